This design comes from an exercise in tuning for small area and few clock cycles per item on the open sky130 flow, not from production work.
Where RTL was checked, it was by simulation tests only, not by an equivalence proof against the original.
Runs are listed by start time; runs that overlapped did not see each other's results, and the first one shown may already differ from the original design.
Not every run is shown, and edits may drop behaviour that the tests do not exercise.
The RTL of runs 9 to 14 was laid out without a check of its function.
Power figures rest on the tool's default switching activity, not on a simulated workload.

==> design/flow/design.v <==
module barrel_math_pipe #(
  parameter int H_RES   = 1080,
  parameter int V_RES   = 960,
  parameter int COORD_W = 12,
  parameter int FRAC_W  = 3,
  parameter int K_SHIFT = 24
) (
  input  logic               clk,
  input  logic               reset,
  input  logic               gen_en,
  input  logic [1:0]         mode,
  input  logic [15:0]        k_coef,
  output logic [31:0]        tIn_tdata,
  output logic               tIn_tvalid,
  input  logic               tIn_tready,
  input  logic [31:0]        tOut_tdata,
  input  logic               tOut_tvalid,
  output logic               tOut_tready,
  output logic [31:0]        rCin_tdata,
  output logic [15:0]        rPin_tdata,
  output logic               rCin_tvalid,
  output logic               rPin_tvalid,
  input  logic               rCin_tready,
  input  logic               rPin_tready,
  input  logic [31:0]        rOut_tdata,
  input  logic               rOut_tvalid,
  output logic               rOut_tready,
  output logic [COORD_W-1:0] xOut,
  output logic [COORD_W-1:0] yOut,
  output logic               addr_vld,
  input  logic               mem_ready,
  output logic               clipped,
  output logic               frame_done
);
  localparam logic signed [COORD_W-1:0] X_MIN = COORD_W'(-(H_RES / 2));
  localparam logic signed [COORD_W-1:0] X_MAX = COORD_W'(H_RES / 2 - 1);
  localparam logic signed [COORD_W-1:0] Y_TOP = COORD_W'(V_RES / 2);
  localparam logic signed [COORD_W-1:0] Y_BOT = COORD_W'(-(V_RES / 2) + 1);
  logic signed [COORD_W-1:0] gx, gy;
  logic [15:0] gx16, gy16;
  logic        gen_hs, last_col, last_row;
  assign gen_hs    = tIn_tvalid & tIn_tready;
  assign last_col  = (gx == X_MAX);
  assign last_row  = (gy == Y_BOT);
  assign gx16      = {{(16 - COORD_W){gx[COORD_W-1]}}, gx} << FRAC_W;
  assign gy16      = {{(16 - COORD_W){gy[COORD_W-1]}}, gy} << FRAC_W;
  assign tIn_tdata = {gy16, gx16};
  always_ff @(posedge clk) begin
    if (reset) begin
      gx         <= X_MIN;
      gy         <= Y_TOP;
      tIn_tvalid <= 1'b0;
      frame_done <= 1'b0;
    end else begin
      frame_done <= gen_hs & last_col & last_row;
      if (!tIn_tvalid || tIn_tready) tIn_tvalid <= gen_en;
      if (gen_hs) begin
        if (last_col) begin
          gx <= X_MIN;
          gy <= last_row ? Y_TOP : gy - COORD_W'(1);
        end else begin
          gx <= gx + COORD_W'(1);
        end
      end
    end
  end
  logic        en;
  logic        v1, v2, v3, v4, v5, v6;
  logic [15:0] r1, r2, r3, r4;
  logic [15:0] ph1, ph2, ph3, ph4, ph5, ph6;
  logic [1:0]  m1, m2, m3;
  logic [15:0] k1, k2;
  logic [31:0] sq2;
  logic [14:0] d3, scale4;
  logic [30:0] p5;
  logic [15:0] rout6;
  logic [31:0] sq_n;
  logic [47:0] prod_n, sh_n;
  logic [14:0] d_n, scale_n;
  logic [15:0] add_n;
  logic [30:0] p_n, q_n;
  logic [15:0] rout_n;
  assign en          = ~v6 | (rCin_tready & rPin_tready);
  assign tOut_tready = en;
  assign rCin_tdata  = {16'b0, rout6};
  assign rPin_tdata  = ph6;
  assign rCin_tvalid = v6;
  assign rPin_tvalid = v6;
  always_comb begin
    sq_n    = 32'(r1) * 32'(r1);
    prod_n  = 48'(sq2) * 48'(k2);
    sh_n    = prod_n >> K_SHIFT;
    d_n     = (sh_n > 48'd32767) ? 15'h7FFF : sh_n[14:0];
    add_n   = 16'd16384 + {1'b0, d3};
    scale_n = 15'd16384;
    case (m3)
      2'd1:    scale_n = (add_n > 16'd32767) ? 15'h7FFF : add_n[14:0];
      2'd2:    scale_n = ({1'b0, d3} > 16'd16384) ? 15'd0 : 15'(16'd16384 - {1'b0, d3});
      default: scale_n = 15'd16384;
    endcase
    p_n    = 31'(r4) * 31'(scale4);
    q_n    = p5 >> 14;
    rout_n = (q_n > 31'h0000_FFFF) ? 16'hFFFF : q_n[15:0];
  end
  always_ff @(posedge clk) begin
    if (reset) begin
      {v1, v2, v3, v4, v5, v6} <= '0;
      {r1, r2, r3, r4}         <= '0;
      {ph1, ph2, ph3, ph4, ph5, ph6} <= '0;
      {m1, m2, m3}             <= '0;
      {k1, k2}                 <= '0;
      sq2    <= '0;
      d3     <= '0;
      scale4 <= '0;
      p5     <= '0;
      rout6  <= '0;
    end else if (en) begin
      v1 <= tOut_tvalid; r1 <= tOut_tdata[15:0]; ph1 <= tOut_tdata[31:16];
      m1 <= mode;        k1 <= k_coef;
      v2 <= v1; r2 <= r1; ph2 <= ph1; m2 <= m1; k2 <= k1; sq2 <= sq_n;
      v3 <= v2; r3 <= r2; ph3 <= ph2; m3 <= m2; d3 <= d_n;
      v4 <= v3; r4 <= r3; ph4 <= ph3; scale4 <= scale_n;
      v5 <= v4; ph5 <= ph4; p5 <= p_n;
      v6 <= v5; ph6 <= ph5; rout6 <= rout_n;
    end
  end
  localparam logic signed [16:0] H_HALF = 17'(H_RES / 2);
  localparam logic signed [16:0] V_HALF = 17'(V_RES / 2);
  localparam logic signed [16:0] H_MAX  = 17'(H_RES - 1);
  localparam logic signed [16:0] V_MAX  = 17'(V_RES - 1);
  logic signed [16:0] rxe, rye, xa, ya;
  logic [COORD_W-1:0] xc, yc;
  logic               clip_n, load;
  assign rOut_tready = ~addr_vld | mem_ready;
  assign load        = rOut_tvalid & rOut_tready;
  always_comb begin
    rxe    = {rOut_tdata[15], rOut_tdata[15:0]};
    rye    = {rOut_tdata[31], rOut_tdata[31:16]};
    xa     = (rxe >>> FRAC_W) + H_HALF;
    ya     = V_HALF - (rye >>> FRAC_W);
    clip_n = 1'b0;
    xc     = xa[COORD_W-1:0];
    yc     = ya[COORD_W-1:0];
    if (xa < 0) begin
      xc = '0; clip_n = 1'b1;
    end else if (xa > H_MAX) begin
      xc = H_MAX[COORD_W-1:0]; clip_n = 1'b1;
    end
    if (ya < 0) begin
      yc = '0; clip_n = 1'b1;
    end else if (ya > V_MAX) begin
      yc = V_MAX[COORD_W-1:0]; clip_n = 1'b1;
    end
  end
  always_ff @(posedge clk) begin
    if (reset) begin
      addr_vld <= 1'b0;
      xOut     <= '0;
      yOut     <= '0;
      clipped  <= 1'b0;
    end else if (load) begin
      addr_vld <= 1'b1;
      xOut     <= xc;
      yOut     <= yc;
      clipped  <= clip_n;
    end else if (mem_ready) begin
      addr_vld <= 1'b0;
    end
  end
endmodule
==> design/flow/run.sh <==
#!/bin/bash
# synth_recipe.tcl (not shown) runs the flow's synth.tcl, then flattens the netlist and writes it again
# the make line also repeats each setting of config.mk as NAME=value (left out here)
make -C /OpenROAD-flow-scripts/flow DESIGN_CONFIG=/design/flow/config.mk WORK_HOME=/design/flow/orfs CLKGATE_MAP_FILE= SYNTH_SCRIPT=/design/flow/synth_recipe.tcl finish
==> design/flow/config.mk <==
export PLATFORM = sky130hd
export DESIGN_NAME = barrel_math_pipe
export DESIGN_NICKNAME = barrel_math_pipe
export VERILOG_FILES = /design/flow/design.v
export SDC_FILE = /design/flow/constraint.sdc
export NUM_CORES = 4
export LEC_CHECK = 0
export CAP_MARGIN = 20
export CORE_MARGIN = 2
export CORE_UTILIZATION = 40
export SLEW_MARGIN = 20
==> design/flow/constraint.sdc <==
create_clock -name core_clock -period 9.0 [get_ports {clk}]
set_input_delay 1.8000 -clock core_clock [delete_from_list [all_inputs] [get_ports {clk}]]
set_output_delay 1.8000 -clock core_clock [all_outputs]
set_load 0.01 [all_outputs]
==> results of run 1 <==
-- final timing paths --
check | start | end | slack, ns | depth (start not counted)
worst max-delay path | k2[5]$_SDFFE_PP0P_ | d3[5]$_SDFFE_PP0P_ | 1.39 | 23
worst min-delay path | r3[10]$_SDFFE_PP0P_ | r4[10]$_SDFFE_PP0P_ | 0.44 | 2
worst max register to register | k2[5]$_SDFFE_PP0P_ | d3[5]$_SDFFE_PP0P_ | 1.39 | 23
worst min register to register | r3[10]$_SDFFE_PP0P_ | r4[10]$_SDFFE_PP0P_ | 0.44 | 2
-- cell families after synthesis --
| kind of cell | after synthesis | share of synthesized area, % |
|---|---|---|
| buf+inv | 1180 | 10.5 |
| simple gates | 1791 | 18.6 |
| other cells | 2 | 0.0174 |
| flops | 349 | 16.2 |
| xor+xnor | 100 | 2.03 |
| compound gates | 590 | 8.43 |
| mux | 3 | 0.0724 |
| fa+ha+maj | 1075 | 44.2 |
-- worst register-to-register path: stages, from the launching register on --
cell and delay [ns]:
dfxtp_1 0.94, buf_4 0.35, nand2_1 0.11, fa_1 0.56, inv_1 0.06, fa_1 0.53
inv_1 0.05, fa_1 0.43, fa_1 0.55, inv_1 0.05, fa_1 0.48, inv_1 0.06
fa_1 0.53, inv_1 0.04, ha_1 0.35, a211oi_1 0.25, o21ai_0 0.12, a211oi_1 0.36
a211o_4 0.27, o21ai_4 0.12, a41o_1 0.26, a2111o_1 0.43, o21ai_2 0.35, a311oi_2 0.21
-- flip-flops by register name (all words and copies together) (netlist names), 12 cells and up --
name and count:
sq2 31, p5 17, k1 16, k2 16, ph1 16, ph2 16
ph3 16, ph4 16, ph5 16, ph6 16, r1 16, r3 16
r4 16, rout6 16, d3 15, r2 15, scale4 15, gx 12
gy 12, xOut 12, yOut 12
-- power groups by stage --
stage / combinational (mW) / sequential, mW / clock, mW
2_1_floorplan: 1.83 / 1.76 / 0
3_3_place_gp: 2.29 / 1.98 / 0
3_5_place_dp: 2.32 / 1.98 / 0
4_1_cts: 2.33 / 1.94 / 1.77
5_1_grt: 2.68 / 1.97 / 1.83
6_report: 2.31 / 1.96 / 1.72
-- cells in the final DEF (no fill, tap or decap), types with 50 or more instances in the layout --
cell type	n
nor2_1	171
inv_1	891
and2_1	333
buf_4	50
dfxtp_1	341
xnor2_1	63
nor3_1	64
nand2_1	1067
ha_1	323
clkdlybuf4s50_1	173
a21oi_1	332
fa_1	752
-- layout make-up --
| class | count | area share (%) |
|---|---|---|
| Timing Repair Buffer | 224 | 4.48 |
| Clock inverter | 21 | 0.478 |
| Clock buffer | 53 | 2.45 |
| Sequential cell | 349 | 14.8 |
| Multi-Input combinational cell | 3588 | 67.1 |
| Tap cell | 1403 | 3.70 |
| Inverter | 892 | 7.08 |
-- metal layers --
metal | vias up | global-route usage (%) | part of all wire (%)
li1 | 15500 | - | -
met1 | 16100 | 27.2 | 46
met2 | 696 | 31.8 | 45
met3 | 112 | 3.74 | 6.3
met4 | 2 | 4.53 | 2.2
met5 | - | 0 | 0.012
-- through the flow --
stage	setup slack, ns	instances	cell area [sq um]	hold WS, ns
4_1_cts	1.45	6530	47400	0.444
5_1_grt	1.07	6530	47400	0.465
3_3_place_gp	1.53	6456	46000	0.437
2_1_floorplan	2.48	5117	43300	0.425
3_5_place_dp	1.48	6456	46000	0.443
6_report	1.39	6530	47400	0.441
==> metrics.cfg, run 1 <==
[drt]
routed_wl_mm=105
viasPerCell=4.97
ant_nets=0
dr_total_vias=32500
post_drt_wl_per_cell_um=16.1
drt_pass1_iterations=5
first_iter_violations=1781
drc=0

[floorplan]
die_w_um=333
dieArea_sq_um=111000
core_area_sq_um=107000
initial_utilization_pct=40.4
rows=120
die_h_um=333
pin_count=203

[logic_synthesis]
synthArstFlopShare_pct=0
synth-seq-cells=349
yosys.cell_count.top_type=nand2_1
synthTopCellsByCount=nand2_1, inv_1, fa_1, dfxtp_1, and2_1
postSynthAreaPerCell_sq_um=8.49
synthFlopType=dfxtp_1
yosys_warnings=1
synth_area_leaders=fa_1, dfxtp_1, ha_1
seq_area_frac_synth_pct=16.2
synth_cells=5090
synth_edf_count=0
syn-cell-area_sq_um=43200
synth_top_cell_by_area=fa_1
yosysTopAreaCellShare_pct=34.8
synthDistinctLibCells=80

[placed_design]
hpwlAfterDp_mm=80.2
numPortBuffers=174
globalplace.congestion=0.870

[clock_tree]
root_buffer=clkbuf_16
clock_path_buffers=3
path_clk_slew_ns=0.06
cts-hold-fix-buffers=0
h-tree-depth=2
clock-sinks=349
cts_resized=0
clock_latency_ns=0.61
post-cts-setup-buffer-count=0
numCtsBuffers=41
cts_tree=done

[global_route]
overflow=0
antenna_found_initial=4
grt_max_degree=108
track_usage_pct=19.7
grt_pass1_wl_mm=178
grt_pass1_vias=34000

[worst_setup_path]
cp_common_cell=fa_1
worstPathCellList=buf_4 -> nand2_1 -> fa_1 -> inv_1 -> fa_1 -> inv_1 -> fa_1 -> fa_1 -> inv_1 -> fa_1 -> inv_1 -> fa_1 -> inv_1 -> ha_1 -> a211oi_1 -> o21ai_0 -> a211oi_1 -> a211o_4 -> o21ai_4 -> a41o_1 -> a2111o_1 -> o21ai_2 -> a311oi_2
path_class=reg -> reg
crit_buf_inv=6
worstSetupStartpointType=flip-flop
end_kind=flip-flop
required_ns=9.42
cp_slowest_cell=dfxtp_1
crit_family=adder cells
critPathArrivalTime_ns=8.03
cp_max_fo=19
slowest_delay_ns=0.94

[layout]
fin_nets=6262
area.growth.synth_to_final_pct=9.71
multi_input_area_sq_um=31800
seq_area_sq_um=7000
drive_above_1_share_pct=3.24
fill_cells=10700
num_antenna_cells=0
fin_util_pct=44.3

[sta]
maxSlewHeadroom_pct=32.9
period_share_pct=84.5
setup_viol=0
tightest_slew_ns=1.00
fin_skew_ns=0.0319
max_freq_ghz=0.131
timing.final.crit_period_ns=7.61
finalSetupTns_ns=0
maxSlewViolCount=0
finalHoldViolCount=0
rsz0062_at_grt=false

[outcome]
status=no timing/DRC/antenna violations

[power]
cellLeakagePower_nw=22.3
totalPowerFinal_mw=5.98
comb_power_share_pct=38.6
p_int_mw=3.58
p_sw_share_pct=40.2
switching_power_mw=2.40
seqPwrFrac_pct=32.7
ir_drop_v=0.000121
power_frac_clock_pct=28.7
p_per_area_nw_per_um2=126

[worst_hold_path]
worstHoldPathType=reg -> reg

[flow_run]
maxCapViolations=0

Testbench counts, summed over its fixed seeds: cycles 16,048, items 16,000.
==> inputs of run 2 (changes only) <==
==> design/flow/design.v (replaced) <==
module barrel_math_pipe #(
  parameter int H_RES   = 1080,
  parameter int V_RES   = 960,
  parameter int COORD_W = 12,
  parameter int FRAC_W  = 3,
  parameter int K_SHIFT = 24
) (
  input  logic               clk,
  input  logic               reset,
  input  logic               gen_en,
  input  logic [1:0]         mode,
  input  logic [15:0]        k_coef,
  output logic [31:0]        tIn_tdata,
  output logic               tIn_tvalid,
  input  logic               tIn_tready,
  input  logic [31:0]        tOut_tdata,
  input  logic               tOut_tvalid,
  output logic               tOut_tready,
  output logic [31:0]        rCin_tdata,
  output logic [15:0]        rPin_tdata,
  output logic               rCin_tvalid,
  output logic               rPin_tvalid,
  input  logic               rCin_tready,
  input  logic               rPin_tready,
  input  logic [31:0]        rOut_tdata,
  input  logic               rOut_tvalid,
  output logic               rOut_tready,
  output logic [COORD_W-1:0] xOut,
  output logic [COORD_W-1:0] yOut,
  output logic               addr_vld,
  input  logic               mem_ready,
  output logic               clipped,
  output logic               frame_done
);
  logic signed [10:0] gx;
  logic signed [9:0]  gy;
  logic               gen_hs, last_col, last_row;
  assign gen_hs    = tIn_tvalid & tIn_tready;
  assign last_col  = (gx == 11'sd539);
  assign last_row  = (gy == -10'sd479);
  assign tIn_tdata = {{3{gy[9]}}, gy, 3'b000, {2{gx[10]}}, gx, 3'b000};
  always_ff @(posedge clk) begin
    if (reset) begin
      gx         <= -11'sd540;
      gy         <= 10'sd480;
      tIn_tvalid <= 1'b0;
      frame_done <= 1'b0;
    end else begin
      frame_done <= gen_hs & last_col & last_row;
      if (!tIn_tvalid || tIn_tready) tIn_tvalid <= gen_en;
      if (gen_hs) begin
        if (last_col) begin
          gx <= -11'sd540;
          gy <= last_row ? 10'sd480 : gy - 10'sd1;
        end else begin
          gx <= gx + 11'sd1;
        end
      end
    end
  end
  logic        en;
  logic        va, vb;
  logic [15:0] ra, pha, ka, rb, phb;
  logic [1:0]  ma;
  logic [31:2] sqa;
  logic [14:0] scb;
  logic [31:0] sq_n, sq;
  logic [47:0] prod;
  logic [14:0] d, sc_n;
  logic [15:0] add;
  logic [30:0] p;
  logic [16:0] q;
  assign en          = ~vb | (rCin_tready & rPin_tready);
  assign tOut_tready = en;
  always_comb begin
    sq_n = '0;
    for (int i = 0; i < 16; i++)
      sq_n = sq_n + ({32{tOut_tdata[i]}} & (((32'(tOut_tdata[15:0]) >> (i + 1)) << (2 * i + 2)) | (32'd1 << (2 * i))));
  end
  assign sq          = {sqa, 1'b0, ra[0]};
  always_comb begin
    prod = sq * ka;
    d    = (prod[47:39] != 9'd0) ? 15'h7FFF : prod[38:24];
    add  = 16'd16384 + {1'b0, d};
    case (ma)
      2'd1:    sc_n = add[15] ? 15'h7FFF : add[14:0];
      2'd2:    sc_n = d[14] ? 15'd0 : 15'd16384 - d;
      default: sc_n = 15'd16384;
    endcase
  end
  always_ff @(posedge clk) begin
    if (reset) begin
      va <= 1'b0;
      vb <= 1'b0;
    end else if (en) begin
      va <= tOut_tvalid;
      vb <= va;
    end
  end
  always_ff @(posedge clk) begin
    if (en) begin
      ra  <= tOut_tdata[15:0];
      pha <= tOut_tdata[31:16];
      ma  <= mode;
      ka  <= k_coef;
      sqa <= sq_n[31:2];
      rb  <= ra;
      phb <= pha;
      scb <= sc_n;
    end
  end
  assign p           = rb * scb;
  assign q           = p[30:14];
  assign rCin_tdata  = {16'b0, q[16] ? 16'hFFFF : q[15:0]};
  assign rPin_tdata  = phb;
  assign rCin_tvalid = vb;
  assign rPin_tvalid = vb;
  logic signed [12:0] sx, sy;
  logic [10:0]        xc;
  logic [9:0]         yc;
  logic               clip_n, load;
  logic [10:0]        xs;
  logic [9:0]         ys;
  assign rOut_tready = ~addr_vld | mem_ready;
  assign load        = rOut_tvalid & rOut_tready;
  assign sx          = rOut_tdata[15:3];
  assign sy          = rOut_tdata[31:19];
  assign xs          = 11'(sx + 13'sd540);
  assign ys          = 10'(13'sd480 - sy);
  always_comb begin
    clip_n = 1'b0;
    xc     = xs;
    yc     = ys;
    if (sx < -13'sd540) begin
      xc = 11'd0; clip_n = 1'b1;
    end else if (sx > 13'sd539) begin
      xc = 11'd1079; clip_n = 1'b1;
    end
    if (sy > 13'sd480) begin
      yc = 10'd0; clip_n = 1'b1;
    end else if (sy < -13'sd479) begin
      yc = 10'd959; clip_n = 1'b1;
    end
  end
  logic [10:0] xr;
  logic [9:0]  yr;
  always_ff @(posedge clk) begin
    if (reset)          addr_vld <= 1'b0;
    else if (load)      addr_vld <= 1'b1;
    else if (mem_ready) addr_vld <= 1'b0;
  end
  always_ff @(posedge clk) begin
    if (load) begin
      xr      <= xc;
      yr      <= yc;
      clipped <= clip_n;
    end
  end
  assign xOut = {1'b0, xr};
  assign yOut = {2'b00, yr};
endmodule
==> metrics.cfg, run 2 <==
[worst_setup_path]
end_kind=output pin
critPathArrivalTime_ns=6.91  ; -1.12 ns
cp_common_cell=fa_1
required_ns=7.20  ; -2.22 ns
path_class=reg -> out
worstPathCellList=and2_1 -> fa_1 -> fa_1 -> fa_1 -> inv_1 -> fa_1 -> fa_1 -> inv_1 -> fa_2 -> ha_1 -> a21o_1 -> a21o_1 -> a21oi_2 -> o211ai_1 -> a311oi_1 -> buf_4 -> o21ai_2 -> a221oi_2 -> buf_4 -> o21bai_2 -> a21oi_2 -> xor2_1 -> nand2_1 -> clkbuf_2
cp_max_fo=5  ; -14
slowest_delay_ns=0.56  ; -0.38 ns
cp_slowest_cell=fa_1
worstSetupStartpointType=flip-flop

[sta]
maxSlewHeadroom_pct=32.5  ; -0.48 points
period_share_pct=96.8  ; +12 points
max_freq_ghz=0.115  ; -13%
finalHoldViolCount=0  ; unchanged
fin_skew_ns=0.0142  ; -0.0177 ns
timing.final.crit_period_ns=8.71  ; +1.10 ns
hold_slack_ns=0.421  ; -0.0203 ns
rsz0062_at_grt=true
setup_viol=0  ; unchanged
tightest_slew_ns=1.01  ; +0.00858 ns
finalSetupTns_ns=0  ; unchanged
maxSlewViolCount=0  ; unchanged

[drt]
ant_nets=0  ; unchanged
dr_total_vias=24500  ; -25%
post_drt_wl_per_cell_um=16.7  ; +3.7%
routed_wl_mm=82.9  ; -21%
viasPerCell=4.94  ; -0.65%
first_iter_violations=1259  ; -29%
drt_pass1_iterations=5  ; unchanged
drc=0  ; unchanged

[logic_synthesis]
yosys.cell_count.top_type=inv_1
synthFlopType=edfxtp_1
synthArstFlopShare_pct=0  ; unchanged
yosys_warnings=1  ; unchanged
synth_edf_count=149  ; +149
seq_area_frac_synth_pct=14.6  ; -1.6 points
postSynthAreaPerCell_sq_um=9.49  ; +12%
synth-seq-cells=175  ; -50%
synth_cells=3601  ; -29%
synthTopCellsByCount=inv_1, fa_1, nand2_1, and2_1, ha_1
synth_area_leaders=fa_1, edfxtp_1, ha_1
synthDistinctLibCells=83  ; +3.8%
synth_top_cell_by_area=fa_1
yosysTopAreaCellShare_pct=38.6  ; +3.8 points
syn-cell-area_sq_um=34200  ; -21%

[global_route]
track_usage_pct=19.9  ; +0.27 points
grt_max_degree=64  ; -41%
antenna_found_initial=2  ; -2
overflow=0  ; unchanged
grt_pass1_vias=26000  ; -24%
grt_pass1_wl_mm=138  ; -23%

[clock_tree]
h-tree-depth=4  ; +2
cts-hold-fix-buffers=0  ; unchanged
clock_path_buffers=2  ; -1
clock-sinks=175  ; -50%
clock_latency_ns=0.50  ; -0.11 ns
path_clk_slew_ns=0.07  ; about the same
numCtsBuffers=17  ; -59%
cts_tree=done
root_buffer=clkbuf_16

[worst_hold_path]
worstHoldPathType=reg -> reg

[layout]
drive_above_1_share_pct=6.50  ; +3.3 points
final_common_cell=inv_1
area.growth.synth_to_final_pct=13.2
fin_nets=4851  ; -23%
num_antenna_cells=0  ; unchanged
fin_util_pct=45.6  ; +1.3 points
largest_register_ff_count=30  ; -3.2%
final_cell_mix=inv_1, fa_1, nand2_1
top_register=sqa

[placed_design]
globalplace.congestion=0.914  ; +5.0%
hpwlAfterDp_mm=67.5  ; -16%
numPortBuffers=171  ; -1.7%

[floorplan]
die_w_um=296  ; -11%
die_h_um=296  ; -11%
rows=107  ; -11%
pin_count=203  ; unchanged
core_area_sq_um=84900  ; -21%
initial_utilization_pct=40.3  ; -0.090 points
dieArea_sq_um=87800  ; -21%

[outcome]
status=no timing/DRC/antenna violations

[flow_run]
maxCapViolations=0  ; unchanged

[run 2: changes by cell type after synthesis, moves of 72 or more]
cell,previous run,this run
nand2_1,1067,548
dfxtp_1,349,26
a21oi_1,332,87
inv_1,891,706
edfxtp_1,0,149
clkbuf_1,258,131
fa_1,752,660
nor2_1,171,85
and2_1,334,406
[run 2: through the flow]
stage	setup WS, ns	instances	cell area (sq um)
2_1_floorplan	0.889	3625	34300
3_3_place_gp	0.0523	4891	37600
3_5_place_dp	-0.00451	4891	37600
4_1_cts	-0.0591	4926	38300
5_1_grt	-0.0149	4960	38700
6_report	0.290	4960	38700
[run 2: worst paths after layout]
check / endpoint / depth (start not counted) / from / slack (ns)
hold / removal: rb[9]$_DFFE_PP_ / 0 / ra[9]$_DFFE_PP_ / 0.42
setup reg to reg: scb[12]$_DFFE_PP_ / 29 / sqa[15]$_DFFE_PP_ / 0.48
setup / recovery: rCin_tdata[10] / 24 / scb[2]$_DFFE_PP_ / 0.29
hold reg to reg: rb[9]$_DFFE_PP_ / 0 / ra[9]$_DFFE_PP_ / 0.42
[run 2: area by class of cell]
type                    count  area, sq um
inverters                 706         2650
well taps                1144         1430
clock inverters            15          186
flip-flops and latches    175         4990
multi-input cells        2570        25900
fillers                  8215        46200
repair buffers            333         3140
clock buffers              17          425
[run 2: kinds of logic after synthesis]
kind of cell	share of synthesized area, %
and+or+nand+nor	17.5
adders and majority gates	49.5
muxes	0.183
other	0.0110
xor gates and xnor gates	2.38
DFF	14.6
buffers and inverters	10.1
AOI/OAI and AO/OA	5.68
[run 2: layer usage]
| metal | vias to the layer above | global-route usage, % | routed length [um] |
|---|---|---|---|
| li1 | 11400 | - | - |
| met1 | 12300 | 27.5 | 37600 |
| met2 | 669 | 32.4 | 38600 |
| met3 | 88 | 4.08 | 5250 |
| met4 | 0 | 4.53 | 1380 |
| met5 | - | 0 | 0 |
[run 2: critical path: cells and delay by family (launching register included)]
family	cells	cell delay (ns)
adders and majority gates	7	3.22
AOI/OAI and AO/OA	9	1.61
buffers and inverters	5	0.60
DFF	1	0.52
and+or+nand+nor	2	0.30
xor gates and xnor gates	1	0.15
[run 2: what timing repair did]
item / in CTS / in global routing
gates resized for setup: 27 / 20
setup buffers: 3 / 34
setup endpoints to repair: 16 / 20
pin swaps: 3 / 10
Testbench counts for the RTL of run 2, summed over its fixed seeds: cycles 16,016, items 16,000.
Power of run 2 is left out: the tool's default activity adds up to more than one toggle a clock period on the data nets, which glitch-free logic cannot reach.
==> run 3: too many edits to list; what changed since run 2 <==
design/flow/design.v: 161 -> 964 lines; modules unchanged: 0
  barrel_math_pipe: edited, 161 -> 952 lines, shown in part
  bmp_fa: new, 4 lines
  bmp_ha: new, 4 lines
  bmp_hn: new, 4 lines
==> module barrel_math_pipe, changes in run 3, first 18 of 817 lines <==
@@ -73,12 +73,583 @@
   assign en          = ~vb | (rCin_tready & rPin_tready);
   assign tOut_tready = en;
-  always_comb begin
-    sq_n = '0;
-    for (int i = 0; i < 16; i++)
-      sq_n = sq_n + ({32{tOut_tdata[i]}} & (((32'(tOut_tdata[15:0]) >> (i + 1)) << (2 * i + 2)) | (32'd1 << (2 * i))));
-  end
+  logic sqt_0, sqt_1, sqt_2, sqt_3, sqt_4, sqt_5, sqt_6, sqt_7, sqt_8, sqt_9, sqt_10, sqt_11, sqt_12, sqt_13, sqt_14, sqt_15;
+  logic sqt_16, sqt_17, sqt_18, sqt_19, sqt_20, sqt_21, sqt_22, sqt_23, sqt_24, sqt_25, sqt_26, sqt_27, sqt_28, sqt_29, sqt_30, sqt_31;
+  logic sqt_32, sqt_33, sqt_34, sqt_35, sqt_36, sqt_37, sqt_38, sqt_39, sqt_40, sqt_41, sqt_42, sqt_43, sqt_44, sqt_45, sqt_46, sqt_47;
+  logic sqt_48, sqt_49, sqt_50, sqt_51, sqt_52, sqt_53, sqt_54, sqt_55, sqt_56, sqt_57, sqt_58, sqt_59, sqt_60, sqt_61, sqt_62, sqt_63;
+  logic sqt_64, sqt_65, sqt_66, sqt_67, sqt_68, sqt_69, sqt_70, sqt_71, sqt_72, sqt_73, sqt_74, sqt_75, sqt_76, sqt_77, sqt_78, sqt_79;
+  logic sqt_80, sqt_81, sqt_82, sqt_83, sqt_84, sqt_85, sqt_86, sqt_87, sqt_88, sqt_89, sqt_90, sqt_91, sqt_92, sqt_93, sqt_94, sqt_95;
+  logic sqt_96, sqt_97, sqt_98, sqt_99, sqt_100, sqt_101, sqt_102, sqt_103, sqt_104, sqt_105, sqt_106, sqt_107, sqt_108, sqt_109, sqt_110, sqt_111;
+  logic sqt_112, sqt_113, sqt_114, sqt_115, sqt_116, sqt_117, sqt_118, sqt_119, sqt_120, sqt_121, sqt_122, sqt_123, sqt_124, sqt_125, sqt_126, sqt_127;
+  logic sqt_128, sqt_129, sqt_130, sqt_131, sqt_132, sqt_133, sqt_134, sqt_135, sqt_136, sqt_137, sqt_138, sqt_139, sqt_140, sqt_141, sqt_142, sqt_143;
+  logic sqt_144, sqt_145, sqt_146, sqt_147, sqt_148, sqt_149, sqt_150, sqt_151, sqt_152, sqt_153, sqt_154, sqt_155, sqt_156, sqt_157, sqt_158, sqt_159;
==> module bmp_fa as of run 3 <==
module bmp_fa (input logic a, input logic b, input logic c, output logic s, output logic co);
  assign s  = a ^ b ^ c;
  assign co = (a & b) | (a & c) | (b & c);
endmodule
==> module bmp_ha as of run 3 <==
module bmp_ha (input logic a, input logic b, output logic s, output logic co);
  assign s  = a ^ b;
  assign co = a & b;
endmodule
==> module bmp_hn as of run 3 <==
module bmp_hn (input logic a, input logic b, output logic s, output logic co);
  assign s  = a ^ b;
  assign co = ~(a | b);
endmodule
--- a/design/flow/config.mk
+++ b/design/flow/config.mk
@@ -10,2 +10,4 @@
 export CORE_UTILIZATION = 40
 export SLEW_MARGIN = 20
+export SYNTH_HIERARCHICAL = 1
+export SYNTH_MINIMUM_KEEP_SIZE = 0
==> metrics.cfg, run 3 <==
[outcome]
status=no timing/DRC/antenna violations

[global_route]
antenna_found_initial=0  ; -2
grt_pass1_wl_mm=132  ; -3.8%
grt_busiest_layer=met2
grt_pass1_vias=23900  ; -7.7%
use_met1_pct=28.3  ; +0.88 points
groute.layer.met3.usage_pct=3.95  ; -0.13 points
track_usage_pct=21.9  ; +2.0 points
grt_max_degree=74  ; +16%
use_met2_pct=37.7  ; +5.3 points
overflow=0  ; unchanged

[clock_tree]
clock-sinks=175  ; unchanged
clock_latency_ns=0.50  ; about the same
numCtsBuffers=17  ; unchanged
cts_tree=done
h-tree-depth=4  ; unchanged
clock_path_buffers=2  ; unchanged
path_clk_slew_ns=0.08  ; about the same
root_buffer=clkbuf_16

[layout]
final_cell_mix=nand2_1, fa_1, inv_1
fin_nets=4060  ; -16%
drive_above_1_share_pct=4.67  ; -1.8 points
top_register=sqa
num_antenna_cells=0  ; unchanged
area.growth.synth_to_final_pct=11.3
final_common_cell=nand2_1
largest_register_ff_count=30  ; unchanged

[sta]
fin_skew_ns=0.0150  ; +0.000781 ns
rsz0062_at_grt=false
setup_viol=0  ; unchanged
period_share_pct=95.9  ; -0.91 points
maxSlewViolCount=0  ; unchanged
tightest_slew_ns=1.11  ; +0.0968 ns
finalSetupTns_ns=0  ; unchanged
timing.final.crit_period_ns=8.63  ; -0.0822 ns
maxSlewHeadroom_pct=26.0  ; -6.5 points
finalHoldViolCount=0  ; unchanged
max_freq_ghz=0.116  ; +0.95%

[logic_synthesis]
synthFlopType=edfxtp_1
synthDistinctLibCells=69  ; -17%
yosysTopAreaCellShare_pct=44.4  ; +5.8 points
synth_cells=3084  ; -14%
synth_area_leaders=fa_1, edfxtp_1, nand2_1
synthTopCellsByCount=nand2_1, fa_1, inv_1, clkbuf_1, ha_1
syn-cell-area_sq_um=29900  ; -13%
postSynthAreaPerCell_sq_um=9.69  ; +2.0%
seq_area_frac_synth_pct=16.7  ; +2.1 points
synth_top_cell_by_area=fa_1
synth_edf_count=149  ; unchanged
synthArstFlopShare_pct=0  ; unchanged
yosys_warnings=7  ; +6
yosys.cell_count.top_type=nand2_1
synth-seq-cells=175  ; unchanged

[drt]
ant_nets=0  ; unchanged
dr_total_vias=22200  ; -9.4%
drt_pass1_iterations=5  ; unchanged
viasPerCell=5.37  ; +8.6%
first_iter_violations=1461  ; +16%
routed_wl_mm=82.0  ; -1.0%
drc=0  ; unchanged
post_drt_wl_per_cell_um=19.8  ; +19%

[placed_design]
numPortBuffers=171  ; unchanged
hpwlAfterDp_mm=62.8  ; -6.9%
globalplace.congestion=0.911  ; -0.30%

[worst_setup_path]
critPathArrivalTime_ns=6.83  ; -0.08 ns
r2r_start=sqa[11]$_DFFE_PP_
rr_worst_depth=22  ; -24%
crit_start=rb[6]$_DFFE_PP_
path_class=reg -> out
required_ns=7.20  ; about the same
cp_max_fo=15  ; +10
end_kind=output pin
worstSetupStartpointType=flip-flop

[flow_run]
maxCapViolations=0  ; unchanged

[floorplan]
die_h_um=277  ; -6.4%
core_area_sq_um=74200  ; -13%
die_w_um=277  ; -6.4%
rows=100  ; -6.5%
pin_count=203  ; unchanged
dieArea_sq_um=76900  ; -12%
initial_utilization_pct=40.3  ; about the same

[worst_hold_path]
worstHoldPathType=reg -> reg
hp-start=pha[4]$_DFFE_PP_
hold_path_depth=0  ; unchanged

-- run 3: worst max-delay path: stages, from the launching register on --
cell and delay (ns):
edfxtp_1 0.65, nand2_1 0.13, fa_1 0.51, fa_1 0.42
fa_1 0.49, fa_1 0.43, fa_1 0.52, fa_1 0.41
ha_1 0.36, o21ai_0 0.11, nand2b_1 0.08, a21oi_1 0.07
or2_2 0.29, nor3_1 0.31, o21ai_1 0.21, a31oi_1 0.25
a21oi_1 0.13, o21bai_1 0.14, buf_4 0.21, nand4_1 0.10
clkdlybuf4s50_1 0.50
-- run 3: metal layers --
metal	up-vias	routed length, um
li1	9878	-
met1	11400	33700
met2	808	40700
met3	137	5640
met4	0	1940
met5	-	0
-- run 3: what timing repair did --
action                                  4_1_cts  5_1_grt
endpoints found under the setup margin        0       16
gates resized for setup                       0        2
hold buffers                                  0        0
setup buffers                                 0       17
-- run 3: kinds of logic (layout without fill, tap and decap cells) --
logic type               count (synthesis)  after routing  share of synthesized area [%]
AND/OR/NAND/NOR                       1216           1216                           16.9
adder cells (fa/ha/maj)                813            813                           50.7
buffers and inverters                  469            530                           6.32
AO/OA/AOI/OAI                          313            313                           6.47
flip-flops                             175            175                           16.7
XOR/XNOR                                91             91                           2.67
multiplexers                             6              6                          0.205
other                                    1             25                         0.0126
-- run 3: stage by stage --
stage | worst slack [ns] | hold slack, ns | util (%) | instance area (sq um) | cells
2_1_floorplan | 1.21 | 0.400 | - | 30000 | 3108
3_3_place_gp | 0.675 | 0.400 | 43.8 | 32500 | 4088
3_5_place_dp | 0.645 | 0.405 | 43.8 | 32500 | 4088
4_1_cts | 0.0575 | 0.424 | 44.6 | 33100 | 4120
5_1_grt | 0.00695 | 0.431 | 44.8 | 33300 | 4138
6_report | 0.372 | 0.422 | 44.8 | 33300 | 4138
-- run 3: cell type report --
| type | instances | area (sq um) |
|---|---|---|
| repair buffers | 268 | 2470 |
| clock buffers | 17 | 425 |
| fillers | 7058 | 40900 |
| multi-input cells | 2464 | 23100 |
| well taps | 969 | 1210 |
| clock inverters | 15 | 206 |
| flip-flops and latches | 175 | 4990 |
| inverters | 230 | 868 |
-- run 3: final timing paths --
kind / endpoint / slack (ns)
max reg2reg: scb[14]$_DFFE_PP_ / 0.81
max: rCin_tdata[11] / 0.37
min reg2reg: phb[4]$_DFFE_PP_ / 0.42
min: phb[4]$_DFFE_PP_ / 0.42
-- run 3: Yosys stat by module (local to each module, per instance) --
module | flops+latches | cells | area (sq um) | copies in the design
barrel_math_pipe | 175 | 2295 | 15800 | 1
bmp_fa | 0 | 1 | 20.0 | 663
bmp_hn | 0 | 3 | 20.0 | 42
Testbench counts for the RTL of run 3, summed over its fixed seeds: cycles 16,016, items 16,000.
Power of run 3 is left out for the same reason.
==> inputs of run 4 (changes only) <==
--- a/design/flow/design.v
+++ b/design/flow/design.v
@@ -176,5 +176,333 @@
   bmp_fa u_sqt_178 (.a(~(tOut_tdata[11] & tOut_tdata[15])), .b(~(tOut_tdata[12] & tOut_tdata[14])), .c(sqt_131), .s(sqt_178), .co(sqt_179));
   bmp_fa u_sqt_180 (.a(~(tOut_tdata[12] & tOut_tdata[15])), .b(~(tOut_tdata[13] & tOut_tdata[14])), .c(~tOut_tdata[14]), .s(sqt_180), .co(sqt_181));
-  assign sq_n = ~({1'b1, ~(tOut_tdata[14] & tOut_tdata[15]), ~(tOut_tdata[13] & tOut_tdata[15]), sqt_179, sqt_177, sqt_175, sqt_173, sqt_171, sqt_169, sqt_167, sqt_165, sqt_163, sqt_161, sqt_159, sqt_157, sqt_155, ~sqt_153, sqt_151, ~sqt_104, ~sqt_147, sqt_145, ~sqt_143, sqt_96, ~sqt_139, ~sqt_137, ~sqt_135, ~sqt_133, ~tOut_tdata[2], ~(tOut_tdata[0] & tOut_tdata[2]), ~(tOut_tdata[0] & tOut_tdata[1]), 1'b1, ~tOut_tdata[0]} + {1'b1, ~tOut_tdata[15], sqt_181, sqt_180, sqt_178, sqt_176, sqt_174, sqt_172, sqt_170, sqt_168, sqt_166, sqt_164, sqt_162, sqt_160, sqt_158, sqt_156, sqt_154, ~sqt_152, sqt_150, sqt_148, ~sqt_146, sqt_144, ~sqt_142, ~sqt_140, ~sqt_138, ~sqt_136, ~sqt_134, ~sqt_132, 1'b1, ~tOut_tdata[1], 1'b1, 1'b1} + 32'd1);
+  logic [31:0] sqt_sn;
+  logic [31:0] sqt_pp, sqt_gg, sqt_c;
+  assign sqt_pp[0] = ~tOut_tdata[0] ^ 1'b1;
+  assign sqt_gg[0] = ~tOut_tdata[0] & 1'b1;
+  assign sqt_pp[1] = 1'b1 ^ 1'b1;
+  assign sqt_gg[1] = 1'b1 & 1'b1;
+  assign sqt_pp[2] = ~(tOut_tdata[0] & tOut_tdata[1]) ^ ~tOut_tdata[1];
+  assign sqt_gg[2] = ~(tOut_tdata[0] & tOut_tdata[1]) & ~tOut_tdata[1];
+  assign sqt_pp[3] = ~(tOut_tdata[0] & tOut_tdata[2]) ^ 1'b1;
+  assign sqt_gg[3] = ~(tOut_tdata[0] & tOut_tdata[2]) & 1'b1;
+  assign sqt_pp[4] = ~tOut_tdata[2] ^ ~sqt_132;
+  assign sqt_gg[4] = ~tOut_tdata[2] & ~sqt_132;
+  assign sqt_pp[5] = ~sqt_133 ^ ~sqt_134;
+  assign sqt_gg[5] = ~sqt_133 & ~sqt_134;
+  assign sqt_pp[6] = ~sqt_135 ^ ~sqt_136;
+  assign sqt_gg[6] = ~sqt_135 & ~sqt_136;
+  assign sqt_pp[7] = ~sqt_137 ^ ~sqt_138;
+  assign sqt_gg[7] = ~sqt_137 & ~sqt_138;
+  assign sqt_pp[8] = ~sqt_139 ^ ~sqt_140;
+  assign sqt_gg[8] = ~sqt_139 & ~sqt_140;
+  assign sqt_pp[9] = sqt_96 ^ ~sqt_142;
+  assign sqt_gg[9] = sqt_96 & ~sqt_142;
+  assign sqt_pp[10] = ~sqt_143 ^ sqt_144;
+  assign sqt_gg[10] = ~sqt_143 & sqt_144;
+  assign sqt_pp[11] = sqt_145 ^ ~sqt_146;
+  assign sqt_gg[11] = sqt_145 & ~sqt_146;
+  assign sqt_pp[12] = ~sqt_147 ^ sqt_148;
+  assign sqt_gg[12] = ~sqt_147 & sqt_148;
+  assign sqt_pp[13] = ~sqt_104 ^ sqt_150;
+  assign sqt_gg[13] = ~sqt_104 & sqt_150;
+  assign sqt_pp[14] = sqt_151 ^ ~sqt_152;
+  assign sqt_gg[14] = sqt_151 & ~sqt_152;
+  assign sqt_pp[15] = ~sqt_153 ^ sqt_154;
+  assign sqt_gg[15] = ~sqt_153 & sqt_154;
+  assign sqt_pp[16] = sqt_155 ^ sqt_156;
+  assign sqt_gg[16] = sqt_155 & sqt_156;
+  assign sqt_pp[17] = sqt_157 ^ sqt_158;
+  assign sqt_gg[17] = sqt_157 & sqt_158;
+  assign sqt_pp[18] = sqt_159 ^ sqt_160;
+  assign sqt_gg[18] = sqt_159 & sqt_160;
+  assign sqt_pp[19] = sqt_161 ^ sqt_162;
+  assign sqt_gg[19] = sqt_161 & sqt_162;
+  assign sqt_pp[20] = sqt_163 ^ sqt_164;
+  assign sqt_gg[20] = sqt_163 & sqt_164;
+  assign sqt_pp[21] = sqt_165 ^ sqt_166;
+  assign sqt_gg[21] = sqt_165 & sqt_166;
+  assign sqt_pp[22] = sqt_167 ^ sqt_168;
+  assign sqt_gg[22] = sqt_167 & sqt_168;
+  assign sqt_pp[23] = sqt_169 ^ sqt_170;
+  assign sqt_gg[23] = sqt_169 & sqt_170;
+  assign sqt_pp[24] = sqt_171 ^ sqt_172;
+  assign sqt_gg[24] = sqt_171 & sqt_172;
+  assign sqt_pp[25] = sqt_173 ^ sqt_174;
+  assign sqt_gg[25] = sqt_173 & sqt_174;
+  assign sqt_pp[26] = sqt_175 ^ sqt_176;
+  assign sqt_gg[26] = sqt_175 & sqt_176;
+  assign sqt_pp[27] = sqt_177 ^ sqt_178;
+  assign sqt_gg[27] = sqt_177 & sqt_178;
+  assign sqt_pp[28] = sqt_179 ^ sqt_180;
+  assign sqt_gg[28] = sqt_179 & sqt_180;
+  assign sqt_pp[29] = ~(tOut_tdata[13] & tOut_tdata[15]) ^ sqt_181;
+  assign sqt_gg[29] = ~(tOut_tdata[13] & tOut_tdata[15]) & sqt_181;
+  assign sqt_pp[30] = ~(tOut_tdata[14] & tOut_tdata[15]) ^ ~tOut_tdata[15];
+  assign sqt_gg[30] = ~(tOut_tdata[14] & tOut_tdata[15]) & ~tOut_tdata[15];
+  assign sqt_pp[31] = 1'b1 ^ 1'b1;
+  assign sqt_gg[31] = 1'b1 & 1'b1;
+  logic sqt_bg0;
+  assign sqt_bg0 = sqt_gg[0] | (sqt_pp[0] & 1'b1);
+  logic sqt_bg1;
+  assign sqt_bg1 = sqt_gg[1] | (sqt_pp[1] & sqt_bg0);
+  logic sqt_bp1;
+  assign sqt_bp1 = sqt_pp[1] & sqt_pp[0];
+  logic sqt_bg2;
+  assign sqt_bg2 = sqt_gg[3] | (sqt_pp[3] & sqt_gg[2]);
+  logic sqt_bp2;
+  assign sqt_bp2 = sqt_pp[3] & sqt_pp[2];
+  logic sqt_bg3;
+  assign sqt_bg3 = sqt_gg[5] | (sqt_pp[5] & sqt_gg[4]);
+  logic sqt_bp3;
+  assign sqt_bp3 = sqt_pp[5] & sqt_pp[4];
+  logic sqt_bg4;
+  assign sqt_bg4 = sqt_gg[7] | (sqt_pp[7] & sqt_gg[6]);
+  logic sqt_bp4;
+  assign sqt_bp4 = sqt_pp[7] & sqt_pp[6];
+  logic sqt_bg5;
+  assign sqt_bg5 = sqt_gg[9] | (sqt_pp[9] & sqt_gg[8]);
+  logic sqt_bp5;
+  assign sqt_bp5 = sqt_pp[9] & sqt_pp[8];
+  logic sqt_bg6;
+  assign sqt_bg6 = sqt_gg[11] | (sqt_pp[11] & sqt_gg[10]);
+  logic sqt_bp6;
+  assign sqt_bp6 = sqt_pp[11] & sqt_pp[10];
+  logic sqt_bg7;
+  assign sqt_bg7 = sqt_gg[13] | (sqt_pp[13] & sqt_gg[12]);
+  logic sqt_bp7;
+  assign sqt_bp7 = sqt_pp[13] & sqt_pp[12];
+  logic sqt_bg8;
+  assign sqt_bg8 = sqt_gg[15] | (sqt_pp[15] & sqt_gg[14]);
+  logic sqt_bp8;
+  assign sqt_bp8 = sqt_pp[15] & sqt_pp[14];
+  logic sqt_bg9;
+  assign sqt_bg9 = sqt_gg[17] | (sqt_pp[17] & sqt_gg[16]);
+  logic sqt_bp9;
+  assign sqt_bp9 = sqt_pp[17] & sqt_pp[16];
+  logic sqt_bg10;
+  assign sqt_bg10 = sqt_gg[19] | (sqt_pp[19] & sqt_gg[18]);
+  logic sqt_bp10;
+  assign sqt_bp10 = sqt_pp[19] & sqt_pp[18];
+  logic sqt_bg11;
+  assign sqt_bg11 = sqt_gg[21] | (sqt_pp[21] & sqt_gg[20]);
+  logic sqt_bp11;
+  assign sqt_bp11 = sqt_pp[21] & sqt_pp[20];
+  logic sqt_bg12;
+  assign sqt_bg12 = sqt_gg[23] | (sqt_pp[23] & sqt_gg[22]);
+  logic sqt_bp12;
+  assign sqt_bp12 = sqt_pp[23] & sqt_pp[22];
+  logic sqt_bg13;
+  assign sqt_bg13 = sqt_gg[25] | (sqt_pp[25] & sqt_gg[24]);
+  logic sqt_bp13;
+  assign sqt_bp13 = sqt_pp[25] & sqt_pp[24];
+  logic sqt_bg14;
+  assign sqt_bg14 = sqt_gg[27] | (sqt_pp[27] & sqt_gg[26]);
+  logic sqt_bp14;
+  assign sqt_bp14 = sqt_pp[27] & sqt_pp[26];
+  logic sqt_bg15;
+  assign sqt_bg15 = sqt_gg[29] | (sqt_pp[29] & sqt_gg[28]);
+  logic sqt_bp15;
+  assign sqt_bp15 = sqt_pp[29] & sqt_pp[28];
+  logic sqt_bg16;
+  assign sqt_bg16 = sqt_gg[31] | (sqt_pp[31] & sqt_gg[30]);
+  logic sqt_bp16;
+  assign sqt_bp16 = sqt_pp[31] & sqt_pp[30];
+  logic sqt_bg17;
+  assign sqt_bg17 = sqt_bg2 | (sqt_bp2 & sqt_bg1);
+  logic sqt_bp17;
+  assign sqt_bp17 = sqt_bp2 & sqt_bp1;
+  logic sqt_bg18;
+  assign sqt_bg18 = sqt_bg4 | (sqt_bp4 & sqt_bg3);
+  logic sqt_bp18;
+  assign sqt_bp18 = sqt_bp4 & sqt_bp3;
+  logic sqt_bg19;
+  assign sqt_bg19 = sqt_bg6 | (sqt_bp6 & sqt_bg5);
+  logic sqt_bp19;
+  assign sqt_bp19 = sqt_bp6 & sqt_bp5;
+  logic sqt_bg20;
+  assign sqt_bg20 = sqt_bg8 | (sqt_bp8 & sqt_bg7);
+  logic sqt_bp20;
+  assign sqt_bp20 = sqt_bp8 & sqt_bp7;
+  logic sqt_bg21;
+  assign sqt_bg21 = sqt_bg10 | (sqt_bp10 & sqt_bg9);
+  logic sqt_bp21;
+  assign sqt_bp21 = sqt_bp10 & sqt_bp9;
+  logic sqt_bg22;
+  assign sqt_bg22 = sqt_bg12 | (sqt_bp12 & sqt_bg11);
+  logic sqt_bp22;
+  assign sqt_bp22 = sqt_bp12 & sqt_bp11;
+  logic sqt_bg23;
+  assign sqt_bg23 = sqt_bg14 | (sqt_bp14 & sqt_bg13);
+  logic sqt_bp23;
+  assign sqt_bp23 = sqt_bp14 & sqt_bp13;
+  logic sqt_bg24;
+  assign sqt_bg24 = sqt_bg16 | (sqt_bp16 & sqt_bg15);
+  logic sqt_bp24;
+  assign sqt_bp24 = sqt_bp16 & sqt_bp15;
+  logic sqt_bg25;
+  assign sqt_bg25 = sqt_bg18 | (sqt_bp18 & sqt_bg17);
+  logic sqt_bp25;
+  assign sqt_bp25 = sqt_bp18 & sqt_bp17;
+  logic sqt_bg26;
+  assign sqt_bg26 = sqt_bg20 | (sqt_bp20 & sqt_bg19);
+  logic sqt_bp26;
+  assign sqt_bp26 = sqt_bp20 & sqt_bp19;
+  logic sqt_bg27;
+  assign sqt_bg27 = sqt_bg22 | (sqt_bp22 & sqt_bg21);
+  logic sqt_bp27;
+  assign sqt_bp27 = sqt_bp22 & sqt_bp21;
+  logic sqt_bg28;
+  assign sqt_bg28 = sqt_bg24 | (sqt_bp24 & sqt_bg23);
+  logic sqt_bp28;
+  assign sqt_bp28 = sqt_bp24 & sqt_bp23;
+  logic sqt_bg29;
+  assign sqt_bg29 = sqt_bg26 | (sqt_bp26 & sqt_bg25);
+  logic sqt_bp29;
+  assign sqt_bp29 = sqt_bp26 & sqt_bp25;
+  logic sqt_bg30;
+  assign sqt_bg30 = sqt_bg28 | (sqt_bp28 & sqt_bg27);
+  logic sqt_bp30;
+  assign sqt_bp30 = sqt_bp28 & sqt_bp27;
+  logic sqt_bg31;
+  assign sqt_bg31 = sqt_bg30 | (sqt_bp30 & sqt_bg29);
+  logic sqt_bp31;
+  assign sqt_bp31 = sqt_bp30 & sqt_bp29;
+  logic sqt_bg32;
+  assign sqt_bg32 = sqt_bg27 | (sqt_bp27 & sqt_bg29);
+  logic sqt_bp32;
+  assign sqt_bp32 = sqt_bp27 & sqt_bp29;
+  logic sqt_bg33;
+  assign sqt_bg33 = sqt_bg19 | (sqt_bp19 & sqt_bg25);
+  logic sqt_bp33;
+  assign sqt_bp33 = sqt_bp19 & sqt_bp25;
+  logic sqt_bg34;
+  assign sqt_bg34 = sqt_bg21 | (sqt_bp21 & sqt_bg29);
+  logic sqt_bp34;
+  assign sqt_bp34 = sqt_bp21 & sqt_bp29;
+  logic sqt_bg35;
+  assign sqt_bg35 = sqt_bg23 | (sqt_bp23 & sqt_bg32);
+  logic sqt_bp35;
+  assign sqt_bp35 = sqt_bp23 & sqt_bp32;
+  logic sqt_bg36;
+  assign sqt_bg36 = sqt_bg3 | (sqt_bp3 & sqt_bg17);
+  logic sqt_bp36;
+  assign sqt_bp36 = sqt_bp3 & sqt_bp17;
+  logic sqt_bg37;
+  assign sqt_bg37 = sqt_bg5 | (sqt_bp5 & sqt_bg25);
+  logic sqt_bp37;
+  assign sqt_bp37 = sqt_bp5 & sqt_bp25;
+  logic sqt_bg38;
+  assign sqt_bg38 = sqt_bg7 | (sqt_bp7 & sqt_bg33);
+  logic sqt_bp38;
+  assign sqt_bp38 = sqt_bp7 & sqt_bp33;
+  logic sqt_bg39;
+  assign sqt_bg39 = sqt_bg9 | (sqt_bp9 & sqt_bg29);
+  logic sqt_bp39;
+  assign sqt_bp39 = sqt_bp9 & sqt_bp29;
+  logic sqt_bg40;
+  assign sqt_bg40 = sqt_bg11 | (sqt_bp11 & sqt_bg34);
+  logic sqt_bp40;
+  assign sqt_bp40 = sqt_bp11 & sqt_bp34;
+  logic sqt_bg41;
+  assign sqt_bg41 = sqt_bg13 | (sqt_bp13 & sqt_bg32);
+  logic sqt_bp41;
+  assign sqt_bp41 = sqt_bp13 & sqt_bp32;
+  logic sqt_bg42;
+  assign sqt_bg42 = sqt_bg15 | (sqt_bp15 & sqt_bg35);
+  logic sqt_bp42;
+  assign sqt_bp42 = sqt_bp15 & sqt_bp35;
+  logic sqt_bg43;
+  assign sqt_bg43 = sqt_gg[2] | (sqt_pp[2] & sqt_bg1);
+  logic sqt_bp43;
+  assign sqt_bp43 = sqt_pp[2] & sqt_bp1;
+  logic sqt_bg44;
+  assign sqt_bg44 = sqt_gg[4] | (sqt_pp[4] & sqt_bg17);
+  logic sqt_bp44;
+  assign sqt_bp44 = sqt_pp[4] & sqt_bp17;
+  logic sqt_bg45;
+  assign sqt_bg45 = sqt_gg[6] | (sqt_pp[6] & sqt_bg36);
+  logic sqt_bp45;
+  assign sqt_bp45 = sqt_pp[6] & sqt_bp36;
+  logic sqt_bg46;
+  assign sqt_bg46 = sqt_gg[8] | (sqt_pp[8] & sqt_bg25);
+  logic sqt_bp46;
+  assign sqt_bp46 = sqt_pp[8] & sqt_bp25;
+  logic sqt_bg47;
+  assign sqt_bg47 = sqt_gg[10] | (sqt_pp[10] & sqt_bg37);
+  logic sqt_bp47;
+  assign sqt_bp47 = sqt_pp[10] & sqt_bp37;
+  logic sqt_bg48;
+  assign sqt_bg48 = sqt_gg[12] | (sqt_pp[12] & sqt_bg33);
+  logic sqt_bp48;
+  assign sqt_bp48 = sqt_pp[12] & sqt_bp33;
+  logic sqt_bg49;
+  assign sqt_bg49 = sqt_gg[14] | (sqt_pp[14] & sqt_bg38);
+  logic sqt_bp49;
+  assign sqt_bp49 = sqt_pp[14] & sqt_bp38;
+  logic sqt_bg50;
+  assign sqt_bg50 = sqt_gg[16] | (sqt_pp[16] & sqt_bg29);
+  logic sqt_bp50;
+  assign sqt_bp50 = sqt_pp[16] & sqt_bp29;
+  logic sqt_bg51;
+  assign sqt_bg51 = sqt_gg[18] | (sqt_pp[18] & sqt_bg39);
+  logic sqt_bp51;
+  assign sqt_bp51 = sqt_pp[18] & sqt_bp39;
+  logic sqt_bg52;
+  assign sqt_bg52 = sqt_gg[20] | (sqt_pp[20] & sqt_bg34);
+  logic sqt_bp52;
+  assign sqt_bp52 = sqt_pp[20] & sqt_bp34;
+  logic sqt_bg53;
+  assign sqt_bg53 = sqt_gg[22] | (sqt_pp[22] & sqt_bg40);
+  logic sqt_bp53;
+  assign sqt_bp53 = sqt_pp[22] & sqt_bp40;
+  logic sqt_bg54;
+  assign sqt_bg54 = sqt_gg[24] | (sqt_pp[24] & sqt_bg32);
+  logic sqt_bp54;
+  assign sqt_bp54 = sqt_pp[24] & sqt_bp32;
+  logic sqt_bg55;
+  assign sqt_bg55 = sqt_gg[26] | (sqt_pp[26] & sqt_bg41);
+  logic sqt_bp55;
+  assign sqt_bp55 = sqt_pp[26] & sqt_bp41;
+  logic sqt_bg56;
+  assign sqt_bg56 = sqt_gg[28] | (sqt_pp[28] & sqt_bg35);
+  logic sqt_bp56;
+  assign sqt_bp56 = sqt_pp[28] & sqt_bp35;
+  logic sqt_bg57;
+  assign sqt_bg57 = sqt_gg[30] | (sqt_pp[30] & sqt_bg42);
+  logic sqt_bp57;
+  assign sqt_bp57 = sqt_pp[30] & sqt_bp42;
+  assign sqt_sn[0] = sqt_pp[0] ^ 1'b1;
+  assign sqt_sn[1] = sqt_pp[1] ^ sqt_bg0;
+  assign sqt_sn[2] = sqt_pp[2] ^ sqt_bg1;
+  assign sqt_sn[3] = sqt_pp[3] ^ sqt_bg43;
+  assign sqt_sn[4] = sqt_pp[4] ^ sqt_bg17;
+  assign sqt_sn[5] = sqt_pp[5] ^ sqt_bg44;
+  assign sqt_sn[6] = sqt_pp[6] ^ sqt_bg36;
+  assign sqt_sn[7] = sqt_pp[7] ^ sqt_bg45;
+  assign sqt_sn[8] = sqt_pp[8] ^ sqt_bg25;
+  assign sqt_sn[9] = sqt_pp[9] ^ sqt_bg46;
+  assign sqt_sn[10] = sqt_pp[10] ^ sqt_bg37;
+  assign sqt_sn[11] = sqt_pp[11] ^ sqt_bg47;
+  assign sqt_sn[12] = sqt_pp[12] ^ sqt_bg33;
+  assign sqt_sn[13] = sqt_pp[13] ^ sqt_bg48;
+  assign sqt_sn[14] = sqt_pp[14] ^ sqt_bg38;
+  assign sqt_sn[15] = sqt_pp[15] ^ sqt_bg49;
+  assign sqt_sn[16] = sqt_pp[16] ^ sqt_bg29;
+  assign sqt_sn[17] = sqt_pp[17] ^ sqt_bg50;
+  assign sqt_sn[18] = sqt_pp[18] ^ sqt_bg39;
+  assign sqt_sn[19] = sqt_pp[19] ^ sqt_bg51;
+  assign sqt_sn[20] = sqt_pp[20] ^ sqt_bg34;
+  assign sqt_sn[21] = sqt_pp[21] ^ sqt_bg52;
+  assign sqt_sn[22] = sqt_pp[22] ^ sqt_bg40;
+  assign sqt_sn[23] = sqt_pp[23] ^ sqt_bg53;
+  assign sqt_sn[24] = sqt_pp[24] ^ sqt_bg32;
+  assign sqt_sn[25] = sqt_pp[25] ^ sqt_bg54;
+  assign sqt_sn[26] = sqt_pp[26] ^ sqt_bg41;
+  assign sqt_sn[27] = sqt_pp[27] ^ sqt_bg55;
+  assign sqt_sn[28] = sqt_pp[28] ^ sqt_bg35;
+  assign sqt_sn[29] = sqt_pp[29] ^ sqt_bg56;
+  assign sqt_sn[30] = sqt_pp[30] ^ sqt_bg42;
+  assign sqt_sn[31] = sqt_pp[31] ^ sqt_bg57;
+  assign sq_n = ~sqt_sn;
   assign sq          = {sqa, 1'b0, ra[0]};
   logic pkt_0, pkt_1, pkt_2, pkt_3, pkt_4, pkt_5, pkt_6, pkt_7, pkt_8, pkt_9, pkt_10, pkt_11, pkt_12, pkt_13, pkt_14, pkt_15;
@@ -650,5 +978,505 @@
   bmp_fa u_pkt_834 (.a(pkt_669), .b(pkt_750), .c(pkt_749), .s(pkt_834), .co(pkt_835));
   bmp_fa u_pkt_836 (.a(~(sqa[30] & ka[15])), .b(~(sqa[31] & ka[14])), .c(pkt_751), .s(pkt_836), .co(pkt_837));
-  assign prod = ~({1'b1, ~(sqa[31] & ka[15]), pkt_835, pkt_833, pkt_831, pkt_829, pkt_827, pkt_825, pkt_823, pkt_821, pkt_819, pkt_817, pkt_815, pkt_813, pkt_811, pkt_809, pkt_807, pkt_805, pkt_803, pkt_801, pkt_799, pkt_797, pkt_795, pkt_793, pkt_791, pkt_789, pkt_787, pkt_785, pkt_783, pkt_781, pkt_779, pkt_777, pkt_775, pkt_773, pkt_771, pkt_769, pkt_767, pkt_765, pkt_763, ~pkt_678, ~pkt_759, pkt_674, pkt_755, ~pkt_753, ~(sqa[3] & ka[0]), ~(ra[0] & ka[2]), ~(ra[0] & ka[1]), ~(ra[0] & ka[0])} + {1'b1, pkt_837, pkt_836, pkt_834, pkt_832, pkt_830, pkt_828, pkt_826, pkt_824, pkt_822, pkt_820, pkt_818, pkt_816, pkt_814, pkt_812, pkt_810, pkt_808, pkt_806, pkt_804, pkt_802, pkt_800, pkt_798, pkt_796, pkt_794, pkt_792, pkt_790, pkt_788, pkt_786, pkt_784, pkt_782, pkt_780, pkt_778, pkt_776, pkt_774, pkt_772, pkt_770, pkt_768, pkt_766, pkt_764, pkt_762, pkt_760, ~pkt_758, ~pkt_756, pkt_754, ~pkt_752, ~(sqa[2] & ka[0]), 1'b1, 1'b1} + 48'd1);
+  logic [47:0] pkt_sn;
+  logic [47:0] pkt_pp, pkt_gg, pkt_c;
+  assign pkt_pp[0] = ~(ra[0] & ka[0]) ^ 1'b1;
+  assign pkt_gg[0] = ~(ra[0] & ka[0]) & 1'b1;
+  assign pkt_pp[1] = ~(ra[0] & ka[1]) ^ 1'b1;
+  assign pkt_gg[1] = ~(ra[0] & ka[1]) & 1'b1;
+  assign pkt_pp[2] = ~(ra[0] & ka[2]) ^ ~(sqa[2] & ka[0]);
+  assign pkt_gg[2] = ~(ra[0] & ka[2]) & ~(sqa[2] & ka[0]);
+  assign pkt_pp[3] = ~(sqa[3] & ka[0]) ^ ~pkt_752;
+  assign pkt_gg[3] = ~(sqa[3] & ka[0]) & ~pkt_752;
+  assign pkt_pp[4] = ~pkt_753 ^ pkt_754;
+  assign pkt_gg[4] = ~pkt_753 & pkt_754;
+  assign pkt_pp[5] = pkt_755 ^ ~pkt_756;
+  assign pkt_gg[5] = pkt_755 & ~pkt_756;
+  assign pkt_pp[6] = pkt_674 ^ ~pkt_758;
+  assign pkt_gg[6] = pkt_674 & ~pkt_758;
+  assign pkt_pp[7] = ~pkt_759 ^ pkt_760;
+  assign pkt_gg[7] = ~pkt_759 & pkt_760;
+  assign pkt_pp[8] = ~pkt_678 ^ pkt_762;
+  assign pkt_gg[8] = ~pkt_678 & pkt_762;
+  assign pkt_pp[9] = pkt_763 ^ pkt_764;
+  assign pkt_gg[9] = pkt_763 & pkt_764;
+  assign pkt_pp[10] = pkt_765 ^ pkt_766;
+  assign pkt_gg[10] = pkt_765 & pkt_766;
+  assign pkt_pp[11] = pkt_767 ^ pkt_768;
+  assign pkt_gg[11] = pkt_767 & pkt_768;
+  assign pkt_pp[12] = pkt_769 ^ pkt_770;
+  assign pkt_gg[12] = pkt_769 & pkt_770;
+  assign pkt_pp[13] = pkt_771 ^ pkt_772;
+  assign pkt_gg[13] = pkt_771 & pkt_772;
+  assign pkt_pp[14] = pkt_773 ^ pkt_774;
+  assign pkt_gg[14] = pkt_773 & pkt_774;
+  assign pkt_pp[15] = pkt_775 ^ pkt_776;
+  assign pkt_gg[15] = pkt_775 & pkt_776;
+  assign pkt_pp[16] = pkt_777 ^ pkt_778;
+  assign pkt_gg[16] = pkt_777 & pkt_778;
+  assign pkt_pp[17] = pkt_779 ^ pkt_780;
+  assign pkt_gg[17] = pkt_779 & pkt_780;
+  assign pkt_pp[18] = pkt_781 ^ pkt_782;
+  assign pkt_gg[18] = pkt_781 & pkt_782;
+  assign pkt_pp[19] = pkt_783 ^ pkt_784;
+  assign pkt_gg[19] = pkt_783 & pkt_784;
+  assign pkt_pp[20] = pkt_785 ^ pkt_786;
+  assign pkt_gg[20] = pkt_785 & pkt_786;
+  assign pkt_pp[21] = pkt_787 ^ pkt_788;
+  assign pkt_gg[21] = pkt_787 & pkt_788;
+  assign pkt_pp[22] = pkt_789 ^ pkt_790;
+  assign pkt_gg[22] = pkt_789 & pkt_790;
+  assign pkt_pp[23] = pkt_791 ^ pkt_792;
+  assign pkt_gg[23] = pkt_791 & pkt_792;
+  assign pkt_pp[24] = pkt_793 ^ pkt_794;
+  assign pkt_gg[24] = pkt_793 & pkt_794;
+  assign pkt_pp[25] = pkt_795 ^ pkt_796;
+  assign pkt_gg[25] = pkt_795 & pkt_796;
+  assign pkt_pp[26] = pkt_797 ^ pkt_798;
+  assign pkt_gg[26] = pkt_797 & pkt_798;
+  assign pkt_pp[27] = pkt_799 ^ pkt_800;
+  assign pkt_gg[27] = pkt_799 & pkt_800;
+  assign pkt_pp[28] = pkt_801 ^ pkt_802;
+  assign pkt_gg[28] = pkt_801 & pkt_802;
+  assign pkt_pp[29] = pkt_803 ^ pkt_804;
+  assign pkt_gg[29] = pkt_803 & pkt_804;
+  assign pkt_pp[30] = pkt_805 ^ pkt_806;
+  assign pkt_gg[30] = pkt_805 & pkt_806;
+  assign pkt_pp[31] = pkt_807 ^ pkt_808;
+  assign pkt_gg[31] = pkt_807 & pkt_808;
+  assign pkt_pp[32] = pkt_809 ^ pkt_810;
+  assign pkt_gg[32] = pkt_809 & pkt_810;
+  assign pkt_pp[33] = pkt_811 ^ pkt_812;
+  assign pkt_gg[33] = pkt_811 & pkt_812;
+  assign pkt_pp[34] = pkt_813 ^ pkt_814;
+  assign pkt_gg[34] = pkt_813 & pkt_814;
+  assign pkt_pp[35] = pkt_815 ^ pkt_816;
+  assign pkt_gg[35] = pkt_815 & pkt_816;
+  assign pkt_pp[36] = pkt_817 ^ pkt_818;
+  assign pkt_gg[36] = pkt_817 & pkt_818;
+  assign pkt_pp[37] = pkt_819 ^ pkt_820;
+  assign pkt_gg[37] = pkt_819 & pkt_820;
+  assign pkt_pp[38] = pkt_821 ^ pkt_822;
+  assign pkt_gg[38] = pkt_821 & pkt_822;
+  assign pkt_pp[39] = pkt_823 ^ pkt_824;
+  assign pkt_gg[39] = pkt_823 & pkt_824;
+  assign pkt_pp[40] = pkt_825 ^ pkt_826;
+  assign pkt_gg[40] = pkt_825 & pkt_826;
+  assign pkt_pp[41] = pkt_827 ^ pkt_828;
+  assign pkt_gg[41] = pkt_827 & pkt_828;
+  assign pkt_pp[42] = pkt_829 ^ pkt_830;
+  assign pkt_gg[42] = pkt_829 & pkt_830;
+  assign pkt_pp[43] = pkt_831 ^ pkt_832;
+  assign pkt_gg[43] = pkt_831 & pkt_832;
+  assign pkt_pp[44] = pkt_833 ^ pkt_834;
+  assign pkt_gg[44] = pkt_833 & pkt_834;
+  assign pkt_pp[45] = pkt_835 ^ pkt_836;
+  assign pkt_gg[45] = pkt_835 & pkt_836;
+  assign pkt_pp[46] = ~(sqa[31] & ka[15]) ^ pkt_837;
+  assign pkt_gg[46] = ~(sqa[31] & ka[15]) & pkt_837;
+  assign pkt_pp[47] = 1'b1 ^ 1'b1;
+  assign pkt_gg[47] = 1'b1 & 1'b1;
+  logic pkt_bg0;
+  assign pkt_bg0 = pkt_gg[0] | (pkt_pp[0] & 1'b1);
+  logic pkt_bg1;
+  assign pkt_bg1 = pkt_gg[1] | (pkt_pp[1] & pkt_bg0);
+  logic pkt_bp1;
+  assign pkt_bp1 = pkt_pp[1] & pkt_pp[0];
+  logic pkt_bg2;
+  assign pkt_bg2 = pkt_gg[3] | (pkt_pp[3] & pkt_gg[2]);
+  logic pkt_bp2;
+  assign pkt_bp2 = pkt_pp[3] & pkt_pp[2];
+  logic pkt_bg3;
+  assign pkt_bg3 = pkt_gg[5] | (pkt_pp[5] & pkt_gg[4]);
+  logic pkt_bp3;
+  assign pkt_bp3 = pkt_pp[5] & pkt_pp[4];
+  logic pkt_bg4;
+  assign pkt_bg4 = pkt_gg[7] | (pkt_pp[7] & pkt_gg[6]);
+  logic pkt_bp4;
+  assign pkt_bp4 = pkt_pp[7] & pkt_pp[6];
+  logic pkt_bg5;
+  assign pkt_bg5 = pkt_gg[9] | (pkt_pp[9] & pkt_gg[8]);
+  logic pkt_bp5;
+  assign pkt_bp5 = pkt_pp[9] & pkt_pp[8];
+  logic pkt_bg6;
+  assign pkt_bg6 = pkt_gg[11] | (pkt_pp[11] & pkt_gg[10]);
+  logic pkt_bp6;
+  assign pkt_bp6 = pkt_pp[11] & pkt_pp[10];
+  logic pkt_bg7;
+  assign pkt_bg7 = pkt_gg[13] | (pkt_pp[13] & pkt_gg[12]);
+  logic pkt_bp7;
+  assign pkt_bp7 = pkt_pp[13] & pkt_pp[12];
+  logic pkt_bg8;
+  assign pkt_bg8 = pkt_gg[15] | (pkt_pp[15] & pkt_gg[14]);
+  logic pkt_bp8;
+  assign pkt_bp8 = pkt_pp[15] & pkt_pp[14];
+  logic pkt_bg9;
+  assign pkt_bg9 = pkt_gg[17] | (pkt_pp[17] & pkt_gg[16]);
+  logic pkt_bp9;
+  assign pkt_bp9 = pkt_pp[17] & pkt_pp[16];
+  logic pkt_bg10;
+  assign pkt_bg10 = pkt_gg[19] | (pkt_pp[19] & pkt_gg[18]);
+  logic pkt_bp10;
+  assign pkt_bp10 = pkt_pp[19] & pkt_pp[18];
+  logic pkt_bg11;
+  assign pkt_bg11 = pkt_gg[21] | (pkt_pp[21] & pkt_gg[20]);
+  logic pkt_bp11;
+  assign pkt_bp11 = pkt_pp[21] & pkt_pp[20];
+  logic pkt_bg12;
+  assign pkt_bg12 = pkt_gg[23] | (pkt_pp[23] & pkt_gg[22]);
+  logic pkt_bp12;
+  assign pkt_bp12 = pkt_pp[23] & pkt_pp[22];
+  logic pkt_bg13;
+  assign pkt_bg13 = pkt_gg[25] | (pkt_pp[25] & pkt_gg[24]);
+  logic pkt_bp13;
+  assign pkt_bp13 = pkt_pp[25] & pkt_pp[24];
+  logic pkt_bg14;
+  assign pkt_bg14 = pkt_gg[27] | (pkt_pp[27] & pkt_gg[26]);
+  logic pkt_bp14;
+  assign pkt_bp14 = pkt_pp[27] & pkt_pp[26];
+  logic pkt_bg15;
+  assign pkt_bg15 = pkt_gg[29] | (pkt_pp[29] & pkt_gg[28]);
+  logic pkt_bp15;
+  assign pkt_bp15 = pkt_pp[29] & pkt_pp[28];
+  logic pkt_bg16;
+  assign pkt_bg16 = pkt_gg[31] | (pkt_pp[31] & pkt_gg[30]);
+  logic pkt_bp16;
+  assign pkt_bp16 = pkt_pp[31] & pkt_pp[30];
+  logic pkt_bg17;
+  assign pkt_bg17 = pkt_gg[33] | (pkt_pp[33] & pkt_gg[32]);
+  logic pkt_bp17;
+  assign pkt_bp17 = pkt_pp[33] & pkt_pp[32];
+  logic pkt_bg18;
+  assign pkt_bg18 = pkt_gg[35] | (pkt_pp[35] & pkt_gg[34]);
+  logic pkt_bp18;
+  assign pkt_bp18 = pkt_pp[35] & pkt_pp[34];
+  logic pkt_bg19;
+  assign pkt_bg19 = pkt_gg[37] | (pkt_pp[37] & pkt_gg[36]);
+  logic pkt_bp19;
+  assign pkt_bp19 = pkt_pp[37] & pkt_pp[36];
+  logic pkt_bg20;
+  assign pkt_bg20 = pkt_gg[39] | (pkt_pp[39] & pkt_gg[38]);
+  logic pkt_bp20;
+  assign pkt_bp20 = pkt_pp[39] & pkt_pp[38];
+  logic pkt_bg21;
+  assign pkt_bg21 = pkt_gg[41] | (pkt_pp[41] & pkt_gg[40]);
+  logic pkt_bp21;
+  assign pkt_bp21 = pkt_pp[41] & pkt_pp[40];
+  logic pkt_bg22;
+  assign pkt_bg22 = pkt_gg[43] | (pkt_pp[43] & pkt_gg[42]);
+  logic pkt_bp22;
+  assign pkt_bp22 = pkt_pp[43] & pkt_pp[42];
+  logic pkt_bg23;
+  assign pkt_bg23 = pkt_gg[45] | (pkt_pp[45] & pkt_gg[44]);
+  logic pkt_bp23;
+  assign pkt_bp23 = pkt_pp[45] & pkt_pp[44];
+  logic pkt_bg24;
+  assign pkt_bg24 = pkt_gg[47] | (pkt_pp[47] & pkt_gg[46]);
+  logic pkt_bp24;
+  assign pkt_bp24 = pkt_pp[47] & pkt_pp[46];
+  logic pkt_bg25;
+  assign pkt_bg25 = pkt_bg2 | (pkt_bp2 & pkt_bg1);
+  logic pkt_bp25;
+  assign pkt_bp25 = pkt_bp2 & pkt_bp1;
+  logic pkt_bg26;
+  assign pkt_bg26 = pkt_bg4 | (pkt_bp4 & pkt_bg3);
+  logic pkt_bp26;
+  assign pkt_bp26 = pkt_bp4 & pkt_bp3;
+  logic pkt_bg27;
+  assign pkt_bg27 = pkt_bg6 | (pkt_bp6 & pkt_bg5);
+  logic pkt_bp27;
+  assign pkt_bp27 = pkt_bp6 & pkt_bp5;
+  logic pkt_bg28;
+  assign pkt_bg28 = pkt_bg8 | (pkt_bp8 & pkt_bg7);
+  logic pkt_bp28;
+  assign pkt_bp28 = pkt_bp8 & pkt_bp7;
+  logic pkt_bg29;
+  assign pkt_bg29 = pkt_bg10 | (pkt_bp10 & pkt_bg9);
+  logic pkt_bp29;
+  assign pkt_bp29 = pkt_bp10 & pkt_bp9;
+  logic pkt_bg30;
+  assign pkt_bg30 = pkt_bg12 | (pkt_bp12 & pkt_bg11);
+  logic pkt_bp30;
+  assign pkt_bp30 = pkt_bp12 & pkt_bp11;
+  logic pkt_bg31;
+  assign pkt_bg31 = pkt_bg14 | (pkt_bp14 & pkt_bg13);
+  logic pkt_bp31;
+  assign pkt_bp31 = pkt_bp14 & pkt_bp13;
+  logic pkt_bg32;
+  assign pkt_bg32 = pkt_bg16 | (pkt_bp16 & pkt_bg15);
+  logic pkt_bp32;
+  assign pkt_bp32 = pkt_bp16 & pkt_bp15;
+  logic pkt_bg33;
+  assign pkt_bg33 = pkt_bg18 | (pkt_bp18 & pkt_bg17);
+  logic pkt_bp33;
+  assign pkt_bp33 = pkt_bp18 & pkt_bp17;
+  logic pkt_bg34;
+  assign pkt_bg34 = pkt_bg20 | (pkt_bp20 & pkt_bg19);
+  logic pkt_bp34;
+  assign pkt_bp34 = pkt_bp20 & pkt_bp19;
+  logic pkt_bg35;
+  assign pkt_bg35 = pkt_bg22 | (pkt_bp22 & pkt_bg21);
+  logic pkt_bp35;
+  assign pkt_bp35 = pkt_bp22 & pkt_bp21;
+  logic pkt_bg36;
+  assign pkt_bg36 = pkt_bg24 | (pkt_bp24 & pkt_bg23);
+  logic pkt_bp36;
+  assign pkt_bp36 = pkt_bp24 & pkt_bp23;
+  logic pkt_bg37;
+  assign pkt_bg37 = pkt_bg26 | (pkt_bp26 & pkt_bg25);
+  logic pkt_bp37;
+  assign pkt_bp37 = pkt_bp26 & pkt_bp25;
+  logic pkt_bg38;
+  assign pkt_bg38 = pkt_bg28 | (pkt_bp28 & pkt_bg27);
+  logic pkt_bp38;
+  assign pkt_bp38 = pkt_bp28 & pkt_bp27;
+  logic pkt_bg39;
+  assign pkt_bg39 = pkt_bg30 | (pkt_bp30 & pkt_bg29);
+  logic pkt_bp39;
+  assign pkt_bp39 = pkt_bp30 & pkt_bp29;
+  logic pkt_bg40;
+  assign pkt_bg40 = pkt_bg32 | (pkt_bp32 & pkt_bg31);
+  logic pkt_bp40;
+  assign pkt_bp40 = pkt_bp32 & pkt_bp31;
+  logic pkt_bg41;
+  assign pkt_bg41 = pkt_bg34 | (pkt_bp34 & pkt_bg33);
+  logic pkt_bp41;
+  assign pkt_bp41 = pkt_bp34 & pkt_bp33;
+  logic pkt_bg42;
+  assign pkt_bg42 = pkt_bg36 | (pkt_bp36 & pkt_bg35);
+  logic pkt_bp42;
+  assign pkt_bp42 = pkt_bp36 & pkt_bp35;
+  logic pkt_bg43;
+  assign pkt_bg43 = pkt_bg38 | (pkt_bp38 & pkt_bg37);
+  logic pkt_bp43;
+  assign pkt_bp43 = pkt_bp38 & pkt_bp37;
+  logic pkt_bg44;
+  assign pkt_bg44 = pkt_bg40 | (pkt_bp40 & pkt_bg39);
+  logic pkt_bp44;
+  assign pkt_bp44 = pkt_bp40 & pkt_bp39;
+  logic pkt_bg45;
+  assign pkt_bg45 = pkt_bg42 | (pkt_bp42 & pkt_bg41);
+  logic pkt_bp45;
+  assign pkt_bp45 = pkt_bp42 & pkt_bp41;
+  logic pkt_bg46;
+  assign pkt_bg46 = pkt_bg44 | (pkt_bp44 & pkt_bg43);
+  logic pkt_bp46;
+  assign pkt_bp46 = pkt_bp44 & pkt_bp43;
+  logic pkt_bg47;
+  assign pkt_bg47 = pkt_bg45 | (pkt_bp45 & pkt_bg46);
+  logic pkt_bp47;
+  assign pkt_bp47 = pkt_bp45 & pkt_bp46;
+  logic pkt_bg48;
+  assign pkt_bg48 = pkt_bg39 | (pkt_bp39 & pkt_bg43);
+  logic pkt_bp48;
+  assign pkt_bp48 = pkt_bp39 & pkt_bp43;
+  logic pkt_bg49;
+  assign pkt_bg49 = pkt_bg41 | (pkt_bp41 & pkt_bg46);
+  logic pkt_bp49;
+  assign pkt_bp49 = pkt_bp41 & pkt_bp46;
+  logic pkt_bg50;
+  assign pkt_bg50 = pkt_bg27 | (pkt_bp27 & pkt_bg37);
+  logic pkt_bp50;
+  assign pkt_bp50 = pkt_bp27 & pkt_bp37;
+  logic pkt_bg51;
+  assign pkt_bg51 = pkt_bg29 | (pkt_bp29 & pkt_bg43);
+  logic pkt_bp51;
+  assign pkt_bp51 = pkt_bp29 & pkt_bp43;
+  logic pkt_bg52;
+  assign pkt_bg52 = pkt_bg31 | (pkt_bp31 & pkt_bg48);
+  logic pkt_bp52;
+  assign pkt_bp52 = pkt_bp31 & pkt_bp48;
+  logic pkt_bg53;
+  assign pkt_bg53 = pkt_bg33 | (pkt_bp33 & pkt_bg46);
+  logic pkt_bp53;
+  assign pkt_bp53 = pkt_bp33 & pkt_bp46;
+  logic pkt_bg54;
+  assign pkt_bg54 = pkt_bg35 | (pkt_bp35 & pkt_bg49);
+  logic pkt_bp54;
+  assign pkt_bp54 = pkt_bp35 & pkt_bp49;
+  logic pkt_bg55;
+  assign pkt_bg55 = pkt_bg3 | (pkt_bp3 & pkt_bg25);
+  logic pkt_bp55;
+  assign pkt_bp55 = pkt_bp3 & pkt_bp25;
+  logic pkt_bg56;
+  assign pkt_bg56 = pkt_bg5 | (pkt_bp5 & pkt_bg37);
+  logic pkt_bp56;
+  assign pkt_bp56 = pkt_bp5 & pkt_bp37;
+  logic pkt_bg57;
+  assign pkt_bg57 = pkt_bg7 | (pkt_bp7 & pkt_bg50);
+  logic pkt_bp57;
+  assign pkt_bp57 = pkt_bp7 & pkt_bp50;
+  logic pkt_bg58;
+  assign pkt_bg58 = pkt_bg9 | (pkt_bp9 & pkt_bg43);
+  logic pkt_bp58;
+  assign pkt_bp58 = pkt_bp9 & pkt_bp43;
+  logic pkt_bg59;
+  assign pkt_bg59 = pkt_bg11 | (pkt_bp11 & pkt_bg51);
+  logic pkt_bp59;
+  assign pkt_bp59 = pkt_bp11 & pkt_bp51;
+  logic pkt_bg60;
+  assign pkt_bg60 = pkt_bg13 | (pkt_bp13 & pkt_bg48);
+  logic pkt_bp60;
+  assign pkt_bp60 = pkt_bp13 & pkt_bp48;
+  logic pkt_bg61;
+  assign pkt_bg61 = pkt_bg15 | (pkt_bp15 & pkt_bg52);
+  logic pkt_bp61;
+  assign pkt_bp61 = pkt_bp15 & pkt_bp52;
+  logic pkt_bg62;
+  assign pkt_bg62 = pkt_bg17 | (pkt_bp17 & pkt_bg46);
+  logic pkt_bp62;
+  assign pkt_bp62 = pkt_bp17 & pkt_bp46;
+  logic pkt_bg63;
+  assign pkt_bg63 = pkt_bg19 | (pkt_bp19 & pkt_bg53);
+  logic pkt_bp63;
+  assign pkt_bp63 = pkt_bp19 & pkt_bp53;
+  logic pkt_bg64;
+  assign pkt_bg64 = pkt_bg21 | (pkt_bp21 & pkt_bg49);
+  logic pkt_bp64;
+  assign pkt_bp64 = pkt_bp21 & pkt_bp49;
+  logic pkt_bg65;
+  assign pkt_bg65 = pkt_bg23 | (pkt_bp23 & pkt_bg54);
+  logic pkt_bp65;
+  assign pkt_bp65 = pkt_bp23 & pkt_bp54;
+  logic pkt_bg66;
+  assign pkt_bg66 = pkt_gg[2] | (pkt_pp[2] & pkt_bg1);
+  logic pkt_bp66;
+  assign pkt_bp66 = pkt_pp[2] & pkt_bp1;
+  logic pkt_bg67;
+  assign pkt_bg67 = pkt_gg[4] | (pkt_pp[4] & pkt_bg25);
+  logic pkt_bp67;
+  assign pkt_bp67 = pkt_pp[4] & pkt_bp25;
+  logic pkt_bg68;
+  assign pkt_bg68 = pkt_gg[6] | (pkt_pp[6] & pkt_bg55);
+  logic pkt_bp68;
+  assign pkt_bp68 = pkt_pp[6] & pkt_bp55;
+  logic pkt_bg69;
+  assign pkt_bg69 = pkt_gg[8] | (pkt_pp[8] & pkt_bg37);
+  logic pkt_bp69;
+  assign pkt_bp69 = pkt_pp[8] & pkt_bp37;
+  logic pkt_bg70;
+  assign pkt_bg70 = pkt_gg[10] | (pkt_pp[10] & pkt_bg56);
+  logic pkt_bp70;
+  assign pkt_bp70 = pkt_pp[10] & pkt_bp56;
+  logic pkt_bg71;
+  assign pkt_bg71 = pkt_gg[12] | (pkt_pp[12] & pkt_bg50);
+  logic pkt_bp71;
+  assign pkt_bp71 = pkt_pp[12] & pkt_bp50;
+  logic pkt_bg72;
+  assign pkt_bg72 = pkt_gg[14] | (pkt_pp[14] & pkt_bg57);
+  logic pkt_bp72;
+  assign pkt_bp72 = pkt_pp[14] & pkt_bp57;
+  logic pkt_bg73;
+  assign pkt_bg73 = pkt_gg[16] | (pkt_pp[16] & pkt_bg43);
+  logic pkt_bp73;
+  assign pkt_bp73 = pkt_pp[16] & pkt_bp43;
+  logic pkt_bg74;
+  assign pkt_bg74 = pkt_gg[18] | (pkt_pp[18] & pkt_bg58);
+  logic pkt_bp74;
+  assign pkt_bp74 = pkt_pp[18] & pkt_bp58;
+  logic pkt_bg75;
+  assign pkt_bg75 = pkt_gg[20] | (pkt_pp[20] & pkt_bg51);
+  logic pkt_bp75;
+  assign pkt_bp75 = pkt_pp[20] & pkt_bp51;
+  logic pkt_bg76;
+  assign pkt_bg76 = pkt_gg[22] | (pkt_pp[22] & pkt_bg59);
+  logic pkt_bp76;
+  assign pkt_bp76 = pkt_pp[22] & pkt_bp59;
+  logic pkt_bg77;
+  assign pkt_bg77 = pkt_gg[24] | (pkt_pp[24] & pkt_bg48);
+  logic pkt_bp77;
+  assign pkt_bp77 = pkt_pp[24] & pkt_bp48;
+  logic pkt_bg78;
+  assign pkt_bg78 = pkt_gg[26] | (pkt_pp[26] & pkt_bg60);
+  logic pkt_bp78;
+  assign pkt_bp78 = pkt_pp[26] & pkt_bp60;
+  logic pkt_bg79;
+  assign pkt_bg79 = pkt_gg[28] | (pkt_pp[28] & pkt_bg52);
+  logic pkt_bp79;
+  assign pkt_bp79 = pkt_pp[28] & pkt_bp52;
+  logic pkt_bg80;
+  assign pkt_bg80 = pkt_gg[30] | (pkt_pp[30] & pkt_bg61);
+  logic pkt_bp80;
+  assign pkt_bp80 = pkt_pp[30] & pkt_bp61;
+  logic pkt_bg81;
+  assign pkt_bg81 = pkt_gg[32] | (pkt_pp[32] & pkt_bg46);
+  logic pkt_bp81;
+  assign pkt_bp81 = pkt_pp[32] & pkt_bp46;
+  logic pkt_bg82;
+  assign pkt_bg82 = pkt_gg[34] | (pkt_pp[34] & pkt_bg62);
+  logic pkt_bp82;
+  assign pkt_bp82 = pkt_pp[34] & pkt_bp62;
+  logic pkt_bg83;
+  assign pkt_bg83 = pkt_gg[36] | (pkt_pp[36] & pkt_bg53);
+  logic pkt_bp83;
+  assign pkt_bp83 = pkt_pp[36] & pkt_bp53;
+  logic pkt_bg84;
+  assign pkt_bg84 = pkt_gg[38] | (pkt_pp[38] & pkt_bg63);
+  logic pkt_bp84;
+  assign pkt_bp84 = pkt_pp[38] & pkt_bp63;
+  logic pkt_bg85;
+  assign pkt_bg85 = pkt_gg[40] | (pkt_pp[40] & pkt_bg49);
+  logic pkt_bp85;
+  assign pkt_bp85 = pkt_pp[40] & pkt_bp49;
+  logic pkt_bg86;
+  assign pkt_bg86 = pkt_gg[42] | (pkt_pp[42] & pkt_bg64);
+  logic pkt_bp86;
+  assign pkt_bp86 = pkt_pp[42] & pkt_bp64;
+  logic pkt_bg87;
+  assign pkt_bg87 = pkt_gg[44] | (pkt_pp[44] & pkt_bg54);
+  logic pkt_bp87;
+  assign pkt_bp87 = pkt_pp[44] & pkt_bp54;
+  logic pkt_bg88;
+  assign pkt_bg88 = pkt_gg[46] | (pkt_pp[46] & pkt_bg65);
+  logic pkt_bp88;
+  assign pkt_bp88 = pkt_pp[46] & pkt_bp65;
+  assign pkt_sn[0] = pkt_pp[0] ^ 1'b1;
+  assign pkt_sn[1] = pkt_pp[1] ^ pkt_bg0;
+  assign pkt_sn[2] = pkt_pp[2] ^ pkt_bg1;
+  assign pkt_sn[3] = pkt_pp[3] ^ pkt_bg66;
+  assign pkt_sn[4] = pkt_pp[4] ^ pkt_bg25;
+  assign pkt_sn[5] = pkt_pp[5] ^ pkt_bg67;
+  assign pkt_sn[6] = pkt_pp[6] ^ pkt_bg55;
+  assign pkt_sn[7] = pkt_pp[7] ^ pkt_bg68;
+  assign pkt_sn[8] = pkt_pp[8] ^ pkt_bg37;
+  assign pkt_sn[9] = pkt_pp[9] ^ pkt_bg69;
+  assign pkt_sn[10] = pkt_pp[10] ^ pkt_bg56;
+  assign pkt_sn[11] = pkt_pp[11] ^ pkt_bg70;
+  assign pkt_sn[12] = pkt_pp[12] ^ pkt_bg50;
+  assign pkt_sn[13] = pkt_pp[13] ^ pkt_bg71;
+  assign pkt_sn[14] = pkt_pp[14] ^ pkt_bg57;
+  assign pkt_sn[15] = pkt_pp[15] ^ pkt_bg72;
+  assign pkt_sn[16] = pkt_pp[16] ^ pkt_bg43;
+  assign pkt_sn[17] = pkt_pp[17] ^ pkt_bg73;
+  assign pkt_sn[18] = pkt_pp[18] ^ pkt_bg58;
+  assign pkt_sn[19] = pkt_pp[19] ^ pkt_bg74;
+  assign pkt_sn[20] = pkt_pp[20] ^ pkt_bg51;
+  assign pkt_sn[21] = pkt_pp[21] ^ pkt_bg75;
+  assign pkt_sn[22] = pkt_pp[22] ^ pkt_bg59;
+  assign pkt_sn[23] = pkt_pp[23] ^ pkt_bg76;
+  assign pkt_sn[24] = pkt_pp[24] ^ pkt_bg48;
+  assign pkt_sn[25] = pkt_pp[25] ^ pkt_bg77;
+  assign pkt_sn[26] = pkt_pp[26] ^ pkt_bg60;
+  assign pkt_sn[27] = pkt_pp[27] ^ pkt_bg78;
+  assign pkt_sn[28] = pkt_pp[28] ^ pkt_bg52;
+  assign pkt_sn[29] = pkt_pp[29] ^ pkt_bg79;
+  assign pkt_sn[30] = pkt_pp[30] ^ pkt_bg61;
+  assign pkt_sn[31] = pkt_pp[31] ^ pkt_bg80;
+  assign pkt_sn[32] = pkt_pp[32] ^ pkt_bg46;
+  assign pkt_sn[33] = pkt_pp[33] ^ pkt_bg81;
+  assign pkt_sn[34] = pkt_pp[34] ^ pkt_bg62;
+  assign pkt_sn[35] = pkt_pp[35] ^ pkt_bg82;
+  assign pkt_sn[36] = pkt_pp[36] ^ pkt_bg53;
+  assign pkt_sn[37] = pkt_pp[37] ^ pkt_bg83;
+  assign pkt_sn[38] = pkt_pp[38] ^ pkt_bg63;
+  assign pkt_sn[39] = pkt_pp[39] ^ pkt_bg84;
+  assign pkt_sn[40] = pkt_pp[40] ^ pkt_bg49;
+  assign pkt_sn[41] = pkt_pp[41] ^ pkt_bg85;
+  assign pkt_sn[42] = pkt_pp[42] ^ pkt_bg64;
+  assign pkt_sn[43] = pkt_pp[43] ^ pkt_bg86;
+  assign pkt_sn[44] = pkt_pp[44] ^ pkt_bg54;
+  assign pkt_sn[45] = pkt_pp[45] ^ pkt_bg87;
+  assign pkt_sn[46] = pkt_pp[46] ^ pkt_bg65;
+  assign pkt_sn[47] = pkt_pp[47] ^ pkt_bg88;
+  assign prod = ~pkt_sn;
   always_comb begin
     d    = (prod[47:39] != 9'd0) ? 15'h7FFF : prod[38:24];
@@ -901,5 +1729,310 @@
   bmp_fa u_pst_386 (.a(pst_285), .b(pst_334), .c(pst_333), .s(pst_386), .co(pst_387));
   bmp_fa u_pst_388 (.a(~(rb[14] & scb[14])), .b(~(rb[15] & scb[13])), .c(pst_335), .s(pst_388), .co(pst_389));
-  assign p = ~({1'b1, ~(rb[15] & scb[14]), pst_387, pst_385, pst_383, pst_381, pst_379, pst_377, pst_375, pst_373, pst_371, pst_369, pst_367, pst_365, pst_363, pst_361, pst_359, pst_357, pst_355, pst_353, pst_351, pst_349, pst_347, ~pst_294, ~pst_343, pst_290, pst_339, ~pst_337, ~(rb[2] & scb[0]), ~(rb[0] & scb[1]), ~(rb[0] & scb[0])} + {1'b1, pst_389, pst_388, pst_386, pst_384, pst_382, pst_380, pst_378, pst_376, pst_374, pst_372, pst_370, pst_368, pst_366, pst_364, pst_362, pst_360, pst_358, pst_356, pst_354, pst_352, pst_350, pst_348, pst_346, pst_344, ~pst_342, ~pst_340, pst_338, ~pst_336, ~(rb[1] & scb[0]), 1'b1} + 31'd1);
+  logic [30:0] pst_sn;
+  logic [30:0] pst_pp, pst_gg, pst_c;
+  assign pst_pp[0] = ~(rb[0] & scb[0]) ^ 1'b1;
+  assign pst_gg[0] = ~(rb[0] & scb[0]) & 1'b1;
+  assign pst_pp[1] = ~(rb[0] & scb[1]) ^ ~(rb[1] & scb[0]);
+  assign pst_gg[1] = ~(rb[0] & scb[1]) & ~(rb[1] & scb[0]);
+  assign pst_pp[2] = ~(rb[2] & scb[0]) ^ ~pst_336;
+  assign pst_gg[2] = ~(rb[2] & scb[0]) & ~pst_336;
+  assign pst_pp[3] = ~pst_337 ^ pst_338;
+  assign pst_gg[3] = ~pst_337 & pst_338;
+  assign pst_pp[4] = pst_339 ^ ~pst_340;
+  assign pst_gg[4] = pst_339 & ~pst_340;
+  assign pst_pp[5] = pst_290 ^ ~pst_342;
+  assign pst_gg[5] = pst_290 & ~pst_342;
+  assign pst_pp[6] = ~pst_343 ^ pst_344;
+  assign pst_gg[6] = ~pst_343 & pst_344;
+  assign pst_pp[7] = ~pst_294 ^ pst_346;
+  assign pst_gg[7] = ~pst_294 & pst_346;
+  assign pst_pp[8] = pst_347 ^ pst_348;
+  assign pst_gg[8] = pst_347 & pst_348;
+  assign pst_pp[9] = pst_349 ^ pst_350;
+  assign pst_gg[9] = pst_349 & pst_350;
+  assign pst_pp[10] = pst_351 ^ pst_352;
+  assign pst_gg[10] = pst_351 & pst_352;
+  assign pst_pp[11] = pst_353 ^ pst_354;
+  assign pst_gg[11] = pst_353 & pst_354;
+  assign pst_pp[12] = pst_355 ^ pst_356;
+  assign pst_gg[12] = pst_355 & pst_356;
+  assign pst_pp[13] = pst_357 ^ pst_358;
+  assign pst_gg[13] = pst_357 & pst_358;
+  assign pst_pp[14] = pst_359 ^ pst_360;
+  assign pst_gg[14] = pst_359 & pst_360;
+  assign pst_pp[15] = pst_361 ^ pst_362;
+  assign pst_gg[15] = pst_361 & pst_362;
+  assign pst_pp[16] = pst_363 ^ pst_364;
+  assign pst_gg[16] = pst_363 & pst_364;
+  assign pst_pp[17] = pst_365 ^ pst_366;
+  assign pst_gg[17] = pst_365 & pst_366;
+  assign pst_pp[18] = pst_367 ^ pst_368;
+  assign pst_gg[18] = pst_367 & pst_368;
+  assign pst_pp[19] = pst_369 ^ pst_370;
+  assign pst_gg[19] = pst_369 & pst_370;
+  assign pst_pp[20] = pst_371 ^ pst_372;
+  assign pst_gg[20] = pst_371 & pst_372;
+  assign pst_pp[21] = pst_373 ^ pst_374;
+  assign pst_gg[21] = pst_373 & pst_374;
+  assign pst_pp[22] = pst_375 ^ pst_376;
+  assign pst_gg[22] = pst_375 & pst_376;
+  assign pst_pp[23] = pst_377 ^ pst_378;
+  assign pst_gg[23] = pst_377 & pst_378;
+  assign pst_pp[24] = pst_379 ^ pst_380;
+  assign pst_gg[24] = pst_379 & pst_380;
+  assign pst_pp[25] = pst_381 ^ pst_382;
+  assign pst_gg[25] = pst_381 & pst_382;
+  assign pst_pp[26] = pst_383 ^ pst_384;
+  assign pst_gg[26] = pst_383 & pst_384;
+  assign pst_pp[27] = pst_385 ^ pst_386;
+  assign pst_gg[27] = pst_385 & pst_386;
+  assign pst_pp[28] = pst_387 ^ pst_388;
+  assign pst_gg[28] = pst_387 & pst_388;
+  assign pst_pp[29] = ~(rb[15] & scb[14]) ^ pst_389;
+  assign pst_gg[29] = ~(rb[15] & scb[14]) & pst_389;
+  assign pst_pp[30] = 1'b1 ^ 1'b1;
+  assign pst_gg[30] = 1'b1 & 1'b1;
+  logic pst_bg0;
+  assign pst_bg0 = pst_gg[0] | (pst_pp[0] & 1'b1);
+  logic pst_bg1;
+  assign pst_bg1 = pst_gg[1] | (pst_pp[1] & pst_bg0);
+  logic pst_bp1;
+  assign pst_bp1 = pst_pp[1] & pst_pp[0];
+  logic pst_bg2;
+  assign pst_bg2 = pst_gg[3] | (pst_pp[3] & pst_gg[2]);
+  logic pst_bp2;
+  assign pst_bp2 = pst_pp[3] & pst_pp[2];
+  logic pst_bg3;
+  assign pst_bg3 = pst_gg[5] | (pst_pp[5] & pst_gg[4]);
+  logic pst_bp3;
+  assign pst_bp3 = pst_pp[5] & pst_pp[4];
+  logic pst_bg4;
+  assign pst_bg4 = pst_gg[7] | (pst_pp[7] & pst_gg[6]);
+  logic pst_bp4;
+  assign pst_bp4 = pst_pp[7] & pst_pp[6];
+  logic pst_bg5;
+  assign pst_bg5 = pst_gg[9] | (pst_pp[9] & pst_gg[8]);
+  logic pst_bp5;
+  assign pst_bp5 = pst_pp[9] & pst_pp[8];
+  logic pst_bg6;
+  assign pst_bg6 = pst_gg[11] | (pst_pp[11] & pst_gg[10]);
+  logic pst_bp6;
+  assign pst_bp6 = pst_pp[11] & pst_pp[10];
+  logic pst_bg7;
+  assign pst_bg7 = pst_gg[13] | (pst_pp[13] & pst_gg[12]);
+  logic pst_bp7;
+  assign pst_bp7 = pst_pp[13] & pst_pp[12];
+  logic pst_bg8;
+  assign pst_bg8 = pst_gg[15] | (pst_pp[15] & pst_gg[14]);
+  logic pst_bp8;
+  assign pst_bp8 = pst_pp[15] & pst_pp[14];
+  logic pst_bg9;
+  assign pst_bg9 = pst_gg[17] | (pst_pp[17] & pst_gg[16]);
+  logic pst_bp9;
+  assign pst_bp9 = pst_pp[17] & pst_pp[16];
+  logic pst_bg10;
+  assign pst_bg10 = pst_gg[19] | (pst_pp[19] & pst_gg[18]);
+  logic pst_bp10;
+  assign pst_bp10 = pst_pp[19] & pst_pp[18];
+  logic pst_bg11;
+  assign pst_bg11 = pst_gg[21] | (pst_pp[21] & pst_gg[20]);
+  logic pst_bp11;
+  assign pst_bp11 = pst_pp[21] & pst_pp[20];
+  logic pst_bg12;
+  assign pst_bg12 = pst_gg[23] | (pst_pp[23] & pst_gg[22]);
+  logic pst_bp12;
+  assign pst_bp12 = pst_pp[23] & pst_pp[22];
+  logic pst_bg13;
+  assign pst_bg13 = pst_gg[25] | (pst_pp[25] & pst_gg[24]);
+  logic pst_bp13;
+  assign pst_bp13 = pst_pp[25] & pst_pp[24];
+  logic pst_bg14;
+  assign pst_bg14 = pst_gg[27] | (pst_pp[27] & pst_gg[26]);
+  logic pst_bp14;
+  assign pst_bp14 = pst_pp[27] & pst_pp[26];
+  logic pst_bg15;
+  assign pst_bg15 = pst_gg[29] | (pst_pp[29] & pst_gg[28]);
+  logic pst_bp15;
+  assign pst_bp15 = pst_pp[29] & pst_pp[28];
+  logic pst_bg16;
+  assign pst_bg16 = pst_bg2 | (pst_bp2 & pst_bg1);
+  logic pst_bp16;
+  assign pst_bp16 = pst_bp2 & pst_bp1;
+  logic pst_bg17;
+  assign pst_bg17 = pst_bg4 | (pst_bp4 & pst_bg3);
+  logic pst_bp17;
+  assign pst_bp17 = pst_bp4 & pst_bp3;
+  logic pst_bg18;
+  assign pst_bg18 = pst_bg6 | (pst_bp6 & pst_bg5);
+  logic pst_bp18;
+  assign pst_bp18 = pst_bp6 & pst_bp5;
+  logic pst_bg19;
+  assign pst_bg19 = pst_bg8 | (pst_bp8 & pst_bg7);
+  logic pst_bp19;
+  assign pst_bp19 = pst_bp8 & pst_bp7;
+  logic pst_bg20;
+  assign pst_bg20 = pst_bg10 | (pst_bp10 & pst_bg9);
+  logic pst_bp20;
+  assign pst_bp20 = pst_bp10 & pst_bp9;
+  logic pst_bg21;
+  assign pst_bg21 = pst_bg12 | (pst_bp12 & pst_bg11);
+  logic pst_bp21;
+  assign pst_bp21 = pst_bp12 & pst_bp11;
+  logic pst_bg22;
+  assign pst_bg22 = pst_bg14 | (pst_bp14 & pst_bg13);
+  logic pst_bp22;
+  assign pst_bp22 = pst_bp14 & pst_bp13;
+  logic pst_bg23;
+  assign pst_bg23 = pst_bg17 | (pst_bp17 & pst_bg16);
+  logic pst_bp23;
+  assign pst_bp23 = pst_bp17 & pst_bp16;
+  logic pst_bg24;
+  assign pst_bg24 = pst_bg19 | (pst_bp19 & pst_bg18);
+  logic pst_bp24;
+  assign pst_bp24 = pst_bp19 & pst_bp18;
+  logic pst_bg25;
+  assign pst_bg25 = pst_bg21 | (pst_bp21 & pst_bg20);
+  logic pst_bp25;
+  assign pst_bp25 = pst_bp21 & pst_bp20;
+  logic pst_bg26;
+  assign pst_bg26 = pst_bg24 | (pst_bp24 & pst_bg23);
+  logic pst_bp26;
+  assign pst_bp26 = pst_bp24 & pst_bp23;
+  logic pst_bg27;
+  assign pst_bg27 = pst_bg25 | (pst_bp25 & pst_bg26);
+  logic pst_bp27;
+  assign pst_bp27 = pst_bp25 & pst_bp26;
+  logic pst_bg28;
+  assign pst_bg28 = pst_bg18 | (pst_bp18 & pst_bg23);
+  logic pst_bp28;
+  assign pst_bp28 = pst_bp18 & pst_bp23;
+  logic pst_bg29;
+  assign pst_bg29 = pst_bg20 | (pst_bp20 & pst_bg26);
+  logic pst_bp29;
+  assign pst_bp29 = pst_bp20 & pst_bp26;
+  logic pst_bg30;
+  assign pst_bg30 = pst_bg22 | (pst_bp22 & pst_bg27);
+  logic pst_bp30;
+  assign pst_bp30 = pst_bp22 & pst_bp27;
+  logic pst_bg31;
+  assign pst_bg31 = pst_bg3 | (pst_bp3 & pst_bg16);
+  logic pst_bp31;
+  assign pst_bp31 = pst_bp3 & pst_bp16;
+  logic pst_bg32;
+  assign pst_bg32 = pst_bg5 | (pst_bp5 & pst_bg23);
+  logic pst_bp32;
+  assign pst_bp32 = pst_bp5 & pst_bp23;
+  logic pst_bg33;
+  assign pst_bg33 = pst_bg7 | (pst_bp7 & pst_bg28);
+  logic pst_bp33;
+  assign pst_bp33 = pst_bp7 & pst_bp28;
+  logic pst_bg34;
+  assign pst_bg34 = pst_bg9 | (pst_bp9 & pst_bg26);
+  logic pst_bp34;
+  assign pst_bp34 = pst_bp9 & pst_bp26;
+  logic pst_bg35;
+  assign pst_bg35 = pst_bg11 | (pst_bp11 & pst_bg29);
+  logic pst_bp35;
+  assign pst_bp35 = pst_bp11 & pst_bp29;
+  logic pst_bg36;
+  assign pst_bg36 = pst_bg13 | (pst_bp13 & pst_bg27);
+  logic pst_bp36;
+  assign pst_bp36 = pst_bp13 & pst_bp27;
+  logic pst_bg37;
+  assign pst_bg37 = pst_bg15 | (pst_bp15 & pst_bg30);
+  logic pst_bp37;
+  assign pst_bp37 = pst_bp15 & pst_bp30;
+  logic pst_bg38;
+  assign pst_bg38 = pst_gg[2] | (pst_pp[2] & pst_bg1);
+  logic pst_bp38;
+  assign pst_bp38 = pst_pp[2] & pst_bp1;
+  logic pst_bg39;
+  assign pst_bg39 = pst_gg[4] | (pst_pp[4] & pst_bg16);
+  logic pst_bp39;
+  assign pst_bp39 = pst_pp[4] & pst_bp16;
+  logic pst_bg40;
+  assign pst_bg40 = pst_gg[6] | (pst_pp[6] & pst_bg31);
+  logic pst_bp40;
+  assign pst_bp40 = pst_pp[6] & pst_bp31;
+  logic pst_bg41;
+  assign pst_bg41 = pst_gg[8] | (pst_pp[8] & pst_bg23);
+  logic pst_bp41;
+  assign pst_bp41 = pst_pp[8] & pst_bp23;
+  logic pst_bg42;
+  assign pst_bg42 = pst_gg[10] | (pst_pp[10] & pst_bg32);
+  logic pst_bp42;
+  assign pst_bp42 = pst_pp[10] & pst_bp32;
+  logic pst_bg43;
+  assign pst_bg43 = pst_gg[12] | (pst_pp[12] & pst_bg28);
+  logic pst_bp43;
+  assign pst_bp43 = pst_pp[12] & pst_bp28;
+  logic pst_bg44;
+  assign pst_bg44 = pst_gg[14] | (pst_pp[14] & pst_bg33);
+  logic pst_bp44;
+  assign pst_bp44 = pst_pp[14] & pst_bp33;
+  logic pst_bg45;
+  assign pst_bg45 = pst_gg[16] | (pst_pp[16] & pst_bg26);
+  logic pst_bp45;
+  assign pst_bp45 = pst_pp[16] & pst_bp26;
+  logic pst_bg46;
+  assign pst_bg46 = pst_gg[18] | (pst_pp[18] & pst_bg34);
+  logic pst_bp46;
+  assign pst_bp46 = pst_pp[18] & pst_bp34;
+  logic pst_bg47;
+  assign pst_bg47 = pst_gg[20] | (pst_pp[20] & pst_bg29);
+  logic pst_bp47;
+  assign pst_bp47 = pst_pp[20] & pst_bp29;
+  logic pst_bg48;
+  assign pst_bg48 = pst_gg[22] | (pst_pp[22] & pst_bg35);
+  logic pst_bp48;
+  assign pst_bp48 = pst_pp[22] & pst_bp35;
+  logic pst_bg49;
+  assign pst_bg49 = pst_gg[24] | (pst_pp[24] & pst_bg27);
+  logic pst_bp49;
+  assign pst_bp49 = pst_pp[24] & pst_bp27;
+  logic pst_bg50;
+  assign pst_bg50 = pst_gg[26] | (pst_pp[26] & pst_bg36);
+  logic pst_bp50;
+  assign pst_bp50 = pst_pp[26] & pst_bp36;
+  logic pst_bg51;
+  assign pst_bg51 = pst_gg[28] | (pst_pp[28] & pst_bg30);
+  logic pst_bp51;
+  assign pst_bp51 = pst_pp[28] & pst_bp30;
+  logic pst_bg52;
+  assign pst_bg52 = pst_gg[30] | (pst_pp[30] & pst_bg37);
+  logic pst_bp52;
+  assign pst_bp52 = pst_pp[30] & pst_bp37;
+  assign pst_sn[0] = pst_pp[0] ^ 1'b1;
+  assign pst_sn[1] = pst_pp[1] ^ pst_bg0;
+  assign pst_sn[2] = pst_pp[2] ^ pst_bg1;
+  assign pst_sn[3] = pst_pp[3] ^ pst_bg38;
+  assign pst_sn[4] = pst_pp[4] ^ pst_bg16;
+  assign pst_sn[5] = pst_pp[5] ^ pst_bg39;
+  assign pst_sn[6] = pst_pp[6] ^ pst_bg31;
+  assign pst_sn[7] = pst_pp[7] ^ pst_bg40;
+  assign pst_sn[8] = pst_pp[8] ^ pst_bg23;
+  assign pst_sn[9] = pst_pp[9] ^ pst_bg41;
+  assign pst_sn[10] = pst_pp[10] ^ pst_bg32;
+  assign pst_sn[11] = pst_pp[11] ^ pst_bg42;
+  assign pst_sn[12] = pst_pp[12] ^ pst_bg28;
+  assign pst_sn[13] = pst_pp[13] ^ pst_bg43;
+  assign pst_sn[14] = pst_pp[14] ^ pst_bg33;
+  assign pst_sn[15] = pst_pp[15] ^ pst_bg44;
+  assign pst_sn[16] = pst_pp[16] ^ pst_bg26;
+  assign pst_sn[17] = pst_pp[17] ^ pst_bg45;
+  assign pst_sn[18] = pst_pp[18] ^ pst_bg34;
+  assign pst_sn[19] = pst_pp[19] ^ pst_bg46;
+  assign pst_sn[20] = pst_pp[20] ^ pst_bg29;
+  assign pst_sn[21] = pst_pp[21] ^ pst_bg47;
+  assign pst_sn[22] = pst_pp[22] ^ pst_bg35;
+  assign pst_sn[23] = pst_pp[23] ^ pst_bg48;
+  assign pst_sn[24] = pst_pp[24] ^ pst_bg27;
+  assign pst_sn[25] = pst_pp[25] ^ pst_bg49;
+  assign pst_sn[26] = pst_pp[26] ^ pst_bg36;
+  assign pst_sn[27] = pst_pp[27] ^ pst_bg50;
+  assign pst_sn[28] = pst_pp[28] ^ pst_bg30;
+  assign pst_sn[29] = pst_pp[29] ^ pst_bg51;
+  assign pst_sn[30] = pst_pp[30] ^ pst_bg37;
+  assign p = ~pst_sn;
   assign q           = p[30:14];
   assign rCin_tdata  = {16'b0, q[16] ? 16'hFFFF : q[15:0]};
==> metrics.cfg, run 4 <==
[global_route]
grt_pass1_wl_mm=123  ; -6.7%
overflow=0  ; unchanged
grt_max_degree=67  ; -9.5%
track_usage_pct=21.4  ; -0.55 points
antenna_found_initial=0  ; unchanged
grt_pass1_vias=23100  ; -3.5%

[placed_design]
numPortBuffers=171  ; unchanged
hpwlAfterDp_mm=61.0  ; -3.0%
globalplace.congestion=0.883  ; -3.0%

[sta]
maxSlewViolCount=0  ; unchanged
tightest_slew_ns=0.967  ; -0.143 ns
setup_viol=0  ; unchanged
maxSlewHeadroom_pct=35.5  ; +9.5 points
fin_skew_ns=0.0167  ; +0.00178 ns
period_share_pct=96.6  ; +0.74 points
finalSetupTns_ns=0  ; unchanged
finalHoldViolCount=0  ; unchanged
max_freq_ghz=0.115  ; -0.76%
timing.final.crit_period_ns=8.69  ; +0.0663 ns

[logic_synthesis]
synth_area_leaders=fa_1, edfxtp_1, nand2_1
synth_top_cell_by_area=fa_1
synth-seq-cells=175  ; unchanged
synth_edf_count=149  ; unchanged
yosys_warnings=7  ; unchanged
yosys.cell_count.top_type=nand2_1
synthArstFlopShare_pct=0  ; unchanged
synth_cells=2830  ; -8.2%
postSynthAreaPerCell_sq_um=10.2  ; +5.1%
yosysTopAreaCellShare_pct=48.3  ; +3.9 points
syn-cell-area_sq_um=28800  ; -3.5%
synthDistinctLibCells=59  ; -14%
synthTopCellsByCount=nand2_1, fa_1, inv_1, clkbuf_1, ha_1
seq_area_frac_synth_pct=17.3  ; +0.61 points
synthFlopType=edfxtp_1

[worst_setup_path]
r2r-end=scb[13]$_DFFE_PP_
path_class=reg -> out
required_ns=7.20  ; about the same
rr_worst_depth=32  ; +45%
end_kind=output pin
worstSetupStartpointType=flip-flop
r2r_start=ka[8]$_DFFE_PP_
cp_max_fo=6  ; -9
rrSetupSlack_ns=0.31  ; -0.50 ns
critPathArrivalTime_ns=6.89  ; +0.06 ns

[layout]
fill_cells=6637  ; -6.0%
final_cell_mix=nand2_1, fa_1, inv_1
num_antenna_cells=0  ; unchanged
final_common_cell=nand2_1
drive_above_1_share_pct=7.31  ; +2.6 points
fin_nets=3934  ; -3.1%
top_register=sqa
area.growth.synth_to_final_pct=14.4
largest_register_ff_count=30  ; unchanged

[floorplan]
pin_count=203  ; unchanged
dieArea_sq_um=74200  ; -3.5%
rows=98  ; -2.0%
core_area_sq_um=71400  ; -3.8%
die_w_um=272  ; -1.7%
die_h_um=272  ; -1.7%
initial_utilization_pct=40.4  ; +0.13 points

[drt]
routed_wl_mm=77.1  ; -6.0%
ant_nets=0  ; unchanged
post_drt_wl_per_cell_um=19.5  ; -1.8%
drt_pass1_iterations=5  ; unchanged
dr_total_vias=20800  ; -6.3%
drc=0  ; unchanged
viasPerCell=5.25  ; -2.1%
first_iter_violations=1557  ; +6.6%

[clock_tree]
clock_path_buffers=2  ; unchanged
clock_latency_ns=0.50  ; about the same
h-tree-depth=4  ; unchanged
numCtsBuffers=17  ; unchanged
cts_tree=done
root_buffer=clkbuf_16
cts-hold-fix-buffers=0  ; unchanged
path_clk_slew_ns=0.08  ; about the same
clock-sinks=175  ; unchanged

[outcome]
status=no timing/DRC/antenna violations

[worst_hold_path]
min_to=phb[10]$_DFFE_PP_
worstHoldPathType=reg -> reg
hp-start=pha[10]$_DFFE_PP_
hold_path_depth=0  ; unchanged

[flow_run]
maxCapViolations=0  ; unchanged

run 4: cell types whose count changed in the layout (fill, tap and decap cells not counted), moves of 10 or more:
cell and change:
a21oi_1 -48, buf_4 +62, fa_1 +33, inv_1 +26, nand2_1 -35, nand3_1 -17
nand4_1 -18, nor2_1 -27, o21a_1 -12, o21ai_0 -26, o21ai_1 -10, xnor2_1 -17
run 4: critical path: stages (launching register included):
cell and delay, ns:
edfxtp_1 0.53, nand2_1 0.15, fa_1 0.48, fa_1 0.57
fa_1 0.47, fa_1 0.42, fa_1 0.53, fa_1 0.42
ha_1 0.33, a21o_1 0.19, a21o_1 0.19, a21oi_2 0.20
o21ai_0 0.10, a21o_1 0.18, nand2_1 0.07, o41ai_2 0.08
o41ai_2 0.39, fa_1 0.47, nand2b_1 0.15, clkdlybuf4s50_1 0.47
run 4: repair_timing:
item	CTS	global route
gates resized for setup	1	11
pin swaps	0	4
setup buffers	6	44
endpoints found under the setup margin	3	24
run 4: final cells by class:
| cell class | instances | area, sq um | area share (%) |
|---|---|---|---|
| Tap cell | 950 | 1190 | 3.61 |
| Timing Repair Buffer | 341 | 3130 | 9.50 |
| Clock inverter | 15 | 205 | 0.622 |
| Inverter | 255 | 957 | 2.90 |
| Sequential cell | 175 | 4990 | 15.1 |
| Multi-Input combinational cell | 2207 | 22100 | 66.9 |
| Clock buffer | 17 | 425 | 1.29 |
run 4: worst max-delay path by stage:
| stage | start | cells after the start | slack (ns) | end |
|---|---|---|---|---|
| floorplan | sqa[3]$_DFFE_PP_ | 33 | 0.92 | scb[12]$_DFFE_PP_ |
| global placement | ka[12]$_DFFE_PP_ | 31 | 0.007 | scb[14]$_DFFE_PP_ |
| detailed placement | ka[12]$_DFFE_PP_ | 30 | -0.07 | scb[14]$_DFFE_PP_ |
| CTS | rb[7]$_DFFE_PP_ | 19 | 0.02 | rCin_tdata[14] |
| global route | ka[11]$_DFFE_PP_ | 33 | -0.1 | scb[13]$_DFFE_PP_ |
| finish | rb[1]$_DFFE_PP_ | 19 | 0.31 | rCin_tdata[14] |
run 4: per-module statistics from Yosys (local to each module, per instance):
module	times used	cell area, sq um	flops+latches	cells inside
bmp_fa	663	20.0	0	1
barrel_math_pipe	1	14700	175	2041
bmp_hn	42	20.0	0	3
run 4: cells by family after synthesis:
family | synth area share (%)
compound gates | 3.98
xor+xnor | 2.04
fa+ha+maj | 54.9
buf+inv | 6.58
flops | 17.3
mux | 0.0695
other cells | 0.0130
simple gates | 15.1
run 4: routing by layer:
layer	GRT usage, %	vias to the layer above	share of wire, %
li1	-	9002	-
met1	27.0	10800	40
met2	36.2	894	50
met3	4.83	133	8.0
met4	7.45	0	2.8
met5	0	-	0
run 4: metrics by stage:
step / setup slack, ns / util [%] / instance area [sq um] / hold WS, ns / cells
6_report: 0.306 / 46.2 / 33000 / 0.422 / 3960
5_1_grt: -0.0963 / 46.2 / 33000 / 0.427 / 3960
4_1_cts: 0.0240 / 45.6 / 32500 / 0.425 / 3916
3_5_place_dp: -0.0730 / 44.5 / 31800 / 0.405 / 3878
3_3_place_gp: 0.00676 / 44.5 / 31800 / 0.401 / 3878
2_1_floorplan: 0.923 / - / 28900 / 0.400 / 2854
Testbench counts for the RTL of run 4, summed over its fixed seeds: cycles 16,016, items 16,000.
Power of run 4 is left out for the same reason.
==> inputs of run 5 (changes only) <==
==> design/flow/flow/run.sh (new file) <==
#!/bin/bash
# Standard layout with smaller port buffers, no CTS dummy loads and area recovery after
# global routing. Each ORFS step keeps its own log under orfs/logs/; make's output goes to
# flow_make.log.
set -euo pipefail
bash standard.sh \
  'BUFFER_PORTS_ARGS=-buffer_cell sky130_fd_sc_hd__buf_1' \
  'CTS_ARGS=-sink_clustering_enable -repair_clock_nets -dont_use_dummy_load' \
  'RECOVER_POWER=100' \
  finish > flow_make.log 2>&1
==> design/flow/standard.sh (new file) <==
#!/bin/bash
# synth_recipe.tcl (not shown) runs the flow's synth.tcl, then flattens the netlist and writes it again
# the make line also repeats each setting of config.mk as NAME=value (left out here)
make -C /OpenROAD-flow-scripts/flow DESIGN_CONFIG=/design/flow/config.mk WORK_HOME=/design/flow/orfs CLKGATE_MAP_FILE= SYNTH_SCRIPT=/design/flow/synth_recipe.tcl "${@:-finish}"
removed: design/flow/run.sh
==> metrics.cfg, run 5 <==
[clock_tree]
cts-hold-fix-buffers=0  ; unchanged
clock-sinks=175  ; unchanged
path_clk_slew_ns=0.07  ; about the same
cts_tree=done
numCtsBuffers=17  ; unchanged
clock_path_buffers=2  ; unchanged
root_buffer=clkbuf_16
h-tree-depth=4  ; unchanged
clock_latency_ns=0.47  ; -0.03 ns

[layout]
final_common_cell=nand2_1
drive_above_1_share_pct=4.88  ; -2.4 points
area.growth.synth_to_final_pct=8.27
largest_register_ff_count=30  ; unchanged
final_cell_mix=nand2_1, fa_1, inv_1
num_antenna_cells=0  ; unchanged
top_register=sqa
fill_cells=6812  ; +2.6%
fin_util_pct=43.7  ; -2.5 points
fin_nets=3889  ; -1.1%

[sta]
period_share_pct=95.4  ; -1.2 points
fin_skew_ns=0.0268  ; +0.0100 ns
maxSlewHeadroom_pct=-146  ; -180 points
tightest_slew_ns=3.69  ; +2.72 ns
finalHoldViolCount=0  ; unchanged
timing.final.crit_period_ns=8.58  ; -0.111 ns
maxSlewViolCount=133  ; +133
finalSetupTns_ns=0  ; unchanged
max_freq_ghz=0.117  ; +1.3%
setup_viol=0  ; unchanged
rsz0062_at_grt=false

[global_route]
groute.layer.met3.usage_pct=4.04  ; -0.79 points
grt_pass1_wl_mm=118  ; -4.4%
track_usage_pct=20.4  ; -1.0 points
antenna_found_initial=0  ; unchanged
overflow=0  ; unchanged
use_met1_pct=27.9  ; +0.89 points
grt_max_degree=72  ; +7.5%
grt_busiest_layer=met2
grt_pass1_vias=21900  ; -5.4%
use_met2_pct=33.3  ; -2.9 points

[worst_setup_path]
slowest_delay_ns=0.58  ; about the same
required_ns=9.32  ; +2.12 ns
end_kind=flip-flop
worstSetupStartpointType=flip-flop
critPathArrivalTime_ns=8.91  ; +2.02 ns
rrSetupSlack_ns=0.42  ; +0.11 ns
cp_common_cell=fa_1
cp_slowest_cell=edfxtp_1
r2r_start=ra[0]$_DFFE_PP_
path_class=reg -> reg
rr_worst_depth=31  ; -3.1%
r2r-end=scb[13]$_DFFE_PP_
cp_max_fo=10  ; +4

[drt]
routed_wl_mm=71.9  ; -6.8%
drc=0  ; unchanged
first_iter_violations=1498  ; -3.8%
drt_pass1_iterations=7  ; +2
viasPerCell=5.13  ; -2.3%
dr_total_vias=20000  ; -3.8%
ant_nets=0  ; unchanged
post_drt_wl_per_cell_um=18.4  ; -5.4%

[floorplan]
pin_count=203  ; unchanged
rows=98  ; unchanged
initial_utilization_pct=40.4  ; unchanged
die_h_um=272  ; unchanged
dieArea_sq_um=74200  ; unchanged
die_w_um=272  ; unchanged
core_area_sq_um=71400  ; unchanged

[logic_synthesis]
synth_edf_count=149  ; unchanged
synth-seq-cells=175  ; unchanged
synthDistinctLibCells=59  ; unchanged
syn-cell-area_sq_um=28800  ; unchanged
postSynthAreaPerCell_sq_um=10.2  ; unchanged
yosysTopAreaCellShare_pct=48.3  ; unchanged
synthArstFlopShare_pct=0  ; unchanged
yosys_warnings=7  ; unchanged
synth_area_leaders=fa_1, edfxtp_1, nand2_1
seq_area_frac_synth_pct=17.3  ; unchanged
synthFlopType=edfxtp_1
synthTopCellsByCount=nand2_1, fa_1, inv_1, clkbuf_1, ha_1
yosys.cell_count.top_type=nand2_1
synth_cells=2830  ; unchanged
synth_top_cell_by_area=fa_1

[worst_hold_path]
hold_path_depth=0  ; unchanged
hp-start=ra[9]$_DFFE_PP_
min_to=rb[9]$_DFFE_PP_
worstHoldPathType=reg -> reg

[flow_run]
maxCapViolations=2  ; +2

[outcome]
status=failed layout checks
check.faults=max-capacitance violations, max-slew violations

[placed_design]
numPortBuffers=171  ; unchanged
globalplace.congestion=0.863  ; -2.3%
hpwlAfterDp_mm=57.4  ; -5.7%

-- run 5: cell counts after synthesis --
No cell type changed its count.
-- run 5: per-stage QoR --
step           hold WS [ns]  cell area [sq um]  std cells  setup slack, ns
2_1_floorplan         0.400              28900       2854            0.923
3_3_place_gp          0.400              30700       3875            0.120
3_5_place_dp          0.405              30700       3875           0.0781
4_1_cts               0.405              31200       3892           0.0592
5_1_grt               0.425              31200       3900          0.00711
6_report              0.409              31200       3900            0.417
-- run 5: area by class of cell --
class / instances / area (sq um) / share of cell area [%]
well taps: 950 / 1190 / 3.81
inverters: 255 / 957 / 3.07
multi-input cells: 2207 / 22000 / 70.6
repair buffers: 296 / 1620 / 5.20
flip-flops and latches: 175 / 4990 / 16.0
clock buffers: 17 / 425 / 1.36
-- run 5: kinds of logic (layout without fill, tap and decap cells) --
kind of cell / after synthesis / after routing / synth area share, %
muxes: 2 / 2 / 0.0695
buffers and inverters: 472 / 568 / 6.58
xor gates and xnor gates: 67 / 67 / 2.04
AOI/OAI and AO/OA: 185 / 185 / 3.98
DFF: 175 / 175 / 17.3
other: 1 / 25 / 0.0130
and+or+nand+nor: 1082 / 1082 / 15.1
adders and majority gates: 846 / 846 / 54.9
-- run 5: what timing repair did --
item,4_1_cts,5_1_grt
setup endpoints to repair,0,10
gates resized for setup,0,3
setup buffers,0,8
-- run 5: worst max-delay path by stage --
stage,cells past startpoint,to,start,slack (ns)
after floorplan,33,scb[12]$_DFFE_PP_,sqa[3]$_DFFE_PP_,0.92
after global placement,33,scb[12]$_DFFE_PP_,ka[15]$_DFFE_PP_,0.12
after detailed placement,31,scb[14]$_DFFE_PP_,ka[15]$_DFFE_PP_,0.08
after CTS,31,scb[14]$_DFFE_PP_,ka[15]$_DFFE_PP_,0.06
after global routing,30,scb[14]$_DFFE_PP_,ka[11]$_DFFE_PP_,0.007
final,31,scb[13]$_DFFE_PP_,ra[0]$_DFFE_PP_,0.42
-- run 5: critical path: cells and delay by family (launching register included) --
kind / cells / cell delay [ns]
AOI/OAI and AO/OA: 11 / 1.88
and+or+nand+nor: 8 / 1.74
buffers and inverters: 2 / 0.37
adders and majority gates: 8 / 3.57
xor gates and xnor gates: 2 / 0.30
DFF: 1 / 0.58
-- run 5: per-module statistics from Yosys (local to each module, per instance) --
module            times used  cells inside  flip-flops and latches
barrel_math_pipe           1          2041                     175
bmp_fa                   663             1                       0
bmp_hn                    42             3                       0
-- run 5: routing by layer --
metal  part of all wire (%)  routed length [um]
met5                      0                   0
met4                    1.9                1370
met3                    7.3                5270
met2                     48               34200
met1                     43               31000
Power of run 5 is left out for the same reason.
==> inputs of run 6 (changes only) <==
==> design/flow/flow/run.sh (replaced) <==
#!/bin/bash
# Standard layout with smaller port buffers, and no CTS dummy loads.
# Each ORFS step keeps its own log under orfs/logs/; make's output goes to
# flow_make.log.
set -euo pipefail
bash standard.sh \
  'BUFFER_PORTS_ARGS=-buffer_cell sky130_fd_sc_hd__buf_1' \
  'CTS_ARGS=-sink_clustering_enable -repair_clock_nets -dont_use_dummy_load' \
  finish > flow_make.log 2>&1
==> metrics.cfg, run 6 <==
[global_route]
use_met1_pct=27.9  ; unchanged
grt_pass1_vias=21900  ; unchanged
grt_max_degree=72  ; unchanged
track_usage_pct=20.4  ; unchanged
grt_busiest_layer=met2
groute.layer.met3.usage_pct=4.04  ; unchanged
grt_pass1_wl_mm=118  ; unchanged
antenna_found_initial=0  ; unchanged
use_met2_pct=33.3  ; unchanged
overflow=0  ; unchanged

[floorplan]
core_area_sq_um=71400  ; unchanged
dieArea_sq_um=74200  ; unchanged
die_w_um=272  ; unchanged
rows=98  ; unchanged
pin_count=203  ; unchanged
initial_utilization_pct=40.4  ; unchanged
die_h_um=272  ; unchanged

[worst_setup_path]
slowest_delay_ns=0.71  ; +0.13 ns
worstSetupStartpointType=flip-flop
cp_common_cell=fa_1
worstPathCellList=nand2_1 -> fa_1 -> fa_1 -> fa_1 -> fa_1 -> fa_1 -> fa_1 -> ha_1 -> a21o_1 -> a21o_1 -> a21oi_1 -> o21ai_0 -> a21o_1 -> nand2_1 -> o41ai_1 -> o41ai_2 -> fa_1 -> nand2b_1 -> buf_1
path_class=reg -> out
crit_family=adder cells
critPathArrivalTime_ns=6.80  ; -2.11 ns
crit_buf_inv=1  ; -1
required_ns=7.20  ; -2.12 ns
cp_slowest_cell=edfxtp_1
rr_worst_depth=31  ; unchanged
end_kind=output pin
crit_cells=19  ; -39%
cp_max_fo=9  ; -1

[logic_synthesis]
synthDistinctLibCells=59  ; unchanged
yosys_warnings=7  ; unchanged
syn-cell-area_sq_um=28800  ; unchanged
yosys.cell_count.top_type=nand2_1
synth_top_cell_by_area=fa_1
synth_edf_count=149  ; unchanged
synth-seq-cells=175  ; unchanged
yosysTopAreaCellShare_pct=48.3  ; unchanged
seq_area_frac_synth_pct=17.3  ; unchanged
synth_area_leaders=fa_1, edfxtp_1, nand2_1
synth_cells=2830  ; unchanged
synthArstFlopShare_pct=0  ; unchanged
synthTopCellsByCount=nand2_1, fa_1, inv_1, clkbuf_1, ha_1
postSynthAreaPerCell_sq_um=10.2  ; unchanged
synthFlopType=edfxtp_1

[sta]
maxSlewViolCount=0  ; -100%
fin_skew_ns=0.0273  ; +0.000506 ns
maxSlewHeadroom_pct=37.2  ; +180 points
tightest_slew_ns=0.943  ; -2.74 ns
max_freq_ghz=0.116  ; -0.14%
timing.final.crit_period_ns=8.60  ; +0.0124 ns
period_share_pct=95.5  ; +0.14 points
rsz0062_at_grt=false
setup_viol=0  ; unchanged
finalSetupTns_ns=0  ; unchanged
finalHoldViolCount=0  ; unchanged

[drt]
dr_total_vias=20100  ; +0.44%
drt_pass1_iterations=5  ; -2
first_iter_violations=1591  ; +6.2%
ant_nets=0  ; unchanged
viasPerCell=5.16  ; +0.44%
post_drt_wl_per_cell_um=18.4  ; +0.12%
routed_wl_mm=71.9  ; +0.12%
drc=0  ; unchanged

[outcome]
status=no timing/DRC/antenna violations

[clock_tree]
cts-hold-fix-buffers=0  ; unchanged
h-tree-depth=4  ; unchanged
path_clk_slew_ns=0.08  ; about the same
numCtsBuffers=17  ; unchanged
root_buffer=clkbuf_16
clock_path_buffers=2  ; unchanged
clock_latency_ns=0.48  ; about the same
cts_tree=done
clock-sinks=175  ; unchanged

[layout]
final_cell_mix=nand2_1, fa_1, inv_1
final_common_cell=nand2_1
area.growth.synth_to_final_pct=8.43
top_register=sqa
fin_nets=3889  ; unchanged
num_antenna_cells=0  ; unchanged
largest_register_ff_count=30  ; unchanged
drive_above_1_share_pct=5.25  ; +0.37 points

[placed_design]
hpwlAfterDp_mm=57.4  ; unchanged
globalplace.congestion=0.863  ; unchanged
numPortBuffers=171  ; unchanged

[worst_hold_path]
hold_path_depth=0  ; unchanged
worstHoldPathType=reg -> reg

[flow_run]
maxCapViolations=0  ; -2

[run 6: changes by cell type in the layout (fill, tap and decap cells not counted), sizes merged]
cell	change
buf	+20
clkbuf	-20
[run 6: worst register-to-register path, delay by kind of cell (launching register included)]
kind / cells / cell delay (ns)
adder cells (fa/ha/maj): 9 / 3.75
AND/OR/NAND/NOR: 8 / 1.48
buffers and inverters: 2 / 0.37
XOR/XNOR: 1 / 0.15
AO/OA/AOI/OAI: 11 / 2.02
flip-flops: 1 / 0.58
[run 6: stage by stage]
step           area (sq um)  instances  worst slack (ns)  hold WS (ns)  util (%)
5_1_grt               31300       3900           0.00570         0.425      43.8
3_5_place_dp          30700       3875            0.0781         0.405      43.1
2_1_floorplan         28900       2854             0.923         0.400         -
3_3_place_gp          30700       3875             0.120         0.400      43.1
4_1_cts               31200       3892            0.0592         0.405      43.7
6_report              31300       3900             0.405         0.409      43.8
[run 6: per-layer routing]
metal	part of all wire [%]	wire length [um]
met5	0	0
met4	1.8	1310
met3	7.5	5370
met2	48	34300
met1	43	31000
[run 6: layout make-up]
class                           instances  area (sq um)
Fill cell                            6799         40100
Clock buffer                           17           425
Sequential cell                       175          4990
Multi-Input combinational cell       2207         22000
Timing Repair Buffer                  296          1660
Inverter                              255           957
Tap cell                              950          1190
[run 6: worst paths after layout]
check	from	to	slack, ns
max	rb[6]$_DFFE_PP_	rCin_tdata[14]	0.40
min	ra[9]$_DFFE_PP_	rb[9]$_DFFE_PP_	0.41
max reg2reg	ra[0]$_DFFE_PP_	scb[14]$_DFFE_PP_	0.46
min reg2reg	ra[9]$_DFFE_PP_	rb[9]$_DFFE_PP_	0.41
[run 6: cell families (layout without fill, tap and decap cells)]
group / Yosys count / after routing / share of synthesized area [%]
other: 1 / 25 / 0.0130
AND/OR/NAND/NOR: 1082 / 1082 / 15.1
buffers and inverters: 472 / 568 / 6.58
flip-flops: 175 / 175 / 17.3
XOR/XNOR: 67 / 67 / 2.04
AO/OA/AOI/OAI: 185 / 185 / 3.98
multiplexers: 2 / 2 / 0.0695
adder cells (fa/ha/maj): 846 / 846 / 54.9
[run 6: modules after synthesis (local to each module, per instance)]
module	cell area, sq um	flip-flops and latches	cells inside	copies in the design
barrel_math_pipe	14700	175	2041	1
bmp_fa	20.0	0	1	663
bmp_hn	20.0	0	3	42
[run 6: repair_timing]
item	in CTS	in global routing
resized for setup	0	3
setup buffers	0	8
endpoints found under the setup margin	0	10
Power of run 6 is left out for the same reason.
==> inputs of run 7 (changes only) <==
--- a/design/flow/config.mk
+++ b/design/flow/config.mk
@@ -9,4 +9,5 @@
 export CORE_MARGIN = 2
 export CORE_UTILIZATION = 40
+export CTS_BUF_LIST = sky130_fd_sc_hd__clkbuf_8
 export SLEW_MARGIN = 20
 export SYNTH_HIERARCHICAL = 1
==> metrics.cfg, run 7 <==
[clock_tree]
root_buffer=clkbuf_16
clock_latency_ns=0.48  ; about the same
numCtsBuffers=17  ; unchanged
cts_tree=done
cts-hold-fix-buffers=0  ; unchanged
clock-sinks=175  ; unchanged
h-tree-depth=4  ; unchanged
path_clk_slew_ns=0.08  ; about the same
clock_path_buffers=2  ; unchanged

[global_route]
grt_pass1_wl_mm=118  ; unchanged
overflow=0  ; unchanged
track_usage_pct=20.4  ; unchanged
antenna_found_initial=0  ; unchanged
grt_pass1_vias=21900  ; unchanged
grt_max_degree=72  ; unchanged

[drt]
post_drt_wl_per_cell_um=18.4  ; unchanged
first_iter_violations=1591  ; unchanged
routed_wl_mm=71.9  ; unchanged
ant_nets=0  ; unchanged
drt_pass1_iterations=5  ; unchanged
viasPerCell=5.16  ; unchanged
drc=0  ; unchanged
dr_total_vias=20100  ; unchanged

[worst_setup_path]
slowest_delay_ns=0.71  ; about the same
worstSetupStartpointType=flip-flop
r2r-end=scb[14]$_DFFE_PP_
rrSetupSlack_ns=0.46  ; about the same
crit_family=adder cells
path_class=reg -> out
rr_worst_depth=31  ; unchanged
critPathArrivalTime_ns=6.80  ; about the same
worstPathCellList=nand2_1 -> fa_1 -> fa_1 -> fa_1 -> fa_1 -> fa_1 -> fa_1 -> ha_1 -> a21o_1 -> a21o_1 -> a21oi_1 -> o21ai_0 -> a21o_1 -> nand2_1 -> o41ai_1 -> o41ai_2 -> fa_1 -> nand2b_1 -> buf_1
cp_common_cell=fa_1
cp_max_fo=9  ; unchanged
crit_cells=19  ; unchanged
end_kind=output pin
required_ns=7.20  ; about the same
cp_slowest_cell=edfxtp_1
r2r_start=ra[0]$_DFFE_PP_
crit_buf_inv=1  ; unchanged

[logic_synthesis]
synthArstFlopShare_pct=0  ; unchanged
synthTopCellsByCount=nand2_1, fa_1, inv_1, clkbuf_1, ha_1
postSynthAreaPerCell_sq_um=10.2  ; unchanged
synth-seq-cells=175  ; unchanged
synthDistinctLibCells=59  ; unchanged
synth_cells=2830  ; unchanged
synth_edf_count=149  ; unchanged
syn-cell-area_sq_um=28800  ; unchanged
synthFlopType=edfxtp_1
synth_top_cell_by_area=fa_1
yosys_warnings=7  ; unchanged
yosys.cell_count.top_type=nand2_1
yosysTopAreaCellShare_pct=48.3  ; unchanged
seq_area_frac_synth_pct=17.3  ; unchanged
synth_area_leaders=fa_1, edfxtp_1, nand2_1

[layout]
fill_cells=6799  ; unchanged
final_cell_mix=nand2_1, fa_1, inv_1
drive_above_1_share_pct=5.25  ; unchanged
num_antenna_cells=0  ; unchanged
top_register=sqa
largest_register_ff_count=30  ; unchanged
final_common_cell=nand2_1
fin_nets=3889  ; unchanged
area.growth.synth_to_final_pct=8.43  ; unchanged

[sta]
setup_viol=0  ; unchanged
fin_skew_ns=0.0273  ; unchanged
finalHoldViolCount=0  ; unchanged
maxSlewViolCount=0  ; unchanged
period_share_pct=95.5  ; unchanged
tightest_slew_ns=0.943  ; unchanged
max_freq_ghz=0.116  ; unchanged
finalSetupTns_ns=0  ; unchanged
timing.final.crit_period_ns=8.60  ; unchanged
rsz0062_at_grt=false
maxSlewHeadroom_pct=37.2  ; unchanged

[worst_hold_path]
hold_path_depth=0  ; unchanged
hp-start=ra[9]$_DFFE_PP_
worstHoldPathType=reg -> reg
min_to=rb[9]$_DFFE_PP_

[floorplan]
initial_utilization_pct=40.4  ; unchanged
die_h_um=272  ; unchanged
core_area_sq_um=71400  ; unchanged
pin_count=203  ; unchanged
dieArea_sq_um=74200  ; unchanged
rows=98  ; unchanged
die_w_um=272  ; unchanged

[outcome]
status=no timing/DRC/antenna violations

[placed_design]
numPortBuffers=171  ; unchanged
hpwlAfterDp_mm=57.4  ; unchanged
globalplace.congestion=0.863  ; unchanged

[flow_run]
maxCapViolations=0  ; unchanged

==> run 7: cell counts in the layout (fill, tap and decap cells not counted) <==
Identical to the previous run, type by type.
==> run 7: kinds of logic after synthesis <==
kind of cell,count (synthesis),share of synthesized area [%]
AOI/OAI and AO/OA,185,3.98
xor gates and xnor gates,67,2.04
adders and majority gates,846,54.9
buffers and inverters,472,6.58
DFF,175,17.3
muxes,2,0.0695
other,1,0.0130
and+or+nand+nor,1082,15.1
==> run 7: repair_timing <==
action,CTS,global route
endpoints found under the hold margin,0,0
gates resized for setup,0,3
setup buffers,0,8
setup endpoints to repair,0,10
==> run 7: Yosys stat by module, one instance, submodules excluded <==
module | copies in the design | flip-flops and latches
barrel_math_pipe | 1 | 175
bmp_fa | 663 | 0
bmp_hn | 42 | 0
==> run 7: metrics by stage <==
stage                     hold slack [ns]  area [sq um]  util (%)  setup slack [ns]  cells
after floorplan                     0.400         28900         -             0.923   2854
after global placement              0.400         30700      43.1             0.120   3875
after detailed placement            0.405         30700      43.1            0.0781   3875
after CTS                           0.405         31200      43.7            0.0592   3892
after global routing                0.425         31300      43.8           0.00570   3900
final                               0.409         31300      43.8             0.405   3900
==> run 7: per-layer routing <==
layer	up-vias	GRT usage, %	wire [um]
met1	10400	27.9	31000
met5	-	0	0
met4	0	5.00	1310
met3	76	4.04	5370
met2	752	33.3	34300
li1	8909	-	-
==> run 7: area by class of cell <==
cell class	count	area [sq um]	share of cell area [%]
sequential	175	4990	16.0
multi-input combinational	2207	22000	70.5
tap	950	1190	3.80
clock buffer	17	425	1.36
inverter	255	957	3.06
timing repair buffer	296	1660	5.30
==> run 7: worst max path at each step <==
stage | from | endpoint | slack [ns]
3_5_place_dp | ka[15]$_DFFE_PP_ | scb[14]$_DFFE_PP_ | 0.08
6_report | rb[6]$_DFFE_PP_ | rCin_tdata[14] | 0.40
5_1_grt | ka[11]$_DFFE_PP_ | scb[14]$_DFFE_PP_ | 0.006
4_1_cts | ka[15]$_DFFE_PP_ | scb[14]$_DFFE_PP_ | 0.06
3_3_place_gp | ka[15]$_DFFE_PP_ | scb[12]$_DFFE_PP_ | 0.12
2_1_floorplan | sqa[3]$_DFFE_PP_ | scb[12]$_DFFE_PP_ | 0.92
==> run 7: worst reg2reg max path, delay by kind of cell (launching register included) <==
| family | cells | cell delay [ns] |
|---|---|---|
| buffers and inverters | 2 | 0.37 |
| AND/OR/NAND/NOR | 8 | 1.48 |
| XOR/XNOR | 1 | 0.15 |
| AO/OA/AOI/OAI | 11 | 2.02 |
| flip-flops | 1 | 0.58 |
| adder cells (fa/ha/maj) | 9 | 3.75 |
Power of run 7 is left out for the same reason.
==> inputs of run 8 (changes only) <==
--- a/design/flow/config.mk
+++ b/design/flow/config.mk
@@ -6,9 +6,9 @@
 export NUM_CORES = 4
 export LEC_CHECK = 0
-export CAP_MARGIN = 20
+export CAP_MARGIN = 5
 export CORE_MARGIN = 2
 export CORE_UTILIZATION = 40
 export CTS_BUF_LIST = sky130_fd_sc_hd__clkbuf_8
-export SLEW_MARGIN = 20
+export SLEW_MARGIN = 5
 export SYNTH_HIERARCHICAL = 1
 export SYNTH_MINIMUM_KEEP_SIZE = 0
==> metrics.cfg, run 8 <==
[clock_tree]
numCtsBuffers=17  ; unchanged
clock-sinks=175  ; unchanged
path_clk_slew_ns=0.08  ; about the same
root_buffer=clkbuf_16
h-tree-depth=4  ; unchanged
cts_tree=done
clock_path_buffers=2  ; unchanged
clock_latency_ns=0.48  ; about the same

[drt]
ant_nets=0  ; unchanged
post_drt_wl_per_cell_um=18.4  ; unchanged
first_iter_violations=1591  ; unchanged
routed_wl_mm=71.9  ; unchanged
dr_total_vias=20100  ; unchanged
viasPerCell=5.16  ; unchanged
drt_pass1_iterations=5  ; unchanged
drc=0  ; unchanged

[sta]
max_freq_ghz=0.116  ; unchanged
fin_ws_ns=0.405  ; unchanged
maxSlewViolCount=0  ; unchanged
fin_skew_ns=0.0273  ; unchanged
finalSetupTns_ns=0  ; unchanged
period_share_pct=95.5  ; unchanged
setup_viol=0  ; unchanged
tightest_slew_ns=0.943  ; unchanged
timing.final.crit_period_ns=8.60  ; unchanged
rsz0062_at_grt=false
finalHoldViolCount=0  ; unchanged
maxSlewHeadroom_pct=37.2  ; unchanged

[floorplan]
pin_count=203  ; unchanged
core_area_sq_um=71400  ; unchanged
initial_utilization_pct=40.4  ; unchanged
die_w_um=272  ; unchanged
die_h_um=272  ; unchanged
rows=98  ; unchanged
dieArea_sq_um=74200  ; unchanged

[logic_synthesis]
yosysTopAreaCellShare_pct=48.3  ; unchanged
synth_compound_area_share_pct=3.98  ; unchanged
synthFlopType=edfxtp_1
synth_comb_area_leader=adder cells
synth-seq-cells=175  ; unchanged
synth_top_cell_by_area=fa_1
muxShareOfSynthArea_pct=0.0695  ; unchanged
synth-adder-area-share_pct=54.9  ; unchanged
synth_cells=2830  ; unchanged
synth-simple-area-share_pct=15.1  ; unchanged
synth_edf_count=149  ; unchanged
synthArstFlopShare_pct=0  ; unchanged
syn-cell-area_sq_um=28800  ; unchanged
synth_area_leaders=fa_1, edfxtp_1, nand2_1
yosys_warnings=7  ; unchanged
postSynthAreaPerCell_sq_um=10.2  ; unchanged
synth-xor-area-share_pct=2.04  ; unchanged
seq_area_frac_synth_pct=17.3  ; unchanged
synthTopCellsByCount=nand2_1, fa_1, inv_1, clkbuf_1, ha_1
yosys.cell_count.top_type=nand2_1
synthDistinctLibCells=59  ; unchanged

[layout]
area.growth.synth_to_final_pct=8.43  ; unchanged
num_antenna_cells=0  ; unchanged
final_common_cell=nand2_1
fill_cells=6799  ; unchanged
drive_above_1_share_pct=5.25  ; unchanged
top_register=sqa
fin_nets=3889  ; unchanged
final_cell_mix=nand2_1, fa_1, inv_1
largest_register_ff_count=30  ; unchanged

[worst_setup_path]
worstPathCellList=nand2_1 -> fa_1 -> fa_1 -> fa_1 -> fa_1 -> fa_1 -> fa_1 -> ha_1 -> a21o_1 -> a21o_1 -> a21oi_1 -> o21ai_0 -> a21o_1 -> nand2_1 -> o41ai_1 -> o41ai_2 -> fa_1 -> nand2b_1 -> buf_1
cp_max_fo=9  ; unchanged
rrSetupSlack_ns=0.46  ; about the same
critPathArrivalTime_ns=6.80  ; about the same
r2r_start=ra[0]$_DFFE_PP_
required_ns=7.20  ; about the same
r2r-end=scb[14]$_DFFE_PP_
path_class=reg -> out
worstSetupStartpointType=flip-flop
crit_cells=19  ; unchanged
crit_family=adder cells
cp_common_cell=fa_1
crit_buf_inv=1  ; unchanged
cp_slowest_cell=edfxtp_1
slowest_delay_ns=0.71  ; about the same
rr_worst_depth=31  ; unchanged
end_kind=output pin

[placed_design]
globalplace.congestion=0.863  ; unchanged
numPortBuffers=171  ; unchanged
dp_slack_ns=0.0781  ; unchanged
hpwlAfterDp_mm=57.4  ; unchanged

[worst_hold_path]
min_to=rb[9]$_DFFE_PP_
worstHoldPathType=reg -> reg
hp-start=ra[9]$_DFFE_PP_
hold_path_depth=0  ; unchanged

[outcome]
status=no timing/DRC/antenna violations

[global_route]
antenna_found_initial=0  ; unchanged
overflow=0  ; unchanged
grt_pass1_vias=21900  ; unchanged
grt_pass1_wl_mm=118  ; unchanged
grt_max_degree=72  ; unchanged
track_usage_pct=20.4  ; unchanged

[flow_run]
maxCapViolations=0  ; unchanged

[run 8: modules after synthesis, one instance, submodules excluded]
module            cell area, sq um  times used  flops+latches
barrel_math_pipe             14700           1            175
bmp_fa                        20.0         663              0
bmp_hn                        20.0          42              0
[run 8: worst register-to-register path: cells and delay by family, from the launching register on]
family | cells | cell delay (ns)
flip-flops | 1 | 0.58
buffers and inverters | 2 | 0.37
XOR/XNOR | 1 | 0.15
adder cells (fa/ha/maj) | 9 | 3.75
AO/OA/AOI/OAI | 11 | 2.02
AND/OR/NAND/NOR | 8 | 1.48
[run 8: layout make-up]
type	instances	area [sq um]	area share, %
well taps	950	1190	3.80
multi-input cells	2207	22000	70.5
inverters	255	957	3.06
clock buffers	17	425	1.36
flip-flops and latches	175	4990	16.0
repair buffers	296	1660	5.30
[run 8: metal layers]
layer / global-route usage [%] / vias up / share of wire [%]
met4: 5.00 / 0 / 1.8
met5: 0 / - / 0
met1: 27.9 / 10400 / 43
met2: 33.3 / 752 / 48
li1: - / 8909 / -
met3: 4.04 / 76 / 7.5
[run 8: metrics by stage]
step                hold WS (ns)  cells  utilization (%)  cell area [sq um]
global route               0.425   3900             43.8              31300
floorplan                  0.400   2854                -              28900
global placement           0.400   3875             43.1              30700
CTS                        0.405   3892             43.7              31200
finish                     0.409   3900             43.8              31300
detailed placement         0.405   3875             43.1              30700
[run 8: logic make-up (layout without fill, tap and decap cells)]
family | count (synthesis) | after routing
fa+ha+maj | 846 | 846
compound gates | 185 | 185
xor+xnor | 67 | 67
simple gates | 1082 | 1082
buf+inv | 472 | 568
flops | 175 | 175
other cells | 1 | 25
mux | 2 | 2
[run 8: worst max path at each step]
stage | from | end | slack, ns
after floorplan | sqa[3]$_DFFE_PP_ | scb[12]$_DFFE_PP_ | 0.92
after global placement | ka[15]$_DFFE_PP_ | scb[12]$_DFFE_PP_ | 0.12
after detailed placement | ka[15]$_DFFE_PP_ | scb[14]$_DFFE_PP_ | 0.08
after CTS | ka[15]$_DFFE_PP_ | scb[14]$_DFFE_PP_ | 0.06
after global routing | ka[11]$_DFFE_PP_ | scb[14]$_DFFE_PP_ | 0.006
final | rb[6]$_DFFE_PP_ | rCin_tdata[14] | 0.40
[run 8: timing repair]
item                                   4_1_cts  5_1_grt
endpoints found under the hold margin        0        0
hold buffers                                 0        0
setup buffers                                0        8
resized for setup                            0        3
setup endpoints to repair                    0       10
Power of run 8 is left out for the same reason.
==> inputs of run 9 (changes only) <==
--- a/design/flow/design.v
+++ b/design/flow/design.v
@@ -67,6 +67,7 @@
   logic [31:0] sq_n, sq;
   logic [47:0] prod;
-  logic [14:0] d, sc_n;
-  logic [15:0] add;
+  logic [14:0] sc_n;
+  logic [13:0] x, negx;
+  logic        big;
   logic [30:0] p;
   logic [16:0] q;
@@ -1480,9 +1481,10 @@
   assign prod = ~pkt_sn;
   always_comb begin
-    d    = (prod[47:39] != 9'd0) ? 15'h7FFF : prod[38:24];
-    add  = 16'd16384 + {1'b0, d};
+    big = |prod[47:38];
+    x   = prod[37:24];
+    for (int i = 0; i < 14; i++) negx[i] = x[i] ^ (i > 0 && (x & ((14'd1 << i) - 14'd1)) != 14'd0);
     case (ma)
-      2'd1:    sc_n = add[15] ? 15'h7FFF : add[14:0];
-      2'd2:    sc_n = d[14] ? 15'd0 : 15'd16384 - d;
+      2'd1:    sc_n = big ? 15'h7FFF : {1'b1, x};
+      2'd2:    sc_n = big ? 15'd0 : {x == 14'd0, negx};
       default: sc_n = 15'd16384;
     endcase
@@ -2093,5 +2095,11 @@
 endmodule
 module bmp_hn (input logic a, input logic b, output logic s, output logic co);
-  assign s  = a ^ b;
-  assign co = ~(a | b);
+  bmp_xor2 u_s (.a(a), .b(b), .y(s));
+  bmp_nor2 u_c (.a(a), .b(b), .y(co));
+endmodule
+module bmp_xor2 (input logic a, input logic b, output logic y);
+  assign y = a ^ b;
+endmodule
+module bmp_nor2 (input logic a, input logic b, output logic y);
+  assign y = ~(a | b);
 endmodule
==> design/flow/flow/run.sh (replaced) <==
#!/bin/bash
# Standard layout with smaller port buffers and a clock tree of smaller buffers, without
# dummy loads. Each ORFS step keeps its own log under orfs/logs/; make's output goes to
# flow_make.log.
set -euo pipefail
bash standard.sh \
  'BUFFER_PORTS_ARGS=-buffer_cell sky130_fd_sc_hd__buf_1' \
  'CTS_ARGS=-sink_clustering_enable -repair_clock_nets -dont_use_dummy_load -buf_list {sky130_fd_sc_hd__clkbuf_4 sky130_fd_sc_hd__clkbuf_8}' \
  finish > flow_make.log 2>&1
--- a/design/flow/config.mk
+++ b/design/flow/config.mk
@@ -6,9 +6,8 @@
 export NUM_CORES = 4
 export LEC_CHECK = 0
-export CAP_MARGIN = 5
+export CAP_MARGIN = 20
 export CORE_MARGIN = 2
 export CORE_UTILIZATION = 40
-export CTS_BUF_LIST = sky130_fd_sc_hd__clkbuf_8
-export SLEW_MARGIN = 5
+export SLEW_MARGIN = 20
 export SYNTH_HIERARCHICAL = 1
 export SYNTH_MINIMUM_KEEP_SIZE = 0
==> metrics.cfg, run 9 <==
[outcome]
status=no timing/DRC/antenna violations

[clock_tree]
h-tree-depth=4  ; unchanged
clock_latency_ns=0.55  ; +0.07 ns
cts_tree=done
root_buffer=clkbuf_8
clock_path_buffers=2  ; unchanged
cts-hold-fix-buffers=0  ; unchanged
clock-sinks=175  ; unchanged
numCtsBuffers=17  ; unchanged
cts_resized=0  ; unchanged
path_clk_slew_ns=0.07  ; about the same
post-cts-setup-buffer-count=0  ; unchanged

[sta]
maxSlewHeadroom_pct=29.4  ; -7.7 points
tightest_slew_ns=1.06  ; +0.116 ns
rsz0062_at_grt=false
maxSlewViolCount=0  ; unchanged
timing.final.crit_period_ns=8.65  ; +0.0520 ns
finalSetupTns_ns=0  ; unchanged
finalHoldViolCount=0  ; unchanged
fin_skew_ns=0.0438  ; +0.0165 ns
max_freq_ghz=0.116  ; -0.60%
setup_viol=0  ; unchanged
period_share_pct=96.1  ; +0.58 points
fin_ws_ns=0.353  ; -0.0520 ns

[worst_setup_path]
worstPathCellList=nand2_1 -> fa_1 -> fa_1 -> fa_1 -> fa_1 -> fa_1 -> fa_1 -> ha_1 -> a21o_1 -> a21o_1 -> a21oi_1 -> o21a_1 -> o31ai_2 -> a21boi_2 -> inv_1 -> a21o_1 -> a21oi_1 -> fa_1 -> or3_1 -> buf_1
slowest_delay_ns=0.62  ; -0.09 ns
required_ns=7.20  ; about the same
critPathArrivalTime_ns=6.85  ; +0.05 ns
rrSetupSlack_ns=0.57  ; +0.11 ns
r2r_start=sqa[11]$_DFFE_PP_
crit_buf_inv=2  ; +1
crit_start=rb[3]$_DFFE_PP_
path_class=reg -> out
cp_slowest_cell=edfxtp_1
rr_worst_depth=26  ; -16%
cp_max_fo=9  ; unchanged
cp-endpoint=rCin_tdata[12]
worstSetupStartpointType=flip-flop
cp_common_cell=fa_1
crit_family=adder cells
crit_cells=20  ; +1
r2r-end=scb[10]$_DFFE_PP_
end_kind=output pin

[floorplan]
pin_count=203  ; unchanged
rows=97  ; -1.0%
initial_utilization_pct=40.5  ; +0.15 points
die_w_um=271  ; -0.49%
die_h_um=271  ; -0.49%
dieArea_sq_um=73500  ; -0.98%
core_area_sq_um=70400  ; -1.4%

[layout]
top_register=sqa
multi_input_area_sq_um=22100  ; +0.14%
finalInstanceArea_sq_um=30500  ; -2.4%
num_antenna_cells=0  ; unchanged
seq_area_sq_um=4990  ; unchanged
final_common_cell=nand2_1
fill_cells=6755  ; -0.65%
area.growth.synth_to_final_pct=6.90
instances_no_fill=3811  ; -2.3%
fin_nets=3771  ; -3.0%
drive_above_1_share_pct=4.81  ; -0.45 points
final_cell_mix=nand2_1, fa_1, buf_1
largest_register_ff_count=30  ; unchanged

[drt]
post_drt_wl_per_cell_um=19.4  ; +5.4%
drt_pass1_iterations=6  ; +1
drc=0  ; unchanged
ant_nets=0  ; unchanged
routed_wl_mm=74.1  ; +2.9%
drt-met1-wl_mm=29.8  ; -3.8%
wl_met2_mm=37.1  ; +8.2%
highest_layer=met5
dr_total_vias=20300  ; +1.2%
met3_length_mm=5.53  ; +2.9%
first_iter_violations=1433  ; -9.9%
viasPerCell=5.34  ; +3.5%

[placed_design]
hpwlAfterDp_mm=58.6  ; +1.9%
numPortBuffers=171  ; unchanged
place_area_sq_um=30300  ; -1.5%
globalplace.congestion=0.872  ; +1.0%
dp_slack_ns=0.576  ; +0.498 ns
post-place-cells=3794  ; -2.1%

[worst_hold_path]
worstHoldPathType=reg -> reg
hold_path_depth=0  ; unchanged
hp-start=ra[10]$_DFFE_PP_

[global_route]
antenna_found_initial=1  ; +1
grt_pass1_vias=22800  ; +4.5%
overflow=0  ; unchanged
grt_pass1_wl_mm=122  ; +3.2%
grt_max_degree=70  ; -2.8%
track_usage_pct=21.0  ; +0.66 points

[logic_synthesis]
synth_edf_count=149  ; unchanged
syn-cell-area_sq_um=28500  ; -0.99%
postSynthAreaPerCell_sq_um=10.3  ; +0.90%
synthFlopType=edfxtp_1
seq_area_frac_synth_pct=17.5  ; +0.17 points
synth_cells=2777  ; -1.9%
synthTopCellsByCount=nand2_1, fa_1, clkbuf_1, inv_1, edfxtp_1
synthDistinctLibCells=62  ; +5.1%
yosys.cell_count.top_type=nand2_1
synthArstFlopShare_pct=0  ; unchanged
synth_area_leaders=fa_1, edfxtp_1, nand2_1
synth_top_cell_by_area=fa_1
yosysTopAreaCellShare_pct=48.8  ; +0.49 points
synth-seq-cells=175  ; unchanged
yosys_warnings=7  ; unchanged

[flow_run]
maxCapViolations=0  ; unchanged

-- run 9: cell types whose count changed after synthesis, moves of 5 or more --
cell,before,now
xnor2_1,34,29
nor2_1,49,93
inv_1,255,164
xor2_1,33,77
nand3_1,18,13
a21oi_1,66,58
o21a_1,10,5
a21o_1,33,39
nand2b_1,15,10
ha_1,150,111
-- run 9: area by class of cell --
class / instances / area share, %
Clock buffer: 17 / 0.767
Inverter: 164 / 2.02
Multi-Input combinational cell: 2242 / 72.3
Sequential cell: 175 / 16.4
Tap cell: 940 / 3.86
Timing Repair Buffer: 273 / 4.66
-- run 9: worst reg2reg max path, cell delays in order, from the launching register on --
cell and delay, ns:
edfxtp_1 0.78, nand2_1 0.19, fa_1 0.50, fa_1 0.54, fa_1 0.46, fa_1 0.41, fa_1 0.54, fa_1 0.46
ha_1 0.35, nand4_1 0.22, nor2_1 0.09, a211oi_1 0.42, o211ai_2 0.22, o211ai_1 0.33, nand3_2 0.21, a31oi_4 0.29
o21bai_1 0.09, a21o_1 0.19, fa_1 0.48, and4b_1 0.18, nand3_1 0.09, or3_1 0.57, inv_1 0.14, nand2_1 0.13
o21ai_0 0.16, nand2_1 0.07, a21oi_1 0.18
-- run 9: how the worst min path moves through the flow --
stage	slack, ns	end
2_1_floorplan	0.40	phb[0]$_DFFE_PP_
3_3_place_gp	0.40	phb[2]$_DFFE_PP_
3_5_place_dp	0.40	rb[11]$_DFFE_PP_
4_1_cts	0.41	rb[10]$_DFFE_PP_
5_1_grt	0.41	rb[10]$_DFFE_PP_
6_report	0.41	rb[10]$_DFFE_PP_
-- run 9: kinds of logic after synthesis --
| family | Yosys count | synth area share (%) |
|---|---|---|
| fa+ha+maj | 807 | 53.7 |
| mux | 2 | 0.0702 |
| xor+xnor | 106 | 3.25 |
| flops | 175 | 17.5 |
| simple gates | 1125 | 15.9 |
| other cells | 1 | 0.0131 |
| buf+inv | 384 | 5.52 |
| compound gates | 177 | 4.08 |
-- run 9: through the flow --
| stage | utilization (%) | hold slack (ns) |
|---|---|---|
| CTS | 43.3 | 0.407 |
| detailed placement | 43.0 | 0.405 |
| floorplan | - | 0.400 |
| global route | 43.3 | 0.412 |
| finish | 43.3 | 0.410 |
| global placement | 43.0 | 0.401 |
-- run 9: per-module statistics from Yosys (local to each module, per instance), a selection --
module | cells | area, sq um | flip-flops and latches
bmp_nor2 | 1 | 3.75 | 0
bmp_xor2 | 1 | 8.76 | 0
barrel_math_pipe | 2030 | 14700 | 175
bmp_fa | 1 | 20.0 | 0
-- run 9: metal layers --
metal | GRT usage (%) | vias to the layer above
met2 | 35.7 | 836
met3 | 3.67 | 124
met5 | 0 | -
met1 | 27.7 | 10600
met4 | 6.02 | 2
li1 | - | 8746
Power of run 9 is left out for the same reason.
==> inputs of run 10 (changes only) <==
--- a/design/flow/config.mk
+++ b/design/flow/config.mk
@@ -9,4 +9,5 @@
 export CORE_MARGIN = 2
 export CORE_UTILIZATION = 40
+export GPL_TIMING_DRIVEN = 0
 export SLEW_MARGIN = 20
 export SYNTH_HIERARCHICAL = 1
==> metrics.cfg, run 10 <==
[clock_tree]
clock_path_buffers=2  ; unchanged
clock_latency_ns=0.56  ; about the same
path_clk_slew_ns=0.08  ; about the same
h-tree-depth=4  ; unchanged
cts_tree=done
clock-sinks=175  ; unchanged
numCtsBuffers=17  ; unchanged
root_buffer=clkbuf_8

[logic_synthesis]
synth_edf_count=149  ; unchanged
muxShareOfSynthArea_pct=0.0702  ; unchanged
syn-cell-area_sq_um=28500  ; unchanged
synth-adder-area-share_pct=53.7  ; unchanged
synth-simple-area-share_pct=15.9  ; unchanged
synth_compound_area_share_pct=4.08  ; unchanged
yosys.cell_count.top_type=nand2_1
synth-xor-area-share_pct=3.25  ; unchanged
postSynthAreaPerCell_sq_um=10.3  ; unchanged
synthTopCellsByCount=nand2_1, fa_1, clkbuf_1, inv_1, edfxtp_1
synthArstFlopShare_pct=0  ; unchanged
synth_cells=2777  ; unchanged
seq_area_frac_synth_pct=17.5  ; unchanged
yosys_warnings=7  ; unchanged
synth-seq-cells=175  ; unchanged
synthFlopType=edfxtp_1
synth_comb_area_leader=adder cells
synth_area_leaders=fa_1, edfxtp_1, nand2_1
yosysTopAreaCellShare_pct=48.8  ; unchanged
synth_top_cell_by_area=fa_1
synthDistinctLibCells=62  ; unchanged

[sta]
max_freq_ghz=0.115  ; -0.15%
finalSetupTns_ns=0  ; unchanged
timing.final.crit_period_ns=8.66  ; +0.0132 ns
period_share_pct=96.2  ; +0.15 points
finalHoldViolCount=0  ; unchanged
setup_viol=0  ; unchanged
maxSlewViolCount=0  ; unchanged
fin_ws_ns=0.340  ; -0.0132 ns
fin_skew_ns=0.0556  ; +0.0118 ns
hold_slack_ns=0.403  ; -0.00759 ns
maxSlewHeadroom_pct=36.5  ; +7.0 points
tightest_slew_ns=0.953  ; -0.106 ns

[floorplan]
pin_count=203  ; unchanged
initial_utilization_pct=40.5  ; unchanged
die_h_um=271  ; unchanged
die_w_um=271  ; unchanged
dieArea_sq_um=73500  ; unchanged
rows=97  ; unchanged
core_area_sq_um=70400  ; unchanged

[worst_setup_path]
slowest_delay_ns=0.50  ; -0.12 ns
cp_slowest_cell=fa_1
critPathArrivalTime_ns=9.03  ; +2.18 ns
cp_max_fo=10  ; +1
cp_common_cell=fa_1
worstSetupStartpointType=flip-flop
crit_buf_inv=5  ; +3
path_class=reg -> reg
required_ns=9.37  ; +2.17 ns
crit_family=adder cells
end_kind=flip-flop

[layout]
top_register=sqa
largest_register_ff_count=30  ; unchanged
fin_nets=3909  ; +3.7%
final_common_cell=nand2_1
finalInstanceArea_sq_um=31200  ; +2.2%
final_cell_mix=nand2_1, fa_1, buf_1
area.growth.synth_to_final_pct=9.24
num_antenna_cells=0  ; unchanged
drive_above_1_share_pct=6.08  ; +1.3 points

[global_route]
grt_max_degree=57  ; -19%
grt_pass1_wl_mm=122  ; +0.11%
grt_pass1_vias=22300  ; -2.4%
track_usage_pct=21.5  ; +0.45 points
antenna_found_initial=2  ; +1
overflow=0  ; unchanged

[drt]
routed_wl_mm=76.1  ; +2.7%
drt_pass1_iterations=5  ; -1
post_drt_wl_per_cell_um=19.3  ; -0.90%
dr_total_vias=20500  ; +0.80%
ant_nets=0  ; unchanged
first_iter_violations=1395  ; -2.7%
viasPerCell=5.19  ; -2.7%
drc=0  ; unchanged

[outcome]
status=no timing/DRC/antenna violations

[placed_design]
hpwlAfterDp_mm=61.7  ; +5.3%
globalplace.congestion=0.921  ; +5.5%
numPortBuffers=171  ; unchanged
dp_slack_ns=-1.04  ; -1.62 ns
place_area_sq_um=30500  ; +0.78%

[flow_run]
maxCapViolations=0  ; unchanged

[worst_hold_path]
worstHoldPathType=reg -> reg

run 10: worst paths after layout:
path	startpoint	to	slack, ns	cells past startpoint
setup / recovery	sqa[4]$_DFFE_PP_	scb[11]$_DFFE_PP_	0.34	29
hold / removal	ra[6]$_DFFE_PP_	rb[6]$_DFFE_PP_	0.40	0
setup reg to reg	sqa[4]$_DFFE_PP_	scb[11]$_DFFE_PP_	0.34	29
hold reg to reg	ra[6]$_DFFE_PP_	rb[6]$_DFFE_PP_	0.40	0
run 10: kinds of logic after synthesis:
| family | Yosys count |
|---|---|
| AO/OA/AOI/OAI | 177 |
| XOR/XNOR | 106 |
| adder cells (fa/ha/maj) | 807 |
| buffers and inverters | 384 |
| flip-flops | 175 |
| multiplexers | 2 |
| other | 1 |
| AND/OR/NAND/NOR | 1125 |
run 10: area by class of cell:
class | instances | area, sq um
plain buffers | 191 | 943
clock buffers | 17 | 234
fillers | 6868 | 39200
inverters | 164 | 616
multi-input cells | 2242 | 22100
flip-flops and latches | 175 | 4990
well taps | 940 | 1180
repair buffers | 220 | 1110
run 10: what timing repair did:
item,in CTS,in global routing
gates resized for setup,50,45
setup buffers,6,41
pin swaps,0,4
setup endpoints to repair,18,17
hold buffers,0,0
gates cloned,0,0
run 10: per-stage QoR:
step | util, % | instances
floorplan | - | 2801
global placement | 43.3 | 3912
detailed placement | 43.3 | 3914
CTS | 43.8 | 3918
global route | 44.3 | 3949
finish | 44.3 | 3949
run 10: metal layers:
layer	vias to the layer above	GRT usage [%]	wire length [um]
met2	746	35.5	36900
met1	10600	28.2	31600
met3	121	4.54	5390
li1	9046	-	-
met4	2	7.14	2240
met5	-	0	13
run 10: Yosys stat by module, one instance, submodules excluded, excerpt:
| module | copies in the design | flops+latches | cells inside | cell area, sq um |
|---|---|---|---|---|
| barrel_math_pipe | 1 | 175 | 2030 | 14700 |
| bmp_nor2 | 42 | 0 | 1 | 3.75 |
| bmp_xor2 | 42 | 0 | 1 | 8.76 |
| bmp_fa | 663 | 0 | 1 | 20.0 |
Power of run 10 is left out for the same reason.
==> inputs of run 11 (changes only) <==
--- a/design/flow/design.v
+++ b/design/flow/design.v
@@ -108,15 +108,15 @@
   bmp_hn u_sqt_40 (.a(~(tOut_tdata[3] & tOut_tdata[7])), .b(~(tOut_tdata[4] & tOut_tdata[6])), .s(sqt_40), .co(sqt_41));
   bmp_fa u_sqt_42 (.a(~(tOut_tdata[2] & tOut_tdata[9])), .b(~(tOut_tdata[3] & tOut_tdata[8])), .c(~(tOut_tdata[4] & tOut_tdata[7])), .s(sqt_42), .co(sqt_43));
-  bmp_fa u_sqt_44 (.a(~(tOut_tdata[5] & tOut_tdata[6])), .b(~tOut_tdata[6]), .c(sqt_39), .s(sqt_44), .co(sqt_45));
+  bmp_fa u_sqt_44 (.a(~(tOut_tdata[5] & tOut_tdata[6])), .b(~tOut_tdata[6]), .c(sqt_0), .s(sqt_44), .co(sqt_45));
   bmp_fa u_sqt_46 (.a(~(tOut_tdata[2] & tOut_tdata[10])), .b(~(tOut_tdata[3] & tOut_tdata[9])), .c(~(tOut_tdata[4] & tOut_tdata[8])), .s(sqt_46), .co(sqt_47));
-  bmp_fa u_sqt_48 (.a(~(tOut_tdata[5] & tOut_tdata[7])), .b(sqt_43), .c(sqt_46), .s(sqt_48), .co(sqt_49));
+  bmp_fa u_sqt_48 (.a(~(tOut_tdata[5] & tOut_tdata[7])), .b(sqt_1), .c(sqt_2), .s(sqt_48), .co(sqt_49));
   bmp_fa u_sqt_50 (.a(~(tOut_tdata[5] & tOut_tdata[8])), .b(~(tOut_tdata[6] & tOut_tdata[7])), .c(~tOut_tdata[7]), .s(sqt_50), .co(sqt_51));
-  bmp_fa u_sqt_52 (.a(sqt_4), .b(sqt_47), .c(sqt_50), .s(sqt_52), .co(sqt_53));
+  bmp_fa u_sqt_52 (.a(sqt_3), .b(sqt_4), .c(sqt_6), .s(sqt_52), .co(sqt_53));
   bmp_fa u_sqt_54 (.a(~(tOut_tdata[5] & tOut_tdata[9])), .b(~(tOut_tdata[6] & tOut_tdata[8])), .c(sqt_5), .s(sqt_54), .co(sqt_55));
-  bmp_fa u_sqt_56 (.a(sqt_8), .b(sqt_51), .c(~sqt_7), .s(sqt_56), .co(sqt_57));
-  bmp_fa u_sqt_58 (.a(tOut_tdata[8]), .b(sqt_11), .c(sqt_16), .s(sqt_58), .co(sqt_59));
-  bmp_fa u_sqt_60 (.a(sqt_9), .b(sqt_12), .c(sqt_14), .s(sqt_60), .co(sqt_61));
+  bmp_fa u_sqt_56 (.a(sqt_7), .b(sqt_8), .c(sqt_10), .s(sqt_56), .co(sqt_57));
+  bmp_fa u_sqt_58 (.a(~tOut_tdata[8]), .b(sqt_9), .c(sqt_11), .s(sqt_58), .co(sqt_59));
+  bmp_fa u_sqt_60 (.a(sqt_12), .b(sqt_14), .c(sqt_16), .s(sqt_60), .co(sqt_61));
   bmp_fa u_sqt_62 (.a(~(tOut_tdata[7] & tOut_tdata[9])), .b(sqt_13), .c(sqt_15), .s(sqt_62), .co(sqt_63));
-  bmp_fa u_sqt_64 (.a(sqt_18), .b(sqt_20), .c(~sqt_17), .s(sqt_64), .co(sqt_65));
+  bmp_fa u_sqt_64 (.a(sqt_17), .b(sqt_18), .c(sqt_20), .s(sqt_64), .co(sqt_65));
   bmp_fa u_sqt_66 (.a(~(tOut_tdata[8] & tOut_tdata[9])), .b(~tOut_tdata[9]), .c(sqt_19), .s(sqt_66), .co(sqt_67));
   bmp_fa u_sqt_68 (.a(sqt_21), .b(sqt_22), .c(sqt_24), .s(sqt_68), .co(sqt_69));
@@ -134,13 +134,13 @@
   bmp_hn u_sqt_92 (.a(~(tOut_tdata[0] & tOut_tdata[6])), .b(~(tOut_tdata[1] & tOut_tdata[5])), .s(sqt_92), .co(sqt_93));
   bmp_fa u_sqt_94 (.a(~(tOut_tdata[2] & tOut_tdata[5])), .b(~(tOut_tdata[3] & tOut_tdata[4])), .c(~tOut_tdata[4]), .s(sqt_94), .co(sqt_95));
-  bmp_fa u_sqt_96 (.a(~(tOut_tdata[2] & tOut_tdata[6])), .b(~(tOut_tdata[3] & tOut_tdata[5])), .c(sqt_95), .s(sqt_96), .co(sqt_97));
-  bmp_fa u_sqt_98 (.a(tOut_tdata[5]), .b(sqt_33), .c(sqt_36), .s(sqt_98), .co(sqt_99));
-  bmp_fa u_sqt_100 (.a(sqt_35), .b(sqt_38), .c(~sqt_37), .s(sqt_100), .co(sqt_101));
-  bmp_fa u_sqt_102 (.a(sqt_0), .b(sqt_41), .c(~sqt_42), .s(sqt_102), .co(sqt_103));
-  bmp_fa u_sqt_104 (.a(sqt_1), .b(sqt_2), .c(sqt_103), .s(sqt_104), .co(sqt_105));
-  bmp_fa u_sqt_106 (.a(sqt_3), .b(sqt_6), .c(~sqt_49), .s(sqt_106), .co(sqt_107));
-  bmp_fa u_sqt_108 (.a(~sqt_10), .b(sqt_53), .c(sqt_54), .s(sqt_108), .co(sqt_109));
-  bmp_fa u_sqt_110 (.a(sqt_55), .b(sqt_57), .c(sqt_60), .s(sqt_110), .co(sqt_111));
-  bmp_fa u_sqt_112 (.a(sqt_61), .b(sqt_62), .c(sqt_64), .s(sqt_112), .co(sqt_113));
+  bmp_fa u_sqt_96 (.a(~(tOut_tdata[2] & tOut_tdata[6])), .b(~(tOut_tdata[3] & tOut_tdata[5])), .c(sqt_31), .s(sqt_96), .co(sqt_97));
+  bmp_fa u_sqt_98 (.a(~tOut_tdata[5]), .b(sqt_33), .c(sqt_34), .s(sqt_98), .co(sqt_99));
+  bmp_fa u_sqt_100 (.a(sqt_35), .b(sqt_37), .c(sqt_38), .s(sqt_100), .co(sqt_101));
+  bmp_fa u_sqt_102 (.a(sqt_39), .b(sqt_41), .c(sqt_42), .s(sqt_102), .co(sqt_103));
+  bmp_fa u_sqt_104 (.a(sqt_43), .b(sqt_46), .c(sqt_45), .s(sqt_104), .co(sqt_105));
+  bmp_fa u_sqt_106 (.a(sqt_47), .b(sqt_50), .c(sqt_49), .s(sqt_106), .co(sqt_107));
+  bmp_fa u_sqt_108 (.a(sqt_51), .b(sqt_53), .c(sqt_54), .s(sqt_108), .co(sqt_109));
+  bmp_fa u_sqt_110 (.a(sqt_55), .b(sqt_57), .c(sqt_58), .s(sqt_110), .co(sqt_111));
+  bmp_fa u_sqt_112 (.a(sqt_59), .b(sqt_61), .c(sqt_62), .s(sqt_112), .co(sqt_113));
   bmp_fa u_sqt_114 (.a(sqt_63), .b(sqt_65), .c(sqt_66), .s(sqt_114), .co(sqt_115));
   bmp_fa u_sqt_116 (.a(sqt_70), .b(sqt_67), .c(sqt_69), .s(sqt_116), .co(sqt_117));
@@ -154,16 +154,16 @@
   bmp_hn u_sqt_132 (.a(~(tOut_tdata[0] & tOut_tdata[3])), .b(~(tOut_tdata[1] & tOut_tdata[2])), .s(sqt_132), .co(sqt_133));
   bmp_hn u_sqt_134 (.a(~(tOut_tdata[0] & tOut_tdata[4])), .b(~(tOut_tdata[1] & tOut_tdata[3])), .s(sqt_134), .co(sqt_135));
-  bmp_fa u_sqt_136 (.a(~~(tOut_tdata[2] & tOut_tdata[3])), .b(tOut_tdata[3]), .c(sqt_90), .s(sqt_136), .co(sqt_137));
-  bmp_fa u_sqt_138 (.a(~~(tOut_tdata[2] & tOut_tdata[4])), .b(sqt_91), .c(sqt_92), .s(sqt_138), .co(sqt_139));
-  bmp_fa u_sqt_140 (.a(sqt_30), .b(sqt_93), .c(~sqt_94), .s(sqt_140), .co(sqt_141));
-  bmp_fa u_sqt_142 (.a(sqt_31), .b(sqt_32), .c(sqt_141), .s(sqt_142), .co(sqt_143));
-  bmp_fa u_sqt_144 (.a(sqt_34), .b(sqt_97), .c(~sqt_98), .s(sqt_144), .co(sqt_145));
-  bmp_fa u_sqt_146 (.a(sqt_40), .b(sqt_99), .c(~sqt_100), .s(sqt_146), .co(sqt_147));
-  bmp_fa u_sqt_148 (.a(sqt_44), .b(sqt_101), .c(~sqt_102), .s(sqt_148), .co(sqt_149));
-  bmp_fa u_sqt_150 (.a(sqt_45), .b(sqt_48), .c(sqt_149), .s(sqt_150), .co(sqt_151));
-  bmp_fa u_sqt_152 (.a(~sqt_52), .b(sqt_105), .c(sqt_106), .s(sqt_152), .co(sqt_153));
-  bmp_fa u_sqt_154 (.a(sqt_56), .b(sqt_108), .c(~sqt_107), .s(sqt_154), .co(sqt_155));
-  bmp_fa u_sqt_156 (.a(~sqt_58), .b(sqt_109), .c(sqt_110), .s(sqt_156), .co(sqt_157));
-  bmp_fa u_sqt_158 (.a(~sqt_59), .b(sqt_111), .c(sqt_112), .s(sqt_158), .co(sqt_159));
+  bmp_fa u_sqt_136 (.a(~(tOut_tdata[2] & tOut_tdata[3])), .b(~tOut_tdata[3]), .c(sqt_90), .s(sqt_136), .co(sqt_137));
+  bmp_fa u_sqt_138 (.a(~(tOut_tdata[2] & tOut_tdata[4])), .b(sqt_91), .c(sqt_92), .s(sqt_138), .co(sqt_139));
+  bmp_fa u_sqt_140 (.a(sqt_30), .b(sqt_93), .c(sqt_94), .s(sqt_140), .co(sqt_141));
+  bmp_fa u_sqt_142 (.a(sqt_32), .b(sqt_95), .c(sqt_96), .s(sqt_142), .co(sqt_143));
+  bmp_fa u_sqt_144 (.a(sqt_36), .b(sqt_97), .c(sqt_98), .s(sqt_144), .co(sqt_145));
+  bmp_fa u_sqt_146 (.a(sqt_40), .b(sqt_99), .c(sqt_100), .s(sqt_146), .co(sqt_147));
+  bmp_fa u_sqt_148 (.a(sqt_44), .b(sqt_101), .c(sqt_102), .s(sqt_148), .co(sqt_149));
+  bmp_fa u_sqt_150 (.a(sqt_48), .b(sqt_103), .c(sqt_104), .s(sqt_150), .co(sqt_151));
+  bmp_fa u_sqt_152 (.a(sqt_52), .b(sqt_105), .c(sqt_106), .s(sqt_152), .co(sqt_153));
+  bmp_fa u_sqt_154 (.a(sqt_56), .b(sqt_107), .c(sqt_108), .s(sqt_154), .co(sqt_155));
+  bmp_fa u_sqt_156 (.a(sqt_60), .b(sqt_109), .c(sqt_110), .s(sqt_156), .co(sqt_157));
+  bmp_fa u_sqt_158 (.a(sqt_64), .b(sqt_111), .c(sqt_112), .s(sqt_158), .co(sqt_159));
   bmp_fa u_sqt_160 (.a(sqt_68), .b(sqt_113), .c(sqt_114), .s(sqt_160), .co(sqt_161));
   bmp_fa u_sqt_162 (.a(sqt_72), .b(sqt_115), .c(sqt_116), .s(sqt_162), .co(sqt_163));
@@ -187,28 +187,28 @@
   assign sqt_pp[3] = ~(tOut_tdata[0] & tOut_tdata[2]) ^ 1'b1;
   assign sqt_gg[3] = ~(tOut_tdata[0] & tOut_tdata[2]) & 1'b1;
-  assign sqt_pp[4] = ~tOut_tdata[2] ^ ~sqt_132;
-  assign sqt_gg[4] = ~tOut_tdata[2] & ~sqt_132;
-  assign sqt_pp[5] = ~sqt_133 ^ ~sqt_134;
-  assign sqt_gg[5] = ~sqt_133 & ~sqt_134;
-  assign sqt_pp[6] = ~sqt_135 ^ ~sqt_136;
-  assign sqt_gg[6] = ~sqt_135 & ~sqt_136;
-  assign sqt_pp[7] = ~sqt_137 ^ ~sqt_138;
-  assign sqt_gg[7] = ~sqt_137 & ~sqt_138;
-  assign sqt_pp[8] = ~sqt_139 ^ ~sqt_140;
-  assign sqt_gg[8] = ~sqt_139 & ~sqt_140;
-  assign sqt_pp[9] = sqt_96 ^ ~sqt_142;
-  assign sqt_gg[9] = sqt_96 & ~sqt_142;
-  assign sqt_pp[10] = ~sqt_143 ^ sqt_144;
-  assign sqt_gg[10] = ~sqt_143 & sqt_144;
-  assign sqt_pp[11] = sqt_145 ^ ~sqt_146;
-  assign sqt_gg[11] = sqt_145 & ~sqt_146;
-  assign sqt_pp[12] = ~sqt_147 ^ sqt_148;
-  assign sqt_gg[12] = ~sqt_147 & sqt_148;
-  assign sqt_pp[13] = ~sqt_104 ^ sqt_150;
-  assign sqt_gg[13] = ~sqt_104 & sqt_150;
-  assign sqt_pp[14] = sqt_151 ^ ~sqt_152;
-  assign sqt_gg[14] = sqt_151 & ~sqt_152;
-  assign sqt_pp[15] = ~sqt_153 ^ sqt_154;
-  assign sqt_gg[15] = ~sqt_153 & sqt_154;
+  assign sqt_pp[4] = ~tOut_tdata[2] ^ sqt_132;
+  assign sqt_gg[4] = ~tOut_tdata[2] & sqt_132;
+  assign sqt_pp[5] = sqt_133 ^ sqt_134;
+  assign sqt_gg[5] = sqt_133 & sqt_134;
+  assign sqt_pp[6] = sqt_135 ^ sqt_136;
+  assign sqt_gg[6] = sqt_135 & sqt_136;
+  assign sqt_pp[7] = sqt_137 ^ sqt_138;
+  assign sqt_gg[7] = sqt_137 & sqt_138;
+  assign sqt_pp[8] = sqt_139 ^ sqt_140;
+  assign sqt_gg[8] = sqt_139 & sqt_140;
+  assign sqt_pp[9] = sqt_141 ^ sqt_142;
+  assign sqt_gg[9] = sqt_141 & sqt_142;
+  assign sqt_pp[10] = sqt_143 ^ sqt_144;
+  assign sqt_gg[10] = sqt_143 & sqt_144;
+  assign sqt_pp[11] = sqt_145 ^ sqt_146;
+  assign sqt_gg[11] = sqt_145 & sqt_146;
+  assign sqt_pp[12] = sqt_147 ^ sqt_148;
+  assign sqt_gg[12] = sqt_147 & sqt_148;
+  assign sqt_pp[13] = sqt_149 ^ sqt_150;
+  assign sqt_gg[13] = sqt_149 & sqt_150;
+  assign sqt_pp[14] = sqt_151 ^ sqt_152;
+  assign sqt_gg[14] = sqt_151 & sqt_152;
+  assign sqt_pp[15] = sqt_153 ^ sqt_154;
+  assign sqt_gg[15] = sqt_153 & sqt_154;
   assign sqt_pp[16] = sqt_155 ^ sqt_156;
   assign sqt_gg[16] = sqt_155 & sqt_156;
@@ -633,9 +633,9 @@
   bmp_fa u_pkt_142 (.a(~(sqa[9] & ka[6])), .b(~(sqa[10] & ka[5])), .c(~(sqa[11] & ka[4])), .s(pkt_142), .co(pkt_143));
   bmp_fa u_pkt_144 (.a(~(sqa[12] & ka[3])), .b(~(sqa[13] & ka[2])), .c(~(sqa[14] & ka[1])), .s(pkt_144), .co(pkt_145));
-  bmp_fa u_pkt_146 (.a(~(sqa[15] & ka[0])), .b(pkt_2), .c(pkt_133), .s(pkt_146), .co(pkt_147));
+  bmp_fa u_pkt_146 (.a(~(sqa[15] & ka[0])), .b(pkt_1), .c(pkt_2), .s(pkt_146), .co(pkt_147));
   bmp_fa u_pkt_148 (.a(~(sqa[8] & ka[8])), .b(~(sqa[9] & ka[7])), .c(~(sqa[10] & ka[6])), .s(pkt_148), .co(pkt_149));
   bmp_fa u_pkt_150 (.a(~(sqa[11] & ka[5])), .b(~(sqa[12] & ka[4])), .c(~(sqa[13] & ka[3])), .s(pkt_150), .co(pkt_151));
   bmp_fa u_pkt_152 (.a(~(sqa[14] & ka[2])), .b(~(sqa[15] & ka[1])), .c(~(sqa[16] & ka[0])), .s(pkt_152), .co(pkt_153));
-  bmp_fa u_pkt_154 (.a(pkt_3), .b(pkt_6), .c(pkt_8), .s(pkt_154), .co(pkt_155));
+  bmp_fa u_pkt_154 (.a(pkt_3), .b(pkt_5), .c(pkt_6), .s(pkt_154), .co(pkt_155));
   bmp_fa u_pkt_156 (.a(~(sqa[10] & ka[7])), .b(~(sqa[11] & ka[6])), .c(~(sqa[12] & ka[5])), .s(pkt_156), .co(pkt_157));
   bmp_fa u_pkt_158 (.a(~(sqa[13] & ka[4])), .b(~(sqa[14] & ka[3])), .c(~(sqa[15] & ka[2])), .s(pkt_158), .co(pkt_159));
@@ -645,5 +645,5 @@
   bmp_fa u_pkt_166 (.a(~(sqa[15] & ka[3])), .b(~(sqa[16] & ka[2])), .c(~(sqa[17] & ka[1])), .s(pkt_166), .co(pkt_167));
   bmp_fa u_pkt_168 (.a(~(sqa[18] & ka[0])), .b(pkt_11), .c(pkt_13), .s(pkt_168), .co(pkt_169));
-  bmp_fa u_pkt_170 (.a(pkt_16), .b(pkt_18), .c(pkt_20), .s(pkt_170), .co(pkt_171));
+  bmp_fa u_pkt_170 (.a(pkt_15), .b(pkt_16), .c(pkt_18), .s(pkt_170), .co(pkt_171));
   bmp_fa u_pkt_172 (.a(~(sqa[13] & ka[6])), .b(~(sqa[14] & ka[5])), .c(~(sqa[15] & ka[4])), .s(pkt_172), .co(pkt_173));
   bmp_fa u_pkt_174 (.a(~(sqa[16] & ka[3])), .b(~(sqa[17] & ka[2])), .c(~(sqa[18] & ka[1])), .s(pkt_174), .co(pkt_175));
@@ -705,5 +705,5 @@
   bmp_fa u_pkt_286 (.a(~(sqa[27] & ka[6])), .b(~(sqa[28] & ka[5])), .c(~(sqa[29] & ka[4])), .s(pkt_286), .co(pkt_287));
   bmp_fa u_pkt_288 (.a(~(sqa[30] & ka[3])), .b(~(sqa[31] & ka[2])), .c(pkt_101), .s(pkt_288), .co(pkt_289));
-  bmp_fa u_pkt_290 (.a(pkt_103), .b(pkt_106), .c(pkt_108), .s(pkt_290), .co(pkt_291));
+  bmp_fa u_pkt_290 (.a(pkt_103), .b(pkt_105), .c(pkt_106), .s(pkt_290), .co(pkt_291));
   bmp_fa u_pkt_292 (.a(~(sqa[22] & ka[12])), .b(~(sqa[23] & ka[11])), .c(~(sqa[24] & ka[10])), .s(pkt_292), .co(pkt_293));
   bmp_fa u_pkt_294 (.a(~(sqa[25] & ka[9])), .b(~(sqa[26] & ka[8])), .c(~(sqa[27] & ka[7])), .s(pkt_294), .co(pkt_295));
@@ -728,28 +728,28 @@
   bmp_fa u_pkt_332 (.a(~(sqa[3] & ka[7])), .b(~(sqa[4] & ka[6])), .c(~(sqa[5] & ka[5])), .s(pkt_332), .co(pkt_333));
   bmp_fa u_pkt_334 (.a(~(sqa[6] & ka[4])), .b(~(sqa[7] & ka[3])), .c(~(sqa[8] & ka[2])), .s(pkt_334), .co(pkt_335));
-  bmp_fa u_pkt_336 (.a(~(sqa[9] & ka[1])), .b(~(sqa[10] & ka[0])), .c(pkt_327), .s(pkt_336), .co(pkt_337));
+  bmp_fa u_pkt_336 (.a(~(sqa[9] & ka[1])), .b(~(sqa[10] & ka[0])), .c(pkt_112), .s(pkt_336), .co(pkt_337));
   bmp_fa u_pkt_338 (.a(~(sqa[6] & ka[5])), .b(~(sqa[7] & ka[4])), .c(~(sqa[8] & ka[3])), .s(pkt_338), .co(pkt_339));
   bmp_fa u_pkt_340 (.a(~(sqa[9] & ka[2])), .b(~(sqa[10] & ka[1])), .c(~(sqa[11] & ka[0])), .s(pkt_340), .co(pkt_341));
-  bmp_fa u_pkt_342 (.a(pkt_114), .b(pkt_333), .c(pkt_335), .s(pkt_342), .co(pkt_343));
+  bmp_fa u_pkt_342 (.a(pkt_113), .b(pkt_114), .c(pkt_116), .s(pkt_342), .co(pkt_343));
   bmp_fa u_pkt_344 (.a(~(sqa[9] & ka[3])), .b(~(sqa[10] & ka[2])), .c(~(sqa[11] & ka[1])), .s(pkt_344), .co(pkt_345));
-  bmp_fa u_pkt_346 (.a(~(sqa[12] & ka[0])), .b(pkt_115), .c(pkt_118), .s(pkt_346), .co(pkt_347));
-  bmp_fa u_pkt_348 (.a(pkt_120), .b(pkt_339), .c(pkt_341), .s(pkt_348), .co(pkt_349));
+  bmp_fa u_pkt_346 (.a(~(sqa[12] & ka[0])), .b(pkt_115), .c(pkt_117), .s(pkt_346), .co(pkt_347));
+  bmp_fa u_pkt_348 (.a(pkt_118), .b(pkt_120), .c(pkt_122), .s(pkt_348), .co(pkt_349));
   bmp_fa u_pkt_350 (.a(~(sqa[12] & ka[1])), .b(~(sqa[13] & ka[0])), .c(pkt_119), .s(pkt_350), .co(pkt_351));
-  bmp_fa u_pkt_352 (.a(pkt_121), .b(pkt_124), .c(pkt_126), .s(pkt_352), .co(pkt_353));
-  bmp_fa u_pkt_354 (.a(pkt_128), .b(pkt_345), .c(~pkt_123), .s(pkt_354), .co(pkt_355));
-  bmp_fa u_pkt_356 (.a(pkt_125), .b(pkt_127), .c(pkt_129), .s(pkt_356), .co(pkt_357));
-  bmp_fa u_pkt_358 (.a(pkt_132), .b(pkt_134), .c(pkt_136), .s(pkt_358), .co(pkt_359));
-  bmp_fa u_pkt_360 (.a(pkt_0), .b(pkt_131), .c(~pkt_138), .s(pkt_360), .co(pkt_361));
-  bmp_fa u_pkt_362 (.a(pkt_135), .b(pkt_137), .c(pkt_139), .s(pkt_362), .co(pkt_363));
-  bmp_fa u_pkt_364 (.a(pkt_140), .b(pkt_142), .c(pkt_144), .s(pkt_364), .co(pkt_365));
-  bmp_fa u_pkt_366 (.a(pkt_1), .b(pkt_4), .c(pkt_361), .s(pkt_366), .co(pkt_367));
-  bmp_fa u_pkt_368 (.a(pkt_141), .b(pkt_143), .c(pkt_145), .s(pkt_368), .co(pkt_369));
-  bmp_fa u_pkt_370 (.a(pkt_148), .b(pkt_150), .c(pkt_152), .s(pkt_370), .co(pkt_371));
-  bmp_fa u_pkt_372 (.a(~pkt_5), .b(pkt_147), .c(pkt_154), .s(pkt_372), .co(pkt_373));
-  bmp_fa u_pkt_374 (.a(pkt_149), .b(pkt_151), .c(pkt_153), .s(pkt_374), .co(pkt_375));
-  bmp_fa u_pkt_376 (.a(pkt_156), .b(pkt_158), .c(~pkt_14), .s(pkt_376), .co(pkt_377));
+  bmp_fa u_pkt_352 (.a(pkt_121), .b(pkt_123), .c(pkt_124), .s(pkt_352), .co(pkt_353));
+  bmp_fa u_pkt_354 (.a(pkt_126), .b(pkt_128), .c(pkt_130), .s(pkt_354), .co(pkt_355));
+  bmp_fa u_pkt_356 (.a(pkt_0), .b(pkt_125), .c(pkt_127), .s(pkt_356), .co(pkt_357));
+  bmp_fa u_pkt_358 (.a(pkt_129), .b(pkt_131), .c(pkt_132), .s(pkt_358), .co(pkt_359));
+  bmp_fa u_pkt_360 (.a(pkt_134), .b(pkt_136), .c(pkt_138), .s(pkt_360), .co(pkt_361));
+  bmp_fa u_pkt_362 (.a(pkt_4), .b(pkt_133), .c(pkt_135), .s(pkt_362), .co(pkt_363));
+  bmp_fa u_pkt_364 (.a(pkt_137), .b(pkt_139), .c(pkt_140), .s(pkt_364), .co(pkt_365));
+  bmp_fa u_pkt_366 (.a(pkt_142), .b(pkt_144), .c(pkt_146), .s(pkt_366), .co(pkt_367));
+  bmp_fa u_pkt_368 (.a(pkt_8), .b(pkt_141), .c(pkt_143), .s(pkt_368), .co(pkt_369));
+  bmp_fa u_pkt_370 (.a(pkt_145), .b(pkt_148), .c(pkt_150), .s(pkt_370), .co(pkt_371));
+  bmp_fa u_pkt_372 (.a(pkt_152), .b(pkt_147), .c(pkt_154), .s(pkt_372), .co(pkt_373));
+  bmp_fa u_pkt_374 (.a(pkt_14), .b(pkt_149), .c(pkt_151), .s(pkt_374), .co(pkt_375));
+  bmp_fa u_pkt_376 (.a(pkt_153), .b(pkt_156), .c(pkt_158), .s(pkt_376), .co(pkt_377));
   bmp_fa u_pkt_378 (.a(pkt_155), .b(pkt_160), .c(pkt_162), .s(pkt_378), .co(pkt_379));
-  bmp_fa u_pkt_380 (.a(pkt_157), .b(pkt_159), .c(pkt_164), .s(pkt_380), .co(pkt_381));
-  bmp_fa u_pkt_382 (.a(~pkt_15), .b(pkt_166), .c(pkt_161), .s(pkt_382), .co(pkt_383));
+  bmp_fa u_pkt_380 (.a(pkt_20), .b(pkt_157), .c(pkt_159), .s(pkt_380), .co(pkt_381));
+  bmp_fa u_pkt_382 (.a(pkt_164), .b(pkt_166), .c(pkt_161), .s(pkt_382), .co(pkt_383));
   bmp_fa u_pkt_384 (.a(pkt_163), .b(pkt_168), .c(pkt_170), .s(pkt_384), .co(pkt_385));
   bmp_fa u_pkt_386 (.a(pkt_26), .b(pkt_165), .c(pkt_167), .s(pkt_386), .co(pkt_387));
@@ -792,9 +792,9 @@
   bmp_fa u_pkt_460 (.a(pkt_268), .b(pkt_270), .c(pkt_265), .s(pkt_460), .co(pkt_461));
   bmp_fa u_pkt_462 (.a(pkt_267), .b(pkt_272), .c(pkt_274), .s(pkt_462), .co(pkt_463));
-  bmp_fa u_pkt_464 (.a(pkt_269), .b(pkt_271), .c(pkt_276), .s(pkt_464), .co(pkt_465));
-  bmp_fa u_pkt_466 (.a(~pkt_104), .b(pkt_278), .c(pkt_273), .s(pkt_466), .co(pkt_467));
+  bmp_fa u_pkt_464 (.a(pkt_104), .b(pkt_269), .c(pkt_271), .s(pkt_464), .co(pkt_465));
+  bmp_fa u_pkt_466 (.a(pkt_276), .b(pkt_278), .c(pkt_273), .s(pkt_466), .co(pkt_467));
   bmp_fa u_pkt_468 (.a(pkt_275), .b(pkt_280), .c(pkt_282), .s(pkt_468), .co(pkt_469));
-  bmp_fa u_pkt_470 (.a(pkt_277), .b(pkt_279), .c(pkt_284), .s(pkt_470), .co(pkt_471));
-  bmp_fa u_pkt_472 (.a(~pkt_105), .b(pkt_286), .c(pkt_281), .s(pkt_472), .co(pkt_473));
+  bmp_fa u_pkt_470 (.a(pkt_108), .b(pkt_277), .c(pkt_279), .s(pkt_470), .co(pkt_471));
+  bmp_fa u_pkt_472 (.a(pkt_284), .b(pkt_286), .c(pkt_281), .s(pkt_472), .co(pkt_473));
   bmp_fa u_pkt_474 (.a(pkt_283), .b(pkt_288), .c(pkt_290), .s(pkt_474), .co(pkt_475));
   bmp_fa u_pkt_476 (.a(pkt_110), .b(pkt_285), .c(pkt_287), .s(pkt_476), .co(pkt_477));
@@ -823,23 +823,23 @@
   bmp_hn u_pkt_522 (.a(~(sqa[4] & ka[2])), .b(~(sqa[5] & ka[1])), .s(pkt_522), .co(pkt_523));
   bmp_fa u_pkt_524 (.a(~(sqa[3] & ka[4])), .b(~(sqa[4] & ka[3])), .c(~(sqa[5] & ka[2])), .s(pkt_524), .co(pkt_525));
-  bmp_fa u_pkt_526 (.a(~(sqa[6] & ka[1])), .b(~(sqa[7] & ka[0])), .c(pkt_521), .s(pkt_526), .co(pkt_527));
+  bmp_fa u_pkt_526 (.a(~(sqa[6] & ka[1])), .b(~(sqa[7] & ka[0])), .c(pkt_320), .s(pkt_526), .co(pkt_527));
   bmp_fa u_pkt_528 (.a(~(sqa[6] & ka[2])), .b(~(sqa[7] & ka[1])), .c(~(sqa[8] & ka[0])), .s(pkt_528), .co(pkt_529));
-  bmp_fa u_pkt_530 (.a(pkt_322), .b(pkt_525), .c(pkt_528), .s(pkt_530), .co(pkt_531));
-  bmp_fa u_pkt_532 (.a(~(sqa[9] & ka[0])), .b(pkt_323), .c(pkt_326), .s(pkt_532), .co(pkt_533));
-  bmp_fa u_pkt_534 (.a(pkt_328), .b(pkt_529), .c(~pkt_325), .s(pkt_534), .co(pkt_535));
-  bmp_fa u_pkt_536 (.a(pkt_329), .b(pkt_332), .c(pkt_334), .s(pkt_536), .co(pkt_537));
-  bmp_fa u_pkt_538 (.a(pkt_112), .b(pkt_331), .c(~pkt_336), .s(pkt_538), .co(pkt_539));
-  bmp_fa u_pkt_540 (.a(pkt_338), .b(pkt_340), .c(~pkt_113), .s(pkt_540), .co(pkt_541));
-  bmp_fa u_pkt_542 (.a(~pkt_116), .b(pkt_337), .c(pkt_342), .s(pkt_542), .co(pkt_543));
-  bmp_fa u_pkt_544 (.a(pkt_117), .b(pkt_122), .c(~pkt_344), .s(pkt_544), .co(pkt_545));
+  bmp_fa u_pkt_530 (.a(pkt_321), .b(pkt_322), .c(pkt_324), .s(pkt_530), .co(pkt_531));
+  bmp_fa u_pkt_532 (.a(~(sqa[9] & ka[0])), .b(pkt_323), .c(pkt_325), .s(pkt_532), .co(pkt_533));
+  bmp_fa u_pkt_534 (.a(pkt_326), .b(pkt_328), .c(pkt_330), .s(pkt_534), .co(pkt_535));
+  bmp_fa u_pkt_536 (.a(pkt_327), .b(pkt_329), .c(pkt_331), .s(pkt_536), .co(pkt_537));
+  bmp_fa u_pkt_538 (.a(pkt_332), .b(pkt_334), .c(pkt_336), .s(pkt_538), .co(pkt_539));
+  bmp_fa u_pkt_540 (.a(pkt_333), .b(pkt_335), .c(pkt_338), .s(pkt_540), .co(pkt_541));
+  bmp_fa u_pkt_542 (.a(pkt_340), .b(pkt_337), .c(pkt_342), .s(pkt_542), .co(pkt_543));
+  bmp_fa u_pkt_544 (.a(pkt_339), .b(pkt_341), .c(pkt_344), .s(pkt_544), .co(pkt_545));
   bmp_fa u_pkt_546 (.a(pkt_343), .b(pkt_346), .c(pkt_348), .s(pkt_546), .co(pkt_547));
-  bmp_fa u_pkt_548 (.a(~pkt_130), .b(pkt_347), .c(pkt_349), .s(pkt_548), .co(pkt_549));
+  bmp_fa u_pkt_548 (.a(pkt_345), .b(pkt_347), .c(pkt_349), .s(pkt_548), .co(pkt_549));
   bmp_fa u_pkt_550 (.a(pkt_350), .b(pkt_352), .c(pkt_354), .s(pkt_550), .co(pkt_551));
   bmp_fa u_pkt_552 (.a(pkt_351), .b(pkt_353), .c(pkt_355), .s(pkt_552), .co(pkt_553));
-  bmp_fa u_pkt_554 (.a(pkt_356), .b(pkt_358), .c(~pkt_360), .s(pkt_554), .co(pkt_555));
-  bmp_fa u_pkt_556 (.a(pkt_146), .b(pkt_357), .c(pkt_359), .s(pkt_556), .co(pkt_557));
-  bmp_fa u_pkt_558 (.a(pkt_362), .b(pkt_364), .c(pkt_553), .s(pkt_558), .co(pkt_559));
+  bmp_fa u_pkt_554 (.a(pkt_356), .b(pkt_358), .c(pkt_360), .s(pkt_554), .co(pkt_555));
+  bmp_fa u_pkt_556 (.a(pkt_357), .b(pkt_359), .c(pkt_361), .s(pkt_556), .co(pkt_557));
+  bmp_fa u_pkt_558 (.a(pkt_362), .b(pkt_364), .c(pkt_366), .s(pkt_558), .co(pkt_559));
   bmp_fa u_pkt_560 (.a(pkt_363), .b(pkt_365), .c(pkt_368), .s(pkt_560), .co(pkt_561));
-  bmp_fa u_pkt_562 (.a(pkt_370), .b(pkt_372), .c(pkt_557), .s(pkt_562), .co(pkt_563));
+  bmp_fa u_pkt_562 (.a(pkt_370), .b(pkt_367), .c(pkt_372), .s(pkt_562), .co(pkt_563));
   bmp_fa u_pkt_564 (.a(pkt_369), .b(pkt_371), .c(pkt_374), .s(pkt_564), .co(pkt_565));
   bmp_fa u_pkt_566 (.a(pkt_376), .b(pkt_373), .c(pkt_378), .s(pkt_566), .co(pkt_567));
@@ -897,15 +897,15 @@
   bmp_hn u_pkt_670 (.a(~(ra[0] & ka[4])), .b(~(sqa[2] & ka[2])), .s(pkt_670), .co(pkt_671));
   bmp_fa u_pkt_672 (.a(~(sqa[3] & ka[2])), .b(~(sqa[4] & ka[1])), .c(~(sqa[5] & ka[0])), .s(pkt_672), .co(pkt_673));
-  bmp_fa u_pkt_674 (.a(~(sqa[6] & ka[0])), .b(pkt_520), .c(pkt_673), .s(pkt_674), .co(pkt_675));
-  bmp_fa u_pkt_676 (.a(pkt_320), .b(pkt_523), .c(~pkt_524), .s(pkt_676), .co(pkt_677));
-  bmp_fa u_pkt_678 (.a(pkt_321), .b(pkt_324), .c(pkt_677), .s(pkt_678), .co(pkt_679));
-  bmp_fa u_pkt_680 (.a(~pkt_330), .b(pkt_531), .c(pkt_532), .s(pkt_680), .co(pkt_681));
+  bmp_fa u_pkt_674 (.a(~(sqa[6] & ka[0])), .b(pkt_519), .c(pkt_520), .s(pkt_674), .co(pkt_675));
+  bmp_fa u_pkt_676 (.a(pkt_521), .b(pkt_523), .c(pkt_524), .s(pkt_676), .co(pkt_677));
+  bmp_fa u_pkt_678 (.a(pkt_525), .b(pkt_528), .c(pkt_527), .s(pkt_678), .co(pkt_679));
+  bmp_fa u_pkt_680 (.a(pkt_529), .b(pkt_531), .c(pkt_532), .s(pkt_680), .co(pkt_681));
   bmp_fa u_pkt_682 (.a(pkt_533), .b(pkt_535), .c(pkt_536), .s(pkt_682), .co(pkt_683));
-  bmp_fa u_pkt_684 (.a(pkt_537), .b(pkt_540), .c(pkt_542), .s(pkt_684), .co(pkt_685));
-  bmp_fa u_pkt_686 (.a(pkt_541), .b(~pkt_544), .c(pkt_543), .s(pkt_686), .co(pkt_687));
-  bmp_fa u_pkt_688 (.a(~pkt_545), .b(pkt_547), .c(pkt_548), .s(pkt_688), .co(pkt_689));
+  bmp_fa u_pkt_684 (.a(pkt_537), .b(pkt_540), .c(pkt_539), .s(pkt_684), .co(pkt_685));
+  bmp_fa u_pkt_686 (.a(pkt_541), .b(pkt_544), .c(pkt_543), .s(pkt_686), .co(pkt_687));
+  bmp_fa u_pkt_688 (.a(pkt_545), .b(pkt_547), .c(pkt_548), .s(pkt_688), .co(pkt_689));
   bmp_fa u_pkt_690 (.a(pkt_549), .b(pkt_551), .c(pkt_552), .s(pkt_690), .co(pkt_691));
-  bmp_fa u_pkt_692 (.a(pkt_555), .b(pkt_556), .c(~pkt_366), .s(pkt_692), .co(pkt_693));
-  bmp_fa u_pkt_694 (.a(~pkt_367), .b(pkt_560), .c(pkt_559), .s(pkt_694), .co(pkt_695));
+  bmp_fa u_pkt_692 (.a(pkt_553), .b(pkt_555), .c(pkt_556), .s(pkt_692), .co(pkt_693));
+  bmp_fa u_pkt_694 (.a(pkt_557), .b(pkt_560), .c(pkt_559), .s(pkt_694), .co(pkt_695));
   bmp_fa u_pkt_696 (.a(pkt_561), .b(pkt_564), .c(pkt_563), .s(pkt_696), .co(pkt_697));
   bmp_fa u_pkt_698 (.a(pkt_565), .b(pkt_568), .c(pkt_567), .s(pkt_698), .co(pkt_699));
@@ -937,12 +937,12 @@
   bmp_fa u_pkt_750 (.a(~(sqa[29] & ka[15])), .b(~(sqa[30] & ka[14])), .c(~(sqa[31] & ka[13])), .s(pkt_750), .co(pkt_751));
   bmp_hn u_pkt_752 (.a(~(ra[0] & ka[3])), .b(~(sqa[2] & ka[1])), .s(pkt_752), .co(pkt_753));
-  bmp_fa u_pkt_754 (.a(~(sqa[3] & ka[1])), .b(~(sqa[4] & ka[0])), .c(~pkt_670), .s(pkt_754), .co(pkt_755));
-  bmp_fa u_pkt_756 (.a(pkt_518), .b(pkt_671), .c(~pkt_672), .s(pkt_756), .co(pkt_757));
-  bmp_fa u_pkt_758 (.a(pkt_519), .b(pkt_522), .c(pkt_757), .s(pkt_758), .co(pkt_759));
-  bmp_fa u_pkt_760 (.a(pkt_526), .b(pkt_675), .c(~pkt_676), .s(pkt_760), .co(pkt_761));
-  bmp_fa u_pkt_762 (.a(pkt_527), .b(pkt_530), .c(pkt_761), .s(pkt_762), .co(pkt_763));
-  bmp_fa u_pkt_764 (.a(pkt_534), .b(pkt_680), .c(~pkt_679), .s(pkt_764), .co(pkt_765));
-  bmp_fa u_pkt_766 (.a(pkt_681), .b(pkt_682), .c(~pkt_538), .s(pkt_766), .co(pkt_767));
-  bmp_fa u_pkt_768 (.a(~pkt_539), .b(pkt_683), .c(pkt_684), .s(pkt_768), .co(pkt_769));
+  bmp_fa u_pkt_754 (.a(~(sqa[3] & ka[1])), .b(~(sqa[4] & ka[0])), .c(pkt_670), .s(pkt_754), .co(pkt_755));
+  bmp_fa u_pkt_756 (.a(pkt_518), .b(pkt_671), .c(pkt_672), .s(pkt_756), .co(pkt_757));
+  bmp_fa u_pkt_758 (.a(pkt_522), .b(pkt_673), .c(pkt_674), .s(pkt_758), .co(pkt_759));
+  bmp_fa u_pkt_760 (.a(pkt_526), .b(pkt_675), .c(pkt_676), .s(pkt_760), .co(pkt_761));
+  bmp_fa u_pkt_762 (.a(pkt_530), .b(pkt_677), .c(pkt_678), .s(pkt_762), .co(pkt_763));
+  bmp_fa u_pkt_764 (.a(pkt_534), .b(pkt_679), .c(pkt_680), .s(pkt_764), .co(pkt_765));
+  bmp_fa u_pkt_766 (.a(pkt_538), .b(pkt_681), .c(pkt_682), .s(pkt_766), .co(pkt_767));
+  bmp_fa u_pkt_768 (.a(pkt_542), .b(pkt_683), .c(pkt_684), .s(pkt_768), .co(pkt_769));
   bmp_fa u_pkt_770 (.a(pkt_546), .b(pkt_685), .c(pkt_686), .s(pkt_770), .co(pkt_771));
   bmp_fa u_pkt_772 (.a(pkt_550), .b(pkt_687), .c(pkt_688), .s(pkt_772), .co(pkt_773));
@@ -987,16 +987,16 @@
   assign pkt_pp[2] = ~(ra[0] & ka[2]) ^ ~(sqa[2] & ka[0]);
   assign pkt_gg[2] = ~(ra[0] & ka[2]) & ~(sqa[2] & ka[0]);
-  assign pkt_pp[3] = ~(sqa[3] & ka[0]) ^ ~pkt_752;
-  assign pkt_gg[3] = ~(sqa[3] & ka[0]) & ~pkt_752;
-  assign pkt_pp[4] = ~pkt_753 ^ pkt_754;
-  assign pkt_gg[4] = ~pkt_753 & pkt_754;
-  assign pkt_pp[5] = pkt_755 ^ ~pkt_756;
-  assign pkt_gg[5] = pkt_755 & ~pkt_756;
-  assign pkt_pp[6] = pkt_674 ^ ~pkt_758;
-  assign pkt_gg[6] = pkt_674 & ~pkt_758;
-  assign pkt_pp[7] = ~pkt_759 ^ pkt_760;
-  assign pkt_gg[7] = ~pkt_759 & pkt_760;
-  assign pkt_pp[8] = ~pkt_678 ^ pkt_762;
-  assign pkt_gg[8] = ~pkt_678 & pkt_762;
+  assign pkt_pp[3] = ~(sqa[3] & ka[0]) ^ pkt_752;
+  assign pkt_gg[3] = ~(sqa[3] & ka[0]) & pkt_752;
+  assign pkt_pp[4] = pkt_753 ^ pkt_754;
+  assign pkt_gg[4] = pkt_753 & pkt_754;
+  assign pkt_pp[5] = pkt_755 ^ pkt_756;
+  assign pkt_gg[5] = pkt_755 & pkt_756;
+  assign pkt_pp[6] = pkt_757 ^ pkt_758;
+  assign pkt_gg[6] = pkt_757 & pkt_758;
+  assign pkt_pp[7] = pkt_759 ^ pkt_760;
+  assign pkt_gg[7] = pkt_759 & pkt_760;
+  assign pkt_pp[8] = pkt_761 ^ pkt_762;
+  assign pkt_gg[8] = pkt_761 & pkt_762;
   assign pkt_pp[9] = pkt_763 ^ pkt_764;
   assign pkt_gg[9] = pkt_763 & pkt_764;
@@ -1561,9 +1561,9 @@
   bmp_fa u_pst_46 (.a(~(rb[8] & scb[6])), .b(~(rb[9] & scb[5])), .c(~(rb[10] & scb[4])), .s(pst_46), .co(pst_47));
   bmp_fa u_pst_48 (.a(~(rb[11] & scb[3])), .b(~(rb[12] & scb[2])), .c(~(rb[13] & scb[1])), .s(pst_48), .co(pst_49));
-  bmp_fa u_pst_50 (.a(~(rb[14] & scb[0])), .b(pst_2), .c(pst_37), .s(pst_50), .co(pst_51));
+  bmp_fa u_pst_50 (.a(~(rb[14] & scb[0])), .b(pst_1), .c(pst_2), .s(pst_50), .co(pst_51));
   bmp_fa u_pst_52 (.a(~(rb[7] & scb[8])), .b(~(rb[8] & scb[7])), .c(~(rb[9] & scb[6])), .s(pst_52), .co(pst_53));
   bmp_fa u_pst_54 (.a(~(rb[10] & scb[5])), .b(~(rb[11] & scb[4])), .c(~(rb[12] & scb[3])), .s(pst_54), .co(pst_55));
   bmp_fa u_pst_56 (.a(~(rb[13] & scb[2])), .b(~(rb[14] & scb[1])), .c(~(rb[15] & scb[0])), .s(pst_56), .co(pst_57));
-  bmp_fa u_pst_58 (.a(pst_3), .b(pst_6), .c(pst_8), .s(pst_58), .co(pst_59));
+  bmp_fa u_pst_58 (.a(pst_3), .b(pst_5), .c(pst_6), .s(pst_58), .co(pst_59));
   bmp_fa u_pst_60 (.a(~(rb[7] & scb[9])), .b(~(rb[8] & scb[8])), .c(~(rb[9] & scb[7])), .s(pst_60), .co(pst_61));
   bmp_fa u_pst_62 (.a(~(rb[10] & scb[6])), .b(~(rb[11] & scb[5])), .c(~(rb[12] & scb[4])), .s(pst_62), .co(pst_63));
@@ -1573,5 +1573,5 @@
   bmp_fa u_pst_70 (.a(~(rb[9] & scb[8])), .b(~(rb[10] & scb[7])), .c(~(rb[11] & scb[6])), .s(pst_70), .co(pst_71));
   bmp_fa u_pst_72 (.a(~(rb[12] & scb[5])), .b(~(rb[13] & scb[4])), .c(~(rb[14] & scb[3])), .s(pst_72), .co(pst_73));
-  bmp_fa u_pst_74 (.a(~(rb[15] & scb[2])), .b(pst_11), .c(pst_14), .s(pst_74), .co(pst_75));
+  bmp_fa u_pst_74 (.a(~(rb[15] & scb[2])), .b(pst_11), .c(pst_13), .s(pst_74), .co(pst_75));
   bmp_fa u_pst_76 (.a(~(rb[4] & scb[14])), .b(~(rb[5] & scb[13])), .c(~(rb[6] & scb[12])), .s(pst_76), .co(pst_77));
   bmp_fa u_pst_78 (.a(~(rb[7] & scb[11])), .b(~(rb[8] & scb[10])), .c(~(rb[9] & scb[9])), .s(pst_78), .co(pst_79));
@@ -1592,29 +1592,29 @@
   bmp_fa u_pst_108 (.a(~(rb[2] & scb[7])), .b(~(rb[3] & scb[6])), .c(~(rb[4] & scb[5])), .s(pst_108), .co(pst_109));
   bmp_fa u_pst_110 (.a(~(rb[5] & scb[4])), .b(~(rb[6] & scb[3])), .c(~(rb[7] & scb[2])), .s(pst_110), .co(pst_111));
-  bmp_fa u_pst_112 (.a(~(rb[8] & scb[1])), .b(~(rb[9] & scb[0])), .c(pst_103), .s(pst_112), .co(pst_113));
+  bmp_fa u_pst_112 (.a(~(rb[8] & scb[1])), .b(~(rb[9] & scb[0])), .c(pst_16), .s(pst_112), .co(pst_113));
   bmp_fa u_pst_114 (.a(~(rb[5] & scb[5])), .b(~(rb[6] & scb[4])), .c(~(rb[7] & scb[3])), .s(pst_114), .co(pst_115));
   bmp_fa u_pst_116 (.a(~(rb[8] & scb[2])), .b(~(rb[9] & scb[1])), .c(~(rb[10] & scb[0])), .s(pst_116), .co(pst_117));
-  bmp_fa u_pst_118 (.a(pst_18), .b(pst_109), .c(pst_111), .s(pst_118), .co(pst_119));
+  bmp_fa u_pst_118 (.a(pst_17), .b(pst_18), .c(pst_20), .s(pst_118), .co(pst_119));
   bmp_fa u_pst_120 (.a(~(rb[8] & scb[3])), .b(~(rb[9] & scb[2])), .c(~(rb[10] & scb[1])), .s(pst_120), .co(pst_121));
-  bmp_fa u_pst_122 (.a(~(rb[11] & scb[0])), .b(pst_19), .c(pst_22), .s(pst_122), .co(pst_123));
-  bmp_fa u_pst_124 (.a(pst_24), .b(pst_115), .c(pst_117), .s(pst_124), .co(pst_125));
+  bmp_fa u_pst_122 (.a(~(rb[11] & scb[0])), .b(pst_19), .c(pst_21), .s(pst_122), .co(pst_123));
+  bmp_fa u_pst_124 (.a(pst_22), .b(pst_24), .c(pst_26), .s(pst_124), .co(pst_125));
   bmp_fa u_pst_126 (.a(~(rb[11] & scb[1])), .b(~(rb[12] & scb[0])), .c(pst_23), .s(pst_126), .co(pst_127));
-  bmp_fa u_pst_128 (.a(pst_25), .b(pst_28), .c(pst_30), .s(pst_128), .co(pst_129));
-  bmp_fa u_pst_130 (.a(pst_32), .b(pst_121), .c(~pst_27), .s(pst_130), .co(pst_131));
-  bmp_fa u_pst_132 (.a(pst_29), .b(pst_31), .c(pst_33), .s(pst_132), .co(pst_133));
-  bmp_fa u_pst_134 (.a(pst_36), .b(pst_38), .c(pst_40), .s(pst_134), .co(pst_135));
-  bmp_fa u_pst_136 (.a(pst_0), .b(pst_35), .c(~pst_42), .s(pst_136), .co(pst_137));
-  bmp_fa u_pst_138 (.a(pst_39), .b(pst_41), .c(pst_43), .s(pst_138), .co(pst_139));
-  bmp_fa u_pst_140 (.a(pst_44), .b(pst_46), .c(pst_48), .s(pst_140), .co(pst_141));
-  bmp_fa u_pst_142 (.a(pst_1), .b(pst_4), .c(pst_137), .s(pst_142), .co(pst_143));
-  bmp_fa u_pst_144 (.a(pst_45), .b(pst_47), .c(pst_49), .s(pst_144), .co(pst_145));
-  bmp_fa u_pst_146 (.a(pst_52), .b(pst_54), .c(pst_56), .s(pst_146), .co(pst_147));
-  bmp_fa u_pst_148 (.a(~pst_5), .b(pst_51), .c(pst_58), .s(pst_148), .co(pst_149));
-  bmp_fa u_pst_150 (.a(pst_53), .b(pst_55), .c(pst_57), .s(pst_150), .co(pst_151));
-  bmp_fa u_pst_152 (.a(pst_60), .b(pst_62), .c(pst_64), .s(pst_152), .co(pst_153));
-  bmp_fa u_pst_154 (.a(~pst_12), .b(pst_59), .c(pst_66), .s(pst_154), .co(pst_155));
-  bmp_fa u_pst_156 (.a(pst_61), .b(pst_63), .c(pst_65), .s(pst_156), .co(pst_157));
-  bmp_fa u_pst_158 (.a(pst_68), .b(pst_70), .c(pst_72), .s(pst_158), .co(pst_159));
-  bmp_fa u_pst_160 (.a(~pst_13), .b(pst_67), .c(pst_74), .s(pst_160), .co(pst_161));
+  bmp_fa u_pst_128 (.a(pst_25), .b(pst_27), .c(pst_28), .s(pst_128), .co(pst_129));
+  bmp_fa u_pst_130 (.a(pst_30), .b(pst_32), .c(pst_34), .s(pst_130), .co(pst_131));
+  bmp_fa u_pst_132 (.a(pst_0), .b(pst_29), .c(pst_31), .s(pst_132), .co(pst_133));
+  bmp_fa u_pst_134 (.a(pst_33), .b(pst_35), .c(pst_36), .s(pst_134), .co(pst_135));
+  bmp_fa u_pst_136 (.a(pst_38), .b(pst_40), .c(pst_42), .s(pst_136), .co(pst_137));
+  bmp_fa u_pst_138 (.a(pst_4), .b(pst_37), .c(pst_39), .s(pst_138), .co(pst_139));
+  bmp_fa u_pst_140 (.a(pst_41), .b(pst_43), .c(pst_44), .s(pst_140), .co(pst_141));
+  bmp_fa u_pst_142 (.a(pst_46), .b(pst_48), .c(pst_50), .s(pst_142), .co(pst_143));
+  bmp_fa u_pst_144 (.a(pst_8), .b(pst_45), .c(pst_47), .s(pst_144), .co(pst_145));
+  bmp_fa u_pst_146 (.a(pst_49), .b(pst_52), .c(pst_54), .s(pst_146), .co(pst_147));
+  bmp_fa u_pst_148 (.a(pst_56), .b(pst_51), .c(pst_58), .s(pst_148), .co(pst_149));
+  bmp_fa u_pst_150 (.a(pst_12), .b(pst_53), .c(pst_55), .s(pst_150), .co(pst_151));
+  bmp_fa u_pst_152 (.a(pst_57), .b(pst_60), .c(pst_62), .s(pst_152), .co(pst_153));
+  bmp_fa u_pst_154 (.a(pst_64), .b(pst_59), .c(pst_66), .s(pst_154), .co(pst_155));
+  bmp_fa u_pst_156 (.a(pst_14), .b(pst_61), .c(pst_63), .s(pst_156), .co(pst_157));
+  bmp_fa u_pst_158 (.a(pst_65), .b(pst_68), .c(pst_70), .s(pst_158), .co(pst_159));
+  bmp_fa u_pst_160 (.a(pst_72), .b(pst_67), .c(pst_74), .s(pst_160), .co(pst_161));
   bmp_fa u_pst_162 (.a(pst_15), .b(pst_69), .c(pst_71), .s(pst_162), .co(pst_163));
   bmp_fa u_pst_164 (.a(pst_73), .b(pst_76), .c(pst_78), .s(pst_164), .co(pst_165));
@@ -1639,23 +1639,23 @@
   bmp_hn u_pst_202 (.a(~(rb[3] & scb[2])), .b(~(rb[4] & scb[1])), .s(pst_202), .co(pst_203));
   bmp_fa u_pst_204 (.a(~(rb[2] & scb[4])), .b(~(rb[3] & scb[3])), .c(~(rb[4] & scb[2])), .s(pst_204), .co(pst_205));
-  bmp_fa u_pst_206 (.a(~(rb[5] & scb[1])), .b(~(rb[6] & scb[0])), .c(pst_201), .s(pst_206), .co(pst_207));
+  bmp_fa u_pst_206 (.a(~(rb[5] & scb[1])), .b(~(rb[6] & scb[0])), .c(pst_96), .s(pst_206), .co(pst_207));
   bmp_fa u_pst_208 (.a(~(rb[5] & scb[2])), .b(~(rb[6] & scb[1])), .c(~(rb[7] & scb[0])), .s(pst_208), .co(pst_209));
-  bmp_fa u_pst_210 (.a(pst_98), .b(pst_205), .c(pst_208), .s(pst_210), .co(pst_211));
-  bmp_fa u_pst_212 (.a(~(rb[8] & scb[0])), .b(pst_99), .c(pst_102), .s(pst_212), .co(pst_213));
-  bmp_fa u_pst_214 (.a(pst_104), .b(pst_209), .c(~pst_101), .s(pst_214), .co(pst_215));
-  bmp_fa u_pst_216 (.a(pst_105), .b(pst_108), .c(pst_110), .s(pst_216), .co(pst_217));
-  bmp_fa u_pst_218 (.a(pst_16), .b(pst_107), .c(~pst_112), .s(pst_218), .co(pst_219));
-  bmp_fa u_pst_220 (.a(pst_114), .b(pst_116), .c(~pst_17), .s(pst_220), .co(pst_221));
-  bmp_fa u_pst_222 (.a(~pst_20), .b(pst_113), .c(pst_118), .s(pst_222), .co(pst_223));
-  bmp_fa u_pst_224 (.a(pst_21), .b(pst_26), .c(~pst_120), .s(pst_224), .co(pst_225));
+  bmp_fa u_pst_210 (.a(pst_97), .b(pst_98), .c(pst_100), .s(pst_210), .co(pst_211));
+  bmp_fa u_pst_212 (.a(~(rb[8] & scb[0])), .b(pst_99), .c(pst_101), .s(pst_212), .co(pst_213));
+  bmp_fa u_pst_214 (.a(pst_102), .b(pst_104), .c(pst_106), .s(pst_214), .co(pst_215));
+  bmp_fa u_pst_216 (.a(pst_103), .b(pst_105), .c(pst_107), .s(pst_216), .co(pst_217));
+  bmp_fa u_pst_218 (.a(pst_108), .b(pst_110), .c(pst_112), .s(pst_218), .co(pst_219));
+  bmp_fa u_pst_220 (.a(pst_109), .b(pst_111), .c(pst_114), .s(pst_220), .co(pst_221));
+  bmp_fa u_pst_222 (.a(pst_116), .b(pst_113), .c(pst_118), .s(pst_222), .co(pst_223));
+  bmp_fa u_pst_224 (.a(pst_115), .b(pst_117), .c(pst_120), .s(pst_224), .co(pst_225));
   bmp_fa u_pst_226 (.a(pst_119), .b(pst_122), .c(pst_124), .s(pst_226), .co(pst_227));
-  bmp_fa u_pst_228 (.a(~pst_34), .b(pst_123), .c(pst_125), .s(pst_228), .co(pst_229));
+  bmp_fa u_pst_228 (.a(pst_121), .b(pst_123), .c(pst_125), .s(pst_228), .co(pst_229));
   bmp_fa u_pst_230 (.a(pst_126), .b(pst_128), .c(pst_130), .s(pst_230), .co(pst_231));
   bmp_fa u_pst_232 (.a(pst_127), .b(pst_129), .c(pst_131), .s(pst_232), .co(pst_233));
-  bmp_fa u_pst_234 (.a(pst_132), .b(pst_134), .c(~pst_136), .s(pst_234), .co(pst_235));
-  bmp_fa u_pst_236 (.a(pst_50), .b(pst_133), .c(pst_135), .s(pst_236), .co(pst_237));
-  bmp_fa u_pst_238 (.a(pst_138), .b(pst_140), .c(pst_233), .s(pst_238), .co(pst_239));
+  bmp_fa u_pst_234 (.a(pst_132), .b(pst_134), .c(pst_136), .s(pst_234), .co(pst_235));
+  bmp_fa u_pst_236 (.a(pst_133), .b(pst_135), .c(pst_137), .s(pst_236), .co(pst_237));
+  bmp_fa u_pst_238 (.a(pst_138), .b(pst_140), .c(pst_142), .s(pst_238), .co(pst_239));
   bmp_fa u_pst_240 (.a(pst_139), .b(pst_141), .c(pst_144), .s(pst_240), .co(pst_241));
-  bmp_fa u_pst_242 (.a(pst_146), .b(pst_148), .c(pst_237), .s(pst_242), .co(pst_243));
+  bmp_fa u_pst_242 (.a(pst_146), .b(pst_143), .c(pst_148), .s(pst_242), .co(pst_243));
   bmp_fa u_pst_244 (.a(pst_145), .b(pst_147), .c(pst_150), .s(pst_244), .co(pst_245));
   bmp_fa u_pst_246 (.a(pst_152), .b(pst_149), .c(pst_154), .s(pst_246), .co(pst_247));
@@ -1681,15 +1681,15 @@
   bmp_hn u_pst_286 (.a(~(rb[0] & scb[3])), .b(~(rb[1] & scb[2])), .s(pst_286), .co(pst_287));
   bmp_fa u_pst_288 (.a(~(rb[2] & scb[2])), .b(~(rb[3] & scb[1])), .c(~(rb[4] & scb[0])), .s(pst_288), .co(pst_289));
-  bmp_fa u_pst_290 (.a(~(rb[5] & scb[0])), .b(pst_200), .c(pst_289), .s(pst_290), .co(pst_291));
-  bmp_fa u_pst_292 (.a(pst_96), .b(pst_203), .c(~pst_204), .s(pst_292), .co(pst_293));
-  bmp_fa u_pst_294 (.a(pst_97), .b(pst_100), .c(pst_293), .s(pst_294), .co(pst_295));
-  bmp_fa u_pst_296 (.a(~pst_106), .b(pst_211), .c(pst_212), .s(pst_296), .co(pst_297));
+  bmp_fa u_pst_290 (.a(~(rb[5] & scb[0])), .b(pst_199), .c(pst_200), .s(pst_290), .co(pst_291));
+  bmp_fa u_pst_292 (.a(pst_201), .b(pst_203), .c(pst_204), .s(pst_292), .co(pst_293));
+  bmp_fa u_pst_294 (.a(pst_205), .b(pst_208), .c(pst_207), .s(pst_294), .co(pst_295));
+  bmp_fa u_pst_296 (.a(pst_209), .b(pst_211), .c(pst_212), .s(pst_296), .co(pst_297));
   bmp_fa u_pst_298 (.a(pst_213), .b(pst_215), .c(pst_216), .s(pst_298), .co(pst_299));
-  bmp_fa u_pst_300 (.a(pst_217), .b(pst_220), .c(pst_222), .s(pst_300), .co(pst_301));
-  bmp_fa u_pst_302 (.a(pst_221), .b(~pst_224), .c(pst_223), .s(pst_302), .co(pst_303));
-  bmp_fa u_pst_304 (.a(~pst_225), .b(pst_227), .c(pst_228), .s(pst_304), .co(pst_305));
+  bmp_fa u_pst_300 (.a(pst_217), .b(pst_220), .c(pst_219), .s(pst_300), .co(pst_301));
+  bmp_fa u_pst_302 (.a(pst_221), .b(pst_224), .c(pst_223), .s(pst_302), .co(pst_303));
+  bmp_fa u_pst_304 (.a(pst_225), .b(pst_227), .c(pst_228), .s(pst_304), .co(pst_305));
   bmp_fa u_pst_306 (.a(pst_229), .b(pst_231), .c(pst_232), .s(pst_306), .co(pst_307));
-  bmp_fa u_pst_308 (.a(pst_235), .b(pst_236), .c(~pst_142), .s(pst_308), .co(pst_309));
-  bmp_fa u_pst_310 (.a(~pst_143), .b(pst_240), .c(pst_239), .s(pst_310), .co(pst_311));
+  bmp_fa u_pst_308 (.a(pst_233), .b(pst_235), .c(pst_236), .s(pst_308), .co(pst_309));
+  bmp_fa u_pst_310 (.a(pst_237), .b(pst_240), .c(pst_239), .s(pst_310), .co(pst_311));
   bmp_fa u_pst_312 (.a(pst_241), .b(pst_244), .c(pst_243), .s(pst_312), .co(pst_313));
   bmp_fa u_pst_314 (.a(pst_245), .b(pst_248), .c(pst_247), .s(pst_314), .co(pst_315));
@@ -1705,12 +1705,12 @@
   bmp_fa u_pst_334 (.a(~(rb[13] & scb[14])), .b(~(rb[14] & scb[13])), .c(~(rb[15] & scb[12])), .s(pst_334), .co(pst_335));
   bmp_hn u_pst_336 (.a(~(rb[0] & scb[2])), .b(~(rb[1] & scb[1])), .s(pst_336), .co(pst_337));
-  bmp_fa u_pst_338 (.a(~(rb[2] & scb[1])), .b(~(rb[3] & scb[0])), .c(~pst_286), .s(pst_338), .co(pst_339));
-  bmp_fa u_pst_340 (.a(pst_198), .b(pst_287), .c(~pst_288), .s(pst_340), .co(pst_341));
-  bmp_fa u_pst_342 (.a(pst_199), .b(pst_202), .c(pst_341), .s(pst_342), .co(pst_343));
-  bmp_fa u_pst_344 (.a(pst_206), .b(pst_291), .c(~pst_292), .s(pst_344), .co(pst_345));
-  bmp_fa u_pst_346 (.a(pst_207), .b(pst_210), .c(pst_345), .s(pst_346), .co(pst_347));
-  bmp_fa u_pst_348 (.a(pst_214), .b(pst_296), .c(~pst_295), .s(pst_348), .co(pst_349));
-  bmp_fa u_pst_350 (.a(pst_297), .b(pst_298), .c(~pst_218), .s(pst_350), .co(pst_351));
-  bmp_fa u_pst_352 (.a(~pst_219), .b(pst_299), .c(pst_300), .s(pst_352), .co(pst_353));
+  bmp_fa u_pst_338 (.a(~(rb[2] & scb[1])), .b(~(rb[3] & scb[0])), .c(pst_286), .s(pst_338), .co(pst_339));
+  bmp_fa u_pst_340 (.a(pst_198), .b(pst_287), .c(pst_288), .s(pst_340), .co(pst_341));
+  bmp_fa u_pst_342 (.a(pst_202), .b(pst_289), .c(pst_290), .s(pst_342), .co(pst_343));
+  bmp_fa u_pst_344 (.a(pst_206), .b(pst_291), .c(pst_292), .s(pst_344), .co(pst_345));
+  bmp_fa u_pst_346 (.a(pst_210), .b(pst_293), .c(pst_294), .s(pst_346), .co(pst_347));
+  bmp_fa u_pst_348 (.a(pst_214), .b(pst_295), .c(pst_296), .s(pst_348), .co(pst_349));
+  bmp_fa u_pst_350 (.a(pst_218), .b(pst_297), .c(pst_298), .s(pst_350), .co(pst_351));
+  bmp_fa u_pst_352 (.a(pst_222), .b(pst_299), .c(pst_300), .s(pst_352), .co(pst_353));
   bmp_fa u_pst_354 (.a(pst_226), .b(pst_301), .c(pst_302), .s(pst_354), .co(pst_355));
   bmp_fa u_pst_356 (.a(pst_230), .b(pst_303), .c(pst_304), .s(pst_356), .co(pst_357));
@@ -1737,16 +1737,16 @@
   assign pst_pp[1] = ~(rb[0] & scb[1]) ^ ~(rb[1] & scb[0]);
   assign pst_gg[1] = ~(rb[0] & scb[1]) & ~(rb[1] & scb[0]);
-  assign pst_pp[2] = ~(rb[2] & scb[0]) ^ ~pst_336;
-  assign pst_gg[2] = ~(rb[2] & scb[0]) & ~pst_336;
-  assign pst_pp[3] = ~pst_337 ^ pst_338;
-  assign pst_gg[3] = ~pst_337 & pst_338;
-  assign pst_pp[4] = pst_339 ^ ~pst_340;
-  assign pst_gg[4] = pst_339 & ~pst_340;
-  assign pst_pp[5] = pst_290 ^ ~pst_342;
-  assign pst_gg[5] = pst_290 & ~pst_342;
-  assign pst_pp[6] = ~pst_343 ^ pst_344;
-  assign pst_gg[6] = ~pst_343 & pst_344;
-  assign pst_pp[7] = ~pst_294 ^ pst_346;
-  assign pst_gg[7] = ~pst_294 & pst_346;
+  assign pst_pp[2] = ~(rb[2] & scb[0]) ^ pst_336;
+  assign pst_gg[2] = ~(rb[2] & scb[0]) & pst_336;
+  assign pst_pp[3] = pst_337 ^ pst_338;
+  assign pst_gg[3] = pst_337 & pst_338;
+  assign pst_pp[4] = pst_339 ^ pst_340;
+  assign pst_gg[4] = pst_339 & pst_340;
+  assign pst_pp[5] = pst_341 ^ pst_342;
+  assign pst_gg[5] = pst_341 & pst_342;
+  assign pst_pp[6] = pst_343 ^ pst_344;
+  assign pst_gg[6] = pst_343 & pst_344;
+  assign pst_pp[7] = pst_345 ^ pst_346;
+  assign pst_gg[7] = pst_345 & pst_346;
   assign pst_pp[8] = pst_347 ^ pst_348;
   assign pst_gg[8] = pst_347 & pst_348;
@@ -2095,11 +2095,11 @@
 endmodule
 module bmp_hn (input logic a, input logic b, output logic s, output logic co);
-  bmp_xor2 u_s (.a(a), .b(b), .y(s));
-  bmp_nor2 u_c (.a(a), .b(b), .y(co));
+  bmp_xnor2 u_s (.a(a), .b(b), .y(s));
+  bmp_or2   u_c (.a(a), .b(b), .y(co));
 endmodule
-module bmp_xor2 (input logic a, input logic b, output logic y);
-  assign y = a ^ b;
+module bmp_xnor2 (input logic a, input logic b, output logic y);
+  assign y = ~(a ^ b);
 endmodule
-module bmp_nor2 (input logic a, input logic b, output logic y);
-  assign y = ~(a | b);
+module bmp_or2 (input logic a, input logic b, output logic y);
+  assign y = a | b;
 endmodule
--- a/design/flow/config.mk
+++ b/design/flow/config.mk
@@ -8,6 +8,6 @@
 export CAP_MARGIN = 20
 export CORE_MARGIN = 2
-export CORE_UTILIZATION = 40
-export GPL_TIMING_DRIVEN = 0
+export CORE_UTILIZATION = 60
+export PLACE_DENSITY = 0.75
 export SLEW_MARGIN = 20
 export SYNTH_HIERARCHICAL = 1
==> metrics.cfg, run 11 <==
[outcome]
status=no timing/DRC/antenna violations

[layout]
area.growth.synth_to_final_pct=4.64
drive_above_1_share_pct=3.84  ; -2.2 points
final_common_cell=nand2_1
instances_no_fill=3367  ; -15%
num_antenna_cells=0  ; unchanged
largest_register_ff_count=30  ; unchanged
top_register=sqa
fin_nets=3660  ; -6.4%
final_cell_mix=nand2_1, fa_1, buf_1

[floorplan]
die_h_um=221  ; -18%
initial_utilization_pct=60.8  ; +20 points
rows=79  ; -19%
pin_count=203  ; unchanged
dieArea_sq_um=48900  ; -33%
core_area_sq_um=46600  ; -34%
die_w_um=221  ; -18%

[worst_setup_path]
crit_buf_inv=1  ; -4
critPathArrivalTime_ns=6.79  ; -2.24 ns
rrSetupSlack_ns=0.47  ; +0.13 ns
cp_common_cell=fa_1
cp_max_fo=16  ; +6
end_kind=output pin
cp_slowest_cell=edfxtp_1
rr_worst_depth=25  ; -14%
worstPathCellList=nand2_1 -> fa_1 -> fa_1 -> fa_1 -> fa_1 -> fa_1 -> fa_1 -> ha_1 -> a21oi_1 -> o21ai_0 -> a21oi_1 -> a211o_1 -> nand2b_1 -> a21o_1 -> fa_1 -> xor2_1 -> nand2_1 -> buf_1
required_ns=7.20  ; -2.17 ns
worstSetupStartpointType=flip-flop
crit_family=adder cells
slowest_delay_ns=0.79  ; +0.29 ns
crit_cells=18  ; -38%
path_class=reg -> out

[sta]
period_share_pct=95.4  ; -0.81 points
rsz0062_at_grt=false
timing.final.crit_period_ns=8.59  ; -0.0726 ns
hold_slack_ns=0.404  ; +0.00132 ns
tightest_slew_ns=1.00  ; +0.0511 ns
finalHoldViolCount=0  ; unchanged
setup_viol=0  ; unchanged
maxSlewHeadroom_pct=33.1  ; -3.4 points
maxSlewViolCount=0  ; unchanged
fin_skew_ns=0.0323  ; -0.0233 ns
max_freq_ghz=0.116  ; +0.85%
finalSetupTns_ns=0  ; unchanged

[worst_hold_path]
worstHoldPathType=reg -> reg
hold_path_depth=0  ; unchanged

[logic_synthesis]
synth_compound_area_share_pct=3.84  ; -0.23 points
yosysTopAreaCellShare_pct=49.3  ; +0.43 points
synth_area_leaders=fa_1, edfxtp_1, nand2_1
synth-simple-area-share_pct=16.6  ; +0.69 points
synthTopCellsByCount=nand2_1, fa_1, clkbuf_1, edfxtp_1, ha_1
yosys_warnings=7  ; unchanged
syn-cell-area_sq_um=28300  ; -0.87%
synth-seq-cells=175  ; unchanged
muxShareOfSynthArea_pct=0.0708  ; +0.00061 points
synth_cells=2698  ; -2.8%
synthDistinctLibCells=61  ; -1.6%
postSynthAreaPerCell_sq_um=10.5  ; +2.0%
synth-xor-area-share_pct=3.28  ; +0.028 points
synth_top_cell_by_area=fa_1
synthFlopType=edfxtp_1
yosys.cell_count.top_type=nand2_1
synth_comb_area_leader=adder cells
seq_area_frac_synth_pct=17.7  ; +0.15 points
synth_edf_count=149  ; unchanged
synthArstFlopShare_pct=0  ; unchanged
synth-adder-area-share_pct=54.2  ; +0.47 points

[drt]
drt_pass1_iterations=8  ; +3
viasPerCell=6.04  ; +16%
routed_wl_mm=71.4  ; -6.2%
ant_nets=0  ; unchanged
first_iter_violations=1953  ; +40%
post_drt_wl_per_cell_um=21.2  ; +10%
dr_total_vias=20300  ; -0.87%
drc=0  ; unchanged

[clock_tree]
numCtsBuffers=17  ; unchanged
clock_path_buffers=2  ; unchanged
root_buffer=clkbuf_8
clock_latency_ns=0.50  ; -0.06 ns
post-cts-setup-buffer-count=0  ; -6
cts_resized=0  ; -100%
cts_tree=done
path_clk_slew_ns=0.10  ; +0.02 ns
clock-sinks=175  ; unchanged
h-tree-depth=4  ; unchanged
cts-hold-fix-buffers=0  ; unchanged

[global_route]
grt_busiest_layer=met2
grt_pass1_vias=22200  ; -0.19%
use_met1_pct=38.6  ; +10 points
grt_max_degree=70  ; +23%
groute.layer.met3.usage_pct=4.32  ; -0.22 points
track_usage_pct=29.9  ; +8.4 points
use_met2_pct=50.6  ; +15 points
antenna_found_initial=2  ; unchanged
overflow=0  ; unchanged
grt_pass1_wl_mm=115  ; -5.9%

[placed_design]
globalplace.congestion=0.930  ; +0.99%
post-place-cells=3350  ; -14%
hpwlAfterDp_mm=55.7  ; -9.6%
numPortBuffers=171  ; unchanged

[flow_run]
maxCapViolations=0  ; unchanged

run 11: stage by stage:
stage,util (%),instance area [sq um],setup slack [ns]
after global routing,63.6,29600,0.00882
after detailed placement,63.1,29400,0.574
after floorplan,-,28400,1.46
after CTS,63.6,29600,0.451
final,63.6,29600,0.412
after global placement,63.1,29400,0.720
run 11: routing by layer:
layer	vias to the layer above	share of wire (%)
li1	8525	-
met1	10400	37
met2	1103	51
met3	245	8.0
met4	4	4.4
met5	-	0.032
run 11: Yosys stat by module (local to each module, per instance), excerpt:
module            flip-flops and latches  cells  copies in the design
barrel_math_pipe                     175   1951                     1
bmp_fa                                 0      1                   663
bmp_or2                                0      1                    42
bmp_xnor2                              0      1                    42
run 11: final timing paths:
kind	to	startpoint
worst max-delay path	rCin_tdata[11]	scb[12]$_DFFE_PP_
worst min-delay path	phb[10]$_DFFE_PP_	pha[10]$_DFFE_PP_
worst max register to register	scb[0]$_DFFE_PP_	ka[11]$_DFFE_PP_
worst min register to register	phb[10]$_DFFE_PP_	pha[10]$_DFFE_PP_
run 11: cells by family after synthesis:
kind of cell             Yosys count
AO/OA/AOI/OAI                    169
XOR/XNOR                         106
adder cells (fa/ha/maj)          807
buffers and inverters            297
flip-flops                       175
multiplexers                       2
other                              1
AND/OR/NAND/NOR                 1141
run 11: cell type report:
| cell class | count | area, sq um |
|---|---|---|
| multi-input combinational | 2250 | 22100 |
| inverter | 74 | 278 |
| tap | 607 | 759 |
| clock buffer | 17 | 234 |
| timing repair buffer | 244 | 1190 |
| sequential | 175 | 4990 |
| fill | 3696 | 17000 |
Power of run 11 is left out for the same reason.
==> inputs of run 12 (changes only) <==
--- a/design/flow/config.mk
+++ b/design/flow/config.mk
@@ -8,6 +8,6 @@
 export CAP_MARGIN = 20
 export CORE_MARGIN = 2
-export CORE_UTILIZATION = 60
-export PLACE_DENSITY = 0.75
+export CORE_UTILIZATION = 40
+export PLACE_DENSITY = 0.8
 export SLEW_MARGIN = 20
 export SYNTH_HIERARCHICAL = 1
==> metrics.cfg, run 12 <==
[outcome]
status=no timing/DRC/antenna violations

[logic_synthesis]
synth_area_leaders=fa_1, edfxtp_1, nand2_1
synth_top_cell_by_area=fa_1
yosys_warnings=7  ; unchanged
synth_edf_count=149  ; unchanged
yosys.cell_count.top_type=nand2_1
synthTopCellsByCount=nand2_1, fa_1, clkbuf_1, edfxtp_1, ha_1
muxShareOfSynthArea_pct=0.0708  ; unchanged
synth-xor-area-share_pct=3.28  ; unchanged
syn-cell-area_sq_um=28300  ; unchanged
synth_compound_area_share_pct=3.84  ; unchanged
synth_comb_area_leader=adder cells
synthDistinctLibCells=61  ; unchanged
synth_cells=2698  ; unchanged
synth-simple-area-share_pct=16.6  ; unchanged
synthArstFlopShare_pct=0  ; unchanged
synthFlopType=edfxtp_1
synth-seq-cells=175  ; unchanged
seq_area_frac_synth_pct=17.7  ; unchanged
postSynthAreaPerCell_sq_um=10.5  ; unchanged
yosysTopAreaCellShare_pct=49.3  ; unchanged
synth-adder-area-share_pct=54.2  ; unchanged

[worst_setup_path]
rr_worst_depth=27  ; +8.0%
worstSetupStartpointType=flip-flop
path_class=reg -> reg
cp_common_cell=fa_1
cp_max_fo=9  ; -7
required_ns=9.36  ; +2.16 ns
critPathArrivalTime_ns=8.94  ; +2.15 ns
r2r-end=scb[10]$_DFFE_PP_
crit_family=adder cells
crit_buf_inv=2  ; +1
end_kind=flip-flop
slowest_delay_ns=0.70  ; -0.09 ns
cp_slowest_cell=edfxtp_1
r2r_start=ka[9]$_DFFE_PP_
rrSetupSlack_ns=0.42  ; -0.05 ns

[sta]
maxSlewViolCount=0  ; unchanged
max_freq_ghz=0.117  ; about the same
finalHoldViolCount=0  ; unchanged
period_share_pct=95.3  ; about the same
rsz0062_at_grt=false
fin_skew_ns=0.0509  ; +0.0185 ns
tightest_slew_ns=1.07  ; +0.0654 ns
finalSetupTns_ns=0  ; unchanged
setup_viol=0  ; unchanged
timing.final.crit_period_ns=8.58  ; -0.00708 ns
maxSlewHeadroom_pct=28.7  ; -4.4 points

[global_route]
overflow=0  ; unchanged
groute.layer.met3.usage_pct=3.88  ; -0.44 points
use_met1_pct=23.8  ; -15 points
grt_max_degree=80  ; +14%
grt_pass1_vias=21900  ; -1.4%
track_usage_pct=19.5  ; -10 points
antenna_found_initial=1  ; -1
grt_pass1_wl_mm=113  ; -1.7%
grt_busiest_layer=met2
use_met2_pct=33.7  ; -17 points

[layout]
area.growth.synth_to_final_pct=6.78
drive_above_1_share_pct=4.53  ; +0.69 points
num_antenna_cells=0  ; unchanged
fin_nets=3680  ; +0.55%
final_common_cell=nand2_1
final_cell_mix=nand2_1, fa_1, buf_1
largest_register_ff_count=30  ; unchanged
top_register=sqa

[clock_tree]
h-tree-depth=4  ; unchanged
clock_path_buffers=2  ; unchanged
clock-sinks=175  ; unchanged
cts-hold-fix-buffers=0  ; unchanged
cts_resized=0  ; unchanged
clock_latency_ns=0.54  ; +0.04 ns
numCtsBuffers=17  ; unchanged
path_clk_slew_ns=0.10  ; about the same
cts_tree=done
root_buffer=clkbuf_8

[drt]
post_drt_wl_per_cell_um=19.0  ; -10%
drc=0  ; unchanged
dr_total_vias=20100  ; -0.94%
first_iter_violations=1612  ; -17%
routed_wl_mm=70.6  ; -1.1%
ant_nets=0  ; unchanged
viasPerCell=5.41  ; -10%
drt_pass1_iterations=5  ; -3

[floorplan]
die_h_um=270  ; +22%
die_w_um=270  ; +22%
dieArea_sq_um=72900  ; +49%
pin_count=203  ; unchanged
initial_utilization_pct=40.4  ; -20 points
core_area_sq_um=70000  ; +50%
rows=97  ; +23%

[placed_design]
globalplace.congestion=0.908  ; -2.3%
numPortBuffers=171  ; unchanged
hpwlAfterDp_mm=55.3  ; -0.75%

[worst_hold_path]
hold_path_depth=0  ; unchanged
worstHoldPathType=reg -> reg
min_to=phb[3]$_DFFE_PP_
hp-start=pha[3]$_DFFE_PP_

[flow_run]
maxCapViolations=0  ; unchanged

==> run 12: cell counts after synthesis <==
No cell type changed its count.
==> run 12: layout make-up <==
cell class,instances,area [sq um]
fill,6434,39800
inverter,74,278
sequential,175,4990
multi-input combinational,2250,22100
tap,940,1180
timing repair buffer,264,1380
clock buffer,17,234
==> run 12: timing repair <==
action | in CTS | in global routing
setup buffers | 0 | 13
endpoints found under the setup margin | 0 | 2
hold endpoints to repair | 0 | 0
==> run 12: worst max-delay path by stage <==
stage	from	depth (start not counted)	to	slack, ns
3_3_place_gp	ka[15]$_DFFE_PP_	26	scb[10]$_DFFE_PP_	0.49
2_1_floorplan	sqa[3]$_DFFE_PP_	28	scb[13]$_DFFE_PP_	1.46
5_1_grt	ka[9]$_DFFE_PP_	26	scb[10]$_DFFE_PP_	0.002
3_5_place_dp	ka[15]$_DFFE_PP_	26	scb[10]$_DFFE_PP_	0.44
6_report	ka[9]$_DFFE_PP_	27	scb[10]$_DFFE_PP_	0.42
4_1_cts	ka[15]$_DFFE_PP_	26	scb[10]$_DFFE_PP_	0.41
==> run 12: modules after synthesis (local to each module, per instance), a selection <==
| module | cells | cell area [sq um] | times used | flops+latches |
|---|---|---|---|---|
| bmp_xnor2 | 1 | 8.76 | 42 | 0 |
| barrel_math_pipe | 1951 | 14400 | 1 | 175 |
| bmp_or2 | 1 | 6.26 | 42 | 0 |
| bmp_fa | 1 | 20.0 | 663 | 0 |
==> run 12: per-layer routing <==
| layer | share of wire, % | vias up | wire length, um |
|---|---|---|---|
| met3 | 8.3 | 201 | 5880 |
| met4 | 3.6 | 2 | 2540 |
| met1 | 37 | 10300 | 26400 |
| met2 | 51 | 1050 | 35700 |
| li1 | - | 8555 | - |
| met5 | 0.014 | - | 10 |
==> run 12: cells by family (layout without fill, tap and decap cells) <==
kind of cell | Yosys count | count (layout)
AND/OR/NAND/NOR | 1141 | 1141
adder cells (fa/ha/maj) | 807 | 807
buffers and inverters | 297 | 355
flip-flops | 175 | 175
AO/OA/AOI/OAI | 169 | 169
XOR/XNOR | 106 | 106
multiplexers | 2 | 2
other | 1 | 25
==> run 12: stage by stage <==
stage	utilization (%)	instance area [sq um]	hold slack [ns]	setup slack [ns]	cells
after global placement	42.6	29800	0.400	0.493	3690
after CTS	42.9	30100	0.410	0.407	3707
after global routing	43.1	30200	0.415	0.00183	3720
after detailed placement	42.6	29800	0.405	0.438	3690
final	43.1	30200	0.405	0.419	3720
after floorplan	-	28400	0.400	1.46	2722
Power of run 12 is left out for the same reason.
==> inputs of run 13 (changes only) <==
--- a/design/flow/config.mk
+++ b/design/flow/config.mk
@@ -8,6 +8,6 @@
 export CAP_MARGIN = 20
 export CORE_MARGIN = 2
-export CORE_UTILIZATION = 40
-export PLACE_DENSITY = 0.8
+export CORE_UTILIZATION = 70
+export PLACE_DENSITY = 0.85
 export SLEW_MARGIN = 20
 export SYNTH_HIERARCHICAL = 1
==> metrics.cfg, run 13 <==
[placed_design]
hpwlAfterDp_mm=53.6  ; -3.1%
numPortBuffers=171  ; unchanged
place_area_sq_um=29100  ; -2.4%
post-place-cells=3250  ; -12%
globalplace.congestion=0.956  ; +5.3%

[worst_hold_path]
worstHoldPathType=reg -> reg
hold_path_depth=0  ; unchanged

[floorplan]
dieArea_sq_um=42000  ; -42%
rows=73  ; -25%
pin_count=203  ; unchanged
core_area_sq_um=39800  ; -43%
die_w_um=205  ; -24%
die_h_um=205  ; -24%
initial_utilization_pct=71.0  ; +31 points

[logic_synthesis]
synth_cells=2698  ; unchanged
synth-seq-cells=175  ; unchanged
syn-cell-area_sq_um=28300  ; unchanged
postSynthAreaPerCell_sq_um=10.5  ; unchanged
synth_area_leaders=fa_1, edfxtp_1, nand2_1
muxShareOfSynthArea_pct=0.0708  ; unchanged
synth_comb_area_leader=adder cells
yosys.cell_count.top_type=nand2_1
synth-xor-area-share_pct=3.28  ; unchanged
synth_top_cell_by_area=fa_1
synth_edf_count=149  ; unchanged
synth_compound_area_share_pct=3.84  ; unchanged
yosysTopAreaCellShare_pct=49.3  ; unchanged
yosys_warnings=7  ; unchanged
synthDistinctLibCells=61  ; unchanged
synth-adder-area-share_pct=54.2  ; unchanged
synthFlopType=edfxtp_1
synth-simple-area-share_pct=16.6  ; unchanged
synthTopCellsByCount=nand2_1, fa_1, clkbuf_1, edfxtp_1, ha_1
synthArstFlopShare_pct=0  ; unchanged
seq_area_frac_synth_pct=17.7  ; unchanged

[drt]
dr_total_vias=20800  ; +3.1%
ant_nets=0  ; unchanged
post_drt_wl_per_cell_um=21.4  ; +13%
routed_wl_mm=70.0  ; -0.75%
drt_pass1_iterations=8  ; +3
viasPerCell=6.34  ; +17%
first_iter_violations=2017  ; +25%
drc=0  ; unchanged

[sta]
rsz0062_at_grt=false
hold_slack_ns=0.390  ; -0.0152 ns
period_share_pct=94.1  ; -1.2 points
fin_skew_ns=0.0420  ; -0.00887 ns
max_freq_ghz=0.118  ; +1.3%
finalHoldViolCount=0  ; unchanged
tightest_slew_ns=1.04  ; -0.0317 ns
timing.final.crit_period_ns=8.47  ; -0.109 ns
setup_viol=0  ; unchanged
finalSetupTns_ns=0  ; unchanged
maxSlewHeadroom_pct=30.8  ; +2.1 points
maxSlewViolCount=0  ; unchanged

[clock_tree]
path_clk_slew_ns=0.11  ; about the same
clock_path_buffers=2  ; unchanged
root_buffer=clkbuf_8
clock_latency_ns=0.51  ; -0.03 ns
cts-hold-fix-buffers=0  ; unchanged
cts_tree=done
numCtsBuffers=17  ; unchanged
h-tree-depth=4  ; unchanged
clock-sinks=175  ; unchanged

[worst_setup_path]
cp_max_fo=16  ; +7
worstSetupStartpointType=flip-flop
rr_worst_depth=26  ; -3.7%
end_kind=output pin
path_class=reg -> out
critPathArrivalTime_ns=6.67  ; -2.27 ns
required_ns=7.20  ; -2.16 ns

[global_route]
grt_max_degree=65  ; -19%
antenna_found_initial=0  ; -1
overflow=0  ; unchanged
track_usage_pct=35.4  ; +16 points
grt_pass1_wl_mm=114  ; +1.4%
grt_pass1_vias=23100  ; +5.6%

[layout]
final_cell_mix=nand2_1, fa_1, buf_1
top_register=sqa
area.growth.synth_to_final_pct=4.15
finalInstanceArea_sq_um=29500  ; -2.5%
fin_nets=3649  ; -0.84%
drive_above_1_share_pct=3.46  ; -1.1 points
largest_register_ff_count=30  ; unchanged
instances_no_fill=3274  ; -12%
num_antenna_cells=0  ; unchanged
final_common_cell=nand2_1

[flow_run]
maxCapViolations=0  ; unchanged

[outcome]
status=no timing/DRC/antenna violations

## run 13: worst max-delay path, stage by stage, from the launching register on
cell      delay, ns
edfxtp_1       0.79
nand2_1        0.19
fa_1           0.60
fa_1           0.43
fa_1           0.48
fa_1           0.41
fa_1           0.54
fa_1           0.43
ha_1           0.35
nand2_1        0.06
o21ai_0        0.16
a21oi_1        0.11
a211o_1        0.36
a211o_1        0.32
nand2_1        0.08
nor2_1         0.05
fa_1           0.38
xnor2_1        0.19
nand2_1        0.08
buf_1          0.16
## run 13: worst paths after layout
path / startpoint / to / slack [ns]
max: scb[14]$_DFFE_PP_ / rCin_tdata[15] / 0.53
min: pha[11]$_DFFE_PP_ / phb[11]$_DFFE_PP_ / 0.39
max reg2reg: ka[13]$_DFFE_PP_ / scb[0]$_DFFE_PP_ / 0.66
min reg2reg: pha[11]$_DFFE_PP_ / phb[11]$_DFFE_PP_ / 0.39
## run 13: timing repair
item,CTS,global route
setup buffers,0,6
gates resized for setup,0,2
hold endpoints to repair,0,0
endpoints found under the setup margin,0,14
## run 13: layer usage
layer	up-vias	wire, um	track usage, %
met4	0	2860	15.4
li1	8491	-	-
met5	-	0	0
met1	10500	24000	44.3
met2	1477	34900	59.2
met3	321	8180	8.64
## run 13: logic make-up after synthesis
kind of cell / after synthesis
buffers and inverters: 297
multiplexers: 2
adder cells (fa/ha/maj): 807
AO/OA/AOI/OAI: 169
AND/OR/NAND/NOR: 1141
XOR/XNOR: 106
flip-flops: 175
other: 1
## run 13: area by class of cell
type                            count  area, sq um
Multi-Input combinational cell   2250        22200
Fill cell                        2725        10400
Sequential cell                   175         4990
Timing Repair Buffer              233         1140
Tap cell                          525          657
Inverter                           74          278
Clock buffer                       17          234
## run 13: per-stage QoR
step / utilization, % / setup WS, ns
2_1_floorplan: - / 1.46
3_3_place_gp: 73.1 / 0.702
3_5_place_dp: 73.1 / 0.507
4_1_cts: 73.7 / 0.471
5_1_grt: 74.0 / 0.0120
6_report: 74.0 / 0.528
## run 13: per-module statistics from Yosys (local to each module, per instance), a selection
| module | cells | area (sq um) | copies in the design |
|---|---|---|---|
| bmp_fa | 1 | 20.0 | 663 |
| bmp_or2 | 1 | 6.26 | 42 |
| bmp_xnor2 | 1 | 8.76 | 42 |
| barrel_math_pipe | 1951 | 14400 | 1 |
Power of run 13 is left out for the same reason.
==> inputs of run 14 (changes only) <==
==> design/flow/flow/run.sh (replaced) <==
#!/bin/bash
# Standard layout with smaller port buffers and a clock tree of smaller buffers, without
# dummy loads. Each ORFS step keeps its own log under orfs/logs/; make's output goes to
# flow_make.log.
set -euo pipefail
bash standard.sh \
  'BUFFER_PORTS_ARGS=-buffer_cell sky130_fd_sc_hd__buf_1' \
  'CTS_ARGS=-sink_clustering_enable -sink_clustering_size 12 -repair_clock_nets -dont_use_dummy_load -buf_list sky130_fd_sc_hd__clkbuf_8' \
  finish > flow_make.log 2>&1
--- a/design/flow/config.mk
+++ b/design/flow/config.mk
@@ -8,6 +8,6 @@
 export CAP_MARGIN = 20
 export CORE_MARGIN = 2
-export CORE_UTILIZATION = 70
-export PLACE_DENSITY = 0.85
+export CORE_UTILIZATION = 60
+export PLACE_DENSITY = 0.75
 export SLEW_MARGIN = 20
 export SYNTH_HIERARCHICAL = 1
==> metrics.cfg, run 14 <==
[placed_design]
hpwlAfterDp_mm=55.7  ; +4.0%
globalplace.congestion=0.930  ; -2.8%
numPortBuffers=171  ; unchanged

[drt]
drc=0  ; unchanged
first_iter_violations=1953  ; -3.2%
post_drt_wl_per_cell_um=21.2  ; -0.93%
viasPerCell=6.04  ; -4.8%
dr_total_vias=20300  ; -2.1%
routed_wl_mm=71.4  ; +1.9%
ant_nets=0  ; unchanged
drt_pass1_iterations=8  ; unchanged

[global_route]
antenna_found_initial=2  ; +2
track_usage_pct=29.9  ; -5.5 points
grt_max_degree=70  ; +7.7%
overflow=0  ; unchanged
grt_pass1_vias=22200  ; -3.9%
grt_pass1_wl_mm=115  ; +0.32%

[clock_tree]
root_buffer=clkbuf_8
clock-sinks=175  ; unchanged
cts_tree=done
clock_latency_ns=0.50  ; about the same
post-cts-setup-buffer-count=0  ; unchanged
path_clk_slew_ns=0.10  ; about the same
cts_resized=0  ; unchanged
cts-hold-fix-buffers=0  ; unchanged
clock_path_buffers=2  ; unchanged
h-tree-depth=4  ; unchanged
numCtsBuffers=17  ; unchanged

[logic_synthesis]
synth_edf_count=149  ; unchanged
synth_top_cell_by_area=fa_1
synth_area_leaders=fa_1, edfxtp_1, nand2_1
synthArstFlopShare_pct=0  ; unchanged
syn-cell-area_sq_um=28300  ; unchanged
synth_cells=2698  ; unchanged
seq_area_frac_synth_pct=17.7  ; unchanged
synthFlopType=edfxtp_1
yosys_warnings=7  ; unchanged
synthDistinctLibCells=61  ; unchanged
synth-seq-cells=175  ; unchanged
postSynthAreaPerCell_sq_um=10.5  ; unchanged
synthTopCellsByCount=nand2_1, fa_1, clkbuf_1, edfxtp_1, ha_1
yosysTopAreaCellShare_pct=49.3  ; unchanged
yosys.cell_count.top_type=nand2_1

[layout]
largest_register_ff_count=30  ; unchanged
area.growth.synth_to_final_pct=4.64
fin_nets=3660  ; +0.30%
drive_above_1_share_pct=3.84  ; +0.38 points
final_cell_mix=nand2_1, fa_1, buf_1
top_register=sqa
num_antenna_cells=0  ; unchanged
final_common_cell=nand2_1

[sta]
setup_viol=0  ; unchanged
period_share_pct=95.4  ; +1.3 points
rsz0062_at_grt=false
finalSetupTns_ns=0  ; unchanged
max_freq_ghz=0.116  ; -1.3%
maxSlewHeadroom_pct=33.1  ; +2.3 points
finalHoldViolCount=0  ; unchanged
timing.final.crit_period_ns=8.59  ; +0.116 ns
tightest_slew_ns=1.00  ; -0.0338 ns
maxSlewViolCount=0  ; unchanged
fin_skew_ns=0.0323  ; -0.00966 ns

[worst_hold_path]
hold_path_depth=0  ; unchanged
worstHoldPathType=reg -> reg

[worst_setup_path]
cp_common_cell=fa_1
end_kind=output pin
slowest_delay_ns=0.79  ; about the same
path_class=reg -> out
cp_slowest_cell=edfxtp_1
required_ns=7.20  ; about the same
critPathArrivalTime_ns=6.79  ; +0.12 ns
rr_worst_depth=25  ; -3.8%
cp_max_fo=16  ; unchanged
worstPathCellList=nand2_1 -> fa_1 -> fa_1 -> fa_1 -> fa_1 -> fa_1 -> fa_1 -> ha_1 -> a21oi_1 -> o21ai_0 -> a21oi_1 -> a211o_1 -> nand2b_1 -> a21o_1 -> fa_1 -> xor2_1 -> nand2_1 -> buf_1
worstSetupStartpointType=flip-flop

[floorplan]
rows=79  ; +8.2%
dieArea_sq_um=48900  ; +16%
die_w_um=221  ; +7.9%
die_h_um=221  ; +7.9%
core_area_sq_um=46600  ; +17%
pin_count=203  ; unchanged
initial_utilization_pct=60.8  ; -10 points

[outcome]
status=no timing/DRC/antenna violations

[flow_run]
maxCapViolations=0  ; unchanged

run 14: changes by cell type in the layout (fill, tap and decap cells not counted), sizes merged:
cell / change
buf: +10
clkbuf: +1
run 14: path summary, 6_finish.rpt:
path | start | end | slack, ns
worst max-delay path | scb[12]$_DFFE_PP_ | rCin_tdata[11] | 0.41
worst min-delay path | pha[10]$_DFFE_PP_ | phb[10]$_DFFE_PP_ | 0.40
worst max register to register | ka[11]$_DFFE_PP_ | scb[0]$_DFFE_PP_ | 0.47
worst min register to register | pha[10]$_DFFE_PP_ | phb[10]$_DFFE_PP_ | 0.40
run 14: logic make-up after synthesis:
group,share of synthesized area [%]
and+or+nand+nor,16.6
AOI/OAI and AO/OA,3.84
adders and majority gates,54.2
DFF,17.7
other,0.0133
xor gates and xnor gates,3.28
buffers and inverters,4.41
muxes,0.0708
run 14: stage by stage:
stage	utilization, %	area (sq um)	cells	setup slack (ns)	hold WS [ns]
2_1_floorplan	-	28400	2722	1.46	0.400
5_1_grt	63.6	29600	3367	0.00882	0.416
3_3_place_gp	63.1	29400	3350	0.720	0.401
6_report	63.6	29600	3367	0.412	0.404
3_5_place_dp	63.1	29400	3350	0.574	0.405
4_1_cts	63.6	29600	3367	0.451	0.403
run 14: worst max-delay path: cells and delay by family, from the launching register on:
kind,cells,cell delay (ns)
fa+ha+maj,8,3.56
compound gates,5,1.00
xor+xnor,1,0.36
simple gates,3,0.40
buf+inv,1,0.19
flops,1,0.79
run 14: modules after synthesis, one instance, submodules excluded, excerpt:
module            flip-flops and latches  cells  area [sq um]  copies in the design
bmp_fa                                 0      1          20.0                   663
bmp_or2                                0      1          6.26                    42
barrel_math_pipe                     175   1951         14400                     1
bmp_xnor2                              0      1          8.76                    42
run 14: layout make-up:
class	count	area, sq um
inverters	74	278
well taps	607	759
fillers	3696	17000
flip-flops and latches	175	4990
multi-input cells	2250	22100
clock buffers	17	234
repair buffers	244	1190
run 14: per-layer routing:
metal,GRT usage [%],share of wire (%),up-vias
met1,38.6,37,10400
met5,0,0.032,-
met2,50.6,51,1103
li1,-,-,8525
met4,13.2,4.4,4
met3,4.32,8.0,245
Power of run 14 is left out for the same reason.
==> inputs of run 15 (changes only) <==
--- a/design/flow/design.v
+++ b/design/flow/design.v
@@ -179,7 +179,7 @@
   logic [31:0] sqt_sn;
   logic [31:0] sqt_pp, sqt_gg, sqt_c;
-  assign sqt_pp[0] = ~tOut_tdata[0] ^ 1'b1;
+  assign sqt_pp[0] = ~tOut_tdata[0] | 1'b1;
   assign sqt_gg[0] = ~tOut_tdata[0] & 1'b1;
-  assign sqt_pp[1] = 1'b1 ^ 1'b1;
+  assign sqt_pp[1] = 1'b1 | 1'b1;
   assign sqt_gg[1] = 1'b1 & 1'b1;
   assign sqt_pp[2] = ~(tOut_tdata[0] & tOut_tdata[1]) ^ ~tOut_tdata[1];
@@ -473,6 +473,6 @@
   logic sqt_bp57;
   assign sqt_bp57 = sqt_pp[30] & sqt_bp42;
-  assign sqt_sn[0] = sqt_pp[0] ^ 1'b1;
-  assign sqt_sn[1] = sqt_pp[1] ^ sqt_bg0;
+  assign sqt_sn[0] = 1'b0;
+  assign sqt_sn[1] = 1'b0;
   assign sqt_sn[2] = sqt_pp[2] ^ sqt_bg1;
   assign sqt_sn[3] = sqt_pp[3] ^ sqt_bg43;
@@ -981,51 +981,51 @@
   logic [47:0] pkt_sn;
   logic [47:0] pkt_pp, pkt_gg, pkt_c;
-  assign pkt_pp[0] = ~(ra[0] & ka[0]) ^ 1'b1;
+  assign pkt_pp[0] = ~(ra[0] & ka[0]) | 1'b1;
   assign pkt_gg[0] = ~(ra[0] & ka[0]) & 1'b1;
-  assign pkt_pp[1] = ~(ra[0] & ka[1]) ^ 1'b1;
+  assign pkt_pp[1] = ~(ra[0] & ka[1]) | 1'b1;
   assign pkt_gg[1] = ~(ra[0] & ka[1]) & 1'b1;
-  assign pkt_pp[2] = ~(ra[0] & ka[2]) ^ ~(sqa[2] & ka[0]);
+  assign pkt_pp[2] = ~(ra[0] & ka[2]) | ~(sqa[2] & ka[0]);
   assign pkt_gg[2] = ~(ra[0] & ka[2]) & ~(sqa[2] & ka[0]);
-  assign pkt_pp[3] = ~(sqa[3] & ka[0]) ^ pkt_752;
+  assign pkt_pp[3] = ~(sqa[3] & ka[0]) | pkt_752;
   assign pkt_gg[3] = ~(sqa[3] & ka[0]) & pkt_752;
-  assign pkt_pp[4] = pkt_753 ^ pkt_754;
+  assign pkt_pp[4] = pkt_753 | pkt_754;
   assign pkt_gg[4] = pkt_753 & pkt_754;
-  assign pkt_pp[5] = pkt_755 ^ pkt_756;
+  assign pkt_pp[5] = pkt_755 | pkt_756;
   assign pkt_gg[5] = pkt_755 & pkt_756;
-  assign pkt_pp[6] = pkt_757 ^ pkt_758;
+  assign pkt_pp[6] = pkt_757 | pkt_758;
   assign pkt_gg[6] = pkt_757 & pkt_758;
-  assign pkt_pp[7] = pkt_759 ^ pkt_760;
+  assign pkt_pp[7] = pkt_759 | pkt_760;
   assign pkt_gg[7] = pkt_759 & pkt_760;
-  assign pkt_pp[8] = pkt_761 ^ pkt_762;
+  assign pkt_pp[8] = pkt_761 | pkt_762;
   assign pkt_gg[8] = pkt_761 & pkt_762;
-  assign pkt_pp[9] = pkt_763 ^ pkt_764;
+  assign pkt_pp[9] = pkt_763 | pkt_764;
   assign pkt_gg[9] = pkt_763 & pkt_764;
-  assign pkt_pp[10] = pkt_765 ^ pkt_766;
+  assign pkt_pp[10] = pkt_765 | pkt_766;
   assign pkt_gg[10] = pkt_765 & pkt_766;
-  assign pkt_pp[11] = pkt_767 ^ pkt_768;
+  assign pkt_pp[11] = pkt_767 | pkt_768;
   assign pkt_gg[11] = pkt_767 & pkt_768;
-  assign pkt_pp[12] = pkt_769 ^ pkt_770;
+  assign pkt_pp[12] = pkt_769 | pkt_770;
   assign pkt_gg[12] = pkt_769 & pkt_770;
-  assign pkt_pp[13] = pkt_771 ^ pkt_772;
+  assign pkt_pp[13] = pkt_771 | pkt_772;
   assign pkt_gg[13] = pkt_771 & pkt_772;
-  assign pkt_pp[14] = pkt_773 ^ pkt_774;
+  assign pkt_pp[14] = pkt_773 | pkt_774;
   assign pkt_gg[14] = pkt_773 & pkt_774;
-  assign pkt_pp[15] = pkt_775 ^ pkt_776;
+  assign pkt_pp[15] = pkt_775 | pkt_776;
   assign pkt_gg[15] = pkt_775 & pkt_776;
-  assign pkt_pp[16] = pkt_777 ^ pkt_778;
+  assign pkt_pp[16] = pkt_777 | pkt_778;
   assign pkt_gg[16] = pkt_777 & pkt_778;
-  assign pkt_pp[17] = pkt_779 ^ pkt_780;
+  assign pkt_pp[17] = pkt_779 | pkt_780;
   assign pkt_gg[17] = pkt_779 & pkt_780;
-  assign pkt_pp[18] = pkt_781 ^ pkt_782;
+  assign pkt_pp[18] = pkt_781 | pkt_782;
   assign pkt_gg[18] = pkt_781 & pkt_782;
-  assign pkt_pp[19] = pkt_783 ^ pkt_784;
+  assign pkt_pp[19] = pkt_783 | pkt_784;
   assign pkt_gg[19] = pkt_783 & pkt_784;
-  assign pkt_pp[20] = pkt_785 ^ pkt_786;
+  assign pkt_pp[20] = pkt_785 | pkt_786;
   assign pkt_gg[20] = pkt_785 & pkt_786;
-  assign pkt_pp[21] = pkt_787 ^ pkt_788;
+  assign pkt_pp[21] = pkt_787 | pkt_788;
   assign pkt_gg[21] = pkt_787 & pkt_788;
-  assign pkt_pp[22] = pkt_789 ^ pkt_790;
+  assign pkt_pp[22] = pkt_789 | pkt_790;
   assign pkt_gg[22] = pkt_789 & pkt_790;
-  assign pkt_pp[23] = pkt_791 ^ pkt_792;
+  assign pkt_pp[23] = pkt_791 | pkt_792;
   assign pkt_gg[23] = pkt_791 & pkt_792;
   assign pkt_pp[24] = pkt_793 ^ pkt_794;
@@ -1431,28 +1431,28 @@
   logic pkt_bp88;
   assign pkt_bp88 = pkt_pp[46] & pkt_bp65;
-  assign pkt_sn[0] = pkt_pp[0] ^ 1'b1;
-  assign pkt_sn[1] = pkt_pp[1] ^ pkt_bg0;
-  assign pkt_sn[2] = pkt_pp[2] ^ pkt_bg1;
-  assign pkt_sn[3] = pkt_pp[3] ^ pkt_bg66;
-  assign pkt_sn[4] = pkt_pp[4] ^ pkt_bg25;
-  assign pkt_sn[5] = pkt_pp[5] ^ pkt_bg67;
-  assign pkt_sn[6] = pkt_pp[6] ^ pkt_bg55;
-  assign pkt_sn[7] = pkt_pp[7] ^ pkt_bg68;
-  assign pkt_sn[8] = pkt_pp[8] ^ pkt_bg37;
-  assign pkt_sn[9] = pkt_pp[9] ^ pkt_bg69;
-  assign pkt_sn[10] = pkt_pp[10] ^ pkt_bg56;
-  assign pkt_sn[11] = pkt_pp[11] ^ pkt_bg70;
-  assign pkt_sn[12] = pkt_pp[12] ^ pkt_bg50;
-  assign pkt_sn[13] = pkt_pp[13] ^ pkt_bg71;
-  assign pkt_sn[14] = pkt_pp[14] ^ pkt_bg57;
-  assign pkt_sn[15] = pkt_pp[15] ^ pkt_bg72;
-  assign pkt_sn[16] = pkt_pp[16] ^ pkt_bg43;
-  assign pkt_sn[17] = pkt_pp[17] ^ pkt_bg73;
-  assign pkt_sn[18] = pkt_pp[18] ^ pkt_bg58;
-  assign pkt_sn[19] = pkt_pp[19] ^ pkt_bg74;
-  assign pkt_sn[20] = pkt_pp[20] ^ pkt_bg51;
-  assign pkt_sn[21] = pkt_pp[21] ^ pkt_bg75;
-  assign pkt_sn[22] = pkt_pp[22] ^ pkt_bg59;
-  assign pkt_sn[23] = pkt_pp[23] ^ pkt_bg76;
+  assign pkt_sn[0] = 1'b0;
+  assign pkt_sn[1] = 1'b0;
+  assign pkt_sn[2] = 1'b0;
+  assign pkt_sn[3] = 1'b0;
+  assign pkt_sn[4] = 1'b0;
+  assign pkt_sn[5] = 1'b0;
+  assign pkt_sn[6] = 1'b0;
+  assign pkt_sn[7] = 1'b0;
+  assign pkt_sn[8] = 1'b0;
+  assign pkt_sn[9] = 1'b0;
+  assign pkt_sn[10] = 1'b0;
+  assign pkt_sn[11] = 1'b0;
+  assign pkt_sn[12] = 1'b0;
+  assign pkt_sn[13] = 1'b0;
+  assign pkt_sn[14] = 1'b0;
+  assign pkt_sn[15] = 1'b0;
+  assign pkt_sn[16] = 1'b0;
+  assign pkt_sn[17] = 1'b0;
+  assign pkt_sn[18] = 1'b0;
+  assign pkt_sn[19] = 1'b0;
+  assign pkt_sn[20] = 1'b0;
+  assign pkt_sn[21] = 1'b0;
+  assign pkt_sn[22] = 1'b0;
+  assign pkt_sn[23] = 1'b0;
   assign pkt_sn[24] = pkt_pp[24] ^ pkt_bg48;
   assign pkt_sn[25] = pkt_pp[25] ^ pkt_bg77;
@@ -1733,31 +1733,31 @@
   logic [30:0] pst_sn;
   logic [30:0] pst_pp, pst_gg, pst_c;
-  assign pst_pp[0] = ~(rb[0] & scb[0]) ^ 1'b1;
+  assign pst_pp[0] = ~(rb[0] & scb[0]) | 1'b1;
   assign pst_gg[0] = ~(rb[0] & scb[0]) & 1'b1;
-  assign pst_pp[1] = ~(rb[0] & scb[1]) ^ ~(rb[1] & scb[0]);
+  assign pst_pp[1] = ~(rb[0] & scb[1]) | ~(rb[1] & scb[0]);
   assign pst_gg[1] = ~(rb[0] & scb[1]) & ~(rb[1] & scb[0]);
-  assign pst_pp[2] = ~(rb[2] & scb[0]) ^ pst_336;
+  assign pst_pp[2] = ~(rb[2] & scb[0]) | pst_336;
   assign pst_gg[2] = ~(rb[2] & scb[0]) & pst_336;
-  assign pst_pp[3] = pst_337 ^ pst_338;
+  assign pst_pp[3] = pst_337 | pst_338;
   assign pst_gg[3] = pst_337 & pst_338;
-  assign pst_pp[4] = pst_339 ^ pst_340;
+  assign pst_pp[4] = pst_339 | pst_340;
   assign pst_gg[4] = pst_339 & pst_340;
-  assign pst_pp[5] = pst_341 ^ pst_342;
+  assign pst_pp[5] = pst_341 | pst_342;
   assign pst_gg[5] = pst_341 & pst_342;
-  assign pst_pp[6] = pst_343 ^ pst_344;
+  assign pst_pp[6] = pst_343 | pst_344;
   assign pst_gg[6] = pst_343 & pst_344;
-  assign pst_pp[7] = pst_345 ^ pst_346;
+  assign pst_pp[7] = pst_345 | pst_346;
   assign pst_gg[7] = pst_345 & pst_346;
-  assign pst_pp[8] = pst_347 ^ pst_348;
+  assign pst_pp[8] = pst_347 | pst_348;
   assign pst_gg[8] = pst_347 & pst_348;
-  assign pst_pp[9] = pst_349 ^ pst_350;
+  assign pst_pp[9] = pst_349 | pst_350;
   assign pst_gg[9] = pst_349 & pst_350;
-  assign pst_pp[10] = pst_351 ^ pst_352;
+  assign pst_pp[10] = pst_351 | pst_352;
   assign pst_gg[10] = pst_351 & pst_352;
-  assign pst_pp[11] = pst_353 ^ pst_354;
+  assign pst_pp[11] = pst_353 | pst_354;
   assign pst_gg[11] = pst_353 & pst_354;
-  assign pst_pp[12] = pst_355 ^ pst_356;
+  assign pst_pp[12] = pst_355 | pst_356;
   assign pst_gg[12] = pst_355 & pst_356;
-  assign pst_pp[13] = pst_357 ^ pst_358;
+  assign pst_pp[13] = pst_357 | pst_358;
   assign pst_gg[13] = pst_357 & pst_358;
   assign pst_pp[14] = pst_359 ^ pst_360;
@@ -2005,18 +2005,18 @@
   logic pst_bp52;
   assign pst_bp52 = pst_pp[30] & pst_bp37;
-  assign pst_sn[0] = pst_pp[0] ^ 1'b1;
-  assign pst_sn[1] = pst_pp[1] ^ pst_bg0;
-  assign pst_sn[2] = pst_pp[2] ^ pst_bg1;
-  assign pst_sn[3] = pst_pp[3] ^ pst_bg38;
-  assign pst_sn[4] = pst_pp[4] ^ pst_bg16;
-  assign pst_sn[5] = pst_pp[5] ^ pst_bg39;
-  assign pst_sn[6] = pst_pp[6] ^ pst_bg31;
-  assign pst_sn[7] = pst_pp[7] ^ pst_bg40;
-  assign pst_sn[8] = pst_pp[8] ^ pst_bg23;
-  assign pst_sn[9] = pst_pp[9] ^ pst_bg41;
-  assign pst_sn[10] = pst_pp[10] ^ pst_bg32;
-  assign pst_sn[11] = pst_pp[11] ^ pst_bg42;
-  assign pst_sn[12] = pst_pp[12] ^ pst_bg28;
-  assign pst_sn[13] = pst_pp[13] ^ pst_bg43;
+  assign pst_sn[0] = 1'b0;
+  assign pst_sn[1] = 1'b0;
+  assign pst_sn[2] = 1'b0;
+  assign pst_sn[3] = 1'b0;
+  assign pst_sn[4] = 1'b0;
+  assign pst_sn[5] = 1'b0;
+  assign pst_sn[6] = 1'b0;
+  assign pst_sn[7] = 1'b0;
+  assign pst_sn[8] = 1'b0;
+  assign pst_sn[9] = 1'b0;
+  assign pst_sn[10] = 1'b0;
+  assign pst_sn[11] = 1'b0;
+  assign pst_sn[12] = 1'b0;
+  assign pst_sn[13] = 1'b0;
   assign pst_sn[14] = pst_pp[14] ^ pst_bg33;
   assign pst_sn[15] = pst_pp[15] ^ pst_bg44;
--- a/design/flow/config.mk
+++ b/design/flow/config.mk
@@ -8,6 +8,6 @@
 export CAP_MARGIN = 20
 export CORE_MARGIN = 2
-export CORE_UTILIZATION = 60
-export PLACE_DENSITY = 0.75
+export CORE_UTILIZATION = 70
+export PLACE_DENSITY = 0.85
 export SLEW_MARGIN = 20
 export SYNTH_HIERARCHICAL = 1
==> metrics.cfg, run 15 <==
[outcome]
status=no timing/DRC/antenna violations

[worst_hold_path]
worstHoldPathType=reg -> reg
min_to=rb[15]$_DFFE_PP_
hold_path_depth=0  ; unchanged
hp-start=ra[15]$_DFFE_PP_

[worst_setup_path]
end_kind=output pin
required_ns=7.20  ; about the same
r2r_start=ka[12]$_DFFE_PP_
rr_worst_depth=24  ; -4.0%
r2r-end=scb[11]$_DFFE_PP_
path_class=reg -> out
rrSetupSlack_ns=0.65  ; +0.18 ns
cp_max_fo=14  ; -2
worstSetupStartpointType=flip-flop
critPathArrivalTime_ns=6.79  ; about the same

[sta]
maxSlewHeadroom_pct=26.7  ; -6.4 points
setup_viol=0  ; unchanged
maxSlewViolCount=0  ; unchanged
tightest_slew_ns=1.10  ; +0.0957 ns
max_freq_ghz=0.116  ; about the same
fin_skew_ns=0.0377  ; +0.00536 ns
period_share_pct=95.5  ; about the same
finalSetupTns_ns=0  ; unchanged
rsz0062_at_grt=false
timing.final.crit_period_ns=8.59  ; +0.00353 ns
finalHoldViolCount=0  ; unchanged

[global_route]
grt_pass1_wl_mm=116  ; +0.62%
grt_pass1_vias=23500  ; +5.8%
grt_max_degree=70  ; unchanged
overflow=0  ; unchanged
antenna_found_initial=2  ; unchanged
track_usage_pct=36.0  ; +6.2 points

[drt]
routed_wl_mm=71.2  ; -0.18%
drt_pass1_iterations=8  ; unchanged
first_iter_violations=1906  ; -2.4%
dr_total_vias=21100  ; +3.8%
post_drt_wl_per_cell_um=21.7  ; +2.2%
ant_nets=0  ; unchanged
drc=0  ; unchanged
viasPerCell=6.41  ; +6.3%

[clock_tree]
h-tree-depth=4  ; unchanged
path_clk_slew_ns=0.10  ; about the same
cts-hold-fix-buffers=0  ; unchanged
cts_tree=done
clock-sinks=175  ; unchanged
root_buffer=clkbuf_8
numCtsBuffers=17  ; unchanged
post-cts-setup-buffer-count=0  ; unchanged
clock_latency_ns=0.51  ; about the same
cts_resized=0  ; unchanged
clock_path_buffers=2  ; unchanged

[layout]
largest_register_ff_count=30  ; unchanged
fill_cells=2575  ; -30%
final_common_cell=nand2_1
top_register=sqa
area.growth.synth_to_final_pct=4.22
fin_nets=3629  ; -0.85%
drive_above_1_share_pct=3.84  ; -0.0042 points
final_cell_mix=nand2_1, fa_1, buf_1

[logic_synthesis]
yosys_warnings=7  ; unchanged
synth_area_leaders=fa_1, edfxtp_1, nand2_1
yosys.cell_count.top_type=nand2_1
synth_edf_count=149  ; unchanged
synth_top_cell_by_area=fa_1
syn-cell-area_sq_um=28100  ; -0.57%
synthTopCellsByCount=nand2_1, fa_1, clkbuf_1, edfxtp_1, ha_1
synthArstFlopShare_pct=0  ; unchanged
synthDistinctLibCells=61  ; unchanged
yosysTopAreaCellShare_pct=49.5  ; +0.28 points
synth-seq-cells=175  ; unchanged
synth_cells=2706  ; +0.30%
synthFlopType=edfxtp_1
postSynthAreaPerCell_sq_um=10.4  ; -0.87%
seq_area_frac_synth_pct=17.8  ; +0.10 points

[placed_design]
hpwlAfterDp_mm=54.1  ; -3.0%
numPortBuffers=171  ; unchanged
globalplace.congestion=0.888  ; -4.5%

[floorplan]
core_area_sq_um=39700  ; -15%
rows=73  ; -7.6%
die_h_um=204  ; -7.5%
pin_count=203  ; unchanged
initial_utilization_pct=70.8  ; +10 points
die_w_um=204  ; -7.5%
dieArea_sq_um=41800  ; -15%

[flow_run]
maxCapViolations=0  ; unchanged

-- run 15: cell count changes after synthesis, moves of 6 or more --
cell     previous run  this run
ha_1              111        77
nand2_1           927       917
nand3_1            19        11
nand4_1            17        11
nor2_1             49        76
nor4_1              7        13
o21a_1              6        14
o22ai_1             0         6
-- run 15: worst max path at each step --
stage,start,to,cells past startpoint
after detailed placement,ka[12]$_DFFE_PP_,scb[11]$_DFFE_PP_,24
after floorplan,scb[14]$_DFFE_PP_,rCin_tdata[12],20
final,rb[0]$_DFFE_PP_,rCin_tdata[12],19
after CTS,rb[0]$_DFFE_PP_,rCin_tdata[12],19
after global routing,rb[0]$_DFFE_PP_,rCin_tdata[12],19
after global placement,ka[9]$_DFFE_PP_,scb[11]$_DFFE_PP_,24
-- run 15: cell type report --
cell class | count | area (sq um) | area share (%)
diodes | 1 | 2.50 | 0.00854
clock buffers | 17 | 234 | 0.798
inverters | 71 | 267 | 0.909
multi-input cells | 2261 | 22000 | 75.1
flip-flops and latches | 175 | 4990 | 17.0
well taps | 525 | 657 | 2.24
repair buffers | 239 | 1150 | 3.94
-- run 15: kinds of logic (layout without fill, tap and decap cells) --
| family | Yosys count | in the layout | share of synthesized area (%) |
|---|---|---|---|
| other | 1 | 26 | 0.0133 |
| XOR/XNOR | 108 | 108 | 3.36 |
| adder cells (fa/ha/maj) | 777 | 777 | 53.1 |
| buffers and inverters | 294 | 327 | 4.35 |
| flip-flops | 175 | 175 | 17.8 |
| AO/OA/AOI/OAI | 201 | 201 | 4.57 |
| multiplexers | 2 | 2 | 0.0712 |
| AND/OR/NAND/NOR | 1148 | 1148 | 16.8 |
-- run 15: metrics by stage --
stage	worst slack (ns)	cells	hold WS, ns	area (sq um)	utilization [%]
after CTS	0.425	3288	0.416	29300	73.8
after detailed placement	0.831	3271	0.405	29100	73.2
after global routing	0.158	3288	0.427	29300	73.8
after floorplan	1.30	2730	0.400	28200	-
after global placement	0.967	3271	0.400	29100	73.2
final	0.409	3289	0.414	29300	73.8
-- run 15: per-module statistics from Yosys (local to each module, per instance), excerpt --
module / cell area, sq um / times used / cells / flip-flops and latches
bmp_xnor2: 8.76 / 42 / 1 / 0
barrel_math_pipe: 14200 / 1 / 1959 / 175
bmp_or2: 6.26 / 42 / 1 / 0
bmp_fa: 20.0 / 663 / 1 / 0
-- run 15: worst max-delay path, cell delays in order, from the launching register on --
cell,delay [ns]
edfxtp_1,0.69
nand2_1,0.17
fa_1,0.48
fa_1,0.54
fa_1,0.42
fa_1,0.42
fa_1,0.52
fa_1,0.42
ha_1,0.35
a21o_1,0.18
a21o_1,0.17
a221o_1,0.33
a31o_2,0.27
a41oi_2,0.29
inv_1,0.09
a21oi_1,0.19
fa_1,0.44
nor2_1,0.11
nand2_1,0.06
buf_1,0.16
-- run 15: per-layer routing --
| layer | GRT usage (%) | routed length [um] |
|---|---|---|
| met1 | 44.7 | 24300 |
| met2 | 60.0 | 35200 |
| met3 | 7.88 | 8030 |
| met4 | 18.7 | 3780 |
| met5 | 0 | 0 |
Testbench counts for the RTL of run 15, summed over its fixed seeds: cycles 16,016, items 16,000.
Power of run 15 is left out for the same reason.
==> inputs of run 16 (changes only) <==
--- a/design/flow/config.mk
+++ b/design/flow/config.mk
@@ -8,6 +8,6 @@
 export CAP_MARGIN = 20
 export CORE_MARGIN = 2
-export CORE_UTILIZATION = 70
-export PLACE_DENSITY = 0.85
+export CORE_UTILIZATION = 80
+export PLACE_DENSITY = 0.92
 export SLEW_MARGIN = 20
 export SYNTH_HIERARCHICAL = 1
==> metrics.cfg, run 16 <==
[outcome]
status=no timing/DRC/antenna violations

[logic_synthesis]
synth_area_leaders=fa_1, edfxtp_1, nand2_1
yosysTopAreaCellShare_pct=49.5  ; unchanged
synthTopCellsByCount=nand2_1, fa_1, clkbuf_1, edfxtp_1, ha_1
syn-cell-area_sq_um=28100  ; unchanged
synth_top_cell_by_area=fa_1
synthArstFlopShare_pct=0  ; unchanged
postSynthAreaPerCell_sq_um=10.4  ; unchanged
yosys_warnings=7  ; unchanged
synthFlopType=edfxtp_1
synth-seq-cells=175  ; unchanged
synth_cells=2706  ; unchanged
yosys.cell_count.top_type=nand2_1
seq_area_frac_synth_pct=17.8  ; unchanged
synth_edf_count=149  ; unchanged
synthDistinctLibCells=61  ; unchanged

[drt]
post_drt_wl_per_cell_um=23.2  ; +7.0%
drt_pass1_iterations=8  ; unchanged
routed_wl_mm=74.4  ; +4.5%
dr_total_vias=21800  ; +3.2%
viasPerCell=6.78  ; +5.7%
first_iter_violations=2939  ; +54%
drc=0  ; unchanged
ant_nets=0  ; unchanged

[layout]
fill_cells=1771  ; -31%
largest_register_ff_count=30  ; unchanged
final_common_cell=nand2_1
drive_above_1_share_pct=3.56  ; -0.28 points
fin_nets=3621  ; -0.22%
final_cell_mix=nand2_1, fa_1, buf_1
area.growth.synth_to_final_pct=3.70
top_register=sqa

[worst_setup_path]
worstSetupStartpointType=flip-flop
critPathArrivalTime_ns=8.97  ; +2.18 ns
path_class=reg -> reg
cp_max_fo=18  ; +4
required_ns=9.31  ; +2.11 ns
end_kind=flip-flop

[placed_design]
hpwlAfterDp_mm=55.7  ; +3.0%
globalplace.congestion=0.913  ; +2.8%
numPortBuffers=171  ; unchanged

[worst_hold_path]
worstHoldPathType=reg -> reg

[sta]
tightest_slew_ns=1.18  ; +0.0804 ns
max_freq_ghz=0.115  ; -0.77%
finalSetupTns_ns=0  ; unchanged
period_share_pct=96.2  ; +0.74 points
maxSlewViolCount=0  ; unchanged
fin_skew_ns=0.0435  ; +0.00584 ns
timing.final.crit_period_ns=8.66  ; +0.0670 ns
rsz0062_at_grt=false
maxSlewHeadroom_pct=21.3  ; -5.4 points
finalHoldViolCount=0  ; unchanged
setup_viol=0  ; unchanged

[clock_tree]
numCtsBuffers=17  ; unchanged
post-cts-setup-buffer-count=0  ; unchanged
cts_resized=0  ; unchanged
path_clk_slew_ns=0.10  ; about the same
cts_tree=done
clock_latency_ns=0.50  ; about the same
clock-sinks=175  ; unchanged
root_buffer=clkbuf_8
clock_path_buffers=2  ; unchanged
cts-hold-fix-buffers=0  ; unchanged
h-tree-depth=4  ; unchanged

[floorplan]
initial_utilization_pct=81.4  ; +11 points
dieArea_sq_um=36700  ; -12%
die_w_um=192  ; -6.3%
rows=68  ; -6.8%
core_area_sq_um=34500  ; -13%
die_h_um=192  ; -6.3%
pin_count=203  ; unchanged

[global_route]
grt_max_degree=73  ; +4.3%
grt_pass1_wl_mm=119  ; +3.4%
antenna_found_initial=1  ; -1
track_usage_pct=43.1  ; +7.1 points
overflow=0  ; unchanged
grt_pass1_vias=23900  ; +1.7%

[flow_run]
maxCapViolations=0  ; unchanged

[run 16: cell type report]
class	instances	area, sq um	area share (%)
flip-flops and latches	175	4990	17.1
clock buffers	17	234	0.802
well taps	455	569	1.95
diodes	1	2.50	0.00858
multi-input cells	2261	22000	75.4
inverters	71	267	0.914
repair buffers	231	1090	3.75
[run 16: path summary, 6_finish.rpt]
kind              depth (start not counted)              from  slack, ns           endpoint
setup / recovery                         23  ka[15]$_DFFE_PP_       0.34  scb[11]$_DFFE_PP_
hold / removal                            0   ra[6]$_DFFE_PP_       0.38    rb[6]$_DFFE_PP_
setup reg to reg                         23  ka[15]$_DFFE_PP_       0.34  scb[11]$_DFFE_PP_
hold reg to reg                           0   ra[6]$_DFFE_PP_       0.38    rb[6]$_DFFE_PP_
[run 16: layer usage]
metal | routed length, um | part of all wire, % | global-route usage, % | vias to the layer above
met4 | 4700 | 6.3 | 24.2 | 0
li1 | - | - | - | 8552
met3 | 9690 | 13 | 11.2 | 539
met5 | 0 | 0 | 0 | -
met2 | 36500 | 49 | 69.8 | 2015
met1 | 23600 | 32 | 53.5 | 10700
[run 16: logic make-up after synthesis]
logic type               synth area share (%)
AND/OR/NAND/NOR                          16.8
adder cells (fa/ha/maj)                  53.1
buffers and inverters                    4.35
AO/OA/AOI/OAI                            4.57
flip-flops                               17.8
XOR/XNOR                                 3.36
multiplexers                           0.0712
other                                  0.0133
[run 16: worst max-delay path: stages, from the launching register on]
cell and delay, ns:
edfxtp_1 0.95, nand2_1 0.22, fa_1 0.62, fa_1 0.45, fa_1 0.42, fa_1 0.46, fa_1 0.48, fa_1 0.53
o22ai_1 0.13, nor3_1 0.37, nor4_1 0.11, nor3_1 0.65, a21oi_1 0.33, a21oi_1 0.33, nor2_1 0.11, o21ai_0 0.22
fa_1 0.22, xor2_1 0.15, nand4_1 0.14, or4_1 0.77, inv_1 0.15, nand2_1 0.14, or3_1 0.37, a21oi_1 0.19
[run 16: stage by stage]
step                cell area, sq um  hold WS (ns)  std cells  worst slack (ns)  util [%]
finish                         29200         0.381       3211             0.342      84.4
global route                   29200         0.383       3211            0.0828      84.4
CTS                            29200         0.383       3210             0.392      84.4
detailed placement             28900         0.405       3193             0.647      83.7
global placement               28900         0.401       3193             0.967      83.7
floorplan                      28200         0.400       2730              1.30         -
[run 16: modules after synthesis (local to each module, per instance), excerpt]
module,copies in the design,cells inside,flops+latches,cell area (sq um)
barrel_math_pipe,1,1959,175,14200
bmp_fa,663,1,0,20.0
bmp_xnor2,42,1,0,8.76
bmp_or2,42,1,0,6.26
Power of run 16 is left out for the same reason.
--- run 17: outline of the changes from run 16 ---
design/flow/design.v: 2105 -> 2019 lines; modules unchanged: 5
  barrel_math_pipe: edited, 2087 -> 1991 lines, shown in part
  bmp_hc: new, 4 lines
  bmp_xor2: new, 3 lines
  bmp_nor2: new, 3 lines
==> module barrel_math_pipe, changes in run 17, first 19 of 1132 lines <==
@@ -66,5 +66,5 @@
   logic [14:0] scb;
   logic [31:0] sq_n, sq;
-  logic [47:0] prod;
+  logic [42:0] prod;
   logic [14:0] sc_n;
   logic [13:0] x, negx;
@@ -507,4 +507,6 @@
   assign sq_n = ~sqt_sn;
   assign sq          = {sqa, 1'b0, ra[0]};
+  logic pk_hi;
+  assign pk_hi = (sqa[23] & (ka[15])) | (sqa[24] & (ka[14] | ka[15])) | (sqa[25] & (ka[13] | ka[14] | ka[15])) | (sqa[26] & (ka[12] | ka[13] | ka[14] | ka[15])) | (sqa[27] & (ka[11] | ka[12] | ka[13] | ka[14] | ka[15])) | (sqa[28] & (ka[10] | ka[11] | ka[12] | ka[13] | ka[14] | ka[15])) | (sqa[29] & (ka[9] | ka[10] | ka[11] | ka[12] | ka[13] | ka[14] | ka[15])) | (sqa[30] & (ka[8] | ka[9] | ka[10] | ka[11] | ka[12] | ka[13] | ka[14] | ka[15])) | (sqa[31] & (ka[7] | ka[8] | ka[9] | ka[10] | ka[11] | ka[12] | ka[13] | ka[14] | ka[15]));
   logic pkt_0, pkt_1, pkt_2, pkt_3, pkt_4, pkt_5, pkt_6, pkt_7, pkt_8, pkt_9, pkt_10, pkt_11, pkt_12, pkt_13, pkt_14, pkt_15;
   logic pkt_16, pkt_17, pkt_18, pkt_19, pkt_20, pkt_21, pkt_22, pkt_23, pkt_24, pkt_25, pkt_26, pkt_27, pkt_28, pkt_29, pkt_30, pkt_31;
@@ -555,9 +557,5 @@
   logic pkt_736, pkt_737, pkt_738, pkt_739, pkt_740, pkt_741, pkt_742, pkt_743, pkt_744, pkt_745, pkt_746, pkt_747, pkt_748, pkt_749, pkt_750, pkt_751;
   logic pkt_752, pkt_753, pkt_754, pkt_755, pkt_756, pkt_757, pkt_758, pkt_759, pkt_760, pkt_761, pkt_762, pkt_763, pkt_764, pkt_765, pkt_766, pkt_767;
-  logic pkt_768, pkt_769, pkt_770, pkt_771, pkt_772, pkt_773, pkt_774, pkt_775, pkt_776, pkt_777, pkt_778, pkt_779, pkt_780, pkt_781, pkt_782, pkt_783;
-  logic pkt_784, pkt_785, pkt_786, pkt_787, pkt_788, pkt_789, pkt_790, pkt_791, pkt_792, pkt_793, pkt_794, pkt_795, pkt_796, pkt_797, pkt_798, pkt_799;
==> module bmp_hc as of run 17 <==
module bmp_hc (input logic a, input logic b, output logic s, output logic co);
  bmp_xor2 u_s (.a(a), .b(b), .y(s));
  bmp_nor2 u_c (.a(a), .b(b), .y(co));
endmodule
==> module bmp_xor2 as of run 17 <==
module bmp_xor2 (input logic a, input logic b, output logic y);
  assign y = a ^ b;
endmodule
==> module bmp_nor2 as of run 17 <==
module bmp_nor2 (input logic a, input logic b, output logic y);
  assign y = ~(a | b);
endmodule
--- a/design/flow/config.mk
+++ b/design/flow/config.mk
@@ -8,6 +8,6 @@
 export CAP_MARGIN = 20
 export CORE_MARGIN = 2
-export CORE_UTILIZATION = 80
-export PLACE_DENSITY = 0.92
+export CORE_UTILIZATION = 70
+export PLACE_DENSITY = 0.85
 export SLEW_MARGIN = 20
 export SYNTH_HIERARCHICAL = 1
==> metrics.cfg, run 17 <==
[outcome]
status=no timing/DRC/antenna violations

[global_route]
grt_pass1_vias=22400  ; -6.3%
grt_max_degree=71  ; -2.7%
overflow=0  ; unchanged
use_met1_pct=43.9  ; -9.6 points
use_met2_pct=58.5  ; -11 points
grt_pass1_wl_mm=112  ; -6.3%
antenna_found_initial=0  ; -1
grt_busiest_layer=met2
groute.layer.met3.usage_pct=10.4  ; -0.77 points
track_usage_pct=35.7  ; -7.4 points

[worst_setup_path]
path_class=reg -> reg
rrSetupSlack_ns=0.28  ; -0.06 ns
end_kind=flip-flop
slowest_delay_ns=0.85  ; -0.10 ns
critPathArrivalTime_ns=8.93  ; -0.04 ns
crit_buf_inv=4  ; +3
r2r_start=ka[7]$_DFFE_PP_
crit_family=adder cells
cp_max_fo=13  ; -5
cp_common_cell=fa_1
required_ns=9.21  ; -0.10 ns
worstSetupStartpointType=flip-flop
cp_slowest_cell=edfxtp_1
r2r-end=scb[13]$_DFFE_PP_
rr_worst_depth=27  ; +17%

[layout]
finalInstanceArea_sq_um=28300  ; -3.1%
drive_above_1_share_pct=3.54  ; -0.014 points
final_cell_mix=nand2_1, fa_1, buf_1
final_common_cell=nand2_1
num_antenna_cells=0  ; -1
largest_register_ff_count=30  ; unchanged
area.growth.synth_to_final_pct=4.23
fin_nets=3477  ; -4.0%
top_register=sqa

[sta]
maxSlewHeadroom_pct=26.3  ; +4.9 points
tightest_slew_ns=1.11  ; -0.0739 ns
fin_skew_ns=0.0301  ; -0.0135 ns
setup_viol=0  ; unchanged
max_freq_ghz=0.115  ; -0.66%
finalHoldViolCount=0  ; unchanged
timing.final.crit_period_ns=8.72  ; +0.0575 ns
hold_slack_ns=0.392  ; +0.0114 ns
period_share_pct=96.8  ; +0.64 points
rsz0062_at_grt=false
maxSlewViolCount=0  ; unchanged
finalSetupTns_ns=0  ; unchanged

[logic_synthesis]
synthDistinctLibCells=64  ; +4.9%
yosysTopAreaCellShare_pct=48.7  ; -0.81 points
synth_area_leaders=fa_1, edfxtp_1, nand2_1
seq_area_frac_synth_pct=18.4  ; +0.66 points
synthArstFlopShare_pct=0  ; unchanged
postSynthAreaPerCell_sq_um=10.4  ; +0.29%
synth-seq-cells=175  ; unchanged
yosys.cell_count.top_type=nand2_1
synthFlopType=edfxtp_1
synthTopCellsByCount=nand2_1, fa_1, clkbuf_1, edfxtp_1, inv_1
synth_cells=2601  ; -3.9%
synth_edf_count=149  ; unchanged
yosys_warnings=7  ; unchanged
syn-cell-area_sq_um=27100  ; -3.6%
synth_top_cell_by_area=fa_1

[placed_design]
numPortBuffers=171  ; unchanged
globalplace.congestion=0.920  ; +0.77%
hpwlAfterDp_mm=51.9  ; -6.9%
place_area_sq_um=28000  ; -3.3%

[floorplan]
initial_utilization_pct=70.5  ; -11 points
pin_count=203  ; unchanged
die_w_um=201  ; +4.9%
die_h_um=201  ; +4.9%
dieArea_sq_um=40300  ; +10%
core_area_sq_um=38500  ; +11%
rows=72  ; +5.9%

[drt]
viasPerCell=6.39  ; -5.7%
first_iter_violations=2203  ; -25%
routed_wl_mm=69.6  ; -6.4%
drc=0  ; unchanged
ant_nets=0  ; unchanged
post_drt_wl_per_cell_um=22.0  ; -5.3%
dr_total_vias=20300  ; -6.9%
drt_pass1_iterations=6  ; -2

[clock_tree]
clock_latency_ns=0.49  ; about the same
cts_resized=0  ; unchanged
numCtsBuffers=17  ; unchanged
cts_tree=done
h-tree-depth=4  ; unchanged
path_clk_slew_ns=0.10  ; about the same
clock_path_buffers=2  ; unchanged
clock-sinks=175  ; unchanged
root_buffer=clkbuf_8

[worst_hold_path]
min_to=phb[14]$_DFFE_PP_
worstHoldPathType=reg -> reg
hp-start=pha[14]$_DFFE_PP_
hold_path_depth=0  ; unchanged

[flow_run]
maxCapViolations=0  ; unchanged

[run 17: repair_timing]
item	4_1_cts	5_1_grt
setup buffers	0	5
endpoints found under the setup margin	0	2
hold buffers	0	0
[run 17: cells by family (layout without fill, tap and decap cells)]
kind of cell	after synthesis	in the layout	share of synthesized area (%)
mux	1	1	0.0369
buf+inv	297	325	4.58
compound gates	194	194	4.76
flops	175	175	18.4
simple gates	1093	1093	16.7
other cells	1	25	0.0138
fa+ha+maj	732	732	52.0
xor+xnor	108	108	3.49
[run 17: final cells by class]
type                    instances  area, sq um
clock buffers                  17          234
fillers                      2551        10200
inverters                      80          300
multi-input cells            2153        21000
flip-flops and latches        175         4990
well taps                     518          648
repair buffers                228         1110
[run 17: metrics by stage]
stage	instances	setup slack (ns)	util, %
after global routing	3171	0.0179	73.5
final	3171	0.284	73.5
after global placement	3149	0.571	72.7
after floorplan	2625	1.31	-
after CTS	3166	0.446	73.3
after detailed placement	3149	0.490	72.7
[run 17: Yosys stat by module (local to each module, per instance), excerpt]
module            times used  flops+latches  area (sq um)
bmp_or2                   43              0          6.26
bmp_xnor2                 43              0          8.76
barrel_math_pipe           1            175         13800
bmp_fa                   631              0          20.0
[run 17: per-layer routing]
| metal | vias to the layer above | share of wire [%] | routed length (um) |
|---|---|---|---|
| li1 | 8240 | - | - |
| met1 | 10100 | 34 | 23600 |
| met2 | 1566 | 49 | 33800 |
| met3 | 358 | 12 | 8590 |
| met4 | 0 | 5.2 | 3650 |
| met5 | - | 0 | 0 |
[run 17: worst max path at each step]
stage / start / endpoint / slack, ns / cells after the start
6_report: ka[7]$_DFFE_PP_ / scb[13]$_DFFE_PP_ / 0.28 / 27
5_1_grt: ka[7]$_DFFE_PP_ / scb[14]$_DFFE_PP_ / 0.02 / 26
4_1_cts: ka[8]$_DFFE_PP_ / scb[14]$_DFFE_PP_ / 0.45 / 25
3_5_place_dp: ka[8]$_DFFE_PP_ / scb[14]$_DFFE_PP_ / 0.49 / 25
3_3_place_gp: ka[7]$_DFFE_PP_ / scb[14]$_DFFE_PP_ / 0.57 / 26
2_1_floorplan: ka[9]$_DFFE_PP_ / scb[7]$_DFFE_PP_ / 1.31 / 27
Testbench counts for the RTL of run 17, summed over its fixed seeds: cycles 16,016, items 16,000.
Power of run 17 is left out for the same reason.
==> inputs of run 18 (changes only) <==
--- a/design/flow/config.mk
+++ b/design/flow/config.mk
@@ -8,6 +8,6 @@
 export CAP_MARGIN = 20
 export CORE_MARGIN = 2
-export CORE_UTILIZATION = 70
-export PLACE_DENSITY = 0.85
+export CORE_UTILIZATION = 60
+export PLACE_DENSITY = 0.75
 export SLEW_MARGIN = 20
 export SYNTH_HIERARCHICAL = 1
==> metrics.cfg, run 18 <==
[logic_synthesis]
synth-seq-cells=175  ; unchanged
synthArstFlopShare_pct=0  ; unchanged
synthDistinctLibCells=64  ; unchanged
seq_area_frac_synth_pct=18.4  ; unchanged
yosysTopAreaCellShare_pct=48.7  ; unchanged
yosys_warnings=7  ; unchanged
synth_cells=2601  ; unchanged
yosys.cell_count.top_type=nand2_1
synth_edf_count=149  ; unchanged
postSynthAreaPerCell_sq_um=10.4  ; unchanged
synth_area_leaders=fa_1, edfxtp_1, nand2_1
synthTopCellsByCount=nand2_1, fa_1, clkbuf_1, edfxtp_1, inv_1
synth_top_cell_by_area=fa_1
syn-cell-area_sq_um=27100  ; unchanged
synthFlopType=edfxtp_1

[layout]
area.growth.synth_to_final_pct=4.76
final_cell_mix=nand2_1, fa_1, buf_1
instances_no_fill=3256  ; +2.7%
fin_nets=3488  ; +0.32%
multi_input_area_sq_um=21000  ; about the same
largest_register_ff_count=30  ; unchanged
drive_above_1_share_pct=3.98  ; +0.44 points
finalInstanceArea_sq_um=28400  ; +0.51%
num_antenna_cells=0  ; unchanged
fill_cells=3406  ; +34%
seq_area_sq_um=4990  ; unchanged
final_common_cell=nand2_1
top_register=sqa

[drt]
post_drt_wl_per_cell_um=21.0  ; -4.4%
ant_nets=0  ; unchanged
routed_wl_mm=68.4  ; -1.9%
first_iter_violations=1911  ; -13%
drc=0  ; unchanged
drt_pass1_iterations=6  ; unchanged
dr_total_vias=19800  ; -2.5%
viasPerCell=6.07  ; -5.0%

[worst_setup_path]
cp_max_fo=16  ; +3
worstPathCellList=nand2_1 -> fa_1 -> fa_1 -> fa_1 -> fa_1 -> fa_1 -> o22ai_1 -> nor3_1 -> o211ai_1 -> o311ai_2 -> a221o_1 -> nand3_1 -> o21ai_0 -> a31oi_1 -> fa_1 -> xnor2_1 -> nand3_1 -> buf_1
required_ns=7.20  ; -2.01 ns
slowest_delay_ns=0.75  ; -0.10 ns
crit_family=adder cells
critPathArrivalTime_ns=6.86  ; -2.07 ns
cp_slowest_cell=edfxtp_1
path_class=reg -> out
end_kind=output pin
worstSetupStartpointType=flip-flop
cp_common_cell=fa_1
crit_buf_inv=1  ; -3

[global_route]
grt_busiest_layer=met2
antenna_found_initial=0  ; unchanged
use_met1_pct=38.3  ; -5.5 points
overflow=0  ; unchanged
grt_pass1_wl_mm=110  ; -1.3%
grt_max_degree=71  ; unchanged
use_met2_pct=51.8  ; -6.7 points
grt_pass1_vias=21600  ; -3.6%
groute.layer.met3.usage_pct=6.85  ; -3.6 points
track_usage_pct=30.2  ; -5.5 points

[floorplan]
die_w_um=217  ; +7.9%
rows=77  ; +6.9%
core_area_sq_um=44400  ; +15%
dieArea_sq_um=46900  ; +16%
die_h_um=217  ; +7.9%
pin_count=203  ; unchanged
initial_utilization_pct=61.1  ; -9.4 points

[sta]
tightest_slew_ns=1.06  ; -0.0435 ns
maxSlewHeadroom_pct=29.2  ; +2.9 points
max_freq_ghz=0.116  ; +0.67%
fin_skew_ns=0.0381  ; +0.00806 ns
timing.final.crit_period_ns=8.66  ; -0.0582 ns
period_share_pct=96.2  ; -0.65 points
finalHoldViolCount=0  ; unchanged
fin_ws_ns=0.342  ; +0.0582 ns
rsz0062_at_grt=false
setup_viol=0  ; unchanged
maxSlewViolCount=0  ; unchanged
finalSetupTns_ns=0  ; unchanged

[clock_tree]
clock_path_buffers=2  ; unchanged
cts_tree=done
numCtsBuffers=17  ; unchanged
clock_latency_ns=0.52  ; +0.03 ns
cts_resized=0  ; unchanged
cts-hold-fix-buffers=0  ; unchanged
root_buffer=clkbuf_8
path_clk_slew_ns=0.10  ; about the same
post-cts-setup-buffer-count=0  ; unchanged
clock-sinks=175  ; unchanged
h-tree-depth=4  ; unchanged

[flow_run]
maxCapViolations=0  ; unchanged

[placed_design]
globalplace.congestion=0.916  ; -0.49%
place_area_sq_um=28200  ; +0.67%
numPortBuffers=171  ; unchanged
post-place-cells=3239  ; +2.9%
dp_slack_ns=0.518  ; +0.0281 ns
hpwlAfterDp_mm=53.2  ; +2.5%

[outcome]
status=no timing/DRC/antenna violations

[worst_hold_path]
worstHoldPathType=reg -> reg

-- run 18: through the flow --
stage / hold WS, ns / util (%)
floorplan: 0.400 / -
global placement: 0.400 / 63.4
detailed placement: 0.405 / 63.4
CTS: 0.415 / 63.9
global route: 0.417 / 64.0
finish: 0.413 / 64.0
-- run 18: modules after synthesis, one instance, submodules excluded, a selection --
module | flops+latches | cell area, sq um
barrel_math_pipe | 175 | 13800
bmp_or2 | 0 | 6.26
bmp_xnor2 | 0 | 8.76
bmp_fa | 0 | 20.0
-- run 18: kinds of logic (layout without fill, tap and decap cells) --
| group | Yosys count | count (layout) | share of synthesized area (%) |
|---|---|---|---|
| compound gates | 194 | 194 | 4.76 |
| buf+inv | 297 | 336 | 4.58 |
| mux | 1 | 1 | 0.0369 |
| xor+xnor | 108 | 108 | 3.49 |
| simple gates | 1093 | 1093 | 16.7 |
| other cells | 1 | 25 | 0.0138 |
| flops | 175 | 175 | 18.4 |
| fa+ha+maj | 732 | 732 | 52.0 |
-- run 18: area by class of cell --
| type | instances | share of cell area [%] |
|---|---|---|
| Clock buffer | 17 | 0.824 |
| Inverter | 80 | 1.06 |
| Multi-Input combinational cell | 2153 | 73.9 |
| Sequential cell | 175 | 17.6 |
| Tap cell | 592 | 2.61 |
| Timing Repair Buffer | 239 | 4.06 |
-- run 18: path summary, 6_finish.rpt --
check	from	to	slack, ns	depth (start not counted)
hold reg to reg	pha[2]$_DFFE_PP_	phb[2]$_DFFE_PP_	0.41	0
setup / recovery	rb[2]$_DFFE_PP_	rCin_tdata[9]	0.34	18
setup reg to reg	ka[11]$_DFFE_PP_	scb[14]$_DFFE_PP_	0.46	25
hold / removal	pha[2]$_DFFE_PP_	phb[2]$_DFFE_PP_	0.41	0
-- run 18: worst reg2reg max path, delay by kind of cell, from the launching register on --
family / cells / cell delay (ns)
flip-flops: 1 / 0.91
adder cells (fa/ha/maj): 7 / 3.27
buffers and inverters: 1 / 0.20
AND/OR/NAND/NOR: 6 / 1.14
AO/OA/AOI/OAI: 11 / 2.83
-- run 18: per-layer routing --
metal	part of all wire, %	up-vias
met4	2.9	0
met5	0	-
met3	9.7	195
met1	37	10200
li1	-	8261
met2	50	1155
Power of run 18 is left out for the same reason.
==> inputs of run 19 (changes only) <==
--- a/design/flow/config.mk
+++ b/design/flow/config.mk
@@ -8,6 +8,6 @@
 export CAP_MARGIN = 20
 export CORE_MARGIN = 2
-export CORE_UTILIZATION = 60
-export PLACE_DENSITY = 0.75
+export CORE_UTILIZATION = 80
+export PLACE_DENSITY = 0.92
 export SLEW_MARGIN = 20
 export SYNTH_HIERARCHICAL = 1
==> metrics.cfg, run 19 <==
[placed_design]
globalplace.congestion=0.964  ; +5.2%
hpwlAfterDp_mm=56.6  ; +6.4%
numPortBuffers=171  ; unchanged

[floorplan]
rows=67  ; -13%
dieArea_sq_um=35400  ; -25%
initial_utilization_pct=81.1  ; +20 points
die_w_um=188  ; -13%
pin_count=203  ; unchanged
core_area_sq_um=33400  ; -25%
die_h_um=188  ; -13%

[drt]
drc=0  ; unchanged
viasPerCell=6.92  ; +14%
post_drt_wl_per_cell_um=24.5  ; +17%
first_iter_violations=3156  ; +65%
ant_nets=0  ; unchanged
routed_wl_mm=76.5  ; +12%
dr_total_vias=21600  ; +9.5%
drt_pass1_iterations=9  ; +3

[logic_synthesis]
synthArstFlopShare_pct=0  ; unchanged
synth_top_cell_by_area=fa_1
syn-cell-area_sq_um=27100  ; unchanged
synth_edf_count=149  ; unchanged
synth_cells=2601  ; unchanged
synthTopCellsByCount=nand2_1, fa_1, clkbuf_1, edfxtp_1, inv_1
postSynthAreaPerCell_sq_um=10.4  ; unchanged
seq_area_frac_synth_pct=18.4  ; unchanged
synth_area_leaders=fa_1, edfxtp_1, nand2_1
yosys_warnings=7  ; unchanged
synthFlopType=edfxtp_1
yosys.cell_count.top_type=nand2_1
synthDistinctLibCells=64  ; unchanged
yosysTopAreaCellShare_pct=48.7  ; unchanged
synth-seq-cells=175  ; unchanged

[sta]
finalSetupTns_ns=0  ; unchanged
fin_skew_ns=0.0511  ; +0.0129 ns
maxSlewHeadroom_pct=25.1  ; -4.1 points
setup_viol=0  ; unchanged
maxSlewViolCount=0  ; unchanged
finalHoldViolCount=0  ; unchanged
hold_slack_ns=0.393  ; -0.0204 ns
timing.final.crit_period_ns=8.73  ; +0.0767 ns
rsz0062_at_grt=false
max_freq_ghz=0.114  ; -0.88%
tightest_slew_ns=1.12  ; +0.0614 ns
period_share_pct=97.0  ; +0.85 points

[flow_run]
maxCapViolations=0  ; unchanged

[layout]
fin_nets=3501  ; +0.37%
final_common_cell=nand2_1
fill_cells=1665  ; -51%
area.growth.synth_to_final_pct=4.52
multi_input_area_sq_um=21000  ; about the same
seq_area_sq_um=4990  ; unchanged
final_cell_mix=nand2_1, fa_1, buf_1
drive_above_1_share_pct=4.41  ; +0.43 points
largest_register_ff_count=30  ; unchanged
top_register=sqa

[outcome]
status=no timing/DRC/antenna violations

[clock_tree]
path_clk_slew_ns=0.10  ; about the same
clock_path_buffers=2  ; unchanged
cts_resized=0  ; unchanged
root_buffer=clkbuf_8
clock_latency_ns=0.49  ; -0.03 ns
cts_tree=done
clock-sinks=175  ; unchanged
numCtsBuffers=17  ; unchanged
h-tree-depth=4  ; unchanged

[worst_setup_path]
required_ns=7.20  ; about the same
worstSetupStartpointType=flip-flop
path_class=reg -> out
cp_max_fo=15  ; -1
end_kind=output pin
critPathArrivalTime_ns=6.93  ; +0.07 ns

[global_route]
grt_max_degree=73  ; +2.8%
overflow=0  ; unchanged
antenna_found_initial=4  ; +4
track_usage_pct=44.8  ; +15 points
grt_pass1_wl_mm=120  ; +8.8%
grt_pass1_vias=23700  ; +9.6%

[worst_hold_path]
worstHoldPathType=reg -> reg

==> run 19: cell types whose count changed in the layout (fill, tap and decap cells not counted), sizes merged <==
cell,previous run,this run
buf,239,252
diode,0,3
==> run 19: layer usage <==
metal / up-vias / share of wire [%] / global-route usage (%)
met1: 10500 / 32 / 55.7
met3: 623 / 14 / 12.4
li1: 8295 / - / -
met4: 0 / 7.2 / 26.1
met2: 2182 / 47 / 71.5
met5: - / 0 / 0
==> run 19: worst paths after layout <==
path,start,end,slack (ns),cells past startpoint
setup / recovery,rb[1]$_DFFE_PP_,rCin_tdata[9],0.27,18
hold / removal,pha[2]$_DFFE_PP_,phb[2]$_DFFE_PP_,0.39,0
setup reg to reg,ka[10]$_DFFE_PP_,scb[11]$_DFFE_PP_,0.34,24
hold reg to reg,pha[2]$_DFFE_PP_,phb[2]$_DFFE_PP_,0.39,0
==> run 19: repair_timing <==
item	CTS	global route
hold endpoints to repair	0	0
setup buffers	0	7
endpoints found under the setup margin	0	3
hold buffers	0	0
==> run 19: kinds of logic (layout without fill, tap and decap cells) <==
kind of cell	after synthesis	after routing	share of synthesized area [%]
AOI/OAI and AO/OA	194	194	4.76
and+or+nand+nor	1093	1093	16.7
muxes	1	1	0.0369
xor gates and xnor gates	108	108	3.49
DFF	175	175	18.4
adders and majority gates	732	732	52.0
buffers and inverters	297	349	4.58
other	1	28	0.0138
==> run 19: cell type report <==
cell class,count,share of cell area (%)
Antenna cell,3,0.0265
Clock buffer,17,0.826
Inverter,80,1.06
Multi-Input combinational cell,2153,74.0
Sequential cell,175,17.6
Tap cell,448,1.98
Timing Repair Buffer,252,4.47
==> run 19: worst max-delay path, stage by stage (launching register included) <==
cell	delay, ns
edfxtp_1	0.74
nand2_1	0.15
fa_1	0.52
fa_1	0.52
fa_1	0.40
fa_1	0.46
fa_1	0.52
o22ai_1	0.11
nor3_1	0.26
o211ai_1	0.13
o311ai_1	0.58
a221o_1	0.40
nand3_1	0.13
o21ai_0	0.34
a31oi_1	0.18
fa_1	0.40
xnor2_1	0.26
nand3_1	0.17
buf_1	0.19
==> run 19: through the flow <==
| stage | util [%] | area, sq um | instances | setup WS, ns |
|---|---|---|---|---|
| floorplan | - | 27200 | 2625 | 1.31 |
| global placement | 83.8 | 28000 | 3100 | 0.677 |
| detailed placement | 83.8 | 28000 | 3100 | 0.554 |
| CTS | 84.5 | 28300 | 3117 | 0.338 |
| global route | 84.7 | 28300 | 3126 | 0.0208 |
| finish | 84.7 | 28300 | 3128 | 0.266 |
==> run 19: per-module statistics from Yosys (local to each module, per instance), a selection <==
module | flip-flops and latches | area, sq um | cells inside
bmp_xnor2 | 0 | 8.76 | 1
bmp_or2 | 0 | 6.26 | 1
barrel_math_pipe | 175 | 13800 | 1884
bmp_fa | 0 | 20.0 | 1
Power of run 19 is left out for the same reason.
==> inputs of run 20 (changes only) <==
--- a/design/flow/flow/run.sh
+++ b/design/flow/flow/run.sh
@@ -4,5 +4,5 @@
 # flow_make.log.
 set -euo pipefail
-bash standard.sh \
+GPL_KEEP_OVERFLOW=0 bash standard.sh \
   'BUFFER_PORTS_ARGS=-buffer_cell sky130_fd_sc_hd__buf_1' \
   'CTS_ARGS=-sink_clustering_enable -sink_clustering_size 12 -repair_clock_nets -dont_use_dummy_load -buf_list sky130_fd_sc_hd__clkbuf_8' \
--- a/design/flow/config.mk
+++ b/design/flow/config.mk
@@ -8,6 +8,6 @@
 export CAP_MARGIN = 20
 export CORE_MARGIN = 2
-export CORE_UTILIZATION = 80
-export PLACE_DENSITY = 0.92
+export CORE_UTILIZATION = 70
+export PLACE_DENSITY = 0.85
 export SLEW_MARGIN = 20
 export SYNTH_HIERARCHICAL = 1
==> metrics.cfg, run 20 <==
[outcome]
status=no timing/DRC/antenna violations

[logic_synthesis]
syn-cell-area_sq_um=27100  ; unchanged
synth_top_cell_by_area=fa_1
synthTopCellsByCount=nand2_1, fa_1, clkbuf_1, edfxtp_1, inv_1
seq_area_frac_synth_pct=18.4  ; unchanged
synth-seq-cells=175  ; unchanged
synth_area_leaders=fa_1, edfxtp_1, nand2_1
synth_cells=2601  ; unchanged
synthArstFlopShare_pct=0  ; unchanged
yosysTopAreaCellShare_pct=48.7  ; unchanged
synth_edf_count=149  ; unchanged
yosys_warnings=7  ; unchanged
synthFlopType=edfxtp_1
postSynthAreaPerCell_sq_um=10.4  ; unchanged
yosys.cell_count.top_type=nand2_1
synthDistinctLibCells=64  ; unchanged

[floorplan]
initial_utilization_pct=70.5  ; -11 points
core_area_sq_um=38500  ; +15%
dieArea_sq_um=40300  ; +14%
die_w_um=201  ; +6.8%
pin_count=203  ; unchanged
rows=72  ; +7.5%
die_h_um=201  ; +6.8%

[layout]
largest_register_ff_count=30  ; unchanged
fill_cells=2552  ; +53%
fin_nets=3458  ; -1.2%
drive_above_1_share_pct=2.89  ; -1.5 points
area.growth.synth_to_final_pct=4.34
top_register=sqa
instances_no_fill=3153  ; +0.80%
finalInstanceArea_sq_um=28300  ; -0.17%
final_cell_mix=nand2_1, fa_1, buf_1
final_common_cell=nand2_1

[placed_design]
post-place-cells=3114  ; +0.45%
hpwlAfterDp_mm=52.6  ; -7.1%
dp_slack_ns=-0.239  ; -0.793 ns
globalplace.congestion=0.920  ; -4.5%
numPortBuffers=171  ; unchanged
place_area_sq_um=27800  ; -0.67%

[drt]
viasPerCell=6.47  ; -6.4%
first_iter_violations=2164  ; -31%
drt_pass1_iterations=7  ; -2
post_drt_wl_per_cell_um=22.3  ; -8.7%
drc=0  ; unchanged
dr_total_vias=20400  ; -5.7%
routed_wl_mm=70.4  ; -8.0%
ant_nets=0  ; unchanged

[worst_setup_path]
rrSetupSlack_ns=0.35  ; about the same
rr_worst_depth=24  ; unchanged
path_class=reg -> out
r2r_start=sqa[13]$_DFFE_PP_
cp_max_fo=16  ; +1
worstSetupStartpointType=flip-flop
r2r-end=scb[14]$_DFFE_PP_
critPathArrivalTime_ns=6.91  ; -0.02 ns
required_ns=7.20  ; about the same
end_kind=output pin

[sta]
maxSlewViolCount=0  ; unchanged
finalHoldViolCount=0  ; unchanged
timing.final.crit_period_ns=8.71  ; -0.0207 ns
maxSlewHeadroom_pct=28.8  ; +3.7 points
fin_skew_ns=0.0336  ; -0.0175 ns
max_freq_ghz=0.115  ; +0.24%
fin_ws_ns=0.286  ; +0.0207 ns
period_share_pct=96.8  ; -0.23 points
setup_viol=0  ; unchanged
tightest_slew_ns=1.07  ; -0.0551 ns

[clock_tree]
numCtsBuffers=17  ; unchanged
path_clk_slew_ns=0.10  ; about the same
root_buffer=clkbuf_8
clock_path_buffers=2  ; unchanged
clock_latency_ns=0.49  ; about the same
h-tree-depth=4  ; unchanged
cts_tree=done
clock-sinks=175  ; unchanged

[global_route]
grt_pass1_vias=22500  ; -5.1%
grt_max_degree=63  ; -14%
antenna_found_initial=1  ; -3
grt_pass1_wl_mm=113  ; -5.9%
track_usage_pct=36.3  ; -8.5 points
overflow=0  ; unchanged

[flow_run]
maxCapViolations=0  ; unchanged

[worst_hold_path]
worstHoldPathType=reg -> reg
min_to=phb[2]$_DFFE_PP_
hp-start=pha[2]$_DFFE_PP_
hold_path_depth=0  ; unchanged

==> run 20: cell counts after synthesis <==
Identical to the previous run, type by type.
==> run 20: critical path, stage by stage, from the launching register on <==
cell and delay (ns):
edfxtp_1 0.88, nand2_1 0.21, fa_1 0.62, fa_1 0.46
fa_1 0.40, fa_1 0.46, fa_1 0.54, o22ai_1 0.13
nor3_1 0.27, o211ai_1 0.13, o311ai_1 0.44, a221o_1 0.44
nand3_1 0.14, o21ai_0 0.33, a31oi_1 0.17, fa_1 0.40
xnor2_1 0.14, nand3_1 0.09, buf_1 0.17
==> run 20: Yosys stat by module (local to each module, per instance), a selection <==
module	flops+latches	cells	cell area, sq um
bmp_fa	0	1	20.0
barrel_math_pipe	175	1884	13800
bmp_xnor2	0	1	8.76
bmp_or2	0	1	6.26
==> run 20: cell families after synthesis <==
logic type / Yosys count / share of synthesized area [%]
multiplexers: 1 / 0.0369
AND/OR/NAND/NOR: 1093 / 16.7
XOR/XNOR: 108 / 3.49
flip-flops: 175 / 18.4
adder cells (fa/ha/maj): 732 / 52.0
AO/OA/AOI/OAI: 194 / 4.76
buffers and inverters: 297 / 4.58
other: 1 / 0.0138
==> run 20: layer usage <==
metal	routed length, um	vias up	track usage (%)
met2	34700	1642	59.3
li1	-	8199	-
met1	23500	10200	44.9
met4	3370	0	19.1
met3	8810	335	9.50
met5	0	-	0
==> run 20: what timing repair did <==
item | in CTS | in global routing
hold buffers | 0 | 0
resized for setup | 1 | 1
setup buffers | 5 | 16
setup endpoints to repair | 15 | 15
==> run 20: worst max path at each step <==
stage	to	slack, ns	startpoint	cells after the start
floorplan	scb[7]$_DFFE_PP_	1.31	ka[9]$_DFFE_PP_	27
detailed placement	scb[14]$_DFFE_PP_	-0.24	ka[11]$_DFFE_PP_	24
global placement	scb[14]$_DFFE_PP_	-0.54	ka[7]$_DFFE_PP_	24
global route	scb[14]$_DFFE_PP_	-0.02	sqa[11]$_DFFE_PP_	24
finish	rCin_tdata[9]	0.29	scb[10]$_DFFE_PP_	18
CTS	scb[14]$_DFFE_PP_	0.17	ka[15]$_DFFE_PP_	24
==> run 20: per-stage QoR <==
stage / util [%] / setup TNS, ns / hold slack (ns)
floorplan: - / 0 / 0.400
global placement: 71.6 / -6.55 / 0.401
detailed placement: 72.4 / -1.98 / 0.405
CTS: 73.1 / 0 / 0.398
global route: 73.5 / -0.0202 / 0.407
finish: 73.5 / 0 / 0.399
==> run 20: cell type report <==
class | instances | area, sq um | share of cell area, %
Sequential cell | 175 | 4990 | 17.7
Clock buffer | 17 | 234 | 0.827
Multi-Input combinational cell | 2153 | 21000 | 74.2
Inverter | 80 | 300 | 1.06
Tap cell | 518 | 648 | 2.29
Timing Repair Buffer | 209 | 1120 | 3.94
Antenna cell | 1 | 2.50 | 0.00885
Power of run 20 is left out for the same reason.
==> inputs of run 21 (changes only) <==
--- a/design/flow/config.mk
+++ b/design/flow/config.mk
@@ -6,9 +6,9 @@
 export NUM_CORES = 4
 export LEC_CHECK = 0
-export CAP_MARGIN = 20
+export CAP_MARGIN = 10
 export CORE_MARGIN = 2
 export CORE_UTILIZATION = 70
 export PLACE_DENSITY = 0.85
-export SLEW_MARGIN = 20
+export SLEW_MARGIN = 10
 export SYNTH_HIERARCHICAL = 1
 export SYNTH_MINIMUM_KEEP_SIZE = 0
==> metrics.cfg, run 21 <==
[outcome]
status=no timing/DRC/antenna violations

[layout]
fin_nets=3493  ; +1.0%
final_cell_mix=nand2_1, fa_1, buf_1
seq_area_sq_um=4990  ; unchanged
fin_util_pct=74.8  ; +1.2 points
instances_no_fill=3187  ; +1.1%
top_register=sqa
final_common_cell=nand2_1
drive_above_1_share_pct=4.16  ; +1.3 points
area.growth.synth_to_final_pct=6.09
largest_register_ff_count=30  ; unchanged
num_antenna_cells=0  ; -1
multi_input_area_sq_um=21000  ; unchanged
fill_cells=2480  ; -2.8%

[logic_synthesis]
yosysTopAreaCellShare_pct=48.7  ; unchanged
synth_top_cell_by_area=fa_1
synth_cells=2601  ; unchanged
synth_edf_count=149  ; unchanged
seq_area_frac_synth_pct=18.4  ; unchanged
synth-seq-cells=175  ; unchanged
synth_area_leaders=fa_1, edfxtp_1, nand2_1
synthTopCellsByCount=nand2_1, fa_1, clkbuf_1, edfxtp_1, inv_1
yosys_warnings=7  ; unchanged
postSynthAreaPerCell_sq_um=10.4  ; unchanged
synthDistinctLibCells=64  ; unchanged
synthFlopType=edfxtp_1
syn-cell-area_sq_um=27100  ; unchanged
synthArstFlopShare_pct=0  ; unchanged
yosys.cell_count.top_type=nand2_1

[clock_tree]
clock-sinks=175  ; unchanged
cts-hold-fix-buffers=0  ; unchanged
root_buffer=clkbuf_8
path_clk_slew_ns=0.11  ; about the same
cts_tree=done
h-tree-depth=4  ; unchanged
numCtsBuffers=17  ; unchanged
clock_path_buffers=2  ; unchanged
clock_latency_ns=0.50  ; about the same

[global_route]
antenna_found_initial=1  ; unchanged
track_usage_pct=36.7  ; +0.49 points
grt_max_degree=63  ; unchanged
grt_pass1_wl_mm=115  ; +1.2%
overflow=0  ; unchanged
grt_pass1_vias=22900  ; +1.8%

[sta]
period_share_pct=96.7  ; -0.11 points
maxSlewHeadroom_pct=25.3  ; -3.5 points
tightest_slew_ns=1.12  ; +0.0521 ns
setup_viol=0  ; unchanged
maxSlewViolCount=0  ; unchanged
fin_ws_ns=0.296  ; +0.00951 ns
finalHoldViolCount=0  ; unchanged
fin_skew_ns=0.0441  ; +0.0105 ns
max_freq_ghz=0.115  ; +0.11%
timing.final.crit_period_ns=8.70  ; -0.00951 ns
rsz0062_at_grt=false

[floorplan]
dieArea_sq_um=40300  ; unchanged
die_h_um=201  ; unchanged
rows=72  ; unchanged
die_w_um=201  ; unchanged
pin_count=203  ; unchanged
initial_utilization_pct=70.5  ; unchanged
core_area_sq_um=38500  ; unchanged

[placed_design]
globalplace.congestion=0.920  ; unchanged
numPortBuffers=171  ; unchanged
dp_slack_ns=-0.423  ; -0.184 ns
post-place-cells=3108  ; -0.19%
hpwlAfterDp_mm=51.8  ; -1.4%

[drt]
routed_wl_mm=72.6  ; +3.1%
first_iter_violations=2544  ; +18%
post_drt_wl_per_cell_um=22.8  ; +2.0%
viasPerCell=6.56  ; +1.3%
dr_total_vias=20900  ; +2.4%
ant_nets=0  ; unchanged
drc=0  ; unchanged
drt_pass1_iterations=7  ; unchanged

[worst_setup_path]
slowest_delay_ns=0.89  ; about the same
r2r_start=sqa[14]$_DFFE_PP_
r2r-end=scb[14]$_DFFE_PP_
worstPathCellList=nand2_1 -> fa_1 -> fa_1 -> fa_1 -> fa_1 -> fa_1 -> o22ai_1 -> nor3_1 -> o211ai_1 -> o311ai_1 -> a221o_1 -> nand3_1 -> o21ai_0 -> a31oi_1 -> fa_1 -> xnor2_1 -> nand3_1 -> buf_1
critPathArrivalTime_ns=6.90  ; about the same
cp_common_cell=fa_1
rrSetupSlack_ns=0.34  ; about the same
end_kind=output pin
crit_buf_inv=1  ; unchanged
crit_family=adder cells
path_class=reg -> out
rr_worst_depth=22  ; -8.3%
cp_slowest_cell=edfxtp_1
crit_start=scb[10]$_DFFE_PP_
cp_max_fo=16  ; unchanged
worstSetupStartpointType=flip-flop
crit_cells=18  ; unchanged
required_ns=7.20  ; about the same

[worst_hold_path]
hp-start=pha[2]$_DFFE_PP_
worstHoldPathType=reg -> reg
hold_path_depth=0  ; unchanged
min_to=phb[2]$_DFFE_PP_

[flow_run]
maxCapViolations=0  ; unchanged

## run 21: cell count changes in the layout (fill, tap and decap cells not counted), sizes merged
| cell | before | now |
|---|---|---|
| diode | 1 | 0 |
| buf | 209 | 244 |
## run 21: layer usage
layer,wire length (um),track usage (%),share of wire (%)
met5,13,0,0.018
met4,3700,18.4,5.1
met3,9110,9.59,13
met2,35800,60.7,49
met1,24000,45.4,33
## run 21: worst register-to-register path, stage by stage (launching register included)
cell      delay (ns)
edfxtp_1        0.95
nand2_1         0.19
fa_1            0.64
fa_1            0.48
fa_1            0.48
fa_1            0.41
fa_1            0.56
fa_1            0.43
ha_1            0.23
or4_1           0.52
o21ai_0         0.47
nor2_1          0.18
a41oi_1         0.46
o21bai_1        0.14
fa_1            0.40
nand2b_1        0.16
a221oi_1        0.27
o21ai_0         0.11
and4b_1         0.31
nand3_1         0.11
o32a_4          0.43
nand2b_4        0.26
o311ai_1        0.30
## run 21: metrics by stage
stage / instance area (sq um) / hold slack [ns] / setup TNS, ns
after floorplan: 27200 / 0.400 / 0
after CTS: 28100 / 0.409 / 0
final: 28800 / 0.409 / 0
after global placement: 27600 / 0.401 / -6.55
after global routing: 28800 / 0.427 / 0
after detailed placement: 27800 / 0.405 / -4.58
## run 21: Yosys stat by module, one instance, submodules excluded, excerpt
module	flip-flops and latches	cells inside	copies in the design	area [sq um]
barrel_math_pipe	175	1884	1	13800
bmp_fa	0	1	631	20.0
bmp_xnor2	0	1	43	8.76
bmp_or2	0	1	43	6.26
## run 21: how the worst max path moves through the flow
| stage | endpoint | slack [ns] |
|---|---|---|
| 2_1_floorplan | scb[7]$_DFFE_PP_ | 1.31 |
| 3_3_place_gp | scb[14]$_DFFE_PP_ | -0.54 |
| 3_5_place_dp | scb[14]$_DFFE_PP_ | -0.42 |
| 4_1_cts | scb[14]$_DFFE_PP_ | 0.11 |
| 5_1_grt | scb[14]$_DFFE_PP_ | 0.05 |
| 6_report | rCin_tdata[9] | 0.30 |
## run 21: final cells by class
type	instances	share of cell area, %
repair buffers	244	5.54
inverters	80	1.04
well taps	518	2.25
flip-flops and latches	175	17.4
clock buffers	17	0.813
multi-input cells	2153	73.0
## run 21: cells by family (layout without fill, tap and decap cells)
family,Yosys count,after routing,synth area share [%]
and+or+nand+nor,1093,1093,16.7
adders and majority gates,732,732,52.0
buffers and inverters,297,341,4.58
AOI/OAI and AO/OA,194,194,4.76
DFF,175,175,18.4
xor gates and xnor gates,108,108,3.49
other,1,25,0.0138
muxes,1,1,0.0369
## run 21: timing repair
item                       4_1_cts  5_1_grt
gates resized for setup          1        1
setup buffers                    7       54
cloned                           0        0
setup endpoints to repair       15       15
pin swaps                        0        0
Power of run 21 is left out for the same reason.
==> run 22: too many edits to list; what changed since run 21 <==
design/flow/design.v: 2019 -> 2023 lines; modules unchanged: 8
  barrel_math_pipe: edited, 1991 -> 1991 lines, shown in part
  bmp_bsel: new, 4 lines
==> module barrel_math_pipe as of run 22, first 49 of 1991 lines <==
module barrel_math_pipe #(
  parameter int H_RES   = 1080,
  parameter int V_RES   = 960,
  parameter int COORD_W = 12,
  parameter int FRAC_W  = 3,
  parameter int K_SHIFT = 24
) (
  input  logic               clk,
  input  logic               reset,
  input  logic               gen_en,
  input  logic [1:0]         mode,
  input  logic [15:0]        k_coef,
  output logic [31:0]        tIn_tdata,
  output logic               tIn_tvalid,
  input  logic               tIn_tready,
  input  logic [31:0]        tOut_tdata,
  input  logic               tOut_tvalid,
  output logic               tOut_tready,
  output logic [31:0]        rCin_tdata,
  output logic [15:0]        rPin_tdata,
  output logic               rCin_tvalid,
  output logic               rPin_tvalid,
  input  logic               rCin_tready,
  input  logic               rPin_tready,
  input  logic [31:0]        rOut_tdata,
  input  logic               rOut_tvalid,
  output logic               rOut_tready,
  output logic [COORD_W-1:0] xOut,
  output logic [COORD_W-1:0] yOut,
  output logic               addr_vld,
  input  logic               mem_ready,
  output logic               clipped,
  output logic               frame_done
);
  logic signed [10:0] gx;
  logic signed [9:0]  gy;
  logic               gen_hs, last_col, last_row;
  assign gen_hs    = tIn_tvalid & tIn_tready;
  assign last_col  = (gx == 11'sd539);
  assign last_row  = (gy == -10'sd479);
  assign tIn_tdata = {{3{gy[9]}}, gy, 3'b000, {2{gx[10]}}, gx, 3'b000};
  always_ff @(posedge clk) begin
    if (reset) begin
      gx         <= -11'sd540;
      gy         <= 10'sd480;
      tIn_tvalid <= 1'b0;
      frame_done <= 1'b0;
    end else begin
      frame_done <= gen_hs & last_col & last_row;
==> module bmp_bsel as of run 22 <==
module bmp_bsel (input logic one, input logic two, input logic x, input logic xm, input logic neg,
                 output logic y);
  assign y = ~(((one & x) | (two & xm)) ^ neg);
endmodule
--- a/design/flow/flow/run.sh
+++ b/design/flow/flow/run.sh
@@ -4,5 +4,5 @@
 # flow_make.log.
 set -euo pipefail
-GPL_KEEP_OVERFLOW=0 bash standard.sh \
+bash standard.sh \
   'BUFFER_PORTS_ARGS=-buffer_cell sky130_fd_sc_hd__buf_1' \
   'CTS_ARGS=-sink_clustering_enable -sink_clustering_size 12 -repair_clock_nets -dont_use_dummy_load -buf_list sky130_fd_sc_hd__clkbuf_8' \
--- a/design/flow/config.mk
+++ b/design/flow/config.mk
@@ -6,9 +6,9 @@
 export NUM_CORES = 4
 export LEC_CHECK = 0
-export CAP_MARGIN = 10
+export CAP_MARGIN = 20
 export CORE_MARGIN = 2
 export CORE_UTILIZATION = 70
 export PLACE_DENSITY = 0.85
-export SLEW_MARGIN = 10
+export SLEW_MARGIN = 20
 export SYNTH_HIERARCHICAL = 1
 export SYNTH_MINIMUM_KEEP_SIZE = 0
==> metrics.cfg, run 22 <==
[clock_tree]
root_buffer=clkbuf_8
numCtsBuffers=17  ; unchanged
clock_path_buffers=2  ; unchanged
clock-sinks=175  ; unchanged
cts_resized=0  ; -1
post-cts-setup-buffer-count=0  ; -7
cts-hold-fix-buffers=0  ; unchanged
h-tree-depth=4  ; unchanged
cts_tree=done
path_clk_slew_ns=0.09  ; -0.02 ns
clock_latency_ns=0.53  ; +0.03 ns

[logic_synthesis]
synth_edf_count=149  ; unchanged
synth_top_cell_by_area=fa_1
syn-cell-area_sq_um=26900  ; -0.73%
synthTopCellsByCount=nand2_1, fa_1, clkbuf_1, edfxtp_1
synthArstFlopShare_pct=0  ; unchanged
seq_area_frac_synth_pct=18.6  ; +0.14 points
yosys_warnings=7  ; unchanged
yosys.cell_count.top_type=nand2_1
synth_cells=2548  ; -2.0%
synth_area_leaders=fa_1, edfxtp_1, nand2_1
postSynthAreaPerCell_sq_um=10.6  ; +1.3%
synth-seq-cells=175  ; unchanged
synthDistinctLibCells=67  ; +4.7%
yosysTopAreaCellShare_pct=50.0  ; +1.3 points
synthFlopType=edfxtp_1

[layout]
seq_area_sq_um=4990  ; unchanged
fill_cells=2488  ; +0.32%
final_cell_mix=nand2_1, fa_1, buf_1
instances_no_fill=3127  ; -1.9%
fin_nets=3450  ; -1.2%
num_antenna_cells=0  ; unchanged
multi_input_area_sq_um=20800  ; -0.72%
largest_register_ff_count=30  ; unchanged
area.growth.synth_to_final_pct=4.45
drive_above_1_share_pct=3.67  ; -0.49 points
top_register=sqa
final_common_cell=nand2_1

[drt]
drt_pass1_iterations=9  ; +2
viasPerCell=6.47  ; -1.4%
first_iter_violations=2136  ; -16%
routed_wl_mm=69.8  ; -3.9%
ant_nets=0  ; unchanged
post_drt_wl_per_cell_um=22.3  ; -2.0%
dr_total_vias=20200  ; -3.3%
drc=0  ; unchanged

[global_route]
antenna_found_initial=0  ; -1
track_usage_pct=37.0  ; +0.23 points
grt_pass1_wl_mm=111  ; -2.7%
overflow=0  ; unchanged
grt_max_degree=74  ; +17%
grt_pass1_vias=22300  ; -2.8%

[worst_setup_path]
cp_max_fo=16  ; unchanged
end_kind=output pin
crit_family=adder cells
worstPathCellList=nand2_1 -> fa_1 -> fa_1 -> fa_1 -> fa_1 -> fa_1 -> fa_1 -> ha_1 -> and3_1 -> and2_1 -> o41ai_1 -> nand2b_1 -> nand2_1 -> nand2b_1 -> a21oi_1 -> fa_1 -> nand2b_1 -> buf_1
crit_cells=18  ; unchanged
rrSetupSlack_ns=0.57  ; +0.23 ns
crit_buf_inv=1  ; unchanged
slowest_delay_ns=0.92  ; +0.03 ns
rr_worst_depth=26  ; +18%
path_class=reg -> out
cp_slowest_cell=edfxtp_1
critPathArrivalTime_ns=6.93  ; +0.03 ns
worstSetupStartpointType=flip-flop
cp_common_cell=fa_1
required_ns=7.20  ; about the same

[outcome]
status=no timing/DRC/antenna violations

[sta]
setup_viol=0  ; unchanged
period_share_pct=97.0  ; +0.34 points
rsz0062_at_grt=false
fin_ws_ns=0.266  ; -0.0302 ns
fin_skew_ns=0.0276  ; -0.0165 ns
max_freq_ghz=0.114  ; -0.35%
finalHoldViolCount=0  ; unchanged
tightest_slew_ns=0.989  ; -0.132 ns
finalSetupTns_ns=0  ; unchanged
maxSlewHeadroom_pct=34.0  ; +8.8 points
maxSlewViolCount=0  ; unchanged
hold_slack_ns=0.428  ; +0.0188 ns
timing.final.crit_period_ns=8.73  ; +0.0302 ns

[flow_run]
maxCapViolations=0  ; unchanged

[floorplan]
die_h_um=200  ; -0.36%
core_area_sq_um=37800  ; -1.9%
rows=71  ; -1.4%
initial_utilization_pct=71.3  ; +0.81 points
dieArea_sq_um=40000  ; -0.72%
die_w_um=200  ; -0.36%
pin_count=203  ; unchanged

[placed_design]
post-place-cells=3110  ; +0.064%
hpwlAfterDp_mm=52.9  ; +2.1%
dp_slack_ns=0.790  ; +1.21 ns
numPortBuffers=171  ; unchanged
globalplace.congestion=1.03  ; +12%

[worst_hold_path]
hold_path_depth=0  ; unchanged
worstHoldPathType=reg -> reg

## run 22: cell type report
type / instances / share of cell area (%)
clock buffer: 17 / 0.832
tap: 511 / 2.27
multi-input combinational: 2117 / 74.1
inverter: 69 / 0.921
timing repair buffer: 238 / 4.07
sequential: 175 / 17.8
## run 22: per-module statistics from Yosys (local to each module, per instance), a selection
module,flops+latches,cells inside
bmp_fa,0,1
bmp_or2,0,1
barrel_math_pipe,175,1846
bmp_xnor2,0,1
## run 22: path summary, 6_finish.rpt
path                        to         startpoint
max              rCin_tdata[8]   scb[9]$_DFFE_PP_
min           rb[10]$_DFFE_PP_   ra[10]$_DFFE_PP_
max reg2reg  scb[10]$_DFFE_PP_  sqa[13]$_DFFE_PP_
min reg2reg   rb[10]$_DFFE_PP_   ra[10]$_DFFE_PP_
## run 22: kinds of logic (layout without fill, tap and decap cells)
family                   after synthesis  in the layout  synth area share [%]
AND/OR/NAND/NOR                     1082           1082                  16.6
adder cells (fa/ha/maj)              741            741                  53.2
buffers and inverters                280            324                  4.37
AO/OA/AOI/OAI                        181            181                  4.39
flip-flops                           175            175                  18.6
XOR/XNOR                              86             86                  2.80
multiplexers                           2              2                0.0744
other                                  1             25                0.0139
## run 22: per-layer routing
| layer | global-route usage [%] | vias up | wire (um) |
|---|---|---|---|
| met4 | 15.7 | 0 | 2830 |
| met1 | 46.6 | 10100 | 23600 |
| met2 | 59.3 | 1679 | 33200 |
| li1 | - | 8119 | - |
| met5 | 0 | - | 0 |
| met3 | 12.7 | 311 | 10100 |
## run 22: worst reg2reg max path: stages, from the launching register on
cell       delay (ns)
edfxtp_1         0.99
nand2_1          0.22
fa_1             0.49
fa_1             0.45
fa_1             0.50
fa_1             0.47
fa_1             0.53
fa_1             0.47
o211ai_1         0.20
nand3_1          0.11
o41ai_1          0.75
nor3_1           0.20
o21bai_1         0.31
nand2_1          0.11
a21bo_2          0.23
a21o_1           0.19
a21o_1           0.18
fa_1             0.37
xor2_1           0.18
nand2_1          0.07
nor2_1           0.12
nand3_1          0.17
nor3b_4          0.26
o21ai_2          0.10
buf_4            0.18
nand4bb_1        0.19
a31oi_1          0.25
## run 22: stage by stage
stage | instance area (sq um) | utilization, %
3_3_place_gp | 27900 | 73.8
4_1_cts | 28100 | 74.5
5_1_grt | 28100 | 74.5
2_1_floorplan | 27000 | -
3_5_place_dp | 27900 | 73.8
6_report | 28100 | 74.5
Testbench counts for the RTL of run 22, summed over its fixed seeds: cycles 16,016, items 16,000.
Power of run 22 is left out for the same reason.

afterwards: timing with drivers on the ports:
No port has a modelled driver above. Below, the same layouts with a new extraction and two added sets of constraints.
Step 1 assumes that a clkbuf_16 drives the clock port and a buf_2 every other input.
Step 2 adds t to the input delays and takes it off the output delays; t is the mean of the earliest and latest rising clock arrival at the registers after step 1. Input paths then give back, and output paths get back, about the clock's delay inside the block.
Three values: ideal, step 1, step 2; two values: the first two.
| run | shift t [ns] | setup WS [ns] | worst register clock-pin slew, ns | worst slew at a driven data input, ns |
|---|---|---|---|---|
| run 1 | 0.665 | 1.394 / 1.394 / 1.394 | 0.07 / 0.07 | 0.06 |
| run 2 | 0.549 | 0.290 / 0.234 / 0.482 | 0.09 / 0.09 | 0.07 |
| run 3 | 0.544 | 0.372 / 0.316 / 0.813 | 0.09 / 0.09 | 0.05 |
| run 4 | 0.542 | 0.306 / 0.253 / 0.315 | 0.09 / 0.09 | 0.07 |
| run 5 | 0.520 | 0.417 / 0.410 / 0.417 | 0.08 / 0.08 | 0.06 |
| run 6 | 0.520 | 0.405 / 0.353 / 0.455 | 0.08 / 0.08 | 0.06 |
| run 7 | 0.520 | 0.405 / 0.353 / 0.455 | 0.08 / 0.08 | 0.06 |
| run 8 | 0.520 | 0.405 / 0.353 / 0.455 | 0.08 / 0.08 | 0.06 |
| run 9 | 0.584 | 0.353 / 0.300 / 0.565 | 0.11 / 0.11 | 0.12 |
| run 10 | 0.585 | 0.340 / 0.340 / 0.340 | 0.12 / 0.12 | 0.09 |
| run 11 | 0.520 | 0.412 / 0.369 / 0.467 | 0.11 / 0.11 | 0.08 |
| run 12 | 0.565 | 0.419 / 0.419 / 0.419 | 0.12 / 0.12 | 0.08 |
| run 13 | 0.543 | 0.528 / 0.472 / 0.657 | 0.11 / 0.11 | 0.05 |
| run 14 | 0.520 | 0.412 / 0.369 / 0.467 | 0.11 / 0.11 | 0.08 |
| run 15 | 0.540 | 0.409 / 0.360 / 0.645 | 0.11 / 0.11 | 0.08 |
| run 16 | 0.528 | 0.342 / 0.341 / 0.342 | 0.12 / 0.12 | 0.11 |
| run 17 | 0.516 | 0.284 / 0.284 / 0.284 | 0.10 / 0.10 | 0.10 |
| run 18 | 0.548 | 0.342 / 0.296 / 0.459 | 0.11 / 0.11 | 0.06 |
| run 19 | 0.516 | 0.266 / 0.216 / 0.339 | 0.12 / 0.12 | 0.07 |
| run 20 | 0.521 | 0.286 / 0.241 / 0.347 | 0.10 / 0.10 | 0.09 |
| run 21 | 0.519 | 0.296 / 0.251 / 0.342 | 0.11 / 0.11 | 0.09 |
| run 22 | 0.557 | 0.266 / 0.217 / 0.565 | 0.11 / 0.11 | 0.06 |
